Context: an optimization exercise on an open-source flow, tuned for small area, a short achievable clock period and few clock cycles. The choices shown serve that exercise and are no tape-out recipe. RTL that was checked went through simulation tests only; none was proved equivalent to the original. Runs are listed by start time; runs that overlapped did not see each other's results, and the first one shown may already differ from the original design. Not every run is shown, and edits may drop behaviour that the tests do not exercise. For runs 2 to 5, 12 and 29, only the layout was checked, not whether the RTL still works. Power figures rest on the tool's default switching activity, not on a simulated workload.

$ cat design.v
package trialign_pkg;
  localparam int LEN_A_MAX  = 64;
  localparam int LEN_BC_MAX = 8;
  localparam int SYM_BITS     = 4;
  localparam int SCORE_BITS   = 12;
  localparam int A_ADDR_BITS  = 6;
  localparam int BC_ADDR_BITS = 3;
  localparam int LEN_A_BITS   = 7;
  localparam int LEN_BC_BITS  = 4;
  localparam int MATCH_SCORE    = 2;
  localparam int MISMATCH_SCORE = -1;
  localparam int GAP_SCORE      = -2;
  localparam int SCORE_FLOOR = -(2 ** (SCORE_BITS - 1));
  localparam int NUM_MOVES = 7;
  localparam int FSM_BITS = 2;
  localparam logic [FSM_BITS-1:0] ST_IDLE = 2'd0;
  localparam logic [FSM_BITS-1:0] ST_LOAD = 2'd1;
  localparam logic [FSM_BITS-1:0] ST_WALK = 2'd2;
endpackage
`timescale 1ns/1ns
import trialign_pkg::*;
module seq_fetch (
  input  logic                                 CLK,
  input  logic                                 rst,
  input  logic                                 start_i,
  input  logic [trialign_pkg::LEN_A_BITS-1:0]   len_a_i,
  input  logic [trialign_pkg::LEN_BC_BITS-1:0]  len_b_i,
  input  logic [trialign_pkg::LEN_BC_BITS-1:0]  len_c_i,
  input  logic [trialign_pkg::SYM_BITS-1:0]     a_sym_i,
  input  logic [trialign_pkg::SYM_BITS-1:0]     b_sym_i,
  input  logic [trialign_pkg::SYM_BITS-1:0]     c_sym_i,
  input  logic                                 cell_ready_i,
  output logic [trialign_pkg::A_ADDR_BITS-1:0]  a_addr_o,
  output logic [trialign_pkg::BC_ADDR_BITS-1:0] b_addr_o,
  output logic [trialign_pkg::BC_ADDR_BITS-1:0] c_addr_o,
  output logic                                 busy_o,
  output logic                                 cell_valid_o,
  output logic [trialign_pkg::SYM_BITS-1:0]     cell_sym_a_o,
  output logic [trialign_pkg::SYM_BITS-1:0]     cell_sym_b_o,
  output logic [trialign_pkg::SYM_BITS-1:0]     cell_sym_c_o,
  output logic [trialign_pkg::LEN_BC_BITS-1:0]  cell_j_o,
  output logic [trialign_pkg::LEN_BC_BITS-1:0]  cell_k_o,
  output logic                                 cell_first_plane_o,
  output logic                                 cell_last_o
);
  logic [FSM_BITS-1:0]    state;
  logic [LEN_A_BITS-1:0]  len_a_q;
  logic [LEN_BC_BITS-1:0] len_b_q;
  logic [LEN_BC_BITS-1:0] len_c_q;
  logic [LEN_BC_BITS-1:0] ld_cnt;
  logic [LEN_BC_BITS-1:0] max_bc;
  logic [LEN_A_BITS-1:0]  i_q;
  logic [LEN_BC_BITS-1:0] j_q;
  logic [LEN_BC_BITS-1:0] k_q;
  logic [SYM_BITS-1:0]    a_sym_q;
  logic [SYM_BITS-1:0]    b_regs [LEN_BC_MAX];
  logic [SYM_BITS-1:0]    c_regs [LEN_BC_MAX];
  logic                   tail_q;
  logic                   start_ok;
  logic                   xfer;
  logic                   plane_start;
  assign busy_o   = (state != ST_IDLE) || tail_q;
  assign start_ok = start_i && !busy_o;
  assign max_bc   = (len_b_q > len_c_q) ? len_b_q : len_c_q;
  assign cell_valid_o = (state == ST_WALK);
  assign xfer         = cell_valid_o && cell_ready_i;
  assign plane_start  = (j_q == '0) && (k_q == '0);
  assign b_addr_o = ld_cnt[BC_ADDR_BITS-1:0];
  assign c_addr_o = ld_cnt[BC_ADDR_BITS-1:0];
  assign a_addr_o = (i_q != '0) ? A_ADDR_BITS'(i_q - 1'b1) : '0;
  assign cell_sym_a_o       = plane_start ? a_sym_i : a_sym_q;
  assign cell_sym_b_o       = b_regs[BC_ADDR_BITS'(j_q - 1'b1)];
  assign cell_sym_c_o       = c_regs[BC_ADDR_BITS'(k_q - 1'b1)];
  assign cell_j_o           = j_q;
  assign cell_k_o           = k_q;
  assign cell_first_plane_o = (i_q == '0);
  assign cell_last_o        = (i_q == len_a_q) && (j_q == len_b_q) && (k_q == len_c_q);
  always_ff @(posedge CLK or posedge rst) begin
    if (rst) begin
      state  <= ST_IDLE;
      ld_cnt <= '0;
      i_q    <= '0;
      j_q    <= '0;
      k_q    <= '0;
      tail_q <= 1'b0;
    end else begin
      tail_q <= xfer && cell_last_o;
      case (state)
        ST_IDLE: begin
          if (start_ok) begin
            state  <= ST_LOAD;
            ld_cnt <= '0;
          end
        end
        ST_LOAD: begin
          if (ld_cnt == max_bc - 1'b1) begin
            state <= ST_WALK;
            i_q   <= '0;
            j_q   <= '0;
            k_q   <= '0;
          end else begin
            ld_cnt <= ld_cnt + 1'b1;
          end
        end
        ST_WALK: begin
          if (xfer) begin
            if (k_q != len_c_q) begin
              k_q <= k_q + 1'b1;
            end else begin
              k_q <= '0;
              if (j_q != len_b_q) begin
                j_q <= j_q + 1'b1;
              end else begin
                j_q <= '0;
                if (i_q != len_a_q) begin
                  i_q <= i_q + 1'b1;
                end else begin
                  state <= ST_IDLE;
                end
              end
            end
          end
        end
        default: state <= ST_IDLE;
      endcase
    end
  end
  always_ff @(posedge CLK) begin
    if (start_ok) begin
      len_a_q <= len_a_i;
      len_b_q <= len_b_i;
      len_c_q <= len_c_i;
    end
    if (state == ST_LOAD) begin
      b_regs[ld_cnt[BC_ADDR_BITS-1:0]] <= b_sym_i;
      c_regs[ld_cnt[BC_ADDR_BITS-1:0]] <= c_sym_i;
    end
    if (xfer && plane_start) begin
      a_sym_q <= a_sym_i;
    end
  end
endmodule
`timescale 1ns/1ns
import trialign_pkg::*;
module plane_store (
  input  logic                                       CLK,
  input  logic                                       rst,
  input  logic                                       wr_en_i,
  input  logic                                       wr_plane_i,
  input  logic [trialign_pkg::LEN_BC_BITS-1:0]        wr_j_i,
  input  logic [trialign_pkg::LEN_BC_BITS-1:0]        wr_k_i,
  input  logic signed [trialign_pkg::SCORE_BITS-1:0]  wr_score_i,
  input  logic                                       rd_plane_i,
  input  logic [trialign_pkg::LEN_BC_BITS-1:0]        rd_j_i,
  input  logic [trialign_pkg::LEN_BC_BITS-1:0]        rd_k_i,
  output logic signed [trialign_pkg::SCORE_BITS-1:0]  prev_jk_o,
  output logic signed [trialign_pkg::SCORE_BITS-1:0]  prev_j1k_o,
  output logic signed [trialign_pkg::SCORE_BITS-1:0]  prev_jk1_o,
  output logic signed [trialign_pkg::SCORE_BITS-1:0]  prev_j1k1_o,
  output logic signed [trialign_pkg::SCORE_BITS-1:0]  cur_j1k_o,
  output logic signed [trialign_pkg::SCORE_BITS-1:0]  cur_jk1_o,
  output logic signed [trialign_pkg::SCORE_BITS-1:0]  cur_j1k1_o
);
  logic signed [SCORE_BITS-1:0] mem [2][LEN_BC_MAX+1][LEN_BC_MAX+1];
  logic                         other;
  logic [LEN_BC_BITS-1:0]       jm;
  logic [LEN_BC_BITS-1:0]       km;
  function automatic logic [LEN_BC_BITS-1:0] wrap_dec(input logic [LEN_BC_BITS-1:0] v);
    wrap_dec = (v == '0) ? LEN_BC_BITS'(LEN_BC_MAX) : v - 1'b1;
  endfunction
  assign other = ~rd_plane_i;
  assign jm    = wrap_dec(rd_j_i);
  assign km    = wrap_dec(rd_k_i);
  assign prev_jk_o   = mem[other][rd_j_i][rd_k_i];
  assign prev_j1k_o  = mem[other][jm][rd_k_i];
  assign prev_jk1_o  = mem[other][rd_j_i][km];
  assign prev_j1k1_o = mem[other][jm][km];
  assign cur_j1k_o   = mem[rd_plane_i][jm][rd_k_i];
  assign cur_jk1_o   = mem[rd_plane_i][rd_j_i][km];
  assign cur_j1k1_o  = mem[rd_plane_i][jm][km];
  always_ff @(posedge CLK) begin
    if (wr_en_i) begin
      mem[wr_plane_i][wr_j_i][wr_k_i] <= wr_score_i;
    end
  end
endmodule
`timescale 1ns/1ns
import trialign_pkg::*;
module cell_score (
  input  logic                                       CLK,
  input  logic                                       rst,
  input  logic                                       cell_valid_i,
  input  logic [trialign_pkg::SYM_BITS-1:0]           cell_sym_a_i,
  input  logic [trialign_pkg::SYM_BITS-1:0]           cell_sym_b_i,
  input  logic [trialign_pkg::SYM_BITS-1:0]           cell_sym_c_i,
  input  logic [trialign_pkg::LEN_BC_BITS-1:0]        cell_j_i,
  input  logic [trialign_pkg::LEN_BC_BITS-1:0]        cell_k_i,
  input  logic                                       cell_first_plane_i,
  input  logic                                       cell_last_i,
  input  logic signed [trialign_pkg::SCORE_BITS-1:0]  prev_jk_i,
  input  logic signed [trialign_pkg::SCORE_BITS-1:0]  prev_j1k_i,
  input  logic signed [trialign_pkg::SCORE_BITS-1:0]  prev_jk1_i,
  input  logic signed [trialign_pkg::SCORE_BITS-1:0]  prev_j1k1_i,
  input  logic signed [trialign_pkg::SCORE_BITS-1:0]  cur_j1k_i,
  input  logic signed [trialign_pkg::SCORE_BITS-1:0]  cur_jk1_i,
  input  logic signed [trialign_pkg::SCORE_BITS-1:0]  cur_j1k1_i,
  input  logic                                       score_ready_i,
  output logic                                       cell_ready_o,
  output logic                                       wr_en_o,
  output logic                                       wr_plane_o,
  output logic [trialign_pkg::LEN_BC_BITS-1:0]        wr_j_o,
  output logic [trialign_pkg::LEN_BC_BITS-1:0]        wr_k_o,
  output logic signed [trialign_pkg::SCORE_BITS-1:0]  wr_score_o,
  output logic                                       rd_plane_o,
  output logic [trialign_pkg::LEN_BC_BITS-1:0]        rd_j_o,
  output logic [trialign_pkg::LEN_BC_BITS-1:0]        rd_k_o,
  output logic signed [trialign_pkg::SCORE_BITS-1:0]  score_o,
  output logic                                       score_valid_o
);
  logic                         plane_q;
  logic                         wr_last_q;
  logic                         xfer;
  logic                         has_i;
  logic                         has_j;
  logic                         has_k;
  logic                         fwd_jk1;
  logic signed [SCORE_BITS-1:0] jk1_val;
  logic signed [SCORE_BITS-1:0] gap2;
  logic signed [SCORE_BITS-1:0] p_ab;
  logic signed [SCORE_BITS-1:0] p_ac;
  logic signed [SCORE_BITS-1:0] p_bc;
  logic signed [SCORE_BITS-1:0] cand [NUM_MOVES];
  logic [NUM_MOVES-1:0]         cand_ok;
  logic signed [SCORE_BITS-1:0] best;
  function automatic logic signed [SCORE_BITS-1:0] pair_cost(input logic [SYM_BITS-1:0] x,
                                                             input logic [SYM_BITS-1:0] y);
    pair_cost = (x == y) ? SCORE_BITS'(MATCH_SCORE) : SCORE_BITS'(MISMATCH_SCORE);
  endfunction
  assign cell_ready_o = !score_valid_o;
  assign xfer         = cell_valid_i && cell_ready_o;
  assign has_i = !cell_first_plane_i;
  assign has_j = (cell_j_i != '0);
  assign has_k = (cell_k_i != '0);
  assign rd_plane_o = (has_j || has_k) ? plane_q : (has_i ? ~plane_q : 1'b0);
  assign rd_j_o     = cell_j_i;
  assign rd_k_o     = cell_k_i;
  assign fwd_jk1 = wr_en_o && (wr_plane_o == rd_plane_o) && (wr_j_o == cell_j_i) &&
                   (wr_k_o + 1'b1 == cell_k_i);
  assign jk1_val = fwd_jk1 ? wr_score_o : cur_jk1_i;
  assign gap2 = SCORE_BITS'(2 * GAP_SCORE);
  assign p_ab = pair_cost(cell_sym_a_i, cell_sym_b_i);
  assign p_ac = pair_cost(cell_sym_a_i, cell_sym_c_i);
  assign p_bc = pair_cost(cell_sym_b_i, cell_sym_c_i);
  assign cand[0] = prev_j1k1_i + p_ab + p_ac + p_bc;
  assign cand[1] = prev_j1k_i + p_ab + gap2;
  assign cand[2] = prev_jk1_i + p_ac + gap2;
  assign cand[3] = cur_j1k1_i + p_bc + gap2;
  assign cand[4] = prev_jk_i + gap2;
  assign cand[5] = cur_j1k_i + gap2;
  assign cand[6] = jk1_val + gap2;
  assign cand_ok = {has_k, has_j, has_i, has_j && has_k, has_i && has_k,
                    has_i && has_j, has_i && has_j && has_k};
  always_comb begin
    best = SCORE_BITS'(SCORE_FLOOR);
    for (int n = 0; n < NUM_MOVES; n++) begin
      if (cand_ok[n] && (cand[n] > best)) begin
        best = cand[n];
      end
    end
    if (cand_ok == '0) begin
      best = '0;
    end
  end
  always_ff @(posedge CLK or posedge rst) begin
    if (rst) begin
      plane_q       <= 1'b0;
      wr_en_o       <= 1'b0;
      score_valid_o <= 1'b0;
    end else begin
      wr_en_o <= xfer;
      if (xfer) begin
        plane_q <= rd_plane_o;
      end
      if (wr_en_o && wr_last_q) begin
        score_valid_o <= 1'b1;
      end else if (score_ready_i) begin
        score_valid_o <= 1'b0;
      end
    end
  end
  always_ff @(posedge CLK) begin
    if (xfer) begin
      wr_plane_o <= rd_plane_o;
      wr_j_o     <= cell_j_i;
      wr_k_o     <= cell_k_i;
      wr_score_o <= best;
      wr_last_q  <= cell_last_i;
    end
    if (wr_en_o && wr_last_q) begin
      score_o <= wr_score_o;
    end
  end
endmodule
`timescale 1ns/1ns
import trialign_pkg::*;
module trialign_top (
  input  logic                                       CLK,
  input  logic                                       rst,
  input  logic                                       start_i,
  input  logic [trialign_pkg::LEN_A_BITS-1:0]         len_a_i,
  input  logic [trialign_pkg::LEN_BC_BITS-1:0]        len_b_i,
  input  logic [trialign_pkg::LEN_BC_BITS-1:0]        len_c_i,
  input  logic [trialign_pkg::SYM_BITS-1:0]           a_sym_i,
  input  logic [trialign_pkg::SYM_BITS-1:0]           b_sym_i,
  input  logic [trialign_pkg::SYM_BITS-1:0]           c_sym_i,
  input  logic                                       score_ready_i,
  output logic [trialign_pkg::A_ADDR_BITS-1:0]        a_addr_o,
  output logic [trialign_pkg::BC_ADDR_BITS-1:0]       b_addr_o,
  output logic [trialign_pkg::BC_ADDR_BITS-1:0]       c_addr_o,
  output logic                                       busy_o,
  output logic signed [trialign_pkg::SCORE_BITS-1:0]  score_o,
  output logic                                       score_valid_o
);
  logic                   cell_valid;
  logic                   cell_ready;
  logic [SYM_BITS-1:0]    cell_sym_a;
  logic [SYM_BITS-1:0]    cell_sym_b;
  logic [SYM_BITS-1:0]    cell_sym_c;
  logic [LEN_BC_BITS-1:0] cell_j;
  logic [LEN_BC_BITS-1:0] cell_k;
  logic                   cell_first_plane;
  logic                   cell_last;
  logic                         wr_en;
  logic                         wr_plane;
  logic [LEN_BC_BITS-1:0]       wr_j;
  logic [LEN_BC_BITS-1:0]       wr_k;
  logic signed [SCORE_BITS-1:0] wr_score;
  logic                         rd_plane;
  logic [LEN_BC_BITS-1:0]       rd_j;
  logic [LEN_BC_BITS-1:0]       rd_k;
  logic signed [SCORE_BITS-1:0] prev_jk;
  logic signed [SCORE_BITS-1:0] prev_j1k;
  logic signed [SCORE_BITS-1:0] prev_jk1;
  logic signed [SCORE_BITS-1:0] prev_j1k1;
  logic signed [SCORE_BITS-1:0] cur_j1k;
  logic signed [SCORE_BITS-1:0] cur_jk1;
  logic signed [SCORE_BITS-1:0] cur_j1k1;
  seq_fetch u_fetch (
    .CLK                (CLK),
    .rst                (rst),
    .start_i            (start_i),
    .len_a_i            (len_a_i),
    .len_b_i            (len_b_i),
    .len_c_i            (len_c_i),
    .a_sym_i            (a_sym_i),
    .b_sym_i            (b_sym_i),
    .c_sym_i            (c_sym_i),
    .cell_ready_i       (cell_ready),
    .a_addr_o           (a_addr_o),
    .b_addr_o           (b_addr_o),
    .c_addr_o           (c_addr_o),
    .busy_o             (busy_o),
    .cell_valid_o       (cell_valid),
    .cell_sym_a_o       (cell_sym_a),
    .cell_sym_b_o       (cell_sym_b),
    .cell_sym_c_o       (cell_sym_c),
    .cell_j_o           (cell_j),
    .cell_k_o           (cell_k),
    .cell_first_plane_o (cell_first_plane),
    .cell_last_o        (cell_last)
  );
  plane_store u_store (
    .CLK         (CLK),
    .rst         (rst),
    .wr_en_i     (wr_en),
    .wr_plane_i  (wr_plane),
    .wr_j_i      (wr_j),
    .wr_k_i      (wr_k),
    .wr_score_i  (wr_score),
    .rd_plane_i  (rd_plane),
    .rd_j_i      (rd_j),
    .rd_k_i      (rd_k),
    .prev_jk_o   (prev_jk),
    .prev_j1k_o  (prev_j1k),
    .prev_jk1_o  (prev_jk1),
    .prev_j1k1_o (prev_j1k1),
    .cur_j1k_o   (cur_j1k),
    .cur_jk1_o   (cur_jk1),
    .cur_j1k1_o  (cur_j1k1)
  );
  cell_score u_score (
    .CLK                (CLK),
    .rst                (rst),
    .cell_valid_i       (cell_valid),
    .cell_sym_a_i       (cell_sym_a),
    .cell_sym_b_i       (cell_sym_b),
    .cell_sym_c_i       (cell_sym_c),
    .cell_j_i           (cell_j),
    .cell_k_i           (cell_k),
    .cell_first_plane_i (cell_first_plane),
    .cell_last_i        (cell_last),
    .prev_jk_i          (prev_jk),
    .prev_j1k_i         (prev_j1k),
    .prev_jk1_i         (prev_jk1),
    .prev_j1k1_i        (prev_j1k1),
    .cur_j1k_i          (cur_j1k),
    .cur_jk1_i          (cur_jk1),
    .cur_j1k1_i         (cur_j1k1),
    .score_ready_i      (score_ready_i),
    .cell_ready_o       (cell_ready),
    .wr_en_o            (wr_en),
    .wr_plane_o         (wr_plane),
    .wr_j_o             (wr_j),
    .wr_k_o             (wr_k),
    .wr_score_o         (wr_score),
    .rd_plane_o         (rd_plane),
    .rd_j_o             (rd_j),
    .rd_k_o             (rd_k),
    .score_o            (score_o),
    .score_valid_o      (score_valid_o)
  );
endmodule
$ cat config.mk
export PLATFORM = sky130hd
export DESIGN_NAME = trialign_top
export DESIGN_NICKNAME = trialign_top
export VERILOG_FILES = /design/flow/design.v
export SDC_FILE = /design/flow/constraint.sdc
export NUM_CORES = 4
export LEC_CHECK = 0
export CAP_MARGIN = 40
export CORE_MARGIN = 2
export CORE_UTILIZATION = 30
export PLACE_DENSITY = 0.4
export SLEW_MARGIN = 40
$ cat run.sh
#!/bin/bash
# synth_recipe.tcl (not shown) runs the flow's synth.tcl, then flattens the netlist and writes it again
# the make line also repeats each setting of config.mk as NAME=value (left out here)
make -C /OpenROAD-flow-scripts/flow DESIGN_CONFIG=/design/flow/config.mk WORK_HOME=/design/flow/orfs CLKGATE_MAP_FILE= SYNTH_SCRIPT=/design/flow/synth_recipe.tcl finish
$ cat constraint.sdc
create_clock -name core_clock -period 24.0 [get_ports {CLK}]
set_input_delay 4.8000 -clock core_clock [delete_from_list [all_inputs] [get_ports {CLK}]]
set_output_delay 4.8000 -clock core_clock [all_outputs]
set_load 0.01 [all_outputs]
==> impl.org, run 1 <==
** Clocking
- Number of buffers inserted by hold repair at cts :: 0
- The H-tree generated during clock tree synthesis spans 5 levels.
- Counting along the longest clock path gives a buffer depth of 4.
- Counting the buffers created by CTS gives between 200 and 300.
- Clock tree from TritonCTS :: built
- At the later pin of the worst-skew pair, clock insertion delay measures 1010 ps.
- Clock slew at reported path FFs :: 60 ps
- Counting every sink on the clock net gives 2086.
- The tree is rooted in a clkbuf_16.

** Worst setup path
- The largest single stage delay on the critical path is 610 ps.
- Most frequent CP cell :: a21oi_1
- Start-to-end type of the worst setup path :: in2reg
- Largest fanout on the critical path :: 14
- The worst setup path is launched from a primary input.
- CP arrival :: ~24000 ps
- Req. time, crit path :: 24860 ps
- Critical Path Sink Type :: register
- Count of cells along the worst register-to-register path :: 107
- Standard cell with the maximum stage delay on the critical path :: fa_1

** Floorplanning
- The floorplan has 285 rows.
- Effective utilization at floorplan :: 0.301
- Standard cell core area :: 603000 sq um
- Measured along the x axis, the die boundary spans 782 microns.
- Measured along the y axis, the die boundary spans between 700 and 800 microns.
- Top-level I/O count :: 57
- The die covers between 600000 and 700000 sq um.

** Drt
- Number of DRC violations after detailed-routing iteration 0 :: between 20000 and 25000
- Drt first pass iters :: 6
- In this run the remaining antenna-violating nets after routing total 0.
- The routed layout has approximately 130k vias.
- After detailed routing, the number of remaining DRC violations is 0.
- Average wire per standard cell :: 53.1 microns
- Routed Wire Length :: 983000 microns
- After detailed routing, the number of vias per cell comes to 7.20.

** Hold path
- Type of the tightest min-delay check :: reg2reg
- Counting instances, the worst hold path has a depth of 1.

** Synth
- The Yosys step of the flow raised 4 warnings.
- For this run, the leading register cell type out of synthesis is edfxtp_1.
- In this run, synthesis produced a sequential element count of around 2100.
- Synth Instances :: between 10000 and 15000
- Cell area after technology mapping :: 182000 sq um
- Of the post-synthesis cell area, the dominant cell type holds 0.533.
- The number of different library cells used by synthesis comes to 85.
- The most common cell in the synthesized netlist is mux4_2.
- Counting flops with an async set or reset pin after synthesis yields a share of 0.0120.
- Post-Syn Nets :: 10400
- For this run, the register share of the synthesized area comes to 0.344.
- Cell accounting for the most synthesized area :: mux4_2
- Dividing the synthesized area by the synthesized cell count gives 17.9 sq um.
- Synth top area cells :: mux4_2 (53%), edfxtp_1 (34%), ha_1 (1.6%)
- The commonest cells after synthesis are mux4_2 (4295), edfxtp_1 (2061), clkbuf_1 (705), nand2_1 (383), buf_1 (335).
- Yosys mapped a number of flops with a built-in enable equal to 2061.

** Final layout
- At the end of the flow the core is filled with cells to 0.346.
- In the final layout, the share of cells above drive strength 1 is 0.571.
- Number of filler cells placed in the layout :: 56300
- Signed area change from the synthesized netlist to the final layout :: 14.9%
- Excluding fillers, the count of instances in the completed layout stands at about 18000.
- At the end of the flow, the number of nets in the layout was 10400.

** Global route
- Across every metal layer, demand over resource in global routing totals 0.315.
- The first global-routing pass estimated 1290000 microns of wire.
- Number of global-route vias before repair :: between 100k and 150k
- For this run the aggregate overflow at the end of global routing stands at 0.
- Entering global routing, the biggest net connects 165 pins.
- The initial antenna violation count was 101.

** Place
- In this run, placement finished with an instance count of 17900.
- IO Port Bufs :: 56
- Once detailed placement completed, the half-perimeter wirelength came to 644000 microns.
- Routability-driven placement finished with a final weighted congestion of 0.939.

** Flow run
- The tool flagged a number of max-cap violations equal to 0.

** STA
- Clock skew on the completed layout was measured at between 60 and 70 ps.
- Setup violations remaining at the end of the flow were counted as 0.
- Fmax achieved :: 43.8 MHz
- Max-slew headroom :: 0.296
- Adding up every negative setup slack in the final design gives 0 ps.
- Of the available clock period, the critical path in the final layout requires 0.952.
- Slew of the pin with the lowest slew margin :: 1030 ps
- Shortest clock period the worst path allows after layout :: 22840 ps
- The number of pins with negative max-slew slack in the final report came to 0.
- The final number of hold-violating endpoints is 0.

** Run status
- Outcome :: no timing/DRC/antenna violations
[placed cells by master, fill, tap and decap left out, drive strengths merged, types with 9 or more instances in the layout]
cell / synthesis / final
a211oi: 99 / 99
a21o: 27 / 27
a21oi: 191 / 191
a311oi: 26 / 26
a31oi: 55 / 55
and2: 34 / 34
and3: 28 / 28
buf: 409 / 771
bufinv: 0 / 37
clkbuf: 705 / 342
clkdlybuf4s50: 0 / 56
clkinv: 0 / 113
clkinvlp: 0 / 26
dfrtp: 25 / 25
diode: 0 / 76
edfxtp: 2061 / 2061
fa: 26 / 26
ha: 234 / 234
inv: 193 / 210
mux2: 31 / 31
mux2i: 285 / 285
mux4: 4295 / 4295
nand2: 384 / 384
nand2b: 32 / 32
nand3: 84 / 84
nand4: 20 / 20
nor2: 299 / 299
nor2b: 91 / 91
nor3: 22 / 22
nor4: 11 / 11
o211ai: 9 / 9
o21a: 12 / 12
o21ai: 108 / 108
o21bai: 24 / 24
o31ai: 16 / 16
xnor2: 115 / 115
xor2: 81 / 81
[timing repair]
item,4_1_cts,5_1_grt
resized for setup,0,23
setup endpoints to repair,0,12
setup buffers,0,12
[critical path, delay by kind of cell]
kind	cells	cell delay, ps
AO/OA/AOI/OAI	36	6520
XOR/XNOR	1	170
adder cells (fa/ha/maj)	12	4000
buffers and inverters	10	1640
multiplexers	5	1290
AND/OR/NAND/NOR	30	5250
[flip-flops by register name, summed over array words and instances (netlist names), 2 cells and up]
name	flops
u_score.wr_j_o	4
u_fetch.k_q	4
u_fetch.len_c_q	4
u_fetch.b_regs	32
u_score.wr_score_o	12
u_store.mem	1944
u_fetch.state	2
u_fetch.ld_cnt	4
u_fetch.i_q	7
u_fetch.len_b_q	4
u_fetch.a_sym_q	4
u_score.wr_k_o	4
u_score.score_o	12
u_fetch.j_q	4
u_fetch.len_a_q	7
u_fetch.c_regs	32
[path summary, 6_finish.rpt]
kind                                          to  slack (ps)              from
max                        u_score.wr_score_o[8]        1160        a_sym_i[1]
min                             u_fetch.state[1]         520  u_fetch.state[1]
max reg2reg                u_score.wr_score_o[8]        1160    u_fetch.j_q[0]
min reg2reg                     u_fetch.state[1]         520  u_fetch.state[1]
max in group asynchronous         u_fetch.k_q[1]       19320               rst
min in group asynchronous         u_fetch.i_q[1]        4240               rst
[metrics by stage]
step	hold WS (ps)	instance area, sq um	worst slack, ps
floorplan	486	182000	89.1
global placement	499	196000	-471
detailed placement	513	198000	-267
CTS	526	208000	60.2
global route	575	209000	-31.5
finish	525	209000	1160
[cell type report]
| class | count | area [sq um] | share of cell area |
|---|---|---|---|
| Multi-Input combinational cell | 6743 | 117000 | 0.559 |
| Tap cell | 8036 | 10100 | 0.0482 |
| Sequential cell | 2086 | 62500 | 0.300 |
| Timing Repair Buffer | 829 | 8620 | 0.0413 |
| Inverter | 193 | 724 | 0.00347 |
| Clock buffer | 340 | 7660 | 0.0367 |
| Antenna cell | 76 | 190 | 0.000912 |
| Clock inverter | 193 | 2300 | 0.0110 |
[layer usage]
layer / vias to the layer above / share of wire / GRT usage
met5: - / 0.00050 / 0.00211
met4: 47 / 0.065 / 0.165
met3: 1939 / 0.13 / 0.128
met2: 11500 / 0.42 / 0.443
met1: 73300 / 0.38 / 0.416
li1: 46400 / - / -
[cell families after synthesis]
group,Yosys count,synth area share
AND/OR/NAND/NOR,1045,0.0262
multiplexers,4611,0.551
adder cells (fa/ha/maj),261,0.0191
buffers and inverters,1307,0.0277
flip-flops,2086,0.344
AO/OA/AOI/OAI,630,0.0226
XOR/XNOR,196,0.00962
Testbench counts, summed over its fixed seeds: cycles 194,595.
Power of run 1 is not shown: the default activity estimate is doubtful for this run.
==> run 2, diff against run 1 <==
==> design.v (replaced) <==
package trialign_pkg;
  localparam int LEN_A_MAX  = 64;
  localparam int LEN_BC_MAX = 8;
  localparam int SYM_BITS     = 4;
  localparam int SCORE_BITS   = 12;
  localparam int A_ADDR_BITS  = 6;
  localparam int BC_ADDR_BITS = 3;
  localparam int LEN_A_BITS   = 7;
  localparam int LEN_BC_BITS  = 4;
  localparam int E_BITS  = 6;
  localparam int E_BASE  = 6;
  localparam int NCOL    = LEN_BC_MAX + 1;
  localparam logic [1:0] ST_IDLE = 2'd0;
  localparam logic [1:0] ST_LOAD = 2'd1;
  localparam logic [1:0] ST_RUN  = 2'd2;
  localparam logic [1:0] ST_RES  = 2'd3;
endpackage
`timescale 1ns/1ns
import trialign_pkg::*;
module seq_fetch (
  input  logic                                  CLK,
  input  logic                                  load0_i,
  input  logic                                  load_i,
  input  logic [trialign_pkg::BC_ADDR_BITS-1:0] idx_i,
  input  logic [trialign_pkg::SYM_BITS-1:0]     b_sym_i,
  input  logic [trialign_pkg::SYM_BITS-1:0]     c_sym_i,
  input  logic                                  swap_i,
  output logic [trialign_pkg::LEN_BC_MAX*trialign_pkg::SYM_BITS-1:0] col_o,
  output logic [trialign_pkg::LEN_BC_MAX*trialign_pkg::SYM_BITS-1:0] row_o
);
  logic [SYM_BITS-1:0] b_regs [LEN_BC_MAX];
  logic [SYM_BITS-1:0] c_regs [LEN_BC_MAX];
  always_ff @(posedge CLK) begin
    if (load0_i) begin
      b_regs[0] <= b_sym_i;
      c_regs[0] <= c_sym_i;
    end
    if (load_i) begin
      b_regs[idx_i] <= b_sym_i;
      c_regs[idx_i] <= c_sym_i;
    end
  end
  always_comb begin
    for (int n = 0; n < LEN_BC_MAX; n++) begin
      col_o[n*SYM_BITS +: SYM_BITS] = swap_i ? b_regs[n] : c_regs[n];
      row_o[n*SYM_BITS +: SYM_BITS] = swap_i ? c_regs[n] : b_regs[n];
    end
  end
endmodule
`timescale 1ns/1ns
import trialign_pkg::*;
module plane_store (
  input  logic                                               CLK,
  input  logic [trialign_pkg::NCOL*trialign_pkg::E_BITS-1:0] row_i,
  input  logic [2:0]                                         lm1_i,
  output logic [trialign_pkg::NCOL*trialign_pkg::E_BITS-1:0] last_o,
  output logic [trialign_pkg::NCOL*trialign_pkg::E_BITS-1:0] back_o
);
  localparam int W = NCOL * E_BITS;
  logic [W-1:0] sr [1:LEN_BC_MAX+1];
  always_ff @(posedge CLK) begin
    sr[1] <= row_i;
    for (int m = 2; m <= LEN_BC_MAX + 1; m++) sr[m] <= sr[m-1];
  end
  assign last_o = sr[1];
  always_comb begin
    case (lm1_i)
      3'd0:    back_o = sr[2];
      3'd1:    back_o = sr[3];
      3'd2:    back_o = sr[4];
      3'd3:    back_o = sr[5];
      3'd4:    back_o = sr[6];
      3'd5:    back_o = sr[7];
      3'd6:    back_o = sr[8];
      default: back_o = sr[9];
    endcase
  end
endmodule
`timescale 1ns/1ns
import trialign_pkg::*;
module cell_score (
  input  logic [trialign_pkg::NCOL*trialign_pkg::E_BITS-1:0] p_i,
  input  logic [trialign_pkg::NCOL*trialign_pkg::E_BITS-1:0] pp_i,
  input  logic [trialign_pkg::NCOL*trialign_pkg::E_BITS-1:0] rw_i,
  input  logic                                               first_row_i,
  input  logic                                               eq_ar_i,
  input  logic [trialign_pkg::NCOL-1:1]                      eq_ac_i,
  input  logic [trialign_pkg::NCOL-1:1]                      eq_rc_i,
  output logic [trialign_pkg::NCOL*trialign_pkg::E_BITS-1:0] row_o
);
  typedef logic [E_BITS-1:0] e_t;
  function automatic e_t emax(input e_t x, input e_t y);
    emax = (x > y) ? x : y;
  endfunction
  e_t p  [NCOL];
  e_t pp [NCOL];
  e_t rw [NCOL];
  e_t dom [NCOL];    
  e_t var_ [NCOL];   
  e_t pre [4][NCOL];
  e_t e   [NCOL];
  always_comb begin
    for (int k = 0; k < NCOL; k++) begin
      p[k]  = p_i[k*E_BITS +: E_BITS];
      pp[k] = pp_i[k*E_BITS +: E_BITS];
      rw[k] = rw_i[k*E_BITS +: E_BITS];
    end
    var_[0] = first_row_i ? e_t'(E_BASE)
                          : emax(emax(p[0], rw[0]), pp[0] + e_t'(1) + e_t'(eq_ar_i));
    dom[0]  = '0;
    for (int k = 1; k < NCOL; k++) begin
      dom[k]  = emax(emax(p[k], rw[k]), pp[k] + e_t'(1) + e_t'(eq_ar_i));
      var_[k] = emax(emax(pp[k-1] + e_t'(3) + e_t'(eq_ar_i) + e_t'(eq_ac_i[k]) + e_t'(eq_rc_i[k]),
                          p[k-1] + e_t'(1) + e_t'(eq_ac_i[k])),
                     rw[k-1] + e_t'(1) + e_t'(eq_rc_i[k]));
    end
    for (int k = 0; k < NCOL; k++) pre[0][k] = var_[k];
    for (int s = 0; s < 3; s++) begin
      for (int k = 0; k < NCOL; k++) begin
        if (((k >> s) & 1) == 1)
          pre[s+1][k] = emax(pre[s][k], pre[s][((k >> (s+1)) << (s+1)) + (1 << s) - 1]);
        else
          pre[s+1][k] = pre[s][k];
      end
    end
    for (int k = 0; k < NCOL; k++) begin
      if (k == 8) e[k] = emax(dom[k], emax(pre[3][k], pre[3][7]));
      else        e[k] = emax(dom[k], pre[3][k]);
      row_o[k*E_BITS +: E_BITS] = e[k];
    end
  end
endmodule
`timescale 1ns/1ns
import trialign_pkg::*;
module trialign_top (
  input  logic                                       CLK,
  input  logic                                       rst,
  input  logic                                       start_i,
  input  logic [trialign_pkg::LEN_A_BITS-1:0]         len_a_i,
  input  logic [trialign_pkg::LEN_BC_BITS-1:0]        len_b_i,
  input  logic [trialign_pkg::LEN_BC_BITS-1:0]        len_c_i,
  input  logic [trialign_pkg::SYM_BITS-1:0]           a_sym_i,
  input  logic [trialign_pkg::SYM_BITS-1:0]           b_sym_i,
  input  logic [trialign_pkg::SYM_BITS-1:0]           c_sym_i,
  input  logic                                       score_ready_i,
  output logic [trialign_pkg::A_ADDR_BITS-1:0]        a_addr_o,
  output logic [trialign_pkg::BC_ADDR_BITS-1:0]       b_addr_o,
  output logic [trialign_pkg::BC_ADDR_BITS-1:0]       c_addr_o,
  output logic                                       busy_o,
  output logic signed [trialign_pkg::SCORE_BITS-1:0]  score_o,
  output logic                                       score_valid_o
);
  localparam int W = NCOL * E_BITS;
  typedef logic [E_BITS-1:0] e_t;
  logic [2:0]             state;
  logic [2:0]             ld_cnt;
  logic [LEN_A_BITS-1:0]  la_q;
  logic [LEN_BC_BITS-1:0] lb_q;
  logic [LEN_BC_BITS-1:0] lc_q;
  logic                   swap_q;
  logic [2:0]             lm1_q;       
  logic [LEN_BC_BITS-1:0] lcol_q;      
  logic [9:0]             k_q;         
  logic [LEN_A_BITS-1:0]  i_q;
  logic [LEN_BC_BITS-1:0] j_q;
  logic                   first_plane;
  logic                   first_row;
  logic [SYM_BITS-1:0]    a_nxt;
  logic [SYM_BITS-1:0]    a_cur;
  logic                   eq_ar_q;
  logic [NCOL-1:1]        eq_ac_q;
  logic [NCOL-1:1]        eq_rc_q;
  logic [W-1:0]           pp_q;
  e_t                     res_e;
  logic [LEN_BC_MAX*SYM_BITS-1:0] col_sym;
  logic [LEN_BC_MAX*SYM_BITS-1:0] row_sym;
  logic [W-1:0] back, last, p_eff, pp_eff, rw_eff, row;
  logic         start_ok, loaded, row_end, job_end, slot_free, new_res;
  logic [SYM_BITS-1:0] rs_next;
  e_t           res_src, fin;
  localparam logic [2:0] S_IDLE = 3'd0;
  localparam logic [2:0] S_LOAD = 3'd1;
  localparam logic [2:0] S_RUN  = 3'd2;
  localparam logic [2:0] S_RES  = 3'd3;
  localparam logic [2:0] S_WAIT = 3'd4;
  assign start_ok  = start_i && !busy_o;
  assign loaded    = (lb_q <= {1'b0, ld_cnt} + 4'd1) && (lc_q <= {1'b0, ld_cnt} + 4'd1);
  assign row_end   = (j_q[2:0] == lm1_q + 3'd1) && (j_q != '0);
  assign job_end   = row_end && (i_q == la_q);
  assign slot_free = !score_valid_o || score_ready_i;
  assign new_res   = ((state == S_RES) && slot_free) || ((state == S_WAIT) && score_ready_i);
  assign a_addr_o = i_q[A_ADDR_BITS-1:0];
  assign b_addr_o = ld_cnt;
  assign c_addr_o = ld_cnt;
  seq_fetch u_fetch (
    .CLK     (CLK),
    .load0_i (!busy_o),
    .load_i  (state == S_LOAD),
    .idx_i   (ld_cnt),
    .b_sym_i (b_sym_i),
    .c_sym_i (c_sym_i),
    .swap_i  (swap_q),
    .col_o   (col_sym),
    .row_o   (row_sym)
  );
  plane_store u_store (
    .CLK    (CLK),
    .row_i  (row),
    .lm1_i  (lm1_q),
    .last_o (last),
    .back_o (back)
  );
  assign p_eff  = first_plane ? '0 : back;
  assign rw_eff = first_row ? '0 : last;
  assign pp_eff = first_row ? '0 : pp_q;
  cell_score u_score (
    .p_i         (p_eff),
    .pp_i        (pp_eff),
    .rw_i        (rw_eff),
    .first_row_i (first_row),
    .eq_ar_i     (eq_ar_q),
    .eq_ac_i     (eq_ac_q),
    .eq_rc_i     (eq_rc_q),
    .row_o       (row)
  );
  assign rs_next = row_sym[j_q[2:0]*SYM_BITS +: SYM_BITS];
  always_ff @(posedge CLK) begin
    pp_q  <= p_eff;
    a_nxt <= a_sym_i;
    if (start_ok) begin
      la_q <= len_a_i;
      lb_q <= len_b_i;
      lc_q <= len_c_i;
    end
    if (state == S_LOAD) begin
      swap_q <= (lc_q < lb_q);
      lm1_q  <= (lc_q < lb_q) ? 3'(lc_q - 4'd1) : 3'(lb_q - 4'd1);
      lcol_q <= (lc_q < lb_q) ? lb_q : lc_q;
      k_q    <= 10'd18 + {1'b0, la_q, 2'b00} + {4'b0, lb_q, 2'b00} + {4'b0, lc_q, 2'b00};
    end
    eq_ar_q <= (a_cur == rs_next);
    for (int k = 1; k < NCOL; k++) begin
      eq_rc_q[k] <= (rs_next == col_sym[(k-1)*SYM_BITS +: SYM_BITS]);
    end
    if (start_ok) begin
      i_q         <= '0;
      j_q         <= '0;
      first_plane <= 1'b1;
      first_row   <= 1'b1;
    end else if (state == S_RUN) begin
      if (row_end) begin
        j_q         <= '0;
        first_row   <= 1'b1;
        i_q         <= i_q + 1'b1;
        first_plane <= 1'b0;
        a_cur       <= a_nxt;
        for (int k = 1; k < NCOL; k++) begin
          eq_ac_q[k] <= (a_nxt == col_sym[(k-1)*SYM_BITS +: SYM_BITS]);
        end
      end else begin
        j_q       <= j_q + 1'b1;
        first_row <= 1'b0;
      end
    end
    if (state == S_RES) res_e <= res_src;
    if (new_res) score_o <= SCORE_BITS'(fin) + SCORE_BITS'({fin, 1'b0}) - SCORE_BITS'(k_q);
  end
  assign res_src = last[lcol_q*E_BITS +: E_BITS];
  assign fin     = (state == S_WAIT) ? res_e : res_src;
  always_ff @(posedge CLK or posedge rst) begin
    if (rst) begin
      state         <= S_IDLE;
      ld_cnt        <= '0;
      busy_o        <= 1'b0;
      score_valid_o <= 1'b0;
    end else begin
      if (new_res) begin
        score_valid_o <= 1'b1;
      end else if (score_ready_i) begin
        score_valid_o <= 1'b0;
      end
      case (state)
        S_LOAD: begin
          if (loaded) begin
            state  <= S_RUN;
            ld_cnt <= '0;
          end else begin
            ld_cnt <= ld_cnt + 1'b1;
          end
        end
        S_RUN: begin
          if (job_end) begin
            state  <= S_RES;
            busy_o <= score_valid_o;
          end
        end
        S_RES: begin
          if (slot_free) begin
            state  <= S_IDLE;
            busy_o <= 1'b0;
          end else begin
            state <= S_WAIT;
          end
        end
        S_WAIT: begin
          if (score_ready_i) begin
            state  <= S_IDLE;
            busy_o <= 1'b0;
          end
        end
        default: ;
      endcase
      if (start_ok) begin
        state  <= S_LOAD;
        busy_o <= 1'b1;
        ld_cnt <= 3'd1;
      end
    end
  end
endmodule
==> impl.org, run 2 <==
** Worst setup path
- Largest fanout on the critical path :: 28 (+14)
- Worst reg-to-reg setup slack :: 6850 ps (+5690 ps)
- Start-to-end type of the worst setup path :: reg2reg
- Biggest cell delay along the critical path :: 660 ps (+50 ps)
- The arrival time at the worst endpoint was 17670 ps (-6030 ps).
- Launch point of the worst reg-to-reg path :: lm1_q[2]
- The worst setup path is captured at a register.
- Worst setup path startpoint :: lm1_q[2]
- Most frequent CP cell :: ha_1
- The worst setup path is launched from a register.
- Among all stages on the critical path, the largest delay is contributed by clkinv_1.
- The critical path required time is 24520 ps (-340 ps).

** Floorplanning
- The effective utilization at floorplan was 0.302 (+0.000843).
- Die Footprint :: 131000 sq um (-79%)
- The chip height is 362 microns (-54%).
- Chip width :: 362 microns (-54%)
- Top-level I/O count :: 57 (unchanged)
- The number of core rows came to 131 (-54%).
- Standard cell core area :: 127000 sq um (-79%)

** Drt
- The average detailed-routed wire length per instance was 20.0 microns (-62%).
- Remaining DRCs :: 0 (unchanged)
- Routed Wire Length :: 112000 microns (-89%)
- Number of DRC violations after detailed-routing iteration 0 :: 1469 (-94%)
- Drt first pass iters :: 6 (unchanged)
- Count of vias placed by the detailed router :: 27300 (-80%)
- The via density per instance came to 4.88 (-32%).
- Residual antenna-violating net count after detailed routing :: 0 (unchanged)

** Final layout
- Final layout net count :: 4342 (-58%)
- Area of all sequential standard cells :: 15300 sq um (-76%)
- The flip-flop count of the largest register after layout was 486 (-75%).
- The area used by multi-input combinational logic came to 21400 sq um (-82%).
- Counting flops per register, the top entry is u_store.sr.
- Antenna diode count :: 0 (-100%)
- The filler cell count in the final layout was 12900 (-77%).
- Most common cell after layout, fill and taps aside :: dfxtp_1
- The library cells used most frequently in the layout, excluding fill and tap cells, are dfxtp_1 (564), ha_1 (412), inv_1 (382).
- The fraction of layout cells with a size suffix above 1 was 0.111 (-0.460).
- The area growth from synthesis to layout is 13.7%.

** Clocking
- TritonCTS built the clock tree.
- The TritonCTS buffer count is 81 (-73%).
- Clock H-tree levels :: 3 (-2)
- The cell sitting at the root of the clock tree is a clkbuf_16.
- Number of buffers inserted by hold repair at cts :: 0 (unchanged)
- The maximum number of buffers from clock root to sink came to 3 (-1).
- Post-CTS Setup Inserts :: 0 (unchanged)
- Clock sink total :: 698 (-67%)
- Clock insertion delay at the later pin of the skew report :: 660 ps (-350 ps)
- The clock transition at the register clock pins on the worst setup and hold paths after CTS was 60 ps (about the same).
- The number of resized instances in the post-cts repair step is 0 (unchanged).

** Synth
- The sequential-to-total area share from yosys stat is 0.397 (+0.0522).
- Most common flop cell mapped by yosys :: dfxtp_1
- The synthesized area came to 38500 sq um (-79%).
- Of all cell types, the one taking the most synthesized area is dfxtp_1.
- The number of nets produced by synthesis was 4290 (-59%).
- By instance count, the leading cell after synthesis is dfxtp_1.
- Commonest cells in the synthesized netlist :: dfxtp_1 (566), ha_1 (416), inv_1 (384), a21oi_1 (214), nand2_1 (185)
- The top cell type's share of synthesized area came to 0.295 (-0.238).
- The number of enable flip-flop cells after synthesis was 124 (-94%).
- Warnings from Yosys :: 12 (+8)
- Synth top area cells :: dfxtp_1 (29%), ha_1 (14%), edfxtp_1 (9.7%)
- Post-synth cell types :: 94 (+11%)
- Synth Instances :: 3817 (-62%)
- The fraction of registers with async set/reset came to 0.0115 (-0.000523).
- Synthesized area divided by synthesized cell count :: 10.1 sq um (-44%)
- Number of synthesized register bits :: 698 (-67%)

** Global route
- The met3 layer usage reported by global route came to 0.0244 (-0.103).
- The first-pass GRT wire length was 171000 microns (-87%).
- The global routing stage identified its most utilized layer as met2.
- The initial antenna violation count is 5 (-95%).
- Gr usage total :: 0.170 (-0.145)
- Met2 track demand over resource :: 0.270 (-0.174)
- The total overflow reported by the global router was 0 (unchanged).
- The largest net degree at the start of global routing is 142 (-14%).
- GR Layer Usage met1 :: 0.237 (-0.178)
- The number of global-route vias before repair was 27700 (-78%).

** STA
- Max-slew violations :: 0 (unchanged)
- The final critical delay including setup and external delays is 17150 ps (-5690 ps).
- The total negative slack for setup checks came to 0 ps (unchanged).
- Slew of the pin with the lowest slew margin :: 928 ps (-98.7 ps)
- Total setup violations reported at the end of the flow :: 0 (unchanged)
- The final clock period utilization by the worst path came to 0.715 (-0.237).
- Worst clock skew :: 34.8 ps (-31.5 ps)
- Setup repair after global routing left no endpoint under its margin.
- Max-slew headroom :: 0.374 (+0.0788)
- Count of final hold-check violations :: 0 (unchanged)
- Fmax achieved :: 58.3 MHz (+33%)

** Hold path
- The worst hold path belongs to the class reg2reg.
- Start point of the worst min-delay path :: u_store.sr[6][28]

** Place
- IO Port Bufs :: 56 (unchanged)
- DP HPWL :: 83100 microns (-87%)
- Placer Congestion :: 0.867 (-7.7%)

** Flow run
- The max-capacitance violation count was 0 (unchanged).

** Run status
- The flow ran to the end and the layout has no timing, DRC or antenna violations.
## run 2: cell count changes after synthesis, sizes merged, moves of 139 or more
cell and delta:
clkbuf -641, mux2 +140, buf -349, ha +182, inv +192, mux4 -4263
mux2i -139, dfxtp +566, nand2 -198, edfxtp -1937
## run 2: final timing paths
check / endpoint / cells past startpoint
min: u_store.sr[7][28] / 0
max: u_store.sr[1][52] / 69
max in group asynchronous: ld_cnt[2] / 2
min reg2reg: u_store.sr[7][28] / 0
max reg2reg: u_store.sr[1][52] / 69
min in group asynchronous: score_valid_o / 2
## run 2: cell type report
cell class / count / share of cell area
timing repair buffer: 93 / 0.0201
clock inverter: 37 / 0.00838
inverter: 387 / 0.0332
sequential: 698 / 0.349
clock buffer: 107 / 0.0522
multi-input combinational: 2608 / 0.490
tap: 1662 / 0.0476
## run 2: cells by family after synthesis
family | count (synthesis) | synth area share
and+or+nand+nor | 802 | 0.106
AOI/OAI and AO/OA | 780 | 0.135
DFF | 698 | 0.397
buffers and inverters | 511 | 0.0527
adders and majority gates | 451 | 0.151
muxes | 349 | 0.107
xor gates and xnor gates | 226 | 0.0515
## run 2: stage by stage
stage	hold WS, ps	area, sq um	utilization	instances	setup WS, ps
after floorplan	323	38500	-	3817	8340
after global placement	329	40900	0.321	5444	6990
after detailed placement	331	41000	0.322	5447	7200
after CTS	328	43600	0.343	5591	7160
after global routing	344	43700	0.343	5592	5400
final	331	43700	0.343	5592	6850
## run 2: worst max-delay path, delay by kind of cell (launching register included)
family                     cells  cell delay (ps)
AOI/OAI and AO/OA             26             5660
adders and majority gates     11             3540
buffers and inverters          8             2100
DFF                            1              400
muxes                          6             2210
and+or+nand+nor               18             3050
## run 2: metal layers
metal  vias to the layer above  wire [microns]
met5                         -              22
met4                         4            3290
met3                       146            4230
met2                       464           49500
met1                     12900           54900
li1                      13700               -
Power of run 2 is left out: the tool's default activity adds up to more than one toggle a clock period on the data nets, which glitch-free logic cannot reach.
==> run 3, diff against run 2 <==
==> design.v (replaced) <==
package trialign_pkg;
  localparam int LEN_A_MAX  = 64;
  localparam int LEN_BC_MAX = 8;
  localparam int SYM_BITS     = 4;
  localparam int SCORE_BITS   = 12;
  localparam int A_ADDR_BITS  = 6;
  localparam int BC_ADDR_BITS = 3;
  localparam int LEN_A_BITS   = 7;
  localparam int LEN_BC_BITS  = 4;
  localparam int E_BITS = 6;
  localparam int E_BASE = 6;
  localparam int NCOL   = LEN_BC_MAX + 1;
endpackage
`timescale 1ns/1ns
import trialign_pkg::*;
module seq_fetch (
  input  logic                                  CLK,
  input  logic                                  load0_i,
  input  logic                                  load_i,
  input  logic [trialign_pkg::BC_ADDR_BITS-1:0] idx_i,
  input  logic [trialign_pkg::SYM_BITS-1:0]     b_sym_i,
  input  logic [trialign_pkg::SYM_BITS-1:0]     c_sym_i,
  input  logic                                  swap_i,
  output logic [trialign_pkg::LEN_BC_MAX*trialign_pkg::SYM_BITS-1:0] col_o,
  output logic [trialign_pkg::LEN_BC_MAX*trialign_pkg::SYM_BITS-1:0] row_o
);
  logic [SYM_BITS-1:0] b_regs [LEN_BC_MAX];
  logic [SYM_BITS-1:0] c_regs [LEN_BC_MAX];
  always_ff @(posedge CLK) begin
    if (load0_i) begin
      b_regs[0] <= b_sym_i;
      c_regs[0] <= c_sym_i;
    end
    if (load_i) begin
      b_regs[idx_i] <= b_sym_i;
      c_regs[idx_i] <= c_sym_i;
    end
  end
  always_comb begin
    for (int n = 0; n < LEN_BC_MAX; n++) begin
      col_o[n*SYM_BITS +: SYM_BITS] = swap_i ? b_regs[n] : c_regs[n];
      row_o[n*SYM_BITS +: SYM_BITS] = swap_i ? c_regs[n] : b_regs[n];
    end
  end
endmodule
`timescale 1ns/1ns
import trialign_pkg::*;
module plane_store (
  input  logic                                  CLK,
  input  logic                                  fp_i,      
  input  logic                                  fr_i,      
  input  logic                                  ar_i,      
  input  logic [trialign_pkg::NCOL-1:1]         ac_i,      
  input  logic [trialign_pkg::NCOL-1:1]         rc_i,      
  input  logic [2:0]                            lm1_i,     
  input  logic                                  fp_nx_i,
  input  logic [2:0]                            lm1_nx_i,
  output logic [trialign_pkg::NCOL*trialign_pkg::E_BITS-1:0] out_o
);
  typedef logic [E_BITS-1:0] e_t;
  logic             fp  [NCOL];
  logic             fr  [NCOL];
  logic             ar  [NCOL];
  logic [NCOL-1:1]  ac  [NCOL];
  logic [NCOL-1:1]  rc  [NCOL];
  logic [2:0]       lm1 [NCOL];
  logic             fp_q  [1:NCOL-1];
  logic             fr_q  [1:NCOL-1];
  logic             ar_q  [1:NCOL-1];
  logic [NCOL-1:1]  ac_q  [1:NCOL-1];
  logic [NCOL-1:1]  rc_q  [1:NCOL-1];
  logic [2:0]       lm1_q [1:NCOL-1];
  e_t d   [NCOL][1:LEN_BC_MAX];    
  e_t rl  [NCOL];                  
  e_t rl1 [NCOL];
  e_t rl2 [NCOL];
  e_t e   [NCOL];
  e_t e0;
  e_t tap [NCOL];
  logic fp_nx [NCOL];
  logic [2:0] lm1_nx [NCOL];
  always_comb begin
    fp[0]  = fp_i;
    fr[0]  = fr_i;
    ar[0]  = ar_i;
    ac[0]  = ac_i;
    rc[0]  = rc_i;
    lm1[0] = lm1_i;
    fp_nx[0]  = fp_nx_i;
    lm1_nx[0] = lm1_nx_i;
    for (int k = 1; k < NCOL; k++) begin
      fp[k]  = fp_q[k];
      fr[k]  = fr_q[k];
      ar[k]  = ar_q[k];
      ac[k]  = ac_q[k];
      rc[k]  = rc_q[k];
      lm1[k] = lm1_q[k];
      fp_nx[k]  = fp[k-1];
      lm1_nx[k] = lm1[k-1];
    end
  end
  always_ff @(posedge CLK) begin
    for (int s = 1; s < NCOL; s++) begin
      fp_q[s]  <= fp[s-1];
      fr_q[s]  <= fr[s-1];
      ar_q[s]  <= ar[s-1];
      ac_q[s]  <= ac[s-1];
      rc_q[s]  <= rc[s-1];
      lm1_q[s] <= lm1[s-1];
    end
  end
  always_comb begin
    e_t p0, rw0, pp1;
    p0  = rl[0];
    rw0 = fr[0] ? e_t'(0) : d[0][1];
    pp1 = (fr[0] ? e_t'(0) : rl1[0]) + e_t'(1) + e_t'(ar[0]);
    if (fr[0]) e0 = e_t'(E_BASE);
    else begin
      e0 = (p0 > rw0) ? p0 : rw0;
      e0 = (pp1 > e0) ? pp1 : e0;
    end
  end
  assign e[0] = e0;
  for (genvar k = 1; k < NCOL; k++) begin : g_col
    cell_score u_cell (
      .npp_i   (fr[k] ? e_t'(0) : rl2[k-1]),
      .pp_i    (fr[k] ? e_t'(0) : rl1[k]),
      .np_i    (rl1[k-1]),
      .nrw_i   (fr[k] ? e_t'(0) : d[k-1][2]),
      .p_i     (rl[k]),
      .rw_i    (fr[k] ? e_t'(0) : d[k][1]),
      .nl_i    (d[k-1][1]),
      .eq_ar_i (ar[k]),
      .eq_ac_i (ac[k][k]),
      .eq_rc_i (rc[k][k]),
      .e_o     (e[k])
    );
  end
  always_comb begin
    for (int k = 0; k < NCOL; k++) begin
      case (lm1_nx[k])
        3'd0:    tap[k] = d[k][1];
        3'd1:    tap[k] = d[k][2];
        3'd2:    tap[k] = d[k][3];
        3'd3:    tap[k] = d[k][4];
        3'd4:    tap[k] = d[k][5];
        3'd5:    tap[k] = d[k][6];
        3'd6:    tap[k] = d[k][7];
        default: tap[k] = d[k][8];
      endcase
    end
  end
  always_ff @(posedge CLK) begin
    for (int k = 0; k < NCOL; k++) begin
      d[k][1] <= e[k];
      for (int m = 2; m <= LEN_BC_MAX; m++) d[k][m] <= d[k][m-1];
      rl[k]  <= fp_nx[k] ? e_t'(0) : tap[k];
      rl1[k] <= rl[k];
      rl2[k] <= rl1[k];
    end
  end
  always_comb begin
    for (int k = 0; k < NCOL; k++) out_o[k*E_BITS +: E_BITS] = d[k][1];
  end
endmodule
`timescale 1ns/1ns
import trialign_pkg::*;
module cell_score (
  input  logic [trialign_pkg::E_BITS-1:0] npp_i,   
  input  logic [trialign_pkg::E_BITS-1:0] pp_i,    
  input  logic [trialign_pkg::E_BITS-1:0] np_i,    
  input  logic [trialign_pkg::E_BITS-1:0] nrw_i,   
  input  logic [trialign_pkg::E_BITS-1:0] p_i,     
  input  logic [trialign_pkg::E_BITS-1:0] rw_i,    
  input  logic [trialign_pkg::E_BITS-1:0] nl_i,    
  input  logic                            eq_ar_i,
  input  logic                            eq_ac_i,
  input  logic                            eq_rc_i,
  output logic [trialign_pkg::E_BITS-1:0] e_o
);
  typedef logic [E_BITS-1:0] e_t;
  function automatic e_t emax(input e_t x, input e_t y);
    emax = (x > y) ? x : y;
  endfunction
  e_t c0, c1, c2, c3;
  assign c0 = npp_i + e_t'(3) + e_t'(eq_ar_i) + e_t'(eq_ac_i) + e_t'(eq_rc_i);
  assign c1 = pp_i + e_t'(1) + e_t'(eq_ar_i);
  assign c2 = np_i + e_t'(1) + e_t'(eq_ac_i);
  assign c3 = nrw_i + e_t'(1) + e_t'(eq_rc_i);
  assign e_o = emax(emax(emax(c0, c1), emax(c2, c3)), emax(emax(p_i, rw_i), nl_i));
endmodule
`timescale 1ns/1ns
import trialign_pkg::*;
module trialign_top (
  input  logic                                       CLK,
  input  logic                                       rst,
  input  logic                                       start_i,
  input  logic [trialign_pkg::LEN_A_BITS-1:0]         len_a_i,
  input  logic [trialign_pkg::LEN_BC_BITS-1:0]        len_b_i,
  input  logic [trialign_pkg::LEN_BC_BITS-1:0]        len_c_i,
  input  logic [trialign_pkg::SYM_BITS-1:0]           a_sym_i,
  input  logic [trialign_pkg::SYM_BITS-1:0]           b_sym_i,
  input  logic [trialign_pkg::SYM_BITS-1:0]           c_sym_i,
  input  logic                                       score_ready_i,
  output logic [trialign_pkg::A_ADDR_BITS-1:0]        a_addr_o,
  output logic [trialign_pkg::BC_ADDR_BITS-1:0]       b_addr_o,
  output logic [trialign_pkg::BC_ADDR_BITS-1:0]       c_addr_o,
  output logic                                       busy_o,
  output logic signed [trialign_pkg::SCORE_BITS-1:0]  score_o,
  output logic                                       score_valid_o
);
  localparam int W = NCOL * E_BITS;
  typedef logic [E_BITS-1:0] e_t;
  localparam logic [1:0] S_IDLE = 2'd0;
  localparam logic [1:0] S_LOAD = 2'd1;
  localparam logic [1:0] S_RUN  = 2'd2;
  localparam logic [1:0] S_HOLD = 2'd3;
  logic [1:0]             state;
  logic [2:0]             ld_cnt;
  logic [3:0]             hold_cnt;
  logic [LEN_A_BITS-1:0]  la_q;
  logic [LEN_BC_BITS-1:0] lb_q;
  logic [LEN_BC_BITS-1:0] lc_q;
  logic                   swap_q;
  logic [2:0]             lm1_q;       
  logic [LEN_BC_BITS-1:0] lcol_q;      
  logic [9:0]             k_q;         
  logic [LEN_A_BITS-1:0]  i_q;
  logic [LEN_BC_BITS-1:0] j_q;
  logic                   first_plane;
  logic                   first_row;
  logic [SYM_BITS-1:0]    a_nxt;
  logic [SYM_BITS-1:0]    a_cur;
  logic                   eq_ar_q;
  logic [NCOL-1:1]        eq_ac_q;
  logic [NCOL-1:1]        eq_rc_q;
  logic [9:1]             dn;          
  logic [LEN_BC_BITS-1:0] res_lcol;
  logic [9:0]             res_k;
  e_t                     res_e;
  logic                   pend;
  logic [LEN_BC_MAX*SYM_BITS-1:0] col_sym;
  logic [LEN_BC_MAX*SYM_BITS-1:0] row_sym;
  logic [W-1:0] out;
  logic         start_ok, loaded, row_end, job_end, issue, slot_free, cap, quiet;
  logic [SYM_BITS-1:0] rs_next;
  e_t           cap_e, fin;
  logic         fp_nx;
  assign start_ok  = start_i && !busy_o;
  assign loaded    = (lb_q <= {1'b0, ld_cnt} + 4'd1) && (lc_q <= {1'b0, ld_cnt} + 4'd1);
  assign row_end   = (j_q[2:0] == lm1_q + 3'd1) && (j_q != '0);
  assign job_end   = row_end && (i_q == la_q);
  assign issue     = (state == S_RUN) && job_end;
  assign slot_free = !score_valid_o || score_ready_i;
  assign quiet     = !score_valid_o && !pend;
  assign a_addr_o = i_q[A_ADDR_BITS-1:0];
  assign b_addr_o = ld_cnt;
  assign c_addr_o = ld_cnt;
  seq_fetch u_fetch (
    .CLK     (CLK),
    .load0_i (!busy_o),
    .load_i  (state == S_LOAD),
    .idx_i   (ld_cnt),
    .b_sym_i (b_sym_i),
    .c_sym_i (c_sym_i),
    .swap_i  (swap_q),
    .col_o   (col_sym),
    .row_o   (row_sym)
  );
  assign fp_nx = first_plane && !((state == S_RUN) && row_end);
  plane_store u_array (
    .CLK      (CLK),
    .fp_i     (first_plane),
    .fr_i     (first_row),
    .ar_i     (eq_ar_q),
    .ac_i     (eq_ac_q),
    .rc_i     (eq_rc_q),
    .lm1_i    (lm1_q),
    .fp_nx_i  (fp_nx),
    .lm1_nx_i (lm1_q),
    .out_o    (out)
  );
  assign rs_next = row_sym[j_q[2:0]*SYM_BITS +: SYM_BITS];
  always_ff @(posedge CLK) begin
    a_nxt <= a_sym_i;
    if (start_ok) begin
      la_q <= len_a_i;
      lb_q <= len_b_i;
      lc_q <= len_c_i;
    end
    if (state == S_LOAD) begin
      swap_q <= (lc_q < lb_q);
      lm1_q  <= (lc_q < lb_q) ? 3'(lc_q - 4'd1) : 3'(lb_q - 4'd1);
      lcol_q <= (lc_q < lb_q) ? lb_q : lc_q;
      k_q    <= 10'd18 + {1'b0, la_q, 2'b00} + {4'b0, lb_q, 2'b00} + {4'b0, lc_q, 2'b00};
    end
    eq_ar_q <= (a_cur == rs_next);
    for (int k = 1; k < NCOL; k++) begin
      eq_rc_q[k] <= (rs_next == col_sym[(k-1)*SYM_BITS +: SYM_BITS]);
    end
    if (start_ok) begin
      i_q         <= '0;
      j_q         <= '0;
      first_plane <= 1'b1;
      first_row   <= 1'b1;
    end else if (state == S_RUN) begin
      if (row_end) begin
        j_q         <= '0;
        first_row   <= 1'b1;
        i_q         <= i_q + 1'b1;
        first_plane <= 1'b0;
        a_cur       <= a_nxt;
        for (int k = 1; k < NCOL; k++) begin
          eq_ac_q[k] <= (a_nxt == col_sym[(k-1)*SYM_BITS +: SYM_BITS]);
        end
      end else begin
        j_q       <= j_q + 1'b1;
        first_row <= 1'b0;
      end
    end
    if (issue) begin
      res_lcol <= lcol_q;
      res_k    <= k_q;
    end
    if (cap) res_e <= cap_e;
    if ((cap || pend) && slot_free) begin
      score_o <= SCORE_BITS'(fin) + SCORE_BITS'({fin, 1'b0}) - SCORE_BITS'(res_k);
    end
  end
  assign cap   = dn[res_lcol + 4'd1];
  assign cap_e = out[res_lcol*E_BITS +: E_BITS];
  assign fin   = pend ? res_e : cap_e;
  always_ff @(posedge CLK or posedge rst) begin
    if (rst) begin
      state         <= S_IDLE;
      ld_cnt        <= '0;
      hold_cnt      <= '0;
      busy_o        <= 1'b0;
      score_valid_o <= 1'b0;
      pend          <= 1'b0;
      dn            <= '0;
    end else begin
      dn <= {dn[8:1], issue};
      if ((cap || pend) && slot_free) begin
        score_valid_o <= 1'b1;
        pend          <= 1'b0;
      end else begin
        if (score_ready_i) score_valid_o <= 1'b0;
        if (cap) pend <= 1'b1;
      end
      case (state)
        S_LOAD: begin
          if (loaded) begin
            state  <= S_RUN;
            ld_cnt <= '0;
          end else begin
            ld_cnt <= ld_cnt + 1'b1;
          end
        end
        S_RUN: begin
          if (job_end) begin
            if ((lcol_q <= 4'd4) && quiet) begin
              state  <= S_IDLE;
              busy_o <= 1'b0;
            end else begin
              state    <= S_HOLD;
              hold_cnt <= (lcol_q > 4'd4) ? lcol_q - 4'd4 : 4'd0;
            end
          end
        end
        S_HOLD: begin
          if (hold_cnt != '0) hold_cnt <= hold_cnt - 1'b1;
          if ((hold_cnt <= 4'd1) && quiet) begin
            state  <= S_IDLE;
            busy_o <= 1'b0;
          end
        end
        default: ;
      endcase
      if (start_ok) begin
        state  <= S_LOAD;
        busy_o <= 1'b1;
        ld_cnt <= 3'd1;
      end
    end
  end
endmodule
==> impl.org, run 3 <==
** Run status
- The flow ran to the end and the layout has no timing, DRC or antenna violations.

** Place
- The placer congestion estimate was 0.817 (-5.7%).
- Cell Area, Placed :: 45600 sq um (+11%)
- The count of port buffers added during placement was 56 (unchanged).
- The half-perimeter wire length of the detailed placement result came to 83900 microns (+0.92%).

** Synth
- Counting instances in the post-synthesis netlist gives the leading cell types as dfxtp_1 (730), ha_1 (415), inv_1 (414), mux2i_1 (274), nor2_1 (247).
- The cell count after synthesis is 4104 (+7.5%).
- Post-Syn Nets :: 4568 (+6.5%)
- The number of enable flip-flop cells after synthesis came to 136 (+9.7%).
- Cell area after technology mapping :: 43000 sq um (+12%)
- The synthesis warning total was 44 (+32).
- Post-synth cell types :: 86 (-8.5%)
- Most common flop cell mapped by yosys :: dfxtp_1
- Yosys attributes the largest share of cell area to dfxtp_1 (34%), ha_1 (12%), edfxtp_1 (9.5%).
- The top cell type's share of synthesized area was 0.340 (+0.0454).
- Cell accounting for the most synthesized area :: dfxtp_1
- The per-instance average area after synthesis was 10.5 sq um (+3.9%).
- The number of register bits inferred by synthesis came to 887 (+27%).
- The sequential-to-total area share from yosys stat came to 0.447 (+0.0506).
- In the post-synthesis netlist, the cell with the most instances is dfxtp_1.
- Ys async rst share :: 0.0237 (+0.0122)

** Clocking
- Number of buffers created by CTS :: 102 (+26%)
- Number of buffers inserted by hold repair at cts :: 0 (unchanged)
- The number of H-tree levels was 3 (unchanged).
- Clock tree from TritonCTS :: built
- The number of sinks handled by clock tree synthesis was 887 (+27%).
- The maximum number of buffers from clock root to sink came to 3 (unchanged).
- Post-CTS Setup Inserts :: 0 (unchanged)
- The worst-skew pair later-pin latency came to 690 ps (+30 ps).
- CTS root buf :: clkbuf_16
- The clock transition at the register clock pins on the worst setup and hold paths after CTS came to 70 ps (about the same).
- The number of resized instances in the post-cts repair step was 0 (unchanged).

** Global route
- The initial antenna violation count is 10 (+5).
- The overall global routing resource usage came to 0.152 (-0.0179).
- Remaining Overflow, GRT :: 0 (unchanged)
- The number of global-route vias before repair is 29200 (+5.5%).
- Maximum number of pins on one net before global-route repair :: 53 (-63%)
- The first-pass GRT wire length came to 174000 microns (+1.7%).

** STA
- The clock tree skew after final layout is 28.2 ps (-6.59 ps).
- The number of failing setup endpoints in the final timing report was 0 (unchanged).
- The total negative slack for setup checks is 0 ps (unchanged).
- Shortest clock period the worst path allows after layout :: 7360 ps (-9790 ps)
- The normalized max-slew margin is 0.442 (+0.0680).
- The number of pins with negative max-slew slack in the final report came to 0 (unchanged).
- Count of final hold-check violations :: 0 (unchanged)
- The final clock period utilization by the worst path came to 0.307 (-0.408).
- Slew of the pin with the lowest slew margin :: 813 ps (-115 ps)
- Setup repair after global routing left no endpoint under its margin.
- The maximum clock rate is 136 MHz (+130%).

** Final layout
- The fraction of layout cells with a size suffix above 1 came to 0.0924 (-0.0191).
- Most common cell after layout, fill and taps aside :: dfxtp_1
- Number of filler cells placed in the layout :: 14300 (+11%)
- The net count reported at finish is 4620 (+6.4%).
- Most flops, register :: u_array.d
- From synthesis to final layout, the design area changed by 14.5%.
- The flip-flop count of the largest register after layout came to 432 (-11%).
- Final std cell area, no fill :: 49200 sq um (+13%)
- Most frequent cells in the layout :: dfxtp_1 (719), ha_1 (415), inv_1 (412)
- Antenna diode count :: 0 (unchanged)

** Worst setup path
- Start-to-end type of the worst setup path :: reg2reg
- The cell that appears most often on the critical path is ha_1.
- Standard cell with the maximum stage delay on the critical path :: dfxtp_1
- The worst setup path is captured at a register.
- Startpoint kind of the worst setup timing path :: register
- On the critical path the largest part of the delay comes from compound AO/OA/AOI/OAI gates.
- The arrival time at the worst endpoint is 7910 ps (-9760 ps).
- Largest fanout on the critical path :: 15 (-46%)
- The number of buffers and inverters on the critical path is 3 (-5).
- The critical path required time came to 24550 ps (+30 ps).
- Biggest cell delay along the critical path :: 650 ps (about the same)

** Floorplanning
- Chip width :: 383 microns (+5.7%)
- The chip height is 383 microns (+5.7%).
- Standard cell core area :: 142000 sq um (+11%)
- The area of the die came to 146000 sq um (+12%).
- The effective utilization at floorplan came to 0.303 (+0.000866).
- Core Rows :: 138 (+5.3%)
- Top-level I/O count :: 57 (unchanged)

** Drt
- The number of optimization iterations in the first detailed-route pass is 8 (+2).
- The overall routed net length was 112000 microns (-0.18%).
- The total vias in the final route is 29000 (+6.2%).
- The average detailed-routed wire length per instance came to 18.2 microns (-9.0%).
- The count of nets left with antenna violations after detail routing is 0 (unchanged).
- Via count normalized by instance count :: 4.72 (-3.2%)
- The total DRC errors in the routed layout is 0 (unchanged).
- Number of DRC violations after detailed-routing iteration 0 :: 1464 (-0.34%)

** Flow run
- Maximum capacitance violations :: 0 (unchanged)

** Hold path
- Type of the tightest min-delay check :: reg2reg
[run 3: cell types whose count changed after synthesis, sizes merged, moves of 24 or more]
| cell | previous run | this run |
|---|---|---|
| o21ai | 177 | 128 |
| o221ai | 0 | 24 |
| dfxtp | 566 | 730 |
| nor3 | 16 | 63 |
| mux2 | 171 | 75 |
| clkbuf | 64 | 98 |
| mux2i | 146 | 276 |
| a22oi | 44 | 9 |
| inv | 385 | 414 |
| nor2 | 169 | 247 |
| nand3b | 4 | 30 |
| a21oi | 215 | 159 |
[run 3: final cells by class]
| cell class | count | area, sq um | share of cell area |
|---|---|---|---|
| repair buffers | 84 | 782 | 0.0159 |
| clock buffers | 136 | 2940 | 0.0598 |
| clock inverters | 55 | 599 | 0.0122 |
| inverters | 418 | 1570 | 0.0319 |
| well taps | 1890 | 2360 | 0.0481 |
| multi-input cells | 2663 | 21700 | 0.441 |
| flip-flops and latches | 887 | 19200 | 0.391 |
[run 3: cell families after synthesis]
kind of cell,after synthesis,share of synthesized area
buffers and inverters,554,0.0512
XOR/XNOR,209,0.0427
flip-flops,887,0.447
AO/OA/AOI/OAI,645,0.103
AND/OR/NAND/NOR,973,0.114
multiplexers,403,0.112
adder cells (fa/ha/maj),433,0.129
[run 3: worst paths after layout]
path                            slack (ps)       startpoint            endpoint  cells past startpoint
min in group asynchronous             4610              rst         hold_cnt[1]                      2
worst min register to register         320       eq_rc_q[8]  u_array.rc_q[1][8]                      0
worst max-delay path                 16640  u_array.fr_q[8]    u_array.d[64][1]                     26
worst min-delay path                   320       eq_rc_q[8]  u_array.rc_q[1][8]                      0
worst max register to register       16640  u_array.fr_q[8]    u_array.d[64][1]                     26
max in group asynchronous            19040              rst           ld_cnt[2]                      2
[run 3: worst register-to-register path: stages, from the launching register on]
cell       delay, ps
dfxtp_1          650
inv_1            340
nand2_1          130
ha_1             240
fa_1             420
nand2b_1         180
a211oi_1         270
mux2i_1          280
inv_1             70
ha_1             290
nand4_1          110
a21oi_1          130
o32a_1           360
mux2i_1          420
inv_1             90
ha_1             300
and4_1           230
a21oi_1           80
a32oi_2          610
mux2i_1          270
ha_1             260
and3_1           200
o21a_1           100
a2111oi_1        530
nor2_1           320
nand2_1          200
o221ai_1         150
[run 3: metrics by stage]
step / instances / setup WS, ps / utilization / hold slack, ps
after floorplan: 4104 / 17220 / - / 310
after global placement: 5938 / 16280 / 0.321 / 310
after detailed placement: 5941 / 16470 / 0.322 / 312
after CTS: 6132 / 16440 / 0.347 / 313
after global routing: 6133 / 15900 / 0.347 / 318
final: 6133 / 16640 / 0.347 / 316
[run 3: per-layer routing]
metal  GRT usage  wire, microns
met1       0.214          55300
met2       0.245          50800
met3      0.0227           3350
met4      0.0353           2230
met5           0              0
Power of run 3 is not shown: the default activity estimate is doubtful for this run.
==> run 4, diff against run 3 <==
--- a/design.v
+++ b/design.v
@@ -55,30 +55,31 @@
   input  logic [2:0]                            lm1_i,     
   input  logic                                  fp_nx_i,
   input  logic [2:0]                            lm1_nx_i,
-  output logic [trialign_pkg::NCOL*trialign_pkg::E_BITS-1:0] out_o
+  input  logic                                  br_i,      
+  input  logic [trialign_pkg::NCOL-1:1]         bc_i,      
+  output logic [trialign_pkg::NCOL*trialign_pkg::E_BITS-1:0] a_out_o,   
+  output logic [trialign_pkg::NCOL*trialign_pkg::E_BITS-1:0] b_out_o    
 );
   typedef logic [E_BITS-1:0] e_t;
+  localparam int NB = LEN_BC_MAX - 1;    
   logic             fp  [NCOL];
-  logic             fr  [NCOL];
+  logic             fr  [NCOL+1];
   logic             ar  [NCOL];
   logic [NCOL-1:1]  ac  [NCOL];
-  logic [NCOL-1:1]  rc  [NCOL];
+  logic [NCOL-1:1]  rc  [NCOL+1];
   logic [2:0]       lm1 [NCOL];
   logic             fp_q  [1:NCOL-1];
-  logic             fr_q  [1:NCOL-1];
+  logic             fr_q  [1:NCOL];
   logic             ar_q  [1:NCOL-1];
   logic [NCOL-1:1]  ac_q  [1:NCOL-1];
-  logic [NCOL-1:1]  rc_q  [1:NCOL-1];
+  logic [NCOL-1:1]  rc_q  [1:NCOL];
   logic [2:0]       lm1_q [1:NCOL-1];
-  e_t d   [NCOL][1:LEN_BC_MAX];    
-  e_t rl  [NCOL];                  
-  e_t rl1 [NCOL];
-  e_t rl2 [NCOL];
-  e_t e   [NCOL];
-  e_t e0;
-  e_t tap [NCOL];
-  logic fp_nx [NCOL];
-  logic [2:0] lm1_nx [NCOL];
+  logic             br  [NCOL];
+  logic [NCOL-1:1]  bc  [NCOL];
+  logic             br_q  [1:NCOL-1];
+  logic [NCOL-1:1]  bc_q  [1:NCOL-1];
+  logic             fp_nx [NCOL];
+  logic [2:0]       lm1_nx [NCOL];
   always_comb begin
     fp[0]  = fp_i;
     fr[0]  = fr_i;
@@ -86,6 +87,8 @@
     ac[0]  = ac_i;
     rc[0]  = rc_i;
     lm1[0] = lm1_i;
+    br[0]  = br_i;
+    bc[0]  = bc_i;
     fp_nx[0]  = fp_nx_i;
     lm1_nx[0] = lm1_nx_i;
     for (int k = 1; k < NCOL; k++) begin
@@ -95,78 +98,136 @@
       ac[k]  = ac_q[k];
       rc[k]  = rc_q[k];
       lm1[k] = lm1_q[k];
+      br[k]  = br_q[k];
+      bc[k]  = bc_q[k];
       fp_nx[k]  = fp[k-1];
       lm1_nx[k] = lm1[k-1];
     end
+    fr[NCOL] = fr_q[NCOL];
+    rc[NCOL] = rc_q[NCOL];
   end
   always_ff @(posedge CLK) begin
     for (int s = 1; s < NCOL; s++) begin
       fp_q[s]  <= fp[s-1];
-      fr_q[s]  <= fr[s-1];
       ar_q[s]  <= ar[s-1];
       ac_q[s]  <= ac[s-1];
-      rc_q[s]  <= rc[s-1];
       lm1_q[s] <= lm1[s-1];
+      br_q[s]  <= br[s-1];
+      bc_q[s]  <= bc[s-1];
+    end
+    for (int s = 1; s <= NCOL; s++) begin
+      fr_q[s] <= fr[s-1];
+      rc_q[s] <= rc[s-1];
+    end
+  end
+  e_t da1 [NCOL];           
+  e_t da2 [NCOL];           
+  e_t db  [NCOL][1:NB];     
+  e_t rl  [NCOL];           
+  e_t rl1 [NCOL];           
+  e_t c0a [NCOL];           
+  e_t c0b [NCOL];           
+  e_t ea  [NCOL];
+  e_t eb  [NCOL];
+  e_t pa  [NCOL];
+  e_t tap [NCOL];
+  e_t ea0, eb0;
+  always_comb begin
+    for (int k = 0; k < NCOL; k++) begin
+      if (lm1[k] == 3'd0) pa[k] = fp[k] ? e_t'(0) : db[k][1];
+      else                pa[k] = rl[k];
     end
   end
   always_comb begin
-    e_t p0, rw0, pp1;
-    p0  = rl[0];
-    rw0 = fr[0] ? e_t'(0) : d[0][1];
+    e_t rw0, pp1;
+    rw0 = fr[0] ? e_t'(0) : da1[0];
     pp1 = (fr[0] ? e_t'(0) : rl1[0]) + e_t'(1) + e_t'(ar[0]);
-    if (fr[0]) e0 = e_t'(E_BASE);
+    if (fr[0]) ea0 = e_t'(E_BASE);
+    else begin
+      ea0 = (pa[0] > rw0) ? pa[0] : rw0;
+      ea0 = (pp1 > ea0) ? pp1 : ea0;
+    end
+  end
+  always_comb begin
+    e_t rw0, pp1;
+    rw0 = fr[1] ? e_t'(0) : db[0][1];
+    pp1 = (fr[1] ? e_t'(0) : da2[0]) + e_t'(1) + e_t'(br[0]);
+    if (fr[1]) eb0 = e_t'(E_BASE);
     else begin
-      e0 = (p0 > rw0) ? p0 : rw0;
-      e0 = (pp1 > e0) ? pp1 : e0;
+      eb0 = (da1[0] > rw0) ? da1[0] : rw0;
+      eb0 = (pp1 > eb0) ? pp1 : eb0;
     end
   end
-  assign e[0] = e0;
+  assign ea[0] = ea0;
+  assign eb[0] = eb0;
   for (genvar k = 1; k < NCOL; k++) begin : g_col
-    cell_score u_cell (
-      .npp_i   (fr[k] ? e_t'(0) : rl2[k-1]),
+    cell_score u_a (
+      .c0_i    (c0a[k]),
       .pp_i    (fr[k] ? e_t'(0) : rl1[k]),
       .np_i    (rl1[k-1]),
-      .nrw_i   (fr[k] ? e_t'(0) : d[k-1][2]),
-      .p_i     (rl[k]),
-      .rw_i    (fr[k] ? e_t'(0) : d[k][1]),
-      .nl_i    (d[k-1][1]),
+      .nrw_i   (fr[k] ? e_t'(0) : da2[k-1]),
+      .p_i     (pa[k]),
+      .rw_i    (fr[k] ? e_t'(0) : da1[k]),
+      .nl_i    (da1[k-1]),
       .eq_ar_i (ar[k]),
       .eq_ac_i (ac[k][k]),
       .eq_rc_i (rc[k][k]),
-      .e_o     (e[k])
+      .e_o     (ea[k])
+    );
+    cell_score u_b (
+      .c0_i    (c0b[k]),
+      .pp_i    (fr[k+1] ? e_t'(0) : da2[k]),
+      .np_i    (da2[k-1]),
+      .nrw_i   (fr[k+1] ? e_t'(0) : db[k-1][2]),
+      .p_i     (da1[k]),
+      .rw_i    (fr[k+1] ? e_t'(0) : db[k][1]),
+      .nl_i    (db[k-1][1]),
+      .eq_ar_i (br[k]),
+      .eq_ac_i (bc[k][k]),
+      .eq_rc_i (rc[k+1][k]),
+      .e_o     (eb[k])
     );
   end
   always_comb begin
     for (int k = 0; k < NCOL; k++) begin
       case (lm1_nx[k])
-        3'd0:    tap[k] = d[k][1];
-        3'd1:    tap[k] = d[k][2];
-        3'd2:    tap[k] = d[k][3];
-        3'd3:    tap[k] = d[k][4];
-        3'd4:    tap[k] = d[k][5];
-        3'd5:    tap[k] = d[k][6];
-        3'd6:    tap[k] = d[k][7];
-        default: tap[k] = d[k][8];
+        3'd1:    tap[k] = db[k][1];
+        3'd2:    tap[k] = db[k][2];
+        3'd3:    tap[k] = db[k][3];
+        3'd4:    tap[k] = db[k][4];
+        3'd5:    tap[k] = db[k][5];
+        3'd6:    tap[k] = db[k][6];
+        default: tap[k] = db[k][7];
       endcase
     end
   end
   always_ff @(posedge CLK) begin
     for (int k = 0; k < NCOL; k++) begin
-      d[k][1] <= e[k];
-      for (int m = 2; m <= LEN_BC_MAX; m++) d[k][m] <= d[k][m-1];
+      da1[k] <= ea[k];
+      da2[k] <= da1[k];
+      db[k][1] <= eb[k];
+      for (int m = 2; m <= NB; m++) db[k][m] <= db[k][m-1];
       rl[k]  <= fp_nx[k] ? e_t'(0) : tap[k];
-      rl1[k] <= rl[k];
-      rl2[k] <= rl1[k];
+      rl1[k] <= pa[k];
+    end
+    for (int k = 1; k < NCOL; k++) begin
+      c0a[k] <= (fr[k-1] ? e_t'(0) : rl1[k-1]) + e_t'(3) + e_t'(ar[k-1])
+                + e_t'(ac[k-1][k]) + e_t'(rc[k-1][k]);
+      c0b[k] <= (fr[k] ? e_t'(0) : da2[k-1]) + e_t'(3) + e_t'(br[k-1])
+                + e_t'(bc[k-1][k]) + e_t'(rc[k][k]);
     end
   end
   always_comb begin
-    for (int k = 0; k < NCOL; k++) out_o[k*E_BITS +: E_BITS] = d[k][1];
+    for (int k = 0; k < NCOL; k++) begin
+      a_out_o[k*E_BITS +: E_BITS] = da2[k];
+      b_out_o[k*E_BITS +: E_BITS] = db[k][1];
+    end
   end
 endmodule
 `timescale 1ns/1ns
 import trialign_pkg::*;
 module cell_score (
-  input  logic [trialign_pkg::E_BITS-1:0] npp_i,   
+  input  logic [trialign_pkg::E_BITS-1:0] c0_i,    
   input  logic [trialign_pkg::E_BITS-1:0] pp_i,    
   input  logic [trialign_pkg::E_BITS-1:0] np_i,    
   input  logic [trialign_pkg::E_BITS-1:0] nrw_i,   
@@ -182,12 +243,11 @@
   function automatic e_t emax(input e_t x, input e_t y);
     emax = (x > y) ? x : y;
   endfunction
-  e_t c0, c1, c2, c3;
-  assign c0 = npp_i + e_t'(3) + e_t'(eq_ar_i) + e_t'(eq_ac_i) + e_t'(eq_rc_i);
+  e_t c1, c2, c3;
   assign c1 = pp_i + e_t'(1) + e_t'(eq_ar_i);
   assign c2 = np_i + e_t'(1) + e_t'(eq_ac_i);
   assign c3 = nrw_i + e_t'(1) + e_t'(eq_rc_i);
-  assign e_o = emax(emax(emax(c0, c1), emax(c2, c3)), emax(emax(p_i, rw_i), nl_i));
+  assign e_o = emax(emax(c1, c2), emax(c3, emax(emax(c0_i, p_i), emax(rw_i, nl_i))));
 endmodule
 `timescale 1ns/1ns
 import trialign_pkg::*;
@@ -217,7 +277,6 @@
   localparam logic [1:0] S_HOLD = 2'd3;
   logic [1:0]             state;
   logic [2:0]             ld_cnt;
-  logic [3:0]             hold_cnt;
   logic [LEN_A_BITS-1:0]  la_q;
   logic [LEN_BC_BITS-1:0] lb_q;
   logic [LEN_BC_BITS-1:0] lc_q;
@@ -225,35 +284,43 @@
   logic [2:0]             lm1_q;       
   logic [LEN_BC_BITS-1:0] lcol_q;      
   logic [9:0]             k_q;         
-  logic [LEN_A_BITS-1:0]  i_q;
+  logic [LEN_A_BITS-1:0]  pa_q;        
   logic [LEN_BC_BITS-1:0] j_q;
+  logic [A_ADDR_BITS-1:0] a_addr_q;
   logic                   first_plane;
   logic                   first_row;
-  logic [SYM_BITS-1:0]    a_nxt;
-  logic [SYM_BITS-1:0]    a_cur;
+  logic [SYM_BITS-1:0]    a_t1;        
+  logic [SYM_BITS-1:0]    a_cur;       
+  logic [SYM_BITS-1:0]    b_cur;       
+  logic [SYM_BITS-1:0]    rs_q;        
   logic                   eq_ar_q;
   logic [NCOL-1:1]        eq_ac_q;
   logic [NCOL-1:1]        eq_rc_q;
-  logic [9:1]             dn;          
+  logic                   eq_br_q;
+  logic [NCOL-1:1]        eq_bc_q;
+  logic [15:0]            dn;          
   logic [LEN_BC_BITS-1:0] res_lcol;
   logic [9:0]             res_k;
+  logic                   res_odd;     
+  logic                   cap_pend;
   e_t                     res_e;
   logic                   pend;
   logic [LEN_BC_MAX*SYM_BITS-1:0] col_sym;
   logic [LEN_BC_MAX*SYM_BITS-1:0] row_sym;
-  logic [W-1:0] out;
+  logic [W-1:0] a_out, b_out;
   logic         start_ok, loaded, row_end, job_end, issue, slot_free, cap, quiet;
   logic [SYM_BITS-1:0] rs_next;
   e_t           cap_e, fin;
   logic         fp_nx;
   assign start_ok  = start_i && !busy_o;
-  assign loaded    = (lb_q <= {1'b0, ld_cnt} + 4'd1) && (lc_q <= {1'b0, ld_cnt} + 4'd1);
+  assign loaded    = (lb_q <= {1'b0, ld_cnt} + 4'd1) && (lc_q <= {1'b0, ld_cnt} + 4'd1) &&
+                     (!cap_pend || (la_q >= 7'd8));
   assign row_end   = (j_q[2:0] == lm1_q + 3'd1) && (j_q != '0);
-  assign job_end   = row_end && (i_q == la_q);
+  assign job_end   = row_end && (pa_q + 7'd1 >= la_q);
   assign issue     = (state == S_RUN) && job_end;
   assign slot_free = !score_valid_o || score_ready_i;
   assign quiet     = !score_valid_o && !pend;
-  assign a_addr_o = i_q[A_ADDR_BITS-1:0];
+  assign a_addr_o = a_addr_q;
   assign b_addr_o = ld_cnt;
   assign c_addr_o = ld_cnt;
   seq_fetch u_fetch (
@@ -278,11 +345,13 @@
     .lm1_i    (lm1_q),
     .fp_nx_i  (fp_nx),
     .lm1_nx_i (lm1_q),
-    .out_o    (out)
+    .br_i     (eq_br_q),
+    .bc_i     (eq_bc_q),
+    .a_out_o  (a_out),
+    .b_out_o  (b_out)
   );
   assign rs_next = row_sym[j_q[2:0]*SYM_BITS +: SYM_BITS];
   always_ff @(posedge CLK) begin
-    a_nxt <= a_sym_i;
     if (start_ok) begin
       la_q <= len_a_i;
       lb_q <= len_b_i;
@@ -293,54 +362,68 @@
       lm1_q  <= (lc_q < lb_q) ? 3'(lc_q - 4'd1) : 3'(lb_q - 4'd1);
       lcol_q <= (lc_q < lb_q) ? lb_q : lc_q;
       k_q    <= 10'd18 + {1'b0, la_q, 2'b00} + {4'b0, lb_q, 2'b00} + {4'b0, lc_q, 2'b00};
+      b_cur  <= a_sym_i;
     end
+    rs_q    <= rs_next;
     eq_ar_q <= (a_cur == rs_next);
+    eq_br_q <= (b_cur == rs_q);
     for (int k = 1; k < NCOL; k++) begin
       eq_rc_q[k] <= (rs_next == col_sym[(k-1)*SYM_BITS +: SYM_BITS]);
+      eq_bc_q[k] <= (b_cur == col_sym[(k-1)*SYM_BITS +: SYM_BITS]);
     end
     if (start_ok) begin
-      i_q         <= '0;
+      pa_q        <= '0;
       j_q         <= '0;
+      a_addr_q    <= '0;
       first_plane <= 1'b1;
       first_row   <= 1'b1;
+    end else if (state == S_LOAD) begin
+      a_addr_q <= loaded ? A_ADDR_BITS'(1) : '0;
     end else if (state == S_RUN) begin
+      if (j_q == '0) a_t1 <= a_sym_i;
       if (row_end) begin
         j_q         <= '0;
         first_row   <= 1'b1;
-        i_q         <= i_q + 1'b1;
+        pa_q        <= pa_q + 7'd2;
+        a_addr_q    <= A_ADDR_BITS'(pa_q + 7'd3);
         first_plane <= 1'b0;
-        a_cur       <= a_nxt;
+        a_cur       <= a_t1;
+        b_cur       <= a_sym_i;
         for (int k = 1; k < NCOL; k++) begin
-          eq_ac_q[k] <= (a_nxt == col_sym[(k-1)*SYM_BITS +: SYM_BITS]);
+          eq_ac_q[k] <= (a_t1 == col_sym[(k-1)*SYM_BITS +: SYM_BITS]);
         end
       end else begin
         j_q       <= j_q + 1'b1;
+        a_addr_q  <= A_ADDR_BITS'(pa_q + 7'd2);
         first_row <= 1'b0;
       end
     end
     if (issue) begin
       res_lcol <= lcol_q;
       res_k    <= k_q;
+      res_odd  <= la_q[0];
     end
     if (cap) res_e <= cap_e;
     if ((cap || pend) && slot_free) begin
       score_o <= SCORE_BITS'(fin) + SCORE_BITS'({fin, 1'b0}) - SCORE_BITS'(res_k);
     end
   end
-  assign cap   = dn[res_lcol + 4'd1];
-  assign cap_e = out[res_lcol*E_BITS +: E_BITS];
+  assign cap   = dn[res_lcol + 4'd2];
+  assign cap_e = res_odd ? b_out[res_lcol*E_BITS +: E_BITS] : a_out[res_lcol*E_BITS +: E_BITS];
   assign fin   = pend ? res_e : cap_e;
   always_ff @(posedge CLK or posedge rst) begin
     if (rst) begin
       state         <= S_IDLE;
       ld_cnt        <= '0;
-      hold_cnt      <= '0;
       busy_o        <= 1'b0;
       score_valid_o <= 1'b0;
       pend          <= 1'b0;
+      cap_pend      <= 1'b0;
       dn            <= '0;
     end else begin
-      dn <= {dn[8:1], issue};
+      dn <= {dn[14:1], issue, 1'b0};
+      if (issue) cap_pend <= 1'b1;
+      else if (cap) cap_pend <= 1'b0;
       if ((cap || pend) && slot_free) begin
         score_valid_o <= 1'b1;
         pend          <= 1'b0;
@@ -353,24 +436,22 @@
           if (loaded) begin
             state  <= S_RUN;
             ld_cnt <= '0;
-          end else begin
+          end else if (ld_cnt != 3'd7) begin
             ld_cnt <= ld_cnt + 1'b1;
           end
         end
         S_RUN: begin
           if (job_end) begin
-            if ((lcol_q <= 4'd4) && quiet) begin
+            if (quiet) begin
               state  <= S_IDLE;
               busy_o <= 1'b0;
             end else begin
-              state    <= S_HOLD;
-              hold_cnt <= (lcol_q > 4'd4) ? lcol_q - 4'd4 : 4'd0;
+              state <= S_HOLD;
             end
           end
         end
         S_HOLD: begin
-          if (hold_cnt != '0) hold_cnt <= hold_cnt - 1'b1;
-          if ((hold_cnt <= 4'd1) && quiet) begin
+          if (quiet) begin
             state  <= S_IDLE;
             busy_o <= 1'b0;
           end
==> impl.org, run 4 <==
** Final layout
- Signed area change from the synthesized netlist to the final layout :: 13.5%
- Max reg flops :: 378 (-13%)
- The fraction of layout cells with a size suffix above 1 is 0.0840 (-0.00835).
- Most flops, register :: u_array.db
- The final core area utilization came to 0.343 (-0.00409).
- Most frequent cells in the layout :: dfxtp_1 (898), ha_1 (772), inv_1 (687)
- Final layout net count :: 7522 (+63%)
- Most common cell after layout, fill and taps aside :: dfxtp_1

** Synth
- The number of register bits inferred by synthesis came to 1072 (+21%).
- Synthesized area divided by synthesized cell count :: 9.55 sq um (-8.8%)
- Summed over all instances, the cell type with the most area after synthesis is dfxtp_1.
- Commonest cells in the synthesized netlist :: dfxtp_1 (907), ha_1 (772), inv_1 (687), nor2_1 (457), mux2i_1 (355)
- Most common cell in the synthesized netlist :: dfxtp_1
- For this run, the leading register cell type out of synthesis is dfxtp_1.
- The fraction of registers with async set/reset came to 0.0224 (-0.00129).
- Post-synth cell types :: 100 (+16%)
- The number of enable flip-flop cells after synthesis was 141 (+3.7%).
- The number of nets produced by synthesis was 7475 (+64%).
- Warnings from Yosys :: 62 (+41%)
- The sequential-to-total area share from yosys stat is 0.363 (-0.0841).
- Cell area after technology mapping :: 63300 sq um (+47%)
- Synth top area cells :: dfxtp_1 (29%), ha_1 (15%), edfxtp_1 (6.7%)
- Area share of the leading cell type in the synthesized netlist :: 0.287 (-0.0532)
- The cell count after synthesis came to 6630 (+62%).

** Drt
- Number of DRC violations after detailed-routing iteration 0 :: 2545 (+74%)
- Drt first pass iters :: 6 (-2)
- The count of nets left with antenna violations after detail routing was 0 (unchanged).
- The total DRC errors in the routed layout was 0 (unchanged).
- Count of vias placed by the detailed router :: 46700 (+61%)
- The average detailed-routed wire length per instance came to 20.5 microns (+12%).
- Routed Wire Length :: 196000 microns (+76%)
- Via count normalized by instance count :: 4.87 (+3.1%)

** Clocking
- Clock H-tree levels :: 4 (+1)
- Clock slew at reported path FFs :: 60 ps (about the same)
- TritonCTS built the clock tree.
- The number of hold-repair buffers added at the cts stage was 0 (unchanged).
- CTS root buf :: clkbuf_16
- Total of cells resized after clock tree synthesis :: 0 (unchanged)
- Post-CTS Setup Inserts :: 0 (unchanged)
- The worst-skew pair later-pin latency was 780 ps (+90 ps).
- The number of sinks handled by clock tree synthesis was 1072 (+21%).
- The TritonCTS buffer count was 135 (+32%).
- The maximum number of buffers from clock root to sink was 3 (unchanged).

** Worst setup path
- The arrival time at the worst endpoint was 10010 ps (+2100 ps).
- Startpoint kind of the worst setup timing path :: register
- The worst setup path is of the reg2reg kind.
- Top Family by Delay on Critical Path :: compound AO/OA/AOI/OAI gates
- The worst-path maximum fanout is 18 (+3).
- Standard cell with the maximum stage delay on the critical path :: or3_1
- The number of gates on the worst path with buffers counted came to 32 (+23%).
- Critical Path Sink Type :: register
- Req. time, crit path :: 24670 ps (+120 ps)
- The number of buffers and inverters on the critical path was 4 (+1).
- Biggest cell delay along the critical path :: 700 ps (+50 ps)
- Count of cells along the worst register-to-register path :: 32 (+23%)

** Global route
- The largest net degree at the start of global routing is 49 (-7.5%).
- The first-pass GRT wire length was 298000 microns (+71%).
- The initial antenna violation count came to 10 (unchanged).
- The overall global routing resource usage was 0.180 (+0.0277).
- Number of global-route vias before repair :: 47100 (+61%)
- Remaining Overflow, GRT :: 0 (unchanged)

** Floorplanning
- Top-level I/O count :: 57 (unchanged)
- Chip width :: 463 microns (+21%)
- The chip height came to 463 microns (+21%).
- Standard cell core area :: 210000 sq um (+48%)
- The number of core rows came to 168 (+22%).
- Die Footprint :: 215000 sq um (+47%)
- The effective utilization at floorplan is 0.302 (-0.00100).

** Run status
- Outcome :: no timing/DRC/antenna violations

** STA
- Max-slew headroom :: 0.400 (-0.0426)
- The final clock period utilization by the worst path was 0.389 (+0.0828).
- Final Hold Slack :: 296 ps (-19.9 ps)
- The final number of hold-violating endpoints came to 0 (unchanged).
- The total negative slack for setup checks came to 0 ps (unchanged).
- Slew of the pin with the lowest slew margin :: 895 ps (+82.3 ps)
- Fmax achieved :: 107 MHz (-21%)
- The final critical delay including setup and external delays was 9340 ps (+1990 ps).
- Total setup violations reported at the end of the flow :: 0 (unchanged)
- The clock tree skew after final layout was 49.4 ps (+21.2 ps).
- The number of pins with negative max-slew slack in the final report is 0 (unchanged).
- Setup repair after global routing missed its margin :: no

** Flow run
- Maximum capacitance violations :: 0 (unchanged)

** Hold path
- Type of the tightest min-delay check :: reg2reg
- The number of cells traversed by the worst hold path was 0 (unchanged).

** Place
- The count of port buffers added during placement is 56 (unchanged).
- The placer congestion estimate was 0.840 (+2.7%).
- The half-perimeter wire length of the detailed placement result came to 156000 microns (+86%).
## run 4: changes by cell type in the layout (fill, tap and decap cells not counted), sizes merged, moves of 112 or more
cell,before,now
nor2,247,458
a21oi,159,326
o21ai,128,247
ha,415,772
inv,424,692
dfxtp,730,907
o21a,25,139
xnor2,145,257
nand2,193,329
nor2b,110,244
## run 4: final cells by class
class | instances | area [sq um]
Fill cell | 21500 | 138000
Antenna cell | 3 | 7.51
Multi-Input combinational cell | 4669 | 37200
Inverter | 688 | 2580
Clock inverter | 69 | 855
Clock buffer | 174 | 3760
Timing Repair Buffer | 111 | 960
Sequential cell | 1072 | 23000
Tap cell | 2805 | 3510
## run 4: per-stage QoR
step,std cells,area (sq um),setup WS (ps)
after detailed placement,9338,67100,14400
after CTS,9581,71700,14340
final,9591,71900,14660
after floorplan,6630,63300,16120
after global placement,9337,67000,14220
after global routing,9590,71900,13640
## run 4: final timing paths
kind,from,endpoint,slack (ps)
min in group asynchronous,rst,state[0],4580
hold reg to reg,u_array.ac_q[2][4],u_array.ac_q[3][4],300
setup / recovery,u_array.lm1_q[7][1],u_array.da1[7][1],14660
max in group asynchronous,rst,dn[2],19130
setup reg to reg,u_array.lm1_q[7][1],u_array.da1[7][1],14660
hold / removal,u_array.ac_q[2][4],u_array.ac_q[3][4],300
## run 4: cells by family after synthesis
family,share of synthesized area
multiplexers,0.102
AO/OA/AOI/OAI,0.126
AND/OR/NAND/NOR,0.130
flip-flops,0.363
adder cells (fa/ha/maj),0.166
XOR/XNOR,0.0592
buffers and inverters,0.0534
## run 4: per-layer routing
layer	wire (microns)	GRT usage	up-vias
li1	-	-	23400
met2	91500	0.301	579
met3	5100	0.0210	211
met1	95900	0.248	22500
met4	3800	0.0400	0
met5	0	0	-
## run 4: worst register-to-register path, delay by kind of cell (launching register included)
family,cells,cell delay [ps]
adders and majority gates,4,1280
muxes,2,470
buffers and inverters,4,780
DFF,1,500
AOI/OAI and AO/OA,13,3770
and+or+nand+nor,9,2470
Power of run 4 is left out: the tool's default activity adds up to more than one toggle a clock period on the data nets, which glitch-free logic cannot reach.
==> run 5, diff against run 4 <==
--- a/design.v
+++ b/design.v
@@ -53,6 +53,7 @@
   input  logic [trialign_pkg::NCOL-1:1]         ac_i,      
   input  logic [trialign_pkg::NCOL-1:1]         rc_i,      
   input  logic [2:0]                            lm1_i,     
+  input  logic                                  l2_i,      
   input  logic                                  fp_nx_i,
   input  logic [2:0]                            lm1_nx_i,
   input  logic                                  br_i,      
@@ -68,6 +69,8 @@
   logic [NCOL-1:1]  ac  [NCOL];
   logic [NCOL-1:1]  rc  [NCOL+1];
   logic [2:0]       lm1 [NCOL];
+  logic             l2  [NCOL];
+  logic             l2_q  [1:NCOL-1];
   logic             fp_q  [1:NCOL-1];
   logic             fr_q  [1:NCOL];
   logic             ar_q  [1:NCOL-1];
@@ -87,6 +90,7 @@
     ac[0]  = ac_i;
     rc[0]  = rc_i;
     lm1[0] = lm1_i;
+    l2[0]  = l2_i;
     br[0]  = br_i;
     bc[0]  = bc_i;
     fp_nx[0]  = fp_nx_i;
@@ -98,6 +102,7 @@
       ac[k]  = ac_q[k];
       rc[k]  = rc_q[k];
       lm1[k] = lm1_q[k];
+      l2[k]  = l2_q[k];
       br[k]  = br_q[k];
       bc[k]  = bc_q[k];
       fp_nx[k]  = fp[k-1];
@@ -112,6 +117,7 @@
       ar_q[s]  <= ar[s-1];
       ac_q[s]  <= ac[s-1];
       lm1_q[s] <= lm1[s-1];
+      l2_q[s]  <= l2[s-1];
       br_q[s]  <= br[s-1];
       bc_q[s]  <= bc[s-1];
     end
@@ -134,30 +140,25 @@
   e_t ea0, eb0;
   always_comb begin
     for (int k = 0; k < NCOL; k++) begin
-      if (lm1[k] == 3'd0) pa[k] = fp[k] ? e_t'(0) : db[k][1];
+      if (l2[k]) pa[k] = fp[k] ? e_t'(0) : db[k][1];
       else                pa[k] = rl[k];
     end
   end
-  always_comb begin
-    e_t rw0, pp1;
-    rw0 = fr[0] ? e_t'(0) : da1[0];
-    pp1 = (fr[0] ? e_t'(0) : rl1[0]) + e_t'(1) + e_t'(ar[0]);
-    if (fr[0]) ea0 = e_t'(E_BASE);
-    else begin
-      ea0 = (pa[0] > rw0) ? pa[0] : rw0;
-      ea0 = (pp1 > ea0) ? pp1 : ea0;
-    end
-  end
-  always_comb begin
-    e_t rw0, pp1;
-    rw0 = fr[1] ? e_t'(0) : db[0][1];
-    pp1 = (fr[1] ? e_t'(0) : da2[0]) + e_t'(1) + e_t'(br[0]);
-    if (fr[1]) eb0 = e_t'(E_BASE);
-    else begin
-      eb0 = (da1[0] > rw0) ? da1[0] : rw0;
-      eb0 = (pp1 > eb0) ? pp1 : eb0;
-    end
-  end
+  function automatic logic egt(input e_t x, input e_t y);
+    logic g;
+    g = 1'b0;
+    for (int b = 0; b < E_BITS; b++) g = (x[b] & ~y[b]) | (~(x[b] ^ y[b]) & g);
+    egt = g;
+  endfunction
+  function automatic e_t col0(input logic first, input e_t p, input e_t rw,
+                              input e_t pp, input logic eq);
+    e_t c1, m;
+    c1 = pp + e_t'(1) + e_t'(eq);
+    m  = egt(p, rw) ? p : rw;
+    col0 = first ? e_t'(E_BASE) : (egt(c1, m) ? c1 : m);
+  endfunction
+  assign ea0 = col0(fr[0], pa[0], fr[0] ? e_t'(0) : da1[0], fr[0] ? e_t'(0) : rl1[0], ar[0]);
+  assign eb0 = col0(fr[1], da1[0], fr[1] ? e_t'(0) : db[0][1], fr[1] ? e_t'(0) : da2[0], br[0]);
   assign ea[0] = ea0;
   assign eb[0] = eb0;
   for (genvar k = 1; k < NCOL; k++) begin : g_col
@@ -240,14 +241,51 @@
   output logic [trialign_pkg::E_BITS-1:0] e_o
 );
   typedef logic [E_BITS-1:0] e_t;
+  function automatic logic egt(input e_t x, input e_t y);
+    logic g;
+    g = 1'b0;
+    for (int b = 0; b < E_BITS; b++) g = (x[b] & ~y[b]) | (~(x[b] ^ y[b]) & g);
+    egt = g;
+  endfunction
   function automatic e_t emax(input e_t x, input e_t y);
-    emax = (x > y) ? x : y;
+    emax = egt(x, y) ? x : y;
+  endfunction
+  function automatic e_t inc12(input e_t x, input logic e);
+    e_t r;
+    logic c;
+    c = ~e;
+    r[0] = x[0] ^ c;
+    c = e | (x[0] & c);
+    for (int b = 1; b < E_BITS; b++) begin
+      r[b] = x[b] ^ c;
+      c = x[b] & c;
+    end
+    inc12 = r;
   endfunction
   e_t c1, c2, c3;
-  assign c1 = pp_i + e_t'(1) + e_t'(eq_ar_i);
-  assign c2 = np_i + e_t'(1) + e_t'(eq_ac_i);
-  assign c3 = nrw_i + e_t'(1) + e_t'(eq_rc_i);
-  assign e_o = emax(emax(c1, c2), emax(c3, emax(emax(c0_i, p_i), emax(rw_i, nl_i))));
+  assign c1 = inc12(pp_i, eq_ar_i);
+  assign c2 = inc12(np_i, eq_ac_i);
+  assign c3 = inc12(nrw_i, eq_rc_i);
+  function automatic e_t amax3(input e_t x0, input e_t x1, input e_t x2);
+    logic g01, g02, g12;
+    g01 = egt(x0, x1);
+    g02 = egt(x0, x2);
+    g12 = egt(x1, x2);
+    amax3 = ((g01 & g02) ? x0 : e_t'(0)) | ((~g01 & g12) ? x1 : e_t'(0)) |
+            ((~g02 & ~g12) ? x2 : e_t'(0));
+  endfunction
+  function automatic e_t amax4(input e_t x0, input e_t x1, input e_t x2, input e_t x3);
+    logic g01, g02, g03, g12, g13, g23;
+    g01 = egt(x0, x1);
+    g02 = egt(x0, x2);
+    g03 = egt(x0, x3);
+    g12 = egt(x1, x2);
+    g13 = egt(x1, x3);
+    g23 = egt(x2, x3);
+    amax4 = ((g01 & g02 & g03) ? x0 : e_t'(0)) | ((~g01 & g12 & g13) ? x1 : e_t'(0)) |
+            ((~g02 & ~g12 & g23) ? x2 : e_t'(0)) | ((~g03 & ~g13 & ~g23) ? x3 : e_t'(0));
+  endfunction
+  assign e_o = emax(amax3(p_i, rw_i, nl_i), amax4(c0_i, c1, c2, c3));
 endmodule
 `timescale 1ns/1ns
 import trialign_pkg::*;
@@ -282,6 +320,7 @@
   logic [LEN_BC_BITS-1:0] lc_q;
   logic                   swap_q;
   logic [2:0]             lm1_q;       
+  logic                   l2_q;        
   logic [LEN_BC_BITS-1:0] lcol_q;      
   logic [9:0]             k_q;         
   logic [LEN_A_BITS-1:0]  pa_q;        
@@ -343,6 +382,7 @@
     .ac_i     (eq_ac_q),
     .rc_i     (eq_rc_q),
     .lm1_i    (lm1_q),
+    .l2_i     (l2_q),
     .fp_nx_i  (fp_nx),
     .lm1_nx_i (lm1_q),
     .br_i     (eq_br_q),
@@ -360,6 +400,7 @@
     if (state == S_LOAD) begin
       swap_q <= (lc_q < lb_q);
       lm1_q  <= (lc_q < lb_q) ? 3'(lc_q - 4'd1) : 3'(lb_q - 4'd1);
+      l2_q   <= (lc_q < lb_q) ? (lc_q == 4'd1) : (lb_q == 4'd1);
       lcol_q <= (lc_q < lb_q) ? lb_q : lc_q;
       k_q    <= 10'd18 + {1'b0, la_q, 2'b00} + {4'b0, lb_q, 2'b00} + {4'b0, lc_q, 2'b00};
       b_cur  <= a_sym_i;
==> impl.org, run 5 <==
** Run status
- The flow ran to the end and the layout has no timing, DRC or antenna violations.

** Synth
- The fraction of registers with async set/reset came to 0.0223 (-0.000125).
- Most common cell in the synthesized netlist :: ha_1
- The number of enable flip-flop cells after synthesis was 142 (+0.71%).
- Among all flip-flop cells after synthesis, the most frequent one is dfxtp_1.
- The synthesized area came to 65800 sq um (+3.9%).
- The count of unique library cells instantiated by Yosys is 115 (+15%).
- The cell count after synthesis was 6769 (+2.1%).
- The sequential-to-total area share from yosys stat came to 0.351 (-0.0116).
- Synthesized area divided by synthesized cell count :: 9.72 sq um (+1.8%)
- By count the netlist is led by ha_1 (1133), dfxtp_1 (912), inv_1 (843), a21oi_1 (384), nor2_1 (341).
- The top cell type's share of synthesized area is 0.277 (-0.00922).
- Synth top area cells :: dfxtp_1 (28%), ha_1 (22%), edfxtp_1 (6.5%)
- The number of register bits inferred by synthesis is 1078 (+0.56%).
- Cell accounting for the most synthesized area :: dfxtp_1
- Post-Syn Nets :: 7974 (+6.7%)
- The synthesis warning total was 66 (+6.5%).

** Final layout
- The top cell types in the final layout, fill and taps aside, are ha_1 (1131), dfxtp_1 (908), inv_1 (842).
- Signed area change from the synthesized netlist to the final layout :: 12.9%
- Number of filler cells placed in the layout :: 22200 (+3.2%)
- The library cell used most frequently in the layout, excluding fill and tap cells, is ha_1.
- The storage element area is 23100 sq um (+0.54%).
- Area used by multi-input combinational logic :: 38900 sq um (+4.7%)
- u_array.db holds more flip-flops than any other register.
- Final layout net count :: 8048 (+7.0%)
- The fraction of layout cells with a size suffix above 1 is 0.0651 (-0.0190).
- The flip-flop count of the largest register after layout is 378 (unchanged).

** Place
- The count of port buffers added during placement was 56 (unchanged).
- The half-perimeter wire length of the detailed placement result came to 166000 microns (+6.5%).
- Placer Congestion :: 0.862 (+2.6%)

** Power
- Maximum vdd ir drop :: between 0.07 and 0.08 mV
- Total power :: slightly above 10 mW
- For this design the static power due to leakage is ~33 nW.
- Power density over cell area :: 139 nW/um^2

** Worst setup path
- Walking the worst path, the cells encountered are clkdlybuf4s50_1.
- Top Family by Delay on Critical Path :: buffers and inverters
- The worst setup path is captured at an output port.
- Buf+Inv Stages, Crit Path :: 1 (-3)
- The worst setup path is launched from a register.
- The critical path is of the reg2out type.
- The critical path required time was 19200 ps (-5470 ps).
- Biggest cell delay along the critical path :: 630 ps (-70 ps)
- Largest fanout on the critical path :: 9 (-9)
- The arrival time at the worst endpoint was 2040 ps (-7970 ps).
- The largest individual stage delay along the critical path comes from the cell clkdlybuf4s50_1.

** Floorplanning
- Height of the chip :: 472 microns (+1.9%)
- The number of core rows came to 171 (+1.8%).
- The count of boundary I/O pins came to 57 (unchanged).
- Standard cell core area :: 218000 sq um (+3.7%)
- Effective utilization at floorplan :: 0.302 (+0.000489)
- Die Footprint :: 223000 sq um (+3.9%)
- The die extent in x is 472 microns (+1.9%).

** Drt
- The count of routing violations after the opening detailed-route iteration was 2807 (+10%).
- The number of optimization iterations in the first detailed-route pass came to 10 (+4).
- The total vias in the final route is 49400 (+5.8%).
- The overall routed net length came to 212000 microns (+7.9%).
- Remaining DRCs :: 0 (unchanged)
- Average wire per standard cell :: 21.6 microns (+5.6%)
- The count of nets left with antenna violations after detail routing was 0 (unchanged).
- Via count normalized by instance count :: 5.03 (+3.4%)

** STA
- Setup TNS :: 0 ps (unchanged)
- The transition time at the pin with the least slew margin came to 891 ps (-4.30 ps).
- Worst clock skew :: 30.6 ps (-18.8 ps)
- Total setup violations reported at the end of the flow :: 0 (unchanged)
- The maximum clock rate is 146 MHz (+37%).
- Setup repair after global routing missed its margin :: no
- Final Hold Slack :: 315 ps (+19.0 ps)
- Shortest clock period the worst path allows after layout :: 6840 ps (-2500 ps)
- The final clock period utilization by the worst path was 0.285 (-0.104).
- The normalized max-slew margin came to 0.400 (about the same).
- Max-slew violations :: 0 (unchanged)
- Count of final hold-check violations :: 0 (unchanged)

** Clocking
- Clock tree from TritonCTS :: built
- The number of H-tree levels is 4 (unchanged).
- Clock insertion delay at the later pin of the skew report :: 800 ps (+20 ps)
- Number of buffers inserted by hold repair at cts :: 0 (unchanged)
- The root buffer cell chosen for the clock tree is clkbuf_16.
- The maximum number of buffers from clock root to sink is 3 (unchanged).
- The number of resized instances in the post-cts repair step was 0 (unchanged).
- Clock slew at reported path FFs :: 60 ps (about the same)
- Number of buffers created by CTS :: 133 (-1.5%)
- Clock sink total :: 1078 (+0.56%)
- The number of buffers inserted to repair setup after CTS is 0 (unchanged).

** Global route
- Maximum number of pins on one net before global-route repair :: 49 (unchanged)
- The total overflow reported by the global router was 0 (unchanged).
- Number of global-route vias before repair :: 50100 (+6.5%)
- The initial antenna violation count was 7 (-3).
- Wire length of the first global-routing pass :: 321000 microns (+7.8%)
- Gr usage total :: 0.188 (+0.00807)

** Hold path
- Type of the tightest min-delay check :: reg2reg

** Flow run
- Maximum capacitance violations :: 0 (unchanged)
[run 5: changes by cell type in the layout (fill, tap and decap cells not counted), moves of 70 or more]
cell,change
o21a_1,-87
xnor2_1,-80
mux2i_1,-249
o21ai_0,-70
inv_1,+155
ha_1,+359
xor2_1,-112
mux2_2,-102
nor2_1,-121
[run 5: metal layers]
metal / GRT usage / share of wire
met3: 0.0226 / 0.032
met2: 0.325 / 0.48
met5: 0 / 0.000061
met4: 0.0488 / 0.023
met1: 0.247 / 0.46
[run 5: area by class of cell]
| type | count | share of cell area |
|---|---|---|
| multi-input cells | 4679 | 0.524 |
| flip-flops and latches | 1078 | 0.311 |
| clock buffers | 174 | 0.0497 |
| well taps | 2854 | 0.0481 |
| inverters | 854 | 0.0432 |
| repair buffers | 97 | 0.0117 |
| clock inverters | 66 | 0.0116 |
| diodes | 4 | 0.000135 |
[run 5: report_power, final]
| group | internal (mW) | switching (mW) | leakage, nW |
|---|---|---|---|
| sequential | 2.32 | 0.661 | 9.10 |
| clock | 1.24 | 0.851 | 2.21 |
| combinational | 2.23 | 3.01 | 21.7 |
| total | 5.79 | 4.52 | 33.0 |
[run 5: final timing paths]
kind	from	to	slack, ps	depth (start not counted)
worst max register to register	u_array.fr_q[3]	u_array.da1[3][3]	17750	23
min in group asynchronous	rst	ld_cnt[1]	4410	2
worst min register to register	u_array.bc_q[4][8]	u_array.bc_q[5][8]	320	0
worst min-delay path	u_array.bc_q[4][8]	u_array.bc_q[5][8]	320	0
worst max-delay path	ld_cnt[0]	c_addr_o[0]	17160	1
max in group asynchronous	rst	pend	19160	2
[run 5: metrics by stage]
stage / worst slack [ps] / area [sq um] / utilization / cells
6_report: 17160 / 74300 / 0.341 / 9806
3_3_place_gp: 16710 / 69600 / 0.320 / 9562
5_1_grt: 17030 / 74300 / 0.341 / 9804
3_5_place_dp: 16940 / 69700 / 0.320 / 9562
4_1_cts: 17030 / 74300 / 0.341 / 9802
2_1_floorplan: 17500 / 65800 / - / 6769
[run 5: cell families after synthesis]
logic type               synth area share
XOR/XNOR                           0.0316
AO/OA/AOI/OAI                       0.150
multiplexers                       0.0500
flip-flops                          0.351
AND/OR/NAND/NOR                     0.129
adder cells (fa/ha/maj)             0.229
buffers and inverters              0.0585
==> run 6, diff against run 5 <==
--- a/design.v
+++ b/design.v
@@ -147,7 +147,7 @@
   function automatic logic egt(input e_t x, input e_t y);
     logic g;
     g = 1'b0;
-    for (int b = 0; b < E_BITS; b++) g = (x[b] & ~y[b]) | (~(x[b] ^ y[b]) & g);
+    for (int b = 0; b < E_BITS; b++) g = (x[b] & ~y[b]) | ((x[b] | ~y[b]) & g);
     egt = g;
   endfunction
   function automatic e_t col0(input logic first, input e_t p, input e_t rw,
@@ -244,7 +244,7 @@
   function automatic logic egt(input e_t x, input e_t y);
     logic g;
     g = 1'b0;
-    for (int b = 0; b < E_BITS; b++) g = (x[b] & ~y[b]) | (~(x[b] ^ y[b]) & g);
+    for (int b = 0; b < E_BITS; b++) g = (x[b] & ~y[b]) | ((x[b] | ~y[b]) & g);
     egt = g;
   endfunction
   function automatic e_t emax(input e_t x, input e_t y);
==> impl.org, run 6 <==
** Run status
- Outcome :: no timing/DRC/antenna violations

** Synth
- By count the netlist is led by dfxtp_1 (912), inv_1 (644), nand2_1 (485), nor2_1 (439), ha_1 (355).
- Number of synthesized register bits :: 1078 (unchanged)
- The sequential-to-total area share from yosys stat is 0.369 (+0.0173).
- The post-synthesis mux area share was 0.0527 (+0.00268).
- Ys async rst share :: 0.0223 (unchanged)
- Parity-gate share of the synthesized area counting xor and xnor cells :: 0.0392 (+0.00762)
- Cell area after technology mapping :: 62700 sq um (-4.7%)
- Most common cell in the synthesized netlist :: dfxtp_1
- Combinational family with the most area after synthesis :: compound AO/OA/AOI/OAI gates
- Number of flops mapped to enable cells by yosys :: 142 (unchanged)
- Synth Instances :: 6893 (+1.8%)
- Synth top area cells :: dfxtp_1 (29%), ha_1 (7.1%), edfxtp_1 (6.8%)
- The area fraction in compound gates after synthesis was 0.203 (+0.0528).
- Post-synth cell types :: 114 (-0.87%)
- Warnings from Yosys :: 66 (unchanged)
- Post-Syn Nets :: 7318 (-8.2%)
- The per-instance average area after synthesis is 9.10 sq um (-6.4%).
- Share of synthesized cell area in and, or, nand and nor gates :: 0.164 (+0.0354)
- Area share of the leading cell type in the synthesized netlist :: 0.291 (+0.0137)
- For this run, the leading register cell type out of synthesis is dfxtp_1.
- Area share of fa/ha/maj cells after synthesis :: 0.117 (-0.113)
- Summed over all instances, the cell type with the most area after synthesis is dfxtp_1.

** Final layout
- More flip-flops sit in one register than any other, and that register is u_array.db.
- The area growth from synthesis to layout is 13.0%.
- Final layout net count :: 7302 (-9.3%)
- The top cell types in the final layout, fill and taps aside, are dfxtp_1 (899), inv_1 (643), nand2_1 (485).
- Final Instance Count excl. Fillers :: 9777 (-0.30%)
- The flip-flop count of the largest register after layout came to 378 (unchanged).
- Most common cell after layout, fill and taps aside :: dfxtp_1
- The fraction of layout cells with a size suffix above 1 was 0.0735 (+0.00847).

** Clocking
- Buffer depth of the longest clock path :: 3 (unchanged)
- Total of cells resized after clock tree synthesis :: 0 (unchanged)
- Clock slew at reported path FFs :: 60 ps (about the same)
- Number of buffers inserted by hold repair at cts :: 0 (unchanged)
- The TritonCTS buffer count is 136 (+2.3%).
- Clock H-tree levels :: 4 (unchanged)
- Clock sink total :: 1078 (unchanged)
- The number of buffers inserted to repair setup after CTS is 0 (unchanged).
- TritonCTS built the clock tree.
- The tree is rooted in a clkbuf_16.
- The worst-skew pair later-pin latency is 800 ps (about the same).

** Floorplanning
- Core Rows :: 167 (-2.3%)
- Die Footprint :: 213000 sq um (-4.7%)
- Chip width :: 461 microns (-2.4%)
- The core area came to 207000 sq um (-4.6%).
- Effective utilization at floorplan :: 0.302 (about the same)
- Top-level I/O count :: 57 (unchanged)
- The chip height is 461 microns (-2.4%).

** Drt
- Via count normalized by instance count :: 5.30 (+5.4%)
- Count of vias placed by the detailed router :: 51800 (+5.1%)
- Routed Wire Length :: 212000 microns (+0.22%)
- Remaining DRCs :: 0 (unchanged)
- Number of DRC violations after detailed-routing iteration 0 :: 3809 (+36%)
- Drt first pass iters :: 7 (-3)
- The count of nets left with antenna violations after detail routing was 0 (unchanged).
- The average detailed-routed wire length per instance is 21.7 microns (+0.52%).

** Power
- Proportion of power drawn by combinational gates :: 0.513 (+0.005)
- Clock group share of total power :: 0.197 (-0.006)
- The worst ir drop on vdd was 0.0873 mV (+16%).
- The cell area power density is 153 nW/um^2 (+9.9%).
- The switching share of power came to 0.445 (+0.00662).
- Leakage power figure :: 27.9 nW (-15%)
- The cell internal power dissipation was 6.00 mW (+3.7%).
- Total power :: 10.8 mW (+4.9%)
- Part of the total power dissipated in sequential elements :: 0.290 (about the same)
- NetSw :: 4.81 mW (+6.5%)

** STA
- Shortest clock period the worst path allows after layout :: 6840 ps (+2.40 ps)
- Slew of the pin with the lowest slew margin :: 931 ps (+39.5 ps)
- Final critical-path setup slack :: 17160 ps (-2.40 ps)
- The number of failing setup endpoints in the final timing report came to 0 (unchanged).
- Setup TNS :: 0 ps (unchanged)
- Max-slew headroom :: 0.376 (-0.0238)
- Worst clock skew :: 24.7 ps (-5.98 ps)
- Max-slew violations :: 0 (unchanged)
- Count of final hold-check violations :: 0 (unchanged)
- Setup repair after global routing missed its margin :: no
- Fmax achieved :: 146 MHz (about the same)
- Final cycle utilization of the critical path :: 0.285 (about the same)

** Global route
- Remaining Overflow, GRT :: 0 (unchanged)
- The layer flagged by global routing as most heavily used is met2.
- Number of global-route vias before repair :: 50600 (+0.85%)
- The first-pass GRT wire length came to 322000 microns (+0.37%).
- Number of antenna violations at the first check in global routing :: 12 (+5)
- Met2 track demand over resource :: 0.309 (-0.0166)
- Gr usage total :: 0.196 (+0.00766)
- The largest net degree at the start of global routing was 50 (+2.0%).
- The met1 routing resource usage after global routing came to 0.279 (+0.0322).
- Met3 Usage GRT :: 0.0229 (+0.000336)

** Flow run
- The max-capacitance violation count is 0 (unchanged).

** Place
- The instance count after placement with tap cells included came to 9525 (-0.39%).
- The half-perimeter wire length of the detailed placement result is 160000 microns (-3.5%).
- Placer Congestion :: 0.861 (-0.14%)
- IO Port Bufs :: 56 (unchanged)
- Post-Place Setup Slack :: 17170 ps (+230 ps)

** Worst setup path
- Standard cell with the maximum stage delay on the critical path :: clkdlybuf4s50_1
- The worst-path maximum fanout was 10 (+1).
- CP arrival :: 2050 ps (about the same)
- Critical Path Sink Type :: output port
- Buf+Inv Stages, Crit Path :: 1 (unchanged)
- The biggest cell delay along the critical path was 650 ps (+20 ps).
- The critical path is of the reg2out type.
- The critical path required time is 19200 ps (about the same).
- The critical path goes through clkdlybuf4s50_1.
- The worst setup path is launched from a register.
- Grouping stages by cell kind, the critical path spends the most delay in buffers and inverters.

** Hold path
- The path class of the tightest hold or removal check is reg2reg.
run 6: cell count changes after synthesis, moves of 52 or more:
cell | previous run | this run
a21o_1 | 95 | 43
clkbuf_1 | 114 | 196
ha_1 | 1133 | 355
inv_1 | 843 | 644
maj3_1 | 7 | 180
nand2_1 | 312 | 485
nand2b_1 | 176 | 251
nor2_1 | 341 | 439
nor2b_1 | 208 | 299
o22ai_1 | 21 | 90
run 6: logic make-up after synthesis:
group / count (synthesis)
AND/OR/NAND/NOR: 2015
AO/OA/AOI/OAI: 1755
flip-flops: 1078
buffers and inverters: 910
adder cells (fa/ha/maj): 601
XOR/XNOR: 281
multiplexers: 253
run 6: final timing paths:
path,from,end,slack (ps),depth (start not counted)
max,ld_cnt[2],b_addr_o[2],17160,1
min,u_array.bc_q[2][5],u_array.bc_q[3][5],310,0
max reg2reg,u_array.fr_q[6],u_array.da1[6][3],17670,21
min reg2reg,u_array.bc_q[2][5],u_array.bc_q[3][5],310,0
max in group asynchronous,rst,dn[13],19200,2
min in group asynchronous,rst,score_valid_o,4400,2
run 6: metrics by stage:
stage	instance area (sq um)	hold slack, ps	utilization
floorplan	62700	310	-
finish	70900	315	0.342
detailed placement	66200	312	0.319
CTS	70800	316	0.341
global route	70900	323	0.342
global placement	66100	312	0.318
run 6: area by class of cell:
class,count,area [sq um]
Multi-Input combinational cell,4905,36200
Antenna cell,12,30.0
Inverter,651,2440
Fill cell,21300,137000
Sequential cell,1078,23100
Timing Repair Buffer,105,935
Clock inverter,59,831
Clock buffer,179,3810
Tap cell,2788,3490
run 6: power by group through the flow:
stage | Clock [mW] | Sequential (mW) | Combinational (mW)
after floorplan | 0 | 2.62 | 4.37
after global placement | 0 | 3.18 | 5.47
after detailed placement | 0 | 3.17 | 5.48
after CTS | 2.20 | 3.14 | 5.52
after global routing | 2.26 | 3.21 | 6.15
final | 2.13 | 3.14 | 5.55
run 6: per-layer routing:
layer | wire length, microns | up-vias
met2 | 94700 | 1173
met4 | 5370 | 0
li1 | - | 25100
met3 | 8570 | 250
met5 | 0 | -
met1 | 104000 | 25300
Testbench counts for the RTL of run 6, summed over its fixed seeds: cycles 14,659.
==> run 7, diff against run 6 <==
--- a/design.v
+++ b/design.v
@@ -21,7 +21,8 @@
   input  logic [trialign_pkg::SYM_BITS-1:0]     b_sym_i,
   input  logic [trialign_pkg::SYM_BITS-1:0]     c_sym_i,
   input  logic                                  swap_i,
-  output logic [trialign_pkg::LEN_BC_MAX*trialign_pkg::SYM_BITS-1:0] col_o,
+  output logic [trialign_pkg::LEN_BC_MAX*trialign_pkg::SYM_BITS-1:0] b_o,
+  output logic [trialign_pkg::LEN_BC_MAX*trialign_pkg::SYM_BITS-1:0] c_o,
   output logic [trialign_pkg::LEN_BC_MAX*trialign_pkg::SYM_BITS-1:0] row_o
 );
   logic [SYM_BITS-1:0] b_regs [LEN_BC_MAX];
@@ -38,7 +39,8 @@
   end
   always_comb begin
     for (int n = 0; n < LEN_BC_MAX; n++) begin
-      col_o[n*SYM_BITS +: SYM_BITS] = swap_i ? b_regs[n] : c_regs[n];
+      b_o[n*SYM_BITS +: SYM_BITS]   = b_regs[n];
+      c_o[n*SYM_BITS +: SYM_BITS]   = c_regs[n];
       row_o[n*SYM_BITS +: SYM_BITS] = swap_i ? c_regs[n] : b_regs[n];
     end
   end
@@ -50,80 +52,107 @@
   input  logic                                  fp_i,      
   input  logic                                  fr_i,      
   input  logic                                  ar_i,      
-  input  logic [trialign_pkg::NCOL-1:1]         ac_i,      
-  input  logic [trialign_pkg::NCOL-1:1]         rc_i,      
+  input  logic [trialign_pkg::SYM_BITS-1:0]     a_i,       
+  input  logic [trialign_pkg::SYM_BITS-1:0]     r_i,       
   input  logic [2:0]                            lm1_i,     
   input  logic                                  l2_i,      
-  input  logic                                  fp_nx_i,
   input  logic [2:0]                            lm1_nx_i,
   input  logic                                  br_i,      
-  input  logic [trialign_pkg::NCOL-1:1]         bc_i,      
+  input  logic [trialign_pkg::SYM_BITS-1:0]     b_i,       
+  input  logic                                  sw_i,      
+  input  logic [trialign_pkg::LEN_BC_MAX*trialign_pkg::SYM_BITS-1:0] b_i_sym,
+  input  logic [trialign_pkg::LEN_BC_MAX*trialign_pkg::SYM_BITS-1:0] c_i_sym,
   output logic [trialign_pkg::NCOL*trialign_pkg::E_BITS-1:0] a_out_o,   
   output logic [trialign_pkg::NCOL*trialign_pkg::E_BITS-1:0] b_out_o    
 );
-  typedef logic [E_BITS-1:0] e_t;
+  typedef logic [E_BITS-1:0]   e_t;
+  typedef logic [SYM_BITS-1:0] s_t;
   localparam int NB = LEN_BC_MAX - 1;    
-  logic             fp  [NCOL];
-  logic             fr  [NCOL+1];
-  logic             ar  [NCOL];
-  logic [NCOL-1:1]  ac  [NCOL];
-  logic [NCOL-1:1]  rc  [NCOL+1];
-  logic [2:0]       lm1 [NCOL];
-  logic             l2  [NCOL];
-  logic             l2_q  [1:NCOL-1];
-  logic             fp_q  [1:NCOL-1];
-  logic             fr_q  [1:NCOL];
-  logic             ar_q  [1:NCOL-1];
-  logic [NCOL-1:1]  ac_q  [1:NCOL-1];
-  logic [NCOL-1:1]  rc_q  [1:NCOL];
-  logic [2:0]       lm1_q [1:NCOL-1];
-  logic             br  [NCOL];
-  logic [NCOL-1:1]  bc  [NCOL];
-  logic             br_q  [1:NCOL-1];
-  logic [NCOL-1:1]  bc_q  [1:NCOL-1];
-  logic             fp_nx [NCOL];
-  logic [2:0]       lm1_nx [NCOL];
+  logic       fp   [NCOL];
+  logic       fr   [NCOL+1];
+  logic       sw   [NCOL+1];
+  logic       ar   [NCOL];
+  s_t         as   [NCOL];
+  s_t         rs   [NCOL+1];
+  logic [2:0] lm1  [NCOL];
+  logic       l2   [NCOL];
+  logic       br   [NCOL];
+  s_t         bs   [NCOL];
+  logic       fp_q  [1:NCOL-1];
+  logic       fr_q  [1:NCOL];
+  logic       sw_q  [1:NCOL];
+  logic       ar_q  [1:NCOL-1];
+  s_t         as_q  [1:NCOL-1];
+  s_t         rs_q  [1:NCOL];
+  logic [2:0] lm1_q [1:NCOL-1];
+  logic       l2_q  [1:NCOL-1];
+  logic       br_q  [1:NCOL-1];
+  s_t         bs_q  [1:NCOL-1];
+  logic       aca [1:NCOL-1];
+  logic       rca [1:NCOL-1];
+  logic       acb [1:NCOL-1];
+  logic       rcb [1:NCOL-1];
+  logic       aca_nx [1:NCOL-1];
+  logic       rca_nx [1:NCOL-1];
+  logic       acb_nx [1:NCOL-1];
+  logic       rcb_nx [1:NCOL-1];
+  logic [2:0] lm1_nx [NCOL];
   always_comb begin
     fp[0]  = fp_i;
     fr[0]  = fr_i;
+    sw[0]  = sw_i;
     ar[0]  = ar_i;
-    ac[0]  = ac_i;
-    rc[0]  = rc_i;
+    as[0]  = a_i;
+    rs[0]  = r_i;
     lm1[0] = lm1_i;
     l2[0]  = l2_i;
     br[0]  = br_i;
-    bc[0]  = bc_i;
-    fp_nx[0]  = fp_nx_i;
+    bs[0]  = b_i;
     lm1_nx[0] = lm1_nx_i;
     for (int k = 1; k < NCOL; k++) begin
       fp[k]  = fp_q[k];
       fr[k]  = fr_q[k];
+      sw[k]  = sw_q[k];
       ar[k]  = ar_q[k];
-      ac[k]  = ac_q[k];
-      rc[k]  = rc_q[k];
+      as[k]  = as_q[k];
+      rs[k]  = rs_q[k];
       lm1[k] = lm1_q[k];
       l2[k]  = l2_q[k];
       br[k]  = br_q[k];
-      bc[k]  = bc_q[k];
-      fp_nx[k]  = fp[k-1];
+      bs[k]  = bs_q[k];
       lm1_nx[k] = lm1[k-1];
     end
     fr[NCOL] = fr_q[NCOL];
-    rc[NCOL] = rc_q[NCOL];
+    sw[NCOL] = sw_q[NCOL];
+    rs[NCOL] = rs_q[NCOL];
+    for (int k = 1; k < NCOL; k++) begin
+      s_t cola, colb;
+      cola = sw[k-1] ? b_i_sym[(k-1)*SYM_BITS +: SYM_BITS] : c_i_sym[(k-1)*SYM_BITS +: SYM_BITS];
+      colb = sw[k]   ? b_i_sym[(k-1)*SYM_BITS +: SYM_BITS] : c_i_sym[(k-1)*SYM_BITS +: SYM_BITS];
+      aca_nx[k] = (as[k-1] == cola);
+      rca_nx[k] = (rs[k-1] == cola);
+      acb_nx[k] = (bs[k-1] == colb);
+      rcb_nx[k] = (rs[k]   == colb);
+    end
   end
   always_ff @(posedge CLK) begin
     for (int s = 1; s < NCOL; s++) begin
       fp_q[s]  <= fp[s-1];
       ar_q[s]  <= ar[s-1];
-      ac_q[s]  <= ac[s-1];
+      as_q[s]  <= as[s-1];
       lm1_q[s] <= lm1[s-1];
       l2_q[s]  <= l2[s-1];
       br_q[s]  <= br[s-1];
-      bc_q[s]  <= bc[s-1];
+      bs_q[s]  <= bs[s-1];
+      aca[s]   <= aca_nx[s];
+      rca[s]   <= rca_nx[s];
+      acb[s]   <= acb_nx[s];
+      rcb[s]   <= rcb_nx[s];
     end
     for (int s = 1; s <= NCOL; s++) begin
       fr_q[s] <= fr[s-1];
-      rc_q[s] <= rc[s-1];
+      sw_q[s] <= sw[s-1];
+      rs_q[s] <= rs[s-1];
     end
   end
   e_t da1 [NCOL];           
@@ -140,8 +169,9 @@
   e_t ea0, eb0;
   always_comb begin
     for (int k = 0; k < NCOL; k++) begin
-      if (l2[k]) pa[k] = fp[k] ? e_t'(0) : db[k][1];
-      else                pa[k] = rl[k];
+      if (fp[k])      pa[k] = e_t'(0);
+      else if (l2[k]) pa[k] = db[k][1];
+      else            pa[k] = rl[k];
     end
   end
   function automatic logic egt(input e_t x, input e_t y);
@@ -171,8 +201,8 @@
       .rw_i    (fr[k] ? e_t'(0) : da1[k]),
       .nl_i    (da1[k-1]),
       .eq_ar_i (ar[k]),
-      .eq_ac_i (ac[k][k]),
-      .eq_rc_i (rc[k][k]),
+      .eq_ac_i (aca[k]),
+      .eq_rc_i (rca[k]),
       .e_o     (ea[k])
     );
     cell_score u_b (
@@ -184,8 +214,8 @@
       .rw_i    (fr[k+1] ? e_t'(0) : db[k][1]),
       .nl_i    (db[k-1][1]),
       .eq_ar_i (br[k]),
-      .eq_ac_i (bc[k][k]),
-      .eq_rc_i (rc[k+1][k]),
+      .eq_ac_i (acb[k]),
+      .eq_rc_i (rcb[k]),
       .e_o     (eb[k])
     );
   end
@@ -208,14 +238,14 @@
       da2[k] <= da1[k];
       db[k][1] <= eb[k];
       for (int m = 2; m <= NB; m++) db[k][m] <= db[k][m-1];
-      rl[k]  <= fp_nx[k] ? e_t'(0) : tap[k];
+      rl[k]  <= tap[k];
       rl1[k] <= pa[k];
     end
     for (int k = 1; k < NCOL; k++) begin
       c0a[k] <= (fr[k-1] ? e_t'(0) : rl1[k-1]) + e_t'(3) + e_t'(ar[k-1])
-                + e_t'(ac[k-1][k]) + e_t'(rc[k-1][k]);
+                + e_t'(aca_nx[k]) + e_t'(rca_nx[k]);
       c0b[k] <= (fr[k] ? e_t'(0) : da2[k-1]) + e_t'(3) + e_t'(br[k-1])
-                + e_t'(bc[k-1][k]) + e_t'(rc[k][k]);
+                + e_t'(acb_nx[k]) + e_t'(rcb_nx[k]);
     end
   end
   always_comb begin
@@ -310,11 +340,12 @@
   localparam int W = NCOL * E_BITS;
   typedef logic [E_BITS-1:0] e_t;
   localparam logic [1:0] S_IDLE = 2'd0;
-  localparam logic [1:0] S_LOAD = 2'd1;
+  localparam logic [1:0] S_WAIT = 2'd1;
   localparam logic [1:0] S_RUN  = 2'd2;
   localparam logic [1:0] S_HOLD = 2'd3;
   logic [1:0]             state;
   logic [2:0]             ld_cnt;
+  logic                   fresh;       
   logic [LEN_A_BITS-1:0]  la_q;
   logic [LEN_BC_BITS-1:0] lb_q;
   logic [LEN_BC_BITS-1:0] lc_q;
@@ -333,109 +364,95 @@
   logic [SYM_BITS-1:0]    b_cur;       
   logic [SYM_BITS-1:0]    rs_q;        
   logic                   eq_ar_q;
-  logic [NCOL-1:1]        eq_ac_q;
-  logic [NCOL-1:1]        eq_rc_q;
   logic                   eq_br_q;
-  logic [NCOL-1:1]        eq_bc_q;
-  logic [15:0]            dn;          
+  logic [SYM_BITS-1:0]    bs_q;        
+  logic [3:0]             cap_cnt;     
   logic [LEN_BC_BITS-1:0] res_lcol;
   logic [9:0]             res_k;
   logic                   res_odd;     
-  logic                   cap_pend;
   e_t                     res_e;
   logic                   pend;
-  logic [LEN_BC_MAX*SYM_BITS-1:0] col_sym;
+  logic [LEN_BC_MAX*SYM_BITS-1:0] b_sym;
+  logic [LEN_BC_MAX*SYM_BITS-1:0] c_sym;
   logic [LEN_BC_MAX*SYM_BITS-1:0] row_sym;
   logic [W-1:0] a_out, b_out;
-  logic         start_ok, loaded, row_end, job_end, issue, slot_free, cap, quiet;
+  logic         start_ok, row_end, job_end, issue, slot_free, cap, quiet;
   logic [SYM_BITS-1:0] rs_next;
   e_t           cap_e, fin;
-  logic         fp_nx;
   assign start_ok  = start_i && !busy_o;
-  assign loaded    = (lb_q <= {1'b0, ld_cnt} + 4'd1) && (lc_q <= {1'b0, ld_cnt} + 4'd1) &&
-                     (!cap_pend || (la_q >= 7'd8));
   assign row_end   = (j_q[2:0] == lm1_q + 3'd1) && (j_q != '0);
   assign job_end   = row_end && (pa_q + 7'd1 >= la_q);
   assign issue     = (state == S_RUN) && job_end;
   assign slot_free = !score_valid_o || score_ready_i;
-  assign quiet     = !score_valid_o && !pend;
+  assign quiet     = !score_valid_o && !pend && ((ld_cnt == '0) || (ld_cnt == 3'd7));
   assign a_addr_o = a_addr_q;
   assign b_addr_o = ld_cnt;
   assign c_addr_o = ld_cnt;
   seq_fetch u_fetch (
     .CLK     (CLK),
     .load0_i (!busy_o),
-    .load_i  (state == S_LOAD),
+    .load_i  (ld_cnt != '0),
     .idx_i   (ld_cnt),
     .b_sym_i (b_sym_i),
     .c_sym_i (c_sym_i),
     .swap_i  (swap_q),
-    .col_o   (col_sym),
+    .b_o     (b_sym),
+    .c_o     (c_sym),
     .row_o   (row_sym)
   );
-  assign fp_nx = first_plane && !((state == S_RUN) && row_end);
   plane_store u_array (
     .CLK      (CLK),
     .fp_i     (first_plane),
     .fr_i     (first_row),
     .ar_i     (eq_ar_q),
-    .ac_i     (eq_ac_q),
-    .rc_i     (eq_rc_q),
+    .a_i      (a_cur),
+    .r_i      (rs_q),
     .lm1_i    (lm1_q),
     .l2_i     (l2_q),
-    .fp_nx_i  (fp_nx),
     .lm1_nx_i (lm1_q),
     .br_i     (eq_br_q),
-    .bc_i     (eq_bc_q),
+    .b_i      (bs_q),
+    .sw_i     (swap_q),
+    .b_i_sym  (b_sym),
+    .c_i_sym  (c_sym),
     .a_out_o  (a_out),
     .b_out_o  (b_out)
   );
   assign rs_next = row_sym[j_q[2:0]*SYM_BITS +: SYM_BITS];
   always_ff @(posedge CLK) begin
     if (start_ok) begin
-      la_q <= len_a_i;
-      lb_q <= len_b_i;
-      lc_q <= len_c_i;
-    end
-    if (state == S_LOAD) begin
-      swap_q <= (lc_q < lb_q);
-      lm1_q  <= (lc_q < lb_q) ? 3'(lc_q - 4'd1) : 3'(lb_q - 4'd1);
-      l2_q   <= (lc_q < lb_q) ? (lc_q == 4'd1) : (lb_q == 4'd1);
-      lcol_q <= (lc_q < lb_q) ? lb_q : lc_q;
+      la_q   <= len_a_i;
+      lb_q   <= len_b_i;
+      lc_q   <= len_c_i;
+      swap_q <= (len_c_i < len_b_i);
+    end
+    if (fresh) begin
+      lm1_q  <= swap_q ? 3'(lc_q - 4'd1) : 3'(lb_q - 4'd1);
+      l2_q   <= swap_q ? (lc_q == 4'd1) : (lb_q == 4'd1);
+      lcol_q <= swap_q ? lb_q : lc_q;
       k_q    <= 10'd18 + {1'b0, la_q, 2'b00} + {4'b0, lb_q, 2'b00} + {4'b0, lc_q, 2'b00};
-      b_cur  <= a_sym_i;
     end
+    if (!busy_o) b_cur <= a_sym_i;
     rs_q    <= rs_next;
     eq_ar_q <= (a_cur == rs_next);
     eq_br_q <= (b_cur == rs_q);
-    for (int k = 1; k < NCOL; k++) begin
-      eq_rc_q[k] <= (rs_next == col_sym[(k-1)*SYM_BITS +: SYM_BITS]);
-      eq_bc_q[k] <= (b_cur == col_sym[(k-1)*SYM_BITS +: SYM_BITS]);
-    end
+    bs_q    <= b_cur;
     if (start_ok) begin
       pa_q        <= '0;
       j_q         <= '0;
-      a_addr_q    <= '0;
       first_plane <= 1'b1;
       first_row   <= 1'b1;
-    end else if (state == S_LOAD) begin
-      a_addr_q <= loaded ? A_ADDR_BITS'(1) : '0;
     end else if (state == S_RUN) begin
       if (j_q == '0) a_t1 <= a_sym_i;
       if (row_end) begin
         j_q         <= '0;
         first_row   <= 1'b1;
         pa_q        <= pa_q + 7'd2;
-        a_addr_q    <= A_ADDR_BITS'(pa_q + 7'd3);
         first_plane <= 1'b0;
         a_cur       <= a_t1;
         b_cur       <= a_sym_i;
-        for (int k = 1; k < NCOL; k++) begin
-          eq_ac_q[k] <= (a_t1 == col_sym[(k-1)*SYM_BITS +: SYM_BITS]);
-        end
       end else begin
         j_q       <= j_q + 1'b1;
-        a_addr_q  <= A_ADDR_BITS'(pa_q + 7'd2);
         first_row <= 1'b0;
       end
     end
@@ -449,22 +466,24 @@
       score_o <= SCORE_BITS'(fin) + SCORE_BITS'({fin, 1'b0}) - SCORE_BITS'(res_k);
     end
   end
-  assign cap   = dn[res_lcol + 4'd2];
+  assign cap   = (cap_cnt == 4'd1);
   assign cap_e = res_odd ? b_out[res_lcol*E_BITS +: E_BITS] : a_out[res_lcol*E_BITS +: E_BITS];
   assign fin   = pend ? res_e : cap_e;
   always_ff @(posedge CLK or posedge rst) begin
     if (rst) begin
       state         <= S_IDLE;
       ld_cnt        <= '0;
+      fresh         <= 1'b0;
+      a_addr_q      <= '0;
       busy_o        <= 1'b0;
       score_valid_o <= 1'b0;
       pend          <= 1'b0;
-      cap_pend      <= 1'b0;
-      dn            <= '0;
+      cap_cnt       <= '0;
     end else begin
-      dn <= {dn[14:1], issue, 1'b0};
-      if (issue) cap_pend <= 1'b1;
-      else if (cap) cap_pend <= 1'b0;
+      fresh <= start_ok;
+      if (ld_cnt != '0) ld_cnt <= ld_cnt + 1'b1;
+      if (issue) cap_cnt <= lcol_q + 4'd2;
+      else if (cap_cnt != '0) cap_cnt <= cap_cnt - 1'b1;
       if ((cap || pend) && slot_free) begin
         score_valid_o <= 1'b1;
         pend          <= 1'b0;
@@ -473,13 +492,8 @@
         if (cap) pend <= 1'b1;
       end
       case (state)
-        S_LOAD: begin
-          if (loaded) begin
-            state  <= S_RUN;
-            ld_cnt <= '0;
-          end else if (ld_cnt != 3'd7) begin
-            ld_cnt <= ld_cnt + 1'b1;
-          end
+        S_WAIT: begin
+          if (cap_cnt == '0) state <= S_RUN;
         end
         S_RUN: begin
           if (job_end) begin
@@ -499,8 +513,14 @@
         end
         default: ;
       endcase
+      if ((state == S_RUN) && row_end) begin
+        a_addr_q <= job_end ? '0 : A_ADDR_BITS'(pa_q + 7'd3);
+      end else if (state == S_RUN) begin
+        a_addr_q <= A_ADDR_BITS'(pa_q + 7'd2);
+      end
       if (start_ok) begin
-        state  <= S_LOAD;
+        a_addr_q <= A_ADDR_BITS'(1);
+        state  <= ((cap_cnt != '0) && (len_a_i < 7'd8)) ? S_WAIT : S_RUN;
         busy_o <= 1'b1;
         ld_cnt <= 3'd1;
       end
==> flow/run.sh (new file) <==
#!/bin/bash
# Layout: the standard flow, unchanged except that the port buffers are
# plain buffers (buf_2) instead of the delay cell buffer_ports picks itself.
set -euo pipefail
export BUFFER_PORTS_ARGS="-buffer_cell sky130_fd_sc_hd__buf_2"
bash standard.sh > standard.log 2>&1
==> standard.sh (new file) <==
#!/bin/bash
# synth_recipe.tcl (not shown) runs the flow's synth.tcl, then flattens the netlist and writes it again
# the make line also repeats each setting of config.mk as NAME=value (left out here)
make -C /OpenROAD-flow-scripts/flow DESIGN_CONFIG=/design/flow/config.mk WORK_HOME=/design/flow/orfs CLKGATE_MAP_FILE= SYNTH_SCRIPT=/design/flow/synth_recipe.tcl "${@:-finish}"
removed: run.sh
==> impl.org, run 7 <==
** STA
- The transition time at the pin with the least slew margin was 897 ps (-33.8 ps).
- The clock tree skew after final layout was 30.6 ps (+5.96 ps).
- Final critical-path setup slack :: 17530 ps (+371 ps)
- Fmax achieved :: 154 MHz (+5.7%)
- Final Hold Slack :: 342 ps (+27.5 ps)
- Total setup violations reported at the end of the flow :: 0 (unchanged)
- The total negative slack for setup checks came to 0 ps (unchanged).
- Max-slew violations :: 0 (unchanged)
- The final clock period utilization by the worst path came to 0.270 (-0.0155).
- Setup repair after global routing missed its margin :: no
- The final critical delay including setup and external delays came to 6470 ps (-371 ps).
- Count of final hold-check violations :: 0 (unchanged)
- The normalized max-slew margin was 0.385 (+0.00919).

** Worst setup path
- In this design, the largest share of critical-path delay is due to flip-flops.
- Startpoint kind of the worst setup timing path :: register
- The number of buffers and inverters on the critical path came to 1 (unchanged).
- The biggest cell delay along the critical path came to 640 ps (about the same).
- CP arrival :: 1670 ps (-380 ps)
- Req. time, crit path :: 19200 ps (about the same)
- Critical Path Sink Type :: output port
- Start-to-end type of the worst setup path :: reg2out
- Standard cell with the maximum stage delay on the critical path :: dfrtp_1
- Largest fanout on the critical path :: 5 (-5)
- The signal on the critical path passes through buf_2.

** Global route
- The number of global-route vias before repair is 49800 (-1.5%).
- The total overflow reported by the global router is 0 (unchanged).
- The initial antenna violation count was 9 (-3).
- The largest net degree at the start of global routing is 46 (-8.0%).
- The met2 track demand over resource is 0.323 (+0.0144).
- Met3 Usage GRT :: 0.0257 (+0.00274)
- The met1 routing resource usage after global routing was 0.263 (-0.0163).
- The first-pass GRT wire length was 316000 microns (-1.9%).
- Layer with the highest usage after global routing :: met2
- The overall global routing resource usage came to 0.194 (-0.00144).

** Clocking
- Clock sink total :: 1059 (-1.8%)
- Clock H-tree levels :: 4 (unchanged)
- Buffer depth of the longest clock path :: 3 (unchanged)
- The cell sitting at the root of the clock tree is a clkbuf_16.
- Clock tree from TritonCTS :: built
- The worst-skew pair later-pin latency came to 800 ps (about the same).
- The number of hold-repair buffers added at the cts stage is 0 (unchanged).
- Post-CTS Setup Inserts :: 0 (unchanged)
- Total of cells resized after clock tree synthesis :: 0 (unchanged)
- The clock transition at the register clock pins on the worst setup and hold paths after CTS was 60 ps (about the same).
- Number of buffers created by CTS :: 132 (-2.9%)

** Final layout
- Most flops, register :: u_array.db
- Final std cell area, no fill :: 69500 sq um (-2.0%)
- Share of cells above drive strength 1 :: 0.0788 (+0.00529)
- Signed area change from the synthesized netlist to the final layout :: 12.6%
- Most common cell after layout, fill and taps aside :: dfxtp_1
- Max reg flops :: 378 (unchanged)
- Final layout net count :: 7208 (-1.3%)
- In the layout the commonest cells are dfxtp_1 (897), inv_1 (622), nand2_1 (564).

** Synth
- Synth top area cells :: dfxtp_1 (29%), ha_1 (7.1%), edfxtp_1 (6.5%)
- Post-Syn Nets :: 7222 (-1.3%)
- The number of enable flip-flop cells after synthesis was 134 (-5.6%).
- Sequential fraction of the synthesis area :: 0.367 (-0.00157)
- Cell area after technology mapping :: 61700 sq um (-1.7%)
- By count the netlist is led by dfxtp_1 (906), inv_1 (623), nand2_1 (564), nor2_1 (393), ha_1 (348).
- Synthesized area divided by synthesized cell count :: 9.07 sq um (-0.35%)
- Number of synthesized register bits :: 1059 (-1.8%)
- In the synthesized netlist the dominant register cell turns out to be dfxtp_1.
- Synth Instances :: 6801 (-1.3%)
- The fraction of registers with async set/reset was 0.0179 (-0.00432).
- Post-synth cell types :: 112 (-1.8%)
- Warnings from Yosys :: 84 (+27%)
- Area share of the leading cell type in the synthesized netlist :: 0.294 (+0.00303)
- The synthesized design spends more area on one cell type than any other, namely dfxtp_1.
- Most common cell in the synthesized netlist :: dfxtp_1

** Floorplanning
- The number of core rows is 166 (-0.60%).
- Die Footprint :: 209000 sq um (-1.7%)
- The die extent in x is 457 microns (-0.84%).
- Effective utilization at floorplan :: 0.302 (-0.000559)
- The chip height is 457 microns (-0.84%).
- Top-level I/O count :: 57 (unchanged)
- Standard cell core area :: 204000 sq um (-1.5%)

** Place
- Placer Congestion :: 0.847 (-1.5%)
- Cell Area, Placed :: 64900 sq um (-1.9%)
- The worst-case setup slack after placement is 17450 ps (+276 ps).
- The count of port buffers added during placement came to 56 (unchanged).
- DP HPWL :: 159000 microns (-0.38%)

** Drt
- Routed Wire Length :: 209000 microns (-1.6%)
- Residual antenna-violating net count after detailed routing :: 0 (unchanged)
- The number of optimization iterations in the first detailed-route pass was 9 (+2).
- Number of DRC violations after detailed-routing iteration 0 :: 3882 (+1.9%)
- Remaining DRCs :: 0 (unchanged)
- Count of vias placed by the detailed router :: 51100 (-1.5%)
- The average detailed-routed wire length per instance came to 21.8 microns (+0.42%).
- The via density per instance came to 5.33 (+0.50%).

** Run status
- Outcome :: no timing/DRC/antenna violations

** Hold path
- Type of the tightest min-delay check :: reg2reg

** Flow run
- The max-capacitance violation count is 0 (unchanged).
==> run 7: changes by cell type after synthesis, moves of 37 or more <==
cell / delta
maj3_1: +46
mux2_2: -37
mux2i_1: +67
nand2_1: +79
nand2b_1: -91
nand3b_1: -44
nor2_1: -46
o21ai_0: +84
==> run 7: cells by family after synthesis <==
group / count (synthesis) / share of synthesized area
simple gates: 1866 / 0.149
xor+xnor: 306 / 0.0435
buf+inv: 888 / 0.0551
compound gates: 1745 / 0.200
flops: 1059 / 0.367
fa+ha+maj: 657 / 0.128
mux: 280 / 0.0565
==> run 7: worst paths after layout <==
path | from | endpoint | slack [ps] | cells after the start
max in group asynchronous | rst | ld_cnt[0] | 19600 | 2
max reg2reg | u_array.fr_q[7] | u_array.db[42][1] | 17940 | 20
min reg2reg | u_array.db[30][4] | u_array.db[31][4] | 340 | 0
max | busy_o | busy_o | 17530 | 1
min | u_array.db[30][4] | u_array.db[31][4] | 340 | 0
min in group asynchronous | rst | busy_o | 4040 | 2
==> run 7: per-layer routing <==
metal | up-vias | wire, microns | part of all wire
li1 | 24700 | - | -
met1 | 24800 | 97200 | 0.47
met2 | 1218 | 97500 | 0.47
met3 | 303 | 8760 | 0.042
met4 | 8 | 5450 | 0.026
met5 | - | 54 | 0.00026
==> run 7: final cells by class <==
type,instances,area [sq um]
fillers,21100,135000
multi-input cells,4854,35800
flip-flops and latches,1059,22600
clock buffers,182,3750
well taps,2688,3360
inverters,636,2390
clock inverters,54,807
repair buffers,104,664
diodes,4,10.0
==> run 7: stage by stage <==
stage	utilization	cells
final	0.340	9581
after global routing	0.340	9578
after CTS	0.340	9577
after detailed placement	0.317	9341
after global placement	0.317	9338
after floorplan	-	6801
Testbench counts for the RTL of run 7, summed over its fixed seeds: cycles 13,796.
Power of run 7 is not shown: the default activity estimate is doubtful for this run.
==> run 8, diff against run 7 <==
==> run.sh (new file) <==
#!/bin/bash
# synth_recipe.tcl (not shown) runs the flow's synth.tcl, then flattens the netlist and writes it again
# the make line also repeats each setting of config.mk as NAME=value (left out here)
make -C /OpenROAD-flow-scripts/flow DESIGN_CONFIG=/design/flow/config.mk WORK_HOME=/design/flow/orfs CLKGATE_MAP_FILE= SYNTH_SCRIPT=/design/flow/synth_recipe.tcl finish
removed: flow/run.sh
removed: standard.sh
==> impl.org, run 8 <==
** Run status
- The run finished with no timing, DRC or antenna violations.

** Drt
- The overall routed net length was 209000 microns (+0.21%).
- The number of optimization iterations in the first detailed-route pass came to 10 (+1).
- Via count normalized by instance count :: 5.29 (-0.73%)
- The count of nets left with antenna violations after detail routing came to 0 (unchanged).
- The total vias in the final route is 50700 (-0.67%).
- Remaining DRCs :: 0 (unchanged)
- Average wire per standard cell :: 21.8 microns (+0.16%)
- The count of routing violations after the opening detailed-route iteration was 3679 (-5.2%).

** Final layout
- Max reg flops :: 378 (unchanged)
- Most flops, register :: u_array.db
- Signed area change from the synthesized netlist to the final layout :: 13.2%
- Most common cell after layout, fill and taps aside :: dfxtp_1
- The fraction of layout cells with a size suffix above 1 came to 0.0716 (-0.00718).
- Final layout net count :: 7208 (unchanged)
- Leaving out fill and tap cells, the most frequent cells in the layout are dfxtp_1 (897), inv_1 (622), nand2_1 (564).

** STA
- Total setup violations reported at the end of the flow :: 0 (unchanged)
- The final critical delay including setup and external delays came to 6870 ps (+399 ps).
- Fmax achieved :: 146 MHz (-5.8%)
- Setup TNS :: 0 ps (unchanged)
- Final cycle utilization of the critical path :: 0.286 (+0.0166)
- The number of pins with negative max-slew slack in the final report was 0 (unchanged).
- The final number of hold-violating endpoints is 0 (unchanged).
- The clock tree skew after final layout was 37.9 ps (+7.28 ps).
- Setup repair after global routing missed its margin :: no
- The transition time at the pin with the least slew margin came to 826 ps (-70.7 ps).
- Max-slew headroom :: 0.434 (+0.0485)

** Floorplanning
- Effective utilization at floorplan :: 0.302 (unchanged)
- Chip width :: 457 microns (unchanged)
- The area of the die was 209000 sq um (unchanged).
- The count of boundary I/O pins is 57 (unchanged).
- Height of the chip :: 457 microns (unchanged)
- Core Rows :: 166 (unchanged)
- Standard cell core area :: 204000 sq um (unchanged)

** Clocking
- Total of cells resized after clock tree synthesis :: 0 (unchanged)
- Clock H-tree levels :: 4 (unchanged)
- Clock tree from TritonCTS :: built
- Clock sink total :: 1059 (unchanged)
- Clock insertion delay at the later pin of the skew report :: 790 ps (about the same)
- Clock slew at reported path FFs :: 60 ps (about the same)
- The number of hold-repair buffers added at the cts stage came to 0 (unchanged).
- Buffer depth of the longest clock path :: 3 (unchanged)
- Post-CTS Setup Inserts :: 0 (unchanged)
- The tree is rooted in a clkbuf_16.
- The TritonCTS buffer count was 132 (unchanged).

** Worst setup path
- Broken down by cell family, the worst path's largest delay share belongs to buffers and inverters.
- Req. time, crit path :: 19200 ps (about the same)
- Biggest cell delay along the critical path :: 650 ps (about the same)
- STA classifies the critical path startpoint as a register.
- Among all stages on the critical path, the largest delay is contributed by clkdlybuf4s50_1.
- The number of buffers and inverters on the critical path is 1 (unchanged).
- The arrival time at the worst endpoint was 2070 ps (+400 ps).
- Walking the worst path, the cells encountered are clkdlybuf4s50_1.
- Largest fanout on the critical path :: 5 (unchanged)
- The worst setup path is captured at an output port.
- The critical path is of the reg2out type.

** Place
- Placer Congestion :: 0.862 (+1.7%)
- The half-perimeter wire length of the detailed placement result came to 160000 microns (+0.37%).
- IO Port Bufs :: 56 (unchanged)

** Hold path
- The worst hold path belongs to the class reg2reg.

** Synth
- Commonest cells in the synthesized netlist :: dfxtp_1 (906), inv_1 (623), nand2_1 (564), nor2_1 (393), ha_1 (348)
- Sequential fraction of the synthesis area :: 0.367 (unchanged)
- Most common cell in the synthesized netlist :: dfxtp_1
- The synthesized area was 61700 sq um (unchanged).
- Ys async rst share :: 0.0179 (unchanged)
- The per-instance average area after synthesis came to 9.07 sq um (unchanged).
- Area share of the leading cell type in the synthesized netlist :: 0.294 (unchanged)
- The synthesis warning total was 84 (unchanged).
- Synth Instances :: 6801 (unchanged)
- Synth top area cells :: dfxtp_1 (29%), ha_1 (7.1%), edfxtp_1 (6.5%)
- Post-synth cell types :: 112 (unchanged)
- Number of flops mapped to enable cells by yosys :: 134 (unchanged)
- dfxtp_1 takes more of the synthesized area than any other cell.
- Among all flip-flop cells after synthesis, the most frequent one is dfxtp_1.
- Number of synthesized register bits :: 1059 (unchanged)
- Post-Syn Nets :: 7222 (unchanged)

** Global route
- Remaining Overflow, GRT :: 0 (unchanged)
- The overall global routing resource usage is 0.195 (+0.000554).
- Number of antenna violations at the first check in global routing :: 8 (-1)
- Number of global-route vias before repair :: 49800 (-0.038%)
- The largest net degree at the start of global routing is 41 (-11%).
- The first-pass GRT wire length came to 317000 microns (+0.44%).

** Flow run
- The max-capacitance violation count came to 0 (unchanged).
-- run 8: cell count changes in the layout (fill, tap and decap cells not counted), moves of 2 or more --
| cell | before | now |
|---|---|---|
| buf_2 | 56 | 0 |
| bufinv_16 | 10 | 13 |
| clkbuf_1 | 25 | 27 |
| clkbuf_2 | 0 | 2 |
| clkdlybuf4s50_1 | 0 | 56 |
| clkinv_1 | 12 | 10 |
| clkinv_16 | 6 | 9 |
| clkinv_2 | 12 | 23 |
| clkinvlp_4 | 9 | 5 |
| inv_16 | 6 | 1 |
| inv_6 | 6 | 4 |
-- run 8: kinds of logic (layout without fill, tap and decap cells) --
family,count (synthesis),after routing,synth area share
AO/OA/AOI/OAI,1745,1745,0.200
XOR/XNOR,306,306,0.0435
adder cells (fa/ha/maj),657,657,0.128
buffers and inverters,888,982,0.0551
flip-flops,1059,1059,0.367
multiplexers,280,280,0.0565
other,0,3,0
AND/OR/NAND/NOR,1866,1866,0.149
-- run 8: layout make-up --
class	instances	area [sq um]
Antenna cell	3	7.51
Clock buffer	184	3760
Clock inverter	58	897
Fill cell	21100	135000
Inverter	636	2390
Multi-Input combinational cell	4854	35800
Sequential cell	1059	22600
Tap cell	2688	3360
Timing Repair Buffer	104	920
-- run 8: worst register-to-register path, stage by stage, from the launching register on --
cell and delay, ps:
dfxtp_1 310, buf_4 330, clkinv_1 500, nand2_1 390, ha_1 210, inv_1 40, ha_1 180, ha_1 180
ha_1 180, ha_1 390, nand2b_1 100, o21ai_0 80, a221oi_1 70, a311oi_1 420, o21ai_0 170, o31a_1 320
o41a_1 440, o2111ai_1 190, a211oi_1 160, o41ai_1 410, nand2_1 140, a21oi_1 170, o221ai_1 260, mux2_2 350
-- run 8: metrics by stage --
step	cell area [sq um]	cells	setup WS (ps)	utilization	hold slack (ps)
2_1_floorplan	61700	6801	17590	-	323
3_3_place_gp	65000	9339	17300	0.318	328
3_5_place_dp	65100	9339	17310	0.319	331
4_1_cts	69800	9581	17070	0.341	337
5_1_grt	69800	9585	17060	0.342	344
6_report	69800	9586	17130	0.342	342
-- run 8: path summary, 6_finish.rpt --
path / startpoint / end / slack, ps / cells past startpoint
setup / recovery: busy_o / busy_o / 17130 / 1
hold / removal: u_array.db[50][4] / u_array.db[51][4] / 340 / 0
setup reg to reg: u_array.fr_q[8] / u_array.da1[8][3] / 17890 / 23
hold reg to reg: u_array.db[50][4] / u_array.db[51][4] / 340 / 0
max in group asynchronous: rst / a_addr_q[3] / 19290 / 2
min in group asynchronous: rst / score_valid_o / 4360 / 2
-- run 8: layer usage --
metal / track usage / routed length [microns]
met2: 0.325 / 98400
met1: 0.264 / 98100
met3: 0.0249 / 8100
met5: 0 / 27
met4: 0.0501 / 4670
Power of run 8 is not shown: the default activity estimate is doubtful for this run.
==> run 9, diff against run 8 <==
==> flow/run.sh (new file) <==
#!/bin/bash
# Layout: the standard flow, except that the port buffers are plain
# buffers (buf_2) instead of the delay cell buffer_ports picks itself, and
# that timing repair aims for 18 ns of setup slack at the 24 ns clock, so
# that it sizes the logic for a shorter achieved period.
set -euo pipefail
export BUFFER_PORTS_ARGS="-buffer_cell sky130_fd_sc_hd__buf_2"
export SETUP_SLACK_MARGIN=18
bash standard.sh > standard.log 2>&1
==> standard.sh (new file) <==
#!/bin/bash
# synth_recipe.tcl (not shown) runs the flow's synth.tcl, then flattens the netlist and writes it again
# the make line also repeats each setting of config.mk as NAME=value (left out here)
make -C /OpenROAD-flow-scripts/flow DESIGN_CONFIG=/design/flow/config.mk WORK_HOME=/design/flow/orfs CLKGATE_MAP_FILE= SYNTH_SCRIPT=/design/flow/synth_recipe.tcl "${@:-finish}"
removed: run.sh
==> impl.org, run 9 <==
** Run status
- The flow ran to the end and the layout has no timing, DRC or antenna violations.

** STA
- The normalized max-slew margin came to 0.449 (+0.0151).
- The final number of hold-violating endpoints is 0 (unchanged).
- Setup repair after global routing missed its margin :: yes
- The total negative slack for setup checks is 0 ps (unchanged).
- Total setup violations reported at the end of the flow :: 0 (unchanged)
- Fmax achieved :: 161 MHz (+11%)
- Final cycle utilization of the critical path :: 0.258 (-0.0281)
- The final critical delay including setup and external delays came to 6200 ps (-674 ps).
- The clock tree skew after final layout is 33.8 ps (-4.09 ps).
- Final critical-path setup slack :: 17800 ps (+674 ps)
- The transition time at the pin with the least slew margin is 826 ps (-0.130 ps).
- Max-slew violations :: 0 (unchanged)

** Floorplanning
- Top-level I/O count :: 57 (unchanged)
- The core area was 204000 sq um (unchanged).
- Height of the chip :: 457 microns (unchanged)
- The die extent in x came to 457 microns (unchanged).
- The area of the die is 209000 sq um (unchanged).
- Core Rows :: 166 (unchanged)
- The effective utilization at floorplan came to 0.302 (unchanged).

** Synth
- Synth top area cells :: dfxtp_1 (29%), ha_1 (7.1%), edfxtp_1 (6.5%)
- Number of synthesized register bits :: 1059 (unchanged)
- Area share of the leading cell type in the synthesized netlist :: 0.294 (unchanged)
- The count of unique library cells instantiated by Yosys came to 112 (unchanged).
- Number of flops mapped to enable cells by yosys :: 134 (unchanged)
- Cell area after technology mapping :: 61700 sq um (unchanged)
- The sequential-to-total area share from yosys stat came to 0.367 (unchanged).
- The number of nets produced by synthesis came to 7222 (unchanged).
- Sorting the synthesized cells by how often they occur yields dfxtp_1 (906), inv_1 (623), nand2_1 (564), nor2_1 (393), ha_1 (348).
- Cell accounting for the most synthesized area :: dfxtp_1
- The most used flip-flop cell after synthesis is dfxtp_1.
- The synthesis warning total was 84 (unchanged).
- Most common cell in the synthesized netlist :: dfxtp_1
- Ys async rst share :: 0.0179 (unchanged)
- The cell count after synthesis was 6801 (unchanged).
- The per-instance average area after synthesis came to 9.07 sq um (unchanged).

** Hold path
- The worst hold path begins at u_array.db[45][4].
- The tightest min-delay check is of the reg2reg type.
- The worst hold path terminates at u_array.db[46][4].
- The number of cells traversed by the worst hold path is 0 (unchanged).

** Drt
- Remaining DRCs :: 0 (unchanged)
- Via count normalized by instance count :: 5.30 (+0.27%)
- Count of vias placed by the detailed router :: 51000 (+0.52%)
- The overall routed net length came to 210000 microns (+0.10%).
- The number of optimization iterations in the first detailed-route pass is 10 (unchanged).
- Average wire per standard cell :: 21.8 microns (-0.15%)
- Residual antenna-violating net count after detailed routing :: 0 (unchanged)
- The count of routing violations after the opening detailed-route iteration is 4045 (+9.9%).

** Final layout
- Final Instance Count excl. Fillers :: 9610 (+0.25%)
- Most common cell after layout, fill and taps aside :: dfxtp_1
- Counting flops per register, the top entry is u_array.db.
- The net count reported at finish came to 7237 (+0.40%).
- Max reg flops :: 378 (unchanged)
- The area growth from synthesis to layout was 13.2% (unchanged).
- The fraction of layout cells with a size suffix above 1 is 0.0875 (+0.0159).
- Leaving out fill and tap cells, the most frequent cells in the layout are dfxtp_1 (895), inv_1 (618), nand2_1 (561).
- Number of filler cells placed in the layout :: 21100 (+0.038%)

** Clocking
- The number of hold-repair buffers added at the cts stage came to 0 (unchanged).
- Number of buffers created by CTS :: 134 (+1.5%)
- TritonCTS built the clock tree.
- Clock slew at reported path FFs :: 50 ps (about the same)
- The number of sinks handled by clock tree synthesis is 1059 (unchanged).
- Buffer depth of the longest clock path :: 3 (unchanged)
- Clock H-tree levels :: 4 (unchanged)
- The worst-skew pair later-pin latency came to 790 ps (about the same).
- CTS root buf :: clkbuf_16

** Global route
- Wire length of the first global-routing pass :: 316000 microns (-0.33%)
- Number of global-route vias before repair :: 49900 (+0.19%)
- The total overflow reported by the global router came to 0 (unchanged).
- Number of antenna violations at the first check in global routing :: 5 (-3)
- Maximum number of pins on one net before global-route repair :: 46 (+12%)
- The overall global routing resource usage came to 0.194 (-0.000465).

** Flow run
- The max-capacitance violation count came to 0 (unchanged).

** Worst setup path
- Startpoint kind of the worst setup timing path :: register
- Buf+Inv Stages, Crit Path :: 1 (unchanged)
- The register-to-register path setup slack came to 18260 ps (+370 ps).
- CP arrival :: 1400 ps (-670 ps)
- Tracing the worst setup path back leads to its startpoint at busy_o.
- Start-to-end type of the worst setup path :: reg2out
- In this design, the largest share of critical-path delay is due to flip-flops.
- Biggest cell delay along the critical path :: 480 ps (-170 ps)
- The number of gates on the worst path with buffers counted is 1 (unchanged).
- The count of cells along the worst register-to-register path is 19 (-17%).
- The worst-path maximum fanout was 2 (-3).
- Standard cell with the maximum stage delay on the critical path :: dfrtp_2
- The startpoint identified for the worst register-to-register timing path is u_array.fr_q[7].
- The worst setup path is captured at an output port.
- The critical path required time was 19200 ps (about the same).
- Worst flop-to-flop path endpoint :: u_array.db[42][1]
- The critical path goes through buf_6.

** Place
- Placer Congestion :: 0.859 (-0.30%)
- IO Port Bufs :: 56 (unchanged)
- The worst-case setup slack after placement came to 17370 ps (+65.9 ps).
- The half-perimeter wire length of the detailed placement result came to 160000 microns (+0.17%).
- The instance count after placement with tap cells included is 9346 (+0.075%).
-- run 9: area by class of cell --
type	instances	area (sq um)	area share
well taps	2688	3360	0.0482
flip-flops and latches	1059	22700	0.325
multi-input cells	4854	35900	0.514
clock buffers	183	3830	0.0549
diodes	8	20.0	0.000287
clock inverters	51	683	0.00979
inverters	636	2400	0.0344
repair buffers	131	966	0.0138
-- run 9: worst max-delay path by stage --
stage	end
2_1_floorplan	state[0]
3_3_place_gp	state[0]
3_5_place_dp	state[0]
4_1_cts	busy_o
5_1_grt	busy_o
6_report	busy_o
-- run 9: cell families after synthesis --
kind of cell / count (synthesis) / synth area share
fa+ha+maj: 657 / 0.128
flops: 1059 / 0.367
simple gates: 1866 / 0.149
mux: 280 / 0.0565
xor+xnor: 306 / 0.0435
buf+inv: 888 / 0.0551
compound gates: 1745 / 0.200
-- run 9: per-stage QoR --
stage / cell area [sq um] / hold slack [ps] / util
floorplan: 61700 / 323 / -
global placement: 64700 / 328 / 0.317
detailed placement: 64900 / 330 / 0.317
CTS: 69600 / 331 / 0.340
global route: 69800 / 344 / 0.341
finish: 69800 / 339 / 0.342
-- run 9: repair_timing --
action	4_1_cts	5_1_grt
setup buffers	10	11
gates resized for setup	23	26
endpoints found under the setup margin	31	68
-- run 9: per-layer routing --
metal	up-vias	routed length, microns	part of all wire	global-route usage
li1	24700	-	-	-
met5	-	0	0	0
met4	0	4760	0.023	0.0498
met2	1202	99700	0.48	0.329
met1	24800	96800	0.46	0.260
met3	263	8350	0.040	0.0254
Power of run 9 is not shown: the default activity estimate is doubtful for this run.
==> run 10, diff against run 9 <==
--- a/design.v
+++ b/design.v
@@ -51,6 +51,8 @@
   input  logic                                  CLK,
   input  logic                                  fp_i,      
   input  logic                                  fr_i,      
+  input  logic                                  bl_i,      
+  input  logic                                  in_i,      
   input  logic                                  ar_i,      
   input  logic [trialign_pkg::SYM_BITS-1:0]     a_i,       
   input  logic [trialign_pkg::SYM_BITS-1:0]     r_i,       
@@ -67,9 +69,11 @@
 );
   typedef logic [E_BITS-1:0]   e_t;
   typedef logic [SYM_BITS-1:0] s_t;
-  localparam int NB = LEN_BC_MAX - 1;    
+  localparam int NB = LEN_BC_MAX - 2;    
   logic       fp   [NCOL];
   logic       fr   [NCOL+1];
+  logic       bl   [NCOL+1];
+  logic       in   [NCOL];
   logic       sw   [NCOL+1];
   logic       ar   [NCOL];
   s_t         as   [NCOL];
@@ -80,6 +84,8 @@
   s_t         bs   [NCOL];
   logic       fp_q  [1:NCOL-1];
   logic       fr_q  [1:NCOL];
+  logic       bl_q  [1:NCOL];
+  logic       in_q  [1:NCOL-1];
   logic       sw_q  [1:NCOL];
   logic       ar_q  [1:NCOL-1];
   s_t         as_q  [1:NCOL-1];
@@ -100,6 +106,8 @@
   always_comb begin
     fp[0]  = fp_i;
     fr[0]  = fr_i;
+    bl[0]  = bl_i;
+    in[0]  = in_i;
     sw[0]  = sw_i;
     ar[0]  = ar_i;
     as[0]  = a_i;
@@ -112,6 +120,8 @@
     for (int k = 1; k < NCOL; k++) begin
       fp[k]  = fp_q[k];
       fr[k]  = fr_q[k];
+      bl[k]  = bl_q[k];
+      in[k]  = in_q[k];
       sw[k]  = sw_q[k];
       ar[k]  = ar_q[k];
       as[k]  = as_q[k];
@@ -123,6 +133,7 @@
       lm1_nx[k] = lm1[k-1];
     end
     fr[NCOL] = fr_q[NCOL];
+    bl[NCOL] = bl_q[NCOL];
     sw[NCOL] = sw_q[NCOL];
     rs[NCOL] = rs_q[NCOL];
     for (int k = 1; k < NCOL; k++) begin
@@ -138,6 +149,7 @@
   always_ff @(posedge CLK) begin
     for (int s = 1; s < NCOL; s++) begin
       fp_q[s]  <= fp[s-1];
+      in_q[s]  <= in[s-1];
       ar_q[s]  <= ar[s-1];
       as_q[s]  <= as[s-1];
       lm1_q[s] <= lm1[s-1];
@@ -151,6 +163,7 @@
     end
     for (int s = 1; s <= NCOL; s++) begin
       fr_q[s] <= fr[s-1];
+      bl_q[s] <= bl[s-1];
       sw_q[s] <= sw[s-1];
       rs_q[s] <= rs[s-1];
     end
@@ -167,6 +180,18 @@
   e_t pa  [NCOL];
   e_t tap [NCOL];
   e_t ea0, eb0;
+  e_t za  [NCOL];           
+  e_t zb  [NCOL];           
+  e_t za_q [1:NCOL-1];
+  e_t zb_q [1:NCOL-1];
+  always_comb begin
+    za[0] = e_t'(E_BASE);
+    zb[0] = e_t'(E_BASE);
+    for (int k = 1; k < NCOL; k++) begin
+      za[k] = za_q[k];
+      zb[k] = zb_q[k];
+    end
+  end
   always_comb begin
     for (int k = 0; k < NCOL; k++) begin
       if (fp[k])      pa[k] = e_t'(0);
@@ -180,25 +205,31 @@
     for (int b = 0; b < E_BITS; b++) g = (x[b] & ~y[b]) | ((x[b] | ~y[b]) & g);
     egt = g;
   endfunction
-  function automatic e_t col0(input logic first, input e_t p, input e_t rw,
-                              input e_t pp, input logic eq);
+  function automatic e_t max3(input e_t p, input e_t rw, input e_t pp, input logic eq);
     e_t c1, m;
     c1 = pp + e_t'(1) + e_t'(eq);
     m  = egt(p, rw) ? p : rw;
-    col0 = first ? e_t'(E_BASE) : (egt(c1, m) ? c1 : m);
+    max3 = egt(c1, m) ? c1 : m;
   endfunction
-  assign ea0 = col0(fr[0], pa[0], fr[0] ? e_t'(0) : da1[0], fr[0] ? e_t'(0) : rl1[0], ar[0]);
-  assign eb0 = col0(fr[1], da1[0], fr[1] ? e_t'(0) : db[0][1], fr[1] ? e_t'(0) : da2[0], br[0]);
+  assign ea0 = max3(pa[0], fr[0] ? za[0] : da1[0],
+                    fr[0] ? (fp[0] ? e_t'(0) : zb[0]) : rl1[0], ar[0]);
+  assign eb0 = max3(da1[0], fr[1] ? zb[0] : db[0][1], fr[1] ? za[0] : da2[0], br[0]);
+  always_ff @(posedge CLK) begin
+    for (int k = 1; k < NCOL; k++) begin
+      if (bl[k]) za_q[k] <= in[k] ? e_t'(E_BASE) : max3(zb[k], za[k-1], zb[k-1], aca_nx[k]);
+      if (bl[k+1]) zb_q[k] <= max3(za[k], zb[k-1], za[k-1], acb_nx[k]);
+    end
+  end
   assign ea[0] = ea0;
   assign eb[0] = eb0;
   for (genvar k = 1; k < NCOL; k++) begin : g_col
     cell_score u_a (
       .c0_i    (c0a[k]),
-      .pp_i    (fr[k] ? e_t'(0) : rl1[k]),
+      .pp_i    (fr[k] ? (fp[k] ? e_t'(0) : zb[k]) : rl1[k]),
       .np_i    (rl1[k-1]),
-      .nrw_i   (fr[k] ? e_t'(0) : da2[k-1]),
+      .nrw_i   (fr[k] ? za[k-1] : da2[k-1]),
       .p_i     (pa[k]),
-      .rw_i    (fr[k] ? e_t'(0) : da1[k]),
+      .rw_i    (fr[k] ? za[k] : da1[k]),
       .nl_i    (da1[k-1]),
       .eq_ar_i (ar[k]),
       .eq_ac_i (aca[k]),
@@ -207,11 +238,11 @@
     );
     cell_score u_b (
       .c0_i    (c0b[k]),
-      .pp_i    (fr[k+1] ? e_t'(0) : da2[k]),
+      .pp_i    (fr[k+1] ? za[k] : da2[k]),
       .np_i    (da2[k-1]),
-      .nrw_i   (fr[k+1] ? e_t'(0) : db[k-1][2]),
+      .nrw_i   (fr[k+1] ? zb[k-1] : db[k-1][2]),
       .p_i     (da1[k]),
-      .rw_i    (fr[k+1] ? e_t'(0) : db[k][1]),
+      .rw_i    (fr[k+1] ? zb[k] : db[k][1]),
       .nl_i    (db[k-1][1]),
       .eq_ar_i (br[k]),
       .eq_ac_i (acb[k]),
@@ -227,8 +258,7 @@
         3'd3:    tap[k] = db[k][3];
         3'd4:    tap[k] = db[k][4];
         3'd5:    tap[k] = db[k][5];
-        3'd6:    tap[k] = db[k][6];
-        default: tap[k] = db[k][7];
+        default: tap[k] = db[k][6];
       endcase
     end
   end
@@ -242,9 +272,9 @@
       rl1[k] <= pa[k];
     end
     for (int k = 1; k < NCOL; k++) begin
-      c0a[k] <= (fr[k-1] ? e_t'(0) : rl1[k-1]) + e_t'(3) + e_t'(ar[k-1])
-                + e_t'(aca_nx[k]) + e_t'(rca_nx[k]);
-      c0b[k] <= (fr[k] ? e_t'(0) : da2[k-1]) + e_t'(3) + e_t'(br[k-1])
+      c0a[k] <= (fr[k-1] ? (fp[k-1] ? e_t'(0) : zb[k-1]) : rl1[k-1]) + e_t'(3)
+                + e_t'(ar[k-1]) + e_t'(aca_nx[k]) + e_t'(rca_nx[k]);
+      c0b[k] <= (fr[k] ? za[k-1] : da2[k-1]) + e_t'(3) + e_t'(br[k-1])
                 + e_t'(acb_nx[k]) + e_t'(rcb_nx[k]);
     end
   end
@@ -350,6 +380,9 @@
   logic [LEN_BC_BITS-1:0] lb_q;
   logic [LEN_BC_BITS-1:0] lc_q;
   logic                   swap_q;
+  logic [LEN_BC_BITS-1:0] lr_q;        
+  logic                   lr1_q;       
+  logic [LEN_BC_BITS-1:0] lp_q;        
   logic [2:0]             lm1_q;       
   logic                   l2_q;        
   logic [LEN_BC_BITS-1:0] lcol_q;      
@@ -362,11 +395,11 @@
   logic [SYM_BITS-1:0]    a_t1;        
   logic [SYM_BITS-1:0]    a_cur;       
   logic [SYM_BITS-1:0]    b_cur;       
-  logic [SYM_BITS-1:0]    rs_q;        
   logic                   eq_ar_q;
   logic                   eq_br_q;
   logic [SYM_BITS-1:0]    bs_q;        
   logic [3:0]             cap_cnt;     
+  logic                   iss_d;       
   logic [LEN_BC_BITS-1:0] res_lcol;
   logic [9:0]             res_k;
   logic                   res_odd;     
@@ -377,11 +410,11 @@
   logic [LEN_BC_MAX*SYM_BITS-1:0] row_sym;
   logic [W-1:0] a_out, b_out;
   logic         start_ok, row_end, job_end, issue, slot_free, cap, quiet;
-  logic [SYM_BITS-1:0] rs_next;
+  logic [SYM_BITS-1:0] rs_next, rs_cur;
   e_t           cap_e, fin;
   assign start_ok  = start_i && !busy_o;
-  assign row_end   = (j_q[2:0] == lm1_q + 3'd1) && (j_q != '0);
-  assign job_end   = row_end && (pa_q + 7'd1 >= la_q);
+  assign row_end   = !fresh && (j_q == lp_q);
+  assign job_end   = (fresh ? lr1_q : (j_q == lr_q)) && (pa_q + 7'd1 >= la_q);
   assign issue     = (state == S_RUN) && job_end;
   assign slot_free = !score_valid_o || score_ready_i;
   assign quiet     = !score_valid_o && !pend && ((ld_cnt == '0) || (ld_cnt == 3'd7));
@@ -404,9 +437,11 @@
     .CLK      (CLK),
     .fp_i     (first_plane),
     .fr_i     (first_row),
+    .bl_i     (((state == S_RUN) && row_end) || start_ok),
+    .in_i     (start_ok),
     .ar_i     (eq_ar_q),
     .a_i      (a_cur),
-    .r_i      (rs_q),
+    .r_i      (rs_cur),
     .lm1_i    (lm1_q),
     .l2_i     (l2_q),
     .lm1_nx_i (lm1_q),
@@ -418,34 +453,37 @@
     .a_out_o  (a_out),
     .b_out_o  (b_out)
   );
-  assign rs_next = row_sym[j_q[2:0]*SYM_BITS +: SYM_BITS];
+  assign rs_cur  = row_sym[3'(j_q - 4'd1)*SYM_BITS +: SYM_BITS];
+  assign rs_next = row_sym[(row_end ? 3'd0 : j_q[2:0])*SYM_BITS +: SYM_BITS];
   always_ff @(posedge CLK) begin
     if (start_ok) begin
       la_q   <= len_a_i;
       lb_q   <= len_b_i;
       lc_q   <= len_c_i;
       swap_q <= (len_c_i < len_b_i);
+      lr1_q  <= (len_b_i == 4'd1) || (len_c_i == 4'd1);
     end
     if (fresh) begin
-      lm1_q  <= swap_q ? 3'(lc_q - 4'd1) : 3'(lb_q - 4'd1);
-      l2_q   <= swap_q ? (lc_q == 4'd1) : (lb_q == 4'd1);
+      lr_q   <= swap_q ? lc_q : lb_q;
+      lp_q   <= (swap_q ? (lc_q < 4'd2) : (lb_q < 4'd2)) ? 4'd2 : (swap_q ? lc_q : lb_q);
+      lm1_q  <= (swap_q ? (lc_q < 4'd3) : (lb_q < 4'd3)) ? 3'd0 : 3'(swap_q ? lc_q - 4'd2 : lb_q - 4'd2);
+      l2_q   <= swap_q ? (lc_q < 4'd3) : (lb_q < 4'd3);
       lcol_q <= swap_q ? lb_q : lc_q;
       k_q    <= 10'd18 + {1'b0, la_q, 2'b00} + {4'b0, lb_q, 2'b00} + {4'b0, lc_q, 2'b00};
     end
     if (!busy_o) b_cur <= a_sym_i;
-    rs_q    <= rs_next;
-    eq_ar_q <= (a_cur == rs_next);
-    eq_br_q <= (b_cur == rs_q);
+    eq_ar_q <= ((row_end ? a_t1 : a_cur) == rs_next);
+    eq_br_q <= (b_cur == rs_cur);
     bs_q    <= b_cur;
     if (start_ok) begin
       pa_q        <= '0;
-      j_q         <= '0;
+      j_q         <= 4'd1;
       first_plane <= 1'b1;
       first_row   <= 1'b1;
     end else if (state == S_RUN) begin
-      if (j_q == '0) a_t1 <= a_sym_i;
+      if (first_row) a_t1 <= a_sym_i;
       if (row_end) begin
-        j_q         <= '0;
+        j_q         <= 4'd1;
         first_row   <= 1'b1;
         pa_q        <= pa_q + 7'd2;
         first_plane <= 1'b0;
@@ -456,7 +494,7 @@
         first_row <= 1'b0;
       end
     end
-    if (issue) begin
+    if (iss_d) begin
       res_lcol <= lcol_q;
       res_k    <= k_q;
       res_odd  <= la_q[0];
@@ -479,10 +517,12 @@
       score_valid_o <= 1'b0;
       pend          <= 1'b0;
       cap_cnt       <= '0;
+      iss_d         <= 1'b0;
     end else begin
       fresh <= start_ok;
       if (ld_cnt != '0) ld_cnt <= ld_cnt + 1'b1;
-      if (issue) cap_cnt <= lcol_q + 4'd2;
+      iss_d <= issue;
+      if (iss_d) cap_cnt <= lcol_q + 4'd1;
       else if (cap_cnt != '0) cap_cnt <= cap_cnt - 1'b1;
       if ((cap || pend) && slot_free) begin
         score_valid_o <= 1'b1;
@@ -493,7 +533,7 @@
       end
       case (state)
         S_WAIT: begin
-          if (cap_cnt == '0) state <= S_RUN;
+          if ((cap_cnt == '0) && !iss_d) state <= S_RUN;
         end
         S_RUN: begin
           if (job_end) begin
@@ -513,14 +553,16 @@
         end
         default: ;
       endcase
-      if ((state == S_RUN) && row_end) begin
-        a_addr_q <= job_end ? '0 : A_ADDR_BITS'(pa_q + 7'd3);
+      if (issue) begin
+        a_addr_q <= '0;
+      end else if ((state == S_RUN) && row_end) begin
+        a_addr_q <= A_ADDR_BITS'(pa_q + 7'd3);
       end else if (state == S_RUN) begin
         a_addr_q <= A_ADDR_BITS'(pa_q + 7'd2);
       end
       if (start_ok) begin
         a_addr_q <= A_ADDR_BITS'(1);
-        state  <= ((cap_cnt != '0) && (len_a_i < 7'd8)) ? S_WAIT : S_RUN;
+        state  <= (((cap_cnt != '0) || iss_d) && (len_a_i < 7'd8)) ? S_WAIT : S_RUN;
         busy_o <= 1'b1;
         ld_cnt <= 3'd1;
       end
==> impl.org, run 10 <==
** Worst setup path
- CP arrival :: 1390 ps (about the same)
- The biggest cell delay along the critical path is 450 ps (-30 ps).
- Launch point of the worst reg-to-reg path :: u_array.fp_q[2]
- Largest fanout on the critical path :: 3 (+1)
- Among cell families on the critical path, the largest total delay comes from flip-flops.
- Worst setup path startpoint :: ld_cnt[0]
- The setup path with the least slack is of type reg2out.
- Critical Path Sink Type :: output port
- The critical path required time is 19200 ps (about the same).
- The register-to-register path setup slack came to 18220 ps (-40 ps).
- The count of cells along the worst register-to-register path was 20 (+1).
- Standard cell with the maximum stage delay on the critical path :: dfrtp_2
- The number of buffers and inverters on the critical path was 1 (unchanged).
- The worst register-to-register path ends at u_array.da1[2][3].
- Walking the worst path, the cells encountered are buf_6.
- In this run the worst setup path terminates at c_addr_o[0].
- Number of cells on the critical path :: 1 (unchanged)
- The worst setup path is launched from a register.

** Global route
- GR Layer Usage met1 :: 0.286 (+0.0255)
- The initial antenna violation count was 14 (+9).
- Wire length of the first global-routing pass :: 400000 microns (+26%)
- The total overflow reported by the global router is 0 (unchanged).
- Layer with the highest usage after global routing :: met2
- The met2 track demand over resource was 0.361 (+0.0322).
- Number of global-route vias before repair :: 60200 (+21%)
- Met3 Usage GRT :: 0.0244 (-0.000981)
- Maximum number of pins on one net before global-route repair :: 49 (+6.5%)
- Gr usage total :: 0.214 (+0.0191)

** Clocking
- Clock slew at reported path FFs :: 60 ps (about the same)
- Clock tree from TritonCTS :: built
- The TritonCTS buffer count is 146 (+9.0%).
- Buffer depth of the longest clock path :: 3 (unchanged)
- Number of buffers inserted by hold repair at cts :: 0 (unchanged)
- CTS placed an instance of clkbuf_16 at the clock tree root.
- The number of sinks handled by clock tree synthesis came to 1124 (+6.1%).
- Clock H-tree levels :: 4 (unchanged)
- The worst-skew pair later-pin latency was 810 ps (+20 ps).

** Drt
- The overall routed net length came to 271000 microns (+29%).
- The number of optimization iterations in the first detailed-route pass came to 9 (-1).
- The count of routing violations after the opening detailed-route iteration came to 4762 (+18%).
- Residual antenna-violating net count after detailed routing :: 0 (unchanged)
- The average detailed-routed wire length per instance was 23.9 microns (+9.4%).
- The total DRC errors in the routed layout is 0 (unchanged).
- The via density per instance was 5.45 (+2.7%).
- Count of vias placed by the detailed router :: 61800 (+21%)

** Floorplanning
- Effective utilization at floorplan :: 0.301 (about the same)
- The chip height is 495 microns (+8.3%).
- Chip width :: 495 microns (+8.3%)
- The core area came to 240000 sq um (+18%).
- The number of core rows is 180 (+8.4%).
- The area of the die was 245000 sq um (+17%).
- The count of boundary I/O pins came to 57 (unchanged).

** STA
- The clock tree skew after final layout was 35.5 ps (+1.74 ps).
- Count of final hold-check violations :: 0 (unchanged)
- Fmax achieved :: 162 MHz (+0.20%)
- The final clock period utilization by the worst path is 0.258 (-0.000512).
- Final critical-path setup slack :: 17810 ps (+12.3 ps)
- The number of pins with negative max-slew slack in the final report is 0 (unchanged).
- The total negative slack for setup checks came to 0 ps (unchanged).
- Max-slew headroom :: 0.393 (-0.0557)
- Slew of the pin with the lowest slew margin :: 885 ps (+59.4 ps)
- Setup repair after global routing could not meet its margin everywhere.
- Shortest clock period the worst path allows after layout :: 6190 ps (-12.3 ps)
- Total setup violations reported at the end of the flow :: 0 (unchanged)

** Final layout
- Final layout net count :: 8448 (+17%)
- Leaving out fill and tap cells, the most frequent cell in the layout is dfxtp_1.
- Counting flops per register, the top entry is u_array.db.
- Most frequent cells in the layout :: dfxtp_1 (848), inv_1 (774), nand2_1 (555)
- Signed area change from the synthesized netlist to the final layout :: 13.3% (about the same)
- The flip-flop count of the largest register after layout came to 324 (-14%).
- Number of filler cells placed in the layout :: 24600 (+16%)
- Share of cells above drive strength 1 :: 0.105 (+0.0172)
- Final std cell area, no fill :: 82100 sq um (+18%)

** Synth
- Warnings from Yosys :: 100 (+19%)
- Sequential fraction of the synthesis area :: 0.345 (-0.0221)
- The number of enable flip-flop cells after synthesis was 239 (+78%).
- Combinational family with the most area after synthesis :: compound AO/OA/AOI/OAI gates
- The fraction of the mapped netlist area in adder cells was 0.108 (-0.0204).
- Synthesized area divided by synthesized cell count :: 9.02 sq um (-0.47%)
- Most common flop cell mapped by yosys :: dfxtp_1
- Parity-gate share of the synthesized area counting xor and xnor cells :: 0.0464 (+0.00296)
- Post-synth cell types :: 113 (+0.89%)
- Share of synthesized cell area in and, or, nand and nor gates :: 0.144 (-0.00505)
- In the post-synthesis netlist, the biggest area contributors are dfxtp_1 (24%), edfxtp_1 (9.9%), ha_1 (5.9%).
- The synthesized area was 72400 sq um (+17%).
- Proportion of synthesized area in mux cells :: 0.0960 (+0.0396)
- Commonest cells in the synthesized netlist :: dfxtp_1 (865), inv_1 (776), nand2_1 (555), nor2_1 (485), mux2i_1 (403)
- Ys async rst share :: 0.0178 (-0.000148)
- The area fraction in compound gates after synthesis came to 0.201 (+0.00124).
- The top cell type's share of synthesized area is 0.239 (-0.0551).
- The number of nets produced by synthesis is 8444 (+17%).
- The cell count after synthesis is 8028 (+18%).
- Number of synthesized register bits :: 1124 (+6.1%)
- Most common cell in the synthesized netlist :: dfxtp_1
- The synthesized design spends more area on one cell type than any other, namely dfxtp_1.

** Hold path
- Type of the tightest min-delay check :: reg2reg

** Place
- Placer Congestion :: 0.896 (+4.3%)
- The count of port buffers added during placement was 56 (unchanged).
- Cell Area, Placed :: 76100 sq um (+17%)
- The worst-case setup slack after placement came to 17530 ps (+154 ps).
- The half-perimeter wire length of the detailed placement result was 207000 microns (+29%).

** Flow run
- Maximum capacitance violations :: 0 (unchanged)

** Run status
- The flow ran to the end and the layout has no timing, DRC or antenna violations.
run 10: what timing repair did:
item	CTS	global route
setup buffers	6	30
setup endpoints to repair	56	72
pin swaps	1	6
gates resized for setup	27	81
cloned	1	4
run 10: layer usage:
layer / vias up / wire, microns
met5: - / 13
met4: 2 / 7560
met3: 381 / 11400
met2: 1720 / 129000
met1: 30300 / 123000
li1: 29400 / -
run 10: metrics by stage:
stage	utilization	hold WS, ps	std cells
after global placement	0.316	326	11000
after detailed placement	0.317	327	11000
after floorplan	-	323	8028
after global routing	0.342	334	11300
final	0.342	330	11300
after CTS	0.338	325	11300
run 10: cell families (layout without fill, tap and decap cells):
group                      after synthesis  count (layout)
AOI/OAI and AO/OA                     2073            2073
xor gates and xnor gates               384             384
adders and majority gates              651             651
buffers and inverters                 1107            1234
DFF                                   1124            1124
muxes                                  593             593
other                                    0               5
and+or+nand+nor                       2096            2096
run 10: worst min path at each step:
stage | start | end | slack, ps | depth (start not counted)
4_1_cts | u_array.db[38][2] | u_array.db[39][2] | 330 | 0
5_1_grt | u_array.db[38][2] | u_array.db[39][2] | 330 | 0
6_report | u_array.db[38][2] | u_array.db[39][2] | 330 | 0
3_5_place_dp | u_array.db[9][0] | u_array.db[10][0] | 330 | 0
3_3_place_gp | u_array.db[27][0] | u_array.db[28][0] | 330 | 0
2_1_floorplan | u_array.db[9][0] | u_array.db[10][0] | 320 | 0
run 10: final cells by class:
class	instances	area (sq um)	share of cell area
clock buffers	195	4150	0.0505
flip-flops and latches	1124	25000	0.305
well taps	3185	3990	0.0486
repair buffers	178	1410	0.0172
diodes	5	12.5	0.000152
multi-input cells	5797	43700	0.532
clock inverters	76	875	0.0107
inverters	785	2950	0.0360
Testbench counts for the RTL of run 10, summed over its fixed seeds: cycles 11,251.
Power of run 10 is not shown: the default activity estimate is doubtful for this run.
==> run 11, diff against run 10 <==
==> flow/run.sh (replaced) <==
#!/bin/bash
# Layout: the standard flow, except that the port buffers are plain
# buffers (buf_2) instead of the delay cell buffer_ports picks itself, and
# that timing repair aims for 19 ns of setup slack at the 24 ns clock, so
# that it sizes the logic for a shorter achieved period.
set -euo pipefail
export BUFFER_PORTS_ARGS="-buffer_cell sky130_fd_sc_hd__buf_2"
export SETUP_SLACK_MARGIN=19
bash standard.sh > standard.log 2>&1
==> impl.org, run 11 <==
** Clocking
- The maximum number of buffers from clock root to sink is 3 (unchanged).
- Clock tree from TritonCTS :: built
- Clock sink total :: 1124 (unchanged)
- Number of buffers created by CTS :: 142 (-2.7%)
- Clock insertion delay at the later pin of the skew report :: 820 ps (about the same)
- Clock slew at reported path FFs :: 60 ps (about the same)
- The number of hold-repair buffers added at the cts stage was 0 (unchanged).
- CTS root buf :: clkbuf_16
- The number of H-tree levels was 4 (unchanged).

** Worst setup path
- In this run the critical register-to-register path is captured at u_array.da1[3][2].
- Biggest cell delay along the critical path :: 450 ps (about the same)
- Grouping stages by cell kind, the critical path spends the most delay in flip-flops.
- The critical path is of the reg2out type.
- The number of buffers and inverters on the critical path is 1 (unchanged).
- The worst-path maximum fanout was 3 (unchanged).
- Count of cells along the worst register-to-register path :: 23 (+15%)
- CP arrival :: 1410 ps (+20 ps)
- STA classifies the critical path startpoint as a register.
- Standard cell with the maximum stage delay on the critical path :: dfrtp_2
- The worst register-to-register path begins at u_array.fr_q[3].
- The register-to-register path setup slack is 18770 ps (+550 ps).
- Traced cell by cell, the critical path runs through buf_6.
- The critical path required time came to 19200 ps (about the same).
- The worst setup path is captured at an output port.
- Worst setup path startpoint :: ld_cnt[1]

** Drt
- The count of nets left with antenna violations after detail routing was 0 (unchanged).
- Via count normalized by instance count :: 5.44 (-0.19%)
- Uppermost routed layer :: met5
- Routed Wire Length :: 277000 microns (+2.5%)
- Average wire per standard cell :: 23.9 microns (+0.28%)
- The wire length on met2 is 132000 microns (+2.4%).
- The routed length on met3 was 12300 microns (+8.0%).
- The count of routing violations after the opening detailed-route iteration was 5008 (+5.2%).
- The total vias in the final route came to 63000 (+2.0%).
- The sum of routed wire segments on met1 is 125000 microns (+1.3%).
- Drt first pass iters :: 10 (+1)
- The total DRC errors in the routed layout was 0 (unchanged).

** Synth
- Number of synthesized register bits :: 1124 (unchanged)
- Sequential fraction of the synthesis area :: 0.345 (unchanged)
- The synthesis warning total is 100 (unchanged).
- The cell count after synthesis is 8028 (unchanged).
- The number of nets produced by synthesis is 8444 (unchanged).
- After synthesis, the cell types taking the most area are dfxtp_1 (24%), edfxtp_1 (9.9%), ha_1 (5.9%).
- Ys async rst share :: 0.0178 (unchanged)
- The top cell type's share of synthesized area is 0.239 (unchanged).
- Synthesized area divided by synthesized cell count :: 9.02 sq um (unchanged)
- Cell accounting for the most synthesized area :: dfxtp_1
- Post-synth cell types :: 113 (unchanged)
- Ranked by instance count, the synthesized netlist is headed by dfxtp_1 (865), inv_1 (776), nand2_1 (555), nor2_1 (485), mux2i_1 (403).
- Cell area after technology mapping :: 72400 sq um (unchanged)
- Among all flip-flop cells after synthesis, the most frequent one is dfxtp_1.
- In the post-synthesis netlist, the cell with the most instances is dfxtp_1.
- The number of enable flip-flop cells after synthesis came to 239 (unchanged).

** STA
- The number of failing setup endpoints in the final timing report came to 0 (unchanged).
- Setup TNS :: 0 ps (unchanged)
- Slew of the pin with the lowest slew margin :: 988 ps (+103 ps)
- The clock tree skew after final layout came to 48.5 ps (+12.9 ps).
- Final cycle utilization of the critical path :: 0.259 (+0.000863)
- Max-slew violations :: 0 (unchanged)
- Setup repair after global routing missed its margin :: yes
- The final critical delay including setup and external delays was 6210 ps (+20.7 ps).
- Fmax achieved :: 161 MHz (-0.33%)
- The final number of hold-violating endpoints is 0 (unchanged).
- Max-slew headroom :: 0.334 (-0.0588)

** Floorplanning
- Standard cell core area :: 240000 sq um (unchanged)
- The count of boundary I/O pins came to 57 (unchanged).
- Chip width :: 495 microns (unchanged)
- Core Rows :: 180 (unchanged)
- The area of the die came to 245000 sq um (unchanged).
- Effective utilization at floorplan :: 0.301 (unchanged)
- The chip height is 495 microns (unchanged).

** Final layout
- Number of filler cells placed in the layout :: 24100 (-1.8%)
- Max reg flops :: 324 (unchanged)
- Final layout net count :: 8703 (+3.0%)
- Final Instance Count excl. Fillers :: 11600 (+2.2%)
- The area growth from synthesis to layout is 21.2%.
- u_array.db holds more flip-flops than any other register.
- The library cell used most frequently in the layout, excluding fill and tap cells, is dfxtp_1.
- Fraction of the core area covered by cells at the end of the flow :: 0.365 (+0.0239)
- The storage element area was 25100 sq um (+0.17%).
- The fraction of layout cells with a size suffix above 1 is 0.190 (+0.0855).
- Area used by multi-input combinational logic :: 46900 sq um (+7.5%)
- Most frequent cells in the layout :: dfxtp_1 (834), inv_1 (746), nand2_1 (547)

** Global route
- The initial antenna violation count came to 13 (-1).
- The overall global routing resource usage was 0.218 (+0.00484).
- The first-pass GRT wire length is 409000 microns (+2.2%).
- The number of global-route vias before repair came to 61400 (+1.9%).
- Remaining Overflow, GRT :: 0 (unchanged)
- The largest net degree at the start of global routing was 53 (+8.2%).

** Place
- The count of port buffers added during placement was 56 (unchanged).
- The half-perimeter wire length of the detailed placement result was 205000 microns (-0.62%).
- The instance count after placement with tap cells included came to 11000 (+0.054%).
- Placer Congestion :: 0.908 (+1.4%)

** Hold path
- Min-Delay Endpoint :: u_array.db[35][3]
- The number of cells traversed by the worst hold path was 0 (unchanged).
- The startpoint identified for the worst hold timing path is u_array.db[34][3].
- Type of the tightest min-delay check :: reg2reg

** Flow run
- The max-capacitance violation count was 0 (unchanged).

** Run status
- Outcome :: no timing/DRC/antenna violations
-- run 11: repair_timing --
action	CTS	global route
setup buffers	155	124
pin swaps	143	217
gates resized for setup	331	396
setup endpoints to repair	114	139
gates cloned	11	4
-- run 11: area by class of cell --
type                    count  area share
multi-input cells        5798       0.534
clock buffers             202      0.0467
repair buffers            435      0.0436
inverters                 785      0.0342
diodes                      4    0.000114
repair inverters            1   0.0000997
clock inverters            60      0.0101
flip-flops and latches   1124       0.286
well taps                3185      0.0454
-- run 11: how the worst max path moves through the flow --
| stage | endpoint | slack, ps | cells after the start |
|---|---|---|---|
| finish | b_addr_o[1] | 17790 | 1 |
| global route | b_addr_o[2] | 17720 | 1 |
| CTS | b_addr_o[1] | 17710 | 1 |
| detailed placement | u_array.da1[2][1] | 17700 | 21 |
| global placement | u_array.da1[2][0] | 17700 | 21 |
| floorplan | u_array.da1[2][0] | 18360 | 27 |
-- run 11: kinds of logic after synthesis --
family,count (synthesis),synth area share
simple gates,2096,0.144
xor+xnor,384,0.0464
fa+ha+maj,651,0.108
flops,1124,0.345
compound gates,2073,0.201
buf+inv,1107,0.0589
mux,593,0.0960
-- run 11: metal layers --
layer / global-route usage / vias to the layer above
met2: 0.369 / 1764
li1: - / 29900
met4: 0.0645 / 2
met3: 0.0278 / 434
met1: 0.289 / 30900
met5: 0 / -
-- run 11: through the flow --
step                hold WS, ps  cell area, sq um  setup slack (ps)
floorplan                   323             73600             18360
global placement            326             76900             17700
detailed placement          327             77000             17700
CTS                         328             84900             17710
global route                333             87800             17720
finish                      322             87800             17790
Power of run 11 is not shown: the default activity estimate is doubtful for this run.
==> run 12, diff against run 11 <==
--- a/design.v
+++ b/design.v
@@ -326,26 +326,7 @@
   assign c1 = inc12(pp_i, eq_ar_i);
   assign c2 = inc12(np_i, eq_ac_i);
   assign c3 = inc12(nrw_i, eq_rc_i);
-  function automatic e_t amax3(input e_t x0, input e_t x1, input e_t x2);
-    logic g01, g02, g12;
-    g01 = egt(x0, x1);
-    g02 = egt(x0, x2);
-    g12 = egt(x1, x2);
-    amax3 = ((g01 & g02) ? x0 : e_t'(0)) | ((~g01 & g12) ? x1 : e_t'(0)) |
-            ((~g02 & ~g12) ? x2 : e_t'(0));
-  endfunction
-  function automatic e_t amax4(input e_t x0, input e_t x1, input e_t x2, input e_t x3);
-    logic g01, g02, g03, g12, g13, g23;
-    g01 = egt(x0, x1);
-    g02 = egt(x0, x2);
-    g03 = egt(x0, x3);
-    g12 = egt(x1, x2);
-    g13 = egt(x1, x3);
-    g23 = egt(x2, x3);
-    amax4 = ((g01 & g02 & g03) ? x0 : e_t'(0)) | ((~g01 & g12 & g13) ? x1 : e_t'(0)) |
-            ((~g02 & ~g12 & g23) ? x2 : e_t'(0)) | ((~g03 & ~g13 & ~g23) ? x3 : e_t'(0));
-  endfunction
-  assign e_o = emax(amax3(p_i, rw_i, nl_i), amax4(c0_i, c1, c2, c3));
+  assign e_o = emax(emax(emax(p_i, rw_i), nl_i), emax(emax(c0_i, c1), emax(c2, c3)));
 endmodule
 `timescale 1ns/1ns
 import trialign_pkg::*;
==> flow/run.sh (replaced) <==
#!/bin/bash
# Layout: the standard flow, except that the port buffers are plain
# buffers (buf_2) instead of the delay cell buffer_ports picks itself, and
# that timing repair aims for 18 ns of setup slack at the 24 ns clock, so
# that it sizes the logic for a shorter achieved period.
set -euo pipefail
export BUFFER_PORTS_ARGS="-buffer_cell sky130_fd_sc_hd__buf_2"
export SETUP_SLACK_MARGIN=18
bash standard.sh > standard.log 2>&1
==> impl.org, run 12 <==
** Run status
- Outcome :: no timing/DRC/antenna violations

** Synth
- The fraction of synthesized cell area in xor and xnor cells came to 0.0497 (+0.00323).
- The number of enable flip-flop cells after synthesis was 239 (unchanged).
- Number of synthesized register bits :: 1124 (unchanged)
- The per-instance average area after synthesis came to 9.12 sq um (+1.0%).
- dfxtp_1 takes more of the synthesized area than any other cell.
- The area fraction in compound gates after synthesis is 0.176 (-0.0251).
- Combinational family with the most area after synthesis :: compound AO/OA/AOI/OAI gates
- The count of unique library cells instantiated by Yosys came to 112 (-0.88%).
- The top cell type's share of synthesized area is 0.247 (+0.00765).
- For this run, the leading register cell type out of synthesis is dfxtp_1.
- By instance count, the leading cell after synthesis is dfxtp_1.
- The post-synthesis mux area share is 0.124 (+0.0285).
- Synth top area cells :: dfxtp_1 (25%), edfxtp_1 (10%), mux2i_1 (7.6%)
- In the synthesized netlist, the cells that appear most often are dfxtp_1 (865), inv_1 (701), nor2_1 (570), mux2i_1 (536), nand2_1 (506).
- Post-Syn Nets :: 8119 (-3.8%)
- The fraction of the mapped netlist area in adder cells is 0.106 (-0.00171).
- The cell count after synthesis is 7699 (-4.1%).
- Ys async rst share :: 0.0178 (unchanged)
- Warnings from Yosys :: 100 (unchanged)
- Cell area after technology mapping :: 70200 sq um (-3.1%)
- Share of synthesized cell area in and, or, nand and nor gates :: 0.134 (-0.0105)
- Sequential fraction of the synthesis area :: 0.356 (+0.0110)

** Final layout
- The fraction of layout cells with a size suffix above 1 is 0.122 (-0.0682).
- Most frequent cells in the layout :: dfxtp_1 (847), inv_1 (698), nor2_1 (564)
- Compared with the post-synthesis result, the final layout area differs by 13.9%.
- u_array.db holds more flip-flops than any other register.
- Most common cell after layout, fill and taps aside :: dfxtp_1
- Fraction of the core area covered by cells at the end of the flow :: 0.344 (-0.0216)
- The filler cell count in the final layout came to 23900 (-1.0%).
- Final layout net count :: 8190 (-5.9%)
- The area used by multi-input combinational logic is 42300 sq um (-9.8%).
- Max reg flops :: 324 (unchanged)
- Area of all sequential standard cells :: 25000 sq um (-0.17%)

** Worst setup path
- Buf+Inv Stages, Crit Path :: 1 (unchanged)
- Req. time, crit path :: 19200 ps (about the same)
- The number of gates on the worst path with buffers counted was 1 (unchanged).
- Walking the worst path, the cells encountered are buf_6.
- Critical Path Sink Type :: output port
- Biggest cell delay along the critical path :: 440 ps (about the same)
- Standard cell with the maximum stage delay on the critical path :: dfrtp_2
- The arrival time at the worst endpoint came to 1370 ps (-40 ps).
- The count of cells along the worst register-to-register path was 21 (-8.7%).
- Start-to-end type of the worst setup path :: reg2out
- The kind of cell with the highest combined delay along the critical path is flip-flops.
- Largest fanout on the critical path :: 3 (unchanged)
- Startpoint kind of the worst setup timing path :: register
- The register-to-register path setup slack is 18200 ps (-570 ps).

** STA
- Worst clock skew :: 39.3 ps (-9.19 ps)
- Setup repair after global routing missed its margin :: yes
- The normalized max-slew margin was 0.399 (+0.0650).
- The final critical delay including setup and external delays was 6170 ps (-42.1 ps).
- Fmax achieved :: 162 MHz (+0.68%)
- The number of failing setup endpoints in the final timing report was 0 (unchanged).
- The transition time at the pin with the least slew margin is 876 ps (-112 ps).
- The number of pins with negative max-slew slack in the final report came to 0 (unchanged).
- Count of final hold-check violations :: 0 (unchanged)
- Final cycle utilization of the critical path :: 0.257 (-0.00175)
- Setup TNS :: 0 ps (unchanged)

** Hold path
- In this run the worst hold path is classified as reg2reg.
- The number of cells traversed by the worst hold path came to 0 (unchanged).

** Floorplanning
- The effective utilization at floorplan is 0.302 (+0.000415).
- The area of the die was 238000 sq um (-3.1%).
- Height of the chip :: 488 microns (-1.6%)
- Chip width :: 488 microns (-1.6%)
- Top-level I/O count :: 57 (unchanged)
- The number of core rows came to 177 (-1.7%).
- The core area came to 233000 sq um (-3.2%).

** Clocking
- The worst-skew pair later-pin latency is 810 ps (about the same).
- Clock tree from TritonCTS :: built
- The TritonCTS buffer count is 143 (+0.70%).
- Clock H-tree levels :: 4 (unchanged)
- The maximum number of buffers from clock root to sink was 3 (unchanged).
- The tree is rooted in a clkbuf_16.
- Clock slew at reported path FFs :: 60 ps (about the same)
- The number of sinks handled by clock tree synthesis came to 1124 (unchanged).

** Global route
- Number of antenna violations at the first check in global routing :: 11 (-2)
- Maximum number of pins on one net before global-route repair :: 46 (-13%)
- The total overflow reported by the global router came to 0 (unchanged).
- Wire length of the first global-routing pass :: 358000 microns (-12%)
- The number of global-route vias before repair came to 55900 (-9.0%).
- Gr usage total :: 0.197 (-0.0218)

** Drt
- The overall routed net length was 242000 microns (-13%).
- Number of DRC violations after detailed-routing iteration 0 :: 3532 (-29%)
- Residual antenna-violating net count after detailed routing :: 0 (unchanged)
- The number of optimization iterations in the first detailed-route pass is 8 (-2).
- The total DRC errors in the routed layout came to 0 (unchanged).
- Via count normalized by instance count :: 5.23 (-3.7%)
- Average wire per standard cell :: 22.1 microns (-7.6%)
- Count of vias placed by the detailed router :: 57200 (-9.3%)

** Place
- The count of port buffers added during placement is 56 (unchanged).
- The placer congestion estimate is 0.857 (-5.7%).
- DP HPWL :: 185000 microns (-9.9%)

** Flow run
- Maximum capacitance violations :: 0 (unchanged)
## run 12: cell count changes after synthesis, sizes merged, moves of 42 or more
cell,before,now
o21ai,344,412
nand2,555,506
a21oi,403,475
o22ai,139,96
inv,777,701
nor2b,226,162
clkbuf,249,196
nor2,487,572
nand2b,204,130
a222oi,75,11
mux2,120,175
maj3,266,224
a221oi,96,40
mux2i,407,541
## run 12: final cells by class
cell class | count | share of cell area
well taps | 3043 | 0.0476
repair buffers | 193 | 0.0191
diodes | 2 | 0.0000626
flip-flops and latches | 1124 | 0.313
clock inverters | 50 | 0.00582
inverters | 706 | 0.0332
multi-input cells | 5602 | 0.529
clock buffers | 208 | 0.0517
## run 12: cells by family (layout without fill, tap and decap cells)
family / Yosys count / in the layout
AOI/OAI and AO/OA: 1858 / 1858
and+or+nand+nor: 1958 / 1958
buffers and inverters: 973 / 1157
xor gates and xnor gates: 398 / 398
muxes: 775 / 775
DFF: 1124 / 1124
other: 0 / 2
adders and majority gates: 613 / 613
## run 12: routing by layer
metal  GRT usage  wire (microns)  up-vias
met1       0.260          111000    27800
met2       0.336          116000     1131
li1            -               -    27900
met4      0.0554            6600        2
met3      0.0235            8340      319
met5           0              13        -
## run 12: stage by stage
stage	instances	area (sq um)	hold WS [ps]	setup slack (ps)
after floorplan	7699	70300	323	18010
after CTS	10900	78800	324	17770
after global routing	10900	80000	338	17770
final	10900	80000	325	17830
after global placement	10600	73800	327	17680
after detailed placement	10600	73800	328	17590
## run 12: path summary, 6_finish.rpt
check                                        start                end
worst max register to register  u_array.za_q[3][1]  u_array.db[18][0]
worst max-delay path                     ld_cnt[1]        c_addr_o[1]
worst min-delay path             u_array.db[21][2]  u_array.db[22][2]
worst min register to register   u_array.db[21][2]  u_array.db[22][2]
min in group asynchronous                      rst      score_valid_o
max in group asynchronous                      rst             busy_o
## run 12: repair_timing
item,in CTS,in global routing
setup endpoints to repair,77,99
pin swaps,2,27
hold buffers,0,0
hold endpoints to repair,0,0
resized for setup,57,147
setup buffers,13,47
gates cloned,0,5
Power of run 12 is left out: the tool's default activity adds up to more than one toggle a clock period on the data nets, which glitch-free logic cannot reach.
==> run 13, diff against run 12 <==
--- a/design.v
+++ b/design.v
@@ -395,7 +395,7 @@
   e_t           cap_e, fin;
   assign start_ok  = start_i && !busy_o;
   assign row_end   = !fresh && (j_q == lp_q);
-  assign job_end   = (fresh ? lr1_q : (j_q == lr_q)) && (pa_q + 7'd1 >= la_q);
+  assign job_end   = (fresh ? lr1_q : (j_q >= lr_q)) && (pa_q + 7'd1 >= la_q);
   assign issue     = (state == S_RUN) && job_end;
   assign slot_free = !score_valid_o || score_ready_i;
   assign quiet     = !score_valid_o && !pend && ((ld_cnt == '0) || (ld_cnt == 3'd7));
@@ -442,7 +442,7 @@
       lb_q   <= len_b_i;
       lc_q   <= len_c_i;
       swap_q <= (len_c_i < len_b_i);
-      lr1_q  <= (len_b_i == 4'd1) || (len_c_i == 4'd1);
+      lr1_q  <= (len_b_i <= 4'd1) || (len_c_i <= 4'd1);
     end
     if (fresh) begin
       lr_q   <= swap_q ? lc_q : lb_q;
@@ -503,7 +503,7 @@
       fresh <= start_ok;
       if (ld_cnt != '0) ld_cnt <= ld_cnt + 1'b1;
       iss_d <= issue;
-      if (iss_d) cap_cnt <= lcol_q + 4'd1;
+      if (iss_d) cap_cnt <= lcol_q[3] ? 4'd9 : lcol_q + 4'd1;
       else if (cap_cnt != '0) cap_cnt <= cap_cnt - 1'b1;
       if ((cap || pend) && slot_free) begin
         score_valid_o <= 1'b1;
--- a/config.mk
+++ b/config.mk
@@ -8,5 +8,6 @@
 export CAP_MARGIN = 40
 export CORE_MARGIN = 2
 export CORE_UTILIZATION = 30
+export CTS_BUF_LIST = sky130_fd_sc_hd__clkbuf_4
 export PLACE_DENSITY = 0.4
 export SLEW_MARGIN = 40
==> impl.org, run 13 <==
** Final layout
- The library cells used most frequently in the layout, excluding fill and tap cells, are dfxtp_1 (839), inv_1 (679), nor2_1 (550).
- The fraction of layout cells with a size suffix above 1 was 0.172 (+0.0496).
- Most flops, register :: u_array.db
- Max reg flops :: 324 (unchanged)
- Final layout net count :: 8046 (-1.8%)
- The library cell used most frequently in the layout, excluding fill and tap cells, is dfxtp_1.
- The area of all placed cells without fillers came to 78000 sq um (-2.5%).
- The area growth from synthesis to layout is 15.5%.

** Run status
- Outcome :: no timing/DRC/antenna violations

** Synth
- The synthesized area came to 67500 sq um (-3.8%).
- Commonest cells in the synthesized netlist :: dfxtp_1 (865), inv_1 (683), mux2i_1 (597), nor2_1 (555), a21oi_1 (480)
- dfxtp_1 takes more of the synthesized area than any other cell.
- Post-Syn Nets :: 7695 (-5.2%)
- Number of flops mapped to enable cells by yosys :: 239 (unchanged)
- The sequential-to-total area share from yosys stat was 0.370 (+0.0141).
- Ys async rst share :: 0.0178 (unchanged)
- The count of unique library cells instantiated by Yosys came to 101 (-9.8%).
- Synth top area cells :: dfxtp_1 (26%), edfxtp_1 (11%), mux2i_1 (8.9%)
- The cell count after synthesis was 7273 (-5.5%).
- The per-instance average area after synthesis is 9.28 sq um (+1.8%).
- Area share of the leading cell type in the synthesized netlist :: 0.256 (+0.00977)
- The synthesis warning total is 100 (unchanged).
- Most common cell in the synthesized netlist :: dfxtp_1
- Number of synthesized register bits :: 1124 (unchanged)
- For this run, the leading register cell type out of synthesis is dfxtp_1.

** Global route
- Maximum number of pins on one net before global-route repair :: 57 (+24%)
- Gr usage total :: 0.195 (-0.00191)
- Number of global-route vias before repair :: 54300 (-2.8%)
- Number of antenna violations at the first check in global routing :: 6 (-5)
- The first-pass GRT wire length came to 342000 microns (-4.7%).
- The total overflow reported by the global router was 0 (unchanged).

** Clocking
- Clock sink total :: 1124 (unchanged)
- Number of buffers created by CTS :: 347 (+140%)
- The clock transition at the register clock pins on the worst setup and hold paths after CTS was 80 ps (+20 ps).
- CTS root buf :: clkbuf_4
- The number of H-tree levels came to 5 (+1).
- Buffer depth of the longest clock path :: 4 (+1)
- Clock insertion delay at the later pin of the skew report :: 1350 ps (+540 ps)
- Clock tree from TritonCTS :: built

** Floorplanning
- Effective utilization at floorplan :: 0.301 (-0.000757)
- The count of boundary I/O pins was 57 (unchanged).
- The area of the die is 229000 sq um (-3.8%).
- The chip height was 478 microns (-1.9%).
- Standard cell core area :: 224000 sq um (-3.6%)
- The die extent in x is 478 microns (-1.9%).
- The number of core rows came to 174 (-1.7%).

** Worst setup path
- The biggest cell delay along the critical path is 450 ps (about the same).
- Largest fanout on the critical path :: 3 (unchanged)
- In this design, the largest share of critical-path delay is due to flip-flops.
- STA classifies the critical path startpoint as a register.
- Among all stages on the critical path, the largest delay is contributed by dfrtp_2.
- Cells along the critical path :: buf_6
- Buf+Inv Stages, Crit Path :: 1 (unchanged)
- CP arrival :: 1920 ps (+550 ps)
- Req. time, crit path :: 19200 ps (about the same)
- Start-to-end type of the worst setup path :: reg2out
- The worst setup path is captured at an output port.

** Place
- The count of port buffers added during placement was 56 (unchanged).
- Placer Congestion :: 0.835 (-2.5%)
- The area of placed instances was 71200 sq um (-3.5%).
- The half-perimeter wire length of the detailed placement result is 174000 microns (-6.2%).
- The worst-case setup slack after placement came to 17290 ps (-308 ps).

** STA
- The total negative slack for setup checks was 0 ps (unchanged).
- The final critical delay including setup and external delays is 6720 ps (+553 ps).
- Slew of the pin with the lowest slew margin :: 939 ps (+62.3 ps)
- The final clock period utilization by the worst path came to 0.280 (+0.0230).
- Setup repair after global routing could not meet its margin everywhere.
- Count of final hold-check violations :: 0 (unchanged)
- The maximum clock rate was 149 MHz (-8.2%).
- Final critical-path setup slack :: 17280 ps (-553 ps)
- Worst clock skew :: 147 ps (+107 ps)
- The number of failing setup endpoints in the final timing report was 0 (unchanged).
- Max-slew headroom :: 0.374 (-0.0248)
- The number of pins with negative max-slew slack in the final report is 0 (unchanged).

** Flow run
- The max-capacitance violation count is 0 (unchanged).

** Drt
- Drt first pass iters :: 5 (-3)
- The average detailed-routed wire length per instance came to 21.1 microns (-4.4%).
- Number of DRC violations after detailed-routing iteration 0 :: 2988 (-15%)
- The total DRC errors in the routed layout is 0 (unchanged).
- The via density per instance was 5.03 (-3.8%).
- Residual antenna-violating net count after detailed routing :: 0 (unchanged)
- Routed Wire Length :: 230000 microns (-4.7%)
- Count of vias placed by the detailed router :: 54800 (-4.2%)

** Hold path
- In this run the worst hold path is classified as reg2reg.
run 13: worst register-to-register path: stages, from the launching register on:
cell and delay, ps:
edfxtp_1 470, mux2i_1 190, ha_1 160, inv_1 40, ha_1 170, ha_1 180
ha_1 180, ha_1 310, o22ai_2 210, o22ai_1 100, maj3_2 400, mux2i_2 280
nor2_1 70, maj3_2 340, o41ai_2 280, a2111oi_2 90, maj3_2 400, mux2i_2 240
nand2b_1 90, maj3_1 370, maj3_1 380, maj3_2 390, mux2i_4 220, mux2i_1 210
run 13: path summary, 6_finish.rpt:
kind / from / endpoint / slack, ps / cells past startpoint
setup / recovery: ld_cnt[1] / c_addr_o[1] / 17280 / 1
hold / removal: u_array.db[49][0] / u_array.db[50][0] / 290 / 0
hold reg to reg: u_array.db[49][0] / u_array.db[50][0] / 290 / 0
min in group asynchronous: rst / a_addr_q[1] / 3480 / 2
max in group asynchronous: rst / cap_cnt[3] / 20120 / 2
setup reg to reg: u_array.zb_q[7][0] / u_array.db[48][1] / 18130 / 23
run 13: repair_timing:
action,4_1_cts,5_1_grt
cloned,4,2
hold buffers,0,0
pin swaps,16,63
hold endpoints to repair,0,0
gates resized for setup,127,215
setup buffers,50,69
setup endpoints to repair,90,90
run 13: logic make-up (layout without fill, tap and decap cells):
kind of cell               count (synthesis)  in the layout  share of synthesized area
AOI/OAI and AO/OA                       1564           1564                      0.147
xor gates and xnor gates                 364            364                     0.0472
adders and majority gates                688            688                      0.121
buffers and inverters                    938           1547                     0.0537
DFF                                     1124           1124                      0.370
muxes                                    831            831                      0.137
other                                      0             13                          0
and+or+nand+nor                         1764           1764                      0.124
run 13: layer usage:
| metal | wire [microns] | GRT usage | vias to the layer above | share of wire |
|---|---|---|---|---|
| met2 | 112000 | 0.338 | 1155 | 0.49 |
| met4 | 6540 | 0.0599 | 0 | 0.028 |
| met3 | 7910 | 0.0270 | 381 | 0.034 |
| li1 | - | - | 26900 | - |
| met5 | 0 | 0 | - | 0 |
| met1 | 104000 | 0.249 | 26400 | 0.45 |
run 13: through the flow:
step,instances,util,hold slack [ps]
after global routing,10900,0.348,296
final,10900,0.348,285
after floorplan,7273,-,323
after CTS,10800,0.341,292
after global placement,10100,0.317,327
after detailed placement,10100,0.318,331
run 13: layout make-up:
type / instances / area, sq um
Sequential cell: 1124 / 25100
Timing Repair Buffer: 254 / 2050
Inverter: 686 / 2590
Clock buffer: 496 / 3720
Tap cell: 2992 / 3740
Clock inverter: 111 / 458
Antenna cell: 13 / 32.5
Multi-Input combinational cell: 5211 / 40300
Fill cell: 23200 / 146000
Testbench counts for the RTL of run 13, summed over its fixed seeds: cycles 11,251.
Power of run 13 is left out for the same reason.
==> run 14, diff against run 13 <==
--- a/config.mk
+++ b/config.mk
@@ -8,6 +8,7 @@
 export CAP_MARGIN = 40
 export CORE_MARGIN = 2
 export CORE_UTILIZATION = 30
-export CTS_BUF_LIST = sky130_fd_sc_hd__clkbuf_4
+export CTS_CLUSTER_DIAMETER = 100
+export CTS_CLUSTER_SIZE = 25
 export PLACE_DENSITY = 0.4
 export SLEW_MARGIN = 40
==> impl.org, run 14 <==
** Run status
- Outcome :: no timing/DRC/antenna violations

** Synth
- The sequential-to-total area share from yosys stat was 0.370 (unchanged).
- Cell accounting for the most synthesized area :: dfxtp_1
- The number of enable flip-flop cells after synthesis came to 239 (unchanged).
- The per-instance average area after synthesis came to 9.28 sq um (unchanged).
- Post-Syn Nets :: 7695 (unchanged)
- Synth Instances :: 7273 (unchanged)
- By count the netlist is led by dfxtp_1 (865), inv_1 (683), mux2i_1 (597), nor2_1 (555), a21oi_1 (480).
- Post-synth cell types :: 101 (unchanged)
- By instance count, the leading cell after synthesis is dfxtp_1.
- The most used flip-flop cell after synthesis is dfxtp_1.
- Warnings from Yosys :: 100 (unchanged)
- Cell area after technology mapping :: 67500 sq um (unchanged)
- Number of synthesized register bits :: 1124 (unchanged)
- Yosys attributes the largest share of cell area to dfxtp_1 (26%), edfxtp_1 (11%), mux2i_1 (8.9%).
- The top cell type's share of synthesized area was 0.256 (unchanged).
- The fraction of registers with async set/reset was 0.0178 (unchanged).

** Worst setup path
- Largest fanout on the critical path :: 3 (unchanged)
- The arrival time at the worst endpoint is 1330 ps (-590 ps).
- Worst reg-to-reg setup slack :: 18130 ps (about the same)
- The critical path required time is 19200 ps (about the same).
- The worst setup path is captured at an output port.
- Cells along the critical path :: buf_6
- Startpoint kind of the worst setup timing path :: register
- The kind of cell with the highest combined delay along the critical path is flip-flops.
- Standard cell with the maximum stage delay on the critical path :: dfrtp_2
- Buf+Inv Stages, Crit Path :: 1 (unchanged)
- The biggest cell delay along the critical path was 460 ps (about the same).
- The worst setup path is of the reg2out kind.

** STA
- The total negative slack for setup checks is 0 ps (unchanged).
- Slew of the pin with the lowest slew margin :: 949 ps (+10.2 ps)
- Total setup violations reported at the end of the flow :: 0 (unchanged)
- The final critical delay including setup and external delays was 6130 ps (-590 ps).
- Max-slew violations :: 0 (unchanged)
- The normalized max-slew margin came to 0.367 (-0.00680).
- Worst clock skew :: 46.1 ps (-101 ps)
- Final Hold Slack :: 335 ps (+49.4 ps)
- The maximum clock rate was 163 MHz (+9.6%).
- The final number of hold-violating endpoints came to 0 (unchanged).
- Final cycle utilization of the critical path :: 0.255 (-0.0246)
- Setup repair after global routing could not meet its margin everywhere.

** Floorplanning
- Height of the chip :: 478 microns (unchanged)
- Die Footprint :: 229000 sq um (unchanged)
- The die extent in x is 478 microns (unchanged).
- The effective utilization at floorplan was 0.301 (unchanged).
- The core area was 224000 sq um (unchanged).
- The number of core rows was 174 (unchanged).
- Top-level I/O count :: 57 (unchanged)

** Final layout
- Relative to the synthesized area, the layout overhead comes to 13.1%.
- Leaving out fill and tap cells, the most frequent cell in the layout is dfxtp_1.
- Final std cell area, no fill :: 76400 sq um (-2.1%)
- The net count reported at finish came to 7785 (-3.2%).
- Most frequent cells in the layout :: dfxtp_1 (839), inv_1 (680), nor2_1 (550)
- The fraction of layout cells with a size suffix above 1 is 0.128 (-0.0438).
- Ranked by flip-flop count, first place goes to u_array.db.
- The flip-flop count of the largest register after layout is 324 (unchanged).

** Global route
- Maximum number of pins on one net before global-route repair :: 57 (unchanged)
- Layer with the highest usage after global routing :: met2
- The number of global-route vias before repair is 51700 (-4.8%).
- The total overflow reported by the global router was 0 (unchanged).
- The first-pass GRT wire length was 335000 microns (-2.1%).
- The met2 track demand over resource came to 0.337 (-0.000786).
- The met3 layer usage reported by global route came to 0.0169 (-0.0101).
- GR Layer Usage met1 :: 0.252 (+0.00309)
- The initial antenna violation count came to 6 (unchanged).
- The overall global routing resource usage was 0.191 (-0.00412).

** Clocking
- The worst-skew pair later-pin latency is 730 ps (-620 ps).
- CTS root buf :: clkbuf_16
- The clock transition at the register clock pins on the worst setup and hold paths after CTS was 110 ps (+30 ps).
- The maximum number of buffers from clock root to sink came to 3 (-1).
- Number of buffers created by CTS :: 69 (-80%)
- Clock H-tree levels :: 3 (-2)
- Clock sink total :: 1124 (unchanged)
- TritonCTS built the clock tree.
- The number of hold-repair buffers added at the cts stage was 0 (unchanged).

** Drt
- The number of optimization iterations in the first detailed-route pass was 5 (unchanged).
- The via density per instance was 5.07 (+0.83%).
- The count of routing violations after the opening detailed-route iteration was 3034 (+1.5%).
- The average detailed-routed wire length per instance came to 21.8 microns (+3.1%).
- Remaining DRCs :: 0 (unchanged)
- The overall routed net length came to 227000 microns (-1.4%).
- The total vias in the final route was 52800 (-3.5%).
- Residual antenna-violating net count after detailed routing :: 0 (unchanged)

** Place
- Placer Congestion :: 0.835 (unchanged)
- IO Port Bufs :: 56 (unchanged)
- Cell Area, Placed :: 71200 sq um (unchanged)
- The half-perimeter wire length of the detailed placement result is 174000 microns (unchanged).

** Hold path
- In this run the worst hold path is classified as reg2reg.

** Flow run
- The max-capacitance violation count is 0 (unchanged).
run 14: cell counts after synthesis:
No cell type changed its count.
run 14: area by class of cell:
cell class | instances | area (sq um)
flip-flops and latches | 1124 | 25100
fillers | 23000 | 148000
inverters | 686 | 2590
repair buffers | 271 | 2220
clock inverters | 39 | 589
multi-input cells | 5211 | 40300
diodes | 6 | 15.0
well taps | 2992 | 3740
clock buffers | 85 | 1860
run 14: per-layer routing:
metal  up-vias  wire [microns]
met1     25700          104000
met5         -               0
met4         0            4970
li1      26100               -
met3       203            6320
met2       862          112000
run 14: cells by family (layout without fill, tap and decap cells):
group	after synthesis	in the layout	share of synthesized area
simple gates	1764	1764	0.124
compound gates	1564	1564	0.147
flops	1124	1124	0.370
buf+inv	938	1081	0.0537
mux	831	831	0.137
fa+ha+maj	688	688	0.121
xor+xnor	364	364	0.0472
other cells	0	6	0
run 14: final timing paths:
check / startpoint / end / cells after the start
worst max-delay path: ld_cnt[1] / c_addr_o[1] / 1
worst min-delay path: u_array.db[8][4] / u_array.db[9][4] / 0
worst max register to register: u_array.fr_q[2] / u_array.db[6][4] / 23
worst min register to register: u_array.db[8][4] / u_array.db[9][4] / 0
max in group asynchronous: rst / busy_o / 2
min in group asynchronous: rst / score_valid_o / 2
run 14: through the flow:
stage	setup WS (ps)	cells	util
finish	17870	10400	0.341
global placement	16910	10100	0.317
detailed placement	17290	10100	0.318
floorplan	17940	7273	-
global route	17790	10400	0.340
CTS	17790	10300	0.333
run 14: timing repair:
| action | 4_1_cts | 5_1_grt |
|---|---|---|
| setup buffers | 48 | 86 |
| gates resized for setup | 114 | 224 |
| pin swaps | 15 | 59 |
| setup endpoints to repair | 90 | 92 |
| gates cloned | 3 | 5 |
| hold endpoints to repair | 0 | 0 |
Power of run 14 is left out for the same reason.
==> run 15, diff against run 14 <==
==> flow/run.sh (replaced) <==
#!/bin/bash
# Layout: the standard flow, except that the port buffers are plain
# buffers (buf_2) instead of the delay cell buffer_ports picks itself, and
# that timing repair aims for 17.6 ns of setup slack at the 24 ns clock, so
# that it sizes the logic for a shorter achieved period.
set -euo pipefail
export BUFFER_PORTS_ARGS="-buffer_cell sky130_fd_sc_hd__buf_2"
export SETUP_SLACK_MARGIN=17.6
bash standard.sh > standard.log 2>&1
--- a/config.mk
+++ b/config.mk
@@ -9,6 +9,6 @@
 export CORE_MARGIN = 2
 export CORE_UTILIZATION = 30
 export CTS_CLUSTER_DIAMETER = 100
-export CTS_CLUSTER_SIZE = 25
+export CTS_CLUSTER_SIZE = 20
 export PLACE_DENSITY = 0.4
 export SLEW_MARGIN = 40
==> impl.org, run 15 <==
** Run status
- The run finished with no timing, DRC or antenna violations.

** Worst setup path
- Start-to-end type of the worst setup path :: reg2out
- Critical Path Sink Type :: output port
- Req. time, crit path :: 19200 ps (about the same)
- Startpoint kind of the worst setup timing path :: register
- The largest individual stage delay along the critical path comes from the cell dfrtp_1.
- CP arrival :: 1470 ps (+140 ps)
- Largest fanout on the critical path :: 10 (+7)
- Cells along the critical path :: buf_2
- In this design, the largest share of critical-path delay is due to flip-flops.
- The biggest cell delay along the critical path came to 540 ps (+80 ps).
- The number of buffers and inverters on the critical path is 1 (unchanged).

** STA
- Final Hold Slack :: 342 ps (+7.11 ps)
- The number of failing setup endpoints in the final timing report was 0 (unchanged).
- The total negative slack for setup checks came to 0 ps (unchanged).
- Fmax achieved :: 160 MHz (-2.2%)
- The transition time at the pin with the least slew margin was 934 ps (-14.5 ps).
- Shortest clock period the worst path allows after layout :: 6270 ps (+138 ps)
- The final number of hold-violating endpoints was 0 (unchanged).
- The final clock period utilization by the worst path came to 0.261 (+0.00575).
- Max-slew violations :: 0 (unchanged)
- Setup repair after global routing missed its margin :: yes
- The normalized max-slew margin came to 0.377 (+0.00965).
- Worst clock skew :: 43.3 ps (-2.79 ps)

** Final layout
- Area used by multi-input combinational logic :: 39500 sq um (-2.0%)
- The flip-flop count of the largest register after layout is 324 (unchanged).
- Most frequent cells in the layout :: dfxtp_1 (846), inv_1 (679), mux2i_1 (566)
- Area of all sequential standard cells :: 25000 sq um (-0.15%)
- The register with the most flip-flops in the final layout is u_array.db.
- Most common cell after layout, fill and taps aside :: dfxtp_1
- Compared with the post-synthesis result, the final layout area differs by 10.2%.
- Number of filler cells placed in the layout :: 23100 (+0.50%)
- Final layout net count :: 7678 (-1.4%)
- Share of cells above drive strength 1 :: 0.0962 (-0.0317)

** Place
- DP HPWL :: 173000 microns (-0.46%)
- IO Port Bufs :: 56 (unchanged)
- The placer congestion estimate came to 0.825 (-1.2%).

** Drt
- Drt first pass iters :: 6 (+1)
- Average wire per standard cell :: 21.6 microns (-0.98%)
- The via density per instance came to 5.07 (about the same).
- Routed Wire Length :: 222000 microns (-2.0%)
- Remaining DRCs :: 0 (unchanged)
- Residual antenna-violating net count after detailed routing :: 0 (unchanged)
- The count of routing violations after the opening detailed-route iteration is 3237 (+6.7%).
- The total vias in the final route is 52300 (-1.1%).

** Synth
- Warnings from Yosys :: 100 (unchanged)
- Synth Instances :: 7273 (unchanged)
- Commonest cells in the synthesized netlist :: dfxtp_1 (865), inv_1 (683), mux2i_1 (597), nor2_1 (555), a21oi_1 (480)
- Post-Syn Nets :: 7695 (unchanged)
- The number of register bits inferred by synthesis came to 1124 (unchanged).
- Cell area after technology mapping :: 67500 sq um (unchanged)
- Cell accounting for the most synthesized area :: dfxtp_1
- Number of flops mapped to enable cells by yosys :: 239 (unchanged)
- The fraction of registers with async set/reset was 0.0178 (unchanged).
- Most common flop cell mapped by yosys :: dfxtp_1
- Sequential fraction of the synthesis area :: 0.370 (unchanged)
- The per-instance average area after synthesis came to 9.28 sq um (unchanged).
- Area share of the leading cell type in the synthesized netlist :: 0.256 (unchanged)
- Yosys instantiated no cell more often than dfxtp_1.
- Post-synth cell types :: 101 (unchanged)
- In the post-synthesis netlist, the biggest area contributors are dfxtp_1 (26%), edfxtp_1 (11%), mux2i_1 (8.9%).

** Global route
- Number of global-route vias before repair :: 50700 (-1.9%)
- The total overflow reported by the global router was 0 (unchanged).
- The overall global routing resource usage was 0.188 (-0.00275).
- Number of antenna violations at the first check in global routing :: 3 (-3)
- Wire length of the first global-routing pass :: 329000 microns (-1.6%)
- Maximum number of pins on one net before global-route repair :: 57 (unchanged)

** Clocking
- Clock insertion delay at the later pin of the skew report :: 740 ps (about the same)
- The TritonCTS buffer count came to 74 (+7.2%).
- The maximum number of buffers from clock root to sink is 3 (unchanged).
- Clock tree from TritonCTS :: built
- Clock sink total :: 1124 (unchanged)
- CTS placed an instance of clkbuf_16 at the clock tree root.
- Clock H-tree levels :: 3 (unchanged)
- The clock transition at the register clock pins on the worst setup and hold paths after CTS was 90 ps (-20 ps).

** Floorplanning
- Standard cell core area :: 224000 sq um (unchanged)
- Chip width :: 478 microns (unchanged)
- The effective utilization at floorplan was 0.301 (unchanged).
- Top-level I/O count :: 57 (unchanged)
- The area of the die came to 229000 sq um (unchanged).
- The chip height is 478 microns (unchanged).
- Core Rows :: 174 (unchanged)

** Hold path
- The min-delay analysis places its worst path in the category reg2reg.

** Flow run
- Maximum capacitance violations :: 0 (unchanged)
[run 15: cell counts after synthesis]
No cell type changed its count.
[run 15: logic make-up after synthesis]
group / Yosys count / share of synthesized area
xor gates and xnor gates: 364 / 0.0472
muxes: 831 / 0.137
adders and majority gates: 688 / 0.121
and+or+nand+nor: 1764 / 0.124
AOI/OAI and AO/OA: 1564 / 0.147
buffers and inverters: 938 / 0.0537
DFF: 1124 / 0.370
[run 15: repair_timing]
action	in CTS	in global routing
cloned	1	3
setup buffers	4	28
resized for setup	40	110
endpoints found under the setup margin	46	64
hold buffers	0	0
pin swaps	3	20
[run 15: per-layer routing]
metal | vias to the layer above | share of wire | track usage
met5 | - | 0 | 0
met3 | 215 | 0.032 | 0.0183
met4 | 0 | 0.022 | 0.0420
met2 | 922 | 0.49 | 0.328
li1 | 25800 | - | -
met1 | 25300 | 0.46 | 0.249
[run 15: worst paths after layout]
path | start | endpoint | slack (ps) | cells past startpoint
worst max-delay path | ld_cnt[0] | c_addr_o[0] | 17730 | 1
worst min-delay path | u_array.db[52][0] | u_array.db[53][0] | 340 | 0
worst max register to register | u_array.fr_q[1] | u_array.da1[1][4] | 17870 | 24
worst min register to register | u_array.db[52][0] | u_array.db[53][0] | 340 | 0
max in group asynchronous | rst | iss_d | 19540 | 2
min in group asynchronous | rst | ld_cnt[1] | 4090 | 2
[run 15: per-stage QoR]
stage                     utilization  cell area [sq um]  setup slack [ps]  cells
final                           0.332              74400             17730  10300
after global routing            0.332              74400             17540  10300
after CTS                       0.328              73600             17600  10300
after detailed placement        0.317              71100             17110  10100
after global placement          0.317              71000             16860  10100
after floorplan                     -              67500             17610   7273
[run 15: cell type report]
class | instances | area share
Antenna cell | 5 | 0.000168
Tap cell | 2992 | 0.0503
Sequential cell | 1124 | 0.336
Timing Repair Buffer | 159 | 0.0167
Multi-Input combinational cell | 5211 | 0.531
Inverter | 686 | 0.0347
Clock inverter | 31 | 0.00400
Clock buffer | 99 | 0.0271
Power of run 15 is left out for the same reason.
==> run 16, diff against run 15 <==
==> flow/run.sh (replaced) <==
#!/bin/bash
# Layout: the standard flow, except that the port buffers are plain
# buffers (buf_2) instead of the delay cell buffer_ports picks itself, and
# that timing repair aims for 18 ns of setup slack at the 24 ns clock, so
# that it sizes the logic for a shorter achieved period.
set -euo pipefail
export BUFFER_PORTS_ARGS="-buffer_cell sky130_fd_sc_hd__buf_2"
export SETUP_SLACK_MARGIN=18
bash standard.sh > standard.log 2>&1
--- a/config.mk
+++ b/config.mk
@@ -7,8 +7,8 @@
 export LEC_CHECK = 0
 export CAP_MARGIN = 40
 export CORE_MARGIN = 2
-export CORE_UTILIZATION = 30
+export CORE_UTILIZATION = 50
 export CTS_CLUSTER_DIAMETER = 100
 export CTS_CLUSTER_SIZE = 20
-export PLACE_DENSITY = 0.4
+export PLACE_DENSITY = 0.6
 export SLEW_MARGIN = 40
==> impl.org, run 16 <==
** Run status
- The flow ran to the end and the layout has no timing, DRC or antenna violations.

** Worst setup path
- Req. time, crit path :: 19200 ps (about the same)
- Top Family by Delay on Critical Path :: flip-flops
- Count of cells along the worst register-to-register path :: 24 (unchanged)
- The worst setup path is of the reg2out kind.
- The signal on the critical path passes through buf_2.
- Biggest cell delay along the critical path :: 440 ps (-100 ps)
- Worst flop-to-flop path endpoint :: u_array.da1[1][0]
- Largest fanout on the critical path :: 3 (-7)
- The worst setup path is captured at an output port.
- Standard cell with the maximum stage delay on the critical path :: dfrtp_2
- Startpoint kind of the worst setup timing path :: register
- The number of buffers and inverters on the critical path is 1 (unchanged).
- CP arrival :: 1280 ps (-190 ps)
- Launch point of the worst reg-to-reg path :: u_array.fr_q[1]
- Worst reg-to-reg setup slack :: 18190 ps (+320 ps)

** Clocking
- Clock slew at reported path FFs :: 90 ps (about the same)
- Number of buffers inserted by hold repair at cts :: 0 (unchanged)
- The tree is rooted in a clkbuf_16.
- TritonCTS built the clock tree.
- The worst-skew pair later-pin latency came to 700 ps (-40 ps).
- The number of H-tree levels is 3 (unchanged).
- The maximum number of buffers from clock root to sink came to 3 (unchanged).
- Number of buffers created by CTS :: 68 (-8.1%)
- The number of sinks handled by clock tree synthesis was 1124 (unchanged).

** Place
- The worst-case setup slack after placement is 17190 ps (+85.8 ps).
- Placer Congestion :: 0.914 (+11%)
- IO Port Bufs :: 56 (unchanged)
- The half-perimeter wire length of the detailed placement result is 150000 microns (-13%).
- Placed Cells :: 8892 (-12%)
- Cell Area, Placed :: 69500 sq um (-2.3%)

** Global route
- The met1 routing resource usage after global routing was 0.360 (+0.111).
- The overall global routing resource usage is 0.275 (+0.0871).
- Layer with the highest usage after global routing :: met2
- Met3 Usage GRT :: 0.0300 (+0.0117)
- The first-pass GRT wire length was 296000 microns (-10%).
- Number of antenna violations at the first check in global routing :: 7 (+4)
- Maximum number of pins on one net before global-route repair :: 57 (unchanged)
- Met2 track demand over resource :: 0.475 (+0.147)
- Number of global-route vias before repair :: 50400 (-0.50%)
- The total overflow reported by the global router came to 0 (unchanged).

** Final layout
- Leaving out fill and tap cells, the most frequent cell in the layout is dfxtp_1.
- Most frequent cells in the layout :: dfxtp_1 (840), inv_1 (680), mux2i_1 (557)
- The final standard cell count with taps included and fillers excluded was 9136 (-11%).
- The flip-flop count of the largest register after layout is 324 (unchanged).
- Signed area change from the synthesized netlist to the final layout :: 9.55%
- The net count reported at finish was 7751 (+0.95%).
- Share of cells above drive strength 1 :: 0.115 (+0.0186)
- Final std cell area, no fill :: 74000 sq um (-0.59%)
- Most flops, register :: u_array.db

** Floorplanning
- Top-level I/O count :: 57 (unchanged)
- Standard cell core area :: 134000 sq um (-40%)
- Effective utilization at floorplan :: 0.505 (+0.204)
- Height of the chip :: 371 microns (-22%)
- The area of the die was 138000 sq um (-40%).
- The number of core rows came to 134 (-23%).
- Chip width :: 371 microns (-22%)

** STA
- Final critical-path setup slack :: 17920 ps (+186 ps)
- Total setup violations reported at the end of the flow :: 0 (unchanged)
- The maximum clock rate was 164 MHz (+3.1%).
- Setup repair after global routing could not meet its margin everywhere.
- The final critical delay including setup and external delays came to 6080 ps (-186 ps).
- The transition time at the pin with the least slew margin was 947 ps (+12.4 ps).
- Max-slew headroom :: 0.362 (-0.0149)
- The clock tree skew after final layout was 46.8 ps (+3.49 ps).
- Setup TNS :: 0 ps (unchanged)
- The final clock period utilization by the worst path is 0.253 (-0.00774).
- The number of pins with negative max-slew slack in the final report was 0 (unchanged).
- Count of final hold-check violations :: 0 (unchanged)

** Synth
- The count of unique library cells instantiated by Yosys came to 101 (unchanged).
- Synth top area cells :: dfxtp_1 (26%), edfxtp_1 (11%), mux2i_1 (8.9%)
- Warnings from Yosys :: 100 (unchanged)
- The synthesized area is 67500 sq um (unchanged).
- Most common cell in the synthesized netlist :: dfxtp_1
- The number of nets produced by synthesis came to 7695 (unchanged).
- Synthesized area divided by synthesized cell count :: 9.28 sq um (unchanged)
- Cell accounting for the most synthesized area :: dfxtp_1
- The top cell type's share of synthesized area was 0.256 (unchanged).
- Ys async rst share :: 0.0178 (unchanged)
- By count the netlist is led by dfxtp_1 (865), inv_1 (683), mux2i_1 (597), nor2_1 (555), a21oi_1 (480).
- Most common flop cell mapped by yosys :: dfxtp_1
- The cell count after synthesis was 7273 (unchanged).
- Sequential fraction of the synthesis area :: 0.370 (unchanged)
- Number of flops mapped to enable cells by yosys :: 239 (unchanged)
- Number of synthesized register bits :: 1124 (unchanged)

** Hold path
- Type of the tightest min-delay check :: reg2reg
- For hold timing, the worst endpoint is u_array.db[50][4].
- Start point of the worst min-delay path :: u_array.db[49][4]
- Worst hold stages :: 0 (unchanged)

** Flow run
- Maximum capacitance violations :: 0 (unchanged)

** Drt
- The average detailed-routed wire length per instance is 21.5 microns (-0.15%).
- The count of routing violations after the opening detailed-route iteration came to 4483 (+38%).
- Count of vias placed by the detailed router :: 53500 (+2.2%)
- The via density per instance is 5.85 (+15%).
- Remaining DRCs :: 0 (unchanged)
- The overall routed net length came to 197000 microns (-11%).
- The count of nets left with antenna violations after detail routing came to 0 (unchanged).
- The number of optimization iterations in the first detailed-route pass came to 6 (unchanged).
-- run 16: cell count changes in the layout (fill, tap and decap cells not counted), sizes merged, moves of 2 or more --
cell,delta
diode,-2
inv,-6
clkinvlp,-2
clkinv,-12
clkbuf,-4
buf,+74
-- run 16: cells by family after synthesis --
logic type,synth area share
flip-flops,0.370
buffers and inverters,0.0537
XOR/XNOR,0.0472
AND/OR/NAND/NOR,0.124
adder cells (fa/ha/maj),0.121
AO/OA/AOI/OAI,0.147
multiplexers,0.137
-- run 16: worst reg2reg max path, stage by stage (launching register included) --
cell	delay, ps
dfxtp_4	370
buf_12	130
inv_12	60
nand2_8	80
ha_4	120
inv_1	30
ha_1	250
inv_1	50
maj3_2	300
maj3_2	300
maj3_2	320
maj3_2	310
maj3_2	330
mux2i_2	190
or2b_2	300
maj3_1	340
maj3_2	310
maj3_2	330
a21oi_4	160
mux2i_1	240
or2b_4	280
maj3_1	320
a21boi_1	140
o21ai_2	240
mux2i_1	230
-- run 16: how the worst max path moves through the flow --
stage,startpoint,depth (start not counted),endpoint
floorplan,u_array.fr_q[8],26,u_array.da1[8][3]
global placement,u_array.fr_q[4],24,u_array.db[18][3]
detailed placement,u_array.fr_q[4],24,u_array.db[18][3]
CTS,ld_cnt[1],1,b_addr_o[1]
global route,ld_cnt[1],1,c_addr_o[1]
finish,ld_cnt[2],1,c_addr_o[2]
-- run 16: final cells by class --
class,count,area (sq um)
multi-input cells,5213,40100
clock inverters,12,180
diodes,3,7.51
repair buffers,236,1980
inverters,686,2590
flip-flops and latches,1124,25100
well taps,1768,2210
fillers,12100,59800
clock buffers,94,1840
-- run 16: layer usage --
layer  vias up  wire (microns)
met5         -              52
met4         8            6550
met3       319            9520
met2      1380           94900
met1     25800           85800
li1      25900               -
-- run 16: through the flow --
| stage | hold slack (ps) | utilization |
|---|---|---|
| after floorplan | 323 | - |
| after global placement | 326 | 0.519 |
| after detailed placement | 332 | 0.519 |
| after CTS | 315 | 0.540 |
| after global routing | 337 | 0.553 |
| final | 323 | 0.553 |
-- run 16: what timing repair did --
action | in CTS | in global routing
resized for setup | 105 | 177
setup buffers | 38 | 85
setup endpoints to repair | 90 | 90
pin swaps | 10 | 57
cloned | 2 | 9
Power of run 16 is left out for the same reason.
==> run 17, diff against run 16 <==
--- a/config.mk
+++ b/config.mk
@@ -7,8 +7,8 @@
 export LEC_CHECK = 0
 export CAP_MARGIN = 40
 export CORE_MARGIN = 2
-export CORE_UTILIZATION = 50
+export CORE_UTILIZATION = 30
 export CTS_CLUSTER_DIAMETER = 100
 export CTS_CLUSTER_SIZE = 20
-export PLACE_DENSITY = 0.6
+export PLACE_DENSITY = 0.4
 export SLEW_MARGIN = 40
==> impl.org, run 17 <==
** Run status
- Outcome :: no timing/DRC/antenna violations

** Synth
- The synthesis warning total came to 100 (unchanged).
- Cell area after technology mapping :: 67500 sq um (unchanged)
- The fraction of registers with async set/reset came to 0.0178 (unchanged).
- The sequential-to-total area share from yosys stat was 0.370 (unchanged).
- Post-Syn Nets :: 7695 (unchanged)
- Synth top area cells :: dfxtp_1 (26%), edfxtp_1 (11%), mux2i_1 (8.9%)
- Sorting the synthesized cells by how often they occur yields dfxtp_1 (865), inv_1 (683), mux2i_1 (597), nor2_1 (555), a21oi_1 (480).
- The largest total area in the synthesized netlist belongs to dfxtp_1.
- Most common cell in the synthesized netlist :: dfxtp_1
- The count of unique library cells instantiated by Yosys was 101 (unchanged).
- The number of register bits inferred by synthesis is 1124 (unchanged).
- In the synthesized netlist the dominant register cell turns out to be dfxtp_1.
- The per-instance average area after synthesis was 9.28 sq um (unchanged).
- The top cell type's share of synthesized area was 0.256 (unchanged).
- The cell count after synthesis was 7273 (unchanged).
- Number of flops mapped to enable cells by yosys :: 239 (unchanged)

** Worst setup path
- Top Family by Delay on Critical Path :: flip-flops
- Number of cells on the critical path :: 1 (unchanged)
- Traced cell by cell, the critical path runs through buf_6.
- The arrival time at the worst endpoint was 1330 ps (+50 ps).
- Worst setup path startpoint :: ld_cnt[1]
- The register-to-register path setup slack was 18130 ps (-60 ps).
- The critical path required time was 19200 ps (about the same).
- Count of cells along the worst register-to-register path :: 23 (-4.2%)
- For this design, the slowest cell found on the critical path is dfrtp_2.
- Worst flop-to-flop path endpoint :: u_array.db[6][4]
- Biggest cell delay along the critical path :: 450 ps (about the same)
- Buf+Inv Stages, Crit Path :: 1 (unchanged)
- The worst setup path is captured at an output port.
- Launch point of the worst reg-to-reg path :: u_array.fr_q[2]
- Start-to-end type of the worst setup path :: reg2out
- The worst setup path is launched from a register.
- Largest fanout on the critical path :: 3 (unchanged)

** Flow run
- The max-capacitance violation count is 0 (unchanged).

** STA
- Setup repair after global routing missed its margin :: yes
- Final cycle utilization of the critical path :: 0.256 (+0.00223)
- Shortest clock period the worst path allows after layout :: 6130 ps (+53.5 ps)
- The clock tree skew after final layout came to 54.0 ps (+7.28 ps).
- Setup TNS :: 0 ps (unchanged)
- Fmax achieved :: 163 MHz (-0.87%)
- The number of pins with negative max-slew slack in the final report is 0 (unchanged).
- The final hold slack came to 330 ps (+6.65 ps).
- Total setup violations reported at the end of the flow :: 0 (unchanged)
- Count of final hold-check violations :: 0 (unchanged)
- The normalized max-slew margin is 0.379 (+0.0165).
- The transition time at the pin with the least slew margin was 932 ps (-14.8 ps).

** Drt
- The total vias in the final route was 52900 (-0.99%).
- Remaining DRCs :: 0 (unchanged)
- The via density per instance came to 5.08 (-13%).
- Average wire per standard cell :: 21.8 microns (+1.1%)
- Number of DRC violations after detailed-routing iteration 0 :: 3136 (-30%)
- Residual antenna-violating net count after detailed routing :: 0 (unchanged)
- Drt first pass iters :: 8 (+2)
- Routed Wire Length :: 227000 microns (+15%)

** Global route
- Wire length of the first global-routing pass :: 335000 microns (+13%)
- The number of global-route vias before repair was 51800 (+2.6%).
- The overall global routing resource usage came to 0.191 (-0.0842).
- The total overflow reported by the global router was 0 (unchanged).
- Number of antenna violations at the first check in global routing :: 5 (-2)
- The largest net degree at the start of global routing was 57 (unchanged).

** Final layout
- The area growth from synthesis to layout is 13.0%.
- The register with the most flip-flops in the final layout is u_array.db.
- Leaving out fill and tap cells, the most frequent cells in the layout are dfxtp_1 (839), inv_1 (678), nor2_1 (549).
- The fraction of layout cells with a size suffix above 1 is 0.127 (+0.0125).
- Number of filler cells placed in the layout :: 23000 (+91%)
- The net count reported at finish was 7788 (+0.48%).
- Fraction of the core area covered by cells at the end of the flow :: 0.340 (-0.213)
- Max reg flops :: 324 (unchanged)
- Most common cell after layout, fill and taps aside :: dfxtp_1

** Hold path
- Min-Delay Endpoint :: u_array.db[10][5]
- The number of cells traversed by the worst hold path was 0 (unchanged).
- Type of the tightest min-delay check :: reg2reg
- In this run the most critical hold path is launched from u_array.db[9][5].

** Clocking
- The TritonCTS buffer count came to 75 (+10%).
- CTS root buf :: clkbuf_16
- Clock sink total :: 1124 (unchanged)
- Clock insertion delay at the later pin of the skew report :: 750 ps (+50 ps)
- Clock H-tree levels :: 3 (unchanged)
- TritonCTS built the clock tree.
- Buffer depth of the longest clock path :: 3 (unchanged)
- The clock transition at the register clock pins on the worst setup and hold paths after CTS was 90 ps (about the same).

** Place
- The placer congestion estimate was 0.835 (-8.6%).
- The count of port buffers added during placement came to 56 (unchanged).
- DP HPWL :: 174000 microns (+16%)

** Floorplanning
- Core Rows :: 174 (+30%)
- The core area came to 224000 sq um (+68%).
- The area of the die was 229000 sq um (+66%).
- Top-level I/O count :: 57 (unchanged)
- The effective utilization at floorplan was 0.301 (-0.204).
- The die extent in x came to 478 microns (+29%).
- The chip height was 478 microns (+29%).
==> run 17: kinds of logic after synthesis <==
group	synth area share
AO/OA/AOI/OAI	0.147
XOR/XNOR	0.0472
adder cells (fa/ha/maj)	0.121
buffers and inverters	0.0537
flip-flops	0.370
multiplexers	0.137
AND/OR/NAND/NOR	0.124
==> run 17: timing repair <==
action,4_1_cts,5_1_grt
setup buffers,49,82
endpoints found under the setup margin,90,92
hold buffers,0,0
pin swaps,15,60
gates resized for setup,116,221
gates cloned,3,5
==> run 17: metal layers <==
metal | global-route usage | up-vias | part of all wire
li1 | - | 26100 | -
met3 | 0.0176 | 192 | 0.030
met4 | 0.0369 | 0 | 0.020
met5 | 0 | - | 0
met1 | 0.252 | 25800 | 0.46
met2 | 0.337 | 864 | 0.49
==> run 17: how the worst max path moves through the flow <==
stage / to / slack, ps
finish: c_addr_o[1] / 17870
global route: b_addr_o[1] / 17770
CTS: b_addr_o[1] / 17780
detailed placement: u_array.db[18][3] / 17290
global placement: u_array.db[18][3] / 16910
floorplan: u_array.da1[8][3] / 17940
==> run 17: cell type report <==
| type | count | area, sq um | area share |
|---|---|---|---|
| Multi-Input combinational cell | 5211 | 40300 | 0.528 |
| Sequential cell | 1124 | 25100 | 0.328 |
| Tap cell | 2992 | 3740 | 0.0491 |
| Inverter | 686 | 2590 | 0.0339 |
| Timing Repair Buffer | 268 | 2170 | 0.0284 |
| Clock buffer | 100 | 2030 | 0.0266 |
| Clock inverter | 29 | 425 | 0.00557 |
| Antenna cell | 2 | 5.00 | 0.0000656 |
==> run 17: per-stage QoR <==
stage | cells | setup WS, ps | instance area, sq um
4_1_cts | 10300 | 17780 | 74600
6_report | 10400 | 17870 | 76300
5_1_grt | 10400 | 17770 | 76300
3_3_place_gp | 10100 | 16910 | 71100
3_5_place_dp | 10100 | 17290 | 71200
2_1_floorplan | 7273 | 17940 | 67700
Power of run 17 is left out for the same reason.
==> run 18, diff against run 17 <==
--- a/config.mk
+++ b/config.mk
@@ -5,10 +5,11 @@
 export SDC_FILE = /design/flow/constraint.sdc
 export NUM_CORES = 4
 export LEC_CHECK = 0
+export ABC_AREA = 1
 export CAP_MARGIN = 40
 export CORE_MARGIN = 2
-export CORE_UTILIZATION = 30
+export CORE_UTILIZATION = 50
 export CTS_CLUSTER_DIAMETER = 100
 export CTS_CLUSTER_SIZE = 20
-export PLACE_DENSITY = 0.4
+export PLACE_DENSITY = 0.6
 export SLEW_MARGIN = 40
==> impl.org, run 18 <==
** Run status
- The run finished with no timing, DRC or antenna violations.

** Worst setup path
- The count of cells along the worst register-to-register path is 18 (-22%).
- On the critical path, the stage with the largest delay is an instance of dfrtp_2.
- Req. time, crit path :: 19200 ps (about the same)
- The register-to-register path setup slack came to 18500 ps (+370 ps).
- Cells along the critical path :: buf_6
- The biggest cell delay along the critical path is 460 ps (about the same).
- Top Family by Delay on Critical Path :: flip-flops
- The arrival time at the worst endpoint was 1300 ps (-30 ps).
- The number of buffers and inverters on the critical path came to 1 (unchanged).
- Worst setup path startpoint :: ld_cnt[0]
- In this run the critical register-to-register path is launched from j_q[0].
- The worst-path maximum fanout was 4 (+1).
- The worst setup path is captured at an output port.
- Worst flop-to-flop path endpoint :: u_array.c0a[1][4]
- Startpoint kind of the worst setup timing path :: register
- Start-to-end type of the worst setup path :: reg2out

** Clocking
- Clock slew at reported path FFs :: 90 ps (about the same)
- Clock H-tree levels :: 3 (unchanged)
- Number of buffers inserted by hold repair at cts :: 0 (unchanged)
- The number of sinks handled by clock tree synthesis came to 1124 (unchanged).
- Buffer depth of the longest clock path :: 3 (unchanged)
- Clock tree synthesis selected as its root buffer the cell clkbuf_16.
- The worst-skew pair later-pin latency came to 710 ps (-40 ps).
- The TritonCTS buffer count came to 69 (-8.0%).
- TritonCTS built the clock tree.

** Global route
- The initial antenna violation count came to 7 (+2).
- The first-pass GRT wire length came to 323000 microns (-3.7%).
- Gr usage total :: 0.306 (+0.115)
- The largest net degree at the start of global routing came to 58 (+1.8%).
- The total overflow reported by the global router was 0 (unchanged).
- The number of global-route vias before repair came to 55200 (+6.7%).

** Hold path
- Type of the tightest min-delay check :: reg2reg
- Min-Delay Endpoint :: u_array.da2[5][0]
- Start point of the worst min-delay path :: u_array.da1[5][0]
- The number of cells traversed by the worst hold path came to 0 (unchanged).

** Drt
- Total met3 wirelength after detailed routing :: 13300 microns (+95%)
- Routed Wire Length :: 212000 microns (-6.3%)
- The count of nets left with antenna violations after detail routing was 0 (unchanged).
- The average detailed-routed wire length per instance is 19.2 microns (-12%).
- The count of routing violations after the opening detailed-route iteration came to 5294 (+69%).
- The total DRC errors in the routed layout came to 0 (unchanged).
- Count of vias placed by the detailed router :: 59700 (+13%)
- The sum of routed wire segments on met1 is 94700 microns (-8.4%).
- Via count normalized by instance count :: 5.38 (+5.9%)
- The wire length on met2 came to 96500 microns (-14%).
- Drt first pass iters :: 6 (-2)
- The highest layer touched by signal routing is met5.

** Synth
- Sequential fraction of the synthesis area :: 0.375 (+0.00516)
- Cell accounting for the most synthesized area :: dfxtp_1
- Commonest cells in the synthesized netlist :: nand2_1 (2648), inv_1 (1576), dfxtp_1 (865), nand3_1 (694), o21ai_0 (694)
- The number of register bits inferred by synthesis was 1124 (unchanged).
- The most used flip-flop cell after synthesis is dfxtp_1.
- Ys async rst share :: 0.0178 (unchanged)
- Post-synth cell types :: 68 (-33%)
- Ranked by total cell area, the synthesized netlist is headed by dfxtp_1 (26%), nand2_1 (15%), edfxtp_1 (11%).
- Number of flops mapped to enable cells by yosys :: 239 (unchanged)
- Synthesized area divided by synthesized cell count :: 7.19 sq um (-23%)
- Warnings from Yosys :: 100 (unchanged)
- The cell count after synthesis is 9265 (+27%).
- Post-Syn Nets :: 9687 (+26%)
- The top cell type's share of synthesized area came to 0.260 (+0.00358).
- Most common cell in the synthesized netlist :: nand2_1
- The synthesized area came to 66600 sq um (-1.4%).

** Place
- The half-perimeter wire length of the detailed placement result is 169000 microns (-2.5%).
- The placer congestion estimate came to 0.962 (+15%).
- The worst-case setup slack after placement came to 17220 ps (-67.1 ps).
- The area of placed instances was 68500 sq um (-3.8%).
- The count of port buffers added during placement is 56 (unchanged).

** Floorplanning
- Core Rows :: 133 (-24%)
- Top-level I/O count :: 57 (unchanged)
- Effective utilization at floorplan :: 0.505 (+0.204)
- The core area was 132000 sq um (-41%).
- Die Footprint :: 136000 sq um (-41%)
- Chip width :: 369 microns (-23%)
- Height of the chip :: 369 microns (-23%)

** Flow run
- The max-capacitance violation count was 0 (unchanged).

** Final layout
- Most common cell after layout, fill and taps aside :: nand2_1
- Signed area change from the synthesized netlist to the final layout :: 6.21%
- Final layout net count :: 9716 (+25%)
- The library cells used most frequently in the layout, excluding fill and tap cells, are nand2_1 (2647), inv_1 (1575), dfxtp_1 (864).
- The flip-flop count of the largest register after layout was 324 (unchanged).
- Most flops, register :: u_array.db
- Share of cells above drive strength 1 :: 0.0577 (-0.0695)
- Final std cell area, no fill :: 70700 sq um (-7.3%)
- The final core area utilization is 0.537 (+0.196).
- The filler cell count in the final layout was 13100 (-43%).
- Antenna diode count :: 0 (-2)

** STA
- Setup repair after global routing missed its margin :: yes
- The maximum clock rate was 164 MHz (+0.63%).
- The final number of hold-violating endpoints was 0 (unchanged).
- The normalized max-slew margin was 0.381 (+0.00276).
- The clock tree skew after final layout is 38.0 ps (-16.0 ps).
- The final critical delay including setup and external delays came to 6100 ps (-38.4 ps).
- Total setup violations reported at the end of the flow :: 0 (unchanged)
- The number of pins with negative max-slew slack in the final report is 0 (unchanged).
- Slew of the pin with the lowest slew margin :: 921 ps (-11.2 ps)
- Final critical-path setup slack :: 17900 ps (+38.4 ps)
- Setup TNS :: 0 ps (unchanged)
- The final clock period utilization by the worst path is 0.254 (-0.00160).
## run 18: cell count changes after synthesis, moves of 146 or more
cell,previous run,this run
o21ai_0,353,694
nor2_1,555,409
nor2b_1,148,0
xnor2_1,291,102
mux2_2,172,0
mux2i_1,597,0
maj3_1,288,0
a21oi_1,480,159
inv_1,683,1576
nand2_1,469,2648
nand3_1,96,694
## run 18: area by class of cell
cell class	count	area, sq um	share of cell area
clock buffers	99	1920	0.0272
clock inverters	14	175	0.00248
inverters	1613	6060	0.0857
multi-input cells	6391	34800	0.492
flip-flops and latches	1124	25000	0.353
well taps	1755	2200	0.0310
repair buffers	95	592	0.00837
## run 18: worst max-delay path by stage
stage | endpoint | slack, ps | cells past startpoint
after floorplan | a_t1[0] | 18080 | 5
after global placement | pa_q[3] | 17310 | 8
after detailed placement | pa_q[3] | 17220 | 8
after CTS | b_addr_o[0] | 17850 | 1
after global routing | b_addr_o[0] | 17860 | 1
final | c_addr_o[0] | 17900 | 1
## run 18: logic make-up after synthesis
group | count (synthesis) | synth area share
AO/OA/AOI/OAI | 1500 | 0.133
AND/OR/NAND/NOR | 4200 | 0.271
flip-flops | 1124 | 0.375
adder cells (fa/ha/maj) | 391 | 0.0782
buffers and inverters | 1750 | 0.103
XOR/XNOR | 300 | 0.0404
## run 18: stage by stage
| step | cells | hold WS (ps) |
|---|---|---|
| after floorplan | 9265 | 326 |
| after global placement | 11000 | 332 |
| final | 11100 | 347 |
| after global routing | 11100 | 354 |
| after CTS | 11100 | 348 |
| after detailed placement | 11000 | 335 |
## run 18: worst reg2reg max path: stages, from the launching register on
cell and delay (ps):
dfxtp_1 870, inv_1 610, ha_1 700, inv_1 270, o21ai_0 150, a21oi_1 60
or3_1 350, nand2_1 190, xor2_1 100, nor4_1 620, inv_1 110, ha_1 320
inv_1 80, fa_1 190, inv_1 60, fa_1 400, o22ai_1 200, nor2_1 70
a21oi_1 110
## run 18: metal layers
layer	global-route usage	up-vias
met2	0.498	1953
met3	0.0373	365
li1	-	29900
met1	0.417	27500
met4	0.108	6
met5	0	-
## run 18: what timing repair did
| action | 4_1_cts | 5_1_grt |
|---|---|---|
| gates resized for setup | 4 | 3 |
| setup buffers | 6 | 4 |
| setup endpoints to repair | 29 | 36 |
Power of run 18 is left out for the same reason.
==> run 19, diff against run 18 <==
--- a/config.mk
+++ b/config.mk
@@ -5,11 +5,10 @@
 export SDC_FILE = /design/flow/constraint.sdc
 export NUM_CORES = 4
 export LEC_CHECK = 0
-export ABC_AREA = 1
 export CAP_MARGIN = 40
 export CORE_MARGIN = 2
-export CORE_UTILIZATION = 50
+export CORE_UTILIZATION = 60
 export CTS_CLUSTER_DIAMETER = 100
 export CTS_CLUSTER_SIZE = 20
-export PLACE_DENSITY = 0.6
+export PLACE_DENSITY = 0.7
 export SLEW_MARGIN = 40
==> impl.org, run 19 <==
** Hold path
- The worst hold path terminates at u_array.db[50][4].
- The number of cells traversed by the worst hold path is 0 (unchanged).
- In this run the most critical hold path is launched from u_array.db[49][4].
- The worst hold path belongs to the class reg2reg.

** Worst setup path
- Worst reg-to-reg setup slack :: 18120 ps (-380 ps)
- Count of cells along the worst register-to-register path :: 22 (+4)
- Launch point of the worst reg-to-reg path :: u_array.zb_q[7][0]
- On the critical path the largest part of the delay comes from flip-flops.
- The worst register-to-register path ends at u_array.db[48][2].
- The worst setup path is launched from a register.
- The biggest cell delay along the critical path was 440 ps (-20 ps).
- The worst-path maximum fanout came to 3 (-1).
- Cells along the critical path :: buf_2
- The critical path in this run is classified as reg2out.
- Standard cell with the maximum stage delay on the critical path :: dfrtp_2
- Critical Path Sink Type :: output port
- The arrival time at the worst endpoint is 1250 ps (-50 ps).
- Buf+Inv Stages, Crit Path :: 1 (unchanged)
- Req. time, crit path :: 19200 ps (about the same)
- Number of cells on the critical path :: 1 (unchanged)

** STA
- The normalized max-slew margin is 0.431 (+0.0497).
- Max-slew violations :: 0 (unchanged)
- Worst clock skew :: 42.1 ps (+4.11 ps)
- Slew of the pin with the lowest slew margin :: 830 ps (-91.1 ps)
- The maximum clock rate is 165 MHz (+0.76%).
- Shortest clock period the worst path allows after layout :: 6050 ps (-46.0 ps)
- The number of failing setup endpoints in the final timing report came to 0 (unchanged).
- The final number of hold-violating endpoints came to 0 (unchanged).
- The total negative slack for setup checks is 0 ps (unchanged).
- The final clock period utilization by the worst path was 0.252 (-0.00192).
- Setup repair after global routing could not meet its margin everywhere.

** Synth
- The synthesis warning total was 100 (unchanged).
- The synthesized area came to 67500 sq um (+1.4%).
- The number of nets produced by synthesis came to 7695 (-21%).
- The cell count after synthesis came to 7273 (-22%).
- The number of enable flip-flop cells after synthesis came to 239 (unchanged).
- Most common cell in the synthesized netlist :: dfxtp_1
- Sequential fraction of the synthesis area :: 0.370 (-0.00516)
- The commonest cells after synthesis are dfxtp_1 (865), inv_1 (683), mux2i_1 (597), nor2_1 (555), a21oi_1 (480).
- Post-synth cell types :: 101 (+49%)
- Ranked by total cell area, the synthesized netlist is headed by dfxtp_1 (26%), edfxtp_1 (11%), mux2i_1 (8.9%).
- Synthesized area divided by synthesized cell count :: 9.28 sq um (+29%)
- The largest total area in the synthesized netlist belongs to dfxtp_1.
- Most common flop cell mapped by yosys :: dfxtp_1
- Ys async rst share :: 0.0178 (unchanged)
- The top cell type's share of synthesized area was 0.256 (-0.00358).
- Number of synthesized register bits :: 1124 (unchanged)

** Floorplanning
- The area of the die came to 115000 sq um (-15%).
- Height of the chip :: 339 microns (-8.0%)
- The number of core rows was 123 (-7.5%).
- Effective utilization at floorplan :: 0.603 (+0.0974)
- The die extent in x is 339 microns (-8.0%).
- The count of boundary I/O pins came to 57 (unchanged).
- Standard cell core area :: 112000 sq um (-15%)

** Final layout
- The top cell types in the final layout, fill and taps aside, are dfxtp_1 (841), inv_1 (682), mux2i_1 (560).
- Most common cell after layout, fill and taps aside :: dfxtp_1
- Most flops, register :: u_array.db
- Final layout net count :: 7712 (-21%)
- The final core area utilization was 0.652 (+0.116).
- From synthesis to final layout, the design area changed by 8.27%.
- The flip-flop count of the largest register after layout came to 324 (unchanged).
- Share of cells above drive strength 1 :: 0.107 (+0.0494)
- The area of all placed cells without fillers is 73100 sq um (+3.4%).

** Drt
- Via count normalized by instance count :: 6.12 (+14%)
- The total vias in the final route was 54100 (-9.5%).
- Residual antenna-violating net count after detailed routing :: 0 (unchanged)
- Number of DRC violations after detailed-routing iteration 0 :: 4641 (-12%)
- Drt first pass iters :: 7 (+1)
- The total DRC errors in the routed layout came to 0 (unchanged).
- Average wire per standard cell :: 21.5 microns (+12%)
- The overall routed net length came to 190000 microns (-10%).

** Clocking
- Buffer depth of the longest clock path :: 3 (unchanged)
- Clock sink total :: 1124 (unchanged)
- TritonCTS built the clock tree.
- Clock H-tree levels :: 3 (unchanged)
- CTS root buf :: clkbuf_16
- Clock slew at reported path FFs :: 90 ps (about the same)
- The TritonCTS buffer count came to 67 (-2.9%).
- Clock insertion delay at the later pin of the skew report :: 690 ps (-20 ps)

** Global route
- The total overflow reported by the global router was 0 (unchanged).
- Gr usage total :: 0.317 (+0.0108)
- Maximum number of pins on one net before global-route repair :: 57 (-1.7%)
- The first-pass GRT wire length came to 290000 microns (-10%).
- Number of antenna violations at the first check in global routing :: 6 (-1)
- Number of global-route vias before repair :: 51100 (-7.5%)

** Place
- DP HPWL :: 143000 microns (-15%)
- Cell Area, Placed :: 69000 sq um (+0.74%)
- The placer congestion estimate is 0.958 (-0.40%).
- The count of port buffers added during placement came to 56 (unchanged).

** Run status
- The flow ran to the end and the layout has no timing, DRC or antenna violations.

** Flow run
- The max-capacitance violation count is 0 (unchanged).
-- run 19: layout make-up --
class | instances | area, sq um
multi-input cells | 5211 | 39900
fillers | 9232 | 38900
flip-flops and latches | 1124 | 25100
inverters | 686 | 2590
well taps | 1500 | 1880
clock buffers | 96 | 1850
repair buffers | 200 | 1690
clock inverters | 11 | 126
diodes | 4 | 10.0
-- run 19: how the worst max path moves through the flow --
stage                    startpoint           endpoint  slack, ps
global route        u_array.fr_q[8]  u_array.db[42][1]      17840
CTS                       ld_cnt[1]        b_addr_o[1]      17920
finish                    ld_cnt[2]        c_addr_o[2]      17950
detailed placement  u_array.fr_q[8]  u_array.da1[8][1]      17340
global placement    u_array.fr_q[8]  u_array.da1[8][3]      17460
floorplan           u_array.fr_q[8]  u_array.da1[8][3]      17940
-- run 19: routing by layer --
metal,vias to the layer above,wire length (microns),GRT usage
li1,25900,-,-
met3,446,12200,0.0435
met2,1861,89500,0.532
met5,-,41,0
met4,6,8070,0.122
met1,25900,80400,0.414
-- run 19: timing repair --
action                     4_1_cts  5_1_grt
setup buffers                   36       63
gates resized for setup        108      142
hold buffers                     0        0
pin swaps                       12       38
gates cloned                     2        6
setup endpoints to repair       90       90
-- run 19: cell families (layout without fill, tap and decap cells) --
family	Yosys count	after routing	share of synthesized area
other	0	4	0
AND/OR/NAND/NOR	1764	1764	0.124
AO/OA/AOI/OAI	1564	1564	0.147
XOR/XNOR	364	364	0.0472
multiplexers	831	831	0.137
adder cells (fa/ha/maj)	688	688	0.121
flip-flops	1124	1124	0.370
buffers and inverters	938	993	0.0537
-- run 19: through the flow --
stage          instances  hold slack, ps  worst slack (ps)
2_1_floorplan       7273             323             17940
3_3_place_gp        8614             327             17460
3_5_place_dp        8614             332             17340
4_1_cts             8759             322             17920
5_1_grt             8830             332             17840
6_report            8832             314             17950
Power of run 19 is left out for the same reason.
==> run 20, diff against run 19 <==
--- a/config.mk
+++ b/config.mk
@@ -5,6 +5,7 @@
 export SDC_FILE = /design/flow/constraint.sdc
 export NUM_CORES = 4
 export LEC_CHECK = 0
+export ABC_AREA = 1
 export CAP_MARGIN = 40
 export CORE_MARGIN = 2
 export CORE_UTILIZATION = 60
@@ -12,3 +13,4 @@
 export CTS_CLUSTER_SIZE = 20
 export PLACE_DENSITY = 0.7
 export SLEW_MARGIN = 40
+export TNS_END_PERCENT = 5
==> impl.org, run 20 <==
** Worst setup path
- The worst register-to-register path begins at res_lcol[0].
- Worst reg-to-reg setup slack :: 18610 ps (+490 ps)
- The critical path required time is 19200 ps (about the same).
- The count of cells along the worst register-to-register path was 18 (-18%).
- The biggest cell delay along the critical path came to 450 ps (about the same).
- CP arrival :: 1260 ps (about the same)
- The worst-path maximum fanout came to 3 (unchanged).
- The setup path with the least slack is of type reg2out.
- The largest individual stage delay along the critical path comes from the cell dfrtp_2.
- Worst flop-to-flop path endpoint :: score_o[9]
- The worst setup path is captured at an output port.
- Buf+Inv Stages, Crit Path :: 1 (unchanged)
- Startpoint kind of the worst setup timing path :: register
- The critical path goes through buf_6.
- Top Family by Delay on Critical Path :: flip-flops

** Final layout
- Final layout net count :: 9699 (+26%)
- Most flops, register :: u_array.db
- The area used by multi-input combinational logic is 34800 sq um (-13%).
- The storage element area was 25000 sq um (-0.22%).
- Most frequent cells in the layout :: nand2_1 (2648), inv_1 (1574), dfxtp_1 (864)
- The flip-flop count of the largest register after layout was 324 (unchanged).
- Number of filler cells placed in the layout :: 10200 (+11%)
- The library cell used most frequently in the layout, excluding fill and tap cells, is nand2_1.
- The area of all placed cells without fillers was 70100 sq um (-4.1%).
- The final standard cell count with taps included and fillers excluded came to 10800 (+22%).
- Share of cells above drive strength 1 :: 0.0561 (-0.0510)
- Signed area change from the synthesized netlist to the final layout :: 5.30%

** Global route
- The number of global-route vias before repair came to 54500 (+6.8%).
- The overall global routing resource usage was 0.352 (+0.0357).
- The met2 track demand over resource came to 0.569 (+0.0362).
- The met3 layer usage reported by global route is 0.0501 (+0.00662).
- The total overflow reported by the global router is 0 (unchanged).
- The initial antenna violation count came to 5 (-1).
- Wire length of the first global-routing pass :: 310000 microns (+7.0%)
- The met1 routing resource usage after global routing was 0.475 (+0.0614).
- Maximum number of pins on one net before global-route repair :: 84 (+47%)
- Layer with the highest usage after global routing :: met2

** Drt
- Via count normalized by instance count :: 5.60 (-8.5%)
- Routed Wire Length :: 205000 microns (+7.6%)
- The total vias in the final route came to 60500 (+12%).
- Remaining DRCs :: 0 (unchanged)
- Number of DRC violations after detailed-routing iteration 0 :: 5814 (+25%)
- The average detailed-routed wire length per instance was 19.0 microns (-12%).
- The count of nets left with antenna violations after detail routing was 0 (unchanged).
- Drt first pass iters :: 8 (+1)

** Clocking
- The number of hold-repair buffers added at the cts stage came to 0 (unchanged).
- The number of sinks handled by clock tree synthesis is 1124 (unchanged).
- The maximum number of buffers from clock root to sink is 3 (unchanged).
- Clock tree from TritonCTS :: built
- CTS root buf :: clkbuf_16
- Clock insertion delay at the later pin of the skew report :: 680 ps (about the same)
- The clock transition at the register clock pins on the worst setup and hold paths after CTS is 100 ps (about the same).
- Clock H-tree levels :: 3 (unchanged)
- Number of buffers created by CTS :: 67 (unchanged)

** Synth
- The fraction of registers with async set/reset was 0.0178 (unchanged).
- Cell area after technology mapping :: 66600 sq um (-1.4%)
- The sequential-to-total area share from yosys stat came to 0.375 (+0.00516).
- Ranked by total cell area, the synthesized netlist is headed by dfxtp_1 (26%), nand2_1 (15%), edfxtp_1 (11%).
- The count of unique library cells instantiated by Yosys was 68 (-33%).
- Area share of the leading cell type in the synthesized netlist :: 0.260 (+0.00358)
- Warnings from Yosys :: 100 (unchanged)
- Commonest cells in the synthesized netlist :: nand2_1 (2648), inv_1 (1576), dfxtp_1 (865), nand3_1 (694), o21ai_0 (694)
- The number of register bits inferred by synthesis was 1124 (unchanged).
- The cell count after synthesis came to 9265 (+27%).
- Post-Syn Nets :: 9687 (+26%)
- The per-instance average area after synthesis was 7.19 sq um (-23%).
- The synthesized design spends more area on one cell type than any other, namely dfxtp_1.
- Number of flops mapped to enable cells by yosys :: 239 (unchanged)
- Among all cell types in the netlist, the one instantiated most often is nand2_1.
- The most used flip-flop cell after synthesis is dfxtp_1.

** STA
- Fmax achieved :: 165 MHz (-0.23%)
- The final clock period utilization by the worst path is 0.253 (+0.000575).
- The total negative slack for setup checks was 0 ps (unchanged).
- The final critical delay including setup and external delays was 6060 ps (+13.8 ps).
- The clock tree skew after final layout is 19.3 ps (-22.8 ps).
- The transition time at the pin with the least slew margin was 941 ps (+111 ps).
- The final critical-path setup slack came to 17940 ps (-13.8 ps).
- The normalized max-slew margin came to 0.366 (-0.0650).
- Max-slew violations :: 0 (unchanged)
- The number of failing setup endpoints in the final timing report was 0 (unchanged).
- The final number of hold-violating endpoints is 0 (unchanged).
- Setup repair after global routing missed its margin :: yes

** Floorplanning
- Core Rows :: 122 (-0.81%)
- Effective utilization at floorplan :: 0.603 (+0.000730)
- The area of the die came to 114000 sq um (-1.4%).
- The core area came to 110000 sq um (-1.5%).
- The die extent in x was 337 microns (-0.68%).
- Top-level I/O count :: 57 (unchanged)
- The chip height came to 337 microns (-0.68%).

** Hold path
- In this run the worst hold path is classified as reg2reg.
- The worst hold path begins at u_array.bs_q[1][3].
- Worst hold stages :: 0 (unchanged)
- The path with the worst hold slack has its endpoint at u_array.bs_q[2][3].

** Flow run
- The max-capacitance violation count came to 0 (unchanged).

** Place
- DP HPWL :: 164000 microns (+14%)
- The instance count after placement with tap cells included was 10700 (+24%).
- Cell Area, Placed :: 68100 sq um (-1.3%)
- The worst-case setup slack after placement is 17300 ps (-40.7 ps).
- The placer congestion estimate came to 0.994 (+3.8%).
- IO Port Bufs :: 56 (unchanged)

** Run status
- The flow ran to the end and the layout has no timing, DRC or antenna violations.
run 20: cell types whose count changed after synthesis, sizes merged, moves of 297 or more:
| cell | before | now |
|---|---|---|
| a21oi | 484 | 160 |
| nand3 | 96 | 714 |
| inv | 683 | 1609 |
| o21ai | 378 | 854 |
| mux2i | 599 | 0 |
| maj3 | 297 | 0 |
| nand2 | 469 | 2799 |
run 20: cells by family (layout without fill, tap and decap cells):
group / after synthesis / in the layout / share of synthesized area
simple gates: 4200 / 4200 / 0.271
buf+inv: 1750 / 1794 / 0.103
compound gates: 1500 / 1500 / 0.133
flops: 1124 / 1124 / 0.375
fa+ha+maj: 391 / 391 / 0.0782
xor+xnor: 300 / 300 / 0.0404
other cells: 0 / 2 / 0
run 20: repair_timing:
| item | 4_1_cts | 5_1_grt |
|---|---|---|
| setup endpoints to repair | 26 | 37 |
| endpoints found under the hold margin | 0 | 0 |
| setup buffers | 4 | 0 |
| gates resized for setup | 5 | 2 |
run 20: through the flow:
stage / hold WS [ps] / util
final: 344 / 0.635
after global routing: 349 / 0.635
after CTS: 340 / 0.635
after detailed placement: 335 / 0.617
after global placement: 331 / 0.617
after floorplan: 326 / -
run 20: worst max path at each step:
stage,start,end,slack [ps],cells past startpoint
2_1_floorplan,start_i,a_t1[0],18080,5
3_3_place_gp,start_i,a_t1[0],17370,6
3_5_place_dp,start_i,a_t1[1],17300,6
4_1_cts,ld_cnt[0],c_addr_o[0],17900,1
5_1_grt,ld_cnt[0],b_addr_o[0],17900,1
6_report,ld_cnt[0],c_addr_o[0],17940,1
run 20: layout make-up:
cell class	count	area share
Clock buffer	90	0.0254
Antenna cell	2	0.0000714
Clock inverter	11	0.00187
Timing Repair Buffer	80	0.00680
Sequential cell	1124	0.357
Tap cell	1488	0.0266
Inverter	1613	0.0865
Multi-Input combinational cell	6391	0.496
run 20: per-layer routing:
layer	up-vias	wire length, microns	share of wire
li1	29900	-	-
met1	27700	86900	0.42
met2	2401	91700	0.45
met3	446	16900	0.082
met4	2	9180	0.045
met5	-	12	0.000059
Power of run 20 is left out for the same reason.
==> run 21, diff against run 20 <==
--- a/config.mk
+++ b/config.mk
@@ -13,4 +13,3 @@
 export CTS_CLUSTER_SIZE = 20
 export PLACE_DENSITY = 0.7
 export SLEW_MARGIN = 40
-export TNS_END_PERCENT = 5
==> impl.org, run 21 <==
** Drt
- The average detailed-routed wire length per instance is 19.0 microns (about the same).
- Routed Wire Length :: 205000 microns (about the same)
- The count of routing violations after the opening detailed-route iteration was 5758 (-0.96%).
- The number of optimization iterations in the first detailed-route pass came to 6 (-2).
- The via density per instance was 5.63 (+0.51%).
- The total DRC errors in the routed layout was 0 (unchanged).
- The count of nets left with antenna violations after detail routing came to 0 (unchanged).
- Count of vias placed by the detailed router :: 60800 (+0.56%)

** Synth
- The synthesis warning total was 100 (unchanged).
- Synth top area cells :: dfxtp_1 (26%), nand2_1 (15%), edfxtp_1 (11%)
- In the post-synthesis netlist, the cell with the most instances is nand2_1.
- Among all flip-flop cells after synthesis, the most frequent one is dfxtp_1.
- The cell count after synthesis was 9265 (unchanged).
- Number of flops mapped to enable cells by yosys :: 239 (unchanged)
- The count of unique library cells instantiated by Yosys was 68 (unchanged).
- Cell accounting for the most synthesized area :: dfxtp_1
- The per-instance average area after synthesis was 7.19 sq um (unchanged).
- Area share of the leading cell type in the synthesized netlist :: 0.260 (unchanged)
- Commonest cells in the synthesized netlist :: nand2_1 (2648), inv_1 (1576), dfxtp_1 (865), nand3_1 (694), o21ai_0 (694)
- The synthesized area is 66600 sq um (unchanged).
- Number of synthesized register bits :: 1124 (unchanged)
- Ys async rst share :: 0.0178 (unchanged)
- The number of nets produced by synthesis came to 9687 (unchanged).
- Sequential fraction of the synthesis area :: 0.375 (unchanged)

** Worst setup path
- CP arrival :: 1260 ps (about the same)
- Standard cell with the maximum stage delay on the critical path :: dfrtp_2
- Biggest cell delay along the critical path :: 450 ps (about the same)
- The signal on the critical path passes through buf_6.
- Among cell families on the critical path, the largest total delay comes from flip-flops.
- Critical Path Sink Type :: output port
- The critical path required time came to 19200 ps (about the same).
- Start-to-end type of the worst setup path :: reg2out
- Largest fanout on the critical path :: 3 (unchanged)
- The number of buffers and inverters on the critical path was 1 (unchanged).
- Worst reg-to-reg setup slack :: 18620 ps (about the same)
- The worst setup path is launched from a register.

** Final layout
- The area growth from synthesis to layout came to 5.40% (about the same).
- Leaving out fill and tap cells, the most frequent cell in the layout is nand2_1.
- Most frequent cells in the layout :: nand2_1 (2647), inv_1 (1574), dfxtp_1 (864)
- The fraction of layout cells with a size suffix above 1 is 0.0566 (+0.000513).
- Max reg flops :: 324 (unchanged)
- Number of filler cells placed in the layout :: 10200 (-0.098%)
- Final Instance Count excl. Fillers :: 10800 (+0.046%)
- Final layout net count :: 9703 (+0.041%)
- More flip-flops sit in one register than any other, and that register is u_array.db.

** Global route
- The number of global-route vias before repair came to 54600 (+0.022%).
- Number of antenna violations at the first check in global routing :: 5 (unchanged)
- Remaining Overflow, GRT :: 0 (unchanged)
- The overall global routing resource usage is 0.352 (about the same).
- Maximum number of pins on one net before global-route repair :: 84 (unchanged)
- Wire length of the first global-routing pass :: 310000 microns (about the same)

** Clocking
- Clock slew at reported path FFs :: 100 ps (about the same)
- Buffer depth of the longest clock path :: 3 (unchanged)
- The number of H-tree levels came to 3 (unchanged).
- Clock sink total :: 1124 (unchanged)
- Clock insertion delay at the later pin of the skew report :: 680 ps (about the same)
- Clock tree from TritonCTS :: built
- The TritonCTS buffer count is 67 (unchanged).
- CTS root buf :: clkbuf_16

** Floorplanning
- Core Rows :: 122 (unchanged)
- The die extent in x came to 337 microns (unchanged).
- Top-level I/O count :: 57 (unchanged)
- The effective utilization at floorplan was 0.603 (unchanged).
- Height of the chip :: 337 microns (unchanged)
- The core area is 110000 sq um (unchanged).
- Die Footprint :: 114000 sq um (unchanged)

** Place
- Post-Place Setup Slack :: 17300 ps (unchanged)
- The half-perimeter wire length of the detailed placement result came to 164000 microns (unchanged).
- The instance count after placement with tap cells included came to 10700 (unchanged).
- IO Port Bufs :: 56 (unchanged)
- Placer Congestion :: 0.994 (unchanged)

** Flow run
- The max-capacitance violation count was 0 (unchanged).

** STA
- Worst clock skew :: 21.4 ps (+2.09 ps)
- Max-slew headroom :: 0.379 (+0.0129)
- The final number of hold-violating endpoints came to 0 (unchanged).
- Shortest clock period the worst path allows after layout :: 6060 ps (-2.00 ps)
- Fmax achieved :: 165 MHz (about the same)
- Setup TNS :: 0 ps (unchanged)
- The transition time at the pin with the least slew margin came to 922 ps (-19.1 ps).
- Final Hold Slack :: 344 ps (+0.350 ps)
- Total setup violations reported at the end of the flow :: 0 (unchanged)
- The number of pins with negative max-slew slack in the final report came to 0 (unchanged).
- Setup repair after global routing could not meet its margin everywhere.
- Final critical-path setup slack :: 17940 ps (+2.00 ps)
- The final clock period utilization by the worst path was 0.253 (about the same).

** Hold path
- Type of the tightest min-delay check :: reg2reg

** Run status
- Outcome :: no timing/DRC/antenna violations
==> run 21: cell count changes in the layout (fill, tap and decap cells not counted), sizes merged <==
cell / previous run / this run
buf: 80 / 84
diode: 2 / 3
==> run 21: worst paths after layout <==
check                                    from            endpoint  cells after the start
setup / recovery                    ld_cnt[0]         c_addr_o[0]                      1
setup reg to reg                  res_lcol[0]          score_o[9]                     18
hold / removal             u_array.bs_q[1][3]  u_array.bs_q[2][3]                      0
hold reg to reg            u_array.bs_q[1][3]  u_array.bs_q[2][3]                      0
min in group asynchronous                 rst       score_valid_o                      2
max in group asynchronous                 rst           ld_cnt[0]                      2
==> run 21: logic make-up (layout without fill, tap and decap cells) <==
logic type / count (synthesis) / count (layout) / share of synthesized area
other cells: 0 / 3 / 0
simple gates: 4200 / 4200 / 0.271
fa+ha+maj: 391 / 391 / 0.0782
xor+xnor: 300 / 300 / 0.0404
buf+inv: 1750 / 1798 / 0.103
compound gates: 1500 / 1500 / 0.133
flops: 1124 / 1124 / 0.375
==> run 21: what timing repair did <==
item / in CTS / in global routing
hold buffers: 0 / 0
resized for setup: 9 / 4
endpoints found under the setup margin: 26 / 37
endpoints found under the hold margin: 0 / 0
setup buffers: 6 / 2
==> run 21: layout make-up <==
type | instances | area [sq um] | area share
Multi-Input combinational cell | 6391 | 34800 | 0.496
Sequential cell | 1124 | 25000 | 0.356
Inverter | 1613 | 6060 | 0.0864
Tap cell | 1488 | 1860 | 0.0265
Clock buffer | 90 | 1780 | 0.0254
Timing Repair Buffer | 84 | 538 | 0.00767
Clock inverter | 11 | 131 | 0.00187
Antenna cell | 3 | 7.51 | 0.000107
==> run 21: metal layers <==
metal / global-route usage / vias up / wire length [microns] / part of all wire
met2: 0.569 / 2480 / 91800 / 0.45
met3: 0.0501 / 447 / 17100 / 0.083
met5: 0 / - / 0 / 0
met4: 0.143 / 0 / 9290 / 0.045
met1: 0.475 / 28000 / 86500 / 0.42
li1: - / 29900 / - / -
==> run 21: per-stage QoR <==
step           cell area, sq um   util
2_1_floorplan             66600      -
3_3_place_gp              68100  0.617
3_5_place_dp              68100  0.617
4_1_cts                   70100  0.636
5_1_grt                   70200  0.636
6_report                  70200  0.636
Power of run 21 is left out for the same reason.
==> run 22, diff against run 21 <==
--- a/config.mk
+++ b/config.mk
@@ -6,10 +6,10 @@
 export NUM_CORES = 4
 export LEC_CHECK = 0
 export ABC_AREA = 1
-export CAP_MARGIN = 40
+export CAP_MARGIN = 10
 export CORE_MARGIN = 2
 export CORE_UTILIZATION = 60
 export CTS_CLUSTER_DIAMETER = 100
 export CTS_CLUSTER_SIZE = 20
 export PLACE_DENSITY = 0.7
-export SLEW_MARGIN = 40
+export SLEW_MARGIN = 10
==> impl.org, run 22 <==
** Worst setup path
- CP arrival :: 1260 ps (about the same)
- Walking the worst path, the cells encountered are buf_6.
- Critical Path Sink Type :: output port
- The largest individual stage delay along the critical path comes from the cell dfrtp_2.
- In this run the critical register-to-register path is captured at score_o[9].
- The critical path is of the reg2out type.
- Worst reg-to-reg setup slack :: 18560 ps (-60 ps)
- The count of cells along the worst register-to-register path was 18 (unchanged).
- Largest fanout on the critical path :: 3 (unchanged)
- Req. time, crit path :: 19200 ps (about the same)
- STA classifies the critical path startpoint as a register.
- In this run the critical register-to-register path is launched from res_lcol[0].
- The number of buffers and inverters on the critical path is 1 (unchanged).
- Biggest cell delay along the critical path :: 460 ps (about the same)
- Top Family by Delay on Critical Path :: flip-flops

** Drt
- Wire length the detailed router placed on met1 :: 87500 microns (+1.2%)
- Uppermost routed layer :: met5
- Total met3 wirelength after detailed routing :: 16400 microns (-3.8%)
- The overall routed net length is 205000 microns (+0.14%).
- Via count normalized by instance count :: 5.60 (-0.42%)
- The count of nets left with antenna violations after detail routing is 0 (unchanged).
- Number of DRC violations after detailed-routing iteration 0 :: 6022 (+4.6%)
- The average detailed-routed wire length per instance was 19.0 microns (+0.15%).
- Drt first pass iters :: 9 (+3)
- The wire length on met2 was 92000 microns (+0.15%).
- The total DRC errors in the routed layout came to 0 (unchanged).
- Count of vias placed by the detailed router :: 60500 (-0.43%)

** Final layout
- Most frequent cells in the layout :: nand2_1 (2647), inv_1 (1576), dfxtp_1 (865)
- The fraction of layout cells with a size suffix above 1 is 0.0557 (-0.000865).
- Fraction of the core area covered by cells at the end of the flow :: 0.636 (about the same)
- The net count reported at finish was 9704 (+0.010%).
- Most flops, register :: u_array.db
- The flip-flop count of the largest register after layout was 324 (unchanged).
- The final standard cell count with taps included and fillers excluded came to 10800 (-0.0093%).
- The area of all placed cells without fillers is 70100 sq um (about the same).
- The library cell used most frequently in the layout, excluding fill and tap cells, is nand2_1.
- The area growth from synthesis to layout was 5.34% (about the same).

** STA
- The maximum clock rate is 165 MHz (about the same).
- The transition time at the pin with the least slew margin came to 1200 ps (+274 ps).
- Setup repair after global routing could not meet its margin everywhere.
- Shortest clock period the worst path allows after layout :: 6060 ps (+1.80 ps)
- The total negative slack for setup checks is 0 ps (unchanged).
- The number of failing setup endpoints in the final timing report came to 0 (unchanged).
- Worst clock skew :: 30.0 ps (+8.61 ps)
- The normalized max-slew margin came to 0.197 (-0.182).
- The number of pins with negative max-slew slack in the final report came to 0 (unchanged).
- The final clock period utilization by the worst path was 0.253 (about the same).
- Count of final hold-check violations :: 0 (unchanged)

** Clocking
- Clock insertion delay at the later pin of the skew report :: 680 ps (about the same)
- Number of buffers created by CTS :: 67 (unchanged)
- The cell sitting at the root of the clock tree is a clkbuf_16.
- Buffer depth of the longest clock path :: 3 (unchanged)
- Clock tree from TritonCTS :: built
- Clock sink total :: 1124 (unchanged)
- Clock slew at reported path FFs :: 100 ps (about the same)
- The number of H-tree levels came to 3 (unchanged).
- Number of buffers inserted by hold repair at cts :: 0 (unchanged)

** Synth
- The count of unique library cells instantiated by Yosys came to 68 (unchanged).
- Synth top area cells :: dfxtp_1 (26%), nand2_1 (15%), edfxtp_1 (11%)
- By count the netlist is led by nand2_1 (2648), inv_1 (1576), dfxtp_1 (865), nand3_1 (694), o21ai_0 (694).
- Ys async rst share :: 0.0178 (unchanged)
- The sequential-to-total area share from yosys stat came to 0.375 (unchanged).
- Post-Syn Nets :: 9687 (unchanged)
- Synthesized area divided by synthesized cell count :: 7.19 sq um (unchanged)
- Share of synthesized cell area in and, or, nand and nor gates :: 0.271 (unchanged)
- The number of enable flip-flop cells after synthesis came to 239 (unchanged).
- Warnings from Yosys :: 100 (unchanged)
- The post-synthesis mux area share came to 0 (unchanged).
- Combinational family with the most area after synthesis :: simple AND/OR/NAND/NOR gates
- Parity-gate share of the synthesized area counting xor and xnor cells :: 0.0404 (unchanged)
- Most common cell in the synthesized netlist :: nand2_1
- The fraction of the mapped netlist area in adder cells came to 0.0782 (unchanged).
- Number of synthesized register bits :: 1124 (unchanged)
- Cell accounting for the most synthesized area :: dfxtp_1
- The synthesized area was 66600 sq um (unchanged).
- The cell count after synthesis was 9265 (unchanged).
- Post-synthesis compound-gate area fraction :: 0.133 (unchanged)
- The top cell type's share of synthesized area came to 0.260 (unchanged).
- Among all flip-flop cells after synthesis, the most frequent one is dfxtp_1.

** Global route
- Number of global-route vias before repair :: 54600 (+0.031%)
- Remaining Overflow, GRT :: 0 (unchanged)
- The first-pass GRT wire length came to 311000 microns (+0.13%).
- Number of antenna violations at the first check in global routing :: 4 (-1)
- Maximum number of pins on one net before global-route repair :: 84 (unchanged)
- Gr usage total :: 0.354 (+0.00109)

** Hold path
- The path with the worst hold slack has its endpoint at u_array.bs_q[2][3].
- The worst hold path begins at u_array.bs_q[1][3].
- Worst hold stages :: 0 (unchanged)
- In this run the worst hold path is classified as reg2reg.

** Floorplanning
- Height of the chip :: 337 microns (unchanged)
- The area of the die is 114000 sq um (unchanged).
- The count of boundary I/O pins came to 57 (unchanged).
- Effective utilization at floorplan :: 0.603 (unchanged)
- Standard cell core area :: 110000 sq um (unchanged)
- The number of core rows was 122 (unchanged).
- Chip width :: 337 microns (unchanged)

** Place
- The half-perimeter wire length of the detailed placement result was 164000 microns (about the same).
- Placed Cells :: 10700 (unchanged)
- Cell Area, Placed :: 68100 sq um (about the same)
- IO Port Bufs :: 56 (unchanged)
- Placer Congestion :: 0.994 (unchanged)

** Run status
- The flow ran to the end and the layout has no timing, DRC or antenna violations.

** Flow run
- The max-capacitance violation count is 0 (unchanged).
-- run 22: cell counts after synthesis --
No cell type changed its count.
-- run 22: worst max path at each step --
stage / startpoint / end / slack [ps] / cells past startpoint
after global routing: ld_cnt[0] / b_addr_o[0] / 17890 / 1
after detailed placement: start_i / a_t1[1] / 17290 / 6
after global placement: start_i / a_t1[0] / 17370 / 6
final: ld_cnt[0] / c_addr_o[0] / 17940 / 1
after CTS: ld_cnt[0] / c_addr_o[0] / 17910 / 1
after floorplan: start_i / a_t1[0] / 18080 / 5
-- run 22: metal layers --
metal  vias up  track usage
li1      29900            -
met1     27800        0.480
met2      2420        0.571
met3       412       0.0467
met4         4        0.141
met5         -            0
-- run 22: stage by stage --
stage	worst slack (ps)	hold slack, ps
6_report	17940	343
5_1_grt	17890	351
4_1_cts	17910	347
3_5_place_dp	17290	335
3_3_place_gp	17370	331
2_1_floorplan	18080	326
-- run 22: repair_timing --
item,CTS,global route
resized for setup,6,4
setup endpoints to repair,24,37
cloned,0,0
pin swaps,0,0
setup buffers,6,3
-- run 22: cell type report --
cell class                 instances  area (sq um)
antenna                            1          2.50
clock buffer                      90          1790
clock inverter                    11           125
fill                           10200         40200
inverter                        1613          6060
multi-input combinational       6391         34800
sequential                      1124         25000
tap                             1488          1860
timing repair buffer              85           529
-- run 22: logic make-up (layout without fill, tap and decap cells) --
family	after synthesis	count (layout)
xor+xnor	300	300
buf+inv	1750	1799
simple gates	4200	4200
compound gates	1500	1500
other cells	0	1
fa+ha+maj	391	391
flops	1124	1124
Power of run 22 is left out for the same reason.
==> run 23, diff against run 22 <==
--- a/config.mk
+++ b/config.mk
@@ -6,10 +6,10 @@
 export NUM_CORES = 4
 export LEC_CHECK = 0
 export ABC_AREA = 1
-export CAP_MARGIN = 10
+export CAP_MARGIN = 40
 export CORE_MARGIN = 2
-export CORE_UTILIZATION = 60
+export CORE_UTILIZATION = 70
 export CTS_CLUSTER_DIAMETER = 100
 export CTS_CLUSTER_SIZE = 20
-export PLACE_DENSITY = 0.7
-export SLEW_MARGIN = 10
+export PLACE_DENSITY = 0.8
+export SLEW_MARGIN = 40
==> impl.org, run 23 <==
** Drt
- The overall routed net length was 203000 microns (-1.0%).
- Via count normalized by instance count :: 5.87 (+4.7%)
- Average wire per standard cell :: 19.2 microns (+1.0%)
- The total DRC errors in the routed layout came to 0 (unchanged).
- The number of optimization iterations in the first detailed-route pass is 9 (unchanged).
- Residual antenna-violating net count after detailed routing :: 0 (unchanged)
- The total vias in the final route was 62100 (+2.6%).
- The count of routing violations after the opening detailed-route iteration is 7098 (+18%).

** Final layout
- Most frequent cells in the layout :: nand2_1 (2647), inv_1 (1575), dfxtp_1 (865)
- The fraction of layout cells with a size suffix above 1 was 0.0561 (+0.000334).
- Max reg flops :: 324 (unchanged)
- Relative to the synthesized area, the layout overhead comes to 4.94%.
- Area of all sequential standard cells :: 25000 sq um (about the same)
- Final layout net count :: 9701 (-0.031%)
- Most flops, register :: u_array.db
- Most common cell after layout, fill and taps aside :: nand2_1
- Area used by multi-input combinational logic :: 34800 sq um (about the same)
- The final core area utilization is 0.739 (+0.103).
- Number of filler cells placed in the layout :: 7592 (-25%)

** Floorplanning
- Height of the chip :: 312 microns (-7.3%)
- Top-level I/O count :: 57 (unchanged)
- Die Footprint :: 97600 sq um (-14%)
- Core Rows :: 113 (-7.4%)
- Chip width :: 312 microns (-7.3%)
- Effective utilization at floorplan :: 0.704 (+0.101)
- The core area came to 94600 sq um (-14%).

** Place
- IO Port Bufs :: 56 (unchanged)
- The placer congestion estimate was 1.03 (+3.5%).
- The half-perimeter wire length of the detailed placement result was 159000 microns (-3.0%).

** Worst setup path
- Walking the worst path, the cells encountered are buf_6.
- STA classifies the critical path startpoint as a register.
- Broken down by cell family, the worst path's largest delay share belongs to flip-flops.
- Buf+Inv Stages, Crit Path :: 1 (unchanged)
- Req. time, crit path :: 19200 ps (about the same)
- The worst-path maximum fanout came to 3 (unchanged).
- Start-to-end type of the worst setup path :: reg2out
- Biggest cell delay along the critical path :: 440 ps (-20 ps)
- Critical Path Sink Type :: output port
- Standard cell with the maximum stage delay on the critical path :: dfrtp_2
- CP arrival :: 1250 ps (about the same)

** Synth
- Post-Syn Nets :: 9687 (unchanged)
- The post-synthesis mux area share is 0 (unchanged).
- The synthesis warning total was 100 (unchanged).
- Sequential fraction of the synthesis area :: 0.375 (unchanged)
- Most common flop cell mapped by yosys :: dfxtp_1
- The fraction of registers with async set/reset came to 0.0178 (unchanged).
- Share of synthesized cell area in and, or, nand and nor gates :: 0.271 (unchanged)
- Commonest cells in the synthesized netlist :: nand2_1 (2648), inv_1 (1576), dfxtp_1 (865), nand3_1 (694), o21ai_0 (694)
- The area fraction in compound gates after synthesis was 0.133 (unchanged).
- The count of unique library cells instantiated by Yosys came to 68 (unchanged).
- Number of flops mapped to enable cells by yosys :: 239 (unchanged)
- Area share of fa/ha/maj cells after synthesis :: 0.0782 (unchanged)
- Synth top area cells :: dfxtp_1 (26%), nand2_1 (15%), edfxtp_1 (11%)
- Synthesized area divided by synthesized cell count :: 7.19 sq um (unchanged)
- The top cell type's share of synthesized area came to 0.260 (unchanged).
- Synth Instances :: 9265 (unchanged)
- Cell accounting for the most synthesized area :: dfxtp_1
- Most common cell in the synthesized netlist :: nand2_1
- The synthesized area came to 66600 sq um (unchanged).
- The number of register bits inferred by synthesis is 1124 (unchanged).
- Parity-gate share of the synthesized area counting xor and xnor cells :: 0.0404 (unchanged)
- Combinational family with the most area after synthesis :: simple AND/OR/NAND/NOR gates

** Clocking
- The worst-skew pair later-pin latency is 680 ps (about the same).
- TritonCTS built the clock tree.
- Buffer depth of the longest clock path :: 3 (unchanged)
- CTS root buf :: clkbuf_16
- The number of sinks handled by clock tree synthesis is 1124 (unchanged).
- The number of H-tree levels is 3 (unchanged).
- The clock transition at the register clock pins on the worst setup and hold paths after CTS is 90 ps (about the same).
- Number of buffers created by CTS :: 67 (unchanged)

** Global route
- The first-pass GRT wire length came to 312000 microns (+0.42%).
- Number of antenna violations at the first check in global routing :: 5 (+1)
- Number of global-route vias before repair :: 57600 (+5.5%)
- Remaining Overflow, GRT :: 0 (unchanged)
- Maximum number of pins on one net before global-route repair :: 58 (-31%)
- Gr usage total :: 0.405 (+0.0511)

** STA
- Setup repair after global routing missed its margin :: yes
- The final clock period utilization by the worst path is 0.252 (-0.000425).
- The clock tree skew after final layout was 28.8 ps (-1.20 ps).
- The number of pins with negative max-slew slack in the final report is 0 (unchanged).
- Slew of the pin with the lowest slew margin :: 931 ps (-264 ps)
- The final hold slack came to 343 ps (-0.131 ps).
- Fmax achieved :: 165 MHz (+0.17%)
- Count of final hold-check violations :: 0 (unchanged)
- The normalized max-slew margin came to 0.373 (+0.176).
- The number of failing setup endpoints in the final timing report was 0 (unchanged).
- Setup TNS :: 0 ps (unchanged)
- The final critical delay including setup and external delays is 6050 ps (-10.2 ps).

** Flow run
- The max-capacitance violation count was 0 (unchanged).

** Run status
- Outcome :: no timing/DRC/antenna violations

** Hold path
- Type of the tightest min-delay check :: reg2reg
-- run 23: changes by cell type in the layout (fill, tap and decap cells not counted), sizes merged --
cell / delta
buf: -3
inv: -1
clkinv: +1
bufinv: -1
clkbuf: +3
diode: +4
clkinvlp: -1
-- run 23: timing repair --
| action | in CTS | in global routing |
|---|---|---|
| hold buffers | 0 | 0 |
| endpoints found under the setup margin | 24 | 35 |
| setup buffers | 5 | 2 |
| resized for setup | 5 | 5 |
-- run 23: metrics by stage --
stage	setup slack (ps)	area (sq um)	cells
floorplan	18080	66600	9265
global placement	17460	67800	10500
detailed placement	17370	67900	10500
CTS	17930	69800	10600
global route	17920	69900	10600
finish	17950	69900	10600
-- run 23: kinds of logic (layout without fill, tap and decap cells) --
family,after synthesis,count (layout)
simple gates,4200,4200
buf+inv,1750,1797
compound gates,1500,1500
flops,1124,1124
fa+ha+maj,391,391
xor+xnor,300,300
other cells,0,5
-- run 23: layout make-up --
cell class,instances,share of cell area
antenna,5,0.000179
clock buffer,93,0.0258
clock inverter,9,0.00158
inverter,1613,0.0867
multi-input combinational,6391,0.498
sequential,1124,0.358
tap,1265,0.0226
timing repair buffer,82,0.00722
-- run 23: final timing paths --
kind / start / end / slack, ps / cells after the start
max: ld_cnt[2] / b_addr_o[2] / 17950 / 1
max reg2reg: res_lcol[0] / score_o[9] / 18500 / 18
min: u_array.db[31][4] / u_array.db[32][4] / 340 / 0
max in group asynchronous: rst / ld_cnt[0] / 19540 / 2
min in group asynchronous: rst / score_valid_o / 4110 / 2
min reg2reg: u_array.db[31][4] / u_array.db[32][4] / 340 / 0
-- run 23: routing by layer --
layer	vias to the layer above	wire (microns)	share of wire	track usage
li1	29900	-	-	-
met1	28300	78300	0.39	0.515
met2	3224	91200	0.45	0.658
met3	721	21600	0.11	0.0784
met4	4	11800	0.058	0.203
met5	-	31	0.00015	0
Power of run 23 is left out for the same reason.
==> run 24, diff against run 23 <==
==> flow/run.sh (replaced) <==
#!/bin/bash
# Layout: the standard flow, except that the port buffers are plain
# buffers (buf_2) instead of the delay cell buffer_ports picks itself, and
# that timing repair aims for 17.9 ns of setup slack at the 24 ns clock, so
# that it sizes the logic for a shorter achieved period.
set -euo pipefail
export BUFFER_PORTS_ARGS="-buffer_cell sky130_fd_sc_hd__buf_2"
export SETUP_SLACK_MARGIN=17.9
bash standard.sh > standard.log 2>&1
--- a/config.mk
+++ b/config.mk
@@ -8,8 +8,8 @@
 export ABC_AREA = 1
 export CAP_MARGIN = 40
 export CORE_MARGIN = 2
-export CORE_UTILIZATION = 70
+export CORE_UTILIZATION = 60
 export CTS_CLUSTER_DIAMETER = 100
 export CTS_CLUSTER_SIZE = 20
-export PLACE_DENSITY = 0.8
+export PLACE_DENSITY = 0.7
 export SLEW_MARGIN = 40
==> impl.org, run 24 <==
** Clocking
- The number of H-tree levels was 3 (unchanged).
- TritonCTS built the clock tree.
- The worst-skew pair later-pin latency was 700 ps (+20 ps).
- Clock sink total :: 1124 (unchanged)
- Number of buffers inserted by hold repair at cts :: 0 (unchanged)
- Clock slew at reported path FFs :: 90 ps (about the same)
- Buffer depth of the longest clock path :: 3 (unchanged)
- CTS root buf :: clkbuf_16
- The TritonCTS buffer count is 68 (+1.5%).

** STA
- Setup repair after global routing left no endpoint under its margin.
- The final critical delay including setup and external delays came to 6070 ps (+20.4 ps).
- The normalized max-slew margin is 0.370 (-0.00242).
- Slew of the pin with the lowest slew margin :: 935 ps (+3.60 ps)
- Final cycle utilization of the critical path :: 0.253 (+0.000850)
- The number of pins with negative max-slew slack in the final report is 0 (unchanged).
- Worst clock skew :: 33.9 ps (+5.04 ps)
- Count of final hold-check violations :: 0 (unchanged)
- The maximum clock rate was 165 MHz (-0.34%).
- Total setup violations reported at the end of the flow :: 0 (unchanged)
- The total negative slack for setup checks is 0 ps (unchanged).

** Hold path
- Type of the tightest min-delay check :: reg2reg

** Worst setup path
- The critical path required time came to 19200 ps (about the same).
- Launch point of the worst reg-to-reg path :: u_array.fr_q[3]
- Start-to-end type of the worst setup path :: reg2out
- STA classifies the critical path endpoint as an output port.
- STA classifies the critical path startpoint as a register.
- The cell family contributing the most delay on the critical path is flip-flops.
- CP arrival :: 1270 ps (+20 ps)
- The critical path ends at c_addr_o[0].
- Worst flop-to-flop path endpoint :: u_array.da1[3][1]
- Count of cells along the worst register-to-register path :: 34 (+16)
- The worst-path maximum fanout is 3 (unchanged).
- The biggest cell delay along the critical path was 440 ps (about the same).
- Worst setup path startpoint :: ld_cnt[0]
- Number of cells on the critical path :: 1 (unchanged)
- For this design, the slowest cell found on the critical path is dfrtp_2.
- Cells along the critical path :: buf_2
- The number of buffers and inverters on the critical path is 1 (unchanged).
- Worst reg-to-reg setup slack :: 18560 ps (+60 ps)

** Final layout
- Number of filler cells placed in the layout :: 10200 (+34%)
- The flip-flop count of the largest register after layout was 324 (unchanged).
- The fraction of layout cells with a size suffix above 1 was 0.0567 (+0.000626).
- Most common cell after layout, fill and taps aside :: nand2_1
- Final layout net count :: 9700 (-0.010%)
- Signed area change from the synthesized netlist to the final layout :: 5.50%
- u_array.db holds more flip-flops than any other register.
- Most frequent cells in the layout :: nand2_1 (2647), inv_1 (1574), dfxtp_1 (863)

** Synth
- Commonest cells in the synthesized netlist :: nand2_1 (2648), inv_1 (1576), dfxtp_1 (865), nand3_1 (694), o21ai_0 (694)
- The synthesized area is 66600 sq um (unchanged).
- The synthesis warning total came to 100 (unchanged).
- Most common flop cell mapped by yosys :: dfxtp_1
- The cell count after synthesis came to 9265 (unchanged).
- Yosys instantiated no cell more often than nand2_1.
- By area the synthesized netlist is led by dfxtp_1 (26%), nand2_1 (15%), edfxtp_1 (11%).
- The number of register bits inferred by synthesis is 1124 (unchanged).
- Area share of the leading cell type in the synthesized netlist :: 0.260 (unchanged)
- The count of unique library cells instantiated by Yosys is 68 (unchanged).
- Number of flops mapped to enable cells by yosys :: 239 (unchanged)
- The fraction of registers with async set/reset was 0.0178 (unchanged).
- The per-instance average area after synthesis was 7.19 sq um (unchanged).
- Sequential fraction of the synthesis area :: 0.375 (unchanged)
- Cell accounting for the most synthesized area :: dfxtp_1
- The number of nets produced by synthesis came to 9687 (unchanged).

** Floorplanning
- Die Footprint :: 114000 sq um (+16%)
- Chip width :: 337 microns (+7.9%)
- Top-level I/O count :: 57 (unchanged)
- The core area came to 110000 sq um (+17%).
- The effective utilization at floorplan came to 0.603 (-0.101).
- The number of core rows is 122 (+8.0%).
- The chip height was 337 microns (+7.9%).

** Place
- DP HPWL :: 164000 microns (+3.0%)
- The count of port buffers added during placement came to 56 (unchanged).
- The placer congestion estimate was 0.972 (-5.6%).

** Drt
- The count of nets left with antenna violations after detail routing came to 0 (unchanged).
- The total DRC errors in the routed layout came to 0 (unchanged).
- The via density per instance came to 5.59 (-4.8%).
- The overall routed net length is 205000 microns (+1.2%).
- The average detailed-routed wire length per instance is 19.0 microns (-0.88%).
- Drt first pass iters :: 8 (-1)
- Count of vias placed by the detailed router :: 60400 (-2.8%)
- The count of routing violations after the opening detailed-route iteration came to 5703 (-20%).

** Global route
- Remaining Overflow, GRT :: 0 (unchanged)
- Wire length of the first global-routing pass :: 312000 microns (about the same)
- The number of global-route vias before repair is 55400 (-3.9%).
- The overall global routing resource usage is 0.355 (-0.0498).
- Maximum number of pins on one net before global-route repair :: 74 (+28%)
- The initial antenna violation count was 6 (+1).

** Run status
- Outcome :: no timing/DRC/antenna violations

** Flow run
- Maximum capacitance violations :: 0 (unchanged)
-- run 24: how the worst min path moves through the flow --
stage / cells after the start / startpoint / to
3_5_place_dp: 0 / u_array.db[31][1] / u_array.db[32][1]
3_3_place_gp: 0 / u_array.db[3][2] / u_array.db[4][2]
2_1_floorplan: 0 / u_array.l2_q[4] / u_array.l2_q[5]
4_1_cts: 0 / u_array.db[52][0] / u_array.db[53][0]
6_report: 0 / u_array.db[52][0] / u_array.db[53][0]
5_1_grt: 0 / u_array.db[52][0] / u_array.db[53][0]
-- run 24: final cells by class --
type / count / area (sq um) / area share
clock inverters: 15 / 223 / 0.00317
well taps: 1488 / 1860 / 0.0265
inverters: 1613 / 6060 / 0.0863
diodes: 1 / 2.50 / 0.0000356
repair buffers: 80 / 479 / 0.00682
clock buffers: 92 / 1830 / 0.0261
flip-flops and latches: 1124 / 25000 / 0.356
multi-input cells: 6391 / 34800 / 0.495
-- run 24: kinds of logic after synthesis --
group / Yosys count / share of synthesized area
simple gates: 4200 / 0.271
buf+inv: 1750 / 0.103
compound gates: 1500 / 0.133
flops: 1124 / 0.375
fa+ha+maj: 391 / 0.0782
xor+xnor: 300 / 0.0404
-- run 24: timing repair --
item                                    CTS  global route
endpoints found under the setup margin    7            11
gates resized for setup                   3             3
gates cloned                              0             0
setup buffers                             4             0
-- run 24: metal layers --
metal	wire [microns]	GRT usage	vias up
met5	51	0	-
met4	10700	0.173	8
met3	15900	0.0529	511
met2	92300	0.576	2344
met1	86400	0.463	27600
li1	-	-	29900
-- run 24: stage by stage --
step | std cells | utilization | hold WS (ps) | setup WS, ps | cell area, sq um
detailed placement | 10700 | 0.617 | 335 | 17190 | 68100
global placement | 10700 | 0.617 | 332 | 17260 | 68100
global route | 10800 | 0.637 | 351 | 17900 | 70300
floorplan | 9265 | - | 326 | 18000 | 66600
CTS | 10800 | 0.636 | 334 | 17890 | 70200
finish | 10800 | 0.637 | 339 | 17930 | 70300
Power of run 24 is left out for the same reason.
==> run 25, diff against run 24 <==
==> flow/run.sh (replaced) <==
#!/bin/bash
# Layout: the standard flow, except that the port buffers are plain
# buffers (buf_2) instead of the delay cell buffer_ports picks itself, and
# that timing repair aims for 17.5 ns of setup slack at the 24 ns clock, so
# that it sizes the logic for a shorter achieved period.
set -euo pipefail
export BUFFER_PORTS_ARGS="-buffer_cell sky130_fd_sc_hd__buf_2"
export SETUP_SLACK_MARGIN=17.5
bash standard.sh > standard.log 2>&1
==> impl.org, run 25 <==
** Worst setup path
- Largest fanout on the critical path :: 28 (+25)
- Worst reg-to-reg setup slack :: 18470 ps (-90 ps)
- The worst setup path is launched from a primary input.
- CP arrival :: 6600 ps (+5330 ps)
- Count of cells along the worst register-to-register path :: 20 (-41%)
- The startpoint identified for the worst register-to-register timing path is res_odd.
- Worst setup path startpoint :: start_i
- Start-to-end type of the worst setup path :: in2reg
- The critical path required time came to 24360 ps (+5160 ps).
- Critical Path Sink Type :: register
- Termination of the worst setup path :: a_t1[0]
- Worst flop-to-flop path endpoint :: score_o[9]

** Clocking
- Total of cells resized after clock tree synthesis :: 0 (-3)
- The TritonCTS buffer count was 68 (unchanged).
- In this run the clock root is driven by a clkbuf_16.
- Clock insertion delay at the later pin of the skew report :: 690 ps (about the same)
- The number of sinks handled by clock tree synthesis came to 1124 (unchanged).
- Post-CTS Setup Inserts :: 0 (-4)
- TritonCTS built the clock tree.
- The clock transition at the register clock pins on the worst setup and hold paths after CTS was 80 ps (about the same).
- Number of buffers inserted by hold repair at cts :: 0 (unchanged)
- The maximum number of buffers from clock root to sink came to 3 (unchanged).
- The number of H-tree levels is 3 (unchanged).

** Run status
- The flow ran to the end and the layout has no timing, DRC or antenna violations.

** STA
- The final critical delay including setup and external delays was 6250 ps (+172 ps).
- Setup repair after global routing left no endpoint under its margin.
- The number of pins with negative max-slew slack in the final report is 0 (unchanged).
- The maximum clock rate was 160 MHz (-2.7%).
- Slew of the pin with the lowest slew margin :: 961 ps (+26.1 ps)
- The final number of hold-violating endpoints came to 0 (unchanged).
- Setup TNS :: 0 ps (unchanged)
- Total setup violations reported at the end of the flow :: 0 (unchanged)
- The clock tree skew after final layout is 33.6 ps (-0.237 ps).
- The final clock period utilization by the worst path was 0.260 (+0.00715).
- The final hold slack was 344 ps (+4.53 ps).
- Max-slew headroom :: 0.353 (-0.0176)

** Drt
- The average detailed-routed wire length per instance is 18.9 microns (-0.70%).
- The sum of routed wire segments on met1 was 87300 microns (+1.1%).
- Number of DRC violations after detailed-routing iteration 0 :: 6173 (+8.2%)
- Count of vias placed by the detailed router :: 60400 (-0.0033%)
- Drt first pass iters :: 8 (unchanged)
- Residual antenna-violating net count after detailed routing :: 0 (unchanged)
- Uppermost routed layer :: met5
- Met2 wire len :: 89400 microns (-3.1%)
- Total met3 wirelength after detailed routing :: 17200 microns (+7.8%)
- Via count normalized by instance count :: 5.59 (about the same)
- The overall routed net length was 204000 microns (-0.76%).
- Remaining DRCs :: 0 (unchanged)

** Synth
- Ys async rst share :: 0.0178 (unchanged)
- Sorting the synthesized cells by area gives the leading types as dfxtp_1 (26%), nand2_1 (15%), edfxtp_1 (11%).
- Warnings from Yosys :: 100 (unchanged)
- Most common flop cell mapped by yosys :: dfxtp_1
- Number of flops mapped to enable cells by yosys :: 239 (unchanged)
- The commonest cells after synthesis are nand2_1 (2648), inv_1 (1576), dfxtp_1 (865), nand3_1 (694), o21ai_0 (694).
- The top cell type's share of synthesized area was 0.260 (unchanged).
- The number of register bits inferred by synthesis came to 1124 (unchanged).
- Synthesized area divided by synthesized cell count :: 7.19 sq um (unchanged)
- Cell accounting for the most synthesized area :: dfxtp_1
- The cell count after synthesis was 9265 (unchanged).
- The count of unique library cells instantiated by Yosys is 68 (unchanged).
- Sequential fraction of the synthesis area :: 0.375 (unchanged)
- Most common cell in the synthesized netlist :: nand2_1
- The synthesized area is 66600 sq um (unchanged).
- Post-Syn Nets :: 9687 (unchanged)

** Floorplanning
- Effective utilization at floorplan :: 0.603 (unchanged)
- The count of boundary I/O pins is 57 (unchanged).
- The die extent in x came to 337 microns (unchanged).
- Die Footprint :: 114000 sq um (unchanged)
- Core Rows :: 122 (unchanged)
- The chip height came to 337 microns (unchanged).
- The core area came to 110000 sq um (unchanged).

** Place
- The count of port buffers added during placement was 56 (unchanged).
- Placer Congestion :: 1.01 (+3.7%)
- The half-perimeter wire length of the detailed placement result is 162000 microns (-0.83%).

** Final layout
- Max reg flops :: 324 (unchanged)
- The register with the most flip-flops in the final layout is u_array.db.
- The top cell types in the final layout, fill and taps aside, are nand2_1 (2648), inv_1 (1575), dfxtp_1 (865).
- The fraction of layout cells with a size suffix above 1 was 0.0554 (-0.00125).
- The library cell used most frequently in the layout, excluding fill and tap cells, is nand2_1.
- Signed area change from the synthesized netlist to the final layout :: 5.36%
- The filler cell count in the final layout is 10200 (+0.33%).
- The net count reported at finish came to 9695 (-0.052%).

** Hold path
- Type of the tightest min-delay check :: reg2reg
- Worst hold stages :: 0 (unchanged)

** Global route
- Remaining Overflow, GRT :: 0 (unchanged)
- The number of global-route vias before repair is 54400 (-1.7%).
- The initial antenna violation count was 5 (-1).
- The overall global routing resource usage is 0.351 (-0.00381).
- Maximum number of pins on one net before global-route repair :: 58 (-22%)
- Wire length of the first global-routing pass :: 309000 microns (-0.80%)

** Flow run
- Maximum capacitance violations :: 0 (unchanged)
run 25: cell counts after synthesis:
No cell type changed its count.
run 25: final cells by class:
cell class / count / area, sq um / area share
tap: 1488 / 1860 / 0.0265
clock inverter: 13 / 170 / 0.00243
timing repair buffer: 75 / 423 / 0.00603
clock buffer: 93 / 1860 / 0.0265
antenna: 1 / 2.50 / 0.0000357
multi-input combinational: 6391 / 34800 / 0.496
sequential: 1124 / 25000 / 0.356
inverter: 1613 / 6060 / 0.0864
run 25: per-stage QoR:
step	setup slack, ps	instance area, sq um	instances	utilization
after floorplan	17880	66600	9265	-
after global placement	17150	68100	10700	0.617
after detailed placement	17050	68100	10700	0.617
after CTS	17770	70200	10800	0.636
after global routing	17530	70200	10800	0.636
final	17750	70200	10800	0.636
run 25: per-layer routing:
metal / global-route usage / vias to the layer above
li1: - / 29900
met1: 0.474 / 27800
met2: 0.557 / 2282
met3: 0.0587 / 483
met4: 0.149 / 8
met5: 0 / -
run 25: worst min-delay path by stage:
stage | start | to
after floorplan | u_array.l2_q[4] | u_array.l2_q[5]
after global placement | u_array.db[4][1] | u_array.db[5][1]
after detailed placement | u_array.db[39][0] | u_array.db[40][0]
after CTS | u_array.db[25][1] | u_array.db[26][1]
after global routing | u_array.db[27][4] | u_array.db[28][4]
final | u_array.db[25][1] | u_array.db[26][1]
run 25: kinds of logic after synthesis:
family                     after synthesis  synth area share
adders and majority gates              391            0.0782
DFF                                   1124             0.375
and+or+nand+nor                       4200             0.271
buffers and inverters                 1750             0.103
xor gates and xnor gates               300            0.0404
AOI/OAI and AO/OA                     1500             0.133
run 25: critical path, cell delays in order:
cell     delay [ps]
buf_2           100
nand2_1         340
inv_2           370
nor2_1          480
inv_1           190
nor2_1          310
Power of run 25 is left out for the same reason.
==> run 26, diff against run 25 <==
==> flow/run.sh (replaced) <==
#!/bin/bash
# Layout: the standard flow, except that the port buffers are plain
# buffers (buf_2) instead of the delay cell buffer_ports picks itself, and
# that timing repair aims for 18 ns of setup slack at the 24 ns clock, so
# that it sizes the logic for a shorter achieved period.
set -euo pipefail
export BUFFER_PORTS_ARGS="-buffer_cell sky130_fd_sc_hd__buf_2"
export SETUP_SLACK_MARGIN=18
bash standard.sh > standard.log 2>&1
--- a/config.mk
+++ b/config.mk
@@ -9,7 +9,7 @@
 export CAP_MARGIN = 40
 export CORE_MARGIN = 2
 export CORE_UTILIZATION = 60
-export CTS_CLUSTER_DIAMETER = 100
-export CTS_CLUSTER_SIZE = 20
+export CTS_CLUSTER_DIAMETER = 80
+export CTS_CLUSTER_SIZE = 26
 export PLACE_DENSITY = 0.7
 export SLEW_MARGIN = 40
==> impl.org, run 26 <==
** Synth
- Warnings from Yosys :: 100 (unchanged)
- Ranked by total cell area, the synthesized netlist is headed by dfxtp_1 (26%), nand2_1 (15%), edfxtp_1 (11%).
- Area share of fa/ha/maj cells after synthesis :: 0.0782 (unchanged)
- Synth Instances :: 9265 (unchanged)
- Among all cell types in the netlist, the one instantiated most often is nand2_1.
- Area share of the leading cell type in the synthesized netlist :: 0.260 (unchanged)
- Post-synth cell types :: 68 (unchanged)
- Cell area after technology mapping :: 66600 sq um (unchanged)
- Summed over all instances, the cell type with the most area after synthesis is dfxtp_1.
- The number of enable flip-flop cells after synthesis was 239 (unchanged).
- The simple-gate area share of the yosys netlist is 0.271 (unchanged).
- Post-synthesis compound-gate area fraction :: 0.133 (unchanged)
- Post-Syn Nets :: 9687 (unchanged)
- Synthesized area divided by synthesized cell count :: 7.19 sq um (unchanged)
- In the synthesized netlist, the cells that appear most often are nand2_1 (2648), inv_1 (1576), dfxtp_1 (865), nand3_1 (694), o21ai_0 (694).
- Sequential fraction of the synthesis area :: 0.375 (unchanged)
- Ys async rst share :: 0.0178 (unchanged)
- The post-synthesis mux area share is 0 (unchanged).
- Number of synthesized register bits :: 1124 (unchanged)
- The fraction of synthesized cell area in xor and xnor cells was 0.0404 (unchanged).
- Combinational family with the most area after synthesis :: simple AND/OR/NAND/NOR gates
- Most common flop cell mapped by yosys :: dfxtp_1

** Clocking
- Clock H-tree levels :: 2 (-1)
- The maximum number of buffers from clock root to sink is 3 (unchanged).
- The number of sinks handled by clock tree synthesis came to 1124 (unchanged).
- Clock slew at reported path FFs :: 100 ps (+20 ps)
- Clock insertion delay at the later pin of the skew report :: 760 ps (+70 ps)
- The number of hold-repair buffers added at the cts stage came to 0 (unchanged).
- CTS root buf :: clkbuf_16
- TritonCTS built the clock tree.
- The TritonCTS buffer count is 58 (-15%).

** STA
- The final critical delay including setup and external delays was 6140 ps (-108 ps).
- Total setup violations reported at the end of the flow :: 0 (unchanged)
- Setup repair after global routing missed its margin :: yes
- The number of pins with negative max-slew slack in the final report was 0 (unchanged).
- Count of final hold-check violations :: 0 (unchanged)
- Final cycle utilization of the critical path :: 0.256 (-0.00450)
- Fmax achieved :: 163 MHz (+1.8%)
- Max-slew headroom :: 0.432 (+0.0796)
- The final critical-path setup slack came to 17860 ps (+108 ps).
- The clock tree skew after final layout was 42.7 ps (+9.06 ps).
- Slew of the pin with the lowest slew margin :: 843 ps (-118 ps)
- Setup TNS :: 0 ps (unchanged)

** Global route
- The total overflow reported by the global router is 0 (unchanged).
- The largest net degree at the start of global routing is 84 (+45%).
- Number of antenna violations at the first check in global routing :: 8 (+3)
- Gr usage total :: 0.352 (+0.00142)
- Number of global-route vias before repair :: 54600 (+0.33%)
- Wire length of the first global-routing pass :: 311000 microns (+0.35%)

** Place
- The worst-case setup slack after placement is 17300 ps (+246 ps).
- The count of port buffers added during placement came to 56 (unchanged).
- The placer congestion estimate was 0.994 (-1.3%).
- The half-perimeter wire length of the detailed placement result came to 164000 microns (+0.93%).
- Placed Cells :: 10700 (+0.0094%)

** Worst setup path
- The worst setup path is captured at an output port.
- The number of gates on the worst path with buffers counted came to 1 (-5).
- Count of cells along the worst register-to-register path :: 18 (-10%)
- The worst setup path is launched from a register.
- Launch point of the worst reg-to-reg path :: res_lcol[0]
- Worst flop-to-flop path endpoint :: score_o[9]
- The critical path starts at ld_cnt[0].
- Largest fanout on the critical path :: 3 (-89%)
- The arrival time at the worst endpoint came to 1340 ps (-5260 ps).
- Start-to-end type of the worst setup path :: reg2out
- Buf+Inv Stages, Crit Path :: 1 (-2)
- Worst reg-to-reg setup slack :: 18630 ps (+160 ps)
- Cells along the critical path :: buf_6
- Req. time, crit path :: 19200 ps (-5160 ps)
- Top Family by Delay on Critical Path :: flip-flops
- Standard cell with the maximum stage delay on the critical path :: dfrtp_2
- The biggest cell delay along the critical path is 460 ps (-20 ps).

** Hold path
- The tightest min-delay check is of the reg2reg type.
- Min-Delay Endpoint :: u_array.db[40][0]
- Start point of the worst min-delay path :: u_array.db[39][0]
- The number of cells traversed by the worst hold path came to 0 (unchanged).

** Run status
- Outcome :: no timing/DRC/antenna violations

** Floorplanning
- Standard cell core area :: 110000 sq um (unchanged)
- Core Rows :: 122 (unchanged)
- Die Footprint :: 114000 sq um (unchanged)
- Chip width :: 337 microns (unchanged)
- The chip height came to 337 microns (unchanged).
- The effective utilization at floorplan came to 0.603 (unchanged).
- The count of boundary I/O pins was 57 (unchanged).

** Final layout
- The final standard cell count with taps included and fillers excluded is 10800 (+0.065%).
- The filler cell count in the final layout came to 10200 (-0.098%).
- Final layout net count :: 9694 (-0.010%)
- Share of cells above drive strength 1 :: 0.0580 (+0.00255)
- Leaving out fill and tap cells, the most frequent cell in the layout is nand2_1.
- Most flops, register :: u_array.db
- Relative to the synthesized area, the layout overhead comes to 5.48%.
- The top cell types in the final layout, fill and taps aside, are nand2_1 (2647), inv_1 (1575), dfxtp_1 (864).
- Max reg flops :: 324 (unchanged)

** Drt
- Count of vias placed by the detailed router :: 60500 (+0.16%)
- Via count normalized by instance count :: 5.60 (about the same)
- The average detailed-routed wire length per instance was 18.9 microns (+0.35%).
- The count of nets left with antenna violations after detail routing came to 0 (unchanged).
- The number of optimization iterations in the first detailed-route pass was 6 (-2).
- Remaining DRCs :: 0 (unchanged)
- Routed Wire Length :: 205000 microns (+0.42%)
- Number of DRC violations after detailed-routing iteration 0 :: 5786 (-6.3%)

** Flow run
- Maximum capacitance violations :: 0 (unchanged)
## run 26: cell count changes in the layout (fill, tap and decap cells not counted), sizes merged
| cell | change |
|---|---|
| inv | +11 |
| clkinvlp | +1 |
| buf | +9 |
| clkinv | +7 |
| diode | +2 |
| clkbuf | -23 |
## run 26: metrics by stage
stage          hold slack (ps)   util  area [sq um]
2_1_floorplan              326      -         66600
3_3_place_gp               331  0.617         68100
3_5_place_dp               335  0.617         68100
4_1_cts                    347  0.636         70200
5_1_grt                    343  0.636         70200
6_report                   338  0.636         70200
## run 26: repair_timing
item | CTS | global route
setup buffers | 6 | 2
setup endpoints to repair | 26 | 37
resized for setup | 9 | 4
## run 26: per-layer routing
metal	GRT usage	part of all wire	wire length [microns]
met4	0.143	0.044	9000
met1	0.476	0.43	87000
met5	0	0.00019	39
met2	0.571	0.45	92100
met3	0.0465	0.080	16500
## run 26: worst max path at each step
stage,to
2_1_floorplan,a_t1[0]
3_3_place_gp,a_t1[0]
3_5_place_dp,a_t1[1]
4_1_cts,c_addr_o[0]
5_1_grt,c_addr_o[0]
6_report,c_addr_o[0]
## run 26: cell families (layout without fill, tap and decap cells)
logic type      Yosys count  count (layout)
simple gates           4200            4200
fa+ha+maj               391             391
other cells               0               3
compound gates         1500            1500
flops                  1124            1124
buf+inv                1750            1799
xor+xnor                300             300
## run 26: cell type report
| cell class | instances | area, sq um | area share |
|---|---|---|---|
| tap | 1488 | 1860 | 0.0265 |
| multi-input combinational | 6391 | 34800 | 0.495 |
| clock inverter | 32 | 430 | 0.00613 |
| inverter | 1613 | 6060 | 0.0863 |
| sequential | 1124 | 25000 | 0.356 |
| clock buffer | 70 | 1540 | 0.0219 |
| timing repair buffer | 84 | 538 | 0.00766 |
| antenna | 3 | 7.51 | 0.000107 |
Power of run 26 is left out for the same reason.
==> run 27, diff against run 26 <==
--- a/config.mk
+++ b/config.mk
@@ -9,7 +9,8 @@
 export CAP_MARGIN = 40
 export CORE_MARGIN = 2
 export CORE_UTILIZATION = 60
-export CTS_CLUSTER_DIAMETER = 80
-export CTS_CLUSTER_SIZE = 26
+export CTS_CLUSTER_DIAMETER = 100
+export CTS_CLUSTER_SIZE = 20
+export GPL_TIMING_DRIVEN = 1
 export PLACE_DENSITY = 0.7
 export SLEW_MARGIN = 40
==> impl.org, run 27 <==
** Run status
- The run finished with no timing, DRC or antenna violations.

** Synth
- The most used flip-flop cell after synthesis is dfxtp_1.
- Synth Instances :: 9265 (unchanged)
- The number of nets produced by synthesis is 9687 (unchanged).
- The sequential-to-total area share from yosys stat was 0.375 (unchanged).
- dfxtp_1 takes more of the synthesized area than any other cell.
- The fraction of registers with async set/reset is 0.0178 (unchanged).
- The synthesized area came to 66600 sq um (unchanged).
- Synthesized area divided by synthesized cell count :: 7.19 sq um (unchanged)
- Most common cell in the synthesized netlist :: nand2_1
- Number of flops mapped to enable cells by yosys :: 239 (unchanged)
- Area share of the leading cell type in the synthesized netlist :: 0.260 (unchanged)
- Warnings from Yosys :: 100 (unchanged)
- Post-synth cell types :: 68 (unchanged)
- Number of synthesized register bits :: 1124 (unchanged)
- Ranked by total cell area, the synthesized netlist is headed by dfxtp_1 (26%), nand2_1 (15%), edfxtp_1 (11%).
- Commonest cells in the synthesized netlist :: nand2_1 (2648), inv_1 (1576), dfxtp_1 (865), nand3_1 (694), o21ai_0 (694)

** STA
- The transition time at the pin with the least slew margin was 922 ps (+78.9 ps).
- Shortest clock period the worst path allows after layout :: 6060 ps (-75.7 ps)
- The total negative slack for setup checks came to 0 ps (unchanged).
- Max-slew violations :: 0 (unchanged)
- Total setup violations reported at the end of the flow :: 0 (unchanged)
- Fmax achieved :: 165 MHz (+1.2%)
- The normalized max-slew margin was 0.379 (-0.0532).
- Final cycle utilization of the critical path :: 0.253 (-0.00315)
- The clock tree skew after final layout was 21.4 ps (-21.3 ps).
- Setup repair after global routing could not meet its margin everywhere.
- Count of final hold-check violations :: 0 (unchanged)

** Floorplanning
- The number of core rows was 122 (unchanged).
- The core area was 110000 sq um (unchanged).
- Height of the chip :: 337 microns (unchanged)
- Die Footprint :: 114000 sq um (unchanged)
- The die extent in x is 337 microns (unchanged).
- The effective utilization at floorplan is 0.603 (unchanged).
- The count of boundary I/O pins came to 57 (unchanged).

** Final layout
- Share of cells above drive strength 1 :: 0.0566 (-0.00139)
- Final Instance Count excl. Fillers :: 10800 (-0.0093%)
- Area used by multi-input combinational logic :: 34800 sq um (unchanged)
- The net count reported at finish was 9703 (+0.093%).
- The area of all placed cells without fillers is 70200 sq um (about the same).
- Leaving out fill and tap cells, the most frequent cells in the layout are nand2_1 (2647), inv_1 (1574), dfxtp_1 (864).
- The filler cell count in the final layout came to 10200 (+0.27%).
- The area growth from synthesis to layout is 5.40% (about the same).
- The library cell used most frequently in the layout, excluding fill and tap cells, is nand2_1.
- The flip-flop count of the largest register after layout was 324 (unchanged).
- The final core area utilization came to 0.636 (about the same).
- More flip-flops sit in one register than any other, and that register is u_array.db.
- Area of all sequential standard cells :: 25000 sq um (unchanged)

** Place
- IO Port Bufs :: 56 (unchanged)
- Cell Area, Placed :: 68100 sq um (unchanged)
- The half-perimeter wire length of the detailed placement result was 164000 microns (unchanged).
- The instance count after placement with tap cells included was 10700 (unchanged).
- Placer Congestion :: 0.994 (unchanged)

** Hold path
- Type of the tightest min-delay check :: reg2reg
- Worst hold stages :: 0 (unchanged)
- The path with the worst hold slack has its endpoint at u_array.bs_q[2][3].
- The worst hold path begins at u_array.bs_q[1][3].

** Flow run
- The max-capacitance violation count was 0 (unchanged).

** Drt
- Number of DRC violations after detailed-routing iteration 0 :: 5758 (-0.48%)
- Remaining DRCs :: 0 (unchanged)
- Drt first pass iters :: 6 (unchanged)
- Count of vias placed by the detailed router :: 60800 (+0.53%)
- The via density per instance is 5.63 (+0.54%).
- The overall routed net length was 205000 microns (about the same).
- Residual antenna-violating net count after detailed routing :: 0 (unchanged)
- Average wire per standard cell :: 19.0 microns (about the same)

** Global route
- The first-pass GRT wire length is 310000 microns (about the same).
- The largest net degree at the start of global routing came to 84 (unchanged).
- The total overflow reported by the global router is 0 (unchanged).
- Number of global-route vias before repair :: 54600 (-0.051%)
- The initial antenna violation count was 5 (-3).
- Gr usage total :: 0.352 (about the same)

** Clocking
- The worst-skew pair later-pin latency came to 680 ps (-80 ps).
- Number of buffers inserted by hold repair at cts :: 0 (unchanged)
- Clock slew at reported path FFs :: 100 ps (about the same)
- CTS root buf :: clkbuf_16
- Buffer depth of the longest clock path :: 3 (unchanged)
- TritonCTS built the clock tree.
- The number of H-tree levels came to 3 (+1).
- Number of buffers created by CTS :: 67 (+16%)
- Clock sink total :: 1124 (unchanged)

** Worst setup path
- In this run the critical register-to-register path is captured at score_o[9].
- The number of buffers and inverters on the critical path is 1 (unchanged).
- The biggest cell delay along the critical path came to 450 ps (about the same).
- Start-to-end type of the worst setup path :: reg2out
- The register-to-register path setup slack came to 18620 ps (about the same).
- Standard cell with the maximum stage delay on the critical path :: dfrtp_2
- Count of cells along the worst register-to-register path :: 18 (unchanged)
- Cells along the critical path :: buf_6
- Among cell families on the critical path, the largest total delay comes from flip-flops.
- Startpoint kind of the worst setup timing path :: register
- Largest fanout on the critical path :: 3 (unchanged)
- The startpoint identified for the worst register-to-register timing path is res_lcol[0].
- CP arrival :: 1260 ps (-80 ps)
- The critical path required time was 19200 ps (about the same).
- Critical Path Sink Type :: output port
## run 27: cell types whose count changed in the layout (fill, tap and decap cells not counted), moves of 2 or more
| cell | previous run | this run |
|---|---|---|
| clkbuf_1 | 8 | 21 |
| clkbuf_16 | 59 | 67 |
| clkinv_8 | 8 | 1 |
| clkinvlp_4 | 2 | 0 |
| inv_12 | 2 | 0 |
| inv_4 | 7 | 3 |
| inv_8 | 4 | 1 |
## run 27: cell families (layout without fill, tap and decap cells)
logic type | Yosys count | count (layout) | share of synthesized area
and+or+nand+nor | 4200 | 4200 | 0.271
buffers and inverters | 1750 | 1798 | 0.103
AOI/OAI and AO/OA | 1500 | 1500 | 0.133
DFF | 1124 | 1124 | 0.375
adders and majority gates | 391 | 391 | 0.0782
xor gates and xnor gates | 300 | 300 | 0.0404
other | 0 | 3 | 0
## run 27: cell type report
cell class	instances	area share
clock buffers	90	0.0254
diodes	3	0.000107
clock inverters	11	0.00187
well taps	1488	0.0265
flip-flops and latches	1124	0.356
repair buffers	84	0.00767
inverters	1613	0.0864
multi-input cells	6391	0.496
## run 27: worst max-delay path by stage
stage | slack (ps) | from | cells after the start | to
2_1_floorplan | 18080 | start_i | 5 | a_t1[0]
3_3_place_gp | 17370 | start_i | 6 | a_t1[0]
3_5_place_dp | 17300 | start_i | 6 | a_t1[1]
4_1_cts | 17900 | ld_cnt[0] | 1 | c_addr_o[0]
5_1_grt | 17900 | ld_cnt[0] | 1 | b_addr_o[0]
6_report | 17940 | ld_cnt[0] | 1 | c_addr_o[0]
## run 27: through the flow
| stage | worst slack [ps] | hold WS (ps) |
|---|---|---|
| after CTS | 17900 | 340 |
| after detailed placement | 17300 | 335 |
| after floorplan | 18080 | 326 |
| final | 17940 | 344 |
| after global placement | 17370 | 331 |
| after global routing | 17900 | 349 |
## run 27: routing by layer
| metal | vias to the layer above | GRT usage | routed length [microns] |
|---|---|---|---|
| met5 | - | 0 | 0 |
| met4 | 0 | 0.143 | 9290 |
| met3 | 447 | 0.0501 | 17100 |
| met2 | 2480 | 0.569 | 91800 |
| met1 | 28000 | 0.475 | 86500 |
| li1 | 29900 | - | - |
## run 27: timing repair
action,4_1_cts,5_1_grt
setup buffers,6,2
setup endpoints to repair,26,37
gates resized for setup,9,4
Power of run 27 is left out for the same reason.
==> run 28, diff against run 27 <==
--- a/design.v
+++ b/design.v
@@ -398,7 +398,7 @@
   assign job_end   = (fresh ? lr1_q : (j_q >= lr_q)) && (pa_q + 7'd1 >= la_q);
   assign issue     = (state == S_RUN) && job_end;
   assign slot_free = !score_valid_o || score_ready_i;
-  assign quiet     = !score_valid_o && !pend && ((ld_cnt == '0) || (ld_cnt == 3'd7));
+  assign quiet     = !score_valid_o && !pend && !cap && ((ld_cnt == '0) || (ld_cnt == 3'd7));
   assign a_addr_o = a_addr_q;
   assign b_addr_o = ld_cnt;
   assign c_addr_o = ld_cnt;
--- a/config.mk
+++ b/config.mk
@@ -11,6 +11,5 @@
 export CORE_UTILIZATION = 60
 export CTS_CLUSTER_DIAMETER = 100
 export CTS_CLUSTER_SIZE = 20
-export GPL_TIMING_DRIVEN = 1
 export PLACE_DENSITY = 0.7
 export SLEW_MARGIN = 40
==> impl.org, run 28 <==
** Run status
- The run finished with no timing, DRC or antenna violations.

** STA
- The number of pins with negative max-slew slack in the final report is 0 (unchanged).
- Setup repair after global routing missed its margin :: yes
- The final clock period utilization by the worst path came to 0.253 (about the same).
- The clock tree skew after final layout was 20.7 ps (-0.711 ps).
- Fmax achieved :: 165 MHz (about the same)
- Slew of the pin with the lowest slew margin :: 899 ps (-22.9 ps)
- Count of final hold-check violations :: 0 (unchanged)
- Max-slew headroom :: 0.394 (+0.0154)
- Total setup violations reported at the end of the flow :: 0 (unchanged)
- Setup TNS :: 0 ps (unchanged)
- Shortest clock period the worst path allows after layout :: 6070 ps (+3.90 ps)

** Final layout
- Share of cells above drive strength 1 :: 0.0548 (-0.00177)
- u_array.db holds more flip-flops than any other register.
- Signed area change from the synthesized netlist to the final layout :: 5.43% (about the same)
- Final layout net count :: 9674 (-0.30%)
- The library cell used most frequently in the layout, excluding fill and tap cells, is nand2_1.
- Most frequent cells in the layout :: nand2_1 (2630), inv_1 (1576), dfxtp_1 (863)
- Max reg flops :: 324 (unchanged)

** Drt
- The count of routing violations after the opening detailed-route iteration was 5912 (+2.7%).
- The via density per instance was 5.63 (about the same).
- The number of optimization iterations in the first detailed-route pass came to 8 (+2).
- The total vias in the final route came to 60600 (-0.27%).
- Remaining DRCs :: 0 (unchanged)
- The count of nets left with antenna violations after detail routing was 0 (unchanged).
- The average detailed-routed wire length per instance is 18.9 microns (about the same).
- The overall routed net length is 204000 microns (-0.38%).

** Synth
- Of all cell types, the one taking the most synthesized area is dfxtp_1.
- Ys async rst share :: 0.0178 (unchanged)
- The per-instance average area after synthesis is 7.20 sq um (+0.11%).
- Cell area after technology mapping :: 66500 sq um (-0.17%)
- Yosys instantiated no cell more often than nand2_1.
- The top cell type's share of synthesized area was 0.260 (+0.000440).
- Synth top area cells :: dfxtp_1 (26%), nand2_1 (15%), edfxtp_1 (11%)
- Post-Syn Nets :: 9662 (-0.26%)
- Number of synthesized register bits :: 1124 (unchanged)
- Warnings from Yosys :: 100 (unchanged)
- Commonest cells in the synthesized netlist :: nand2_1 (2631), inv_1 (1577), dfxtp_1 (865), o21ai_0 (694), nand3_1 (693)
- Number of flops mapped to enable cells by yosys :: 239 (unchanged)
- The cell count after synthesis was 9239 (-0.28%).
- The sequential-to-total area share from yosys stat was 0.376 (+0.000636).
- Most common flop cell mapped by yosys :: dfxtp_1
- Post-synth cell types :: 69 (+1.5%)

** Floorplanning
- Chip width :: 337 microns (about the same)
- Top-level I/O count :: 57 (unchanged)
- Core Rows :: 122 (unchanged)
- Height of the chip :: 337 microns (about the same)
- The area of the die is 113000 sq um (-0.17%).
- The core area came to 110000 sq um (-0.14%).
- The effective utilization at floorplan was 0.603 (about the same).

** Global route
- The total overflow reported by the global router came to 0 (unchanged).
- The first-pass GRT wire length came to 310000 microns (-0.15%).
- Number of antenna violations at the first check in global routing :: 6 (+1)
- The largest net degree at the start of global routing was 56 (-33%).
- Gr usage total :: 0.353 (about the same)
- Number of global-route vias before repair :: 55000 (+0.79%)

** Worst setup path
- The worst setup path is captured at an output port.
- The number of buffers and inverters on the critical path is 1 (unchanged).
- Standard cell with the maximum stage delay on the critical path :: dfrtp_2
- Top Family by Delay on Critical Path :: flip-flops
- The worst-path maximum fanout was 3 (unchanged).
- Worst reg-to-reg setup slack :: 18490 ps (-130 ps)
- The arrival time at the worst endpoint was 1270 ps (about the same).
- Cells along the critical path :: buf_6
- Req. time, crit path :: 19200 ps (about the same)
- The biggest cell delay along the critical path was 440 ps (about the same).
- The critical path is of the reg2out type.
- Startpoint kind of the worst setup timing path :: register

** Place
- DP HPWL :: 162000 microns (-0.88%)
- Placer Congestion :: 0.986 (-0.90%)
- IO Port Bufs :: 56 (unchanged)

** Clocking
- Number of buffers created by CTS :: 67 (unchanged)
- The number of sinks handled by clock tree synthesis was 1124 (unchanged).
- Buffer depth of the longest clock path :: 3 (unchanged)
- The worst-skew pair later-pin latency came to 700 ps (+20 ps).
- The number of H-tree levels is 3 (unchanged).
- The tree is rooted in a clkbuf_16.
- The number of hold-repair buffers added at the cts stage was 0 (unchanged).
- TritonCTS built the clock tree.
- The clock transition at the register clock pins on the worst setup and hold paths after CTS is 90 ps (about the same).

** Hold path
- The tightest min-delay check is of the reg2reg type.

** Flow run
- Maximum capacitance violations :: 0 (unchanged)
[run 28: area by class of cell]
cell class / instances / area [sq um]
clock inverter: 14 / 179
multi-input combinational: 6368 / 34700
antenna: 1 / 2.50
sequential: 1124 / 25000
tap: 1488 / 1860
clock buffer: 89 / 1770
fill: 10100 / 40100
inverter: 1607 / 6040
timing repair buffer: 83 / 502
[run 28: worst paths after layout]
kind,start,to,cells after the start
min reg2reg,u_array.rs_q[5][0],u_array.rs_q[6][0],0
max,ld_cnt[0],c_addr_o[0],1
min in group asynchronous,rst,score_valid_o,2
max in group asynchronous,rst,fresh,2
min,u_array.rs_q[5][0],u_array.rs_q[6][0],0
max reg2reg,res_odd,score_o[9],18
[run 28: cells by family (layout without fill, tap and decap cells)]
group / count (synthesis) / count (layout) / synth area share
xor gates and xnor gates: 303 / 303 / 0.0405
adders and majority gates: 392 / 392 / 0.0785
and+or+nand+nor: 4153 / 4153 / 0.267
DFF: 1124 / 1124 / 0.376
buffers and inverters: 1747 / 1793 / 0.102
other: 0 / 1 / 0
AOI/OAI and AO/OA: 1520 / 1520 / 0.136
[run 28: repair_timing]
action | CTS | global route
gates resized for setup | 4 | 4
setup endpoints to repair | 32 | 27
hold endpoints to repair | 0 | 0
setup buffers | 6 | 1
[run 28: layer usage]
metal	routed length, microns	GRT usage
met1	85900	0.467
met2	92400	0.576
met3	15900	0.0489
met4	9790	0.153
met5	53	0
[run 28: through the flow]
step / instances / hold slack, ps / setup WS, ps / instance area, sq um / utilization
2_1_floorplan: 9239 / 326 / 18040 / 66500 / -
3_3_place_gp: 10700 / 330 / 17190 / 68000 / 0.617
3_5_place_dp: 10700 / 334 / 17160 / 68000 / 0.617
4_1_cts: 10800 / 344 / 17910 / 70000 / 0.636
5_1_grt: 10800 / 350 / 17890 / 70100 / 0.636
6_report: 10800 / 345 / 17930 / 70100 / 0.636
Testbench counts for the RTL of run 28, summed over its fixed seeds: cycles 11,251.
Power of run 28 is not shown: the default activity estimate is doubtful for this run.
==> run 29, diff against run 28 <==
--- a/design.v
+++ b/design.v
@@ -371,6 +371,10 @@
   logic [LEN_A_BITS-1:0]  pa_q;        
   logic [LEN_BC_BITS-1:0] j_q;
   logic [A_ADDR_BITS-1:0] a_addr_q;
+  logic [BC_ADDR_BITS-1:0] bc_addr_q;   
+  logic [2:0]             ld_nx;
+  logic                   idle_q;
+  logic                   nv_q;
   logic                   first_plane;
   logic                   first_row;
   logic [SYM_BITS-1:0]    a_t1;        
@@ -393,18 +397,19 @@
   logic         start_ok, row_end, job_end, issue, slot_free, cap, quiet;
   logic [SYM_BITS-1:0] rs_next, rs_cur;
   e_t           cap_e, fin;
-  assign start_ok  = start_i && !busy_o;
+  assign start_ok  = start_i && idle_q;
   assign row_end   = !fresh && (j_q == lp_q);
   assign job_end   = (fresh ? lr1_q : (j_q >= lr_q)) && (pa_q + 7'd1 >= la_q);
   assign issue     = (state == S_RUN) && job_end;
-  assign slot_free = !score_valid_o || score_ready_i;
-  assign quiet     = !score_valid_o && !pend && !cap && ((ld_cnt == '0) || (ld_cnt == 3'd7));
+  assign slot_free = nv_q || score_ready_i;
+  assign quiet     = nv_q && !pend && !cap && ((ld_cnt == '0) || (ld_cnt == 3'd7));
   assign a_addr_o = a_addr_q;
-  assign b_addr_o = ld_cnt;
-  assign c_addr_o = ld_cnt;
+  assign b_addr_o = bc_addr_q;
+  assign c_addr_o = bc_addr_q;
+  assign ld_nx    = start_ok ? 3'd1 : ((ld_cnt != '0) ? ld_cnt + 1'b1 : 3'd0);
   seq_fetch u_fetch (
     .CLK     (CLK),
-    .load0_i (!busy_o),
+    .load0_i (idle_q),
     .load_i  (ld_cnt != '0),
     .idx_i   (ld_cnt),
     .b_sym_i (b_sym_i),
@@ -452,7 +457,7 @@
       lcol_q <= swap_q ? lb_q : lc_q;
       k_q    <= 10'd18 + {1'b0, la_q, 2'b00} + {4'b0, lb_q, 2'b00} + {4'b0, lc_q, 2'b00};
     end
-    if (!busy_o) b_cur <= a_sym_i;
+    if (idle_q) b_cur <= a_sym_i;
     eq_ar_q <= ((row_end ? a_t1 : a_cur) == rs_next);
     eq_br_q <= (b_cur == rs_cur);
     bs_q    <= b_cur;
@@ -493,23 +498,28 @@
       state         <= S_IDLE;
       ld_cnt        <= '0;
       fresh         <= 1'b0;
-      a_addr_q      <= '0;
       busy_o        <= 1'b0;
+      idle_q        <= 1'b1;
       score_valid_o <= 1'b0;
+      nv_q          <= 1'b1;
       pend          <= 1'b0;
       cap_cnt       <= '0;
       iss_d         <= 1'b0;
     end else begin
       fresh <= start_ok;
-      if (ld_cnt != '0) ld_cnt <= ld_cnt + 1'b1;
+      ld_cnt <= ld_nx;
       iss_d <= issue;
       if (iss_d) cap_cnt <= lcol_q[3] ? 4'd9 : lcol_q + 4'd1;
       else if (cap_cnt != '0) cap_cnt <= cap_cnt - 1'b1;
       if ((cap || pend) && slot_free) begin
         score_valid_o <= 1'b1;
+        nv_q          <= 1'b0;
         pend          <= 1'b0;
       end else begin
-        if (score_ready_i) score_valid_o <= 1'b0;
+        if (score_ready_i) begin
+          score_valid_o <= 1'b0;
+          nv_q          <= 1'b1;
+        end
         if (cap) pend <= 1'b1;
       end
       case (state)
@@ -521,6 +531,7 @@
             if (quiet) begin
               state  <= S_IDLE;
               busy_o <= 1'b0;
+              idle_q <= 1'b1;
             end else begin
               state <= S_HOLD;
             end
@@ -530,23 +541,30 @@
           if (quiet) begin
             state  <= S_IDLE;
             busy_o <= 1'b0;
+            idle_q <= 1'b1;
           end
         end
         default: ;
       endcase
-      if (issue) begin
-        a_addr_q <= '0;
-      end else if ((state == S_RUN) && row_end) begin
-        a_addr_q <= A_ADDR_BITS'(pa_q + 7'd3);
-      end else if (state == S_RUN) begin
-        a_addr_q <= A_ADDR_BITS'(pa_q + 7'd2);
-      end
       if (start_ok) begin
-        a_addr_q <= A_ADDR_BITS'(1);
         state  <= (((cap_cnt != '0) || iss_d) && (len_a_i < 7'd8)) ? S_WAIT : S_RUN;
         busy_o <= 1'b1;
-        ld_cnt <= 3'd1;
+        idle_q <= 1'b0;
       end
     end
   end
+  always_ff @(posedge CLK) begin
+    bc_addr_q <= rst ? '0 : ld_nx;
+    if (rst) begin
+      a_addr_q <= '0;
+    end else if (start_ok) begin
+      a_addr_q <= A_ADDR_BITS'(1);
+    end else if (issue) begin
+      a_addr_q <= '0;
+    end else if ((state == S_RUN) && row_end) begin
+      a_addr_q <= A_ADDR_BITS'(pa_q + 7'd3);
+    end else if (state == S_RUN) begin
+      a_addr_q <= A_ADDR_BITS'(pa_q + 7'd2);
+    end
+  end
 endmodule
==> impl.org, run 29 <==
** Run status
- The flow ran to the end and the layout has no timing, DRC or antenna violations.

** Floorplanning
- Top-level I/O count :: 57 (unchanged)
- Height of the chip :: 338 microns (+0.44%)
- The number of core rows came to 122 (unchanged).
- Chip width :: 338 microns (+0.44%)
- Effective utilization at floorplan :: 0.605 (+0.00207)
- Die Footprint :: 114000 sq um (+0.89%)
- The core area came to 111000 sq um (+0.55%).

** Final layout
- Area used by multi-input combinational logic :: 35100 sq um (+1.1%)
- The filler cell count in the final layout was 10300 (+1.1%).
- Area of all sequential standard cells :: 25100 sq um (+0.34%)
- The library cells used most frequently in the layout, excluding fill and tap cells, are nand2_1 (2729), inv_1 (1558), dfxtp_1 (869).
- Leaving out fill and tap cells, the most frequent cell in the layout is nand2_1.
- The net count reported at finish is 9791 (+1.2%).
- The final core area utilization was 0.638 (+0.00234).
- Signed area change from the synthesized netlist to the final layout :: 5.46% (about the same)
- Most flops, register :: u_array.db
- Share of cells above drive strength 1 :: 0.0589 (+0.00407)
- The flip-flop count of the largest register after layout is 324 (unchanged).

** STA
- Max-slew violations :: 0 (unchanged)
- Setup repair after global routing missed its margin :: yes
- The final critical delay including setup and external delays was 6040 ps (-27.9 ps).
- Setup TNS :: 0 ps (unchanged)
- Max-slew headroom :: 0.408 (+0.0132)
- The maximum clock rate was 166 MHz (+0.46%).
- Worst clock skew :: 25.4 ps (+4.64 ps)
- Total setup violations reported at the end of the flow :: 0 (unchanged)
- Count of final hold-check violations :: 0 (unchanged)
- The final clock period utilization by the worst path came to 0.252 (-0.00116).
- The transition time at the pin with the least slew margin was 879 ps (-19.6 ps).

** Worst setup path
- CP arrival :: 1240 ps (-30 ps)
- Startpoint kind of the worst setup timing path :: register
- For this design, the slowest cell found on the critical path is edfxtp_1.
- The worst-path maximum fanout came to 2 (-1).
- In this design, the largest share of critical-path delay is due to flip-flops.
- The register-to-register path setup slack is 18350 ps (-140 ps).
- Start-to-end type of the worst setup path :: reg2out
- The number of buffers and inverters on the critical path was 1 (unchanged).
- Traced cell by cell, the critical path runs through buf_2.
- The biggest cell delay along the critical path is 400 ps (-40 ps).
- Critical Path Sink Type :: output port
- The critical path required time came to 19200 ps (about the same).

** Synth
- Sequential fraction of the synthesis area :: 0.374 (-0.00212)
- The top cell type's share of synthesized area came to 0.261 (+0.000364).
- Synthesized area divided by synthesized cell count :: 7.16 sq um (-0.47%)
- Number of synthesized register bits :: 1129 (+0.44%)
- Among all flip-flop cells after synthesis, the most frequent one is dfxtp_1.
- Sorting the synthesized cells by how often they occur yields nand2_1 (2729), inv_1 (1558), dfxtp_1 (874), nand3_1 (720), o21ai_0 (617).
- Summed over all instances, the cell type with the most area after synthesis is dfxtp_1.
- Number of flops mapped to enable cells by yosys :: 239 (unchanged)
- Ranked by total cell area, the synthesized netlist is headed by dfxtp_1 (26%), nand2_1 (15%), edfxtp_1 (11%).
- Post-Syn Nets :: 9787 (+1.3%)
- Ys async rst share :: 0.0142 (-0.00362)
- The count of unique library cells instantiated by Yosys was 71 (+2.9%).
- Cell area after technology mapping :: 67100 sq um (+0.90%)
- The synthesis warning total came to 100 (unchanged).
- Synth Instances :: 9366 (+1.4%)
- Yosys instantiated no cell more often than nand2_1.

** Drt
- Drt first pass iters :: 6 (-2)
- Remaining DRCs :: 0 (unchanged)
- Via count normalized by instance count :: 5.62 (about the same)
- Residual antenna-violating net count after detailed routing :: 0 (unchanged)
- The overall routed net length was 209000 microns (+2.7%).
- The average detailed-routed wire length per instance came to 19.2 microns (+1.5%).
- The total vias in the final route is 61300 (+1.1%).
- The count of routing violations after the opening detailed-route iteration is 6360 (+7.6%).

** Clocking
- CTS root buf :: clkbuf_16
- The number of H-tree levels was 3 (unchanged).
- Clock tree from TritonCTS :: built
- Clock insertion delay at the later pin of the skew report :: 690 ps (about the same)
- Number of buffers inserted by hold repair at cts :: 0 (unchanged)
- Clock slew at reported path FFs :: 80 ps (about the same)
- Clock sink total :: 1129 (+0.44%)
- Buffer depth of the longest clock path :: 3 (unchanged)
- Number of buffers created by CTS :: 69 (+3.0%)

** Global route
- Wire length of the first global-routing pass :: 319000 microns (+3.1%)
- Remaining Overflow, GRT :: 0 (unchanged)
- Number of global-route vias before repair :: 56500 (+2.7%)
- The overall global routing resource usage is 0.355 (+0.00225).
- Number of antenna violations at the first check in global routing :: 3 (-3)
- Maximum number of pins on one net before global-route repair :: 72 (+29%)

** Place
- The half-perimeter wire length of the detailed placement result was 167000 microns (+2.9%).
- The placer congestion estimate came to 0.988 (+0.29%).
- The count of port buffers added during placement was 56 (unchanged).

** Flow run
- Maximum capacitance violations :: 0 (unchanged)

** Hold path
- Type of the tightest min-delay check :: reg2reg
[run 29: kinds of logic after synthesis]
logic type               after synthesis  synth area share
AND/OR/NAND/NOR                     4306             0.276
buffers and inverters               1770             0.103
XOR/XNOR                             296            0.0394
multiplexers                           2          0.000336
flip-flops                          1129             0.374
adder cells (fa/ha/maj)              391            0.0776
AO/OA/AOI/OAI                       1472             0.130
[run 29: metrics by stage]
step	instances	hold slack [ps]	setup slack, ps	cell area, sq um
5_1_grt	10900	351	17910	70700
3_3_place_gp	10800	332	17640	68600
2_1_floorplan	9366	326	18000	67100
6_report	10900	344	17960	70700
4_1_cts	10900	344	17930	70700
3_5_place_dp	10800	335	17650	68600
[run 29: worst paths after layout]
kind	to	cells past startpoint	start
worst max-delay path	score_o[11]	1	score_o[10]
worst min-delay path	u_array.db[15][1]	0	u_array.db[14][1]
worst max register to register	score_o[8]	22	res_odd
worst min register to register	u_array.db[15][1]	0	u_array.db[14][1]
max in group asynchronous	fresh	2	rst
min in group asynchronous	score_valid_o	2	rst
[run 29: worst register-to-register path, stage by stage, from the launching register on]
cell and delay [ps]:
edfxtp_1 580, buf_4 650, clkinvlp_4 670, a21oi_1 210
o21ai_0 110, a21oi_1 150, nor2_1 70, o21ai_0 620
a22o_1 250, nand2_1 50, o21ai_0 160, inv_1 110
fa_1 510, inv_1 40, ha_1 340, a21oi_1 170
o21ai_0 120, nor2_1 110, nor2_1 60, nor2_1 80
inv_1 40, a21oi_1 200, xor2_1 100
[run 29: layout make-up]
type	instances	area share
Antenna cell	2	0.0000707
Clock buffer	92	0.0264
Clock inverter	17	0.00322
Inverter	1620	0.0860
Multi-Input combinational cell	6467	0.497
Sequential cell	1129	0.355
Tap cell	1488	0.0263
Timing Repair Buffer	82	0.00672
Timing Repair inverter	1	0.0000707
[run 29: timing repair]
item                                    CTS  global route
endpoints found under the setup margin   17            19
gates resized for setup                   2             3
hold endpoints to repair                  0             0
gates cloned                              0             1
setup buffers                             1             0
[run 29: metal layers]
layer | GRT usage | vias up | wire [microns]
met2 | 0.572 | 2559 | 93300
met4 | 0.168 | 2 | 11500
li1 | - | 30200 | -
met5 | 0 | - | 13
met3 | 0.0500 | 546 | 17600
met1 | 0.471 | 28000 | 87100
Power of run 29 is not shown: default switching activity piles up to over one toggle a cycle in this logic, so the estimate is an artifact.
==> run 30, diff against run 29 <==
==> design.v: back to that of run 28 <==
--- a/config.mk
+++ b/config.mk
@@ -13,3 +13,4 @@
 export CTS_CLUSTER_SIZE = 20
 export PLACE_DENSITY = 0.7
 export SLEW_MARGIN = 40
+export SYNTH_HIERARCHICAL = 1
==> impl.org, run 30 <==
** STA
- The number of pins with negative max-slew slack in the final report is 0 (unchanged).
- The final critical-path setup slack was 17920 ps (-43.5 ps).
- Worst clock skew :: 33.6 ps (+8.25 ps)
- Setup repair after global routing could not meet its margin everywhere.
- Final cycle utilization of the critical path :: 0.253 (+0.00181)
- The total negative slack for setup checks was 0 ps (unchanged).
- The maximum clock rate came to 164 MHz (-0.71%).
- Count of final hold-check violations :: 0 (unchanged)
- The number of failing setup endpoints in the final timing report is 0 (unchanged).
- The transition time at the pin with the least slew margin was 888 ps (+9.21 ps).
- Max-slew headroom :: 0.404 (-0.00352)
- Shortest clock period the worst path allows after layout :: 6080 ps (+43.5 ps)

** Floorplanning
- The number of core rows came to 125 (+2.5%).
- Die Footprint :: 120000 sq um (+4.7%)
- The chip height was 346 microns (+2.3%).
- The count of boundary I/O pins came to 57 (unchanged).
- Effective utilization at floorplan :: 0.605 (-0.000652)
- Chip width :: 346 microns (+2.3%)
- The core area came to 116000 sq um (+4.9%).

** Drt
- The count of nets left with antenna violations after detail routing was 0 (unchanged).
- The total vias in the final route came to 62300 (+1.6%).
- Drt first pass iters :: 6 (unchanged)
- The total DRC errors in the routed layout was 0 (unchanged).
- The average detailed-routed wire length per instance came to 17.8 microns (-7.4%).
- Routed Wire Length :: 204000 microns (-2.5%)
- The count of routing violations after the opening detailed-route iteration was 4835 (-24%).
- Via count normalized by instance count :: 5.43 (-3.5%)

** Final layout
- The net count reported at finish is 10300 (+5.5%).
- Most common cell after layout, fill and taps aside :: nand2_1
- In the layout the commonest cells are nand2_1 (2742), inv_1 (1740), nand3_1 (918).
- Signed area change from the synthesized netlist to the final layout :: 5.38% (about the same)
- Final std cell area, no fill :: 74000 sq um (+4.7%)
- Max reg flops :: 324 (unchanged)
- The register with the most flip-flops in the final layout is u_array.db.
- Share of cells above drive strength 1 :: 0.0886 (+0.0297)

** Synth
- Cell accounting for the most synthesized area :: dfxtp_1
- Synth Instances :: 9878 (+5.5%)
- Number of synthesized register bits :: 1124 (-0.44%)
- The most common cell in the synthesized netlist is nand2_1.
- Warnings from Yosys :: 106 (+6.0%)
- The per-instance average area after synthesis was 7.11 sq um (-0.68%).
- Ys async rst share :: 0.0178 (+0.00362)
- The count of unique library cells instantiated by Yosys was 65 (-8.5%).
- The number of enable flip-flop cells after synthesis came to 239 (unchanged).
- Cell area after technology mapping :: 70300 sq um (+4.7%)
- The number of nets produced by synthesis is 10300 (+5.3%).
- Commonest cells in the synthesized netlist :: nand2_1 (2743), inv_1 (1742), nand3_1 (918), dfxtp_1 (865), nor2_1 (467)
- Among all flip-flop cells after synthesis, the most frequent one is dfxtp_1.
- Area share of the leading cell type in the synthesized netlist :: 0.246 (-0.0144)
- Sequential fraction of the synthesis area :: 0.356 (-0.0181)
- Synth top area cells :: dfxtp_1 (25%), nand2_1 (15%), edfxtp_1 (10%)

** Global route
- The largest net degree at the start of global routing is 65 (-9.7%).
- Number of global-route vias before repair :: 58500 (+3.6%)
- Wire length of the first global-routing pass :: 320000 microns (+0.12%)
- The overall global routing resource usage came to 0.335 (-0.0197).
- Remaining Overflow, GRT :: 0 (unchanged)
- Number of antenna violations at the first check in global routing :: 3 (unchanged)

** Clocking
- The worst-skew pair later-pin latency was 700 ps (about the same).
- The tree is rooted in a clkbuf_16.
- Clock tree from TritonCTS :: built
- The number of H-tree levels was 3 (unchanged).
- The TritonCTS buffer count was 66 (-4.3%).
- The maximum number of buffers from clock root to sink is 3 (unchanged).
- The clock transition at the register clock pins on the worst setup and hold paths after CTS came to 90 ps (about the same).
- The number of sinks handled by clock tree synthesis came to 1124 (-0.44%).

** Worst setup path
- The biggest cell delay along the critical path is 450 ps (+50 ps).
- Startpoint kind of the worst setup timing path :: register
- CP arrival :: 1280 ps (+40 ps)
- The cell family contributing the most delay on the critical path is flip-flops.
- By startpoint and endpoint, the worst setup path is classified as reg2out.
- Buf+Inv Stages, Crit Path :: 1 (unchanged)
- Req. time, crit path :: 19200 ps (about the same)
- Largest fanout on the critical path :: 4 (+2)
- Cells along the critical path :: buf_6
- Critical Path Sink Type :: output port
- On the critical path, the stage with the largest delay is an instance of dfrtp_2.

** Place
- DP HPWL :: 163000 microns (-2.5%)
- Post-Place Setup Slack :: 17330 ps (-319 ps)
- Placer Congestion :: 0.964 (-2.5%)
- Cell Area, Placed :: 72000 sq um (+4.9%)
- IO Port Bufs :: 56 (unchanged)

** Flow run
- The max-capacitance violation count was 0 (unchanged).

** Run status
- Outcome :: no timing/DRC/antenna violations

** Hold path
- In this run the worst hold path is classified as reg2reg.
[run 30: final timing paths]
check                                       start           endpoint  slack (ps)  cells after the start
worst max-delay path                    ld_cnt[2]        b_addr_o[2]       17920                      1
min in group asynchronous                     rst        a_addr_q[2]        4090                      2
worst max register to register            res_odd         score_o[8]       18770                     22
worst min-delay path            u_array.db[51][4]  u_array.db[52][4]         340                      0
max in group asynchronous                     rst          ld_cnt[2]       19590                      2
worst min register to register  u_array.db[51][4]  u_array.db[52][4]         340                      0
[run 30: logic make-up after synthesis]
family,Yosys count,synth area share
flops,1124,0.356
xor+xnor,291,0.0363
fa+ha+maj,400,0.0757
buf+inv,1978,0.109
simple gates,4748,0.307
compound gates,1336,0.116
mux,1,0.000142
[run 30: layout make-up]
class                      instances  area, sq um
clock inverter                     9          144
antenna                            7         17.5
fill                           10600        42200
clock buffer                      94         1770
multi-input combinational       6776        37700
tap                             1524         1910
sequential                      1124        25000
timing repair buffer              95          621
inverter                        1836         6900
[run 30: per-layer routing]
metal	track usage	up-vias	wire length, microns
li1	-	31600	-
met1	0.421	28500	86000
met2	0.581	1807	97100
met3	0.0386	430	11400
met4	0.145	0	9620
met5	0	-	0
[run 30: modules after synthesis (local to each module, per instance)]
module | flops+latches | cells inside | cell area (sq um) | times used
cell_score | 0 | 277 | 1410 | 16
plane_store | 939 | 4373 | 37600 | 1
trialign_top | 121 | 885 | 7400 | 1
seq_fetch | 64 | 188 | 2620 | 1
[run 30: per-stage QoR]
stage          hold WS [ps]  std cells  utilization
2_1_floorplan           329       9878            -
3_3_place_gp            332      11300        0.619
3_5_place_dp            335      11300        0.619
4_1_cts                 338      11500        0.636
5_1_grt                 345      11500        0.637
6_report                344      11500        0.637
[run 30: timing repair]
action                                  in CTS  in global routing
resized for setup                            5                  6
hold buffers                                 0                  0
setup buffers                               10                  2
hold endpoints to repair                     0                  0
endpoints found under the setup margin      26                 35
Testbench counts for the RTL of run 30, summed over its fixed seeds: cycles 11,251.
Power of run 30 is left out for the same reason.

-- what the ideal ports hide --
The results above use ideal ports. As a check the final layouts listed here were re-extracted and re-timed, cells and wires unchanged.
Step 1, drivers: a clkbuf_16 drives CLK and a buf_2 each remaining input, both assumed.
Step 2 adds t to the input delays and takes it off the output delays; t is the mean of the earliest and latest rising clock arrival at the registers after step 1. Input paths then give back, and output paths get back, about the clock's delay inside the block.
Slacks: ideal ports / drivers / drivers and shift; pairs: ideal ports / drivers.
| run | t (ns) | setup WS [ns] | worst hold slack (ns) | worst setup path after step 2 | worst register clock-pin slew, ns |
|---|---|---|---|---|---|
| run 1 | 1.122 | 1.157 / 1.159 / 0.139 | 0.525 / 0.525 / 0.525 | input to register | 0.07 / 0.07 |
| run 2 | 0.712 | 6.851 / 6.851 / 6.851 | 0.331 / 0.331 / 0.331 | register to register | 0.07 / 0.07 |
| run 3 | 0.751 | 16.644 / 16.644 / 16.644 | 0.316 / 0.316 / 0.316 | register to register | 0.07 / 0.07 |
| run 4 | 0.844 | 14.657 / 14.657 / 14.657 | 0.296 / 0.296 / 0.296 | register to register | 0.06 / 0.06 |
| run 5 | 0.871 | 17.157 / 17.067 / 16.948 | 0.315 / 0.315 / 0.315 | input to register | 0.07 / 0.07 |
| run 6 | 0.872 | 17.155 / 17.070 / 17.215 | 0.315 / 0.315 / 0.315 | input to register | 0.07 / 0.07 |
| run 7 | 0.870 | 17.526 / 17.441 / 17.480 | 0.342 / 0.342 / 0.342 | input to register | 0.06 / 0.06 |
| run 8 | 0.857 | 17.128 / 17.039 / 17.319 | 0.342 / 0.342 / 0.342 | input to register | 0.07 / 0.07 |
| run 9 | 0.857 | 17.801 / 17.716 / 17.396 | 0.339 / 0.339 / 0.339 | input to register | 0.06 / 0.06 |
| run 10 | 0.881 | 17.814 / 17.725 / 17.666 | 0.330 / 0.330 / 0.330 | input to register | 0.06 / 0.06 |
| run 11 | 0.886 | 17.793 / 17.706 / 18.223 | 0.322 / 0.322 / 0.322 | input to register | 0.07 / 0.07 |
| run 12 | 0.873 | 17.835 / 17.747 / 17.632 | 0.325 / 0.325 / 0.325 | input to register | 0.06 / 0.06 |
| run 13 | 1.349 | 17.282 / 17.203 / 17.441 | 0.285 / 0.285 / 0.285 | input to register | 0.09 / 0.09 |
| run 14 | 0.799 | 17.872 / 17.785 / 17.402 | 0.335 / 0.335 / 0.335 | input to register | 0.11 / 0.11 |
| run 15 | 0.799 | 17.733 / 17.648 / 17.346 | 0.342 / 0.342 / 0.342 | input to register | 0.09 / 0.09 |
| run 16 | 0.752 | 17.919 / 17.842 / 17.551 | 0.323 / 0.323 / 0.323 | input to register | 0.10 / 0.10 |
| run 17 | 0.818 | 17.866 / 17.777 / 17.410 | 0.330 / 0.330 / 0.330 | input to register | 0.10 / 0.10 |
| run 18 | 0.775 | 17.904 / 17.824 / 17.549 | 0.347 / 0.347 / 0.347 | input to register | 0.10 / 0.10 |
| run 19 | 0.740 | 17.950 / 17.877 / 17.700 | 0.314 / 0.314 / 0.314 | input to register | 0.10 / 0.10 |
| run 20 | 0.748 | 17.936 / 17.861 / 17.422 | 0.344 / 0.344 / 0.344 | input to register | 0.10 / 0.10 |
| run 21 | 0.748 | 17.938 / 17.863 / 17.621 | 0.344 / 0.344 / 0.344 | input to register | 0.10 / 0.10 |
| run 22 | 0.739 | 17.937 / 17.864 / 17.611 | 0.343 / 0.343 / 0.343 | input to register | 0.10 / 0.10 |
| run 23 | 0.739 | 17.947 / 17.874 / 17.613 | 0.343 / 0.343 / 0.343 | input to register | 0.10 / 0.10 |
| run 24 | 0.752 | 17.926 / 17.853 / 17.474 | 0.339 / 0.339 / 0.339 | input to register | 0.09 / 0.09 |
| run 25 | 0.745 | 17.755 / 17.710 / 17.060 | 0.344 / 0.344 / 0.344 | input to register | 0.09 / 0.09 |
| run 26 | 0.809 | 17.863 / 17.785 / 17.607 | 0.338 / 0.338 / 0.338 | input to register | 0.11 / 0.11 |
| run 27 | 0.748 | 17.938 / 17.863 / 17.621 | 0.344 / 0.344 / 0.344 | input to register | 0.10 / 0.10 |
| run 28 | 0.759 | 17.934 / 17.858 / 17.459 | 0.345 / 0.345 / 0.345 | input to register | 0.09 / 0.09 |
| run 29 | 0.745 | 17.962 / 17.893 / 17.616 | 0.344 / 0.344 / 0.344 | input to register | 0.10 / 0.10 |
| run 30 | 0.758 | 17.919 / 17.845 / 17.607 | 0.344 / 0.344 / 0.344 | input to register | 0.09 / 0.09 |
After both steps every run listed still meets setup and hold. For run 1, which loses most, drivers alone change the setup slack by +0.002 ns; drivers and shift together by -1.018 ns.
